What follows belongs to an exercise in optimizing a design on an open flow for small area and a short achievable clock period; a production flow would make more cautious choices. RTL that was checked went through simulation tests only; none was proved equivalent to the original. Runs are listed by start time; runs that overlapped did not see each other's results, and the first one shown may already differ from the original design. Some runs may be left out. An edit can pass the tests and still lose a function that they never use. Only the layout flow was run in runs 3 to 10, 14, 16, 18, 21, 23, 27, 29 to 31 and 33; the RTL was not checked for function there.

--- flow/run.sh ---
#!/bin/bash
# synth_recipe.tcl (not shown) runs the flow's synth.tcl, then flattens the netlist and writes it again
# the make line also repeats each setting of config.mk as NAME=value (left out here)
make -C /OpenROAD-flow-scripts/flow DESIGN_CONFIG=/design/flow/config.mk WORK_HOME=/design/flow/orfs CLKGATE_MAP_FILE= SYNTH_SCRIPT=/design/flow/synth_recipe.tcl finish
--- flow/constraint.sdc ---
create_clock -name core_clock -period 4.0 [get_ports {CLK}]
set_input_delay 0.8000 -clock core_clock [delete_from_list [all_inputs] [get_ports {CLK}]]
set_output_delay 0.8000 -clock core_clock [all_outputs]
set_load 0.01 [all_outputs]
--- flow/design.v ---
package dmem_pkg;
  localparam int DMEM_DATA_W  = 8;
  localparam int DMEM_MAX_LAT = 15;
  typedef enum logic [1:0] {IDLE, BUSY, DONE} dmem_state_t;
endpackage
module dmem_ram
#(
  parameter int ADDR_W = 8
) (
  input  logic                   clk,
  input  logic                   we_i,
  input  logic [ADDR_W-1:0]      addr_i,
  input  logic [dmem_pkg::DMEM_DATA_W-1:0] wdata_i,
  output logic [dmem_pkg::DMEM_DATA_W-1:0] rdata_o
);
  logic [dmem_pkg::DMEM_DATA_W-1:0] mem_q [2**ADDR_W];
  always_ff @(posedge clk) begin
    if (we_i) begin
      mem_q[addr_i] <= wdata_i;
    end
    rdata_o <= mem_q[addr_i];
  end
endmodule
module data_mem_ctrl
#(
  parameter int ADDR_W  = 8,
  parameter int LATENCY = 2
) (
  input  logic                   CLK,
  input  logic                   Reset,
  input  logic                   MemReq,
  input  logic                   MemWrite,
  input  logic [ADDR_W-1:0]      Addr,
  input  logic [dmem_pkg::DMEM_DATA_W-1:0] DataIn,
  output logic [dmem_pkg::DMEM_DATA_W-1:0] DataMemOut,
  output logic                   MemBusy,
  output logic                   MemDone
);
  localparam int CNT_W = 4;
  if (LATENCY < 1 || LATENCY > dmem_pkg::DMEM_MAX_LAT) begin : g_lat_check
    $error("data_mem_ctrl: LATENCY must be in 1..15");
  end
  dmem_pkg::dmem_state_t            state_q, state_d;
  logic [CNT_W-1:0]       cnt_q, cnt_d;
  logic                   write_q;
  logic [ADDR_W-1:0]      addr_q;
  logic [dmem_pkg::DMEM_DATA_W-1:0] wdata_q;
  logic [dmem_pkg::DMEM_DATA_W-1:0] dout_q;
  logic                   latch_req;
  logic                   commit;
  logic                   ram_we;
  logic [ADDR_W-1:0]      ram_addr;
  logic [dmem_pkg::DMEM_DATA_W-1:0] ram_rdata;
  always_comb begin
    state_d   = state_q;
    cnt_d     = cnt_q;
    latch_req = 1'b0;
    commit    = 1'b0;
    case (state_q)
      dmem_pkg::IDLE: begin
        if (MemReq) begin
          latch_req = 1'b1;
          cnt_d     = CNT_W'(LATENCY - 1);
          state_d   = dmem_pkg::BUSY;
        end
      end
      dmem_pkg::BUSY: begin
        if (cnt_q != '0) begin
          cnt_d = cnt_q - 1'b1;
        end else begin
          commit  = 1'b1;
          state_d = dmem_pkg::DONE;
        end
      end
      dmem_pkg::DONE:    state_d = dmem_pkg::IDLE;
      default: state_d = dmem_pkg::IDLE;
    endcase
  end
  assign ram_addr = (state_q == dmem_pkg::IDLE) ? Addr : addr_q;
  assign ram_we   = commit & write_q & ~Reset;
  dmem_ram #(.ADDR_W(ADDR_W)) u_ram (
    .clk    (CLK),
    .we_i   (ram_we),
    .addr_i (ram_addr),
    .wdata_i(wdata_q),
    .rdata_o(ram_rdata)
  );
  always_ff @(posedge CLK) begin
    if (Reset) begin
      state_q <= dmem_pkg::IDLE;
      cnt_q   <= '0;
      write_q <= 1'b0;
      addr_q  <= '0;
      wdata_q <= '0;
      dout_q  <= '0;
    end else begin
      state_q <= state_d;
      cnt_q   <= cnt_d;
      if (latch_req) begin
        write_q <= MemWrite;
        addr_q  <= Addr;
        wdata_q <= DataIn;
      end
      if (commit && !write_q) begin
        dout_q <= ram_rdata;
      end
    end
  end
  assign DataMemOut = dout_q;
  assign MemBusy    = (state_q != dmem_pkg::IDLE);
  assign MemDone    = (state_q == dmem_pkg::DONE);
endmodule
--- flow/config.mk ---
export PLATFORM = sky130hd
export DESIGN_NAME = data_mem_ctrl
export DESIGN_NICKNAME = data_mem_ctrl
export VERILOG_FILES = /design/flow/design.v
export SDC_FILE = /design/flow/constraint.sdc
export NUM_CORES = 4
export LEC_CHECK = 0
export CAP_MARGIN = 20
export CORE_MARGIN = 2
export CORE_UTILIZATION = 40
export SLEW_MARGIN = 20
==> flow_metrics.py, run 1 <==
metrics = {
    "outcome": {
        "status": "finished clean",
    },
    "logic_synthesis": {
        "synthCells": 4234,
        "ys_seq_elements": 2087,
        "yosys_warnings": 2,
        "synth_ff_type": "edfxtp_1",
        "synth_edf_count": 2048,
        "syn-cell-area_um2": 76800,
        "synthMostInstantiatedCell": "edfxtp_1",
        "avgSynthCellArea_um2": 18.1,
        "netlist-cell-type-count": 45,
        "synthArstFlopShare_pct": 0,
        "netlist.area_leader.share_pct": 80.0,
        "synth_top_cell_by_area": "edfxtp_1",
        "synth_common_cells": "2,048 x edfxtp_1, 512 x a221oi_1, 512 x a22o_1",
        "synth.area.top_cells": "edfxtp_1 80%, a221oi_1 5.8%, a22o_1 5.8%, o22ai_1 2.1%, nor2_1 1.3%",
        "ys_seq_area_share_pct": 81.1,
    },
    "min_path": {
        "hold_depth": 2,
        "hp-start": "dout_q[1]$_SDFFE_PP0P_",
        "hp-class": "reg2reg",
        "holdPathEnd": "dout_q[1]$_SDFFE_PP0P_",
    },
    "setup_path": {
        "crit_family": "compound AO/OA/AOI/OAI gates",
        "critPathRequiredTime_ns": 4.70,
        "startpoint": "state_q[1]$_SDFFE_PP0P_",
        "end_kind": "flip-flop",
        "path_depth": 12,
        "critPathKind": "reg2reg",
        "r2r_cells": 12,
        "reg2reg_slack_ns": 0.15,
        "startpoint_type": "flip-flop",
        "crit_fanout": 28,
        "max_stage_delay_ns": 0.65,
        "r2r_end": "u_ram.rdata_o[6]$_DFF_P_",
        "worstPathBufferInverterCount": 4,
        "crit_chain": "nor2_8, o21ai_4, buf_12, buf_12, buf_4, a22o_1, a221oi_1, o22ai_1, nor4_1, buf_4, a21oi_1, a2111o_1",
        "reg2reg_from": "state_q[1]$_SDFFE_PP0P_",
        "cp_slowest_cell": "nor4_1",
        "arrival_ns": 4.55,
    },
    "floorplanning": {
        "io_pins": 30,
        "row_count": 160,
        "coreArea_um2": 191000,
        "die_w_um": 442,
        "dieArea_um2": 196000,
        "initial_core_util_pct": 40.3,
        "die_h_um": 442,
    },
    "clock_network": {
        "clock_sinks": 2087,
        "path_clk_slew_ns": 0.06,
        "cts_buffers": 200,
        "htree_levels": 4,
        "cts_tree": "done",
        "clkLatencyLatePin_ns": 0.84,
        "clock_path_buffers": 3,
        "clockRootBuffer": "clkbuf_16",
    },
    "timing": {
        "setup_viol": 0,
        "relSlewSlack_pct": 26.6,
        "worst_slack_ns": 0.152,
        "slew_viol_final": 0,
        "period_needed_ns": 3.85,
        "fmaxAchievable_mhz": 260,
        "rsz0062_at_grt": "no",
        "hold_violations": 0,
        "worst_clock_skew_ns": 0.0537,
        "min_period_over_period_pct": 96.2,
        "worst_pin_slew_ns": 1.10,
    },
    "placement": {
        "gp_congestion": 0.862,
        "dp_slack_ns": -0.644,
        "dp_hpwl_mm": 129,
        "placed_cell_area_um2": 85100,
        "port_buffers": 29,
        "dp_cells": 7131,
    },
    "drt": {
        "drc_errors": 0,
        "viasPerCell": 5.95,
        "first_pass_iters": 5,
        "wl_per_cell_um": 27.9,
        "dr_total_vias": 44603,
        "ant_nets": 0,
        "drt-initial-drc-count": 5057,
        "wl_mm": 209,
    },
    "global_route": {
        "gr-total-overflow": 0,
        "grt_pass1_vias": 43878,
        "grt_start_max_net_pins": 137,
        "antenna_found_initial": 2,
        "grt_pass1_wl_mm": 304,
        "track_usage_pct": 20.9,
    },
    "layout": {
        "post-route-util_pct": 48.1,
        "final_cells": 7499,
        "final_cell_area_um2": 91700,
        "nets": 4843,
        "area_delta_synth_final_pct": 19.3,
        "drive_gt1_share_pct": 19.6,
    },
    "job": {
        "max-cap-violations": 0,
    },
}
-- registers in the layout, summed over array words and instances, names as in the netlist --
signal	cells
addr_q	8
cnt_q	4
dout_q	8
state_q	2
u_ram.mem_q	2048
u_ram.rdata_o	8
wdata_q	8
write_q	1
-- worst reg2reg max path: cells and delay by family (launching register included) --
kind / cells / cell delay [ns]
compound gates: 6 / 1.49
buf+inv: 4 / 0.85
flops: 1 / 0.38
simple gates: 2 / 1.00
-- layout by cell type (no fill, tap or decap), drive strengths merged, types with 29 or more instances in the layout --
cell,count
nor4,65
buf,673
edfxtp,2048
a22o,512
nor2,269
dfxtp,39
nand2,100
a21oi,34
a221oi,512
o22ai,256
clkinv,86
clkdlybuf4s50,29
clkbuf,251
-- layer usage --
layer / routed length (um) / GRT usage, %
met5: 0 / 0
met4: 7180 / 7.14
met1: 86600 / 29.2
met3: 16100 / 3.27
met2: 99000 / 33.4
-- cells by family (layout without fill, tap and decap cells) --
family                   Yosys count  in the layout  share of synthesized area [%]
adder cells (fa/ha/maj)            1              1                         0.0163
buffers and inverters            320           1073                           1.79
AND/OR/NAND/NOR                  470            470                           2.67
other                              0              1                              0
AO/OA/AOI/OAI                   1346           1346                           14.3
multiplexers                       8              8                          0.104
flip-flops                      2087           2087                           81.1
XOR/XNOR                           2              2                         0.0228
-- layout make-up --
cell class | count | area, um2
fill | 15790 | 98900
sequential | 2087 | 62300
multi-input combinational | 1827 | 13200
timing repair buffer | 702 | 6410
clock buffer | 251 | 5300
tap | 2511 | 3140
clock inverter | 116 | 1250
inverter | 4 | 17.5
antenna | 1 | 2.50
-- worst max path at each step --
stage,end,slack (ns)
after floorplan,u_ram.mem_q[104][0]$_DFFE_PP_,0.71
after global placement,u_ram.rdata_o[7]$_DFF_P_,-0.72
after global routing,u_ram.rdata_o[6]$_DFF_P_,0.06
after detailed placement,u_ram.rdata_o[7]$_DFF_P_,-0.64
after CTS,u_ram.rdata_o[6]$_DFF_P_,0.04
final,u_ram.rdata_o[6]$_DFF_P_,0.15
-- per-stage QoR --
stage               TNS, ns  hold WS (ns)
finish                    0         0.489
detailed placement    -3.25         0.481
global route              0         0.493
floorplan                 0         0.440
CTS                       0         0.462
global placement      -3.41         0.479
-- what timing repair did --
item | in CTS | in global routing
setup endpoints to repair | 1 | 2
hold endpoints to repair | 0 | 0
hold buffers | 0 | 0
setup buffers | 0 | 0
pin swaps | 0 | 0
cloned | 0 | 0
gates resized for setup | 2 | 3
Power of run 1 is not shown: the default activity estimate is doubtful for this run.
==> run 2, diff against run 1 <==
==> flow/design.v (replaced) <==
package dmem_pkg;
  localparam int DMEM_DATA_W  = 8;
  localparam int DMEM_MAX_LAT = 15;
  typedef enum logic [1:0] {IDLE, BUSY, DONE} dmem_state_t;
endpackage
module dmem_ram
#(
  parameter int ADDR_W = 8
) (
  input  logic                   clk,
  input  logic [1:0]             phase_i,    
  input  logic                   wvalid_i,   
  input  logic [ADDR_W-1:0]      waddr_i,
  input  logic [dmem_pkg::DMEM_DATA_W-1:0] wdata_i,
  output logic                   wdone_o,    
  output logic [2**ADDR_W*dmem_pkg::DMEM_DATA_W-1:0] cells_o    
);
  localparam int RINGS = 2**ADDR_W / 4;
  logic [dmem_pkg::DMEM_DATA_W-1:0] mem_q [2**ADDR_W];
  logic                             wr_here;
  assign wr_here = wvalid_i & (waddr_i[1:0] == phase_i);
  assign wdone_o = wr_here;
  for (genvar k = 0; k < RINGS; k++) begin : g_ring
    always_ff @(posedge clk) begin
      mem_q[4*k+0] <= mem_q[4*k+1];
      mem_q[4*k+1] <= mem_q[4*k+2];
      mem_q[4*k+2] <= mem_q[4*k+3];
      mem_q[4*k+3] <= (wr_here && waddr_i[ADDR_W-1:2] == k) ? wdata_i : mem_q[4*k+0];
    end
  end
  for (genvar i = 0; i < 2**ADDR_W; i++) begin : g_out
    assign cells_o[i*dmem_pkg::DMEM_DATA_W +: dmem_pkg::DMEM_DATA_W] = mem_q[i];
  end
endmodule
module data_mem_ctrl
#(
  parameter int ADDR_W  = 8,
  parameter int LATENCY = 2
) (
  input  logic                   CLK,
  input  logic                   Reset,
  input  logic                   MemReq,
  input  logic                   MemWrite,
  input  logic [ADDR_W-1:0]      Addr,
  input  logic [dmem_pkg::DMEM_DATA_W-1:0] DataIn,
  output logic [dmem_pkg::DMEM_DATA_W-1:0] DataMemOut,
  output logic                   MemBusy,
  output logic                   MemDone
);
  localparam int DW     = dmem_pkg::DMEM_DATA_W;
  localparam int NCELL  = 2**ADDR_W;
  localparam int GROUPS = 4;                  
  localparam int GSIZE  = NCELL / GROUPS;
  if (LATENCY != 2) begin : g_lat_check
    $error("data_mem_ctrl: this implementation supports LATENCY = 2 only");
  end
  logic          busy_q, s0_q, s1_q, done_q;
  logic          accept;
  logic          write_q;
  logic [ADDR_W-1:0] addr_q;
  logic [DW-1:0] wdata_q;
  logic [DW-1:0] dout_q;
  logic [1:0]    phase_q;
  logic          wb_valid_q;
  logic [ADDR_W-1:0] wb_addr_q;
  logic [DW-1:0] wb_data_q;
  logic          wb_done;
  logic [NCELL*DW-1:0] cells;
  logic [1:0]    rpos;
  logic [DW*GROUPS-1:0] part;       
  logic [DW*GROUPS-1:0] part_q;
  logic          fwd_q;
  logic [DW-1:0] rdata;
  assign accept = ~busy_q & MemReq;
  always_ff @(posedge CLK) begin
    if (Reset) begin
      busy_q <= 1'b0;
      s0_q   <= 1'b0;
      s1_q   <= 1'b0;
      done_q <= 1'b0;
      dout_q <= '0;
    end else begin
      busy_q <= accept | s0_q | s1_q;
      s0_q   <= accept;
      s1_q   <= s0_q;
      done_q <= s1_q;
      if (s1_q && !write_q) dout_q <= rdata;
    end
  end
  always_ff @(posedge CLK) begin
    if (accept) begin
      write_q <= MemWrite;
      addr_q  <= Addr;
      wdata_q <= DataIn;
    end
  end
  always_ff @(posedge CLK) begin
    phase_q <= phase_q + 2'd1;
  end
  always_ff @(posedge CLK) begin
    if (s1_q && write_q && !Reset) begin
      wb_valid_q <= 1'b1;
      wb_addr_q  <= addr_q;
      wb_data_q  <= wdata_q;
    end else if (wb_done) begin
      wb_valid_q <= 1'b0;
    end
  end
  dmem_ram #(.ADDR_W(ADDR_W)) u_ram (
    .clk     (CLK),
    .phase_i (phase_q),
    .wvalid_i(wb_valid_q),
    .waddr_i (wb_addr_q),
    .wdata_i (wb_data_q),
    .wdone_o (wb_done),
    .cells_o (cells)
  );
  assign rpos = addr_q[1:0] - phase_q;
  logic [NCELL-1:0] rline;    
  always_comb begin
    for (int i = 0; i < NCELL; i++) rline[i] = ({addr_q[ADDR_W-1:2], rpos} == ADDR_W'(i));
  end
  always_comb begin
    for (int b = 0; b < DW; b++) begin
      for (int g = 0; g < GROUPS; g++) begin
        part[b*GROUPS+g] = 1'b0;
        for (int i = 0; i < GSIZE; i++) begin
          part[b*GROUPS+g] = part[b*GROUPS+g] | (rline[g*GSIZE + i] & cells[(g*GSIZE + i)*DW + b]);
        end
      end
    end
  end
  always_ff @(posedge CLK) begin
    part_q <= part;
    fwd_q  <= wb_valid_q && (wb_addr_q == addr_q);
  end
  always_comb begin
    for (int b = 0; b < DW; b++) begin
      rdata[b] = part_q[b*GROUPS + addr_q[ADDR_W-1:ADDR_W-2]];
    end
    if (fwd_q) rdata = wb_data_q;
  end
  assign DataMemOut = dout_q;
  assign MemBusy    = busy_q;
  assign MemDone    = done_q;
endmodule
==> flow_metrics.py, run 2 <==
metrics = {
    "drt": {
        "first_pass_iters": 8,
        "wl_mm": 266,
        "drc_errors": 0,
        "wl_per_cell_um": 33.9,
        "viasPerCell": 6.27,
        "ant_nets": 0,
        "dr_total_vias": 49079,
        "drt-initial-drc-count": 6662,
    },
    "global_route": {
        "antenna_found_initial": 14,
        "grt_start_max_net_pins": 66,
        "grt_pass1_wl_mm": 369,
        "track_usage_pct": 30.6,
        "grt_pass1_vias": 48076,
        "gr-total-overflow": 0,
    },
    "logic_synthesis": {
        "synthMostInstantiatedCell": "dfxtp_1",
        "avgSynthCellArea_um2": 12.4,
        "syn-cell-area_um2": 66200,
        "synthCells": 5329,
        "synth_top_cell_by_area": "dfxtp_1",
        "synth.area.top_cells": "dfxtp_1 63%, mux2_2 9.8%, a22oi_1 4.6%, mux2i_1 1.9%, nand3_1 1.9%",
        "netlist-cell-type-count": 78,
        "ys_seq_elements": 2129,
        "synthArstFlopShare_pct": 0,
        "netlist.area_leader.share_pct": 63.4,
        "synth_edf_count": 33,
        "synth_ff_type": "dfxtp_1",
        "synth_common_cells": "2,096 x dfxtp_1, 573 x mux2_2, 406 x a22oi_1",
        "ys_seq_area_share_pct": 64.9,
        "yosys_warnings": 3,
    },
    "floorplanning": {
        "die_w_um": 411,
        "initial_core_util_pct": 40.2,
        "dieArea_um2": 169000,
        "die_h_um": 411,
        "io_pins": 30,
        "row_count": 149,
        "coreArea_um2": 165000,
    },
    "layout": {
        "drive_gt1_share_pct": 22.6,
        "final_cell_area_um2": 77500,
        "nets": 5490,
        "largest_reg_flops": 2048,
        "top_register": "u_ram.mem_q",
        "area_delta_synth_final_pct": 17.1,
        "layout_commonest_cell": "dfxtp_1",
        "largestRegisters": "u_ram.mem_q (2048), part_q (32)",
        "final_cell_mix": "2,096 x dfxtp_1, 573 x mux2_2, 406 x a22oi_1",
    },
    "job": {
        "max-cap-violations": 0,
    },
    "clock_network": {
        "clkLatencyLatePin_ns": 0.85,
        "cts_tree": "done",
        "post-cts-setup-buffers": 0,
        "cts_buffers": 201,
        "path_clk_slew_ns": 0.07,
        "clock_sinks": 2129,
        "htree_levels": 4,
        "hold_buffers": 0,
        "clockRootBuffer": "clkbuf_16",
        "clock_path_buffers": 3,
        "cts_resized": 0,
    },
    "timing": {
        "worst_clock_skew_ns": 0.0340,
        "hold_violations": 0,
        "worst_pin_slew_ns": 1.29,
        "slew_viol_final": 0,
        "rsz0062_at_grt": "no",
        "fmaxAchievable_mhz": 271,
        "setup_viol": 0,
        "fin_tns_setup_ns": 0,
        "relSlewSlack_pct": 14.1,
        "min_period_over_period_pct": 92.3,
        "period_needed_ns": 3.69,
    },
    "setup_path": {
        "crit_family": "compound AO/OA/AOI/OAI gates",
        "critPathKind": "reg2reg",
        "cp_slowest_cell": "a2111oi_0",
        "crit_fanout": 29,
        "worstPathBufferInverterCount": 2,
        "critPathRequiredTime_ns": 4.69,
        "end_kind": "flip-flop",
        "arrival_ns": 4.38,
        "max_stage_delay_ns": 0.74,
        "crit_chain": "inv_1, ha_4, xor3_4, nand2_1, buf_4, o32ai_1, a311o_1, a2111oi_0, nand4_1",
        "startpoint_type": "flip-flop",
    },
    "placement": {
        "port_buffers": 29,
        "placed_cell_area_um2": 70600,
        "dp_hpwl_mm": 169,
        "gp_congestion": 0.966,
    },
    "min_path": {
        "hp-class": "reg2reg",
    },
    "outcome": {
        "status": "finished clean",
    },
}
## run 2: cell count changes after synthesis, sizes merged, moves of 73 or more
cell / previous run / this run
edfxtp: 2048 / 33
nand3: 5 / 253
a22oi: 0 / 406
clkbuf: 155 / 228
mux2i: 8 / 127
nand4: 0 / 91
mux2: 0 / 575
o22ai: 256 / 104
a21oi: 34 / 107
a22o: 512 / 57
a221oi: 512 / 24
nor2: 269 / 143
dfxtp: 39 / 2096
## run 2: per-layer routing
layer	vias up	track usage, %	share of wire [%]
met1	24319	40.7	40
met4	6	16.9	6.4
li1	20277	-	-
met2	3567	44.8	42
met5	-	0	0.017
met3	910	8.44	12
## run 2: metrics by stage
step                instances  util (%)  setup WS (ns)  hold WS (ns)
global route             7825      47.1          0.216         0.340
global placement         7454      42.9          0.454         0.325
finish                   7833      47.1          0.309         0.321
CTS                      7822      47.0          0.425         0.319
floorplan                5329         -           1.07         0.323
detailed placement       7454      42.9          0.418         0.332
## run 2: logic make-up (layout without fill, tap and decap cells)
family	count (synthesis)	after routing	synth area share, %
fa+ha+maj	1	1	0.0189
simple gates	964	964	7.64
flops	2129	2129	64.9
mux	715	715	12.2
xor+xnor	13	13	0.218
compound gates	1105	1105	12.5
other cells	0	10	0
buf+inv	402	707	2.53
## run 2: worst register-to-register path: stages (launching register included)
cell and delay (ns):
edfxtp_1 0.44, inv_1 0.13, ha_4 0.14, xor3_4 0.63, nand2_1 0.22, buf_4 0.60
o32ai_1 0.18, a311o_1 0.28, a2111oi_0 0.74, nand4_1 0.19
## run 2: cell type report
| class | instances | area, um2 |
|---|---|---|
| sequential | 2129 | 43000 |
| multi-input combinational | 2798 | 21900 |
| tap | 2189 | 2740 |
| inverter | 4 | 15.0 |
| fill | 14624 | 87100 |
| clock buffer | 304 | 6010 |
| clock inverter | 64 | 848 |
| antenna | 10 | 25.0 |
| timing repair buffer | 335 | 3050 |
## run 2: path summary, 6_finish.rpt
check	from	end	slack, ns	depth (start not counted)
setup / recovery	addr_q[0]$_DFFE_PP_	part_q[20]$_DFF_P_	0.31	9
hold / removal	u_ram.mem_q[233][2]$_DFF_P_	u_ram.mem_q[232][2]$_DFF_P_	0.32	0
setup reg to reg	addr_q[0]$_DFFE_PP_	part_q[20]$_DFF_P_	0.31	9
hold reg to reg	u_ram.mem_q[233][2]$_DFF_P_	u_ram.mem_q[232][2]$_DFF_P_	0.32	0
Power of run 2 is not shown: the default activity estimate is doubtful for this run.
==> run 3, diff against run 2 <==
--- a/flow/design.v
+++ b/flow/design.v
@@ -15,7 +15,8 @@
   output logic                   wdone_o,    
-  output logic [2**ADDR_W*dmem_pkg::DMEM_DATA_W-1:0] cells_o    
+  output logic [2**ADDR_W/2*dmem_pkg::DMEM_DATA_W-1:0] taps_o
 );
+  localparam int DW    = dmem_pkg::DMEM_DATA_W;
   localparam int RINGS = 2**ADDR_W / 4;
-  logic [dmem_pkg::DMEM_DATA_W-1:0] mem_q [2**ADDR_W];
-  logic                             wr_here;
+  logic [DW-1:0] mem_q [2**ADDR_W];
+  logic          wr_here;
   assign wr_here = wvalid_i & (waddr_i[1:0] == phase_i);
@@ -29,5 +30,4 @@
     end
-  end
-  for (genvar i = 0; i < 2**ADDR_W; i++) begin : g_out
-    assign cells_o[i*dmem_pkg::DMEM_DATA_W +: dmem_pkg::DMEM_DATA_W] = mem_q[i];
+    assign taps_o[(2*k+0)*DW +: DW] = mem_q[4*k+0];
+    assign taps_o[(2*k+1)*DW +: DW] = mem_q[4*k+2];
   end
@@ -50,5 +50,5 @@
   localparam int DW     = dmem_pkg::DMEM_DATA_W;
-  localparam int NCELL  = 2**ADDR_W;
+  localparam int NTAP   = 2**ADDR_W / 2;      
   localparam int GROUPS = 4;                  
-  localparam int GSIZE  = NCELL / GROUPS;
+  localparam int GSIZE  = NTAP / GROUPS;
   if (LATENCY != 2) begin : g_lat_check
@@ -67,5 +67,11 @@
   logic          wb_done;
-  logic [NCELL*DW-1:0] cells;
-  logic [1:0]    rpos;
-  logic [DW*GROUPS-1:0] part;       
+  logic [NTAP*DW-1:0] taps;
+  logic [3:0]    pa_now, pa_q, pa;
+  logic [7:0]    pb_now, pb_q, pb;
+  logic [1:0]    pos_now;        
+  logic [1:0]    pos_next;       
+  logic [31:0]   sline;          
+  logic          early_q;        
+  logic          part_en;
+  logic [DW*GROUPS-1:0] part;    
   logic [DW*GROUPS-1:0] part_q;
@@ -73,2 +79,3 @@
   logic [DW-1:0] rdata;
+  logic [ADDR_W-1:0] saddr;
   assign accept = ~busy_q & MemReq;
@@ -115,8 +122,20 @@
     .wdone_o (wb_done),
-    .cells_o (cells)
+    .taps_o  (taps)
   );
-  assign rpos = addr_q[1:0] - phase_q;
-  logic [NCELL-1:0] rline;    
+  assign pos_now  = Addr[1:0] - phase_q;
+  assign pos_next = pos_now - 2'd1;
   always_comb begin
-    for (int i = 0; i < NCELL; i++) rline[i] = ({addr_q[ADDR_W-1:2], rpos} == ADDR_W'(i));
+    for (int i = 0; i < 4; i++) pa_now[i] = (Addr[5:4] == 2'(i));
+    for (int i = 0; i < 8; i++) pb_now[i] = ({Addr[3:2], pos_now[1]} == 3'(i));
+  end
+  always_ff @(posedge CLK) begin
+    pa_q <= pa_now;
+    for (int i = 0; i < 8; i++) pb_q[i] <= ({Addr[3:2], pos_next[1]} == 3'(i));
+    if (~busy_q) early_q <= ~pos_now[0];
+  end
+  assign pa    = busy_q ? pa_q : pa_now;
+  assign pb    = busy_q ? pb_q : pb_now;
+  assign saddr = busy_q ? addr_q : Addr;
+  always_comb begin
+    for (int i = 0; i < 32; i++) sline[i] = pa[i/8] & pb[i%8];
   end
@@ -127,3 +146,3 @@
         for (int i = 0; i < GSIZE; i++) begin
-          part[b*GROUPS+g] = part[b*GROUPS+g] | (rline[g*GSIZE + i] & cells[(g*GSIZE + i)*DW + b]);
+          part[b*GROUPS+g] = part[b*GROUPS+g] | (sline[i] & taps[(g*GSIZE + i)*DW + b]);
         end
@@ -132,5 +151,8 @@
   end
+  assign part_en = ~busy_q | (s0_q & ~early_q);
   always_ff @(posedge CLK) begin
-    part_q <= part;
-    fwd_q  <= wb_valid_q && (wb_addr_q == addr_q);
+    if (part_en) begin
+      part_q <= part;
+      fwd_q  <= wb_valid_q && (wb_addr_q == saddr);
+    end
   end
--- a/flow/config.mk
+++ b/flow/config.mk
@@ -10,2 +10,3 @@
 export CORE_UTILIZATION = 40
+export SETUP_SLACK_MARGIN = 1.7
 export SLEW_MARGIN = 20
==> flow_metrics.py, run 3 <==
metrics = {
    "clock_network": {
        "htree_levels": 4,
        "path_clk_slew_ns": 0.07,
        "clock_sinks": 2142,
        "clkLatencyLatePin_ns": 0.85,
        "clockRootBuffer": "clkbuf_16",
        "cts_buffers": 192,
        "cts_tree": "done",
        "clock_path_buffers": 3,
    },
    "timing": {
        "rsz0062_at_grt": "yes",
        "worst_slack_ns": 0.856,
        "worst_pin_slew_ns": 1.07,
        "slew_viol_final": 0,
        "period_needed_ns": 3.14,
        "worst_clock_skew_ns": 0.0547,
        "hold_violations": 0,
        "setup_viol": 0,
        "min_period_over_period_pct": 78.6,
        "fmaxAchievable_mhz": 318,
        "relSlewSlack_pct": 28.5,
    },
    "global_route": {
        "grt_pass1_wl_mm": 270,
        "use_met2_pct": 39.6,
        "grt_start_max_net_pins": 66,
        "track_usage_pct": 25.9,
        "antenna_found_initial": 10,
        "gr-total-overflow": 0,
        "busiest_layer": "met2",
        "grtUsageMet3_pct": 5.86,
        "grt_pass1_vias": 34803,
        "grt.met1_usage_pct": 34.9,
    },
    "floorplanning": {
        "initial_core_util_pct": 40.3,
        "coreArea_um2": 144000,
        "io_pins": 30,
        "row_count": 139,
        "die_h_um": 385,
        "die_w_um": 385,
        "dieArea_um2": 148000,
    },
    "logic_synthesis": {
        "synthMostInstantiatedCell": "dfxtp_1",
        "syn-cell-area_um2": 57900,
        "avgSynthCellArea_um2": 14.5,
        "synthCells": 3991,
        "synth_edf_count": 67,
        "ys_seq_area_share_pct": 75.2,
        "yosys_warnings": 3,
        "ys_seq_elements": 2142,
        "synthArstFlopShare_pct": 0,
        "synth_ff_type": "dfxtp_1",
        "synth.area.top_cells": "dfxtp_1 72%, mux2_2 10%, edfxtp_1 3.5%, a22o_1 2.4%, a22oi_1 1.8%",
        "synth_common_cells": "2,075 x dfxtp_1, 514 x mux2_2, 184 x clkbuf_1",
        "netlist.area_leader.share_pct": 71.7,
        "synth_top_cell_by_area": "dfxtp_1",
        "netlist-cell-type-count": 59,
    },
    "layout": {
        "top_register": "u_ram.mem_q",
        "nets": 4514,
        "area_delta_synth_final_pct": 26.5,
        "drive_gt1_share_pct": 33.5,
        "post-route-util_pct": 51.0,
        "layout_commonest_cell": "dfxtp_1",
        "largest_reg_flops": 2048,
        "fill_cells": 11963,
        "final_cell_mix": "2,064 x dfxtp_1, 456 x mux2_2, 289 x buf_4",
        "largestRegisters": "u_ram.mem_q (2048), part_q (32)",
    },
    "setup_path": {
        "crit_fanout": 8,
        "startpoint_type": "input pin",
        "max_stage_delay_ns": 0.63,
        "crit_top_cell": "buf_6",
        "crit_chain": "clkdlybuf4s15_1, xnor3_2, buf_6, a22oi_2, buf_4, buf_6, nor2_4, buf_12, a22o_1, a221o_1, or4_1",
        "cp_slowest_cell": "xnor3_2",
        "startpoint": "Addr[1]",
        "critPathKind": "in2reg",
        "arrival_ns": 3.71,
        "reg2reg_from": "phase_q[1]$_DFF_P_",
        "critPathRequiredTime_ns": 4.57,
        "end_kind": "flip-flop",
    },
    "drt": {
        "dr_total_vias": 36295,
        "viasPerCell": 5.54,
        "wl_mm": 198,
        "wl_per_cell_um": 30.2,
        "first_pass_iters": 17,
        "drt-initial-drc-count": 4623,
        "drc_errors": 0,
        "ant_nets": 0,
    },
    "placement": {
        "dp_slack_ns": -0.574,
        "gp_congestion": 0.972,
        "dp_hpwl_mm": 126,
        "port_buffers": 29,
    },
    "min_path": {
        "hp-start": "u_ram.mem_q[101][0]$_DFF_P_",
        "hp-class": "reg2reg",
    },
    "job": {
        "max-cap-violations": 0,
    },
    "outcome": {
        "status": "finished clean",
    },
}
run 3: cell count changes after synthesis, moves of 59 or more:
| cell | previous run | this run |
|---|---|---|
| buf_2 | 116 | 4 |
| nand2_1 | 164 | 82 |
| mux2i_1 | 127 | 15 |
| mux2_2 | 573 | 514 |
| a22o_1 | 57 | 161 |
| nand3_1 | 253 | 24 |
| a32oi_1 | 63 | 0 |
| a22oi_1 | 406 | 142 |
| a21oi_1 | 107 | 28 |
run 3: critical path: cells and delay by family:
kind	cells	cell delay [ns]
AO/OA/AOI/OAI	3	0.75
buffers and inverters	5	0.99
AND/OR/NAND/NOR	2	0.54
XOR/XNOR	1	0.63
run 3: metal layers:
metal / up-vias / wire (um)
li1: 15384 / -
met1: 18231 / 82100
met2: 2115 / 86000
met3: 561 / 18500
met4: 4 / 11100
met5: - / 34
run 3: cells by family (layout without fill, tap and decap cells):
kind of cell | count (synthesis) | in the layout | share of synthesized area (%)
buffers and inverters | 212 | 867 | 1.39
and+or+nand+nor | 442 | 445 | 4.00
other | 0 | 3 | 0
muxes | 538 | 538 | 10.6
AOI/OAI and AO/OA | 641 | 641 | 8.51
adders and majority gates | 1 | 1 | 0.0216
DFF | 2142 | 2142 | 75.2
xor gates and xnor gates | 15 | 16 | 0.279
run 3: final cells by class:
class	count	area, um2	area share [%]
sequential	2142	43600	59.5
timing repair buffer	506	5250	7.16
clock buffer	297	5780	7.89
tap	1903	2380	3.25
multi-input combinational	1641	15600	21.3
clock inverter	54	618	0.844
antenna	3	7.51	0.0102
inverter	10	53.8	0.0735
run 3: path summary, 6_finish.rpt:
| kind | endpoint | slack, ns | depth (start not counted) |
|---|---|---|---|
| min | u_ram.mem_q[100][0]$_DFF_P_ | 0.29 | 0 |
| max | part_q[5]$_DFFE_PP_ | 0.86 | 11 |
| min reg2reg | u_ram.mem_q[100][0]$_DFF_P_ | 0.29 | 0 |
| max reg2reg | part_q[5]$_DFFE_PP_ | 0.87 | 10 |
run 3: per-stage QoR:
stage | TNS [ns] | area, um2 | hold slack (ns) | std cells
floorplan | 0 | 58200 | 0.310 | 3991
global placement | -1.36 | 63000 | 0.310 | 6038
detailed placement | -1.91 | 63000 | 0.312 | 6038
CTS | 0 | 71300 | 0.312 | 6497
global route | 0 | 73200 | 0.298 | 6553
finish | 0 | 73200 | 0.288 | 6556
run 3: what timing repair did:
| action | 4_1_cts | 5_1_grt |
|---|---|---|
| setup buffers | 105 | 54 |
| gates cloned | 3 | 2 |
| setup endpoints to repair | 555 | 562 |
| pin swaps | 78 | 73 |
| resized for setup | 285 | 329 |
| hold buffers | 0 | 0 |
Power of run 3 is not shown: the default activity estimate is doubtful for this run.
==> run 4, diff against run 3 <==
--- a/flow/config.mk
+++ b/flow/config.mk
@@ -7,5 +7,6 @@
 export LEC_CHECK = 0
+export ABC_CLOCK_PERIOD_IN_PS = 2300
 export CAP_MARGIN = 20
 export CORE_MARGIN = 2
-export CORE_UTILIZATION = 40
+export CORE_UTILIZATION = 65
 export SETUP_SLACK_MARGIN = 1.7
==> flow_metrics.py, run 4 <==
metrics = {
    "outcome": {
        "status": "finished clean",
    },
    "drt": {
        "wl_mm": 197,
        "drc_errors": 0,
        "dr_total_vias": 37409,
        "wl_per_cell_um": 34.0,
        "drt-initial-drc-count": 5257,
        "viasPerCell": 6.45,
        "first_pass_iters": 6,
        "ant_nets": 0,
    },
    "setup_path": {
        "critPathKind": "reg2reg",
        "crit_fanout": 6,
        "startpoint_type": "flip-flop",
        "r2r_end": "part_q[29]$_DFFE_PP_",
        "startpoint": "phase_q[1]$_DFF_P_",
        "end_kind": "flip-flop",
        "worstSetupEndpoint": "part_q[29]$_DFFE_PP_",
        "critPathRequiredTime_ns": 4.53,
        "reg2reg_from": "phase_q[1]$_DFF_P_",
        "arrival_ns": 3.60,
        "r2r_cells": 9,
        "reg2reg_slack_ns": 0.93,
    },
    "global_route": {
        "antenna_found_initial": 14,
        "track_usage_pct": 42.0,
        "gr-total-overflow": 0,
        "grt_start_max_net_pins": 66,
        "grt_pass1_wl_mm": 270,
        "grt_pass1_vias": 37112,
    },
    "clock_network": {
        "clockRootBuffer": "clkbuf_16",
        "path_clk_slew_ns": 0.06,
        "clkLatencyLatePin_ns": 0.81,
        "cts_buffers": 189,
        "clock_path_buffers": 3,
        "clock_sinks": 2142,
        "cts_tree": "done",
        "hold_buffers": 0,
        "htree_levels": 4,
    },
    "logic_synthesis": {
        "synth_common_cells": "2,075 x dfxtp_1, 514 x mux2_2, 184 x clkbuf_1",
        "syn-cell-area_um2": 57900,
        "ys_seq_elements": 2142,
        "synth_ff_type": "dfxtp_1",
        "synth_top_cell_by_area": "dfxtp_1",
        "synthArstFlopShare_pct": 0,
        "avgSynthCellArea_um2": 14.5,
        "synth_edf_count": 67,
        "netlist.area_leader.share_pct": 71.7,
        "ys_seq_area_share_pct": 75.2,
        "netlist-cell-type-count": 59,
        "synth.area.top_cells": "dfxtp_1 72%, mux2_2 10%, edfxtp_1 3.5%, a22o_1 2.4%, a22oi_1 1.8%",
        "yosys_warnings": 3,
        "synthMostInstantiatedCell": "dfxtp_1",
        "synthCells": 3991,
    },
    "floorplanning": {
        "dieArea_um2": 91500,
        "coreArea_um2": 88400,
        "row_count": 109,
        "io_pins": 30,
        "die_w_um": 302,
        "initial_core_util_pct": 65.5,
        "die_h_um": 302,
    },
    "timing": {
        "hold_violations": 0,
        "slew_viol_final": 0,
        "worst_slack_ns": 0.929,
        "rsz0062_at_grt": "yes",
        "period_needed_ns": 3.07,
        "fin_hold_ws_ns": 0.314,
        "fmaxAchievable_mhz": 326,
        "setup_viol": 0,
        "worst_pin_slew_ns": 1.02,
        "relSlewSlack_pct": 31.8,
        "min_period_over_period_pct": 76.8,
        "worst_clock_skew_ns": 0.0203,
    },
    "layout": {
        "nets": 4486,
        "post-route-util_pct": 82.3,
        "fill_cells": 4602,
        "layout_commonest_cell": "dfxtp_1",
        "final_cell_mix": "2,067 x dfxtp_1, 336 x mux2_2, 267 x buf_4",
        "largestRegisters": "u_ram.mem_q (2048), part_q (32)",
        "multi_input_area_um2": 16000,
        "largest_reg_flops": 2048,
        "seq_area_um2": 43600,
        "area_delta_synth_final_pct": 25.6,
        "top_register": "u_ram.mem_q",
        "drive_gt1_share_pct": 33.1,
    },
    "placement": {
        "gp_congestion": 0.999,
        "dp_hpwl_mm": 124,
        "port_buffers": 29,
        "dp_slack_ns": -0.317,
    },
    "min_path": {
        "hp-class": "reg2reg",
    },
    "job": {
        "max-cap-violations": 0,
    },
}
## run 4: cell types whose count changed in the layout (fill, tap and decap cells not counted), sizes merged, moves of 2 or more
cell           change
buf               -25
diode              +9
clkbuf             -7
clkdlybuf4s15      -3
clkinvlp           -3
dlygate4sd2        +3
bufinv             +2
dlymetal6s2s       +2
nor2               -2
or2                +2
## run 4: per-layer routing
metal	part of all wire (%)	GRT usage, %
met4	7.3	27.1
met1	38	53.4
met5	0.036	0
met3	11	12.0
met2	44	63.3
## run 4: repair_timing
| item | CTS | global route |
|---|---|---|
| gates resized for setup | 407 | 342 |
| cloned | 4 | 1 |
| endpoints found under the setup margin | 572 | 450 |
| setup buffers | 78 | 55 |
| pin swaps | 94 | 108 |
## run 4: stage by stage
stage | instance area (um2) | setup TNS [ns] | instances
CTS | 70800 | 0 | 5728
finish | 72700 | 0 | 5796
global placement | 62100 | -3.66 | 5301
floorplan | 58200 | 0 | 3991
detailed placement | 62100 | -4.32 | 5301
global route | 72700 | 0 | 5785
## run 4: worst min-delay path by stage
stage,cells after the start,from,endpoint
2_1_floorplan,0,u_ram.mem_q[1][0]$_DFF_P_,u_ram.mem_q[0][0]$_DFF_P_
3_3_place_gp,0,u_ram.mem_q[211][0]$_DFF_P_,u_ram.mem_q[210][0]$_DFF_P_
3_5_place_dp,0,u_ram.mem_q[93][5]$_DFF_P_,u_ram.mem_q[92][5]$_DFF_P_
4_1_cts,0,u_ram.mem_q[125][3]$_DFF_P_,u_ram.mem_q[124][3]$_DFF_P_
5_1_grt,0,u_ram.mem_q[91][3]$_DFF_P_,u_ram.mem_q[90][3]$_DFF_P_
6_report,0,u_ram.mem_q[75][1]$_DFF_P_,u_ram.mem_q[74][1]$_DFF_P_
## run 4: final cells by class
| cell class | instances | area share [%] |
|---|---|---|
| sequential | 2142 | 59.9 |
| multi-input combinational | 1640 | 22.0 |
| clock buffer | 291 | 7.92 |
| timing repair buffer | 482 | 7.20 |
| tap | 1165 | 2.00 |
| clock inverter | 54 | 0.800 |
| inverter | 10 | 0.0740 |
| antenna | 12 | 0.0413 |
## run 4: worst max-delay path, cell delays in order (launching register included)
cell and delay [ns]:
dfxtp_4 0.38, xor3_2 0.56, buf_12 0.18, a22oi_2 0.16, buf_6 0.16, nor2_4 0.05
buf_6 0.11, a22o_1 0.23, or4_4 0.54, or4_1 0.43
## run 4: logic make-up after synthesis
group	after synthesis	share of synthesized area, %
xor+xnor	15	0.279
flops	2142	75.2
mux	538	10.6
simple gates	442	4.00
compound gates	641	8.51
buf+inv	212	1.39
fa+ha+maj	1	0.0216
Power of run 4 is not shown: the default activity estimate is doubtful for this run.
==> run 5, diff against run 4 <==
--- a/flow/config.mk
+++ b/flow/config.mk
@@ -7,3 +7,2 @@
 export LEC_CHECK = 0
-export ABC_CLOCK_PERIOD_IN_PS = 2300
 export CAP_MARGIN = 20
@@ -11,3 +10,4 @@
 export CORE_UTILIZATION = 65
-export SETUP_SLACK_MARGIN = 1.7
+export CTS_CLUSTER_DIAMETER = 60
+export CTS_CLUSTER_SIZE = 30
 export SLEW_MARGIN = 20
==> flow_metrics.py, run 5 <==
metrics = {
    "layout": {
        "fill_cells": 5621,
        "area_delta_synth_final_pct": 13.8,
        "top_register": "u_ram.mem_q",
        "layout_commonest_cell": "dfxtp_1",
        "largestRegisters": "u_ram.mem_q (2048), part_q (32)",
        "largest_reg_flops": 2048,
        "drive_gt1_share_pct": 25.0,
        "final_cells": 5495,
        "final_cell_mix": "2,074 x dfxtp_1, 514 x mux2_2, 271 x buf_4",
        "nets": 4253,
    },
    "logic_synthesis": {
        "synth_ff_type": "dfxtp_1",
        "synthArstFlopShare_pct": 0,
        "synth.area.top_cells": "dfxtp_1 72%, mux2_2 10%, edfxtp_1 3.5%, a22o_1 2.4%, a22oi_1 1.8%",
        "synthCells": 3991,
        "synth_edf_count": 67,
        "syn-cell-area_um2": 57900,
        "avgSynthCellArea_um2": 14.5,
        "synth_common_cells": "2,075 x dfxtp_1, 514 x mux2_2, 184 x clkbuf_1",
        "netlist-cell-type-count": 59,
        "synth_top_cell_by_area": "dfxtp_1",
        "netlist.area_leader.share_pct": 71.7,
        "yosys_warnings": 3,
        "synthMostInstantiatedCell": "dfxtp_1",
        "ys_seq_area_share_pct": 75.2,
        "ys_seq_elements": 2142,
    },
    "drt": {
        "dr_total_vias": 35291,
        "wl_per_cell_um": 33.9,
        "drt-initial-drc-count": 4759,
        "wl_mm": 186,
        "first_pass_iters": 6,
        "drc_errors": 0,
        "ant_nets": 0,
        "viasPerCell": 6.42,
    },
    "placement": {
        "dp_hpwl_mm": 122,
        "dp_cells": 5286,
        "port_buffers": 29,
        "gp_congestion": 0.964,
    },
    "floorplanning": {
        "die_h_um": 302,
        "dieArea_um2": 91500,
        "io_pins": 30,
        "initial_core_util_pct": 65.5,
        "coreArea_um2": 88400,
        "row_count": 109,
        "die_w_um": 302,
    },
    "timing": {
        "fmaxAchievable_mhz": 282,
        "fin_hold_ws_ns": 0.309,
        "hold_violations": 0,
        "worst_pin_slew_ns": 1.09,
        "setup_viol": 0,
        "slew_viol_final": 0,
        "min_period_over_period_pct": 88.7,
        "period_needed_ns": 3.55,
        "worst_clock_skew_ns": 0.0368,
        "relSlewSlack_pct": 27.7,
        "rsz0062_at_grt": "no",
    },
    "global_route": {
        "grt_pass1_vias": 34859,
        "grt_pass1_wl_mm": 259,
        "antenna_found_initial": 9,
        "track_usage_pct": 40.4,
        "gr-total-overflow": 0,
        "grt_start_max_net_pins": 66,
    },
    "setup_path": {
        "critPathKind": "in2reg",
        "end_kind": "flip-flop",
        "crit_top_cell": "buf_4",
        "cp_slowest_cell": "clkdlybuf4s50_1",
        "max_stage_delay_ns": 0.57,
        "crit_chain": "clkdlybuf4s50_1, inv_1, ha_1, xor3_1, buf_4, a22oi_2, buf_12, nor2_4, buf_4, a2111oi_0, nand4_1, or4_1",
        "startpoint_type": "input pin",
        "critPathRequiredTime_ns": 4.49,
        "arrival_ns": 4.04,
        "crit_fanout": 6,
    },
    "clock_network": {
        "cts_resized": 0,
        "clkLatencyLatePin_ns": 0.76,
        "hold_buffers": 0,
        "clockRootBuffer": "clkbuf_16",
        "htree_levels": 3,
        "clock_sinks": 2142,
        "path_clk_slew_ns": 0.11,
        "post-cts-setup-buffers": 0,
        "clock_path_buffers": 3,
        "cts_tree": "done",
        "cts_buffers": 109,
    },
    "outcome": {
        "status": "finished clean",
    },
    "job": {
        "max-cap-violations": 0,
    },
    "min_path": {
        "hp-class": "reg2reg",
    },
}
## run 5: worst paths after layout
check | startpoint | endpoint | slack [ns] | cells after the start
setup / recovery | Addr[0] | part_q[21]$_DFFE_PP_ | 0.45 | 12
hold / removal | u_ram.mem_q[95][1]$_DFF_P_ | u_ram.mem_q[94][1]$_DFF_P_ | 0.31 | 0
setup reg to reg | busy_q$_SDFF_PP0_ | part_q[21]$_DFFE_PP_ | 0.47 | 7
hold reg to reg | u_ram.mem_q[95][1]$_DFF_P_ | u_ram.mem_q[94][1]$_DFF_P_ | 0.31 | 0
## run 5: layer usage
metal / track usage, % / vias to the layer above / wire (um)
met5: 0 / - / 37
met1: 53.3 / 17613 / 73600
met3: 10.1 / 615 / 19100
met2: 61.2 / 2278 / 81300
met4: 23.0 / 6 / 12300
li1: - / 14779 / -
## run 5: kinds of logic after synthesis
group                      synth area share [%]
buffers and inverters                      1.39
muxes                                      10.6
xor gates and xnor gates                  0.279
DFF                                        75.2
AOI/OAI and AO/OA                          8.51
and+or+nand+nor                            4.00
adders and majority gates                0.0216
## run 5: critical path: cells and delay by family
kind            cells  cell delay (ns)
buf+inv             5             1.19
simple gates        3             0.81
compound gates      2             0.69
xor+xnor            1             0.31
fa+ha+maj           1             0.23
## run 5: area by class of cell
type	count	area, um2	area share, %
tap	1165	1460	2.21
clock inverter	86	1280	1.94
inverter	10	37.5	0.0569
antenna	2	5.00	0.00759
timing repair buffer	332	2970	4.51
sequential	2142	43600	66.1
multi-input combinational	1637	13800	20.9
clock buffer	121	2810	4.27
## run 5: per-stage QoR
step / worst slack, ns / TNS (ns) / instance area (um2) / utilization (%)
2_1_floorplan: 0.456 / 0 / 57900 / -
3_3_place_gp: -0.345 / -4.99 / 61800 / 69.9
3_5_place_dp: -0.204 / -2.39 / 61800 / 69.9
4_1_cts: 0.555 / 0 / 65900 / 74.6
5_1_grt: 0.408 / 0 / 65900 / 74.6
6_report: 0.452 / 0 / 65900 / 74.6
Power of run 5 is not shown: the default activity estimate is doubtful for this run.
==> run 6, diff against run 5 <==
--- a/flow/config.mk
+++ b/flow/config.mk
@@ -10,4 +10,4 @@
 export CORE_UTILIZATION = 65
-export CTS_CLUSTER_DIAMETER = 60
-export CTS_CLUSTER_SIZE = 30
+export CTS_BUF_LIST = sky130_fd_sc_hd__clkbuf_8
+export CTS_CLUSTER_SIZE = 24
 export SLEW_MARGIN = 20
==> flow_metrics.py, run 6 <==
metrics = {
    "outcome": {
        "status": "finished clean",
    },
    "clock_network": {
        "path_clk_slew_ns": 0.07,
        "cts_buffers": 322,
        "clockRootBuffer": "clkbuf_8",
        "htree_levels": 5,
        "clock_sinks": 2142,
        "clock_path_buffers": 4,
        "clkLatencyLatePin_ns": 0.99,
        "post-cts-setup-buffers": 0,
        "hold_buffers": 0,
        "cts_resized": 0,
        "cts_tree": "done",
    },
    "global_route": {
        "antenna_found_initial": 16,
        "track_usage_pct": 41.4,
        "gr-total-overflow": 0,
        "grt_pass1_wl_mm": 266,
        "grt_start_max_net_pins": 66,
        "grt_pass1_vias": 37127,
    },
    "logic_synthesis": {
        "synth_ff_type": "dfxtp_1",
        "netlist.area_leader.share_pct": 71.7,
        "synth_common_cells": "2,075 x dfxtp_1, 514 x mux2_2, 184 x clkbuf_1",
        "synthCells": 3991,
        "yosys_warnings": 3,
        "ys_seq_area_share_pct": 75.2,
        "synth.area.top_cells": "dfxtp_1 72%, mux2_2 10%, edfxtp_1 3.5%, a22o_1 2.4%, a22oi_1 1.8%",
        "avgSynthCellArea_um2": 14.5,
        "synthArstFlopShare_pct": 0,
        "syn-cell-area_um2": 57900,
        "synth_top_cell_by_area": "dfxtp_1",
        "netlist-cell-type-count": 59,
        "ys_seq_elements": 2142,
        "synth_edf_count": 67,
        "synthMostInstantiatedCell": "dfxtp_1",
    },
    "timing": {
        "setup_viol": 0,
        "worst_clock_skew_ns": 0.0832,
        "period_needed_ns": 3.50,
        "worst_pin_slew_ns": 1.09,
        "fin_tns_setup_ns": 0,
        "rsz0062_at_grt": "no",
        "fmaxAchievable_mhz": 286,
        "slew_viol_final": 0,
        "relSlewSlack_pct": 27.6,
        "hold_violations": 0,
        "min_period_over_period_pct": 87.4,
    },
    "drt": {
        "viasPerCell": 6.27,
        "ant_nets": 0,
        "dr_total_vias": 36686,
        "drt-initial-drc-count": 4810,
        "drc_errors": 0,
        "wl_per_cell_um": 32.6,
        "first_pass_iters": 6,
        "wl_mm": 190,
    },
    "floorplanning": {
        "dieArea_um2": 91500,
        "row_count": 109,
        "coreArea_um2": 88400,
        "io_pins": 30,
        "initial_core_util_pct": 65.5,
        "die_h_um": 302,
        "die_w_um": 302,
    },
    "layout": {
        "final_cell_mix": "2,074 x dfxtp_1, 514 x mux2_2, 405 x clkbuf_8",
        "nets": 4466,
        "top_register": "u_ram.mem_q",
        "largest_reg_flops": 2048,
        "drive_gt1_share_pct": 28.6,
        "largestRegisters": "u_ram.mem_q (2048), part_q (32)",
        "layout_commonest_cell": "dfxtp_1",
        "area_delta_synth_final_pct": 17.8,
    },
    "setup_path": {
        "cp_slowest_cell": "or2_4",
        "crit_chain": "and2_1, or2_4, buf_12, and3_1, a2111oi_0, buf_4, nand4_1, or4_1",
        "crit_family": "simple AND/OR/NAND/NOR gates",
        "worstPathBufferInverterCount": 2,
        "max_stage_delay_ns": 0.57,
        "crit_fanout": 29,
        "reg2reg_slack_ns": 0.50,
        "startpoint_type": "flip-flop",
        "critPathRequiredTime_ns": 4.68,
        "arrival_ns": 4.17,
        "end_kind": "flip-flop",
        "critPathKind": "reg2reg",
    },
    "min_path": {
        "hp-class": "reg2reg",
    },
    "job": {
        "max-cap-violations": 0,
    },
    "placement": {
        "gp_congestion": 0.964,
        "dp_hpwl_mm": 122,
        "port_buffers": 29,
    },
}
## run 6: per-stage QoR
stage | cells | utilization [%] | instance area [um2] | hold WS, ns | setup slack, ns
finish | 5849 | 77.2 | 68200 | 0.275 | 0.503
detailed placement | 5286 | 69.9 | 61800 | 0.312 | -0.204
global route | 5842 | 77.2 | 68200 | 0.274 | 0.514
CTS | 5840 | 77.2 | 68200 | 0.270 | 0.592
global placement | 5285 | 69.9 | 61800 | 0.310 | -0.345
floorplan | 3991 | - | 57900 | 0.310 | 0.456
## run 6: final cells by class
cell class	count	area [um2]
antenna	9	22.5
inverter	10	37.5
tap	1165	1460
multi-input combinational	1637	13800
clock inverter	149	815
clock buffer	405	5570
sequential	2142	43600
fill	5325	20100
timing repair buffer	332	2970
## run 6: final timing paths
kind / startpoint / end / cells after the start
max: busy_q$_SDFF_PP0_ / part_q[18]$_DFFE_PP_ / 8
min: u_ram.mem_q[43][7]$_DFF_P_ / u_ram.mem_q[42][7]$_DFF_P_ / 0
max reg2reg: busy_q$_SDFF_PP0_ / part_q[18]$_DFFE_PP_ / 8
min reg2reg: u_ram.mem_q[43][7]$_DFF_P_ / u_ram.mem_q[42][7]$_DFF_P_ / 0
## run 6: layer usage
metal  vias to the layer above  wire length [um]  GRT usage, %
met5                         -                97             0
met4                        14             12500          25.9
met3                       729             20600          12.4
met2                      2545             82900          61.9
met1                     18098             74200          53.0
li1                      15300                 -             -
## run 6: kinds of logic after synthesis
kind of cell	Yosys count	share of synthesized area [%]
and+or+nand+nor	442	4.00
muxes	538	10.6
adders and majority gates	1	0.0216
AOI/OAI and AO/OA	641	8.51
buffers and inverters	212	1.39
DFF	2142	75.2
xor gates and xnor gates	15	0.279
Power of run 6 is not shown: the default activity estimate is doubtful for this run.
==> run 7, diff against run 6 <==
--- a/flow/design.v
+++ b/flow/design.v
@@ -10,7 +10,5 @@
   input  logic                   clk,
-  input  logic [1:0]             phase_i,    
-  input  logic                   wvalid_i,   
-  input  logic [ADDR_W-1:0]      waddr_i,
-  input  logic [dmem_pkg::DMEM_DATA_W-1:0] wdata_i,
-  output logic                   wdone_o,    
+  input  logic [2**ADDR_W/4-1:0] clr_n_i,    
+  input  logic [2**ADDR_W/4-1:0] set_n_i,    
+  input  logic [dmem_pkg::DMEM_DATA_W-1:0] wdata_n_i,   
   output logic [2**ADDR_W/2*dmem_pkg::DMEM_DATA_W-1:0] taps_o
@@ -19,16 +17,30 @@
   localparam int RINGS = 2**ADDR_W / 4;
-  logic [DW-1:0] mem_q [2**ADDR_W];
-  logic          wr_here;
-  assign wr_here = wvalid_i & (waddr_i[1:0] == phase_i);
-  assign wdone_o = wr_here;
   for (genvar k = 0; k < RINGS; k++) begin : g_ring
-    always_ff @(posedge clk) begin
-      mem_q[4*k+0] <= mem_q[4*k+1];
-      mem_q[4*k+1] <= mem_q[4*k+2];
-      mem_q[4*k+2] <= mem_q[4*k+3];
-      mem_q[4*k+3] <= (wr_here && waddr_i[ADDR_W-1:2] == k) ? wdata_i : mem_q[4*k+0];
-    end
-    assign taps_o[(2*k+0)*DW +: DW] = mem_q[4*k+0];
-    assign taps_o[(2*k+1)*DW +: DW] = mem_q[4*k+2];
-  end
+    dmem_ring u_ring (
+      .clk      (clk),
+      .clr_n_i  (clr_n_i[k]),
+      .set_n_i  (set_n_i[k]),
+      .wdata_n_i(wdata_n_i),
+      .tap0_o   (taps_o[(2*k+0)*DW +: DW]),
+      .tap2_o   (taps_o[(2*k+1)*DW +: DW])
+    );
+  end
+endmodule
+module dmem_ring (
+  input  logic                   clk,
+  input  logic                   clr_n_i,
+  input  logic                   set_n_i,
+  input  logic [dmem_pkg::DMEM_DATA_W-1:0] wdata_n_i,
+  output logic [dmem_pkg::DMEM_DATA_W-1:0] tap0_o,
+  output logic [dmem_pkg::DMEM_DATA_W-1:0] tap2_o
+);
+  logic [dmem_pkg::DMEM_DATA_W-1:0] p0_q, p1_q, p2_q, p3_q;
+  always_ff @(posedge clk) begin
+    p0_q <= p1_q;
+    p1_q <= p2_q;
+    p2_q <= ~(({dmem_pkg::DMEM_DATA_W{set_n_i}} | wdata_n_i) & p3_q);
+    p3_q <= ~(p0_q & {dmem_pkg::DMEM_DATA_W{clr_n_i}});
+  end
+  assign tap0_o = p0_q;
+  assign tap2_o = p2_q;
 endmodule
@@ -50,2 +62,3 @@
   localparam int DW     = dmem_pkg::DMEM_DATA_W;
+  localparam int RINGS  = 2**ADDR_W / 4;      
   localparam int NTAP   = 2**ADDR_W / 2;      
@@ -57,2 +70,3 @@
   logic          busy_q, s0_q, s1_q, done_q;
+  logic          busy_out_q;     
   logic          accept;
@@ -66,3 +80,2 @@
   logic [DW-1:0] wb_data_q;
-  logic          wb_done;
   logic [NTAP*DW-1:0] taps;
@@ -84,2 +97,3 @@
       busy_q <= 1'b0;
+      busy_out_q <= 1'b0;
       s0_q   <= 1'b0;
@@ -90,2 +104,3 @@
       busy_q <= accept | s0_q | s1_q;
+      busy_out_q <= (MemReq & ~busy_out_q) | s0_q | s1_q;    
       s0_q   <= accept;
@@ -106,2 +121,15 @@
   end
+  logic          clr_now, set_now;
+  logic [ADDR_W-3:0] clr_ring;
+  logic [RINGS-1:0] clr_n, set_n;
+  assign set_now  = wb_valid_q & (phase_q == wb_addr_q[1:0] + 2'd1);
+  assign clr_now  = s1_q ? (write_q & ~Reset & (addr_q[1:0] == phase_q))
+                         : (wb_valid_q & (wb_addr_q[1:0] == phase_q));
+  assign clr_ring = s1_q ? addr_q[ADDR_W-1:2] : wb_addr_q[ADDR_W-1:2];
+  always_comb begin
+    for (int k = 0; k < RINGS; k++) begin
+      clr_n[k] = ~(clr_now & (clr_ring == (ADDR_W-2)'(k)));
+      set_n[k] = ~(set_now & (wb_addr_q[ADDR_W-1:2] == (ADDR_W-2)'(k)));
+    end
+  end
   always_ff @(posedge CLK) begin
@@ -111,3 +139,3 @@
       wb_data_q  <= wdata_q;
-    end else if (wb_done) begin
+    end else if (set_now) begin
       wb_valid_q <= 1'b0;
@@ -116,9 +144,7 @@
   dmem_ram #(.ADDR_W(ADDR_W)) u_ram (
-    .clk     (CLK),
-    .phase_i (phase_q),
-    .wvalid_i(wb_valid_q),
-    .waddr_i (wb_addr_q),
-    .wdata_i (wb_data_q),
-    .wdone_o (wb_done),
-    .taps_o  (taps)
+    .clk      (CLK),
+    .clr_n_i  (clr_n),
+    .set_n_i  (set_n),
+    .wdata_n_i(~wb_data_q),
+    .taps_o   (taps)
   );
@@ -141,10 +167,9 @@
   end
-  always_comb begin
-    for (int b = 0; b < DW; b++) begin
-      for (int g = 0; g < GROUPS; g++) begin
-        part[b*GROUPS+g] = 1'b0;
-        for (int i = 0; i < GSIZE; i++) begin
-          part[b*GROUPS+g] = part[b*GROUPS+g] | (sline[i] & taps[(g*GSIZE + i)*DW + b]);
-        end
+  for (genvar b = 0; b < DW; b++) begin : g_bit
+    for (genvar g = 0; g < GROUPS; g++) begin : g_grp
+      logic [GSIZE-1:0] d;
+      for (genvar i = 0; i < GSIZE; i++) begin : g_tap
+        assign d[i] = taps[(g*GSIZE + i)*DW + b];
       end
+      dmem_rd_or #(.N(GSIZE)) u_or (.sel_i(sline), .d_i(d), .y_o(part[b*GROUPS+g]));
     end
@@ -165,4 +190,14 @@
   assign DataMemOut = dout_q;
-  assign MemBusy    = busy_q;
+  assign MemBusy    = busy_out_q;
   assign MemDone    = done_q;
 endmodule
+module dmem_rd_or
+#(
+  parameter int N = 32
+) (
+  input  logic [N-1:0] sel_i,
+  input  logic [N-1:0] d_i,
+  output logic         y_o
+);
+  assign y_o = |(sel_i & d_i);
+endmodule
--- a/flow/config.mk
+++ b/flow/config.mk
@@ -10,4 +10,6 @@
 export CORE_UTILIZATION = 65
-export CTS_BUF_LIST = sky130_fd_sc_hd__clkbuf_8
-export CTS_CLUSTER_SIZE = 24
+export CTS_CLUSTER_DIAMETER = 60
+export CTS_CLUSTER_SIZE = 30
 export SLEW_MARGIN = 20
+export SYNTH_HIERARCHICAL = 1
+export SYNTH_MINIMUM_KEEP_SIZE = 0
==> flow_metrics.py, run 7 <==
metrics = {
    "clock_network": {
        "htree_levels": 3,
        "cts_tree": "done",
        "cts_buffers": 109,
        "hold_buffers": 0,
        "clkLatencyLatePin_ns": 0.73,
        "clock_sinks": 2143,
        "clockRootBuffer": "clkbuf_16",
        "path_clk_slew_ns": 0.11,
        "clock_path_buffers": 3,
        "cts_resized": 0,
        "post-cts-setup-buffers": 0,
    },
    "timing": {
        "relSlewSlack_pct": 11.0,
        "min_period_over_period_pct": 92.5,
        "slew_viol_final": 0,
        "rsz0062_at_grt": "no",
        "setup_viol": 0,
        "fmaxAchievable_mhz": 270,
        "worst_pin_slew_ns": 1.33,
        "worst_clock_skew_ns": 0.0351,
        "period_needed_ns": 3.70,
        "hold_violations": 0,
    },
    "floorplanning": {
        "dieArea_um2": 87900,
        "initial_core_util_pct": 65.4,
        "die_h_um": 296,
        "row_count": 107,
        "die_w_um": 296,
        "io_pins": 30,
        "coreArea_um2": 85000,
    },
    "setup_path": {
        "critPathRequiredTime_ns": 4.59,
        "reg2reg_from": "phase_q[0]$_DFF_P_",
        "crit_fanout": 32,
        "startpoint_type": "input pin",
        "arrival_ns": 4.29,
        "critPathKind": "in2reg",
        "end_kind": "flip-flop",
        "startpoint": "Addr[0]",
    },
    "logic_synthesis": {
        "synthArstFlopShare_pct": 0,
        "synthMostInstantiatedCell": "dfxtp_1",
        "synth.area.mux_share_pct": 0.761,
        "synth_top_cell_by_area": "dfxtp_1",
        "synth_ff_type": "dfxtp_1",
        "synthAdderAreaFrac_pct": 0.0225,
        "ys_seq_elements": 2143,
        "syn-cell-area_um2": 55600,
        "synth_compound_area_share_pct": 12.3,
        "synth_edf_count": 67,
        "netlist-cell-type-count": 43,
        "synthCells": 4282,
        "netlist.area_leader.share_pct": 74.8,
        "synth_xor_area_share_pct": 0.261,
        "yosys_warnings": 8,
        "ys_seq_area_share_pct": 78.4,
        "synth.area.top_cells": "dfxtp_1 75%, a22oi_1 6.6%, nand2_1 4.4%, edfxtp_1 3.6%, o21ai_1 2.3%",
        "avgSynthCellArea_um2": 13.0,
        "synth_common_cells": "2,076 x dfxtp_1, 646 x nand2_1, 486 x a22oi_1",
        "yosys.area_share.simple_pct": 7.33,
        "synth_comb_area_leader": "compound AO/OA/AOI/OAI gates",
    },
    "global_route": {
        "antenna_found_initial": 9,
        "grt_pass1_wl_mm": 237,
        "gr-total-overflow": 0,
        "grt_pass1_vias": 33628,
        "grt_start_max_net_pins": 49,
        "track_usage_pct": 38.3,
    },
    "drt": {
        "drt-initial-drc-count": 4585,
        "drc_errors": 0,
        "dr_total_vias": 35421,
        "viasPerCell": 6.17,
        "first_pass_iters": 7,
        "wl_per_cell_um": 29.5,
        "ant_nets": 0,
        "wl_mm": 170,
    },
    "placement": {
        "gp_congestion": 0.943,
        "dp_hpwl_mm": 115,
        "port_buffers": 29,
    },
    "layout": {
        "nets": 4528,
        "drive_gt1_share_pct": 10.3,
        "multi_input_area_um2": 11900,
        "fill_cells": 5762,
        "seq_area_um2": 43600,
        "area_delta_synth_final_pct": 13.2,
        "final_cell_mix": "2,076 x dfxtp_1, 646 x nand2_1, 486 x a22oi_1",
        "layout_commonest_cell": "dfxtp_1",
        "post-route-util_pct": 74.0,
    },
    "min_path": {
        "hp-start": "u_ram.g_ring[61].u_ring.p1_q[1]$_DFF_P_",
        "hp-class": "reg2reg",
    },
    "job": {
        "max-cap-violations": 0,
    },
    "outcome": {
        "status": "finished clean",
    },
}
run 7: final timing paths:
path | cells past startpoint | slack [ns] | end
max | 12 | 0.30 | part_q[20]$_DFFE_PP_
max reg2reg | 10 | 0.57 | part_q[20]$_DFFE_PP_
min | 0 | 0.32 | u_ram.g_ring[61].u_ring.p0_q[1]$_DFF_P_
min reg2reg | 0 | 0.32 | u_ram.g_ring[61].u_ring.p0_q[1]$_DFF_P_
run 7: metrics by stage:
step	instance area, um2	setup slack (ns)	cells	TNS [ns]	hold slack [ns]
after floorplan	55600	0.122	4282	0	0.310
after global placement	58900	-0.324	5536	-8.24	0.309
after detailed placement	58900	-0.262	5539	-6.27	0.312
after CTS	62900	0.426	5739	0	0.317
after global routing	62900	0.180	5741	0	0.321
final	62900	0.300	5745	0	0.317
run 7: per-layer routing:
layer  part of all wire, %  track usage [%]
met2                    44             58.3
met1                    42             52.8
met5                 0.062                0
met4                   5.7             18.6
met3                   9.1             7.49
run 7: cell families (layout without fill, tap and decap cells):
kind of cell    after synthesis  after routing
mux                          32             32
xor+xnor                     15             15
buf+inv                     104            418
fa+ha+maj                     1              1
other cells                   0              5
simple gates                931            931
compound gates             1056           1056
flops                      2143           2143
run 7: final cells by class:
| class | count | share of cell area, % |
|---|---|---|
| Clock buffer | 121 | 4.57 |
| Timing Repair Buffer | 206 | 3.28 |
| Tap cell | 1144 | 2.28 |
| Clock inverter | 79 | 1.66 |
| Multi-Input combinational cell | 2035 | 18.8 |
| Antenna cell | 5 | 0.0199 |
| Sequential cell | 2143 | 69.3 |
| Inverter | 12 | 0.0895 |
run 7: modules after synthesis, one instance, submodules excluded, excerpt:
module,cells,area (um2),flops+latches
data_mem_ctrl,474,4740,95
dmem_ring,49,716,32
run 7: worst max-delay path: stages:
cell             delay, ns
clkdlybuf4s50_1       0.61
inv_1                 0.08
ha_1                  0.20
xnor3_1               0.25
nor2_1                0.30
a22oi_1               0.19
buf_4                 0.22
nor2_4                0.90
a22oi_1               0.22
nand4_1               0.23
buf_4                 0.15
or4_1                 0.11
Power of run 7 is not shown: the default activity estimate is doubtful for this run.
==> run 8, diff against run 7 <==
--- a/flow/config.mk
+++ b/flow/config.mk
@@ -12,2 +12,3 @@
 export CTS_CLUSTER_SIZE = 30
+export SETUP_SLACK_MARGIN = 1.3
 export SLEW_MARGIN = 20
==> flow_metrics.py, run 8 <==
metrics = {
    "outcome": {
        "status": "finished clean",
    },
    "setup_path": {
        "crit_fanout": 16,
        "cp_slowest_cell": "or4_1",
        "critPathKind": "reg2reg",
        "max_stage_delay_ns": 0.51,
        "arrival_ns": 3.56,
        "critPathRequiredTime_ns": 4.46,
        "worstPathBufferInverterCount": 2,
        "startpoint_type": "flip-flop",
        "crit_family": "simple AND/OR/NAND/NOR gates",
        "end_kind": "flip-flop",
        "crit_chain": "xnor3_1, and2_4, buf_4, a22oi_2, buf_6, nor2_4, a22oi_1, nand4_1, or4_1",
    },
    "drt": {
        "drt-initial-drc-count": 5414,
        "wl_per_cell_um": 32.4,
        "drc_errors": 0,
        "dr_total_vias": 37211,
        "viasPerCell": 6.38,
        "first_pass_iters": 9,
        "ant_nets": 0,
        "wl_mm": 189,
    },
    "clock_network": {
        "clock_path_buffers": 3,
        "cts_tree": "done",
        "htree_levels": 3,
        "path_clk_slew_ns": 0.11,
        "hold_buffers": 0,
        "clockRootBuffer": "clkbuf_16",
        "clock_sinks": 2143,
        "clkLatencyLatePin_ns": 0.73,
        "cts_buffers": 106,
    },
    "floorplanning": {
        "initial_core_util_pct": 65.4,
        "io_pins": 30,
        "dieArea_um2": 87900,
        "row_count": 107,
        "die_w_um": 296,
        "die_h_um": 296,
        "coreArea_um2": 85000,
    },
    "logic_synthesis": {
        "yosys_warnings": 8,
        "synthMostInstantiatedCell": "dfxtp_1",
        "netlist-cell-type-count": 43,
        "syn-cell-area_um2": 55600,
        "avgSynthCellArea_um2": 13.0,
        "synth_edf_count": 67,
        "netlist.area_leader.share_pct": 74.8,
        "ys_seq_area_share_pct": 78.4,
        "synthCells": 4282,
        "ys_seq_elements": 2143,
        "synth_ff_type": "dfxtp_1",
        "synth_common_cells": "2,076 x dfxtp_1, 646 x nand2_1, 486 x a22oi_1",
        "synthArstFlopShare_pct": 0,
        "synth.area.top_cells": "dfxtp_1 75%, a22oi_1 6.6%, nand2_1 4.4%, edfxtp_1 3.6%, o21ai_1 2.3%",
        "synth_top_cell_by_area": "dfxtp_1",
    },
    "timing": {
        "fmaxAchievable_mhz": 323,
        "period_needed_ns": 3.10,
        "fin_hold_ws_ns": 0.320,
        "worst_pin_slew_ns": 1.28,
        "hold_violations": 0,
        "rsz0062_at_grt": "yes",
        "worst_clock_skew_ns": 0.0293,
        "relSlewSlack_pct": 14.4,
        "setup_viol": 0,
        "min_period_over_period_pct": 77.5,
        "slew_viol_final": 0,
    },
    "global_route": {
        "gr-total-overflow": 0,
        "grt_pass1_vias": 34874,
        "busiest_layer": "met2",
        "grt_start_max_net_pins": 56,
        "grtUsageMet3_pct": 10.4,
        "use_met2_pct": 61.4,
        "grt.met1_usage_pct": 56.1,
        "track_usage_pct": 41.8,
        "grt_pass1_wl_mm": 255,
        "antenna_found_initial": 17,
    },
    "layout": {
        "layout_commonest_cell": "dfxtp_1",
        "drive_gt1_share_pct": 14.4,
        "nets": 4615,
        "final_cells": 5833,
        "final_cell_mix": "2,073 x dfxtp_1, 646 x nand2_1, 384 x a22oi_1",
        "area_delta_synth_final_pct": 16.6,
        "fill_cells": 5411,
    },
    "min_path": {
        "hp-class": "reg2reg",
    },
    "placement": {
        "port_buffers": 29,
        "gp_congestion": 0.990,
        "dp_cells": 5499,
        "dp_hpwl_mm": 118,
    },
    "job": {
        "max-cap-violations": 0,
    },
}
run 8: through the flow:
stage / setup WS, ns / area [um2] / utilization (%) / setup TNS [ns]
floorplan: 0.875 / 55800 / - / 0
global placement: -0.203 / 58400 / 68.7 / -3.40
detailed placement: -0.196 / 58500 / 68.8 / -4.11
CTS: 0.956 / 64000 / 75.3 / 0
global route: 0.910 / 64800 / 76.3 / 0
finish: 0.901 / 64800 / 76.3 / 0
run 8: area by class of cell:
cell class | instances | area, um2 | share of cell area [%]
Sequential cell | 2143 | 43600 | 67.2
Multi-Input combinational cell | 2054 | 12600 | 19.5
Timing Repair Buffer | 277 | 3200 | 4.93
Clock buffer | 124 | 2880 | 4.44
Tap cell | 1144 | 1430 | 2.21
Clock inverter | 72 | 1030 | 1.59
Inverter | 12 | 58.8 | 0.0907
Antenna cell | 7 | 17.5 | 0.0270
run 8: final timing paths:
path                                      startpoint                                       to  slack [ns]  cells past startpoint
max                               phase_q[1]$_DFF_P_                     part_q[26]$_DFFE_PP_        0.90                      9
min reg2reg  u_ram.g_ring[25].u_ring.p1_q[7]$_DFF_P_  u_ram.g_ring[25].u_ring.p0_q[7]$_DFF_P_        0.32                      0
min          u_ram.g_ring[25].u_ring.p1_q[7]$_DFF_P_  u_ram.g_ring[25].u_ring.p0_q[7]$_DFF_P_        0.32                      0
max reg2reg                       phase_q[1]$_DFF_P_                     part_q[26]$_DFFE_PP_        0.90                      9
run 8: per-module statistics from Yosys, one instance, submodules excluded, a selection:
module         copies in the design  cells inside
data_mem_ctrl                     1           474
dmem_ring                        64            49
run 8: timing repair:
| item | CTS | global route |
|---|---|---|
| pin swaps | 95 | 57 |
| endpoints found under the setup margin | 270 | 115 |
| setup buffers | 74 | 31 |
| gates resized for setup | 106 | 77 |
| cloned | 20 | 5 |
run 8: cell families (layout without fill, tap and decap cells):
kind of cell             after synthesis  in the layout  synth area share (%)
AND/OR/NAND/NOR                      931            950                  7.33
flip-flops                          2143           2143                  78.4
adder cells (fa/ha/maj)                1              1                0.0225
XOR/XNOR                              15             15                 0.261
multiplexers                          32             32                 0.761
AO/OA/AOI/OAI                       1056           1056                  12.3
buffers and inverters                104            485                 0.925
other                                  0              7                     0
run 8: layer usage:
metal	routed length, um	vias to the layer above
met2	81000	2432
li1	-	15738
met4	13100	14
met3	21800	621
met5	72	-
met1	72900	18406
run 8: worst reg2reg max path, delay by kind of cell, from the launching register on:
family | cells | cell delay [ns]
AND/OR/NAND/NOR | 4 | 1.15
AO/OA/AOI/OAI | 2 | 0.55
XOR/XNOR | 1 | 0.41
flip-flops | 1 | 0.37
buffers and inverters | 2 | 0.34
Power of run 8 is not shown: the default activity estimate is doubtful for this run.
==> run 9, diff against run 8 <==
--- a/flow/design.v
+++ b/flow/design.v
@@ -64,4 +64,8 @@
   localparam int NTAP   = 2**ADDR_W / 2;      
-  localparam int GROUPS = 4;                  
-  localparam int GSIZE  = NTAP / GROUPS;
+  localparam int GB     = 3;                  
+  localparam int GROUPS = 2**GB;              
+  localparam int GSIZE  = NTAP / GROUPS;      
+  localparam int LB     = ADDR_W - 1 - GB;    
+  localparam int NA     = 2;                  
+  localparam int NB     = LB - NA;            
   if (LATENCY != 2) begin : g_lat_check
@@ -81,7 +85,7 @@
   logic [NTAP*DW-1:0] taps;
-  logic [3:0]    pa_now, pa_q, pa;
-  logic [7:0]    pb_now, pb_q, pb;
-  logic [1:0]    pos_now;        
-  logic [1:0]    pos_next;       
-  logic [31:0]   sline;          
+  logic [2**NA-1:0] pa_now, pa_q, pa;
+  logic [2**NB-1:0] pb_now, pb_q, pb;
+  logic [3:0]    tnow_q;         
+  logic          t_now, t_next;  
+  logic [GSIZE-1:0] sline;       
   logic          early_q;        
@@ -150,7 +154,14 @@
   );
-  assign pos_now  = Addr[1:0] - phase_q;
-  assign pos_next = pos_now - 2'd1;
-  always_comb begin
-    for (int i = 0; i < 4; i++) pa_now[i] = (Addr[5:4] == 2'(i));
-    for (int i = 0; i < 8; i++) pb_now[i] = ({Addr[3:2], pos_now[1]} == 3'(i));
+  always_ff @(posedge CLK) begin
+    for (int a = 0; a < 4; a++) begin
+      logic [1:0] p;
+      p = 2'(a) - (phase_q + 2'd1);
+      tnow_q[a] <= p[1];
+    end
+  end
+  assign t_now  = tnow_q[Addr[1:0]];
+  assign t_next = tnow_q[Addr[1:0] - 2'd1];    
+  always_comb begin
+    for (int i = 0; i < 2**NA; i++) pa_now[i] = (Addr[ADDR_W-1-GB -: NA] == NA'(i));
+    for (int i = 0; i < 2**NB; i++) pb_now[i] = ({Addr[2 +: NB-1], t_now} == NB'(i));
   end
@@ -158,4 +169,4 @@
     pa_q <= pa_now;
-    for (int i = 0; i < 8; i++) pb_q[i] <= ({Addr[3:2], pos_next[1]} == 3'(i));
-    if (~busy_q) early_q <= ~pos_now[0];
+    for (int i = 0; i < 2**NB; i++) pb_q[i] <= ({Addr[2 +: NB-1], t_next} == NB'(i));
+    if (~busy_q) early_q <= ~(Addr[0] ^ phase_q[0]);
   end
@@ -165,3 +176,3 @@
   always_comb begin
-    for (int i = 0; i < 32; i++) sline[i] = pa[i/8] & pb[i%8];
+    for (int i = 0; i < GSIZE; i++) sline[i] = pa[i / 2**NB] & pb[i % 2**NB];
   end
@@ -185,3 +196,3 @@
     for (int b = 0; b < DW; b++) begin
-      rdata[b] = part_q[b*GROUPS + addr_q[ADDR_W-1:ADDR_W-2]];
+      rdata[b] = part_q[b*GROUPS + addr_q[ADDR_W-1 -: GB]];
     end
--- a/flow/config.mk
+++ b/flow/config.mk
@@ -12,3 +12,3 @@
 export CTS_CLUSTER_SIZE = 30
-export SETUP_SLACK_MARGIN = 1.3
+export SETUP_SLACK_MARGIN = 1.6
 export SLEW_MARGIN = 20
==> flow_metrics.py, run 9 <==
metrics = {
    "drt": {
        "ant_nets": 0,
        "drc_errors": 0,
        "wl_mm": 187,
        "drt-initial-drc-count": 5113,
        "wl_per_cell_um": 32.4,
        "first_pass_iters": 6,
        "dr_total_vias": 36976,
        "viasPerCell": 6.39,
    },
    "layout": {
        "final_cells": 5787,
        "drive_gt1_share_pct": 19.8,
        "nets": 4540,
        "area_delta_synth_final_pct": 18.2,
        "final_cell_mix": "2,070 x dfxtp_1, 545 x nand2_1, 268 x o21ai_1",
        "layout_commonest_cell": "dfxtp_1",
    },
    "floorplanning": {
        "io_pins": 30,
        "dieArea_um2": 92000,
        "die_w_um": 303,
        "row_count": 109,
        "coreArea_um2": 88500,
        "initial_core_util_pct": 65.8,
        "die_h_um": 303,
    },
    "timing": {
        "period_needed_ns": 2.71,
        "hold_violations": 0,
        "min_period_over_period_pct": 67.6,
        "fin_hold_ws_ns": 0.322,
        "worst_clock_skew_ns": 0.0361,
        "fmaxAchievable_mhz": 370,
        "worst_pin_slew_ns": 1.17,
        "relSlewSlack_pct": 22.1,
        "worst_slack_ns": 1.29,
        "fin_tns_setup_ns": 0,
        "setup_viol": 0,
        "slew_viol_final": 0,
        "rsz0062_at_grt": "yes",
    },
    "global_route": {
        "use_met2_pct": 59.7,
        "track_usage_pct": 40.5,
        "antenna_found_initial": 7,
        "grt_pass1_vias": 36059,
        "grt_start_max_net_pins": 65,
        "gr-total-overflow": 0,
        "busiest_layer": "met2",
        "grt_pass1_wl_mm": 261,
        "grtUsageMet3_pct": 10.6,
        "grt.met1_usage_pct": 55.1,
    },
    "logic_synthesis": {
        "ys_seq_area_share_pct": 76.5,
        "synth.area.mux_share_pct": 0.995,
        "synthAdderAreaFrac_pct": 0,
        "synthMostInstantiatedCell": "dfxtp_1",
        "synth_compound_area_share_pct": 15.4,
        "avgSynthCellArea_um2": 13.8,
        "synth_ff_type": "dfxtp_1",
        "synth_comb_area_leader": "compound AO/OA/AOI/OAI gates",
        "synthCells": 4217,
        "synth_xor_area_share_pct": 0.243,
        "synth_top_cell_by_area": "dfxtp_1",
        "netlist.area_leader.share_pct": 71.4,
        "ys_seq_elements": 2174,
        "yosys.area_share.simple_pct": 5.84,
        "synth_common_cells": "2,075 x dfxtp_1, 646 x nand2_1, 264 x o21ai_1",
        "yosys_warnings": 8,
        "netlist-cell-type-count": 51,
        "syn-cell-area_um2": 58200,
        "synth_edf_count": 99,
        "synthArstFlopShare_pct": 0,
        "synth.area.top_cells": "dfxtp_1 71%, a221oi_2 6.6%, edfxtp_1 5.1%, nand2_1 4.2%, a22o_1 3.9%",
    },
    "setup_path": {
        "startpoint_type": "flip-flop",
        "critPathKind": "reg2reg",
        "arrival_ns": 3.30,
        "r2r_cells": 14,
        "critPathRequiredTime_ns": 4.60,
        "cp_slowest_cell": "mux4_2",
        "crit_chain": "mux4_2, buf_6, buf_6, nor3_4, a21oi_2, buf_6, buf_6, buf_6, nor2_4, buf_12, buf_12, buf_16, a221oi_4, nand4_1",
        "startpoint": "tnow_q[1]$_DFF_P_",
        "r2r_end": "part_q[5]$_DFFE_PP_",
        "reg2reg_from": "tnow_q[1]$_DFF_P_",
        "crit_fanout": 7,
        "end_kind": "flip-flop",
        "crit_top_cell": "buf_6",
        "max_stage_delay_ns": 0.52,
        "reg2reg_slack_ns": 1.29,
    },
    "clock_network": {
        "htree_levels": 3,
        "hold_buffers": 0,
        "clkLatencyLatePin_ns": 0.75,
        "clockRootBuffer": "clkbuf_16",
        "clock_sinks": 2174,
        "cts_buffers": 114,
        "cts_tree": "done",
        "path_clk_slew_ns": 0.11,
        "clock_path_buffers": 3,
    },
    "placement": {
        "dp_cells": 5403,
        "port_buffers": 29,
        "dp_hpwl_mm": 97.6,
        "gp_congestion": 0.929,
        "dp_slack_ns": 0.166,
    },
    "min_path": {
        "holdPathEnd": "u_ram.g_ring[20].u_ring.p0_q[7]$_DFF_P_",
        "hp-start": "u_ram.g_ring[20].u_ring.p1_q[7]$_DFF_P_",
        "hold_depth": 0,
        "hp-class": "reg2reg",
    },
    "job": {
        "max-cap-violations": 0,
    },
    "outcome": {
        "status": "finished clean",
    },
}
-- run 9: through the flow --
step                util [%]  area (um2)
CTS                     77.1       68300
finish                  77.7       68800
floorplan                  -       58300
global route            77.7       68800
detailed placement      68.6       60700
global placement        68.5       60700
-- run 9: worst max-delay path: cells and delay by family (launching register included) --
family                 cells  cell delay (ns)
flip-flops                 1             0.37
AO/OA/AOI/OAI              2             0.14
AND/OR/NAND/NOR            3             0.39
multiplexers               1             0.52
buffers and inverters      8             1.13
-- run 9: logic make-up after synthesis --
| family | count (synthesis) |
|---|---|
| buffers and inverters | 109 |
| flip-flops | 2174 |
| multiplexers | 35 |
| AND/OR/NAND/NOR | 815 |
| AO/OA/AOI/OAI | 1070 |
| XOR/XNOR | 14 |
-- run 9: per-module statistics from Yosys, one instance, submodules excluded, excerpt --
module / flip-flops and latches / times used / cells inside / area, um2
data_mem_ctrl: 126 / 1 / 505 / 5920
dmem_ring: 32 / 64 / 49 / 716
-- run 9: cell type report --
type / instances / area [um2]
diodes: 3 / 7.51
clock inverters: 88 / 1200
clock buffers: 127 / 2990
multi-input cells: 1938 / 13900
repair buffers: 279 / 4630
inverters: 13 / 51.3
fillers: 5235 / 19700
flip-flops and latches: 2174 / 44500
well taps: 1165 / 1460
-- run 9: what timing repair did --
item	4_1_cts	5_1_grt
cloned	67	2
setup endpoints to repair	689	628
setup buffers	92	5
resized for setup	238	120
pin swaps	168	56
-- run 9: worst max path at each step --
stage                                       to  cells past startpoint  slack, ns
after floorplan           part_q[10]$_DFFE_PP_                      6       0.54
after global placement    part_q[60]$_DFFE_PP_                      9       0.11
after detailed placement  part_q[56]$_DFFE_PP_                      8       0.17
after CTS                 part_q[10]$_DFFE_PP_                     11       1.38
after global routing      part_q[28]$_DFFE_PP_                     10       1.25
final                      part_q[5]$_DFFE_PP_                     14       1.29
-- run 9: routing by layer --
layer,vias up,routed length (um)
met1,18297,74100
met3,604,20900
li1,15751,-
met5,-,59
met4,10,12000
met2,2314,80300
Power of run 9 is not shown: the default activity estimate is doubtful for this run.
==> run 10, diff against run 9 <==
--- a/flow/design.v
+++ b/flow/design.v
@@ -64,3 +64,3 @@
   localparam int NTAP   = 2**ADDR_W / 2;      
-  localparam int GB     = 3;                  
+  localparam int GB     = 2;                  
   localparam int GROUPS = 2**GB;              
==> flow_metrics.py, run 10 <==
metrics = {
    "job": {
        "max-cap-violations": 0,
    },
    "min_path": {
        "holdPathEnd": "u_ram.g_ring[2].u_ring.p0_q[6]$_DFF_P_",
        "hold_depth": 0,
        "hp-class": "reg2reg",
        "hp-start": "u_ram.g_ring[2].u_ring.p1_q[6]$_DFF_P_",
    },
    "setup_path": {
        "max_stage_delay_ns": 0.69,
        "r2r_end": "part_q[15]$_DFFE_PP_",
        "worstPathBufferInverterCount": 3,
        "r2r_cells": 10,
        "end_kind": "flip-flop",
        "crit_chain": "dlygate4sd2_1, nor2b_1, mux2i_2, buf_12, buf_12, nor2_4, a22oi_1, nand4_1, or4_1",
        "reg2reg_from": "tnow_q[0]$_DFF_P_",
        "crit_family": "simple AND/OR/NAND/NOR gates",
        "crit_top_cell": "buf_12",
        "reg2reg_slack_ns": 1.12,
        "startpoint_type": "input pin",
        "arrival_ns": 3.51,
        "critPathRequiredTime_ns": 4.61,
        "cp_slowest_cell": "nor2_4",
        "crit_fanout": 15,
        "critPathKind": "in2reg",
    },
    "global_route": {
        "track_usage_pct": 41.4,
        "gr-total-overflow": 0,
        "grt_pass1_wl_mm": 259,
        "grt_pass1_vias": 34849,
        "grt_start_max_net_pins": 57,
        "antenna_found_initial": 11,
    },
    "drt": {
        "drc_errors": 0,
        "first_pass_iters": 8,
        "dr_total_vias": 37190,
        "ant_nets": 0,
        "drt-initial-drc-count": 5589,
        "wl_per_cell_um": 32.2,
        "wl_mm": 187,
        "viasPerCell": 6.39,
    },
    "floorplanning": {
        "coreArea_um2": 85000,
        "initial_core_util_pct": 65.6,
        "io_pins": 30,
        "die_h_um": 297,
        "row_count": 107,
        "dieArea_um2": 88100,
        "die_w_um": 297,
    },
    "clock_network": {
        "clockRootBuffer": "clkbuf_16",
        "path_clk_slew_ns": 0.11,
        "cts_tree": "done",
        "htree_levels": 3,
        "clock_sinks": 2146,
        "cts_buffers": 107,
        "hold_buffers": 0,
        "clock_path_buffers": 3,
        "clkLatencyLatePin_ns": 0.74,
    },
    "placement": {
        "dp_slack_ns": -0.295,
        "gp_congestion": 0.946,
        "dp_hpwl_mm": 112,
        "port_buffers": 29,
    },
    "timing": {
        "fin_tns_setup_ns": 0,
        "worst_clock_skew_ns": 0.0356,
        "min_period_over_period_pct": 72.4,
        "setup_viol": 0,
        "relSlewSlack_pct": 25.4,
        "period_needed_ns": 2.90,
        "fmaxAchievable_mhz": 345,
        "worst_pin_slew_ns": 1.12,
        "worst_slack_ns": 1.10,
        "hold_violations": 0,
        "rsz0062_at_grt": "yes",
        "slew_viol_final": 0,
    },
    "logic_synthesis": {
        "synth_ff_type": "dfxtp_1",
        "avgSynthCellArea_um2": 13.0,
        "syn-cell-area_um2": 55700,
        "synth_edf_count": 67,
        "synthArstFlopShare_pct": 0,
        "synth_top_cell_by_area": "dfxtp_1",
        "ys_seq_elements": 2146,
        "yosys_warnings": 8,
        "synthCells": 4301,
        "synth_common_cells": "2,079 x dfxtp_1, 648 x nand2_1, 488 x a22oi_1",
        "ys_seq_area_share_pct": 78.3,
        "synth.area.top_cells": "dfxtp_1 75%, a22oi_1 6.6%, nand2_1 4.4%, edfxtp_1 3.6%, o21ai_0 2.3%",
        "synthMostInstantiatedCell": "dfxtp_1",
        "netlist-cell-type-count": 44,
        "netlist.area_leader.share_pct": 74.7,
    },
    "layout": {
        "drive_gt1_share_pct": 15.2,
        "fill_cells": 5472,
        "layout_commonest_cell": "dfxtp_1",
        "nets": 4607,
        "area_delta_synth_final_pct": 16.3,
        "final_cell_mix": "2,074 x dfxtp_1, 642 x nand2_1, 355 x a22oi_1",
    },
    "outcome": {
        "status": "finished clean",
    },
}
run 10: cell count changes in the layout (fill, tap and decap cells not counted), sizes merged, moves of 8 or more:
cell	before	now
a22o	256	0
o21ai	522	514
buf	244	213
edfxtp	99	67
inv	64	52
nand4	66	129
or4	0	32
mux4	17	8
nor2	54	111
a221oi	256	0
and3	9	0
a22oi	9	520
run 10: modules after synthesis, one instance, submodules excluded, a selection:
module | cells | cell area, um2
data_mem_ctrl | 493 | 4880
dmem_ring | 49 | 716
run 10: worst reg2reg max path: stages, from the launching register on:
cell     delay (ns)
dfxtp_2        0.33
mux2_4         0.28
mux2_4         0.33
a22oi_2        0.19
buf_12         0.14
nor2_4         0.07
buf_12         0.15
buf_4          0.15
a22oi_2        0.22
nand4_1        0.23
or4_1          0.54
run 10: cell type report:
class | count | area, um2 | area share [%]
flip-flops and latches | 2146 | 43600 | 67.3
inverters | 15 | 73.8 | 0.114
clock inverters | 73 | 1020 | 1.57
multi-input cells | 2076 | 13000 | 20.1
clock buffers | 123 | 2870 | 4.43
well taps | 1144 | 1430 | 2.21
diodes | 2 | 5.00 | 0.00772
repair buffers | 241 | 2760 | 4.25
run 10: kinds of logic after synthesis:
group / synth area share [%]
flip-flops: 78.3
AO/OA/AOI/OAI: 12.3
AND/OR/NAND/NOR: 7.35
buffers and inverters: 0.990
multiplexers: 0.786
XOR/XNOR: 0.254
run 10: worst max-delay path by stage:
stage	from	end	slack (ns)	cells after the start
2_1_floorplan	Addr[0]	part_q[0]$_DFFE_PP_	0.97	7
3_3_place_gp	Addr[1]	part_q[0]$_DFFE_PP_	-0.14	8
3_5_place_dp	Addr[1]	part_q[16]$_DFFE_PP_	-0.30	9
4_1_cts	tnow_q[0]$_DFF_P_	part_q[10]$_DFFE_PP_	1.21	9
5_1_grt	tnow_q[0]$_DFF_P_	part_q[13]$_DFFE_PP_	1.08	11
6_report	Addr[5]	part_q[16]$_DFFE_PP_	1.10	9
run 10: stage by stage:
stage	cells	instance area (um2)	util (%)	hold slack (ns)
final	5820	64800	76.2	0.318
after global routing	5819	64800	76.2	0.315
after CTS	5800	64200	75.5	0.315
after detailed placement	5462	58200	68.5	0.312
after global placement	5456	58000	68.3	0.310
after floorplan	4301	55900	-	0.310
run 10: repair_timing:
action                     CTS  global route
gates cloned                36             0
pin swaps                  107            47
setup buffers              106            16
resized for setup          165           104
setup endpoints to repair  825           264
run 10: routing by layer:
metal / track usage, % / wire length [um]
met5: 0 / 108
met4: 24.7 / 13200
met3: 11.0 / 22000
met2: 58.8 / 77800
met1: 57.3 / 74100
Power of run 10 is not shown: the default activity estimate is doubtful for this run.
==> run 11, diff against run 10 <==
--- a/flow/design.v
+++ b/flow/design.v
@@ -64,3 +64,3 @@
   localparam int NTAP   = 2**ADDR_W / 2;      
-  localparam int GB     = 2;                  
+  localparam int GB     = 3;                  
   localparam int GROUPS = 2**GB;              
@@ -87,4 +87,4 @@
   logic [2**NB-1:0] pb_now, pb_q, pb;
-  logic [3:0]    tnow_q;         
   logic          t_now, t_next;  
+  logic          phase_nx1;
   logic [GSIZE-1:0] sline;       
@@ -125,2 +125,3 @@
   end
+  assign phase_nx1 = phase_q[1] ^ phase_q[0];
   logic          clr_now, set_now;
@@ -154,11 +155,4 @@
   );
-  always_ff @(posedge CLK) begin
-    for (int a = 0; a < 4; a++) begin
-      logic [1:0] p;
-      p = 2'(a) - (phase_q + 2'd1);
-      tnow_q[a] <= p[1];
-    end
-  end
-  assign t_now  = tnow_q[Addr[1:0]];
-  assign t_next = tnow_q[Addr[1:0] - 2'd1];    
+  assign t_now  = Addr[1] ^ phase_q[1];
+  assign t_next = Addr[1] ^ phase_nx1;       
   always_comb begin
@@ -212,2 +206,13 @@
 );
+  logic [N/8-1:0] o;
+  for (genvar i = 0; i < N/8; i++) begin : g_or8
+    dmem_rd_or8 u_or8 (.sel_i(sel_i[8*i +: 8]), .d_i(d_i[8*i +: 8]), .y_o(o[i]));
+  end
+  assign y_o = |o;
+endmodule
+module dmem_rd_or8 (
+  input  logic [7:0] sel_i,
+  input  logic [7:0] d_i,
+  output logic       y_o
+);
   assign y_o = |(sel_i & d_i);
--- a/flow/config.mk
+++ b/flow/config.mk
@@ -12,3 +12,3 @@
 export CTS_CLUSTER_SIZE = 30
-export SETUP_SLACK_MARGIN = 1.6
+export SETUP_SLACK_MARGIN = 1.7
 export SLEW_MARGIN = 20
==> flow_metrics.py, run 11 <==
metrics = {
    "outcome": {
        "status": "finished clean",
    },
    "global_route": {
        "grt_pass1_vias": 34948,
        "antenna_found_initial": 11,
        "grt_start_max_net_pins": 61,
        "gr-total-overflow": 0,
        "grt_pass1_wl_mm": 237,
        "track_usage_pct": 36.3,
    },
    "logic_synthesis": {
        "synthArstFlopShare_pct": 0,
        "synth_ff_type": "dfxtp_1",
        "ys_seq_area_share_pct": 78.5,
        "yosys_warnings": 8,
        "netlist.area_leader.share_pct": 73.3,
        "syn-cell-area_um2": 56600,
        "synthMostInstantiatedCell": "dfxtp_1",
        "synth_common_cells": "2,072 x dfxtp_1, 585 x nand2_1, 524 x a22oi_1",
        "synth_edf_count": 99,
        "ys_seq_elements": 2171,
        "netlist-cell-type-count": 42,
        "avgSynthCellArea_um2": 13.1,
        "synth.area.top_cells": "dfxtp_1 73%, a22oi_1 7.0%, edfxtp_1 5.3%, nand2_1 3.9%, o21ai_0 2.3%",
        "synthCells": 4330,
        "synth_top_cell_by_area": "dfxtp_1",
    },
    "floorplanning": {
        "dieArea_um2": 89400,
        "die_w_um": 299,
        "coreArea_um2": 86500,
        "die_h_um": 299,
        "row_count": 108,
        "initial_core_util_pct": 65.4,
        "io_pins": 30,
    },
    "timing": {
        "worst_clock_skew_ns": 0.0615,
        "min_period_over_period_pct": 63.2,
        "fin_tns_setup_ns": 0,
        "fmaxAchievable_mhz": 396,
        "worst_pin_slew_ns": 1.13,
        "period_needed_ns": 2.53,
        "slew_viol_final": 0,
        "relSlewSlack_pct": 24.3,
        "rsz0062_at_grt": "yes",
        "setup_viol": 0,
        "fin_hold_ws_ns": 0.301,
        "hold_violations": 0,
    },
    "setup_path": {
        "r2r_cells": 10,
        "crit_family": "simple AND/OR/NAND/NOR gates",
        "reg2reg_from": "busy_q$_SDFF_PP0_",
        "end_kind": "flip-flop",
        "arrival_ns": 3.00,
        "max_stage_delay_ns": 0.39,
        "crit_chain": "buf_12, buf_6, a22oi_2, buf_6, nor2_4, buf_12, buf_16, a22oi_2, nand4_1, or2_1",
        "crit_fanout": 6,
        "startpoint_type": "flip-flop",
        "critPathKind": "reg2reg",
        "reg2reg_slack_ns": 1.47,
        "startpoint": "busy_q$_SDFF_PP0_",
        "critPathRequiredTime_ns": 4.48,
        "r2r_end": "part_q[39]$_DFFE_PP_",
        "worstPathBufferInverterCount": 5,
        "cp_slowest_cell": "dfxtp_4",
    },
    "clock_network": {
        "clock_sinks": 2171,
        "htree_levels": 3,
        "cts_tree": "done",
        "clkLatencyLatePin_ns": 0.75,
        "clock_path_buffers": 3,
        "path_clk_slew_ns": 0.11,
        "clockRootBuffer": "clkbuf_16",
        "cts_buffers": 110,
    },
    "min_path": {
        "hp-start": "u_ram.g_ring[59].u_ring.p1_q[2]$_DFF_P_",
        "hold_depth": 0,
        "hp-class": "reg2reg",
        "holdPathEnd": "u_ram.g_ring[59].u_ring.p0_q[2]$_DFF_P_",
    },
    "placement": {
        "dp_hpwl_mm": 94.7,
        "port_buffers": 29,
        "gp_congestion": 0.907,
        "dp_cells": 5514,
        "placed_cell_area_um2": 59100,
    },
    "layout": {
        "fill_cells": 5352,
        "multi_input_area_um2": 13400,
        "final_cell_area_um2": 67000,
        "final_cell_mix": "2,069 x dfxtp_1, 571 x nand2_1, 370 x a22oi_1",
        "layout_commonest_cell": "dfxtp_1",
        "area_delta_synth_final_pct": 18.3,
        "seq_area_um2": 44500,
        "final_cells": 5886,
        "drive_gt1_share_pct": 16.1,
        "nets": 4651,
    },
    "drt": {
        "ant_nets": 0,
        "first_pass_iters": 6,
        "drt-initial-drc-count": 4660,
        "viasPerCell": 6.21,
        "drc_errors": 0,
        "wl_per_cell_um": 29.0,
        "wl_mm": 171,
        "dr_total_vias": 36549,
    },
    "job": {
        "max-cap-violations": 0,
    },
}
run 11: final cells by class:
class,count,area share [%]
Antenna cell,6,0.0224
Multi-Input combinational cell,2047,20.0
Tap cell,1155,2.16
Timing Repair Buffer,285,5.20
Inverter,16,0.101
Clock buffer,127,4.35
Sequential cell,2171,66.4
Clock inverter,79,1.76
run 11: metrics by stage:
stage	setup slack, ns	util [%]
2_1_floorplan	1.38	-
3_3_place_gp	0.142	68.3
3_5_place_dp	0.134	68.3
4_1_cts	1.43	75.4
5_1_grt	1.49	77.4
6_report	1.47	77.4
run 11: per-module statistics from Yosys (local to each module, per instance), excerpt:
module	cells inside	flops+latches
data_mem_ctrl	490	123
dmem_rd_or8	5	0
dmem_ring	49	32
run 11: worst max path at each step:
stage,depth (start not counted),to
6_report,10,part_q[39]$_DFFE_PP_
5_1_grt,10,part_q[39]$_DFFE_PP_
4_1_cts,4,u_ram.g_ring[18].u_ring.p2_q[1]$_DFF_P_
3_5_place_dp,8,part_q[39]$_DFFE_PP_
3_3_place_gp,8,part_q[39]$_DFFE_PP_
2_1_floorplan,7,part_q[56]$_DFFE_PP_
run 11: routing by layer:
metal / routed length [um] / share of wire [%] / GRT usage [%]
met2: 74500 / 44 / 55.2
met4: 9190 / 5.4 / 16.2
met3: 17500 / 10 / 7.98
met1: 69100 / 41 / 50.4
met5: 199 / 0.12 / 0
run 11: what timing repair did:
item | in CTS | in global routing
endpoints found under the setup margin | 1069 | 600
hold buffers | 0 | 0
cloned | 22 | 13
resized for setup | 187 | 212
pin swaps | 60 | 163
setup buffers | 78 | 47
run 11: kinds of logic (layout without fill, tap and decap cells):
group                     count (synthesis)  in the layout  synth area share [%]
and+or+nand+nor                         925            931                  7.44
AOI/OAI and AO/OA                      1071           1071                  11.9
buffers and inverters                   118            507                  1.01
other                                     0              6                     0
DFF                                    2171           2171                  78.5
muxes                                    28             28                 0.849
xor gates and xnor gates                 17             17                 0.263
run 11: worst reg2reg max path: stages (launching register included):
cell and delay (ns):
dfxtp_4 0.39, buf_12 0.14, buf_6 0.11, a22oi_2 0.25
buf_6 0.16, nor2_4 0.04, buf_12 0.15, buf_16 0.16
a22oi_2 0.15, nand4_1 0.38, or2_1 0.35
Power of run 11 is not shown: the default activity estimate is doubtful for this run.
==> run 12, diff against run 11 <==
--- a/flow/config.mk
+++ b/flow/config.mk
@@ -12,3 +12,3 @@
 export CTS_CLUSTER_SIZE = 30
-export SETUP_SLACK_MARGIN = 1.7
+export SETUP_SLACK_MARGIN = 2.1
 export SLEW_MARGIN = 20
==> flow_metrics.py, run 12 <==
metrics = {
    "outcome": {
        "status": "finished clean",
    },
    "drt": {
        "wl_per_cell_um": 31.0,
        "first_pass_iters": 6,
        "dr_total_vias": 38152,
        "drt-initial-drc-count": 4751,
        "ant_nets": 0,
        "drc_errors": 0,
        "wl_mm": 184,
        "viasPerCell": 6.43,
    },
    "logic_synthesis": {
        "yosys_warnings": 8,
        "synth_edf_count": 99,
        "netlist-cell-type-count": 42,
        "ys_seq_elements": 2171,
        "syn-cell-area_um2": 56600,
        "synth_top_cell_by_area": "dfxtp_1",
        "synthMostInstantiatedCell": "dfxtp_1",
        "netlist.area_leader.share_pct": 73.3,
        "synthCells": 4330,
        "synthArstFlopShare_pct": 0,
        "synth_common_cells": "2,072 x dfxtp_1, 585 x nand2_1, 524 x a22oi_1",
        "ys_seq_area_share_pct": 78.5,
        "synth_ff_type": "dfxtp_1",
        "synth.area.top_cells": "dfxtp_1 73%, a22oi_1 7.0%, edfxtp_1 5.3%, nand2_1 3.9%, o21ai_0 2.3%",
        "avgSynthCellArea_um2": 13.1,
    },
    "global_route": {
        "track_usage_pct": 38.2,
        "grt_start_max_net_pins": 48,
        "gr-total-overflow": 0,
        "antenna_found_initial": 4,
        "grt_pass1_wl_mm": 249,
        "grt_pass1_vias": 36620,
    },
    "timing": {
        "setup_viol": 0,
        "fmaxAchievable_mhz": 393,
        "rsz0062_at_grt": "yes",
        "slew_viol_final": 0,
        "min_period_over_period_pct": 63.6,
        "worst_clock_skew_ns": 0.0300,
        "worst_pin_slew_ns": 0.873,
        "fin_tns_setup_ns": 0,
        "hold_violations": 0,
        "period_needed_ns": 2.55,
        "relSlewSlack_pct": 41.7,
    },
    "clock_network": {
        "clkLatencyLatePin_ns": 0.74,
        "clock_sinks": 2171,
        "htree_levels": 3,
        "clockRootBuffer": "clkbuf_16",
        "cts_tree": "done",
        "cts_buffers": 114,
        "hold_buffers": 0,
        "clock_path_buffers": 3,
        "path_clk_slew_ns": 0.12,
    },
    "setup_path": {
        "critPathRequiredTime_ns": 4.60,
        "startpoint": "Addr[4]",
        "end_kind": "flip-flop",
        "reg2reg_from": "busy_q$_SDFF_PP0_",
        "arrival_ns": 3.14,
        "startpoint_type": "input pin",
        "critPathKind": "in2reg",
        "crit_fanout": 32,
    },
    "floorplanning": {
        "coreArea_um2": 86500,
        "row_count": 108,
        "io_pins": 30,
        "initial_core_util_pct": 65.4,
        "die_h_um": 299,
        "die_w_um": 299,
        "dieArea_um2": 89400,
    },
    "min_path": {
        "hp-class": "reg2reg",
        "hp-start": "u_ram.g_ring[24].u_ring.p1_q[2]$_DFF_P_",
    },
    "placement": {
        "port_buffers": 29,
        "dp_cells": 5507,
        "dp_hpwl_mm": 93.4,
        "gp_congestion": 0.880,
    },
    "layout": {
        "area_delta_synth_final_pct": 27.4,
        "final_cell_mix": "2,059 x dfxtp_1, 441 x o21ai_2, 337 x a22oi_1",
        "layout_commonest_cell": "dfxtp_1",
        "final_cells": 5932,
        "drive_gt1_share_pct": 34.8,
        "nets": 4696,
    },
    "job": {
        "max-cap-violations": 0,
    },
}
-- run 12: per-stage QoR --
stage	hold slack [ns]	utilization (%)	area, um2	setup slack (ns)
after floorplan	0.310	-	57400	1.38
after global placement	0.309	68.5	59300	0.361
after detailed placement	0.312	68.6	59300	0.368
after CTS	0.317	79.8	69000	1.69
after global routing	0.311	83.3	72100	1.49
final	0.317	83.3	72100	1.45
-- run 12: timing repair --
| action | CTS | global route |
|---|---|---|
| setup buffers | 145 | 33 |
| gates cloned | 28 | 2 |
| gates resized for setup | 944 | 853 |
| pin swaps | 349 | 369 |
| setup endpoints to repair | 1168 | 1104 |
-- run 12: metal layers --
layer,vias up,GRT usage (%),routed length (um)
met3,650,8.53,18900
met5,-,0,10
li1,16063,-,-
met2,2309,58.0,81400
met4,2,20.4,11900
met1,19128,51.6,71900
-- run 12: worst max-delay path, stage by stage --
cell and delay [ns]:
dlygate4sd2_1 0.34, nor2b_2 0.33, mux2i_4 0.16, buf_12 0.17
nor2_4 0.45, buf_16 0.37, a22oi_1 0.16, nand4_1 0.16
or2_1 0.15
-- run 12: cell type report --
type / instances / area, um2
flip-flops and latches: 2171 / 44500
clock buffers: 122 / 2960
well taps: 1155 / 1450
clock inverters: 92 / 1300
diodes: 3 / 7.51
fillers: 4395 / 14400
multi-input cells: 2045 / 17300
repair buffers: 328 / 4450
inverters: 16 / 78.8
-- run 12: path summary, 6_finish.rpt --
kind / end / slack (ns) / cells after the start
max reg2reg: part_q[16]$_DFFE_PP_ / 1.48 / 10
min: u_ram.g_ring[24].u_ring.p0_q[2]$_DFF_P_ / 0.32 / 0
min reg2reg: u_ram.g_ring[24].u_ring.p0_q[2]$_DFF_P_ / 0.32 / 0
max: part_q[59]$_DFFE_PP_ / 1.45 / 9
-- run 12: kinds of logic after synthesis --
group	after synthesis	synth area share, %
AOI/OAI and AO/OA	1071	11.9
xor gates and xnor gates	17	0.263
buffers and inverters	118	1.01
DFF	2171	78.5
muxes	28	0.849
and+or+nand+nor	925	7.44
-- run 12: Yosys stat by module, one instance, submodules excluded, excerpt --
| module | cell area [um2] | cells | flip-flops and latches | copies in the design |
|---|---|---|---|---|
| data_mem_ctrl | 5750 | 490 | 123 | 1 |
| dmem_ring | 716 | 49 | 32 | 64 |
| dmem_rd_or8 | 36.3 | 5 | 0 | 128 |
Power of run 12 is not shown: the default activity estimate is doubtful for this run.
==> run 13, diff against run 12 <==
==> flow/flow/run.sh (new file) <==
#!/bin/bash
# Own flow: the standard synthesis unchanged, then the standard layout steps
# with the delay cells (dlygate*, clkdlybuf*) added to the don't-use list so
# that the resizer does not pick them as port or signal buffers.
set -euo pipefail
PLATFORM_DONT_USE="sky130_fd_sc_hd__probe_p_8 sky130_fd_sc_hd__probec_p_8 sky130_fd_sc_hd__lpflow_bleeder_1 sky130_fd_sc_hd__lpflow_clkbufkapwr_1 sky130_fd_sc_hd__lpflow_clkbufkapwr_16 sky130_fd_sc_hd__lpflow_clkbufkapwr_2 sky130_fd_sc_hd__lpflow_clkbufkapwr_4 sky130_fd_sc_hd__lpflow_clkbufkapwr_8 sky130_fd_sc_hd__lpflow_clkinvkapwr_1 sky130_fd_sc_hd__lpflow_clkinvkapwr_16 sky130_fd_sc_hd__lpflow_clkinvkapwr_2 sky130_fd_sc_hd__lpflow_clkinvkapwr_4 sky130_fd_sc_hd__lpflow_clkinvkapwr_8 sky130_fd_sc_hd__lpflow_decapkapwr_12 sky130_fd_sc_hd__lpflow_decapkapwr_3 sky130_fd_sc_hd__lpflow_decapkapwr_4 sky130_fd_sc_hd__lpflow_decapkapwr_6 sky130_fd_sc_hd__lpflow_decapkapwr_8 sky130_fd_sc_hd__lpflow_inputiso0n_1 sky130_fd_sc_hd__lpflow_inputiso0p_1 sky130_fd_sc_hd__lpflow_inputiso1n_1 sky130_fd_sc_hd__lpflow_inputiso1p_1 sky130_fd_sc_hd__lpflow_inputisolatch_1 sky130_fd_sc_hd__lpflow_isobufsrc_1 sky130_fd_sc_hd__lpflow_isobufsrc_16 sky130_fd_sc_hd__lpflow_isobufsrc_2 sky130_fd_sc_hd__lpflow_isobufsrc_4 sky130_fd_sc_hd__lpflow_isobufsrc_8 sky130_fd_sc_hd__lpflow_isobufsrckapwr_16 sky130_fd_sc_hd__lpflow_lsbuf_lh_hl_isowell_tap_1 sky130_fd_sc_hd__lpflow_lsbuf_lh_hl_isowell_tap_2 sky130_fd_sc_hd__lpflow_lsbuf_lh_hl_isowell_tap_4 sky130_fd_sc_hd__lpflow_lsbuf_lh_isowell_4 sky130_fd_sc_hd__lpflow_lsbuf_lh_isowell_tap_1 sky130_fd_sc_hd__lpflow_lsbuf_lh_isowell_tap_2 sky130_fd_sc_hd__lpflow_lsbuf_lh_isowell_tap_4 "
EXTRA_DONT_USE="sky130_fd_sc_hd__dlygate4sd1_1 sky130_fd_sc_hd__dlygate4sd2_1 sky130_fd_sc_hd__dlygate4sd3_1 sky130_fd_sc_hd__dlymetal6s2s_1 sky130_fd_sc_hd__dlymetal6s4s_1 sky130_fd_sc_hd__dlymetal6s6s_1 sky130_fd_sc_hd__clkdlybuf4s15_1 sky130_fd_sc_hd__clkdlybuf4s15_2 sky130_fd_sc_hd__clkdlybuf4s18_1 sky130_fd_sc_hd__clkdlybuf4s18_2 sky130_fd_sc_hd__clkdlybuf4s25_1 sky130_fd_sc_hd__clkdlybuf4s25_2 sky130_fd_sc_hd__clkdlybuf4s50_1 sky130_fd_sc_hd__clkdlybuf4s50_2"
bash standard.sh synth > synth.log 2>&1
bash standard.sh "DONT_USE_CELLS=$PLATFORM_DONT_USE $EXTRA_DONT_USE" finish > layout.log 2>&1
==> flow/standard.sh (new file) <==
#!/bin/bash
# synth_recipe.tcl (not shown) runs the flow's synth.tcl, then flattens the netlist and writes it again
# the make line also repeats each setting of config.mk as NAME=value (left out here)
make -C /OpenROAD-flow-scripts/flow DESIGN_CONFIG=/design/flow/config.mk WORK_HOME=/design/flow/orfs CLKGATE_MAP_FILE= SYNTH_SCRIPT=/design/flow/synth_recipe.tcl "${@:-finish}"
--- a/flow/config.mk
+++ b/flow/config.mk
@@ -12,3 +12,3 @@
 export CTS_CLUSTER_SIZE = 30
-export SETUP_SLACK_MARGIN = 2.1
+export SETUP_SLACK_MARGIN = 1.7
 export SLEW_MARGIN = 20
removed: flow/run.sh
==> flow_metrics.py, run 13 <==
metrics = {
    "outcome": {
        "status": "finished clean",
    },
    "logic_synthesis": {
        "synth_compound_area_share_pct": 11.9,
        "synth_xor_area_share_pct": 0.263,
        "yosys.area_share.simple_pct": 7.44,
        "synth.area.top_cells": "dfxtp_1 73%, a22oi_1 7.0%, edfxtp_1 5.3%, nand2_1 3.9%, o21ai_0 2.3%",
        "avgSynthCellArea_um2": 13.1,
        "synthArstFlopShare_pct": 0,
        "synthCells": 4330,
        "synthAdderAreaFrac_pct": 0,
        "synth_common_cells": "2,072 x dfxtp_1, 585 x nand2_1, 524 x a22oi_1",
        "synth_comb_area_leader": "compound AO/OA/AOI/OAI gates",
        "netlist.area_leader.share_pct": 73.3,
        "yosys_warnings": 8,
        "ys_seq_elements": 2171,
        "netlist-cell-type-count": 42,
        "ys_seq_area_share_pct": 78.5,
        "synthMostInstantiatedCell": "dfxtp_1",
        "synth_edf_count": 99,
        "synth_top_cell_by_area": "dfxtp_1",
        "syn-cell-area_um2": 56600,
        "synth.area.mux_share_pct": 0.849,
        "synth_ff_type": "dfxtp_1",
    },
    "drt": {
        "wl_mm": 159,
        "viasPerCell": 6.09,
        "wl_per_cell_um": 27.0,
        "ant_nets": 0,
        "dr_total_vias": 35830,
        "drt-initial-drc-count": 3790,
        "drc_errors": 0,
        "first_pass_iters": 8,
    },
    "global_route": {
        "grt_pass1_wl_mm": 228,
        "track_usage_pct": 34.4,
        "grt_start_max_net_pins": 45,
        "gr-total-overflow": 0,
        "antenna_found_initial": 11,
        "grt_pass1_vias": 35079,
    },
    "floorplanning": {
        "io_pins": 30,
        "die_w_um": 299,
        "coreArea_um2": 86500,
        "die_h_um": 299,
        "initial_core_util_pct": 65.4,
        "row_count": 108,
        "dieArea_um2": 89400,
    },
    "layout": {
        "area_delta_synth_final_pct": 16.7,
        "nets": 4644,
        "layout_commonest_cell": "dfxtp_1",
        "final_cell_mix": "2,068 x dfxtp_1, 557 x nand2_1, 356 x a22oi_1",
        "drive_gt1_share_pct": 15.8,
        "final_cells": 5885,
    },
    "timing": {
        "worst_clock_skew_ns": 0.0362,
        "fin_tns_setup_ns": 0,
        "fin_hold_ws_ns": 0.222,
        "worst_pin_slew_ns": 1.04,
        "setup_viol": 0,
        "min_period_over_period_pct": 61.9,
        "rsz0062_at_grt": "yes",
        "slew_viol_final": 0,
        "relSlewSlack_pct": 30.4,
        "period_needed_ns": 2.48,
        "hold_violations": 0,
        "fmaxAchievable_mhz": 404,
    },
    "clock_network": {
        "hold_buffers": 0,
        "cts_buffers": 116,
        "htree_levels": 3,
        "cts_tree": "done",
        "clockRootBuffer": "clkbuf_16",
        "path_clk_slew_ns": 0.11,
        "clock_path_buffers": 3,
        "clkLatencyLatePin_ns": 0.75,
        "clock_sinks": 2171,
    },
    "min_path": {
        "hp-start": "DataIn[7]",
        "hp-class": "in2reg",
    },
    "setup_path": {
        "crit_family": "simple AND/OR/NAND/NOR gates",
        "reg2reg_from": "busy_q$_SDFF_PP0_",
        "arrival_ns": 2.97,
        "crit_chain": "buf_1, buf_1, nor3_2, a21oi_4, buf_4, nor2_4, buf_8, a22oi_2, nand4_1, or2_1",
        "critPathKind": "reg2reg",
        "cp_slowest_cell": "dfxtp_4",
        "startpoint_type": "flip-flop",
        "end_kind": "flip-flop",
        "startpoint": "busy_q$_SDFF_PP0_",
        "max_stage_delay_ns": 0.41,
        "critPathRequiredTime_ns": 4.50,
        "crit_fanout": 28,
        "crit_top_cell": "buf_1",
        "worstPathBufferInverterCount": 4,
    },
    "placement": {
        "gp_congestion": 0.869,
        "dp_cells": 5498,
        "dp_hpwl_mm": 93.8,
        "port_buffers": 29,
    },
    "job": {
        "max-cap-violations": 0,
    },
}
## run 13: logic make-up (layout without fill, tap and decap cells)
logic type	Yosys count	in the layout
other cells	0	3
flops	2171	2171
simple gates	925	930
mux	28	28
buf+inv	118	510
xor+xnor	17	17
compound gates	1071	1071
## run 13: routing by layer
metal	GRT usage [%]	part of all wire (%)	vias to the layer above
met3	6.22	8.3	364
li1	-	-	15888
met2	52.2	44	1656
met4	13.6	4.3	12
met1	49.5	43	17910
met5	0	0.050	-
## run 13: path summary, 6_finish.rpt
| path | slack (ns) | cells after the start | to |
|---|---|---|---|
| min | 0.22 | 1 | wdata_q[7]$_DFFE_PP_ |
| max | 1.52 | 10 | part_q[21]$_DFFE_PP_ |
| min reg2reg | 0.32 | 0 | u_ram.g_ring[13].u_ring.p0_q[1]$_DFF_P_ |
| max reg2reg | 1.52 | 10 | part_q[21]$_DFFE_PP_ |
## run 13: stage by stage
stage,util (%),worst slack [ns],instance area [um2]
3_5_place_dp,67.6,0.420,58500
6_report,76.4,1.52,66100
4_1_cts,74.7,1.48,64600
5_1_grt,76.4,1.51,66000
3_3_place_gp,67.6,0.448,58500
2_1_floorplan,-,1.38,56800
## run 13: final cells by class
type | count | area, um2
fill | 5540 | 20400
multi-input combinational | 2046 | 13200
clock inverter | 97 | 1370
clock buffer | 124 | 3010
sequential | 2171 | 44500
inverter | 16 | 72.6
tap | 1155 | 1450
antenna | 3 | 7.51
timing repair buffer | 273 | 2490
## run 13: Yosys stat by module (local to each module, per instance), excerpt
module	times used	flip-flops and latches
data_mem_ctrl	1	123
dmem_ring	64	32
dmem_rd_or8	128	0
## run 13: repair_timing
item	4_1_cts	5_1_grt
cloned	11	8
gates resized for setup	185	260
setup buffers	96	47
endpoints found under the setup margin	1096	772
pin swaps	79	113
Power of run 13 is not shown: the default activity estimate is doubtful for this run.
==> run 14, diff against run 13 <==
--- a/flow/design.v
+++ b/flow/design.v
@@ -75,2 +75,3 @@
   logic          busy_out_q;     
+  logic          busy_rd_q;      
   logic          accept;
@@ -92,4 +93,4 @@
   logic          part_en;
-  logic [DW*GROUPS-1:0] part;    
-  logic [DW*GROUPS-1:0] part_q;
+  logic [DW*GROUPS-1:0] part_n;    
+  logic [DW*GROUPS-1:0] part_n_q;
   logic          fwd_q;
@@ -102,2 +103,3 @@
       busy_out_q <= 1'b0;
+      busy_rd_q  <= 1'b0;
       s0_q   <= 1'b0;
@@ -109,2 +111,3 @@
       busy_out_q <= (MemReq & ~busy_out_q) | s0_q | s1_q;    
+      busy_rd_q  <= (MemReq & ~busy_rd_q) | s0_q | s1_q;     
       s0_q   <= accept;
@@ -166,4 +169,4 @@
   end
-  assign pa    = busy_q ? pa_q : pa_now;
-  assign pb    = busy_q ? pb_q : pb_now;
+  assign pa    = busy_rd_q ? pa_q : pa_now;
+  assign pb    = busy_rd_q ? pb_q : pb_now;
   assign saddr = busy_q ? addr_q : Addr;
@@ -178,3 +181,3 @@
       end
-      dmem_rd_or #(.N(GSIZE)) u_or (.sel_i(sline), .d_i(d), .y_o(part[b*GROUPS+g]));
+      dmem_rd_or #(.N(GSIZE)) u_or (.sel_i(sline), .d_i(d), .y_n_o(part_n[b*GROUPS+g]));
     end
@@ -184,3 +187,3 @@
     if (part_en) begin
-      part_q <= part;
+      part_n_q <= part_n;
       fwd_q  <= wb_valid_q && (wb_addr_q == saddr);
@@ -190,3 +193,3 @@
     for (int b = 0; b < DW; b++) begin
-      rdata[b] = part_q[b*GROUPS + addr_q[ADDR_W-1 -: GB]];
+      rdata[b] = ~part_n_q[b*GROUPS + addr_q[ADDR_W-1 -: GB]];
     end
@@ -204,3 +207,3 @@
   input  logic [N-1:0] d_i,
-  output logic         y_o
+  output logic         y_n_o
 );
@@ -210,3 +213,3 @@
   end
-  assign y_o = |o;
+  assign y_n_o = ~|o;
 endmodule
==> flow_metrics.py, run 14 <==
metrics = {
    "clock_network": {
        "clock_path_buffers": 3,
        "cts_tree": "done",
        "clock_sinks": 2172,
        "clockRootBuffer": "clkbuf_16",
        "clkLatencyLatePin_ns": 0.72,
        "path_clk_slew_ns": 0.10,
        "htree_levels": 3,
        "cts_buffers": 112,
    },
    "setup_path": {
        "arrival_ns": 3.04,
        "crit_chain": "nand2_1, o21a_1, nor2_2, nand2_1, nand2_1",
        "startpoint_type": "flip-flop",
        "reg2reg_from": "wb_addr_q[3]$_DFFE_PP_",
        "crit_top_cell": "nand2_1",
        "r2r_end": "u_ram.g_ring[19].u_ring.p3_q[6]$_DFF_P_",
        "end_kind": "flip-flop",
        "cp_slowest_cell": "edfxtp_1",
        "crit_fanout": 9,
        "critPathRequiredTime_ns": 4.66,
        "critPathKind": "reg2reg",
        "max_stage_delay_ns": 0.64,
        "r2r_cells": 5,
        "reg2reg_slack_ns": 1.62,
    },
    "logic_synthesis": {
        "synth_top_cell_by_area": "dfxtp_1",
        "avgSynthCellArea_um2": 13.0,
        "synth.area.mux_share_pct": 0.947,
        "yosys.area_share.simple_pct": 7.14,
        "synth.area.top_cells": "dfxtp_1 73%, a22oi_1 6.9%, edfxtp_1 5.3%, nand2_1 4.3%, o21ai_0 2.3%",
        "synthMostInstantiatedCell": "dfxtp_1",
        "synthAdderAreaFrac_pct": 0,
        "synth_xor_area_share_pct": 0.312,
        "netlist-cell-type-count": 42,
        "netlist.area_leader.share_pct": 73.4,
        "yosys_warnings": 8,
        "synthArstFlopShare_pct": 0,
        "syn-cell-area_um2": 56500,
        "synth_ff_type": "dfxtp_1",
        "ys_seq_elements": 2172,
        "synth_comb_area_leader": "compound AO/OA/AOI/OAI gates",
        "synth_compound_area_share_pct": 11.9,
        "ys_seq_area_share_pct": 78.7,
        "synth_common_cells": "2,073 x dfxtp_1, 645 x nand2_1, 516 x a22oi_1",
        "synthCells": 4337,
        "synth_edf_count": 99,
    },
    "floorplanning": {
        "dieArea_um2": 89400,
        "coreArea_um2": 86500,
        "initial_core_util_pct": 65.4,
        "die_h_um": 299,
        "die_w_um": 299,
        "row_count": 108,
        "io_pins": 30,
    },
    "layout": {
        "fill_cells": 5852,
        "multi_input_area_um2": 12100,
        "final_cells": 5794,
        "final_cell_mix": "2,067 x dfxtp_1, 565 x nand2_1, 510 x a22oi_1",
        "layout_commonest_cell": "dfxtp_1",
        "num_antenna_cells": 0,
        "area_delta_synth_final_pct": 12.7,
        "nets": 4560,
        "drive_gt1_share_pct": 11.1,
        "seq_area_um2": 44500,
    },
    "timing": {
        "slew_viol_final": 0,
        "fmaxAchievable_mhz": 420,
        "worst_pin_slew_ns": 1.08,
        "relSlewSlack_pct": 27.5,
        "rsz0062_at_grt": "yes",
        "min_period_over_period_pct": 59.5,
        "period_needed_ns": 2.38,
        "setup_viol": 0,
        "worst_clock_skew_ns": 0.0277,
        "fin_tns_setup_ns": 0,
        "hold_violations": 0,
        "fin_hold_ws_ns": 0.257,
    },
    "drt": {
        "wl_mm": 152,
        "dr_total_vias": 34815,
        "drt-initial-drc-count": 3584,
        "first_pass_iters": 6,
        "drc_errors": 0,
        "wl_per_cell_um": 26.2,
        "viasPerCell": 6.01,
        "ant_nets": 0,
    },
    "min_path": {
        "hp-start": "DataIn[2]",
        "hold_depth": 1,
        "holdPathEnd": "wdata_q[2]$_DFFE_PP_",
        "hp-class": "in2reg",
    },
    "placement": {
        "gp_congestion": 0.923,
        "dp_hpwl_mm": 94.6,
        "port_buffers": 29,
        "dp_cells": 5511,
    },
    "global_route": {
        "track_usage_pct": 33.4,
        "grt_start_max_net_pins": 65,
        "grt_pass1_wl_mm": 221,
        "grt_pass1_vias": 33852,
        "gr-total-overflow": 0,
        "antenna_found_initial": 0,
    },
    "job": {
        "max-cap-violations": 0,
    },
    "outcome": {
        "status": "finished clean",
    },
}
run 14: layout make-up:
class | count | area share, %
clock buffer | 132 | 4.85
clock inverter | 81 | 1.84
inverter | 11 | 0.0727
multi-input combinational | 2061 | 19.0
sequential | 2172 | 69.8
tap | 1155 | 2.27
timing repair buffer | 182 | 2.11
run 14: timing repair:
item / in CTS / in global routing
resized for setup: 72 / 132
hold buffers: 0 / 0
pin swaps: 13 / 13
setup endpoints to repair: 1089 / 695
cloned: 1 / 2
setup buffers: 40 / 27
run 14: worst max path at each step:
stage / startpoint / end / slack [ns] / cells after the start
floorplan: Addr[1] / part_n_q[32]$_DFFE_PP_ / 1.32 / 7
global placement: Addr[4] / part_n_q[18]$_DFFE_PP_ / 0.74 / 8
detailed placement: Addr[3] / part_n_q[51]$_DFFE_PP_ / 0.63 / 9
CTS: wb_addr_q[1]$_DFFE_PP_ / u_ram.g_ring[54].u_ring.p2_q[1]$_DFF_P_ / 1.61 / 6
global route: wb_addr_q[4]$_DFFE_PP_ / u_ram.g_ring[46].u_ring.p2_q[0]$_DFF_P_ / 1.59 / 4
finish: wb_addr_q[3]$_DFFE_PP_ / u_ram.g_ring[19].u_ring.p3_q[6]$_DFF_P_ / 1.62 / 5
run 14: critical path: cells and delay by family (launching register included):
| kind | cells | cell delay [ns] |
|---|---|---|
| AND/OR/NAND/NOR | 4 | 1.27 |
| AO/OA/AOI/OAI | 1 | 0.42 |
| flip-flops | 1 | 0.64 |
run 14: through the flow:
step	utilization (%)	instance area [um2]	setup slack, ns
final	73.7	63700	1.62
after global routing	73.7	63700	1.59
after CTS	73.0	63100	1.61
after detailed placement	67.5	58400	0.631
after global placement	67.5	58300	0.738
after floorplan	-	56700	1.32
run 14: Yosys stat by module (local to each module, per instance), excerpt:
module,area [um2],times used
data_mem_ctrl,5850,1
dmem_rd_or8,36.3,128
dmem_ring,716,64
run 14: logic make-up after synthesis:
family | count (synthesis)
compound gates | 1069
xor+xnor | 18
buf+inv | 105
flops | 2172
mux | 32
simple gates | 941
run 14: layer usage:
metal | GRT usage (%) | part of all wire [%] | vias to the layer above
met3 | 6.01 | 8.9 | 237
met1 | 49.6 | 44 | 17350
li1 | - | - | 15661
met2 | 50.2 | 44 | 1567
met4 | 10.7 | 2.8 | 0
met5 | 0 | 0 | -
Power of run 14 is not shown: the default activity estimate is doubtful for this run.
==> run 15, diff against run 14 <==
--- a/flow/design.v
+++ b/flow/design.v
@@ -90,3 +90,2 @@
   logic          phase_nx1;
-  logic [GSIZE-1:0] sline;       
   logic          early_q;        
@@ -129,17 +128,36 @@
   assign phase_nx1 = phase_q[1] ^ phase_q[0];
-  logic          clr_now, set_now;
-  logic [ADDR_W-3:0] clr_ring;
+  logic          commit_w;       
+  logic          wbv_nx;         
+  logic [ADDR_W-1:0] wba_nx;     
+  logic          clr_a_nx, clr_b_nx;
+  logic [ADDR_W-3:0] clr_ring_nx;
+  logic [7:0]    clr_hi_q, clr_lo_q, clr_hi, set_hi_q, set_lo_q;
+  logic          clr_a_q;        
+  logic          set_q;          
   logic [RINGS-1:0] clr_n, set_n;
-  assign set_now  = wb_valid_q & (phase_q == wb_addr_q[1:0] + 2'd1);
-  assign clr_now  = s1_q ? (write_q & ~Reset & (addr_q[1:0] == phase_q))
-                         : (wb_valid_q & (wb_addr_q[1:0] == phase_q));
-  assign clr_ring = s1_q ? addr_q[ADDR_W-1:2] : wb_addr_q[ADDR_W-1:2];
+  assign commit_w    = s1_q & write_q & ~Reset;
+  assign wbv_nx      = commit_w | (wb_valid_q & ~set_q);
+  assign wba_nx      = commit_w ? addr_q : wb_addr_q;
+  assign clr_a_nx    = s0_q & write_q & ~Reset & (addr_q[1:0] == phase_q + 2'd1);
+  assign clr_b_nx    = wbv_nx & (wba_nx[1:0] == phase_q + 2'd1);
+  assign clr_ring_nx = clr_a_nx ? addr_q[ADDR_W-1:2] : wba_nx[ADDR_W-1:2];
+  always_ff @(posedge CLK) begin
+    for (int x = 0; x < 8; x++) begin
+      clr_hi_q[x] <= (clr_a_nx | clr_b_nx) & (clr_ring_nx[5:3] == 3'(x));
+      clr_lo_q[x] <= (clr_ring_nx[2:0] == 3'(x));
+    end
+    clr_a_q  <= clr_a_nx;
+    set_hi_q <= clr_hi;
+    set_lo_q <= clr_lo_q;
+    set_q    <= |clr_hi;
+  end
+  assign clr_hi = clr_hi_q & {8{~(clr_a_q & Reset)}};
   always_comb begin
     for (int k = 0; k < RINGS; k++) begin
-      clr_n[k] = ~(clr_now & (clr_ring == (ADDR_W-2)'(k)));
-      set_n[k] = ~(set_now & (wb_addr_q[ADDR_W-1:2] == (ADDR_W-2)'(k)));
-    end
-  end
-  always_ff @(posedge CLK) begin
-    if (s1_q && write_q && !Reset) begin
+      clr_n[k] = ~(clr_hi[k/8] & clr_lo_q[k%8]);
+      set_n[k] = ~(set_hi_q[k/8] & set_lo_q[k%8]);
+    end
+  end
+  always_ff @(posedge CLK) begin
+    if (commit_w) begin
       wb_valid_q <= 1'b1;
@@ -147,3 +165,3 @@
       wb_data_q  <= wdata_q;
-    end else if (set_now) begin
+    end else if (set_q) begin
       wb_valid_q <= 1'b0;
@@ -172,13 +190,15 @@
   assign saddr = busy_q ? addr_q : Addr;
-  always_comb begin
-    for (int i = 0; i < GSIZE; i++) sline[i] = pa[i / 2**NB] & pb[i % 2**NB];
-  end
   for (genvar b = 0; b < DW; b++) begin : g_bit
+    logic [GROUPS*GSIZE-1:0] d;    
     for (genvar g = 0; g < GROUPS; g++) begin : g_grp
-      logic [GSIZE-1:0] d;
       for (genvar i = 0; i < GSIZE; i++) begin : g_tap
-        assign d[i] = taps[(g*GSIZE + i)*DW + b];
+        assign d[g*GSIZE + i] = taps[(g*GSIZE + i)*DW + b];
       end
-      dmem_rd_or #(.N(GSIZE)) u_or (.sel_i(sline), .d_i(d), .y_n_o(part_n[b*GROUPS+g]));
-    end
+    end
+    dmem_rd_bit #(.NA(NA), .NB(NB), .GROUPS(GROUPS)) u_rd (
+      .pa_i   (pa),
+      .pb_i   (pb),
+      .d_i    (d),
+      .part_n_o(part_n[b*GROUPS +: GROUPS])
+    );
   end
@@ -200,2 +220,22 @@
   assign MemDone    = done_q;
+endmodule
+module dmem_rd_bit
+#(
+  parameter int NA     = 2,
+  parameter int NB     = 2,
+  parameter int GROUPS = 8
+) (
+  input  logic [2**NA-1:0]                pa_i,
+  input  logic [2**NB-1:0]                pb_i,
+  input  logic [GROUPS*2**(NA+NB)-1:0]    d_i,
+  output logic [GROUPS-1:0]               part_n_o
+);
+  localparam int GSIZE = 2**(NA+NB);
+  logic [GSIZE-1:0] sline;
+  always_comb begin
+    for (int i = 0; i < GSIZE; i++) sline[i] = pa_i[i / 2**NB] & pb_i[i % 2**NB];
+  end
+  for (genvar g = 0; g < GROUPS; g++) begin : g_grp
+    dmem_rd_or #(.N(GSIZE)) u_or (.sel_i(sline), .d_i(d_i[g*GSIZE +: GSIZE]), .y_n_o(part_n_o[g]));
+  end
 endmodule
==> flow_metrics.py, run 15 <==
metrics = {
    "logic_synthesis": {
        "netlist-cell-type-count": 46,
        "synthCells": 4515,
        "synth_comb_area_leader": "compound AO/OA/AOI/OAI gates",
        "yosys_warnings": 9,
        "synthAdderAreaFrac_pct": 0,
        "synth_compound_area_share_pct": 11.6,
        "synthMostInstantiatedCell": "dfxtp_1",
        "synth_xor_area_share_pct": 0.266,
        "syn-cell-area_um2": 57900,
        "netlist.area_leader.share_pct": 73.1,
        "synth_edf_count": 91,
        "synth_ff_type": "dfxtp_1",
        "synth_common_cells": "2,115 x dfxtp_1, 662 x nand2_1, 512 x a22oi_1",
        "synth_top_cell_by_area": "dfxtp_1",
        "synthArstFlopShare_pct": 0,
        "yosys.area_share.simple_pct": 8.23,
        "ys_seq_elements": 2206,
        "synth.area.top_cells": "dfxtp_1 73%, a22oi_1 6.6%, edfxtp_1 4.7%, nand2_1 4.3%, o21ai_0 2.3%",
        "ys_seq_area_share_pct": 77.8,
        "synth.area.mux_share_pct": 1.10,
        "avgSynthCellArea_um2": 12.8,
    },
    "layout": {
        "fill_cells": 6069,
        "area_delta_synth_final_pct": 10.7,
        "drive_gt1_share_pct": 9.79,
        "nets": 4635,
        "layout_commonest_cell": "dfxtp_1",
        "final_cell_mix": "2,112 x dfxtp_1, 654 x nand2_1, 470 x a22oi_1",
    },
    "drt": {
        "drt-initial-drc-count": 5747,
        "dr_total_vias": 37198,
        "viasPerCell": 6.33,
        "wl_per_cell_um": 31.3,
        "wl_mm": 184,
        "drc_errors": 0,
        "ant_nets": 0,
        "first_pass_iters": 8,
    },
    "setup_path": {
        "startpoint_type": "flip-flop",
        "arrival_ns": 2.96,
        "critPathKind": "reg2reg",
        "worstPathBufferInverterCount": 3,
        "end_kind": "flip-flop",
        "path_depth": 8,
        "crit_family": "simple AND/OR/NAND/NOR gates",
        "cp_slowest_cell": "nand4_1",
        "r2r_cells": 8,
        "crit_fanout": 8,
        "reg2reg_from": "busy_rd_q$_SDFF_PP0_",
        "max_stage_delay_ns": 0.45,
        "startpoint": "busy_rd_q$_SDFF_PP0_",
        "critPathRequiredTime_ns": 4.58,
        "crit_chain": "buf_12, clkbuf_2, a22o_4, buf_8, and2_4, a22oi_1, nand4_1, nor2_1",
    },
    "timing": {
        "period_needed_ns": 2.37,
        "fmaxAchievable_mhz": 421,
        "worst_clock_skew_ns": 0.0377,
        "relSlewSlack_pct": 26.1,
        "slew_viol_final": 0,
        "rsz0062_at_grt": "yes",
        "min_period_over_period_pct": 59.3,
        "fin_tns_setup_ns": 0,
        "hold_violations": 0,
        "setup_viol": 0,
        "worst_pin_slew_ns": 1.11,
    },
    "clock_network": {
        "path_clk_slew_ns": 0.11,
        "clockRootBuffer": "clkbuf_16",
        "cts_buffers": 109,
        "htree_levels": 3,
        "cts_tree": "done",
        "clock_path_buffers": 3,
        "hold_buffers": 0,
        "clock_sinks": 2206,
        "clkLatencyLatePin_ns": 0.74,
    },
    "outcome": {
        "status": "finished clean",
    },
    "placement": {
        "port_buffers": 29,
        "gp_congestion": 0.987,
        "dp_hpwl_mm": 113,
    },
    "global_route": {
        "grt_pass1_vias": 33757,
        "grt_pass1_wl_mm": 250,
        "grt_start_max_net_pins": 66,
        "gr-total-overflow": 0,
        "track_usage_pct": 39.2,
        "antenna_found_initial": 10,
    },
    "floorplanning": {
        "row_count": 109,
        "initial_core_util_pct": 65.5,
        "dieArea_um2": 91500,
        "io_pins": 30,
        "die_w_um": 303,
        "die_h_um": 303,
        "coreArea_um2": 88400,
    },
    "min_path": {
        "hold_depth": 1,
        "hp-class": "in2reg",
        "hp-start": "DataIn[5]",
    },
    "job": {
        "max-cap-violations": 0,
    },
}
[run 15: cell types whose count changed after synthesis, moves of 12 or more]
cell / delta
clkbuf_1: +20
and2_1: +135
nand2_1: +17
dfxtp_1: +42
nor2_1: -26
mux2_2: +12
[run 15: worst paths after layout]
| check | to | slack (ns) |
|---|---|---|
| setup / recovery | part_n_q[32]$_DFFE_PP_ | 1.63 |
| hold / removal | wdata_q[5]$_DFFE_PP_ | 0.22 |
| setup reg to reg | part_n_q[32]$_DFFE_PP_ | 1.63 |
| hold reg to reg | u_ram.g_ring[16].u_ring.p0_q[0]$_DFF_P_ | 0.31 |
[run 15: repair_timing]
| item | CTS | global route |
|---|---|---|
| setup buffers | 22 | 17 |
| gates resized for setup | 65 | 164 |
| pin swaps | 15 | 61 |
| hold endpoints to repair | 0 | 0 |
| setup endpoints to repair | 79 | 98 |
| cloned | 5 | 4 |
[run 15: Yosys stat by module, one instance, submodules excluded, a selection]
module | area [um2] | copies in the design
dmem_rd_or8 | 36.3 | 128
data_mem_ctrl | 6440 | 1
dmem_ring | 716 | 64
[run 15: logic make-up (layout without fill, tap and decap cells)]
kind of cell    count (synthesis)  count (layout)
flops                        2206            2206
compound gates               1071            1074
simple gates                 1054            1054
buf+inv                       127             310
mux                            41              47
xor+xnor                       16              16
other cells                     0               6
[run 15: metrics by stage]
step                      setup WS (ns)  instance area, um2  instances  utilization (%)  hold WS [ns]
final                              1.63               64100       5878             72.5         0.224
after CTS                          1.70               63500       5850             71.8         0.201
after detailed placement          0.817               59200       5620             67.0         0.312
after floorplan                    1.73               58000       4515                -         0.310
after global routing               1.56               64100       5873             72.5         0.199
after global placement            0.849               59200       5619             67.0         0.309
[run 15: final cells by class]
cell class / count / area, um2 / share of cell area [%]
Clock inverter: 79 / 1030 / 1.61
Timing Repair Buffer: 91 / 641 / 0.999
Multi-Input combinational cell: 2191 / 13000 / 20.2
Clock buffer: 124 / 2860 / 4.45
Sequential cell: 2206 / 45100 / 70.3
Antenna cell: 6 / 15.0 / 0.0234
Inverter: 16 / 68.8 / 0.107
Tap cell: 1165 / 1460 / 2.27
[run 15: routing by layer]
metal	vias to the layer above	part of all wire, %	track usage [%]
met5	-	0.036	0
met4	10	5.7	17.6
met3	542	13	10.9
met2	2502	40	53.9
met1	18150	41	57.8
li1	15994	-	-
Power of run 15 is not shown: the default activity estimate is doubtful for this run.
==> run 16, diff against run 15 <==
--- a/flow/design.v
+++ b/flow/design.v
@@ -61,11 +61,7 @@
 );
-  localparam int DW     = dmem_pkg::DMEM_DATA_W;
-  localparam int RINGS  = 2**ADDR_W / 4;      
-  localparam int NTAP   = 2**ADDR_W / 2;      
-  localparam int GB     = 3;                  
-  localparam int GROUPS = 2**GB;              
-  localparam int GSIZE  = NTAP / GROUPS;      
-  localparam int LB     = ADDR_W - 1 - GB;    
-  localparam int NA     = 2;                  
-  localparam int NB     = LB - NA;            
+  localparam int DW    = dmem_pkg::DMEM_DATA_W;
+  localparam int RINGS = 2**ADDR_W / 4;       
+  localparam int NTAP  = 2**ADDR_W / 2;       
+  localparam int NA    = 3;                   
+  localparam int NB    = 4;                   
   if (LATENCY != 2) begin : g_lat_check
@@ -75,3 +71,2 @@
   logic          busy_out_q;     
-  logic          busy_rd_q;      
   logic          accept;
@@ -82,2 +77,3 @@
   logic [1:0]    phase_q;
+  logic [1:0]    phase_nx;       
   logic          wb_valid_q;
@@ -85,32 +81,18 @@
   logic [DW-1:0] wb_data_q;
-  logic [NTAP*DW-1:0] taps;
-  logic [2**NA-1:0] pa_now, pa_q, pa;
-  logic [2**NB-1:0] pb_now, pb_q, pb;
-  logic          t_now, t_next;  
-  logic          phase_nx1;
-  logic          early_q;        
-  logic          part_en;
-  logic [DW*GROUPS-1:0] part_n;    
-  logic [DW*GROUPS-1:0] part_n_q;
-  logic          fwd_q;
-  logic [DW-1:0] rdata;
-  logic [ADDR_W-1:0] saddr;
-  assign accept = ~busy_q & MemReq;
+  logic [NTAP*DW-1:0] taps;      
+  assign accept   = ~busy_q & MemReq;
+  assign phase_nx = phase_q + 2'd1;
   always_ff @(posedge CLK) begin
     if (Reset) begin
-      busy_q <= 1'b0;
+      busy_q     <= 1'b0;
       busy_out_q <= 1'b0;
-      busy_rd_q  <= 1'b0;
-      s0_q   <= 1'b0;
-      s1_q   <= 1'b0;
-      done_q <= 1'b0;
-      dout_q <= '0;
+      s0_q       <= 1'b0;
+      s1_q       <= 1'b0;
+      done_q     <= 1'b0;
     end else begin
-      busy_q <= accept | s0_q | s1_q;
+      busy_q     <= accept | s0_q | s1_q;
       busy_out_q <= (MemReq & ~busy_out_q) | s0_q | s1_q;    
-      busy_rd_q  <= (MemReq & ~busy_rd_q) | s0_q | s1_q;     
-      s0_q   <= accept;
-      s1_q   <= s0_q;
-      done_q <= s1_q;
-      if (s1_q && !write_q) dout_q <= rdata;
+      s0_q       <= accept;
+      s1_q       <= s0_q;
+      done_q     <= s1_q;
     end
@@ -125,5 +107,4 @@
   always_ff @(posedge CLK) begin
-    phase_q <= phase_q + 2'd1;
-  end
-  assign phase_nx1 = phase_q[1] ^ phase_q[0];
+    phase_q <= phase_nx;
+  end
   logic          commit_w;       
@@ -140,4 +121,4 @@
   assign wba_nx      = commit_w ? addr_q : wb_addr_q;
-  assign clr_a_nx    = s0_q & write_q & ~Reset & (addr_q[1:0] == phase_q + 2'd1);
-  assign clr_b_nx    = wbv_nx & (wba_nx[1:0] == phase_q + 2'd1);
+  assign clr_a_nx    = s0_q & write_q & ~Reset & (addr_q[1:0] == phase_nx);
+  assign clr_b_nx    = wbv_nx & (wba_nx[1:0] == phase_nx);
   assign clr_ring_nx = clr_a_nx ? addr_q[ADDR_W-1:2] : wba_nx[ADDR_W-1:2];
@@ -176,42 +157,35 @@
   );
-  assign t_now  = Addr[1] ^ phase_q[1];
-  assign t_next = Addr[1] ^ phase_nx1;       
+  logic [ADDR_W-1:0] la_nx;      
+  logic [2**NA-1:0]  pa_q;
+  logic [2**NB-1:0]  pb_q;
+  logic [NTAP-1:0]   sline;      
+  logic [DW-1:0]     rd_now;     
+  logic [DW-1:0]     part_q;     
+  logic              late;       
+  logic              fwd;        
+  logic              ld1;        
+  assign la_nx = busy_q ? addr_q : Addr;
+  always_ff @(posedge CLK) begin
+    for (int i = 0; i < 2**NA; i++) pa_q[i] <= (la_nx[7:5] == NA'(i));
+    for (int i = 0; i < 2**NB; i++) pb_q[i] <= ({la_nx[4:2], la_nx[1] ^ phase_nx[1]} == NB'(i));
+  end
   always_comb begin
-    for (int i = 0; i < 2**NA; i++) pa_now[i] = (Addr[ADDR_W-1-GB -: NA] == NA'(i));
-    for (int i = 0; i < 2**NB; i++) pb_now[i] = ({Addr[2 +: NB-1], t_now} == NB'(i));
-  end
-  always_ff @(posedge CLK) begin
-    pa_q <= pa_now;
-    for (int i = 0; i < 2**NB; i++) pb_q[i] <= ({Addr[2 +: NB-1], t_next} == NB'(i));
-    if (~busy_q) early_q <= ~(Addr[0] ^ phase_q[0]);
-  end
-  assign pa    = busy_rd_q ? pa_q : pa_now;
-  assign pb    = busy_rd_q ? pb_q : pb_now;
-  assign saddr = busy_q ? addr_q : Addr;
+    for (int i = 0; i < NTAP; i++) sline[i] = pa_q[i / 2**NB] & pb_q[i % 2**NB];
+  end
   for (genvar b = 0; b < DW; b++) begin : g_bit
-    logic [GROUPS*GSIZE-1:0] d;    
-    for (genvar g = 0; g < GROUPS; g++) begin : g_grp
-      for (genvar i = 0; i < GSIZE; i++) begin : g_tap
-        assign d[g*GSIZE + i] = taps[(g*GSIZE + i)*DW + b];
-      end
-    end
-    dmem_rd_bit #(.NA(NA), .NB(NB), .GROUPS(GROUPS)) u_rd (
-      .pa_i   (pa),
-      .pb_i   (pb),
-      .d_i    (d),
-      .part_n_o(part_n[b*GROUPS +: GROUPS])
-    );
-  end
-  assign part_en = ~busy_q | (s0_q & ~early_q);
-  always_ff @(posedge CLK) begin
-    if (part_en) begin
-      part_n_q <= part_n;
-      fwd_q  <= wb_valid_q && (wb_addr_q == saddr);
-    end
-  end
-  always_comb begin
-    for (int b = 0; b < DW; b++) begin
-      rdata[b] = ~part_n_q[b*GROUPS + addr_q[ADDR_W-1 -: GB]];
-    end
-    if (fwd_q) rdata = wb_data_q;
+    logic [NTAP-1:0] d;
+    for (genvar i = 0; i < NTAP; i++) begin : g_tap
+      assign d[i] = taps[i*DW + b];
+    end
+    dmem_rd_or #(.N(NTAP)) u_or (.sel_i(sline), .d_i(d), .y_o(rd_now[b]));
+  end
+  always_ff @(posedge CLK) begin
+    part_q <= rd_now;
+  end
+  assign late = addr_q[0] ^ phase_q[0];
+  assign fwd  = wb_valid_q & (wb_addr_q == addr_q);
+  assign ld1  = s1_q & ~write_q;
+  always_ff @(posedge CLK) begin
+    if (Reset)    dout_q <= '0;
+    else if (ld1) dout_q <= fwd ? wb_data_q : (late ? part_q : rd_now);
   end
@@ -221,25 +195,5 @@
 endmodule
-module dmem_rd_bit
-#(
-  parameter int NA     = 2,
-  parameter int NB     = 2,
-  parameter int GROUPS = 8
-) (
-  input  logic [2**NA-1:0]                pa_i,
-  input  logic [2**NB-1:0]                pb_i,
-  input  logic [GROUPS*2**(NA+NB)-1:0]    d_i,
-  output logic [GROUPS-1:0]               part_n_o
-);
-  localparam int GSIZE = 2**(NA+NB);
-  logic [GSIZE-1:0] sline;
-  always_comb begin
-    for (int i = 0; i < GSIZE; i++) sline[i] = pa_i[i / 2**NB] & pb_i[i % 2**NB];
-  end
-  for (genvar g = 0; g < GROUPS; g++) begin : g_grp
-    dmem_rd_or #(.N(GSIZE)) u_or (.sel_i(sline), .d_i(d_i[g*GSIZE +: GSIZE]), .y_n_o(part_n_o[g]));
-  end
-endmodule
 module dmem_rd_or
 #(
-  parameter int N = 32
+  parameter int N = 128
 ) (
@@ -247,3 +201,3 @@
   input  logic [N-1:0] d_i,
-  output logic         y_n_o
+  output logic         y_o
 );
@@ -253,3 +207,3 @@
   end
-  assign y_n_o = ~|o;
+  assign y_o = |o;
 endmodule
==> flow_metrics.py, run 16 <==
metrics = {
    "logic_synthesis": {
        "synth_edf_count": 25,
        "synthCells": 4459,
        "ys_seq_elements": 2163,
        "netlist.area_leader.share_pct": 76.4,
        "synth.area.mux_share_pct": 0.290,
        "yosys_warnings": 8,
        "synth_xor_area_share_pct": 0.277,
        "synth_top_cell_by_area": "dfxtp_1",
        "synth_comb_area_leader": "compound AO/OA/AOI/OAI gates",
        "synthMostInstantiatedCell": "dfxtp_1",
        "ys_seq_area_share_pct": 77.7,
        "synth_common_cells": "2,138 x dfxtp_1, 693 x nand2_1, 512 x a22oi_1",
        "avgSynthCellArea_um2": 12.6,
        "yosys.area_share.simple_pct": 8.78,
        "synth.area.top_cells": "dfxtp_1 76%, a22oi_1 6.9%, nand2_1 4.6%, o21ai_0 2.4%, o21ai_1 2.3%",
        "synth_compound_area_share_pct": 11.9,
        "synth_ff_type": "dfxtp_1",
        "netlist-cell-type-count": 45,
        "syn-cell-area_um2": 56000,
        "synthAdderAreaFrac_pct": 0,
        "synthArstFlopShare_pct": 0,
    },
    "clock_network": {
        "path_clk_slew_ns": 0.11,
        "clkLatencyLatePin_ns": 0.73,
        "cts_buffers": 107,
        "htree_levels": 3,
        "cts_tree": "done",
        "clockRootBuffer": "clkbuf_16",
        "clock_path_buffers": 3,
        "clock_sinks": 2163,
    },
    "setup_path": {
        "critPathKind": "reg2reg",
        "crit_chain": "and2_4, a22oi_1, nand4_1, nor4_4, buf_2, nand4_1, nand2_1, nand2_1, mux2i_1, o21ai_0",
        "reg2reg_slack_ns": 1.58,
        "path_depth": 10,
        "critPathRequiredTime_ns": 4.60,
        "cp_slowest_cell": "nor4_4",
        "crit_fanout": 7,
        "r2r_end": "dout_q[1]$_SDFFE_PP0P_",
        "max_stage_delay_ns": 0.52,
        "arrival_ns": 3.03,
        "worstSetupEndpoint": "dout_q[1]$_SDFFE_PP0P_",
        "end_kind": "flip-flop",
        "reg2reg_from": "pb_q[3]$_DFF_P_",
        "r2r_cells": 10,
        "startpoint": "pb_q[3]$_DFF_P_",
        "worstPathBufferInverterCount": 1,
        "crit_family": "simple AND/OR/NAND/NOR gates",
        "startpoint_type": "flip-flop",
    },
    "placement": {
        "port_buffers": 29,
        "gp_congestion": 0.882,
        "dp_slack_ns": 0.816,
        "dp_hpwl_mm": 95.2,
    },
    "job": {
        "max-cap-violations": 0,
    },
    "global_route": {
        "grt_start_max_net_pins": 61,
        "track_usage_pct": 32.4,
        "antenna_found_initial": 11,
        "grt_pass1_wl_mm": 214,
        "grt_pass1_vias": 33137,
        "gr-total-overflow": 0,
    },
    "timing": {
        "fmaxAchievable_mhz": 412,
        "min_period_over_period_pct": 60.6,
        "setup_viol": 0,
        "worst_clock_skew_ns": 0.0355,
        "worst_slack_ns": 1.58,
        "fin_tns_setup_ns": 0,
        "hold_violations": 0,
        "slew_viol_final": 0,
        "relSlewSlack_pct": 13.6,
        "period_needed_ns": 2.42,
        "rsz0062_at_grt": "yes",
        "worst_pin_slew_ns": 1.29,
    },
    "drt": {
        "wl_mm": 146,
        "drc_errors": 0,
        "wl_per_cell_um": 25.2,
        "drt-initial-drc-count": 3697,
        "first_pass_iters": 6,
        "dr_total_vias": 34477,
        "ant_nets": 0,
        "viasPerCell": 5.94,
    },
    "layout": {
        "final_cell_mix": "2,112 x dfxtp_1, 693 x nand2_1, 435 x a22oi_1",
        "area_delta_synth_final_pct": 11.8,
        "layout_commonest_cell": "dfxtp_1",
        "nets": 4594,
        "drive_gt1_share_pct": 11.0,
    },
    "min_path": {
        "hp-start": "DataIn[4]",
        "hp-class": "in2reg",
    },
    "floorplanning": {
        "die_w_um": 298,
        "io_pins": 30,
        "initial_core_util_pct": 65.7,
        "dieArea_um2": 88600,
        "row_count": 107,
        "die_h_um": 298,
        "coreArea_um2": 85300,
    },
    "outcome": {
        "status": "finished clean",
    },
}
run 16: cell types whose count changed after synthesis, sizes merged, moves of 7 or more:
cell | previous run | this run
nand2 | 662 | 693
dfxtp | 2115 | 2138
edfxtp | 91 | 25
nor4 | 4 | 36
nand4 | 129 | 137
a21oi | 13 | 6
nor2 | 88 | 42
mux2 | 13 | 2
o21ai | 534 | 526
mux4 | 16 | 0
run 16: repair_timing:
action / CTS / global route
hold buffers: 0 / 0
pin swaps: 61 / 70
gates resized for setup: 241 / 152
setup buffers: 37 / 15
setup endpoints to repair: 24 / 21
run 16: kinds of logic after synthesis:
group	count (synthesis)
multiplexers	16
AO/OA/AOI/OAI	1063
flip-flops	2163
XOR/XNOR	14
AND/OR/NAND/NOR	1073
buffers and inverters	130
run 16: modules after synthesis, one instance, submodules excluded, excerpt:
module,copies in the design,cells,flip-flops and latches
dmem_ring,64,49,32
data_mem_ctrl,1,643,115
dmem_rd_or8,128,5,0
run 16: layout make-up:
type / instances / area, um2
flip-flops and latches: 2163 / 43600
clock inverters: 73 / 1070
repair buffers: 117 / 709
multi-input cells: 2166 / 12900
clock buffers: 118 / 2810
well taps: 1144 / 1430
fillers: 5893 / 22600
inverters: 19 / 81.3
diodes: 2 / 5.00
run 16: worst min path at each step:
stage | to | slack, ns | depth (start not counted)
after detailed placement | u_ram.g_ring[26].u_ring.p0_q[2]$_DFF_P_ | 0.31 | 0
final | wdata_q[4]$_DFFE_PP_ | 0.24 | 1
after CTS | wdata_q[3]$_DFFE_PP_ | 0.21 | 1
after global placement | u_ram.g_ring[27].u_ring.p0_q[5]$_DFF_P_ | 0.31 | 0
after global routing | wdata_q[4]$_DFFE_PP_ | 0.22 | 1
after floorplan | u_ram.g_ring[0].u_ring.p0_q[0]$_DFF_P_ | 0.31 | 0
run 16: stage by stage:
step	hold WS (ns)	area, um2	util, %	instances
2_1_floorplan	0.310	56000	-	4459
5_1_grt	0.223	62600	73.4	5801
3_5_place_dp	0.312	57300	67.1	5557
6_report	0.237	62600	73.4	5802
4_1_cts	0.211	62100	72.8	5785
3_3_place_gp	0.310	57300	67.1	5557
run 16: per-layer routing:
| metal | part of all wire [%] | GRT usage [%] | vias to the layer above |
|---|---|---|---|
| met3 | 6.9 | 4.81 | 255 |
| li1 | - | - | 15741 |
| met4 | 3.5 | 10.7 | 0 |
| met2 | 44 | 49.6 | 1335 |
| met5 | 0 | 0 | - |
| met1 | 45 | 47.6 | 17146 |
Power of run 16 is not shown: the default activity estimate is doubtful for this run.
==> run 17, diff against run 16 <==
--- a/flow/design.v
+++ b/flow/design.v
@@ -174,2 +174,3 @@
   end
+  logic [DW-1:0]     rd_lo, rd_hi;  
   for (genvar b = 0; b < DW; b++) begin : g_bit
@@ -179,4 +180,6 @@
     end
-    dmem_rd_or #(.N(NTAP)) u_or (.sel_i(sline), .d_i(d), .y_o(rd_now[b]));
-  end
+    dmem_rd_or64 u_lo (.sel_i(sline[NTAP/2-1:0]),    .d_i(d[NTAP/2-1:0]),    .y_o(rd_lo[b]));
+    dmem_rd_or64 u_hi (.sel_i(sline[NTAP-1:NTAP/2]), .d_i(d[NTAP-1:NTAP/2]), .y_o(rd_hi[b]));
+  end
+  assign rd_now = rd_lo | rd_hi;
   always_ff @(posedge CLK) begin
@@ -187,5 +190,14 @@
   assign ld1  = s1_q & ~write_q;
-  always_ff @(posedge CLK) begin
-    if (Reset)    dout_q <= '0;
-    else if (ld1) dout_q <= fwd ? wb_data_q : (late ? part_q : rd_now);
+  logic          take_now;       
+  logic [DW-1:0] dout_other;     
+  assign take_now   = ~Reset & ld1 & ~fwd & ~late;
+  assign dout_other = Reset ? '0
+                    : ~ld1  ? dout_q
+                    : fwd   ? wb_data_q
+                    : late  ? part_q
+                    :         '0;
+  for (genvar b = 0; b < DW; b++) begin : g_dout
+    logic d;
+    dmem_a221o u_sel (.a1(rd_lo[b]), .a2(take_now), .b1(rd_hi[b]), .b2(take_now), .c1(dout_other[b]), .x(d));
+    always_ff @(posedge CLK) dout_q[b] <= d;
   end
@@ -195,15 +207,34 @@
 endmodule
-module dmem_rd_or
-#(
-  parameter int N = 128
-) (
-  input  logic [N-1:0] sel_i,
-  input  logic [N-1:0] d_i,
-  output logic         y_o
-);
-  logic [N/8-1:0] o;
-  for (genvar i = 0; i < N/8; i++) begin : g_or8
+module dmem_rd_or64 (
+  input  logic [63:0] sel_i,
+  input  logic [63:0] d_i,
+  output logic        y_o
+);
+  logic [7:0] o;      
+  logic [3:0] o_n;    
+  for (genvar i = 0; i < 8; i++) begin : g_or8
     dmem_rd_or8 u_or8 (.sel_i(sel_i[8*i +: 8]), .d_i(d_i[8*i +: 8]), .y_o(o[i]));
   end
-  assign y_o = |o;
+  for (genvar i = 0; i < 4; i++) begin : g_nor
+    dmem_nor2 u_nor (.a(o[2*i]), .b(o[2*i+1]), .y(o_n[i]));
+  end
+  dmem_nand4 u_nand (.a(o_n[0]), .b(o_n[1]), .c(o_n[2]), .d(o_n[3]), .y(y_o));
+endmodule
+module dmem_nor2 (
+  input  logic a, b,
+  output logic y
+);
+  assign y = ~(a | b);
+endmodule
+module dmem_nand4 (
+  input  logic a, b, c, d,
+  output logic y
+);
+  assign y = ~(a & b & c & d);
+endmodule
+module dmem_a221o (
+  input  logic a1, a2, b1, b2, c1,
+  output logic x
+);
+  assign x = (a1 & a2) | (b1 & b2) | c1;
 endmodule
==> flow_metrics.py, run 17 <==
metrics = {
    "logic_synthesis": {
        "yosys_warnings": 8,
        "netlist.area_leader.share_pct": 76.2,
        "synthCells": 4502,
        "synth_ff_type": "dfxtp_1",
        "ys_seq_elements": 2163,
        "synth.area.top_cells": "dfxtp_1 76%, a22oi_1 6.8%, nand2_1 4.5%, o21ai_0 2.3%, o21ai_1 2.3%",
        "synth_common_cells": "2,138 x dfxtp_1, 668 x nand2_1, 512 x a22oi_1",
        "avgSynthCellArea_um2": 12.5,
        "ys_seq_area_share_pct": 77.5,
        "synth_edf_count": 25,
        "synthArstFlopShare_pct": 0,
        "synth_top_cell_by_area": "dfxtp_1",
        "syn-cell-area_um2": 56200,
        "netlist-cell-type-count": 46,
        "synthMostInstantiatedCell": "dfxtp_1",
    },
    "layout": {
        "drive_gt1_share_pct": 8.66,
        "final_cell_area_um2": 62000,
        "layout_commonest_cell": "dfxtp_1",
        "post-route-util_pct": 72.6,
        "final_cell_mix": "2,116 x dfxtp_1, 668 x nand2_1, 504 x a22oi_1",
        "fill_cells": 6064,
        "area_delta_synth_final_pct": 10.4,
        "nets": 4590,
    },
    "drt": {
        "dr_total_vias": 34269,
        "ant_nets": 0,
        "viasPerCell": 5.90,
        "wl_mm": 143,
        "drt-initial-drc-count": 3995,
        "wl_per_cell_um": 24.6,
        "drc_errors": 0,
        "first_pass_iters": 8,
    },
    "setup_path": {
        "critPathRequiredTime_ns": 4.61,
        "end_kind": "flip-flop",
        "crit_fanout": 8,
        "critPathKind": "reg2reg",
        "startpoint_type": "flip-flop",
        "arrival_ns": 2.93,
    },
    "floorplanning": {
        "die_w_um": 298,
        "die_h_um": 298,
        "initial_core_util_pct": 65.8,
        "coreArea_um2": 85400,
        "dieArea_um2": 88800,
        "io_pins": 30,
        "row_count": 107,
    },
    "timing": {
        "fin_tns_setup_ns": 0,
        "hold_violations": 0,
        "fmaxAchievable_mhz": 431,
        "rsz0062_at_grt": "yes",
        "relSlewSlack_pct": 16.2,
        "worst_pin_slew_ns": 1.26,
        "period_needed_ns": 2.32,
        "min_period_over_period_pct": 58.0,
        "setup_viol": 0,
        "worst_clock_skew_ns": 0.0403,
        "slew_viol_final": 0,
    },
    "job": {
        "max-cap-violations": 0,
    },
    "clock_network": {
        "path_clk_slew_ns": 0.11,
        "clock_path_buffers": 3,
        "htree_levels": 3,
        "clkLatencyLatePin_ns": 0.73,
        "cts_buffers": 112,
        "clock_sinks": 2163,
        "cts_tree": "done",
        "clockRootBuffer": "clkbuf_16",
    },
    "global_route": {
        "grt_pass1_wl_mm": 210,
        "grt_start_max_net_pins": 48,
        "track_usage_pct": 31.6,
        "antenna_found_initial": 4,
        "grt_pass1_vias": 33112,
        "gr-total-overflow": 0,
    },
    "outcome": {
        "status": "finished clean",
    },
    "min_path": {
        "hp-class": "in2reg",
    },
    "placement": {
        "gp_congestion": 0.901,
        "placed_cell_area_um2": 57400,
        "port_buffers": 29,
        "dp_hpwl_mm": 92.6,
    },
}
[run 17: cell types whose count changed after synthesis, sizes merged, moves of 2 or more]
cell	previous run	this run
nor2	42	114
nor4	36	4
nand2	693	668
a221o	0	8
a311oi	0	8
mux2i	14	6
nand3b	1	9
nand4	137	145
o21ai	526	518
or2	0	8
clkbuf	33	36
buf	78	80
[run 17: layout make-up]
type	instances	area, um2	area share, %
Multi-Input combinational cell	2205	12400	20.0
Sequential cell	2163	43600	70.3
Timing Repair Buffer	70	392	0.632
Clock inverter	86	1150	1.85
Clock buffer	121	2940	4.74
Tap cell	1144	1430	2.31
Antenna cell	6	15.0	0.0242
Inverter	18	92.6	0.149
[run 17: cell families (layout without fill, tap and decap cells)]
group | count (synthesis) | count (layout) | synth area share, %
AO/OA/AOI/OAI | 1070 | 1070 | 12.1
other | 0 | 6 | 0
flip-flops | 2163 | 2163 | 77.5
AND/OR/NAND/NOR | 1114 | 1114 | 9.00
XOR/XNOR | 13 | 13 | 0.227
multiplexers | 8 | 8 | 0.147
buffers and inverters | 134 | 295 | 1.05
[run 17: per-module statistics from Yosys, one instance, submodules excluded, a selection]
| module | cell area, um2 | copies in the design |
|---|---|---|
| data_mem_ctrl | 5320 | 1 |
| dmem_a221o | 10.0 | 8 |
| dmem_nand4 | 6.26 | 16 |
| dmem_nor2 | 3.75 | 64 |
| dmem_rd_or8 | 36.3 | 128 |
| dmem_ring | 716 | 64 |
[run 17: final timing paths]
path | start | endpoint | slack (ns) | cells after the start
setup / recovery | pb_q[4]$_DFF_P_ | dout_q[1]$_DFF_P_ | 1.68 | 7
hold / removal | DataIn[6] | wdata_q[6]$_DFFE_PP_ | 0.26 | 1
setup reg to reg | pb_q[4]$_DFF_P_ | dout_q[1]$_DFF_P_ | 1.68 | 7
hold reg to reg | u_ram.g_ring[55].u_ring.p1_q[2]$_DFF_P_ | u_ram.g_ring[55].u_ring.p0_q[2]$_DFF_P_ | 0.30 | 0
[run 17: timing repair]
action	CTS	global route
pin swaps	19	19
gates resized for setup	78	101
setup buffers	11	1
endpoints found under the setup margin	24	19
hold buffers	0	0
[run 17: worst max-delay path, stage by stage (launching register included)]
cell and delay [ns]:
dfxtp_2 0.45, buf_1 0.26, and2_1 0.33, a22oi_1 0.33, nand4_1 0.23, nor2_1 0.15, nand4_1 0.12, a221o_1 0.35
[run 17: per-stage QoR]
stage / hold WS (ns) / cells / worst slack (ns)
6_report: 0.256 / 5813 / 1.68
5_1_grt: 0.238 / 5807 / 1.64
4_1_cts: 0.227 / 5805 / 1.63
3_5_place_dp: 0.312 / 5587 / 0.909
3_3_place_gp: 0.310 / 5587 / 1.04
2_1_floorplan: 0.310 / 4502 / 1.71
[run 17: routing by layer]
layer	global-route usage [%]	vias up	part of all wire (%)
li1	-	15805	-
met4	9.81	4	3.0
met3	6.60	241	8.6
met1	46.7	16819	46
met5	0.595	-	0.060
met2	46.9	1400	43
Power of run 17 is not shown: the default activity estimate is doubtful for this run.
==> run 18, diff against run 17 <==
--- a/flow/design.v
+++ b/flow/design.v
@@ -174,3 +174,2 @@
   end
-  logic [DW-1:0]     rd_lo, rd_hi;  
   for (genvar b = 0; b < DW; b++) begin : g_bit
@@ -180,6 +179,4 @@
     end
-    dmem_rd_or64 u_lo (.sel_i(sline[NTAP/2-1:0]),    .d_i(d[NTAP/2-1:0]),    .y_o(rd_lo[b]));
-    dmem_rd_or64 u_hi (.sel_i(sline[NTAP-1:NTAP/2]), .d_i(d[NTAP-1:NTAP/2]), .y_o(rd_hi[b]));
-  end
-  assign rd_now = rd_lo | rd_hi;
+    dmem_rd_or #(.N(NTAP)) u_or (.sel_i(sline), .d_i(d), .y_o(rd_now[b]));
+  end
   always_ff @(posedge CLK) begin
@@ -190,14 +187,5 @@
   assign ld1  = s1_q & ~write_q;
-  logic          take_now;       
-  logic [DW-1:0] dout_other;     
-  assign take_now   = ~Reset & ld1 & ~fwd & ~late;
-  assign dout_other = Reset ? '0
-                    : ~ld1  ? dout_q
-                    : fwd   ? wb_data_q
-                    : late  ? part_q
-                    :         '0;
-  for (genvar b = 0; b < DW; b++) begin : g_dout
-    logic d;
-    dmem_a221o u_sel (.a1(rd_lo[b]), .a2(take_now), .b1(rd_hi[b]), .b2(take_now), .c1(dout_other[b]), .x(d));
-    always_ff @(posedge CLK) dout_q[b] <= d;
+  always_ff @(posedge CLK) begin
+    if (Reset)    dout_q <= '0;
+    else if (ld1) dout_q <= fwd ? wb_data_q : (late ? part_q : rd_now);
   end
@@ -207,34 +195,15 @@
 endmodule
-module dmem_rd_or64 (
-  input  logic [63:0] sel_i,
-  input  logic [63:0] d_i,
-  output logic        y_o
-);
-  logic [7:0] o;      
-  logic [3:0] o_n;    
-  for (genvar i = 0; i < 8; i++) begin : g_or8
+module dmem_rd_or
+#(
+  parameter int N = 128
+) (
+  input  logic [N-1:0] sel_i,
+  input  logic [N-1:0] d_i,
+  output logic         y_o
+);
+  logic [N/8-1:0] o;
+  for (genvar i = 0; i < N/8; i++) begin : g_or8
     dmem_rd_or8 u_or8 (.sel_i(sel_i[8*i +: 8]), .d_i(d_i[8*i +: 8]), .y_o(o[i]));
   end
-  for (genvar i = 0; i < 4; i++) begin : g_nor
-    dmem_nor2 u_nor (.a(o[2*i]), .b(o[2*i+1]), .y(o_n[i]));
-  end
-  dmem_nand4 u_nand (.a(o_n[0]), .b(o_n[1]), .c(o_n[2]), .d(o_n[3]), .y(y_o));
-endmodule
-module dmem_nor2 (
-  input  logic a, b,
-  output logic y
-);
-  assign y = ~(a | b);
-endmodule
-module dmem_nand4 (
-  input  logic a, b, c, d,
-  output logic y
-);
-  assign y = ~(a & b & c & d);
-endmodule
-module dmem_a221o (
-  input  logic a1, a2, b1, b2, c1,
-  output logic x
-);
-  assign x = (a1 & a2) | (b1 & b2) | c1;
+  assign y_o = |o;
 endmodule
--- a/flow/config.mk
+++ b/flow/config.mk
@@ -9,5 +9,6 @@
 export CORE_MARGIN = 2
-export CORE_UTILIZATION = 65
+export CORE_UTILIZATION = 75
 export CTS_CLUSTER_DIAMETER = 60
 export CTS_CLUSTER_SIZE = 30
+export PLACE_DENSITY = 0.75
 export SETUP_SLACK_MARGIN = 1.7
==> flow_metrics.py, run 18 <==
metrics = {
    "logic_synthesis": {
        "avgSynthCellArea_um2": 12.6,
        "synthArstFlopShare_pct": 0,
        "ys_seq_area_share_pct": 77.7,
        "synthAdderAreaFrac_pct": 0,
        "synthMostInstantiatedCell": "dfxtp_1",
        "synth_compound_area_share_pct": 11.9,
        "netlist-cell-type-count": 45,
        "yosys_warnings": 8,
        "synthCells": 4459,
        "yosys.area_share.simple_pct": 8.78,
        "synth_ff_type": "dfxtp_1",
        "ys_seq_elements": 2163,
        "synth_top_cell_by_area": "dfxtp_1",
        "netlist.area_leader.share_pct": 76.4,
        "syn-cell-area_um2": 56000,
        "synth.area.mux_share_pct": 0.290,
        "synth_edf_count": 25,
        "synth.area.top_cells": "dfxtp_1 76%, a22oi_1 6.9%, nand2_1 4.6%, o21ai_0 2.4%, o21ai_1 2.3%",
        "synth_xor_area_share_pct": 0.277,
        "synth_common_cells": "2,138 x dfxtp_1, 693 x nand2_1, 512 x a22oi_1",
        "synth_comb_area_leader": "compound AO/OA/AOI/OAI gates",
    },
    "drt": {
        "drt-initial-drc-count": 4141,
        "drc_errors": 0,
        "viasPerCell": 6.35,
        "dr_total_vias": 35315,
        "first_pass_iters": 6,
        "wl_mm": 146,
        "ant_nets": 0,
        "wl_per_cell_um": 26.2,
    },
    "floorplanning": {
        "die_h_um": 277,
        "dieArea_um2": 76900,
        "row_count": 100,
        "io_pins": 30,
        "initial_core_util_pct": 75.5,
        "die_w_um": 277,
        "coreArea_um2": 74200,
    },
    "placement": {
        "port_buffers": 29,
        "gp_congestion": 0.932,
        "dp_hpwl_mm": 92.5,
    },
    "clock_network": {
        "clockRootBuffer": "clkbuf_16",
        "path_clk_slew_ns": 0.11,
        "clock_path_buffers": 3,
        "clkLatencyLatePin_ns": 0.69,
        "htree_levels": 3,
        "clock_sinks": 2163,
        "cts_buffers": 93,
        "cts_tree": "done",
    },
    "timing": {
        "setup_viol": 0,
        "fmaxAchievable_mhz": 418,
        "worst_clock_skew_ns": 0.0339,
        "worst_pin_slew_ns": 1.27,
        "min_period_over_period_pct": 59.8,
        "rsz0062_at_grt": "yes",
        "period_needed_ns": 2.39,
        "hold_violations": 0,
        "slew_viol_final": 0,
        "relSlewSlack_pct": 15.0,
        "fin_tns_setup_ns": 0,
    },
    "global_route": {
        "gr-total-overflow": 0,
        "track_usage_pct": 37.3,
        "grt_pass1_wl_mm": 214,
        "antenna_found_initial": 17,
        "grt_start_max_net_pins": 42,
        "grt_pass1_vias": 34552,
    },
    "min_path": {
        "hold_depth": 1,
        "hp-start": "DataIn[7]",
        "holdPathEnd": "wdata_q[7]$_DFFE_PP_",
        "hp-class": "in2reg",
    },
    "layout": {
        "final_cell_mix": "2,112 x dfxtp_1, 693 x nand2_1, 471 x a22oi_1",
        "layout_commonest_cell": "dfxtp_1",
        "nets": 4549,
        "area_delta_synth_final_pct": 9.25,
        "drive_gt1_share_pct": 8.60,
    },
    "setup_path": {
        "r2r_end": "dout_q[7]$_SDFFE_PP0P_",
        "critPathRequiredTime_ns": 4.56,
        "crit_fanout": 8,
        "reg2reg_from": "pb_q[3]$_DFF_P_",
        "startpoint_type": "flip-flop",
        "arrival_ns": 2.95,
        "reg2reg_slack_ns": 1.61,
        "end_kind": "flip-flop",
        "critPathKind": "reg2reg",
        "r2r_cells": 9,
    },
    "job": {
        "max-cap-violations": 0,
    },
    "outcome": {
        "status": "finished clean",
    },
}
run 18: changes by cell type after synthesis, sizes merged, moves of 3 or more:
cell,change
clkbuf,-3
o21ai,+8
nand2,+25
a311oi,-8
nand3b,-8
mux2i,+8
nor4,+32
a221o,-8
nand4,-8
or2,-8
nor2,-72
run 18: logic make-up after synthesis:
group / after synthesis
XOR/XNOR: 14
AND/OR/NAND/NOR: 1073
flip-flops: 2163
multiplexers: 16
buffers and inverters: 130
AO/OA/AOI/OAI: 1063
run 18: Yosys stat by module (local to each module, per instance), excerpt:
module / flip-flops and latches / times used / area [um2]
data_mem_ctrl: 115 / 1 / 5340
dmem_rd_or8: 0 / 128 / 36.3
dmem_ring: 32 / 64 / 716
run 18: per-stage QoR:
stage | std cells | instance area [um2] | setup WS (ns) | utilization [%] | hold WS [ns]
global route | 5553 | 61200 | 1.51 | 82.5 | 0.288
finish | 5565 | 61200 | 1.61 | 82.5 | 0.277
detailed placement | 5374 | 57000 | 0.731 | 76.8 | 0.312
global placement | 5374 | 57000 | 0.810 | 76.8 | 0.309
CTS | 5540 | 60800 | 1.63 | 81.9 | 0.264
floorplan | 4459 | 56000 | 1.73 | - | 0.310
run 18: per-layer routing:
metal  track usage (%)  wire length, um  vias to the layer above
met1              52.4            59400                    17412
li1                  -                -                    15643
met2              56.1            64300                     1821
met3              7.25            14500                      431
met5                 0               62                        -
met4              17.9             7370                        8
run 18: how the worst max path moves through the flow:
stage,depth (start not counted),end,startpoint,slack [ns]
final,9,dout_q[7]$_SDFFE_PP0P_,pb_q[3]$_DFF_P_,1.61
after global routing,10,dout_q[2]$_SDFFE_PP0P_,pb_q[11]$_DFF_P_,1.51
after CTS,10,dout_q[5]$_SDFFE_PP0P_,pb_q[0]$_DFF_P_,1.63
after detailed placement,7,clr_hi_q[0]$_DFF_P_,Reset,0.73
after global placement,7,clr_hi_q[0]$_DFF_P_,Reset,0.81
after floorplan,5,clr_hi_q[1]$_DFF_P_,Reset,1.73
run 18: layout make-up:
cell class	count	area, um2
flip-flops and latches	2163	43600
fillers	4103	13000
multi-input cells	2166	12600
clock buffers	106	2480
well taps	969	1210
clock inverters	44	641
repair buffers	86	509
inverters	19	81.3
diodes	12	30.0
run 18: critical path, cell delays in order (launching register included):
cell,delay [ns]
dfxtp_4,0.48
and2_1,0.31
a22oi_1,0.24
nand4_1,0.25
nor4_4,0.47
nand4_1,0.17
nand2_1,0.09
nand2_1,0.06
mux2i_1,0.11
o21ai_0,0.08
run 18: what timing repair did:
action                                  CTS  global route
resized for setup                       191           130
hold buffers                              0             0
pin swaps                                47            52
setup buffers                            16            13
endpoints found under the setup margin   28            23
Power of run 18 is not shown: the default activity estimate is doubtful for this run.
==> run 19, diff against run 18 <==
--- a/flow/design.v
+++ b/flow/design.v
@@ -64,4 +64,2 @@
   localparam int NTAP  = 2**ADDR_W / 2;       
-  localparam int NA    = 3;                   
-  localparam int NB    = 4;                   
   if (LATENCY != 2) begin : g_lat_check
@@ -158,5 +156,5 @@
   logic [ADDR_W-1:0] la_nx;      
-  logic [2**NA-1:0]  pa_q;
-  logic [2**NB-1:0]  pb_q;
-  logic [NTAP-1:0]   sline;      
+  logic              lt_nx;      
+  logic [NTAP-1:0]   sline_q;    
+  logic [NTAP-1:0]   sline;
   logic [DW-1:0]     rd_now;     
@@ -167,9 +165,8 @@
   assign la_nx = busy_q ? addr_q : Addr;
-  always_ff @(posedge CLK) begin
-    for (int i = 0; i < 2**NA; i++) pa_q[i] <= (la_nx[7:5] == NA'(i));
-    for (int i = 0; i < 2**NB; i++) pb_q[i] <= ({la_nx[4:2], la_nx[1] ^ phase_nx[1]} == NB'(i));
-  end
-  always_comb begin
-    for (int i = 0; i < NTAP; i++) sline[i] = pa_q[i / 2**NB] & pb_q[i % 2**NB];
-  end
+  assign lt_nx = la_nx[1] ^ phase_nx[1];
+  always_ff @(posedge CLK) begin
+    for (int i = 0; i < NTAP; i++) sline_q[i] <= ({la_nx[ADDR_W-1:2], lt_nx} == (ADDR_W-1)'(i));
+  end
+  assign sline = sline_q;
+  logic [DW-1:0]     rd_lo, rd_hi;  
   for (genvar b = 0; b < DW; b++) begin : g_bit
@@ -179,4 +176,6 @@
     end
-    dmem_rd_or #(.N(NTAP)) u_or (.sel_i(sline), .d_i(d), .y_o(rd_now[b]));
-  end
+    dmem_rd_or64 u_lo (.sel_i(sline[NTAP/2-1:0]),    .d_i(d[NTAP/2-1:0]),    .y_o(rd_lo[b]));
+    dmem_rd_or64 u_hi (.sel_i(sline[NTAP-1:NTAP/2]), .d_i(d[NTAP-1:NTAP/2]), .y_o(rd_hi[b]));
+  end
+  assign rd_now = rd_lo | rd_hi;
   always_ff @(posedge CLK) begin
@@ -187,5 +186,14 @@
   assign ld1  = s1_q & ~write_q;
-  always_ff @(posedge CLK) begin
-    if (Reset)    dout_q <= '0;
-    else if (ld1) dout_q <= fwd ? wb_data_q : (late ? part_q : rd_now);
+  logic          take_now;       
+  logic [DW-1:0] dout_other;     
+  assign take_now   = ~Reset & ld1 & ~fwd & ~late;
+  assign dout_other = Reset ? '0
+                    : ~ld1  ? dout_q
+                    : fwd   ? wb_data_q
+                    : late  ? part_q
+                    :         '0;
+  for (genvar b = 0; b < DW; b++) begin : g_dout
+    logic d;
+    dmem_a221o u_sel (.a1(rd_lo[b]), .a2(take_now), .b1(rd_hi[b]), .b2(take_now), .c1(dout_other[b]), .x(d));
+    always_ff @(posedge CLK) dout_q[b] <= d;
   end
@@ -195,15 +203,34 @@
 endmodule
-module dmem_rd_or
-#(
-  parameter int N = 128
-) (
-  input  logic [N-1:0] sel_i,
-  input  logic [N-1:0] d_i,
-  output logic         y_o
-);
-  logic [N/8-1:0] o;
-  for (genvar i = 0; i < N/8; i++) begin : g_or8
+module dmem_rd_or64 (
+  input  logic [63:0] sel_i,
+  input  logic [63:0] d_i,
+  output logic        y_o
+);
+  logic [7:0] o;      
+  logic [3:0] o_n;    
+  for (genvar i = 0; i < 8; i++) begin : g_or8
     dmem_rd_or8 u_or8 (.sel_i(sel_i[8*i +: 8]), .d_i(d_i[8*i +: 8]), .y_o(o[i]));
   end
-  assign y_o = |o;
+  for (genvar i = 0; i < 4; i++) begin : g_nor
+    dmem_nor2 u_nor (.a(o[2*i]), .b(o[2*i+1]), .y(o_n[i]));
+  end
+  dmem_nand4 u_nand (.a(o_n[0]), .b(o_n[1]), .c(o_n[2]), .d(o_n[3]), .y(y_o));
+endmodule
+module dmem_nor2 (
+  input  logic a, b,
+  output logic y
+);
+  assign y = ~(a | b);
+endmodule
+module dmem_nand4 (
+  input  logic a, b, c, d,
+  output logic y
+);
+  assign y = ~(a & b & c & d);
+endmodule
+module dmem_a221o (
+  input  logic a1, a2, b1, b2, c1,
+  output logic x
+);
+  assign x = (a1 & a2) | (b1 & b2) | c1;
 endmodule
--- a/flow/config.mk
+++ b/flow/config.mk
@@ -9,6 +9,5 @@
 export CORE_MARGIN = 2
-export CORE_UTILIZATION = 75
+export CORE_UTILIZATION = 65
 export CTS_CLUSTER_DIAMETER = 60
 export CTS_CLUSTER_SIZE = 30
-export PLACE_DENSITY = 0.75
 export SETUP_SLACK_MARGIN = 1.7
==> flow_metrics.py, run 19 <==
metrics = {
    "setup_path": {
        "crit_fanout": 19,
        "arrival_ns": 3.04,
        "r2r_cells": 5,
        "worstSetupEndpoint": "sline_q[43]$_DFF_P_",
        "end_kind": "flip-flop",
        "reg2reg_from": "busy_q$_SDFF_PP0_",
        "critPathKind": "reg2reg",
        "startpoint_type": "flip-flop",
        "reg2reg_slack_ns": 1.62,
        "r2r_end": "sline_q[43]$_DFF_P_",
        "startpoint": "busy_q$_SDFF_PP0_",
        "critPathRequiredTime_ns": 4.66,
    },
    "clock_network": {
        "clkLatencyLatePin_ns": 0.75,
        "htree_levels": 3,
        "clock_sinks": 2267,
        "clockRootBuffer": "clkbuf_16",
        "clock_path_buffers": 3,
        "cts_tree": "done",
        "path_clk_slew_ns": 0.10,
        "cts_buffers": 117,
    },
    "global_route": {
        "antenna_found_initial": 10,
        "gr-total-overflow": 0,
        "grt_pass1_wl_mm": 216,
        "grt_pass1_vias": 33464,
        "track_usage_pct": 32.1,
        "grt_start_max_net_pins": 43,
    },
    "drt": {
        "ant_nets": 0,
        "viasPerCell": 5.87,
        "dr_total_vias": 34877,
        "wl_per_cell_um": 24.9,
        "drt-initial-drc-count": 3497,
        "first_pass_iters": 6,
        "wl_mm": 148,
        "drc_errors": 0,
    },
    "timing": {
        "hold_violations": 0,
        "relSlewSlack_pct": 17.7,
        "fmaxAchievable_mhz": 419,
        "rsz0062_at_grt": "yes",
        "period_needed_ns": 2.38,
        "worst_pin_slew_ns": 1.23,
        "setup_viol": 0,
        "fin_tns_setup_ns": 0,
        "min_period_over_period_pct": 59.6,
        "worst_clock_skew_ns": 0.0256,
        "slew_viol_final": 0,
        "worst_slack_ns": 1.62,
    },
    "placement": {
        "dp_hpwl_mm": 96.5,
        "dp_cells": 5713,
        "gp_congestion": 0.880,
        "port_buffers": 29,
        "dp_slack_ns": 1.41,
        "placed_cell_area_um2": 59200,
    },
    "logic_synthesis": {
        "netlist.area_leader.share_pct": 77.4,
        "synth_common_cells": "2,242 x dfxtp_1, 681 x nand2_1, 512 x a22oi_1",
        "ys_seq_area_share_pct": 78.7,
        "ys_seq_elements": 2267,
        "netlist-cell-type-count": 41,
        "yosys_warnings": 8,
        "synth_top_cell_by_area": "dfxtp_1",
        "synth_edf_count": 25,
        "synth_ff_type": "dfxtp_1",
        "synthMostInstantiatedCell": "dfxtp_1",
        "avgSynthCellArea_um2": 12.6,
        "synthCells": 4612,
        "synth.area.top_cells": "dfxtp_1 77%, a22oi_1 6.6%, nand2_1 4.4%, o21ai_0 2.3%, o21ai_1 2.2%",
        "syn-cell-area_um2": 58000,
        "synthArstFlopShare_pct": 0,
    },
    "layout": {
        "nets": 4692,
        "layout_commonest_cell": "dfxtp_1",
        "final_cell_area_um2": 63500,
        "final_cell_mix": "2,231 x dfxtp_1, 679 x nand2_1, 512 x a22oi_1",
        "drive_gt1_share_pct": 5.93,
        "area_delta_synth_final_pct": 9.48,
        "final_cells": 5939,
    },
    "floorplanning": {
        "die_w_um": 303,
        "die_h_um": 303,
        "initial_core_util_pct": 65.6,
        "coreArea_um2": 88400,
        "row_count": 109,
        "dieArea_um2": 91700,
        "io_pins": 30,
    },
    "min_path": {
        "hold_depth": 1,
        "hp-class": "in2reg",
    },
    "outcome": {
        "status": "finished clean",
    },
    "job": {
        "max-cap-violations": 0,
    },
}
run 19: kinds of logic after synthesis:
| group | Yosys count | share of synthesized area [%] |
|---|---|---|
| compound gates | 1066 | 11.6 |
| xor+xnor | 13 | 0.196 |
| buf+inv | 137 | 1.08 |
| flops | 2267 | 78.7 |
| mux | 16 | 0.291 |
| simple gates | 1113 | 8.17 |
run 19: stage by stage:
| stage | utilization (%) | hold slack [ns] |
|---|---|---|
| 4_1_cts | 71.8 | 0.194 |
| 3_5_place_dp | 67.0 | 0.312 |
| 2_1_floorplan | - | 0.310 |
| 3_3_place_gp | 66.9 | 0.310 |
| 5_1_grt | 71.9 | 0.192 |
| 6_report | 71.9 | 0.220 |
run 19: cell type report:
| type | instances | area [um2] |
|---|---|---|
| sequential | 2267 | 45600 |
| fill | 6190 | 24900 |
| multi-input combinational | 2208 | 11800 |
| clock buffer | 126 | 3040 |
| tap | 1165 | 1460 |
| clock inverter | 94 | 1220 |
| timing repair buffer | 61 | 283 |
| inverter | 17 | 73.8 |
| antenna | 1 | 2.50 |
run 19: repair_timing:
item / in CTS / in global routing
pin swaps: 1 / 2
resized for setup: 7 / 8
gates cloned: 0 / 0
hold buffers: 0 / 0
endpoints found under the setup margin: 44 / 37
setup buffers: 3 / 2
run 19: how the worst min path moves through the flow:
stage | from | endpoint | slack, ns
final | DataIn[1] | wdata_q[1]$_DFFE_PP_ | 0.22
after global routing | DataIn[6] | wdata_q[6]$_DFFE_PP_ | 0.19
after CTS | DataIn[0] | wdata_q[0]$_DFFE_PP_ | 0.19
after detailed placement | u_ram.g_ring[30].u_ring.p1_q[0]$_DFF_P_ | u_ram.g_ring[30].u_ring.p0_q[0]$_DFF_P_ | 0.31
after global placement | u_ram.g_ring[62].u_ring.p1_q[7]$_DFF_P_ | u_ram.g_ring[62].u_ring.p0_q[7]$_DFF_P_ | 0.31
after floorplan | u_ram.g_ring[0].u_ring.p1_q[0]$_DFF_P_ | u_ram.g_ring[0].u_ring.p0_q[0]$_DFF_P_ | 0.31
run 19: worst max-delay path, cell delays in order (launching register included):
cell and delay (ns):
dfxtp_2 0.60, mux2i_1 0.36, xor2_1 0.14, nor2_1 0.25
nand2_1 0.64, nor2_1 0.31
run 19: routing by layer:
layer	GRT usage, %	wire (um)
met1	46.5	67200
met2	48.4	64100
met3	5.58	10400
met4	12.6	6250
met5	0	96
run 19: Yosys stat by module (local to each module, per instance), a selection:
| module | flip-flops and latches | cells inside | cell area (um2) |
|---|---|---|---|
| dmem_a221o | 0 | 1 | 10.0 |
| dmem_nand4 | 0 | 1 | 6.26 |
| dmem_ring | 32 | 49 | 716 |
| dmem_nor2 | 0 | 1 | 3.75 |
| data_mem_ctrl | 219 | 748 | 7150 |
| dmem_rd_or8 | 0 | 5 | 36.3 |
Power of run 19 is not shown: the default activity estimate is doubtful for this run.
==> run 20, diff against run 19 <==
--- a/flow/design.v
+++ b/flow/design.v
@@ -64,2 +64,4 @@
   localparam int NTAP  = 2**ADDR_W / 2;       
+  localparam int NA    = 3;                   
+  localparam int NB    = 4;                   
   if (LATENCY != 2) begin : g_lat_check
@@ -156,5 +158,5 @@
   logic [ADDR_W-1:0] la_nx;      
-  logic              lt_nx;      
-  logic [NTAP-1:0]   sline_q;    
-  logic [NTAP-1:0]   sline;
+  logic [2**NA-1:0]  pa_q;
+  logic [2**NB-1:0]  pb_q;
+  logic [NTAP-1:0]   sline;      
   logic [DW-1:0]     rd_now;     
@@ -165,7 +167,9 @@
   assign la_nx = busy_q ? addr_q : Addr;
-  assign lt_nx = la_nx[1] ^ phase_nx[1];
-  always_ff @(posedge CLK) begin
-    for (int i = 0; i < NTAP; i++) sline_q[i] <= ({la_nx[ADDR_W-1:2], lt_nx} == (ADDR_W-1)'(i));
-  end
-  assign sline = sline_q;
+  always_ff @(posedge CLK) begin
+    for (int i = 0; i < 2**NA; i++) pa_q[i] <= (la_nx[7:5] == NA'(i));
+    for (int i = 0; i < 2**NB; i++) pb_q[i] <= ({la_nx[4:2], la_nx[1] ^ phase_nx[1]} == NB'(i));
+  end
+  always_comb begin
+    for (int i = 0; i < NTAP; i++) sline[i] = pa_q[i / 2**NB] & pb_q[i % 2**NB];
+  end
   logic [DW-1:0]     rd_lo, rd_hi;  
--- a/flow/config.mk
+++ b/flow/config.mk
@@ -9,5 +9,6 @@
 export CORE_MARGIN = 2
-export CORE_UTILIZATION = 65
+export CORE_UTILIZATION = 75
 export CTS_CLUSTER_DIAMETER = 60
 export CTS_CLUSTER_SIZE = 30
+export PLACE_DENSITY = 0.75
 export SETUP_SLACK_MARGIN = 1.7
==> flow_metrics.py, run 20 <==
metrics = {
    "drt": {
        "wl_mm": 144,
        "dr_total_vias": 35349,
        "ant_nets": 0,
        "drt-initial-drc-count": 4437,
        "first_pass_iters": 9,
        "wl_per_cell_um": 25.8,
        "wl_met1_mm": 58.2,
        "viasPerCell": 6.32,
        "wl_met3_mm": 14.8,
        "maxUsedRoutingLayer": "met5",
        "met2WireLength_mm": 63.4,
        "drc_errors": 0,
    },
    "layout": {
        "layout_commonest_cell": "dfxtp_1",
        "drive_gt1_share_pct": 6.83,
        "final_cell_mix": "2,111 x dfxtp_1, 668 x nand2_1, 500 x a22oi_1",
        "nets": 4569,
        "area_delta_synth_final_pct": 7.91,
    },
    "setup_path": {
        "cp_slowest_cell": "dfxtp_4",
        "max_stage_delay_ns": 0.45,
        "crit_fanout": 8,
        "critPathRequiredTime_ns": 4.58,
        "arrival_ns": 2.96,
        "crit_chain": "and2_2, a22oi_1, nand4_1, nor2_2, nand4_1, a221o_1",
        "startpoint_type": "flip-flop",
        "end_kind": "flip-flop",
        "crit_top_cell": "nand4_1",
        "critPathKind": "reg2reg",
        "reg2reg_slack_ns": 1.62,
    },
    "clock_network": {
        "clock_sinks": 2163,
        "cts_tree": "done",
        "clock_path_buffers": 3,
        "clockRootBuffer": "clkbuf_16",
        "path_clk_slew_ns": 0.11,
        "htree_levels": 3,
        "cts_buffers": 93,
        "clkLatencyLatePin_ns": 0.70,
    },
    "floorplanning": {
        "die_w_um": 278,
        "row_count": 100,
        "die_h_um": 278,
        "coreArea_um2": 74300,
        "dieArea_um2": 77100,
        "initial_core_util_pct": 75.6,
        "io_pins": 30,
    },
    "min_path": {
        "hp-class": "in2reg",
    },
    "logic_synthesis": {
        "synthCells": 4502,
        "netlist-cell-type-count": 46,
        "synthMostInstantiatedCell": "dfxtp_1",
        "ys_seq_area_share_pct": 77.5,
        "ys_seq_elements": 2163,
        "synth.area.top_cells": "dfxtp_1 76%, a22oi_1 6.8%, nand2_1 4.5%, o21ai_0 2.3%, o21ai_1 2.3%",
        "yosys_warnings": 8,
        "syn-cell-area_um2": 56200,
        "synth_top_cell_by_area": "dfxtp_1",
        "netlist.area_leader.share_pct": 76.2,
        "synth_common_cells": "2,138 x dfxtp_1, 668 x nand2_1, 512 x a22oi_1",
        "avgSynthCellArea_um2": 12.5,
        "synth_ff_type": "dfxtp_1",
        "synthArstFlopShare_pct": 0,
        "synth_edf_count": 25,
    },
    "timing": {
        "hold_violations": 0,
        "relSlewSlack_pct": 8.00,
        "setup_viol": 0,
        "worst_clock_skew_ns": 0.0340,
        "fin_tns_setup_ns": 0,
        "period_needed_ns": 2.38,
        "rsz0062_at_grt": "yes",
        "worst_pin_slew_ns": 1.38,
        "slew_viol_final": 0,
        "fmaxAchievable_mhz": 421,
        "min_period_over_period_pct": 59.4,
    },
    "global_route": {
        "track_usage_pct": 36.8,
        "antenna_found_initial": 20,
        "grt_pass1_wl_mm": 211,
        "grt_pass1_vias": 34126,
        "gr-total-overflow": 0,
        "grt_start_max_net_pins": 42,
    },
    "placement": {
        "port_buffers": 29,
        "gp_congestion": 0.964,
        "dp_hpwl_mm": 90.6,
    },
    "job": {
        "max-cap-violations": 0,
    },
    "outcome": {
        "status": "finished clean",
    },
}
run 20: changes by cell type after synthesis, moves of 11 or more:
| cell | change |
|---|---|
| and2_1 | +128 |
| nor2b_1 | -11 |
| nand2_1 | -13 |
| nor2_1 | -103 |
| dfxtp_1 | -104 |
run 20: through the flow:
step                util [%]  worst slack (ns)  instances  area (um2)  hold slack (ns)
finish                  81.6              1.62       5591       60600            0.272
global placement        76.9             0.794       5402       57100            0.310
floorplan                  -              1.71       4502       56200            0.310
global route            81.5              1.67       5569       60600            0.276
detailed placement      76.9             0.665       5402       57100            0.312
CTS                     81.2              1.66       5549       60300            0.251
run 20: timing repair:
action | in CTS | in global routing
endpoints found under the setup margin | 24 | 86
pin swaps | 6 | 25
gates resized for setup | 111 | 52
setup buffers | 4 | 17
hold buffers | 0 | 0
run 20: worst paths after layout:
| path | start | endpoint | cells past startpoint |
|---|---|---|---|
| max | pb_q[13]$_DFF_P_ | dout_q[1]$_DFF_P_ | 6 |
| min | DataIn[0] | wdata_q[0]$_DFFE_PP_ | 1 |
| max reg2reg | pb_q[13]$_DFF_P_ | dout_q[1]$_DFF_P_ | 6 |
| min reg2reg | u_ram.g_ring[1].u_ring.p1_q[7]$_DFF_P_ | u_ram.g_ring[1].u_ring.p0_q[7]$_DFF_P_ | 0 |
run 20: modules after synthesis (local to each module, per instance), a selection:
module | flops+latches | area [um2]
data_mem_ctrl | 115 | 5320
dmem_rd_or8 | 0 | 36.3
dmem_nand4 | 0 | 6.26
dmem_a221o | 0 | 10.0
dmem_nor2 | 0 | 3.75
dmem_ring | 32 | 716
run 20: per-layer routing:
metal / GRT usage [%] / vias up
met5: 0 / -
met3: 8.04 / 409
met1: 51.1 / 17354
met2: 54.5 / 1869
li1: - / 15707
met4: 19.6 / 10
run 20: area by class of cell:
type / instances / area, um2
sequential: 2163 / 43600
fill: 4314 / 13700
multi-input combinational: 2205 / 12400
clock buffer: 101 / 2420
tap: 969 / 1210
clock inverter: 42 / 534
timing repair buffer: 68 / 324
inverter: 18 / 78.8
antenna: 25 / 62.6
run 20: worst max-delay path, delay by kind of cell (launching register included):
| family | cells | cell delay, ns |
|---|---|---|
| AND/OR/NAND/NOR | 4 | 1.08 |
| AO/OA/AOI/OAI | 2 | 0.71 |
| flip-flops | 1 | 0.45 |
run 20: cell families after synthesis:
logic type | after synthesis | share of synthesized area, %
AO/OA/AOI/OAI | 1070 | 12.1
XOR/XNOR | 13 | 0.227
AND/OR/NAND/NOR | 1114 | 9.00
flip-flops | 2163 | 77.5
multiplexers | 8 | 0.147
buffers and inverters | 134 | 1.05
Power of run 20 is not shown: the default activity estimate is doubtful for this run.
==> run 21, diff against run 20 <==
--- a/flow/design.v
+++ b/flow/design.v
@@ -12,3 +12,3 @@
   input  logic [2**ADDR_W/4-1:0] set_n_i,    
-  input  logic [dmem_pkg::DMEM_DATA_W-1:0] wdata_n_i,   
+  input  logic [1:0][dmem_pkg::DMEM_DATA_W-1:0] wdata_n_i,   
   output logic [2**ADDR_W/2*dmem_pkg::DMEM_DATA_W-1:0] taps_o
@@ -22,3 +22,3 @@
       .set_n_i  (set_n_i[k]),
-      .wdata_n_i(wdata_n_i),
+      .wdata_n_i(wdata_n_i[k / (RINGS/2)]),
       .tap0_o   (taps_o[(2*k+0)*DW +: DW]),
@@ -64,4 +64,2 @@
   localparam int NTAP  = 2**ADDR_W / 2;       
-  localparam int NA    = 3;                   
-  localparam int NB    = 4;                   
   if (LATENCY != 2) begin : g_lat_check
@@ -71,2 +69,3 @@
   logic          busy_out_q;     
+  logic          busy_la_q;      
   logic          accept;
@@ -80,3 +79,3 @@
   logic [ADDR_W-1:0] wb_addr_q;
-  logic [DW-1:0] wb_data_q;
+  logic [1:0][DW-1:0] wb_data_n;    
   logic [NTAP*DW-1:0] taps;      
@@ -88,2 +87,3 @@
       busy_out_q <= 1'b0;
+      busy_la_q  <= 1'b0;
       s0_q       <= 1'b0;
@@ -94,2 +94,3 @@
       busy_out_q <= (MemReq & ~busy_out_q) | s0_q | s1_q;    
+      busy_la_q  <= (MemReq & ~busy_la_q) | s0_q | s1_q;     
       s0_q       <= accept;
@@ -145,3 +146,2 @@
       wb_addr_q  <= addr_q;
-      wb_data_q  <= wdata_q;
     end else if (set_q) begin
@@ -149,2 +149,5 @@
     end
+  end
+  for (genvar h = 0; h < 2; h++) begin : g_wbd
+    dmem_reg8 u_wbd (.clk(CLK), .en_i(commit_w), .d_i(~wdata_q), .q_o(wb_data_n[h]));
   end
@@ -154,3 +157,3 @@
     .set_n_i  (set_n),
-    .wdata_n_i(~wb_data_q),
+    .wdata_n_i(wb_data_n),
     .taps_o   (taps)
@@ -158,5 +161,5 @@
   logic [ADDR_W-1:0] la_nx;      
-  logic [2**NA-1:0]  pa_q;
-  logic [2**NB-1:0]  pb_q;
-  logic [NTAP-1:0]   sline;      
+  logic              lt_nx;      
+  logic [NTAP-1:0]   sline_q;    
+  logic [NTAP-1:0]   sline;
   logic [DW-1:0]     rd_now;     
@@ -166,10 +169,8 @@
   logic              ld1;        
-  assign la_nx = busy_q ? addr_q : Addr;
-  always_ff @(posedge CLK) begin
-    for (int i = 0; i < 2**NA; i++) pa_q[i] <= (la_nx[7:5] == NA'(i));
-    for (int i = 0; i < 2**NB; i++) pb_q[i] <= ({la_nx[4:2], la_nx[1] ^ phase_nx[1]} == NB'(i));
-  end
-  always_comb begin
-    for (int i = 0; i < NTAP; i++) sline[i] = pa_q[i / 2**NB] & pb_q[i % 2**NB];
-  end
+  assign la_nx = busy_la_q ? addr_q : Addr;
+  assign lt_nx = la_nx[1] ^ phase_nx[1];
+  always_ff @(posedge CLK) begin
+    for (int i = 0; i < NTAP; i++) sline_q[i] <= ({la_nx[ADDR_W-1:2], lt_nx} == (ADDR_W-1)'(i));
+  end
+  assign sline = sline_q;
   logic [DW-1:0]     rd_lo, rd_hi;  
@@ -195,11 +196,13 @@
                     : ~ld1  ? dout_q
-                    : fwd   ? wb_data_q
+                    : fwd   ? ~wb_data_n[0]
                     : late  ? part_q
                     :         '0;
+  logic [DW-1:0] dout_d;
+  logic [DW-1:0] dout_out;       
   for (genvar b = 0; b < DW; b++) begin : g_dout
-    logic d;
-    dmem_a221o u_sel (.a1(rd_lo[b]), .a2(take_now), .b1(rd_hi[b]), .b2(take_now), .c1(dout_other[b]), .x(d));
-    always_ff @(posedge CLK) dout_q[b] <= d;
-  end
-  assign DataMemOut = dout_q;
+    dmem_a221o u_sel (.a1(rd_lo[b]), .a2(take_now), .b1(rd_hi[b]), .b2(take_now), .c1(dout_other[b]), .x(dout_d[b]));
+  end
+  always_ff @(posedge CLK) dout_q <= dout_d;
+  dmem_reg8 u_dout_out (.clk(CLK), .en_i(1'b1), .d_i(dout_d), .q_o(dout_out));
+  assign DataMemOut = dout_out;
   assign MemBusy    = busy_out_q;
@@ -247 +250,11 @@
 endmodule
+module dmem_reg8 (
+  input  logic       clk,
+  input  logic       en_i,
+  input  logic [7:0] d_i,
+  output logic [7:0] q_o
+);
+  always_ff @(posedge clk) begin
+    if (en_i) q_o <= d_i;
+  end
+endmodule
--- a/flow/config.mk
+++ b/flow/config.mk
@@ -7,3 +7,3 @@
 export LEC_CHECK = 0
-export CAP_MARGIN = 20
+export CAP_MARGIN = 50
 export CORE_MARGIN = 2
@@ -14,3 +14,3 @@
 export SETUP_SLACK_MARGIN = 1.7
-export SLEW_MARGIN = 20
+export SLEW_MARGIN = 70
 export SYNTH_HIERARCHICAL = 1
==> flow_metrics.py, run 21 <==
metrics = {
    "outcome": {
        "status": "finished clean",
    },
    "clock_network": {
        "clockRootBuffer": "clkbuf_16",
        "clock_sinks": 2284,
        "clock_path_buffers": 3,
        "cts_buffers": 103,
        "cts_tree": "done",
        "htree_levels": 3,
        "path_clk_slew_ns": 0.11,
        "clkLatencyLatePin_ns": 0.72,
    },
    "logic_synthesis": {
        "synthCells": 4628,
        "synth.area.mux_share_pct": 0.338,
        "synth_ff_type": "dfxtp_1",
        "yosys_warnings": 9,
        "synthMostInstantiatedCell": "dfxtp_1",
        "synth.area.top_cells": "dfxtp_1 77%, a22oi_1 6.6%, nand2_1 4.4%, o21ai_0 2.2%, o21ai_1 2.2%",
        "netlist.area_leader.share_pct": 76.7,
        "yosys.area_share.simple_pct": 8.12,
        "synth_xor_area_share_pct": 0.220,
        "synthArstFlopShare_pct": 0,
        "netlist-cell-type-count": 53,
        "syn-cell-area_um2": 58600,
        "ys_seq_elements": 2284,
        "synth_common_cells": "2,243 x dfxtp_1, 692 x nand2_1, 512 x a22oi_1",
        "synthAdderAreaFrac_pct": 0,
        "ys_seq_area_share_pct": 78.8,
        "avgSynthCellArea_um2": 12.7,
        "synth_compound_area_share_pct": 11.5,
        "synth_comb_area_leader": "compound AO/OA/AOI/OAI gates",
        "synth_top_cell_by_area": "dfxtp_1",
        "synth_edf_count": 41,
    },
    "setup_path": {
        "startpoint_type": "flip-flop",
        "critPathKind": "reg2reg",
        "critPathRequiredTime_ns": 4.44,
        "crit_fanout": 8,
        "r2r_end": "u_dout_out.q_o[0]$_DFFE_PP_",
        "r2r_cells": 5,
        "end_kind": "flip-flop",
        "reg2reg_from": "sline_q[69]$_DFF_P_",
        "reg2reg_slack_ns": 1.63,
        "arrival_ns": 2.81,
    },
    "timing": {
        "rsz0062_at_grt": "yes",
        "worst_clock_skew_ns": 0.0247,
        "slew_viol_final": 0,
        "min_period_over_period_pct": 59.2,
        "period_needed_ns": 2.37,
        "hold_violations": 0,
        "fmaxAchievable_mhz": 422,
        "fin_hold_ws_ns": 0.254,
        "worst_slack_ns": 1.63,
        "fin_tns_setup_ns": 0,
        "setup_viol": 0,
    },
    "global_route": {
        "grt_pass1_vias": 35130,
        "track_usage_pct": 36.2,
        "grt_pass1_wl_mm": 217,
        "busiest_layer": "met2",
        "grt.met1_usage_pct": 50.5,
        "gr-total-overflow": 0,
        "grt_start_max_net_pins": 33,
        "antenna_found_initial": 1,
        "use_met2_pct": 55.9,
        "grtUsageMet3_pct": 6.11,
    },
    "floorplanning": {
        "row_count": 102,
        "die_w_um": 283,
        "coreArea_um2": 77300,
        "die_h_um": 283,
        "dieArea_um2": 80300,
        "initial_core_util_pct": 75.7,
        "io_pins": 30,
    },
    "drt": {
        "drt-initial-drc-count": 4440,
        "viasPerCell": 6.20,
        "wl_mm": 148,
        "ant_nets": 0,
        "first_pass_iters": 6,
        "drc_errors": 0,
        "wl_per_cell_um": 25.5,
        "dr_total_vias": 36058,
    },
    "min_path": {
        "holdPathEnd": "wdata_q[1]$_DFFE_PP_",
        "hp-class": "in2reg",
        "hp-start": "DataIn[1]",
        "hold_depth": 1,
    },
    "placement": {
        "dp_slack_ns": 1.23,
        "port_buffers": 29,
        "placed_cell_area_um2": 60100,
        "dp_hpwl_mm": 92.9,
        "gp_congestion": 0.893,
    },
    "layout": {
        "area_delta_synth_final_pct": 8.90,
        "layout_commonest_cell": "dfxtp_1",
        "nets": 4717,
        "final_cell_area_um2": 63800,
        "drive_gt1_share_pct": 7.02,
        "final_cell_mix": "2,204 x dfxtp_1, 662 x nand2_1, 512 x a22oi_1",
    },
    "job": {
        "max-cap-violations": 0,
    },
}
-- run 21: worst max path at each step --
stage | to | from | cells past startpoint | slack (ns)
after global routing | u_dout_out.q_o[1]$_DFFE_PP_ | addr_q[3]$_DFFE_PP_ | 8 | 1.61
after global placement | clr_hi_q[0]$_DFF_P_ | Reset | 7 | 0.87
after floorplan | clr_hi_q[4]$_DFF_P_ | Reset | 7 | 1.77
after CTS | u_dout_out.q_o[0]$_DFFE_PP_ | sline_q[101]$_DFF_P_ | 5 | 1.69
after detailed placement | clr_hi_q[4]$_DFF_P_ | Reset | 8 | 1.23
final | u_dout_out.q_o[0]$_DFFE_PP_ | sline_q[69]$_DFF_P_ | 5 | 1.63
-- run 21: area by class of cell --
type,instances,area [um2]
antenna,1,2.50
clock buffer,122,2760
tap,1040,1300
clock inverter,57,756
sequential,2284,46200
multi-input combinational,2219,12200
timing repair buffer,73,468
fill,4306,13600
inverter,16,67.6
-- run 21: metal layers --
| layer | wire length [um] | share of wire [%] | up-vias |
|---|---|---|---|
| met5 | 0 | 0 | - |
| met4 | 7650 | 5.2 | 0 |
| met3 | 12700 | 8.6 | 365 |
| met2 | 66700 | 45 | 1772 |
| met1 | 60900 | 41 | 17796 |
| li1 | - | - | 16125 |
-- run 21: repair_timing --
item | CTS | global route
hold buffers | 0 | 0
pin swaps | 3 | 8
setup buffers | 12 | 1
endpoints found under the setup margin | 14 | 29
resized for setup | 4 | 14
-- run 21: modules after synthesis, one instance, submodules excluded, excerpt --
module	cells	cell area [um2]	copies in the design	flops+latches
dmem_ring	49	716	64	32
dmem_nor2	1	3.75	64	0
dmem_reg8	8	240	3	8
dmem_rd_or8	5	36.3	128	0
dmem_a221o	1	10.0	8	0
dmem_nand4	1	6.26	16	0
data_mem_ctrl	740	6970	1	212
-- run 21: cell families after synthesis --
kind of cell | after synthesis
flip-flops | 2284
AND/OR/NAND/NOR | 1114
AO/OA/AOI/OAI | 1066
buffers and inverters | 132
multiplexers | 18
XOR/XNOR | 13
other | 1
-- run 21: per-stage QoR --
stage / cells / util (%)
finish: 5812 / 82.5
global route: 5811 / 82.5
CTS: 5809 / 82.3
detailed placement: 5618 / 77.7
global placement: 5607 / 77.0
floorplan: 4635 / -
-- run 21: worst max-delay path, cell delays in order, from the launching register on --
cell and delay [ns]:
dfxtp_1 0.44, a22oi_1 0.39, nand4_1 0.25, nor2_1 0.21
nand4_1 0.32, a221o_1 0.48
Power of run 21 is not shown: the default activity estimate is doubtful for this run.
==> run 22, diff against run 21 <==
==> flow/design.v: back to that of run 17 <==
==> flow_metrics.py, run 22 <==
metrics = {
    "logic_synthesis": {
        "syn-cell-area_um2": 56200,
        "synthCells": 4502,
        "synthMostInstantiatedCell": "dfxtp_1",
        "yosys_warnings": 8,
        "netlist.area_leader.share_pct": 76.2,
        "ys_seq_area_share_pct": 77.5,
        "synth_ff_type": "dfxtp_1",
        "synth_top_cell_by_area": "dfxtp_1",
        "netlist-cell-type-count": 46,
        "synth_common_cells": "2,138 x dfxtp_1, 668 x nand2_1, 512 x a22oi_1",
        "synth_edf_count": 25,
        "synth.area.top_cells": "dfxtp_1 76%, a22oi_1 6.8%, nand2_1 4.5%, o21ai_0 2.3%, o21ai_1 2.3%",
        "synthArstFlopShare_pct": 0,
        "avgSynthCellArea_um2": 12.5,
        "ys_seq_elements": 2163,
    },
    "timing": {
        "period_needed_ns": 2.33,
        "relSlewSlack_pct": 68.8,
        "worst_clock_skew_ns": 0.0418,
        "worst_pin_slew_ns": 0.468,
        "hold_violations": 0,
        "min_period_over_period_pct": 58.4,
        "fin_tns_setup_ns": 0,
        "fmaxAchievable_mhz": 428,
        "setup_viol": 0,
        "rsz0062_at_grt": "yes",
        "slew_viol_final": 0,
    },
    "floorplanning": {
        "coreArea_um2": 74300,
        "die_w_um": 278,
        "row_count": 100,
        "dieArea_um2": 77100,
        "die_h_um": 278,
        "initial_core_util_pct": 75.6,
        "io_pins": 30,
    },
    "global_route": {
        "grt_start_max_net_pins": 42,
        "grt_pass1_vias": 34577,
        "grt_pass1_wl_mm": 214,
        "gr-total-overflow": 0,
        "track_usage_pct": 37.4,
        "antenna_found_initial": 17,
    },
    "drt": {
        "wl_met1_mm": 59.0,
        "wl_per_cell_um": 26.4,
        "viasPerCell": 6.37,
        "maxUsedRoutingLayer": "met5",
        "ant_nets": 0,
        "wl_met3_mm": 14.7,
        "met2WireLength_mm": 66.1,
        "drc_errors": 0,
        "drt-initial-drc-count": 4517,
        "dr_total_vias": 35617,
        "first_pass_iters": 6,
        "wl_mm": 147,
    },
    "clock_network": {
        "htree_levels": 3,
        "path_clk_slew_ns": 0.11,
        "cts_tree": "done",
        "clock_path_buffers": 3,
        "hold_buffers": 0,
        "cts_buffers": 95,
        "clock_sinks": 2163,
        "clockRootBuffer": "clkbuf_16",
        "clkLatencyLatePin_ns": 0.70,
    },
    "placement": {
        "dp_hpwl_mm": 91.2,
        "gp_congestion": 0.964,
        "port_buffers": 29,
    },
    "layout": {
        "fill_cells": 4306,
        "area_delta_synth_final_pct": 8.65,
        "final_cell_mix": "2,097 x dfxtp_1, 666 x nand2_1, 478 x a22oi_1",
        "layout_commonest_cell": "dfxtp_1",
        "drive_gt1_share_pct": 8.13,
        "post-route-util_pct": 82.1,
        "nets": 4566,
    },
    "min_path": {
        "hp-class": "in2reg",
    },
    "setup_path": {
        "arrival_ns": 2.91,
        "crit_fanout": 9,
        "end_kind": "flip-flop",
        "startpoint_type": "flip-flop",
        "critPathKind": "reg2reg",
        "critPathRequiredTime_ns": 4.58,
    },
    "outcome": {
        "status": "finished clean",
    },
    "job": {
        "max-cap-violations": 0,
    },
}
-- run 22: cell count changes after synthesis, moves of 5 or more --
cell	previous run	this run
nand3b_1	4	9
dfxtp_1	2243	2138
a31oi_1	4	10
mux2_2	11	2
edfxtp_1	41	25
and2_1	8	136
nand2_1	692	668
a311oi_1	0	8
a211oi_1	8	0
nor2_1	218	114
-- run 22: cells by family (layout without fill, tap and decap cells) --
logic type | after synthesis | count (layout) | synth area share [%]
flip-flops | 2163 | 2163 | 77.5
AND/OR/NAND/NOR | 1114 | 1114 | 9.00
AO/OA/AOI/OAI | 1070 | 1070 | 12.1
buffers and inverters | 134 | 234 | 1.05
XOR/XNOR | 13 | 13 | 0.227
multiplexers | 8 | 8 | 0.147
other | 0 | 24 | 0
-- run 22: Yosys stat by module, one instance, submodules excluded, a selection --
module	flops+latches	cells	copies in the design	area, um2
dmem_nor2	0	1	64	3.75
data_mem_ctrl	115	638	1	5320
dmem_nand4	0	1	16	6.26
dmem_ring	32	49	64	716
dmem_rd_or8	0	5	128	36.3
dmem_a221o	0	1	8	10.0
-- run 22: area by class of cell --
cell class / count / area, um2 / area share (%)
diodes: 24 / 60.1 / 0.0984
well taps: 969 / 1210 / 1.99
inverters: 18 / 120 / 0.197
flip-flops and latches: 2163 / 43700 / 71.6
multi-input cells: 2205 / 12500 / 20.6
clock buffers: 105 / 2470 / 4.04
repair buffers: 63 / 328 / 0.537
clock inverters: 48 / 623 / 1.02
-- run 22: routing by layer --
| metal | track usage (%) | up-vias |
|---|---|---|
| met5 | 0 | - |
| met4 | 19.0 | 10 |
| met3 | 7.30 | 434 |
| met2 | 57.0 | 1962 |
| met1 | 51.7 | 17488 |
| li1 | - | 15723 |
-- run 22: path summary, 6_finish.rpt --
kind / startpoint / end / slack, ns / depth (start not counted)
max: pb_q[7]$_DFF_P_ / dout_q[5]$_DFF_P_ / 1.67 / 6
min: DataIn[0] / wdata_q[0]$_DFFE_PP_ / 0.27 / 1
max reg2reg: pb_q[7]$_DFF_P_ / dout_q[5]$_DFF_P_ / 1.67 / 6
min reg2reg: u_ram.g_ring[38].u_ring.p1_q[5]$_DFF_P_ / u_ram.g_ring[38].u_ring.p0_q[5]$_DFF_P_ / 0.31 / 0
-- run 22: metrics by stage --
stage                     hold slack (ns)  instance area, um2  cells  setup slack (ns)
after detailed placement            0.312               57400   5405              1.03
after floorplan                     0.310               56200   4502              1.71
after CTS                           0.244               60600   5559              1.68
final                               0.266               61000   5595              1.67
after global placement              0.310               57100   5402             0.794
after global routing                0.256               61000   5574              1.67
-- run 22: what timing repair did --
action,4_1_cts,5_1_grt
setup buffers,1,10
pin swaps,2,31
resized for setup,56,73
endpoints found under the setup margin,19,19
-- run 22: worst max-delay path, stage by stage (launching register included) --
cell and delay [ns]:
dfxtp_4 0.47, and2_1 0.32, a22oi_1 0.27, nand4_1 0.25, nor2_4 0.22, nand4_1 0.28
a221o_1 0.40
Power of run 22 is not shown: the default activity estimate is doubtful for this run.
==> run 23, diff against run 22 <==
--- a/flow/design.v
+++ b/flow/design.v
@@ -12,3 +12,3 @@
   input  logic [2**ADDR_W/4-1:0] set_n_i,    
-  input  logic [dmem_pkg::DMEM_DATA_W-1:0] wdata_n_i,   
+  input  logic [1:0][dmem_pkg::DMEM_DATA_W-1:0] wdata_n_i,   
   output logic [2**ADDR_W/2*dmem_pkg::DMEM_DATA_W-1:0] taps_o
@@ -22,3 +22,3 @@
       .set_n_i  (set_n_i[k]),
-      .wdata_n_i(wdata_n_i),
+      .wdata_n_i(wdata_n_i[k / (RINGS/2)]),
       .tap0_o   (taps_o[(2*k+0)*DW +: DW]),
@@ -64,4 +64,2 @@
   localparam int NTAP  = 2**ADDR_W / 2;       
-  localparam int NA    = 3;                   
-  localparam int NB    = 4;                   
   if (LATENCY != 2) begin : g_lat_check
@@ -71,2 +69,3 @@
   logic          busy_out_q;     
+  logic          busy_la_q;      
   logic          accept;
@@ -80,3 +79,3 @@
   logic [ADDR_W-1:0] wb_addr_q;
-  logic [DW-1:0] wb_data_q;
+  logic [1:0][DW-1:0] wb_data_n;    
   logic [NTAP*DW-1:0] taps;      
@@ -88,2 +87,3 @@
       busy_out_q <= 1'b0;
+      busy_la_q  <= 1'b0;
       s0_q       <= 1'b0;
@@ -94,2 +94,3 @@
       busy_out_q <= (MemReq & ~busy_out_q) | s0_q | s1_q;    
+      busy_la_q  <= (MemReq & ~busy_la_q) | s0_q | s1_q;     
       s0_q       <= accept;
@@ -145,3 +146,2 @@
       wb_addr_q  <= addr_q;
-      wb_data_q  <= wdata_q;
     end else if (set_q) begin
@@ -149,2 +149,5 @@
     end
+  end
+  for (genvar h = 0; h < 2; h++) begin : g_wbd
+    dmem_reg8 u_wbd (.clk(CLK), .en_i(commit_w), .d_i(~wdata_q), .q_o(wb_data_n[h]));
   end
@@ -154,3 +157,3 @@
     .set_n_i  (set_n),
-    .wdata_n_i(~wb_data_q),
+    .wdata_n_i(wb_data_n),
     .taps_o   (taps)
@@ -158,5 +161,5 @@
   logic [ADDR_W-1:0] la_nx;      
-  logic [2**NA-1:0]  pa_q;
-  logic [2**NB-1:0]  pb_q;
-  logic [NTAP-1:0]   sline;      
+  logic              lt_nx;      
+  logic [NTAP-1:0]   sline_q;    
+  logic [NTAP-1:0]   sline;
   logic [DW-1:0]     rd_now;     
@@ -166,10 +169,8 @@
   logic              ld1;        
-  assign la_nx = busy_q ? addr_q : Addr;
-  always_ff @(posedge CLK) begin
-    for (int i = 0; i < 2**NA; i++) pa_q[i] <= (la_nx[7:5] == NA'(i));
-    for (int i = 0; i < 2**NB; i++) pb_q[i] <= ({la_nx[4:2], la_nx[1] ^ phase_nx[1]} == NB'(i));
-  end
-  always_comb begin
-    for (int i = 0; i < NTAP; i++) sline[i] = pa_q[i / 2**NB] & pb_q[i % 2**NB];
-  end
+  assign la_nx = busy_la_q ? addr_q : Addr;
+  assign lt_nx = la_nx[1] ^ phase_nx[1];
+  always_ff @(posedge CLK) begin
+    for (int i = 0; i < NTAP; i++) sline_q[i] <= ({la_nx[ADDR_W-1:2], lt_nx} == (ADDR_W-1)'(i));
+  end
+  assign sline = sline_q;
   logic [DW-1:0]     rd_lo, rd_hi;  
@@ -195,11 +196,13 @@
                     : ~ld1  ? dout_q
-                    : fwd   ? wb_data_q
+                    : fwd   ? ~wb_data_n[0]
                     : late  ? part_q
                     :         '0;
+  logic [DW-1:0] dout_d;
+  logic [DW-1:0] dout_out;       
   for (genvar b = 0; b < DW; b++) begin : g_dout
-    logic d;
-    dmem_a221o u_sel (.a1(rd_lo[b]), .a2(take_now), .b1(rd_hi[b]), .b2(take_now), .c1(dout_other[b]), .x(d));
-    always_ff @(posedge CLK) dout_q[b] <= d;
-  end
-  assign DataMemOut = dout_q;
+    dmem_a221o u_sel (.a1(rd_lo[b]), .a2(take_now), .b1(rd_hi[b]), .b2(take_now), .c1(dout_other[b]), .x(dout_d[b]));
+  end
+  always_ff @(posedge CLK) dout_q <= dout_d;
+  dmem_dff8 u_dout_out (.clk(CLK), .d_i(dout_d), .q_o(dout_out));
+  assign DataMemOut = dout_out;
   assign MemBusy    = busy_out_q;
@@ -247 +250,18 @@
 endmodule
+module dmem_reg8 (
+  input  logic       clk,
+  input  logic       en_i,
+  input  logic [7:0] d_i,
+  output logic [7:0] q_o
+);
+  always_ff @(posedge clk) begin
+    if (en_i) q_o <= d_i;
+  end
+endmodule
+module dmem_dff8 (
+  input  logic       clk,
+  input  logic [7:0] d_i,
+  output logic [7:0] q_o
+);
+  always_ff @(posedge clk) q_o <= d_i;
+endmodule
==> flow_metrics.py, run 23 <==
metrics = {
    "outcome": {
        "status": "finished clean",
    },
    "setup_path": {
        "startpoint_type": "flip-flop",
        "r2r_end": "dout_q[3]$_DFF_P_",
        "reg2reg_from": "sline_q[88]$_DFF_P_",
        "critPathKind": "reg2reg",
        "cp_slowest_cell": "a221o_1",
        "crit_family": "simple AND/OR/NAND/NOR gates",
        "critPathRequiredTime_ns": 4.60,
        "crit_chain": "a22oi_1, nand4_1, nor2_1, nand4_1, a221o_1",
        "crit_top_cell": "nand4_1",
        "arrival_ns": 2.94,
        "crit_fanout": 8,
        "max_stage_delay_ns": 0.47,
        "worstPathBufferInverterCount": 0,
        "r2r_cells": 5,
        "end_kind": "flip-flop",
        "reg2reg_slack_ns": 1.66,
    },
    "timing": {
        "min_period_over_period_pct": 58.5,
        "setup_viol": 0,
        "slew_viol_final": 0,
        "rsz0062_at_grt": "no",
        "period_needed_ns": 2.34,
        "fin_tns_setup_ns": 0,
        "worst_pin_slew_ns": 0.658,
        "relSlewSlack_pct": 55.7,
        "hold_violations": 0,
        "fmaxAchievable_mhz": 427,
        "worst_clock_skew_ns": 0.0383,
    },
    "logic_synthesis": {
        "ys_seq_area_share_pct": 78.8,
        "synthCells": 4627,
        "netlist.area_leader.share_pct": 77.1,
        "synth_ff_type": "dfxtp_1",
        "yosys_warnings": 10,
        "syn-cell-area_um2": 58500,
        "netlist-cell-type-count": 52,
        "synth_common_cells": "2,251 x dfxtp_1, 692 x nand2_1, 512 x a22oi_1",
        "synthMostInstantiatedCell": "dfxtp_1",
        "ys_seq_elements": 2284,
        "synth_top_cell_by_area": "dfxtp_1",
        "synthArstFlopShare_pct": 0,
        "synth.area.top_cells": "dfxtp_1 77%, a22oi_1 6.6%, nand2_1 4.4%, o21ai_0 2.3%, o21ai_1 2.2%",
        "avgSynthCellArea_um2": 12.6,
        "synth_edf_count": 33,
    },
    "min_path": {
        "hp-start": "MemWrite",
        "hold_depth": 1,
        "hp-class": "in2reg",
        "holdPathEnd": "write_q$_DFFE_PP_",
    },
    "placement": {
        "placed_cell_area_um2": 60000,
        "gp_congestion": 0.892,
        "dp_hpwl_mm": 95.0,
        "port_buffers": 29,
    },
    "global_route": {
        "grt_start_max_net_pins": 34,
        "gr-total-overflow": 0,
        "grtUsageMet3_pct": 6.77,
        "grt_pass1_vias": 35360,
        "use_met2_pct": 55.2,
        "antenna_found_initial": 7,
        "busiest_layer": "met2",
        "grt_pass1_wl_mm": 220,
        "grt.met1_usage_pct": 51.1,
        "track_usage_pct": 36.6,
    },
    "layout": {
        "drive_gt1_share_pct": 6.96,
        "area_delta_synth_final_pct": 8.29,
        "nets": 4722,
        "post-route-util_pct": 81.9,
        "layout_commonest_cell": "dfxtp_1",
        "final_cell_mix": "2,204 x dfxtp_1, 666 x nand2_1, 512 x a22oi_1",
        "fill_cells": 4403,
        "final_cell_area_um2": 63300,
    },
    "drt": {
        "wl_mm": 150,
        "ant_nets": 0,
        "wl_per_cell_um": 25.8,
        "drt-initial-drc-count": 4145,
        "drc_errors": 0,
        "dr_total_vias": 36238,
        "first_pass_iters": 6,
        "viasPerCell": 6.25,
    },
    "clock_network": {
        "hold_buffers": 0,
        "clock_sinks": 2284,
        "clkLatencyLatePin_ns": 0.71,
        "path_clk_slew_ns": 0.11,
        "cts_tree": "done",
        "clockRootBuffer": "clkbuf_16",
        "clock_path_buffers": 3,
        "cts_buffers": 97,
        "htree_levels": 3,
    },
    "floorplanning": {
        "coreArea_um2": 77300,
        "die_h_um": 283,
        "die_w_um": 283,
        "row_count": 102,
        "io_pins": 30,
        "dieArea_um2": 80200,
        "initial_core_util_pct": 75.6,
    },
    "job": {
        "max-cap-violations": 0,
    },
}
[run 23: changes by cell type after synthesis, sizes merged, moves of 4 or more]
cell / change
nand2: +24
dfxtp: +113
nor2: +104
a211oi: +8
a311oi: -8
nand3b: -4
and2: -128
edfxtp: +8
a31oi: -6
mux2: +9
[run 23: modules after synthesis, one instance, submodules excluded, a selection]
module         flip-flops and latches  area, um2
dmem_nand4                          0       6.26
data_mem_ctrl                     212       6970
dmem_a221o                          0       10.0
dmem_reg8                           8        240
dmem_nor2                           0       3.75
dmem_ring                          32        716
dmem_rd_or8                         0       36.3
dmem_dff8                           8        160
[run 23: worst max path at each step]
stage                        start                  end  slack [ns]  depth (start not counted)
6_report       sline_q[88]$_DFF_P_    dout_q[3]$_DFF_P_        1.66                          5
3_3_place_gp                 Reset  clr_hi_q[4]$_DFF_P_        1.14                          8
4_1_cts         phase_q[0]$_DFF_P_  clr_hi_q[0]$_DFF_P_        1.70                          5
2_1_floorplan                Reset  clr_hi_q[4]$_DFF_P_        1.77                          7
5_1_grt          write_q$_DFFE_PP_  clr_hi_q[4]$_DFF_P_        1.66                          7
3_5_place_dp                 Reset  clr_hi_q[4]$_DFF_P_        1.23                          8
[run 23: repair_timing]
item | CTS | global route
resized for setup | 9 | 11
pin swaps | 2 | 8
setup endpoints to repair | 15 | 24
setup buffers | 7 | 6
[run 23: cell families after synthesis]
group	count (synthesis)	synth area share [%]
xor+xnor	13	0.220
flops	2284	78.8
simple gates	1114	8.13
compound gates	1066	11.5
mux	18	0.338
buf+inv	132	1.01
[run 23: per-stage QoR]
stage	setup slack [ns]	cells	hold slack, ns
after floorplan	1.77	4627	0.310
after global placement	1.14	5602	0.310
after detailed placement	1.23	5628	0.312
after CTS	1.70	5788	0.237
after global routing	1.66	5798	0.245
final	1.66	5799	0.250
[run 23: cell type report]
type                    count  area, um2  share of cell area [%]
flip-flops and latches   2284      46200                    72.9
inverters                  16       67.6                   0.107
clock buffers             110       2540                    4.01
repair buffers             92        582                   0.919
well taps                1040       1300                    2.06
diodes                      3       7.51                  0.0119
multi-input cells        2211      12200                    19.2
clock inverters            43        502                   0.792
[run 23: routing by layer]
layer / up-vias / part of all wire, % / wire (um)
met5: - / 0.023 / 34
met4: 6 / 5.2 / 7820
met3: 390 / 9.0 / 13400
met2: 1855 / 45 / 66700
met1: 17868 / 41 / 61700
li1: 16119 / - / -
Power of run 23 is not shown: the default activity estimate is doubtful for this run.
==> run 24, diff against run 23 <==
==> flow/design.v: back to that of run 19 <==
==> flow_metrics.py, run 24 <==
metrics = {
    "outcome": {
        "status": "finished clean",
    },
    "logic_synthesis": {
        "synthCells": 4612,
        "ys_seq_elements": 2267,
        "syn-cell-area_um2": 58000,
        "synth_edf_count": 25,
        "netlist-cell-type-count": 41,
        "yosys_warnings": 8,
        "synth.area.top_cells": "dfxtp_1 77%, a22oi_1 6.6%, nand2_1 4.4%, o21ai_0 2.3%, o21ai_1 2.2%",
        "synth_common_cells": "2,242 x dfxtp_1, 681 x nand2_1, 512 x a22oi_1",
        "ys_seq_area_share_pct": 78.7,
        "netlist.area_leader.share_pct": 77.4,
        "synthArstFlopShare_pct": 0,
        "avgSynthCellArea_um2": 12.6,
        "synth_top_cell_by_area": "dfxtp_1",
        "synthMostInstantiatedCell": "dfxtp_1",
        "synth_ff_type": "dfxtp_1",
    },
    "timing": {
        "fmaxAchievable_mhz": 447,
        "slew_viol_final": 0,
        "period_needed_ns": 2.24,
        "rsz0062_at_grt": "no",
        "setup_viol": 0,
        "worst_slack_ns": 1.76,
        "hold_violations": 0,
        "worst_clock_skew_ns": 0.0270,
        "worst_pin_slew_ns": 0.472,
        "min_period_over_period_pct": 55.9,
        "fin_tns_setup_ns": 0,
        "relSlewSlack_pct": 68.5,
    },
    "placement": {
        "dp_cells": 5574,
        "dp_slack_ns": 1.61,
        "gp_congestion": 0.890,
        "dp_hpwl_mm": 92.5,
        "port_buffers": 29,
    },
    "drt": {
        "wl_per_cell_um": 25.2,
        "drc_errors": 0,
        "viasPerCell": 6.16,
        "drt-initial-drc-count": 4332,
        "first_pass_iters": 6,
        "dr_total_vias": 35445,
        "wl_mm": 145,
        "ant_nets": 0,
    },
    "job": {
        "max-cap-violations": 0,
    },
    "setup_path": {
        "critPathRequiredTime_ns": 3.20,
        "crit_family": "flip-flops",
        "arrival_ns": 1.44,
        "cp_slowest_cell": "dfxtp_1",
        "worstPathBufferInverterCount": 1,
        "max_stage_delay_ns": 0.55,
        "end_kind": "primary output",
        "crit_chain": "buf_1",
        "critPathKind": "reg2out",
        "crit_fanout": 2,
        "startpoint_type": "flip-flop",
    },
    "global_route": {
        "antenna_found_initial": 4,
        "track_usage_pct": 36.2,
        "grt_pass1_wl_mm": 213,
        "grt_start_max_net_pins": 39,
        "gr-total-overflow": 0,
        "grt_pass1_vias": 34699,
    },
    "layout": {
        "post-route-util_pct": 82.4,
        "final_cell_mix": "2,220 x dfxtp_1, 655 x nand2_1, 512 x a22oi_1",
        "area_delta_synth_final_pct": 8.18,
        "layout_commonest_cell": "dfxtp_1",
        "drive_gt1_share_pct": 6.07,
        "final_cells": 5756,
        "num_antenna_cells": 0,
        "nets": 4681,
        "fill_cells": 4257,
    },
    "clock_network": {
        "path_clk_slew_ns": 0.11,
        "clock_sinks": 2267,
        "cts_buffers": 100,
        "clockRootBuffer": "clkbuf_16",
        "cts_tree": "done",
        "clock_path_buffers": 3,
        "htree_levels": 3,
        "clkLatencyLatePin_ns": 0.70,
    },
    "min_path": {
        "hp-class": "reg2reg",
    },
    "floorplanning": {
        "die_w_um": 282,
        "initial_core_util_pct": 76.1,
        "dieArea_um2": 79600,
        "die_h_um": 282,
        "row_count": 101,
        "io_pins": 30,
        "coreArea_um2": 76200,
    },
}
[run 24: logic make-up (layout without fill, tap and decap cells)]
kind of cell    count (synthesis)  in the layout  share of synthesized area [%]
flops                        2267           2267                           78.7
simple gates                 1113           1113                           8.17
compound gates               1066           1066                           11.6
buf+inv                       137            251                           1.08
mux                            16             16                          0.291
xor+xnor                       13             13                          0.196
[run 24: layer usage]
layer,track usage (%),vias to the layer above,routed length [um]
li1,-,16003,-
met4,17.4,6,7690
met2,54.9,1680,64300
met5,0,-,41
met3,5.81,329,12000
met1,51.2,17427,60900
[run 24: final cells by class]
cell class | count | area [um2] | share of cell area (%)
inverters | 17 | 119 | 0.189
repair buffers | 67 | 360 | 0.574
flip-flops and latches | 2267 | 45700 | 72.8
multi-input cells | 2208 | 12000 | 19.2
well taps | 1030 | 1290 | 2.05
clock buffers | 118 | 2640 | 4.21
clock inverters | 49 | 606 | 0.965
[run 24: modules after synthesis, one instance, submodules excluded, a selection]
module / area [um2] / copies in the design / flip-flops and latches
dmem_a221o: 10.0 / 8 / 0
data_mem_ctrl: 7150 / 1 / 219
dmem_nand4: 6.26 / 16 / 0
dmem_rd_or8: 36.3 / 128 / 0
dmem_nor2: 3.75 / 64 / 0
dmem_ring: 716 / 64 / 32
[run 24: final timing paths]
check | from | to | cells past startpoint | slack [ns]
min | u_ram.g_ring[2].u_ring.p1_q[6]$_DFF_P_ | u_ram.g_ring[2].u_ring.p0_q[6]$_DFF_P_ | 0 | 0.32
min reg2reg | u_ram.g_ring[2].u_ring.p1_q[6]$_DFF_P_ | u_ram.g_ring[2].u_ring.p0_q[6]$_DFF_P_ | 0 | 0.32
max | dout_q[0]$_DFF_P_ | DataMemOut[0] | 1 | 1.76
max reg2reg | sline_q[43]$_DFF_P_ | dout_q[1]$_DFF_P_ | 5 | 1.77
[run 24: metrics by stage]
| step | instance area [um2] | hold slack, ns |
|---|---|---|
| detailed placement | 59300 | 0.312 |
| floorplan | 58000 | 0.310 |
| global route | 62800 | 0.326 |
| CTS | 62600 | 0.318 |
| finish | 62800 | 0.316 |
| global placement | 59000 | 0.309 |
[run 24: repair_timing]
item | in CTS | in global routing
setup endpoints to repair | 2 | 5
pin swaps | 0 | 2
setup buffers | 1 | 14
resized for setup | 0 | 6
hold buffers | 0 | 0
Power of run 24 is not shown: the default activity estimate is doubtful for this run.
==> run 25, diff against run 24 <==
--- a/flow/config.mk
+++ b/flow/config.mk
@@ -9,6 +9,6 @@
 export CORE_MARGIN = 2
-export CORE_UTILIZATION = 75
+export CORE_UTILIZATION = 82
 export CTS_CLUSTER_DIAMETER = 60
 export CTS_CLUSTER_SIZE = 30
-export PLACE_DENSITY = 0.75
+export PLACE_DENSITY = 0.82
 export SETUP_SLACK_MARGIN = 1.7
==> flow_metrics.py, run 25 <==
metrics = {
    "global_route": {
        "antenna_found_initial": 9,
        "track_usage_pct": 41.6,
        "grt_start_max_net_pins": 41,
        "gr-total-overflow": 0,
        "grt_pass1_vias": 36607,
        "grt_pass1_wl_mm": 227,
    },
    "setup_path": {
        "critPathKind": "reg2reg",
        "end_kind": "flip-flop",
        "max_stage_delay_ns": 0.46,
        "crit_chain": "a22oi_1, nand4_1, nor2_2, nand4_1, a221o_1",
        "arrival_ns": 2.91,
        "reg2reg_slack_ns": 1.66,
        "critPathRequiredTime_ns": 4.58,
        "cp_slowest_cell": "a221o_1",
        "crit_fanout": 8,
        "startpoint_type": "flip-flop",
        "r2r_end": "dout_q[4]$_DFF_P_",
        "reg2reg_from": "sline_q[34]$_DFF_P_",
        "crit_top_cell": "nand4_1",
        "r2r_cells": 5,
    },
    "logic_synthesis": {
        "synth_compound_area_share_pct": 11.6,
        "yosys_warnings": 8,
        "synthMostInstantiatedCell": "dfxtp_1",
        "syn-cell-area_um2": 58000,
        "synth_edf_count": 25,
        "synth_top_cell_by_area": "dfxtp_1",
        "synth_comb_area_leader": "compound AO/OA/AOI/OAI gates",
        "ys_seq_area_share_pct": 78.7,
        "synth.area.mux_share_pct": 0.291,
        "synthCells": 4612,
        "synth_ff_type": "dfxtp_1",
        "synth.area.top_cells": "dfxtp_1 77%, a22oi_1 6.6%, nand2_1 4.4%, o21ai_0 2.3%, o21ai_1 2.2%",
        "netlist.area_leader.share_pct": 77.4,
        "ys_seq_elements": 2267,
        "synth_common_cells": "2,242 x dfxtp_1, 681 x nand2_1, 512 x a22oi_1",
        "netlist-cell-type-count": 41,
        "avgSynthCellArea_um2": 12.6,
        "synthAdderAreaFrac_pct": 0,
        "synthArstFlopShare_pct": 0,
        "synth_xor_area_share_pct": 0.196,
        "yosys.area_share.simple_pct": 8.17,
    },
    "clock_network": {
        "path_clk_slew_ns": 0.11,
        "cts_tree": "done",
        "htree_levels": 3,
        "cts_buffers": 90,
        "clockRootBuffer": "clkbuf_16",
        "hold_buffers": 0,
        "clkLatencyLatePin_ns": 0.70,
        "clock_sinks": 2267,
        "clock_path_buffers": 3,
    },
    "drt": {
        "first_pass_iters": 6,
        "drt-initial-drc-count": 5646,
        "drc_errors": 0,
        "wl_per_cell_um": 27.5,
        "dr_total_vias": 37412,
        "wl_mm": 155,
        "ant_nets": 0,
        "viasPerCell": 6.65,
    },
    "placement": {
        "dp_hpwl_mm": 97.5,
        "gp_congestion": 0.972,
        "port_buffers": 29,
    },
    "layout": {
        "multi_input_area_um2": 11900,
        "layout_commonest_cell": "dfxtp_1",
        "area_delta_synth_final_pct": 6.79,
        "final_cell_mix": "2,164 x dfxtp_1, 657 x nand2_1, 512 x a22oi_1",
        "fill_cells": 2946,
        "nets": 4667,
        "drive_gt1_share_pct": 6.24,
        "seq_area_um2": 45800,
    },
    "floorplanning": {
        "die_h_um": 270,
        "io_pins": 30,
        "row_count": 97,
        "die_w_um": 270,
        "initial_core_util_pct": 82.8,
        "dieArea_um2": 72900,
        "coreArea_um2": 70000,
    },
    "timing": {
        "fmaxAchievable_mhz": 428,
        "fin_tns_setup_ns": 0,
        "min_period_over_period_pct": 58.4,
        "period_needed_ns": 2.34,
        "relSlewSlack_pct": 67.4,
        "setup_viol": 0,
        "rsz0062_at_grt": "yes",
        "hold_violations": 0,
        "slew_viol_final": 0,
        "worst_clock_skew_ns": 0.0292,
        "worst_pin_slew_ns": 0.489,
    },
    "min_path": {
        "hp-start": "u_ram.g_ring[10].u_ring.p1_q[4]$_DFF_P_",
        "holdPathEnd": "u_ram.g_ring[10].u_ring.p0_q[4]$_DFF_P_",
        "hp-class": "reg2reg",
        "hold_depth": 0,
    },
    "outcome": {
        "status": "finished clean",
    },
    "job": {
        "max-cap-violations": 0,
    },
}
==> run 25: cell type report <==
| class | instances | area share (%) |
|---|---|---|
| multi-input combinational | 2208 | 19.2 |
| antenna | 8 | 0.0323 |
| sequential | 2267 | 73.9 |
| tap | 940 | 1.90 |
| timing repair buffer | 63 | 0.511 |
| clock inverter | 21 | 0.424 |
| inverter | 17 | 0.196 |
| clock buffer | 104 | 3.84 |
==> run 25: cell families (layout without fill, tap and decap cells) <==
| group | after synthesis | in the layout |
|---|---|---|
| AOI/OAI and AO/OA | 1066 | 1066 |
| xor gates and xnor gates | 13 | 13 |
| buffers and inverters | 137 | 205 |
| DFF | 2267 | 2267 |
| muxes | 16 | 16 |
| other | 0 | 8 |
| and+or+nand+nor | 1113 | 1113 |
==> run 25: routing by layer <==
layer	vias to the layer above	routed length, um	GRT usage, %
met1	18368	58200	55.8
met2	2543	69300	63.4
met4	4	9590	23.0
met3	519	17500	9.38
met5	-	22	0
li1	15978	-	-
==> run 25: how the worst max path moves through the flow <==
stage / to / cells after the start / from / slack, ns
finish: dout_q[4]$_DFF_P_ / 5 / sline_q[34]$_DFF_P_ / 1.66
global route: dout_q[3]$_DFF_P_ / 9 / addr_q[4]$_DFFE_PP_ / 1.67
floorplan: dout_q[0]$_DFF_P_ / 5 / addr_q[0]$_DFFE_PP_ / 1.79
detailed placement: sline_q[20]$_DFF_P_ / 6 / Addr[1] / 1.67
global placement: dout_q[1]$_DFF_P_ / 6 / addr_q[2]$_DFFE_PP_ / 1.51
CTS: dout_q[4]$_DFF_P_ / 5 / sline_q[34]$_DFF_P_ / 1.70
==> run 25: per-stage QoR <==
| step | area (um2) | util, % | std cells | hold WS, ns | setup slack [ns] |
|---|---|---|---|---|---|
| CTS | 61800 | 88.2 | 5608 | 0.319 | 1.70 |
| detailed placement | 59100 | 84.5 | 5482 | 0.312 | 1.67 |
| global route | 61900 | 88.5 | 5623 | 0.321 | 1.67 |
| global placement | 58800 | 84.0 | 5477 | 0.309 | 1.51 |
| floorplan | 58000 | - | 4612 | 0.310 | 1.79 |
| finish | 62000 | 88.5 | 5628 | 0.323 | 1.66 |
==> run 25: critical path, delay by kind of cell (launching register included) <==
kind,cells,cell delay [ns]
and+or+nand+nor,3,0.93
AOI/OAI and AO/OA,2,0.85
DFF,1,0.44
==> run 25: per-module statistics from Yosys, one instance, submodules excluded, excerpt <==
module | copies in the design | cells
dmem_ring | 64 | 49
dmem_a221o | 8 | 1
data_mem_ctrl | 1 | 748
dmem_rd_or8 | 128 | 5
dmem_nor2 | 64 | 1
dmem_nand4 | 16 | 1
==> run 25: what timing repair did <==
action,4_1_cts,5_1_grt
setup buffers,1,12
resized for setup,0,8
endpoints found under the setup margin,1,10
pin swaps,0,1
Power of run 25 is not shown: the default activity estimate is doubtful for this run.
==> run 26, diff against run 25 <==
--- a/flow/config.mk
+++ b/flow/config.mk
@@ -9,7 +9,7 @@
 export CORE_MARGIN = 2
-export CORE_UTILIZATION = 82
+export CORE_UTILIZATION = 75
 export CTS_CLUSTER_DIAMETER = 60
 export CTS_CLUSTER_SIZE = 30
-export PLACE_DENSITY = 0.82
-export SETUP_SLACK_MARGIN = 1.7
+export PLACE_DENSITY = 0.75
+export SETUP_SLACK_MARGIN = 2.3
 export SLEW_MARGIN = 70
==> flow_metrics.py, run 26 <==
metrics = {
    "clock_network": {
        "hold_buffers": 0,
        "cts_tree": "done",
        "path_clk_slew_ns": 0.11,
        "clock_path_buffers": 3,
        "clockRootBuffer": "clkbuf_16",
        "clkLatencyLatePin_ns": 0.72,
        "cts_buffers": 98,
        "htree_levels": 3,
        "clock_sinks": 2267,
    },
    "logic_synthesis": {
        "synthMostInstantiatedCell": "dfxtp_1",
        "synthCells": 4612,
        "synthArstFlopShare_pct": 0,
        "ys_seq_elements": 2267,
        "synth_common_cells": "2,242 x dfxtp_1, 681 x nand2_1, 512 x a22oi_1",
        "syn-cell-area_um2": 58000,
        "netlist.area_leader.share_pct": 77.4,
        "synth_top_cell_by_area": "dfxtp_1",
        "synth_ff_type": "dfxtp_1",
        "netlist-cell-type-count": 41,
        "avgSynthCellArea_um2": 12.6,
        "synth.area.top_cells": "dfxtp_1 77%, a22oi_1 6.6%, nand2_1 4.4%, o21ai_0 2.3%, o21ai_1 2.2%",
        "yosys_warnings": 8,
        "synth_edf_count": 25,
        "ys_seq_area_share_pct": 78.7,
    },
    "layout": {
        "drive_gt1_share_pct": 13.2,
        "layout_commonest_cell": "dfxtp_1",
        "final_cell_mix": "2,108 x dfxtp_1, 650 x nand2_1, 462 x a22oi_1",
        "area_delta_synth_final_pct": 11.6,
        "nets": 4752,
        "fill_cells": 3775,
    },
    "global_route": {
        "grt_pass1_vias": 34948,
        "track_usage_pct": 37.3,
        "grt_pass1_wl_mm": 219,
        "grt_start_max_net_pins": 46,
        "antenna_found_initial": 6,
        "gr-total-overflow": 0,
    },
    "drt": {
        "first_pass_iters": 8,
        "viasPerCell": 6.29,
        "drc_errors": 0,
        "wl_per_cell_um": 26.3,
        "ant_nets": 0,
        "dr_total_vias": 36631,
        "wl_mm": 153,
        "drt-initial-drc-count": 4693,
    },
    "setup_path": {
        "startpoint": "addr_q[1]$_DFFE_PP_",
        "critPathKind": "reg2reg",
        "critPathRequiredTime_ns": 4.63,
        "reg2reg_from": "addr_q[1]$_DFFE_PP_",
        "crit_fanout": 5,
        "max_stage_delay_ns": 0.46,
        "crit_chain": "xnor2_1, nand3_1, nor4_4, buf_4, buf_6, buf_1, nand2_1, a311oi_1, a221o_1",
        "crit_family": "compound AO/OA/AOI/OAI gates",
        "end_kind": "flip-flop",
        "arrival_ns": 2.77,
        "worstPathBufferInverterCount": 3,
        "startpoint_type": "flip-flop",
        "cp_slowest_cell": "edfxtp_1",
    },
    "floorplanning": {
        "die_h_um": 282,
        "coreArea_um2": 76200,
        "row_count": 101,
        "io_pins": 30,
        "die_w_um": 282,
        "dieArea_um2": 79600,
        "initial_core_util_pct": 76.1,
    },
    "min_path": {
        "hp-start": "u_ram.g_ring[14].u_ring.p1_q[3]$_DFF_P_",
        "hp-class": "reg2reg",
    },
    "placement": {
        "gp_congestion": 0.924,
        "dp_hpwl_mm": 96.8,
        "port_buffers": 29,
    },
    "timing": {
        "fmaxAchievable_mhz": 468,
        "setup_viol": 0,
        "hold_violations": 0,
        "worst_clock_skew_ns": 0.0410,
        "period_needed_ns": 2.14,
        "min_period_over_period_pct": 53.4,
        "relSlewSlack_pct": 49.5,
        "rsz0062_at_grt": "yes",
        "fin_tns_setup_ns": 0,
        "slew_viol_final": 0,
        "worst_pin_slew_ns": 0.757,
    },
    "job": {
        "max-cap-violations": 0,
    },
    "outcome": {
        "status": "finished clean",
    },
}
-- run 26: cell count changes in the layout (fill, tap and decap cells not counted), moves of 50 or more --
cell,before,now
nor2_1,210,88
nor2_4,0,65
nor2_2,7,64
dfxtp_1,2164,2108
a22oi_1,512,462
a22oi_2,0,50
-- run 26: layer usage --
layer  wire [um]  global-route usage, %  share of wire [%]  vias to the layer above
li1            -                      -                  -                    16165
met1       62600                   53.4                 41                    17986
met2       68000                   57.2                 44                     2038
met3       14700                   5.99                9.6                      436
met4        8190                   15.2                5.3                        6
met5          32                      0              0.021                        -
-- run 26: worst register-to-register path, cell delays in order (launching register included) --
cell	delay, ns
edfxtp_1	0.46
xnor2_1	0.19
nand3_1	0.15
nor4_4	0.27
buf_4	0.17
buf_6	0.12
buf_1	0.11
nand2_1	0.07
a311oi_1	0.36
a221o_1	0.19
-- run 26: timing repair --
action | CTS | global route
setup buffers | 43 | 44
pin swaps | 95 | 128
gates resized for setup | 273 | 216
setup endpoints to repair | 170 | 167
gates cloned | 1 | 0
-- run 26: per-stage QoR --
step                instance area, um2  setup slack (ns)  instances  hold WS (ns)  util, %
global placement                 59000              1.41       5564         0.310     77.4
global route                     64800              1.82       5825         0.327     85.0
finish                           64800              1.86       5827         0.322     85.0
CTS                              63600              1.96       5778         0.311     83.5
floorplan                        58100              2.19       4612         0.310        -
detailed placement               59300              1.53       5573         0.312     77.9
-- run 26: per-module statistics from Yosys, one instance, submodules excluded, excerpt --
module / cell area (um2) / flops+latches / cells
dmem_nand4: 6.26 / 0 / 1
dmem_rd_or8: 36.3 / 0 / 5
dmem_nor2: 3.75 / 0 / 1
data_mem_ctrl: 7150 / 219 / 748
dmem_ring: 716 / 32 / 49
dmem_a221o: 10.0 / 0 / 1
-- run 26: layout make-up --
| cell class | instances | area [um2] | share of cell area (%) |
|---|---|---|---|
| clock inverter | 50 | 643 | 0.993 |
| sequential | 2267 | 46000 | 71.0 |
| inverter | 17 | 101 | 0.156 |
| antenna | 4 | 10.0 | 0.0155 |
| clock buffer | 111 | 2550 | 3.94 |
| timing repair buffer | 140 | 1020 | 1.58 |
| multi-input combinational | 2208 | 13200 | 20.4 |
| tap | 1030 | 1290 | 1.99 |
-- run 26: kinds of logic (layout without fill, tap and decap cells) --
family / Yosys count / after routing / share of synthesized area, %
xor gates and xnor gates: 13 / 13 / 0.196
buffers and inverters: 137 / 318 / 1.08
muxes: 16 / 16 / 0.291
and+or+nand+nor: 1113 / 1113 / 8.17
AOI/OAI and AO/OA: 1066 / 1066 / 11.6
DFF: 2267 / 2267 / 78.7
other: 0 / 4 / 0
-- run 26: final timing paths --
kind	to	slack [ns]	cells after the start
worst max-delay path	dout_q[2]$_DFF_P_	1.86	9
worst min-delay path	u_ram.g_ring[14].u_ring.p0_q[3]$_DFF_P_	0.32	0
worst max register to register	dout_q[2]$_DFF_P_	1.86	9
worst min register to register	u_ram.g_ring[14].u_ring.p0_q[3]$_DFF_P_	0.32	0
Power of run 26 is not shown: the default activity estimate is doubtful for this run.
==> run 27, diff against run 26 <==
==> flow/design.v: back to that of run 23 <==
--- a/flow/config.mk
+++ b/flow/config.mk
@@ -13,3 +13,3 @@
 export PLACE_DENSITY = 0.75
-export SETUP_SLACK_MARGIN = 2.3
+export SETUP_SLACK_MARGIN = 2.0
 export SLEW_MARGIN = 70
==> flow_metrics.py, run 27 <==
metrics = {
    "logic_synthesis": {
        "synthMostInstantiatedCell": "dfxtp_1",
        "syn-cell-area_um2": 58500,
        "synth_compound_area_share_pct": 11.5,
        "synthArstFlopShare_pct": 0,
        "netlist-cell-type-count": 52,
        "synth_xor_area_share_pct": 0.220,
        "synth_top_cell_by_area": "dfxtp_1",
        "yosys_warnings": 10,
        "synthAdderAreaFrac_pct": 0,
        "ys_seq_area_share_pct": 78.8,
        "synthCells": 4627,
        "synth_ff_type": "dfxtp_1",
        "synth.area.mux_share_pct": 0.338,
        "avgSynthCellArea_um2": 12.6,
        "synth_comb_area_leader": "compound AO/OA/AOI/OAI gates",
        "ys_seq_elements": 2284,
        "yosys.area_share.simple_pct": 8.13,
        "netlist.area_leader.share_pct": 77.1,
        "synth.area.top_cells": "dfxtp_1 77%, a22oi_1 6.6%, nand2_1 4.4%, o21ai_0 2.3%, o21ai_1 2.2%",
        "synth_edf_count": 33,
        "synth_common_cells": "2,251 x dfxtp_1, 692 x nand2_1, 512 x a22oi_1",
    },
    "floorplanning": {
        "initial_core_util_pct": 75.6,
        "row_count": 102,
        "coreArea_um2": 77300,
        "dieArea_um2": 80200,
        "die_h_um": 283,
        "die_w_um": 283,
        "io_pins": 30,
    },
    "clock_network": {
        "cts_buffers": 100,
        "clock_sinks": 2284,
        "clkLatencyLatePin_ns": 0.70,
        "clockRootBuffer": "clkbuf_16",
        "htree_levels": 3,
        "cts_tree": "done",
        "hold_buffers": 0,
        "clock_path_buffers": 3,
        "path_clk_slew_ns": 0.11,
    },
    "timing": {
        "worst_clock_skew_ns": 0.0299,
        "fmaxAchievable_mhz": 446,
        "fin_tns_setup_ns": 0,
        "setup_viol": 0,
        "relSlewSlack_pct": 63.1,
        "worst_pin_slew_ns": 0.554,
        "period_needed_ns": 2.24,
        "hold_violations": 0,
        "rsz0062_at_grt": "yes",
        "min_period_over_period_pct": 56.1,
        "slew_viol_final": 0,
    },
    "setup_path": {
        "critPathRequiredTime_ns": 4.63,
        "end_kind": "flip-flop",
        "startpoint_type": "flip-flop",
        "crit_fanout": 3,
        "critPathKind": "reg2reg",
        "arrival_ns": 2.87,
    },
    "global_route": {
        "track_usage_pct": 35.8,
        "antenna_found_initial": 6,
        "grt_pass1_wl_mm": 216,
        "grt_pass1_vias": 35091,
        "gr-total-overflow": 0,
        "grt_start_max_net_pins": 34,
    },
    "min_path": {
        "hp-class": "in2reg",
    },
    "placement": {
        "dp_hpwl_mm": 92.4,
        "gp_congestion": 0.951,
        "port_buffers": 29,
    },
    "layout": {
        "final_cell_mix": "2,193 x dfxtp_1, 650 x nand2_1, 511 x a22oi_1",
        "layout_commonest_cell": "dfxtp_1",
        "nets": 4728,
        "area_delta_synth_final_pct": 9.09,
        "post-route-util_pct": 82.5,
        "drive_gt1_share_pct": 8.47,
    },
    "outcome": {
        "status": "finished clean",
    },
    "drt": {
        "dr_total_vias": 35818,
        "ant_nets": 0,
        "first_pass_iters": 6,
        "wl_mm": 146,
        "viasPerCell": 6.16,
        "wl_per_cell_um": 25.2,
        "drt-initial-drc-count": 4057,
        "drc_errors": 0,
    },
    "job": {
        "max-cap-violations": 0,
    },
}
## run 27: cells by family (layout without fill, tap and decap cells)
family,Yosys count,after routing
other,0,2
AND/OR/NAND/NOR,1114,1114
multiplexers,18,18
AO/OA/AOI/OAI,1066,1066
flip-flops,2284,2284
XOR/XNOR,13,13
buffers and inverters,132,274
## run 27: what timing repair did
action | 4_1_cts | 5_1_grt
endpoints found under the setup margin | 231 | 75
pin swaps | 16 | 7
endpoints found under the hold margin | 0 | 0
gates resized for setup | 64 | 35
gates cloned | 0 | 1
setup buffers | 25 | 4
## run 27: worst max-delay path, cell delays in order (launching register included)
cell,delay [ns]
edfxtp_1,0.46
xnor2_1,0.20
nand4_1,0.17
nor4_4,0.39
buf_4,0.19
buf_6,0.11
mux2_4,0.30
a211oi_2,0.19
a221o_1,0.16
## run 27: per-module statistics from Yosys (local to each module, per instance), excerpt
module	cells	flops+latches	copies in the design
data_mem_ctrl	739	212	1
dmem_ring	49	32	64
dmem_reg8	8	8	2
dmem_dff8	8	8	1
dmem_rd_or8	5	0	128
dmem_a221o	1	0	8
dmem_nand4	1	0	16
dmem_nor2	1	0	64
## run 27: final timing paths
path / endpoint / from / cells past startpoint / slack (ns)
worst max register to register: dout_q[1]$_DFF_P_ / addr_q[4]$_DFFE_PP_ / 8 / 1.76
worst max-delay path: dout_q[1]$_DFF_P_ / addr_q[4]$_DFFE_PP_ / 8 / 1.76
worst min register to register: u_ram.g_ring[32].u_ring.p0_q[0]$_DFF_P_ / u_ram.g_ring[32].u_ring.p1_q[0]$_DFF_P_ / 0 / 0.32
worst min-delay path: wdata_q[3]$_DFFE_PP_ / DataIn[3] / 1 / 0.28
## run 27: final cells by class
type / count / area [um2]
sequential: 2284 / 46200
timing repair inverter: 1 / 8.76
multi-input combinational: 2211 / 12400
tap: 1040 / 1300
fill: 4333 / 13500
clock inverter: 49 / 618
inverter: 16 / 72.6
antenna: 2 / 5.00
timing repair buffer: 94 / 644
clock buffer: 114 / 2620
## run 27: through the flow
stage,hold slack [ns],instance area [um2],setup WS (ns),cells
global placement,0.310,59500,0.971,5600
detailed placement,0.312,60000,1.21,5616
floorplan,0.310,58600,1.86,4627
finish,0.278,63800,1.76,5811
CTS,0.252,63600,1.88,5804
global route,0.262,63800,1.70,5809
## run 27: layer usage
layer | global-route usage [%] | wire length (um) | up-vias
li1 | - | - | 16133
met5 | 0 | 46 | -
met2 | 56.6 | 66900 | 1708
met4 | 16.8 | 7400 | 8
met1 | 48.7 | 59900 | 17599
met3 | 6.26 | 12000 | 370
Power of run 27 is not shown: the default activity estimate is doubtful for this run.
==> run 28, diff against run 27 <==
==> flow/design.v: back to that of run 19 <==
==> flow_metrics.py, run 28 <==
metrics = {
    "clock_network": {
        "clock_sinks": 2267,
        "clock_path_buffers": 3,
        "cts_buffers": 100,
        "htree_levels": 3,
        "path_clk_slew_ns": 0.11,
        "cts_tree": "done",
        "clockRootBuffer": "clkbuf_16",
        "clkLatencyLatePin_ns": 0.71,
    },
    "floorplanning": {
        "row_count": 101,
        "initial_core_util_pct": 76.1,
        "die_h_um": 282,
        "io_pins": 30,
        "die_w_um": 282,
        "dieArea_um2": 79600,
        "coreArea_um2": 76200,
    },
    "layout": {
        "drive_gt1_share_pct": 7.62,
        "final_cell_mix": "2,198 x dfxtp_1, 655 x nand2_1, 501 x a22oi_1",
        "area_delta_synth_final_pct": 9.05,
        "fill_cells": 4125,
        "post-route-util_pct": 83.0,
        "layout_commonest_cell": "dfxtp_1",
        "nets": 4696,
    },
    "logic_synthesis": {
        "ys_seq_elements": 2267,
        "synthArstFlopShare_pct": 0,
        "synthMostInstantiatedCell": "dfxtp_1",
        "yosys_warnings": 8,
        "ys_seq_area_share_pct": 78.7,
        "netlist-cell-type-count": 41,
        "netlist.area_leader.share_pct": 77.4,
        "syn-cell-area_um2": 58000,
        "synth_top_cell_by_area": "dfxtp_1",
        "synth_ff_type": "dfxtp_1",
        "synth.area.top_cells": "dfxtp_1 77%, a22oi_1 6.6%, nand2_1 4.4%, o21ai_0 2.3%, o21ai_1 2.2%",
        "synthCells": 4612,
        "avgSynthCellArea_um2": 12.6,
        "synth_common_cells": "2,242 x dfxtp_1, 681 x nand2_1, 512 x a22oi_1",
        "synth_edf_count": 25,
    },
    "timing": {
        "hold_violations": 0,
        "fin_tns_setup_ns": 0,
        "worst_clock_skew_ns": 0.0349,
        "relSlewSlack_pct": 69.3,
        "fmaxAchievable_mhz": 481,
        "worst_pin_slew_ns": 0.455,
        "period_needed_ns": 2.08,
        "slew_viol_final": 0,
        "setup_viol": 0,
        "min_period_over_period_pct": 52.0,
        "rsz0062_at_grt": "yes",
    },
    "global_route": {
        "grt_pass1_wl_mm": 215,
        "grt_start_max_net_pins": 39,
        "antenna_found_initial": 7,
        "gr-total-overflow": 0,
        "grt_pass1_vias": 34475,
        "track_usage_pct": 36.6,
    },
    "drt": {
        "first_pass_iters": 6,
        "drc_errors": 0,
        "dr_total_vias": 35882,
        "ant_nets": 0,
        "drt-initial-drc-count": 4382,
        "wl_per_cell_um": 25.5,
        "wl_mm": 147,
        "viasPerCell": 6.22,
    },
    "setup_path": {
        "arrival_ns": 2.66,
        "critPathRequiredTime_ns": 4.58,
        "critPathKind": "reg2reg",
        "startpoint_type": "flip-flop",
        "end_kind": "flip-flop",
        "crit_fanout": 8,
    },
    "outcome": {
        "status": "finished clean",
    },
    "placement": {
        "gp_congestion": 0.938,
        "dp_hpwl_mm": 92.6,
        "port_buffers": 29,
    },
    "job": {
        "max-cap-violations": 0,
    },
    "min_path": {
        "hp-class": "reg2reg",
    },
}
-- run 28: timing repair --
item | in CTS | in global routing
gates resized for setup | 80 | 37
hold buffers | 0 | 0
pin swaps | 7 | 15
setup endpoints to repair | 154 | 47
setup buffers | 13 | 13
-- run 28: cells by family after synthesis --
logic type | after synthesis | share of synthesized area, %
flops | 2267 | 78.7
simple gates | 1113 | 8.17
compound gates | 1066 | 11.6
buf+inv | 137 | 1.08
mux | 16 | 0.291
xor+xnor | 13 | 0.196
-- run 28: Yosys stat by module, one instance, submodules excluded, excerpt --
module,area (um2),copies in the design,flops+latches
dmem_ring,716,64,32
data_mem_ctrl,7150,1,219
dmem_a221o,10.0,8,0
dmem_nor2,3.75,64,0
dmem_rd_or8,36.3,128,0
dmem_nand4,6.26,16,0
-- run 28: cell type report --
type / count / area [um2] / share of cell area (%)
Sequential cell: 2267 / 45700 / 72.3
Multi-Input combinational cell: 2208 / 12300 / 19.4
Clock buffer: 113 / 2590 / 4.10
Tap cell: 1030 / 1290 / 2.04
Clock inverter: 52 / 716 / 1.13
Timing Repair Buffer: 82 / 536 / 0.846
Inverter: 17 / 119 / 0.188
Antenna cell: 2 / 5.00 / 0.00791
-- run 28: critical path: stages (launching register included) --
cell	delay [ns]
dfxtp_1	0.46
a22oi_1	0.27
nand4_1	0.32
nor2_4	0.24
nand4_1	0.24
a221o_1	0.41
-- run 28: worst paths after layout --
| kind | from | end | slack [ns] | cells past startpoint |
|---|---|---|---|---|
| worst min-delay path | u_ram.g_ring[11].u_ring.p1_q[1]$_DFF_P_ | u_ram.g_ring[11].u_ring.p0_q[1]$_DFF_P_ | 0.31 | 0 |
| worst max register to register | sline_q[24]$_DFF_P_ | dout_q[0]$_DFF_P_ | 1.92 | 5 |
| worst max-delay path | sline_q[24]$_DFF_P_ | dout_q[0]$_DFF_P_ | 1.92 | 5 |
| worst min register to register | u_ram.g_ring[11].u_ring.p1_q[1]$_DFF_P_ | u_ram.g_ring[11].u_ring.p0_q[1]$_DFF_P_ | 0.31 | 0 |
-- run 28: metal layers --
metal	track usage, %	vias up	part of all wire (%)
li1	-	16070	-
met1	53.0	17604	41
met2	53.9	1848	44
met3	6.31	358	9.6
met4	17.9	2	5.3
met5	0	-	0.0088
-- run 28: per-stage QoR --
stage | setup slack, ns | instance area [um2] | std cells | hold WS (ns)
final | 1.92 | 63300 | 5771 | 0.313
after floorplan | 2.05 | 58000 | 4612 | 0.310
after global placement | 1.21 | 59000 | 5569 | 0.310
after global routing | 1.88 | 63300 | 5769 | 0.314
after CTS | 1.93 | 63000 | 5756 | 0.312
after detailed placement | 1.60 | 59400 | 5578 | 0.312
Power of run 28 is not shown: the default activity estimate is doubtful for this run.
==> run 29, diff against run 28 <==
--- a/flow/design.v
+++ b/flow/design.v
@@ -195,4 +195,6 @@
   for (genvar b = 0; b < DW; b++) begin : g_dout
-    logic d;
-    dmem_a221o u_sel (.a1(rd_lo[b]), .a2(take_now), .b1(rd_hi[b]), .b2(take_now), .c1(dout_other[b]), .x(d));
+    logic lo_n, hi_n, d;
+    dmem_nand2 u_lo  (.a(rd_lo[b]), .b(take_now), .y(lo_n));
+    dmem_nand2 u_hi  (.a(rd_hi[b]), .b(take_now), .y(hi_n));
+    dmem_nand3 u_sel (.a(lo_n), .b(hi_n), .c(~dout_other[b]), .y(d));
     always_ff @(posedge CLK) dout_q[b] <= d;
@@ -230,7 +232,13 @@
 endmodule
-module dmem_a221o (
-  input  logic a1, a2, b1, b2, c1,
-  output logic x
-);
-  assign x = (a1 & a2) | (b1 & b2) | c1;
+module dmem_nand2 (
+  input  logic a, b,
+  output logic y
+);
+  assign y = ~(a & b);
+endmodule
+module dmem_nand3 (
+  input  logic a, b, c,
+  output logic y
+);
+  assign y = ~(a & b & c);
 endmodule
==> flow_metrics.py, run 29 <==
metrics = {
    "global_route": {
        "grt_start_max_net_pins": 42,
        "antenna_found_initial": 13,
        "grt_pass1_wl_mm": 216,
        "gr-total-overflow": 0,
        "grt_pass1_vias": 35356,
        "track_usage_pct": 36.8,
    },
    "logic_synthesis": {
        "synthAdderAreaFrac_pct": 0,
        "synth_top_cell_by_area": "dfxtp_1",
        "synth_edf_count": 25,
        "ys_seq_area_share_pct": 78.7,
        "synth.area.mux_share_pct": 0.214,
        "avgSynthCellArea_um2": 12.6,
        "netlist-cell-type-count": 46,
        "synth.area.top_cells": "dfxtp_1 77%, a22oi_1 6.6%, nand2_1 4.6%, o21ai_0 2.3%, o21ai_1 2.2%",
        "yosys.area_share.simple_pct": 8.43,
        "synth_xor_area_share_pct": 0.220,
        "synth_compound_area_share_pct": 11.4,
        "synth_common_cells": "2,242 x dfxtp_1, 712 x nand2_1, 512 x a22oi_1",
        "synth_ff_type": "dfxtp_1",
        "ys_seq_elements": 2267,
        "synthMostInstantiatedCell": "dfxtp_1",
        "synth_comb_area_leader": "compound AO/OA/AOI/OAI gates",
        "yosys_warnings": 8,
        "syn-cell-area_um2": 58000,
        "netlist.area_leader.share_pct": 77.4,
        "synthArstFlopShare_pct": 0,
        "synthCells": 4618,
    },
    "timing": {
        "min_period_over_period_pct": 53.1,
        "period_needed_ns": 2.12,
        "worst_pin_slew_ns": 0.579,
        "relSlewSlack_pct": 61.4,
        "rsz0062_at_grt": "yes",
        "fin_tns_setup_ns": 0,
        "worst_clock_skew_ns": 0.0295,
        "hold_violations": 0,
        "slew_viol_final": 0,
        "fmaxAchievable_mhz": 471,
        "setup_viol": 0,
    },
    "placement": {
        "gp_congestion": 0.903,
        "dp_cells": 5589,
        "dp_hpwl_mm": 92.9,
        "port_buffers": 29,
    },
    "floorplanning": {
        "die_h_um": 282,
        "initial_core_util_pct": 76.1,
        "row_count": 101,
        "dieArea_um2": 79500,
        "die_w_um": 282,
        "coreArea_um2": 76200,
        "io_pins": 30,
    },
    "layout": {
        "fill_cells": 4060,
        "nets": 4729,
        "drive_gt1_share_pct": 8.38,
        "layout_commonest_cell": "dfxtp_1",
        "final_cell_mix": "2,183 x dfxtp_1, 681 x nand2_1, 504 x a22oi_1",
        "area_delta_synth_final_pct": 9.59,
        "final_cells": 5805,
    },
    "outcome": {
        "status": "finished clean",
    },
    "drt": {
        "ant_nets": 0,
        "first_pass_iters": 6,
        "drt-initial-drc-count": 4395,
        "viasPerCell": 6.20,
        "wl_mm": 148,
        "dr_total_vias": 35984,
        "wl_per_cell_um": 25.4,
        "drc_errors": 0,
    },
    "clock_network": {
        "path_clk_slew_ns": 0.10,
        "cts_buffers": 101,
        "clock_path_buffers": 3,
        "clock_sinks": 2267,
        "clockRootBuffer": "clkbuf_16",
        "clkLatencyLatePin_ns": 0.72,
        "htree_levels": 3,
        "hold_buffers": 0,
        "cts_tree": "done",
    },
    "setup_path": {
        "arrival_ns": 2.76,
        "reg2reg_from": "busy_q$_SDFF_PP0_",
        "critPathRequiredTime_ns": 4.63,
        "startpoint_type": "flip-flop",
        "crit_fanout": 20,
        "end_kind": "flip-flop",
        "critPathKind": "reg2reg",
        "startpoint": "busy_q$_SDFF_PP0_",
    },
    "min_path": {
        "hp-class": "in2reg",
        "hp-start": "DataIn[7]",
    },
    "job": {
        "max-cap-violations": 0,
    },
}
==> run 29: worst paths after layout <==
| kind | slack, ns | depth (start not counted) | end |
|---|---|---|---|
| worst max-delay path | 1.88 | 5 | sline_q[80]$_DFF_P_ |
| worst min-delay path | 0.25 | 1 | wdata_q[7]$_DFFE_PP_ |
| worst max register to register | 1.88 | 5 | sline_q[80]$_DFF_P_ |
| worst min register to register | 0.32 | 0 | u_ram.g_ring[12].u_ring.p0_q[5]$_DFF_P_ |
==> run 29: metrics by stage <==
step | util [%] | hold slack (ns) | worst slack (ns) | area, um2
2_1_floorplan | - | 0.310 | 1.75 | 58000
3_3_place_gp | 77.5 | 0.309 | 0.922 | 59000
3_5_place_dp | 78.0 | 0.312 | 1.01 | 59500
4_1_cts | 82.8 | 0.227 | 1.93 | 63100
5_1_grt | 83.4 | 0.233 | 1.81 | 63500
6_report | 83.4 | 0.252 | 1.88 | 63500
==> run 29: timing repair <==
| action | in CTS | in global routing |
|---|---|---|
| endpoints found under the setup margin | 50 | 132 |
| gates resized for setup | 76 | 67 |
| cloned | 0 | 2 |
| setup buffers | 23 | 20 |
| pin swaps | 11 | 17 |
==> run 29: modules after synthesis (local to each module, per instance), a selection <==
module         cell area (um2)  copies in the design
dmem_nand3                5.00                     8
dmem_ring                  716                    64
dmem_nand4                6.26                    16
dmem_nand2                3.75                    16
dmem_rd_or8               36.3                   128
dmem_nor2                 3.75                    64
data_mem_ctrl             7090                     1
==> run 29: final cells by class <==
class,instances,area (um2),share of cell area (%)
well taps,1030,1290,2.03
inverters,14,128,0.201
diodes,4,10.0,0.0158
multi-input cells,2223,12300,19.4
flip-flops and latches,2267,45800,72.0
clock inverters,48,622,0.979
clock buffers,117,2700,4.26
repair buffers,102,678,1.07
==> run 29: logic make-up after synthesis <==
| kind of cell | count (synthesis) |
|---|---|
| compound gates | 1051 |
| buf+inv | 128 |
| simple gates | 1147 |
| flops | 2267 |
| xor+xnor | 13 |
| mux | 12 |
==> run 29: critical path, cell delays in order (launching register included) <==
cell and delay [ns]:
dfxtp_4 0.55, mux2i_2 0.35, xnor2_1 0.17, nor2_2 0.39, nand2_2 0.39, nor2_1 0.19
==> run 29: layer usage <==
metal | routed length (um) | track usage, % | share of wire (%) | vias up
li1 | - | - | - | 16105
met1 | 60400 | 50.1 | 41 | 17652
met2 | 66200 | 56.4 | 45 | 1764
met3 | 13400 | 7.98 | 9.1 | 443
met4 | 7490 | 18.1 | 5.1 | 20
met5 | 149 | 0 | 0.10 | -
Power of run 29 is not shown: the default activity estimate is doubtful for this run.
==> run 30, diff against run 29 <==
--- a/flow/design.v
+++ b/flow/design.v
@@ -184,3 +184,7 @@
   assign late = addr_q[0] ^ phase_q[0];
-  assign fwd  = wb_valid_q & (wb_addr_q == addr_q);
+  logic          fwd_q;
+  always_ff @(posedge CLK) begin
+    fwd_q <= wb_valid_q & (wb_addr_q == addr_q);
+  end
+  assign fwd  = fwd_q;
   assign ld1  = s1_q & ~write_q;
==> flow_metrics.py, run 30 <==
metrics = {
    "outcome": {
        "status": "finished clean",
    },
    "layout": {
        "num_antenna_cells": 0,
        "area_delta_synth_final_pct": 9.07,
        "post-route-util_pct": 82.1,
        "layout_commonest_cell": "dfxtp_1",
        "nets": 4714,
        "final_cell_mix": "2,198 x dfxtp_1, 676 x nand2_1, 512 x a22oi_1",
        "drive_gt1_share_pct": 7.52,
    },
    "setup_path": {
        "max_stage_delay_ns": 0.43,
        "end_kind": "primary output",
        "crit_chain": "buf_6",
        "startpoint": "dout_q[7]$_DFF_P_",
        "critPathKind": "reg2out",
        "crit_family": "flip-flops",
        "crit_fanout": 2,
        "reg2reg_from": "busy_q$_SDFF_PP0_",
        "worstPathBufferInverterCount": 1,
        "worstSetupEndpoint": "DataMemOut[7]",
        "critPathRequiredTime_ns": 3.20,
        "startpoint_type": "flip-flop",
        "r2r_cells": 5,
        "reg2reg_slack_ns": 1.95,
        "r2r_end": "sline_q[17]$_DFF_P_",
        "path_depth": 1,
        "arrival_ns": 1.27,
        "cp_slowest_cell": "dfxtp_4",
    },
    "timing": {
        "rsz0062_at_grt": "yes",
        "relSlewSlack_pct": 65.8,
        "fmaxAchievable_mhz": 482,
        "period_needed_ns": 2.07,
        "hold_violations": 0,
        "worst_clock_skew_ns": 0.0286,
        "fin_tns_setup_ns": 0,
        "slew_viol_final": 0,
        "setup_viol": 0,
        "min_period_over_period_pct": 51.8,
        "worst_pin_slew_ns": 0.511,
    },
    "floorplanning": {
        "io_pins": 30,
        "die_h_um": 282,
        "coreArea_um2": 77100,
        "row_count": 102,
        "die_w_um": 282,
        "dieArea_um2": 79600,
        "initial_core_util_pct": 75.3,
    },
    "logic_synthesis": {
        "syn-cell-area_um2": 58000,
        "synth_common_cells": "2,243 x dfxtp_1, 709 x nand2_1, 512 x a22oi_1",
        "synthArstFlopShare_pct": 0,
        "avgSynthCellArea_um2": 12.5,
        "synthMostInstantiatedCell": "dfxtp_1",
        "yosys_warnings": 8,
        "netlist-cell-type-count": 46,
        "synth.area.top_cells": "dfxtp_1 77%, a22oi_1 6.6%, nand2_1 4.6%, o21ai_0 2.3%, o21ai_1 2.2%",
        "ys_seq_elements": 2268,
        "netlist.area_leader.share_pct": 77.4,
        "synth_edf_count": 25,
        "ys_seq_area_share_pct": 78.7,
        "synthCells": 4642,
        "synth_ff_type": "dfxtp_1",
        "synth_top_cell_by_area": "dfxtp_1",
    },
    "global_route": {
        "grt_start_max_net_pins": 46,
        "grt_pass1_vias": 35140,
        "track_usage_pct": 37.0,
        "grt_pass1_wl_mm": 216,
        "gr-total-overflow": 0,
        "antenna_found_initial": 6,
    },
    "drt": {
        "drt-initial-drc-count": 4532,
        "drc_errors": 0,
        "wl_per_cell_um": 25.6,
        "ant_nets": 0,
        "wl_mm": 149,
        "dr_total_vias": 35929,
        "viasPerCell": 6.20,
        "first_pass_iters": 6,
    },
    "clock_network": {
        "htree_levels": 3,
        "clock_sinks": 2268,
        "hold_buffers": 0,
        "path_clk_slew_ns": 0.11,
        "cts_buffers": 100,
        "clock_path_buffers": 3,
        "clockRootBuffer": "clkbuf_16",
        "clkLatencyLatePin_ns": 0.71,
        "cts_tree": "done",
    },
    "placement": {
        "port_buffers": 29,
        "dp_hpwl_mm": 94.2,
        "gp_congestion": 0.940,
    },
    "job": {
        "max-cap-violations": 0,
    },
    "min_path": {
        "hp-class": "reg2reg",
    },
}
==> run 30: cell types whose count changed in the layout (fill, tap and decap cells not counted), moves of 7 or more <==
| cell | before | now |
|---|---|---|
| dfxtp_2 | 35 | 22 |
| a311o_1 | 8 | 0 |
| buf_2 | 25 | 8 |
| dfxtp_1 | 2183 | 2198 |
| nor2_1 | 183 | 191 |
| a21oi_1 | 2 | 9 |
| a22oi_2 | 8 | 0 |
| buf_1 | 40 | 31 |
| nand3b_1 | 13 | 3 |
| a211o_1 | 0 | 8 |
| a22oi_1 | 504 | 512 |
==> run 30: area by class of cell <==
class / count / area, um2
clock buffer: 112 / 2680
timing repair buffer: 71 / 500
clock inverter: 55 / 672
fill: 4373 / 13800
sequential: 2268 / 45800
inverter: 17 / 126
multi-input combinational: 2236 / 12300
tap: 1040 / 1300
==> run 30: timing repair <==
| action | CTS | global route |
|---|---|---|
| setup buffers | 8 | 8 |
| endpoints found under the setup margin | 149 | 71 |
| resized for setup | 56 | 15 |
| pin swaps | 2 | 0 |
==> run 30: cells by family (layout without fill, tap and decap cells) <==
kind of cell              after synthesis  after routing  synth area share [%]
DFF                                  2268           2268                  78.7
and+or+nand+nor                      1145           1145                  8.35
AOI/OAI and AO/OA                    1070           1070                  11.6
buffers and inverters                 138            255                  1.04
xor gates and xnor gates               13             13                 0.220
muxes                                   8              8                 0.142
==> run 30: modules after synthesis, one instance, submodules excluded, excerpt <==
module / cells inside / times used / area (um2)
dmem_nand4: 1 / 16 / 6.26
dmem_nand3: 1 / 8 / 5.00
data_mem_ctrl: 762 / 1 / 7150
dmem_nor2: 1 / 64 / 3.75
dmem_nand2: 1 / 16 / 3.75
dmem_rd_or8: 5 / 128 / 36.3
dmem_ring: 49 / 64 / 716
==> run 30: per-stage QoR <==
stage,area [um2],setup slack (ns),cells,hold slack [ns]
floorplan,58100,1.96,4642,0.310
global placement,59100,0.958,5604,0.310
detailed placement,59600,1.07,5614,0.312
CTS,63100,1.94,5789,0.308
global route,63300,1.92,5799,0.312
finish,63300,1.93,5799,0.311
==> run 30: routing by layer <==
metal,share of wire [%],vias up,global-route usage (%)
li1,-,16107,-
met2,44,1776,56.3
met5,0.015,-,0
met3,9.6,367,7.31
met4,5.4,4,18.6
met1,41,17675,51.2
==> run 30: worst min-delay path by stage <==
stage | start | end | slack (ns) | cells after the start
finish | u_ram.g_ring[59].u_ring.p1_q[4]$_DFF_P_ | u_ram.g_ring[59].u_ring.p0_q[4]$_DFF_P_ | 0.31 | 0
global route | u_ram.g_ring[15].u_ring.p1_q[5]$_DFF_P_ | u_ram.g_ring[15].u_ring.p0_q[5]$_DFF_P_ | 0.31 | 0
CTS | Addr[1] | addr_q[1]$_DFFE_PP_ | 0.31 | 1
detailed placement | u_ram.g_ring[7].u_ring.p1_q[1]$_DFF_P_ | u_ram.g_ring[7].u_ring.p0_q[1]$_DFF_P_ | 0.31 | 0
global placement | u_ram.g_ring[49].u_ring.p1_q[1]$_DFF_P_ | u_ram.g_ring[49].u_ring.p0_q[1]$_DFF_P_ | 0.31 | 0
floorplan | u_ram.g_ring[0].u_ring.p1_q[0]$_DFF_P_ | u_ram.g_ring[0].u_ring.p0_q[0]$_DFF_P_ | 0.31 | 0
Power of run 30 is not shown: the default activity estimate is doubtful for this run.
==> run 31, diff against run 30 <==
--- a/flow/config.mk
+++ b/flow/config.mk
@@ -10,4 +10,4 @@
 export CORE_UTILIZATION = 75
-export CTS_CLUSTER_DIAMETER = 60
-export CTS_CLUSTER_SIZE = 30
+export CTS_CLUSTER_DIAMETER = 45
+export CTS_CLUSTER_SIZE = 22
 export PLACE_DENSITY = 0.75
==> flow_metrics.py, run 31 <==
metrics = {
    "global_route": {
        "gr-total-overflow": 0,
        "grt_pass1_wl_mm": 222,
        "track_usage_pct": 38.1,
        "antenna_found_initial": 7,
        "grt_pass1_vias": 36282,
        "grt_start_max_net_pins": 46,
    },
    "layout": {
        "post-route-util_pct": 84.5,
        "area_delta_synth_final_pct": 12.2,
        "final_cell_area_um2": 65100,
        "final_cell_mix": "2,190 x dfxtp_1, 675 x nand2_1, 510 x a22oi_1",
        "multi_input_area_um2": 12400,
        "fill_cells": 3963,
        "layout_commonest_cell": "dfxtp_1",
        "nets": 4768,
        "drive_gt1_share_pct": 9.55,
        "seq_area_um2": 45800,
    },
    "setup_path": {
        "critPathKind": "reg2reg",
        "critPathRequiredTime_ns": 4.63,
        "startpoint": "sline_q[74]$_DFF_P_",
        "arrival_ns": 2.74,
        "crit_family": "simple AND/OR/NAND/NOR gates",
        "reg2reg_from": "sline_q[74]$_DFF_P_",
        "cp_slowest_cell": "dfxtp_1",
        "crit_fanout": 8,
        "reg2reg_slack_ns": 1.89,
        "crit_chain": "a22oi_1, nand4_1, nor2_1, nand4_1, or2_2",
        "end_kind": "flip-flop",
        "startpoint_type": "flip-flop",
        "max_stage_delay_ns": 0.46,
        "worstPathBufferInverterCount": 0,
        "crit_top_cell": "nand4_1",
    },
    "timing": {
        "hold_violations": 0,
        "fmaxAchievable_mhz": 473,
        "setup_viol": 0,
        "fin_tns_setup_ns": 0,
        "period_needed_ns": 2.11,
        "worst_clock_skew_ns": 0.0383,
        "rsz0062_at_grt": "yes",
        "slew_viol_final": 0,
        "relSlewSlack_pct": 63.9,
        "min_period_over_period_pct": 52.8,
        "worst_pin_slew_ns": 0.537,
    },
    "job": {
        "max-cap-violations": 0,
    },
    "drt": {
        "wl_per_cell_um": 26.0,
        "dr_total_vias": 36795,
        "ant_nets": 0,
        "drt-initial-drc-count": 4524,
        "first_pass_iters": 9,
        "drc_errors": 0,
        "wl_mm": 153,
        "viasPerCell": 6.24,
    },
    "min_path": {
        "hp-start": "u_ram.g_ring[7].u_ring.p1_q[3]$_DFF_P_",
        "hp-class": "reg2reg",
    },
    "floorplanning": {
        "die_h_um": 282,
        "dieArea_um2": 79600,
        "initial_core_util_pct": 75.3,
        "io_pins": 30,
        "die_w_um": 282,
        "coreArea_um2": 77100,
        "row_count": 102,
    },
    "clock_network": {
        "cts_buffers": 145,
        "clock_sinks": 2268,
        "clockRootBuffer": "clkbuf_16",
        "hold_buffers": 0,
        "htree_levels": 4,
        "clock_path_buffers": 3,
        "cts_tree": "done",
        "path_clk_slew_ns": 0.08,
        "clkLatencyLatePin_ns": 0.77,
    },
    "logic_synthesis": {
        "synth_top_cell_by_area": "dfxtp_1",
        "ys_seq_area_share_pct": 78.7,
        "avgSynthCellArea_um2": 12.5,
        "ys_seq_elements": 2268,
        "synth_ff_type": "dfxtp_1",
        "syn-cell-area_um2": 58000,
        "netlist.area_leader.share_pct": 77.4,
        "yosys_warnings": 8,
        "synth.area.top_cells": "dfxtp_1 77%, a22oi_1 6.6%, nand2_1 4.6%, o21ai_0 2.3%, o21ai_1 2.2%",
        "netlist-cell-type-count": 46,
        "synthCells": 4642,
        "synthArstFlopShare_pct": 0,
        "synth_common_cells": "2,243 x dfxtp_1, 709 x nand2_1, 512 x a22oi_1",
        "synth_edf_count": 25,
        "synthMostInstantiatedCell": "dfxtp_1",
    },
    "placement": {
        "placed_cell_area_um2": 59600,
        "gp_congestion": 0.940,
        "port_buffers": 29,
        "dp_hpwl_mm": 94.2,
    },
    "outcome": {
        "status": "finished clean",
    },
}
run 31: changes by cell type in the layout (fill, tap and decap cells not counted), sizes merged:
cell,delta
diode,+1
clkinv,+10
clkinvlp,+8
buf,+8
clkbuf,+61
inv,+7
bufinv,+7
run 31: final cells by class:
cell class / instances / area share (%)
Clock inverter: 87 / 1.66
Sequential cell: 2268 / 70.3
Multi-Input combinational cell: 2236 / 19.0
Antenna cell: 1 / 0.00384
Inverter: 17 / 0.194
Tap cell: 1040 / 2.00
Clock buffer: 172 / 6.03
Timing Repair Buffer: 80 / 0.859
run 31: cell families (layout without fill, tap and decap cells):
group	count (synthesis)	in the layout	synth area share [%]
and+or+nand+nor	1145	1145	8.35
buffers and inverters	138	356	1.04
xor gates and xnor gates	13	13	0.220
other	0	1	0
AOI/OAI and AO/OA	1070	1070	11.6
DFF	2268	2268	78.7
muxes	8	8	0.142
run 31: what timing repair did:
action,CTS,global route
pin swaps,2,8
endpoints found under the setup margin,133,48
gates resized for setup,57,37
endpoints found under the hold margin,0,0
setup buffers,11,15
run 31: Yosys stat by module, one instance, submodules excluded, excerpt:
module	cell area (um2)	cells inside	times used
dmem_ring	716	49	64
dmem_nand2	3.75	1	16
dmem_nand3	5.00	1	8
data_mem_ctrl	7150	762	1
dmem_rd_or8	36.3	5	128
dmem_nor2	3.75	1	64
dmem_nand4	6.26	1	16
run 31: final timing paths:
path | depth (start not counted) | end
hold reg to reg | 0 | u_ram.g_ring[7].u_ring.p0_q[3]$_DFF_P_
setup reg to reg | 5 | part_q[4]$_DFF_P_
hold / removal | 0 | u_ram.g_ring[7].u_ring.p0_q[3]$_DFF_P_
setup / recovery | 5 | part_q[4]$_DFF_P_
run 31: per-layer routing:
layer / track usage (%) / share of wire, % / vias up
met5: 0 / 0.022 / -
met4: 19.1 / 5.3 / 6
met3: 9.56 / 10 / 444
met2: 58.0 / 45 / 1949
met1: 51.1 / 40 / 18102
li1: - / - / 16294
run 31: stage by stage:
stage | hold WS (ns) | setup WS [ns] | cells
2_1_floorplan | 0.310 | 1.96 | 4642
3_3_place_gp | 0.310 | 0.958 | 5604
3_5_place_dp | 0.312 | 1.07 | 5614
4_1_cts | 0.282 | 1.91 | 5884
5_1_grt | 0.319 | 1.90 | 5901
6_report | 0.317 | 1.89 | 5901
Power of run 31 is not shown: the default activity estimate is doubtful for this run.
==> run 32, diff against run 31 <==
--- a/flow/design.v
+++ b/flow/design.v
@@ -69,2 +69,3 @@
   logic          busy_out_q;     
+  logic          busy_la_q;      
   logic          accept;
@@ -86,2 +87,3 @@
       busy_out_q <= 1'b0;
+      busy_la_q  <= 1'b0;
       s0_q       <= 1'b0;
@@ -92,2 +94,3 @@
       busy_out_q <= (MemReq & ~busy_out_q) | s0_q | s1_q;    
+      busy_la_q  <= (MemReq & ~busy_la_q) | s0_q | s1_q;     
       s0_q       <= accept;
@@ -164,3 +167,3 @@
   logic              ld1;        
-  assign la_nx = busy_q ? addr_q : Addr;
+  assign la_nx = busy_la_q ? addr_q : Addr;
   assign lt_nx = la_nx[1] ^ phase_nx[1];
--- a/flow/config.mk
+++ b/flow/config.mk
@@ -10,4 +10,4 @@
 export CORE_UTILIZATION = 75
-export CTS_CLUSTER_DIAMETER = 45
-export CTS_CLUSTER_SIZE = 22
+export CTS_CLUSTER_DIAMETER = 60
+export CTS_CLUSTER_SIZE = 30
 export PLACE_DENSITY = 0.75
==> flow_metrics.py, run 32 <==
metrics = {
    "outcome": {
        "status": "finished clean",
    },
    "setup_path": {
        "end_kind": "flip-flop",
        "max_stage_delay_ns": 0.44,
        "crit_fanout": 8,
        "critPathKind": "reg2reg",
        "worstPathBufferInverterCount": 1,
        "crit_chain": "a22oi_1, nand4_1, nor2_4, nand4_1, buf_2, or2_2",
        "startpoint_type": "flip-flop",
        "crit_family": "simple AND/OR/NAND/NOR gates",
        "cp_slowest_cell": "dfxtp_1",
        "critPathRequiredTime_ns": 4.60,
        "crit_top_cell": "nand4_1",
        "arrival_ns": 2.63,
    },
    "logic_synthesis": {
        "yosys_warnings": 8,
        "synth_edf_count": 25,
        "synthCells": 4631,
        "syn-cell-area_um2": 58000,
        "netlist-cell-type-count": 43,
        "synthArstFlopShare_pct": 0,
        "ys_seq_elements": 2269,
        "synthMostInstantiatedCell": "dfxtp_1",
        "synth_ff_type": "dfxtp_1",
        "synth_common_cells": "2,244 x dfxtp_1, 714 x nand2_1, 512 x a22oi_1",
        "avgSynthCellArea_um2": 12.5,
        "synth_top_cell_by_area": "dfxtp_1",
        "ys_seq_area_share_pct": 78.7,
        "netlist.area_leader.share_pct": 77.4,
        "synth.area.top_cells": "dfxtp_1 77%, a22oi_1 6.6%, nand2_1 4.6%, o21ai_0 2.3%, o21ai_1 2.2%",
    },
    "placement": {
        "port_buffers": 29,
        "gp_congestion": 0.909,
        "dp_slack_ns": 1.25,
        "dp_hpwl_mm": 93.0,
    },
    "floorplanning": {
        "die_w_um": 282,
        "io_pins": 30,
        "coreArea_um2": 76300,
        "initial_core_util_pct": 76.0,
        "die_h_um": 282,
        "row_count": 101,
        "dieArea_um2": 79600,
    },
    "clock_network": {
        "clock_path_buffers": 3,
        "clockRootBuffer": "clkbuf_16",
        "cts_buffers": 96,
        "clkLatencyLatePin_ns": 0.70,
        "path_clk_slew_ns": 0.11,
        "hold_buffers": 0,
        "clock_sinks": 2269,
        "cts_tree": "done",
        "htree_levels": 3,
    },
    "drt": {
        "ant_nets": 0,
        "wl_per_cell_um": 25.7,
        "first_pass_iters": 8,
        "dr_total_vias": 36178,
        "viasPerCell": 6.26,
        "drt-initial-drc-count": 4085,
        "drc_errors": 0,
        "wl_mm": 148,
    },
    "timing": {
        "worst_pin_slew_ns": 0.481,
        "worst_slack_ns": 1.97,
        "relSlewSlack_pct": 67.9,
        "fmaxAchievable_mhz": 493,
        "min_period_over_period_pct": 50.7,
        "fin_tns_setup_ns": 0,
        "rsz0062_at_grt": "yes",
        "fin_hold_ws_ns": 0.284,
        "slew_viol_final": 0,
        "setup_viol": 0,
        "hold_violations": 0,
        "period_needed_ns": 2.03,
        "worst_clock_skew_ns": 0.0324,
    },
    "global_route": {
        "track_usage_pct": 36.8,
        "grt_start_max_net_pins": 43,
        "gr-total-overflow": 0,
        "antenna_found_initial": 8,
        "grt_pass1_vias": 35182,
        "grt_pass1_wl_mm": 216,
    },
    "layout": {
        "area_delta_synth_final_pct": 9.00,
        "final_cell_mix": "2,194 x dfxtp_1, 684 x nand2_1, 507 x a22oi_1",
        "layout_commonest_cell": "dfxtp_1",
        "nets": 4717,
        "drive_gt1_share_pct": 7.65,
    },
    "job": {
        "max-cap-violations": 0,
    },
    "min_path": {
        "hp-class": "in2reg",
    },
}
[run 32: cells by family after synthesis]
group	after synthesis	share of synthesized area (%)
flip-flops	2269	78.7
XOR/XNOR	13	0.220
AND/OR/NAND/NOR	1148	8.37
multiplexers	12	0.213
buffers and inverters	129	0.985
AO/OA/AOI/OAI	1060	11.5
[run 32: modules after synthesis (local to each module, per instance), a selection]
module         area, um2  times used  cells inside  flops+latches
dmem_nand4          6.26          16             1              0
dmem_nand2          3.75          16             1              0
data_mem_ctrl       7130           1           751            221
dmem_rd_or8         36.3         128             5              0
dmem_ring            716          64            49             32
dmem_nor2           3.75          64             1              0
dmem_nand3          5.00           8             1              0
[run 32: worst reg2reg max path, delay by kind of cell, from the launching register on]
family | cells | cell delay (ns)
AOI/OAI and AO/OA | 1 | 0.36
and+or+nand+nor | 4 | 0.94
DFF | 1 | 0.44
buffers and inverters | 1 | 0.20
[run 32: final timing paths]
| check | cells after the start | slack, ns | from | endpoint |
|---|---|---|---|---|
| hold / removal | 1 | 0.28 | DataIn[0] | wdata_q[0]$_DFFE_PP_ |
| setup reg to reg | 6 | 1.97 | sline_q[49]$_DFF_P_ | part_q[6]$_DFF_P_ |
| setup / recovery | 6 | 1.97 | sline_q[49]$_DFF_P_ | part_q[6]$_DFF_P_ |
| hold reg to reg | 0 | 0.32 | u_ram.g_ring[27].u_ring.p1_q[5]$_DFF_P_ | u_ram.g_ring[27].u_ring.p0_q[5]$_DFF_P_ |
[run 32: layout make-up]
class / instances / area (um2)
sequential: 2269 / 45800
fill: 4182 / 13100
multi-input combinational: 2233 / 12400
clock buffer: 106 / 2540
tap: 1030 / 1290
clock inverter: 41 / 561
timing repair buffer: 83 / 551
inverter: 14 / 103
antenna: 4 / 10.0
[run 32: timing repair]
item | CTS | global route
setup endpoints to repair | 167 | 84
pin swaps | 12 | 9
resized for setup | 57 | 32
hold endpoints to repair | 0 | 0
setup buffers | 15 | 14
cloned | 0 | 0
[run 32: routing by layer]
layer  wire, um  part of all wire (%)  GRT usage (%)
met1      61100                    41           51.9
met2      65500                    44           55.2
met3      14000                   9.4           6.74
met4       7840                   5.3           18.5
met5         66                 0.044              0
[run 32: stage by stage]
step	instance area [um2]	utilization, %	instances
finish	63200	82.9	5780
global route	63200	82.8	5776
CTS	62900	82.4	5759
detailed placement	59600	78.0	5597
global placement	59100	77.4	5589
floorplan	58100	-	4631
Power of run 32 is not shown: the default activity estimate is doubtful for this run.
==> run 33, diff against run 32 <==
--- a/flow/design.v
+++ b/flow/design.v
@@ -112,5 +112,3 @@
   logic          wbv_nx;         
-  logic [ADDR_W-1:0] wba_nx;     
-  logic          clr_a_nx, clr_b_nx;
-  logic [ADDR_W-3:0] clr_ring_nx;
+  logic          clr_a_nx;
   logic [7:0]    clr_hi_q, clr_lo_q, clr_hi, set_hi_q, set_lo_q;
@@ -121,11 +119,24 @@
   assign wbv_nx      = commit_w | (wb_valid_q & ~set_q);
-  assign wba_nx      = commit_w ? addr_q : wb_addr_q;
-  assign clr_a_nx    = s0_q & write_q & ~Reset & (addr_q[1:0] == phase_nx);
-  assign clr_b_nx    = wbv_nx & (wba_nx[1:0] == phase_nx);
-  assign clr_ring_nx = clr_a_nx ? addr_q[ADDR_W-1:2] : wba_nx[ADDR_W-1:2];
-  always_ff @(posedge CLK) begin
+  logic          cs0, cs1;       
+  logic          clr_w_nx;       
+  logic [ADDR_W-3:0] ring_nr;    
+  logic          clr_nr;         
+  logic [7:0]    hi_nr, lo_nr, hi_r, lo_r;
+  assign cs0      = s0_q & write_q;
+  assign cs1      = s1_q & write_q;
+  assign clr_w_nx = wb_valid_q & ~set_q & (wb_addr_q[1:0] == phase_nx);
+  assign clr_a_nx = cs0 & ~Reset & (addr_q[1:0] == phase_nx);
+  assign clr_nr   = (cs0 | cs1) ? (addr_q[1:0] == phase_nx) : clr_w_nx;
+  assign ring_nr  = (cs0 | cs1) ? addr_q[ADDR_W-1:2] : wb_addr_q[ADDR_W-1:2];
+  always_comb begin
     for (int x = 0; x < 8; x++) begin
-      clr_hi_q[x] <= (clr_a_nx | clr_b_nx) & (clr_ring_nx[5:3] == 3'(x));
-      clr_lo_q[x] <= (clr_ring_nx[2:0] == 3'(x));
-    end
+      hi_nr[x] = clr_nr & (ring_nr[5:3] == 3'(x));
+      lo_nr[x] = (ring_nr[2:0] == 3'(x));
+      hi_r[x]  = clr_w_nx & (wb_addr_q[7:5] == 3'(x));
+      lo_r[x]  = (wb_addr_q[4:2] == 3'(x));
+    end
+  end
+  always_ff @(posedge CLK) begin
+    clr_hi_q <= Reset ? hi_r : hi_nr;
+    clr_lo_q <= Reset ? lo_r : lo_nr;
     clr_a_q  <= clr_a_nx;
@@ -162,4 +173,3 @@
   logic [NTAP-1:0]   sline;
-  logic [DW-1:0]     rd_now;     
-  logic [DW-1:0]     part_q;     
+  logic [DW-1:0]     part_lo_q, part_hi_q;    
   logic              late;       
@@ -182,5 +192,5 @@
   end
-  assign rd_now = rd_lo | rd_hi;
-  always_ff @(posedge CLK) begin
-    part_q <= rd_now;
+  always_ff @(posedge CLK) begin
+    part_lo_q <= rd_lo;
+    part_hi_q <= rd_hi;
   end
@@ -199,3 +209,3 @@
                     : fwd   ? wb_data_q
-                    : late  ? part_q
+                    : late  ? (part_lo_q | part_hi_q)
                     :         '0;
==> flow_metrics.py, run 33 <==
metrics = {
    "outcome": {
        "status": "finished clean",
    },
    "setup_path": {
        "critPathKind": "reg2reg",
        "worstPathBufferInverterCount": 0,
        "max_stage_delay_ns": 0.44,
        "path_depth": 6,
        "reg2reg_from": "sline_q[93]$_DFF_P_",
        "critPathRequiredTime_ns": 4.57,
        "crit_family": "simple AND/OR/NAND/NOR gates",
        "worstSetupEndpoint": "dout_q[7]$_DFF_P_",
        "crit_chain": "a22oi_1, nand4_1, nor2_2, nand4_1, nand2_1, nand3_1",
        "crit_top_cell": "nand4_1",
        "startpoint_type": "flip-flop",
        "crit_fanout": 8,
        "startpoint": "sline_q[93]$_DFF_P_",
        "cp_slowest_cell": "dfxtp_2",
        "end_kind": "flip-flop",
        "r2r_end": "dout_q[7]$_DFF_P_",
        "r2r_cells": 6,
        "reg2reg_slack_ns": 1.92,
        "arrival_ns": 2.65,
    },
    "placement": {
        "dp_slack_ns": 1.62,
        "dp_cells": 5589,
        "port_buffers": 29,
        "gp_congestion": 0.933,
        "dp_hpwl_mm": 94.8,
    },
    "drt": {
        "drt-initial-drc-count": 3743,
        "viasPerCell": 6.16,
        "wl_mm": 146,
        "ant_nets": 0,
        "wl_per_cell_um": 25.3,
        "drc_errors": 0,
        "dr_total_vias": 35603,
        "first_pass_iters": 6,
    },
    "floorplanning": {
        "initial_core_util_pct": 75.4,
        "io_pins": 30,
        "die_w_um": 283,
        "dieArea_um2": 79900,
        "die_h_um": 283,
        "row_count": 102,
        "coreArea_um2": 77200,
    },
    "global_route": {
        "grt_pass1_vias": 34871,
        "gr-total-overflow": 0,
        "grt_pass1_wl_mm": 214,
        "grt_start_max_net_pins": 40,
        "antenna_found_initial": 5,
        "track_usage_pct": 36.3,
    },
    "layout": {
        "layout_commonest_cell": "dfxtp_1",
        "nets": 4688,
        "final_cells": 5780,
        "drive_gt1_share_pct": 7.91,
        "final_cell_mix": "2,159 x dfxtp_1, 651 x nand2_1, 513 x a22oi_1",
        "fill_cells": 4330,
        "area_delta_synth_final_pct": 8.88,
        "num_antenna_cells": 0,
    },
    "logic_synthesis": {
        "synth.area.top_cells": "dfxtp_1 77%, a22oi_1 6.6%, nand2_1 4.3%, o21ai_0 2.2%, o21ai_1 2.2%",
        "synth_compound_area_share_pct": 11.5,
        "yosys.area_share.simple_pct": 8.20,
        "ys_seq_area_share_pct": 78.8,
        "synthAdderAreaFrac_pct": 0,
        "synth_ff_type": "dfxtp_1",
        "syn-cell-area_um2": 58300,
        "avgSynthCellArea_um2": 12.6,
        "ys_seq_elements": 2277,
        "synth.area.mux_share_pct": 0.217,
        "synthMostInstantiatedCell": "dfxtp_1",
        "synth_top_cell_by_area": "dfxtp_1",
        "synthCells": 4618,
        "netlist.area_leader.share_pct": 77.1,
        "synthArstFlopShare_pct": 0,
        "synth_xor_area_share_pct": 0.256,
        "synth_edf_count": 33,
        "yosys_warnings": 8,
        "synth_comb_area_leader": "compound AO/OA/AOI/OAI gates",
        "synth_common_cells": "2,244 x dfxtp_1, 667 x nand2_1, 513 x a22oi_1",
        "netlist-cell-type-count": 40,
    },
    "timing": {
        "worst_slack_ns": 1.92,
        "relSlewSlack_pct": 68.8,
        "setup_viol": 0,
        "worst_clock_skew_ns": 0.0314,
        "slew_viol_final": 0,
        "min_period_over_period_pct": 51.9,
        "rsz0062_at_grt": "yes",
        "fin_tns_setup_ns": 0,
        "period_needed_ns": 2.08,
        "hold_violations": 0,
        "worst_pin_slew_ns": 0.466,
        "fmaxAchievable_mhz": 481,
    },
    "min_path": {
        "hp-class": "in2reg",
    },
    "clock_network": {
        "clock_path_buffers": 3,
        "cts_tree": "done",
        "clockRootBuffer": "clkbuf_16",
        "htree_levels": 3,
        "cts_buffers": 102,
        "path_clk_slew_ns": 0.11,
        "clock_sinks": 2277,
        "clkLatencyLatePin_ns": 0.71,
    },
    "job": {
        "max-cap-violations": 0,
    },
}
-- run 33: layer usage --
metal,vias up,part of all wire [%],global-route usage [%]
met3,352,8.0,6.33
met5,-,0.018,0
met1,17559,41,48.7
li1,16084,-,-
met4,4,5.3,18.4
met2,1604,46,57.3
-- run 33: modules after synthesis (local to each module, per instance), excerpt --
module / flip-flops and latches / times used / cell area [um2]
dmem_nor2: 0 / 64 / 3.75
dmem_ring: 32 / 64 / 716
dmem_nand4: 0 / 16 / 6.26
data_mem_ctrl: 229 / 1 / 7360
dmem_nand2: 0 / 16 / 3.75
dmem_nand3: 0 / 8 / 5.00
dmem_rd_or8: 0 / 128 / 36.3
-- run 33: layout make-up --
| class | instances | area, um2 | area share [%] |
|---|---|---|---|
| flip-flops and latches | 2277 | 46100 | 72.6 |
| multi-input cells | 2212 | 12100 | 19.1 |
| clock buffers | 117 | 2710 | 4.28 |
| well taps | 1040 | 1300 | 2.05 |
| clock inverters | 59 | 741 | 1.17 |
| repair buffers | 62 | 400 | 0.631 |
| inverters | 13 | 104 | 0.164 |
-- run 33: cells by family after synthesis --
| logic type | Yosys count |
|---|---|
| xor gates and xnor gates | 14 |
| AOI/OAI and AO/OA | 1070 |
| DFF | 2277 |
| buffers and inverters | 129 |
| and+or+nand+nor | 1116 |
| muxes | 12 |
-- run 33: per-stage QoR --
step | area [um2] | utilization, % | hold WS (ns)
6_report | 63400 | 82.1 | 0.267
5_1_grt | 63400 | 82.1 | 0.250
4_1_cts | 63300 | 81.9 | 0.245
3_5_place_dp | 59700 | 77.3 | 0.312
3_3_place_gp | 59200 | 76.7 | 0.310
2_1_floorplan | 58300 | - | 0.310
-- run 33: worst min path at each step --
stage	to	from	cells after the start	slack, ns
3_5_place_dp	u_ram.g_ring[47].u_ring.p0_q[4]$_DFF_P_	u_ram.g_ring[47].u_ring.p1_q[4]$_DFF_P_	0	0.31
2_1_floorplan	u_ram.g_ring[0].u_ring.p0_q[0]$_DFF_P_	u_ram.g_ring[0].u_ring.p1_q[0]$_DFF_P_	0	0.31
5_1_grt	wdata_q[7]$_DFFE_PP_	DataIn[7]	1	0.25
3_3_place_gp	u_ram.g_ring[61].u_ring.p0_q[7]$_DFF_P_	u_ram.g_ring[61].u_ring.p1_q[7]$_DFF_P_	0	0.31
6_report	wdata_q[7]$_DFFE_PP_	DataIn[7]	1	0.27
4_1_cts	wdata_q[7]$_DFFE_PP_	DataIn[7]	1	0.25
-- run 33: repair_timing --
item                                    4_1_cts  5_1_grt
resized for setup                            36       14
endpoints found under the setup margin       93       55
setup buffers                                 6        7
hold buffers                                  0        0
pin swaps                                     1        3
Power of run 33 is not shown: the default activity estimate is doubtful for this run.
==> run 34, diff against run 33 <==
--- a/flow/design.v
+++ b/flow/design.v
@@ -112,3 +112,5 @@
   logic          wbv_nx;         
-  logic          clr_a_nx;
+  logic [ADDR_W-1:0] wba_nx;     
+  logic          clr_a_nx, clr_b_nx;
+  logic [ADDR_W-3:0] clr_ring_nx;
   logic [7:0]    clr_hi_q, clr_lo_q, clr_hi, set_hi_q, set_lo_q;
@@ -119,24 +121,11 @@
   assign wbv_nx      = commit_w | (wb_valid_q & ~set_q);
-  logic          cs0, cs1;       
-  logic          clr_w_nx;       
-  logic [ADDR_W-3:0] ring_nr;    
-  logic          clr_nr;         
-  logic [7:0]    hi_nr, lo_nr, hi_r, lo_r;
-  assign cs0      = s0_q & write_q;
-  assign cs1      = s1_q & write_q;
-  assign clr_w_nx = wb_valid_q & ~set_q & (wb_addr_q[1:0] == phase_nx);
-  assign clr_a_nx = cs0 & ~Reset & (addr_q[1:0] == phase_nx);
-  assign clr_nr   = (cs0 | cs1) ? (addr_q[1:0] == phase_nx) : clr_w_nx;
-  assign ring_nr  = (cs0 | cs1) ? addr_q[ADDR_W-1:2] : wb_addr_q[ADDR_W-1:2];
-  always_comb begin
+  assign wba_nx      = commit_w ? addr_q : wb_addr_q;
+  assign clr_a_nx    = s0_q & write_q & ~Reset & (addr_q[1:0] == phase_nx);
+  assign clr_b_nx    = wbv_nx & (wba_nx[1:0] == phase_nx);
+  assign clr_ring_nx = clr_a_nx ? addr_q[ADDR_W-1:2] : wba_nx[ADDR_W-1:2];
+  always_ff @(posedge CLK) begin
     for (int x = 0; x < 8; x++) begin
-      hi_nr[x] = clr_nr & (ring_nr[5:3] == 3'(x));
-      lo_nr[x] = (ring_nr[2:0] == 3'(x));
-      hi_r[x]  = clr_w_nx & (wb_addr_q[7:5] == 3'(x));
-      lo_r[x]  = (wb_addr_q[4:2] == 3'(x));
-    end
-  end
-  always_ff @(posedge CLK) begin
-    clr_hi_q <= Reset ? hi_r : hi_nr;
-    clr_lo_q <= Reset ? lo_r : lo_nr;
+      clr_hi_q[x] <= (clr_a_nx | clr_b_nx) & (clr_ring_nx[5:3] == 3'(x));
+      clr_lo_q[x] <= (clr_ring_nx[2:0] == 3'(x));
+    end
     clr_a_q  <= clr_a_nx;
@@ -173,3 +162,4 @@
   logic [NTAP-1:0]   sline;
-  logic [DW-1:0]     part_lo_q, part_hi_q;    
+  logic [DW-1:0]     rd_now;     
+  logic [DW-1:0]     part_q;     
   logic              late;       
@@ -192,5 +182,5 @@
   end
-  always_ff @(posedge CLK) begin
-    part_lo_q <= rd_lo;
-    part_hi_q <= rd_hi;
+  assign rd_now = rd_lo | rd_hi;
+  always_ff @(posedge CLK) begin
+    part_q <= rd_now;
   end
@@ -209,3 +199,3 @@
                     : fwd   ? wb_data_q
-                    : late  ? (part_lo_q | part_hi_q)
+                    : late  ? part_q
                     :         '0;
--- a/flow/config.mk
+++ b/flow/config.mk
@@ -13,3 +13,3 @@
 export PLACE_DENSITY = 0.75
-export SETUP_SLACK_MARGIN = 2.0
+export SETUP_SLACK_MARGIN = 1.9
 export SLEW_MARGIN = 70
==> flow_metrics.py, run 34 <==
metrics = {
    "setup_path": {
        "end_kind": "flip-flop",
        "critPathRequiredTime_ns": 4.60,
        "crit_chain": "a22oi_1, nand4_1, nor2_2, nand4_1, or2_2",
        "arrival_ns": 2.75,
        "crit_top_cell": "nand4_1",
        "max_stage_delay_ns": 0.44,
        "reg2reg_slack_ns": 1.85,
        "cp_slowest_cell": "dfxtp_1",
        "crit_fanout": 8,
        "critPathKind": "reg2reg",
        "startpoint_type": "flip-flop",
    },
    "logic_synthesis": {
        "ys_seq_area_share_pct": 78.7,
        "syn-cell-area_um2": 58000,
        "synth_edf_count": 25,
        "ys_seq_elements": 2269,
        "synthCells": 4631,
        "netlist-cell-type-count": 43,
        "synthArstFlopShare_pct": 0,
        "yosys_warnings": 8,
        "synth_top_cell_by_area": "dfxtp_1",
        "synth_ff_type": "dfxtp_1",
        "synth.area.top_cells": "dfxtp_1 77%, a22oi_1 6.6%, nand2_1 4.6%, o21ai_0 2.3%, o21ai_1 2.2%",
        "avgSynthCellArea_um2": 12.5,
        "synth_common_cells": "2,244 x dfxtp_1, 714 x nand2_1, 512 x a22oi_1",
        "netlist.area_leader.share_pct": 77.4,
        "synthMostInstantiatedCell": "dfxtp_1",
    },
    "timing": {
        "relSlewSlack_pct": 63.4,
        "hold_violations": 0,
        "fin_hold_ws_ns": 0.317,
        "worst_slack_ns": 1.85,
        "worst_pin_slew_ns": 0.534,
        "fmaxAchievable_mhz": 466,
        "fin_tns_setup_ns": 0,
        "min_period_over_period_pct": 53.7,
        "setup_viol": 0,
        "period_needed_ns": 2.15,
        "rsz0062_at_grt": "no",
        "worst_clock_skew_ns": 0.0361,
        "slew_viol_final": 0,
    },
    "clock_network": {
        "clockRootBuffer": "clkbuf_16",
        "clock_path_buffers": 3,
        "hold_buffers": 0,
        "cts_buffers": 97,
        "clock_sinks": 2269,
        "clkLatencyLatePin_ns": 0.71,
        "path_clk_slew_ns": 0.11,
        "cts_tree": "done",
        "htree_levels": 3,
    },
    "floorplanning": {
        "row_count": 101,
        "initial_core_util_pct": 76.0,
        "coreArea_um2": 76300,
        "dieArea_um2": 79600,
        "die_h_um": 282,
        "die_w_um": 282,
        "io_pins": 30,
    },
    "layout": {
        "fill_cells": 4286,
        "area_delta_synth_final_pct": 8.42,
        "final_cell_mix": "2,198 x dfxtp_1, 684 x nand2_1, 512 x a22oi_1",
        "drive_gt1_share_pct": 6.95,
        "seq_area_um2": 45800,
        "layout_commonest_cell": "dfxtp_1",
        "nets": 4695,
        "post-route-util_pct": 82.4,
        "multi_input_area_um2": 12200,
    },
    "global_route": {
        "track_usage_pct": 37.1,
        "grt_pass1_wl_mm": 217,
        "grt_pass1_vias": 34810,
        "antenna_found_initial": 13,
        "gr-total-overflow": 0,
        "grt_start_max_net_pins": 43,
    },
    "placement": {
        "gp_congestion": 0.909,
        "dp_hpwl_mm": 94.4,
        "port_buffers": 29,
        "dp_slack_ns": 1.14,
    },
    "drt": {
        "ant_nets": 0,
        "wl_mm": 149,
        "first_pass_iters": 8,
        "drt-initial-drc-count": 4618,
        "dr_total_vias": 35999,
        "drc_errors": 0,
        "viasPerCell": 6.25,
        "wl_per_cell_um": 25.9,
    },
    "job": {
        "max-cap-violations": 0,
    },
    "outcome": {
        "status": "finished clean",
    },
    "min_path": {
        "hp-class": "reg2reg",
    },
}
[run 34: changes by cell type in the layout (fill, tap and decap cells not counted), moves of 9 or more]
cell | before | now
dfxtp_1 | 2159 | 2198
dfxtp_2 | 65 | 23
inv_6 | 21 | 12
nand2_1 | 651 | 684
nand2_4 | 0 | 19
nand3_4 | 9 | 0
nor3_1 | 16 | 3
[run 34: cell families after synthesis]
family	count (synthesis)	share of synthesized area [%]
and+or+nand+nor	1148	8.37
DFF	2269	78.7
muxes	12	0.213
AOI/OAI and AO/OA	1060	11.5
xor gates and xnor gates	13	0.220
buffers and inverters	129	0.985
[run 34: metal layers]
layer | vias to the layer above | part of all wire, % | track usage, %
met5 | - | 0.065 | 0
met3 | 351 | 10 | 7.45
met2 | 1847 | 43 | 54.3
met4 | 16 | 4.5 | 16.3
li1 | 16034 | - | -
met1 | 17751 | 42 | 54.1
[run 34: worst max-delay path: cells and delay by family (launching register included)]
| family | cells | cell delay (ns) |
|---|---|---|
| DFF | 1 | 0.44 |
| AOI/OAI and AO/OA | 1 | 0.41 |
| and+or+nand+nor | 4 | 1.19 |
[run 34: cell type report]
cell class | count | share of cell area [%]
Inverter | 14 | 0.163
Antenna cell | 2 | 0.00796
Clock inverter | 46 | 0.925
Sequential cell | 2269 | 72.8
Multi-Input combinational cell | 2233 | 19.5
Timing Repair Buffer | 60 | 0.587
Tap cell | 1030 | 2.05
Clock buffer | 109 | 4.01
[run 34: metrics by stage]
stage	instance area (um2)	cells
6_report	62900	5763
5_1_grt	62900	5762
4_1_cts	62700	5758
3_5_place_dp	59500	5598
3_3_place_gp	59100	5589
2_1_floorplan	58100	4631
[run 34: repair_timing]
action / CTS / global route
endpoints found under the setup margin: 31 / 84
hold endpoints to repair: 0 / 0
gates resized for setup: 23 / 23
setup buffers: 5 / 2
pin swaps: 3 / 3
[run 34: final timing paths]
| check | depth (start not counted) | to | start |
|---|---|---|---|
| setup reg to reg | 5 | part_q[5]$_DFF_P_ | sline_q[21]$_DFF_P_ |
| hold / removal | 0 | u_ram.g_ring[61].u_ring.p0_q[2]$_DFF_P_ | u_ram.g_ring[61].u_ring.p1_q[2]$_DFF_P_ |
| setup / recovery | 5 | part_q[5]$_DFF_P_ | sline_q[21]$_DFF_P_ |
| hold reg to reg | 0 | u_ram.g_ring[61].u_ring.p0_q[2]$_DFF_P_ | u_ram.g_ring[61].u_ring.p1_q[2]$_DFF_P_ |
[run 34: Yosys stat by module (local to each module, per instance), a selection]
| module | cell area [um2] | cells inside | times used |
|---|---|---|---|
| dmem_nor2 | 3.75 | 1 | 64 |
| dmem_nand3 | 5.00 | 1 | 8 |
| dmem_nand4 | 6.26 | 1 | 16 |
| dmem_rd_or8 | 36.3 | 5 | 128 |
| dmem_ring | 716 | 49 | 64 |
| dmem_nand2 | 3.75 | 1 | 16 |
| data_mem_ctrl | 7130 | 751 | 1 |
Power of run 34 is not shown: the default activity estimate is doubtful for this run.
==> run 35, diff against run 34 <==
--- a/flow/config.mk
+++ b/flow/config.mk
@@ -13,3 +13,3 @@
 export PLACE_DENSITY = 0.75
-export SETUP_SLACK_MARGIN = 1.9
+export SETUP_SLACK_MARGIN = 2.15
 export SLEW_MARGIN = 70
==> flow_metrics.py, run 35 <==
metrics = {
    "min_path": {
        "hp-class": "reg2reg",
        "holdPathEnd": "u_ram.g_ring[61].u_ring.p0_q[1]$_DFF_P_",
        "hp-start": "u_ram.g_ring[61].u_ring.p1_q[1]$_DFF_P_",
        "hold_depth": 0,
    },
    "clock_network": {
        "clockRootBuffer": "clkbuf_16",
        "path_clk_slew_ns": 0.11,
        "clock_path_buffers": 3,
        "cts_buffers": 97,
        "htree_levels": 3,
        "clkLatencyLatePin_ns": 0.70,
        "hold_buffers": 0,
        "clock_sinks": 2269,
        "cts_tree": "done",
    },
    "setup_path": {
        "critPathKind": "reg2reg",
        "crit_fanout": 5,
        "startpoint_type": "flip-flop",
        "reg2reg_from": "addr_q[1]$_DFFE_PP_",
        "worstPathBufferInverterCount": 3,
        "end_kind": "flip-flop",
        "arrival_ns": 2.66,
        "critPathRequiredTime_ns": 4.61,
        "startpoint": "addr_q[1]$_DFFE_PP_",
        "max_stage_delay_ns": 0.40,
        "crit_chain": "buf_1, xnor3_1, a41oi_4, buf_6, buf_1, nor2b_2, o32ai_4, nor3b_2",
        "r2r_end": "clr_hi_q[5]$_DFF_P_",
        "cp_slowest_cell": "edfxtp_1",
        "r2r_cells": 8,
        "crit_family": "simple AND/OR/NAND/NOR gates",
        "crit_top_cell": "buf_1",
        "reg2reg_slack_ns": 1.95,
    },
    "timing": {
        "setup_viol": 0,
        "slew_viol_final": 0,
        "fin_tns_setup_ns": 0,
        "worst_pin_slew_ns": 0.572,
        "worst_clock_skew_ns": 0.0344,
        "fin_hold_ws_ns": 0.325,
        "relSlewSlack_pct": 61.7,
        "hold_violations": 0,
        "rsz0062_at_grt": "yes",
        "period_needed_ns": 2.05,
        "fmaxAchievable_mhz": 488,
        "worst_slack_ns": 1.95,
        "min_period_over_period_pct": 51.2,
    },
    "placement": {
        "dp_hpwl_mm": 93.9,
        "port_buffers": 29,
        "dp_slack_ns": 1.24,
        "gp_congestion": 0.889,
    },
    "logic_synthesis": {
        "ys_seq_elements": 2269,
        "synth.area.top_cells": "dfxtp_1 77%, a22oi_1 6.6%, nand2_1 4.6%, o21ai_0 2.3%, o21ai_1 2.2%",
        "synth_ff_type": "dfxtp_1",
        "avgSynthCellArea_um2": 12.5,
        "synthMostInstantiatedCell": "dfxtp_1",
        "synth_top_cell_by_area": "dfxtp_1",
        "netlist-cell-type-count": 43,
        "synth_edf_count": 25,
        "netlist.area_leader.share_pct": 77.4,
        "synth_common_cells": "2,244 x dfxtp_1, 714 x nand2_1, 512 x a22oi_1",
        "syn-cell-area_um2": 58000,
        "synthArstFlopShare_pct": 0,
        "yosys_warnings": 8,
        "ys_seq_area_share_pct": 78.7,
        "synthCells": 4631,
    },
    "floorplanning": {
        "coreArea_um2": 76300,
        "die_w_um": 282,
        "dieArea_um2": 79600,
        "die_h_um": 282,
        "io_pins": 30,
        "initial_core_util_pct": 76.0,
        "row_count": 101,
    },
    "layout": {
        "nets": 4733,
        "drive_gt1_share_pct": 9.94,
        "post-route-util_pct": 83.8,
        "area_delta_synth_final_pct": 10.3,
        "layout_commonest_cell": "dfxtp_1",
        "final_cell_mix": "2,170 x dfxtp_1, 686 x nand2_1, 472 x a22oi_1",
    },
    "drt": {
        "ant_nets": 0,
        "dr_total_vias": 36502,
        "wl_mm": 152,
        "drc_errors": 0,
        "drt-initial-drc-count": 4726,
        "viasPerCell": 6.29,
        "first_pass_iters": 6,
        "wl_per_cell_um": 26.1,
    },
    "outcome": {
        "status": "finished clean",
    },
    "global_route": {
        "track_usage_pct": 36.7,
        "antenna_found_initial": 10,
        "gr-total-overflow": 0,
        "grt_pass1_vias": 34387,
        "grt_start_max_net_pins": 41,
        "grt_pass1_wl_mm": 215,
    },
    "job": {
        "max-cap-violations": 0,
    },
}
## run 35: stage by stage
step	cells	instance area, um2
2_1_floorplan	4631	58100
3_5_place_dp	5604	59500
5_1_grt	5798	64000
3_3_place_gp	5595	59100
6_report	5803	64000
4_1_cts	5769	63200
## run 35: cell families after synthesis
logic type                synth area share, %
AOI/OAI and AO/OA                        11.5
xor gates and xnor gates                0.220
buffers and inverters                   0.985
DFF                                      78.7
muxes                                   0.213
and+or+nand+nor                          8.37
## run 35: area by class of cell
type	count	area [um2]
Antenna cell	5	12.5
Clock buffer	113	2630
Clock inverter	41	495
Fill cell	4055	12400
Inverter	14	120
Multi-Input combinational cell	2233	12900
Sequential cell	2269	45900
Tap cell	1030	1290
Timing Repair Buffer	98	678
## run 35: per-module statistics from Yosys (local to each module, per instance), a selection
| module | area (um2) | cells |
|---|---|---|
| dmem_nand3 | 5.00 | 1 |
| dmem_nand4 | 6.26 | 1 |
| dmem_nand2 | 3.75 | 1 |
| dmem_nor2 | 3.75 | 1 |
| data_mem_ctrl | 7130 | 751 |
| dmem_rd_or8 | 36.3 | 5 |
| dmem_ring | 716 | 49 |
## run 35: how the worst max path moves through the flow
stage / end / depth (start not counted)
finish: clr_hi_q[5]$_DFF_P_ / 8
global route: clr_hi_q[0]$_DFF_P_ / 8
CTS: MemDone / 1
detailed placement: clr_hi_q[0]$_DFF_P_ / 9
global placement: clr_lo_q[6]$_DFF_P_ / 7
floorplan: clr_lo_q[5]$_DFF_P_ / 7
## run 35: timing repair
item,in CTS,in global routing
cloned,0,0
endpoints found under the setup margin,168,158
pin swaps,25,68
setup buffers,11,26
resized for setup,149,124
## run 35: per-layer routing
layer / global-route usage (%) / part of all wire (%)
met2: 54.8 / 44
met1: 52.1 / 41
met3: 8.14 / 10
met5: 0 / 0.042
met4: 16.0 / 4.9
Power of run 35 is not shown: the default activity estimate is doubtful for this run.
==> run 36, diff against run 35 <==
--- a/flow/config.mk
+++ b/flow/config.mk
@@ -11,5 +11,5 @@
 export CTS_CLUSTER_DIAMETER = 60
-export CTS_CLUSTER_SIZE = 30
+export CTS_CLUSTER_SIZE = 34
 export PLACE_DENSITY = 0.75
-export SETUP_SLACK_MARGIN = 2.15
+export SETUP_SLACK_MARGIN = 2.0
 export SLEW_MARGIN = 70
==> flow_metrics.py, run 36 <==
metrics = {
    "floorplanning": {
        "coreArea_um2": 76300,
        "dieArea_um2": 79600,
        "row_count": 101,
        "io_pins": 30,
        "die_w_um": 282,
        "die_h_um": 282,
        "initial_core_util_pct": 76.0,
    },
    "setup_path": {
        "crit_fanout": 8,
        "critPathKind": "reg2reg",
        "crit_top_cell": "nand4_1",
        "reg2reg_from": "sline_q[53]$_DFF_P_",
        "startpoint_type": "flip-flop",
        "startpoint": "sline_q[53]$_DFF_P_",
        "arrival_ns": 2.73,
        "reg2reg_slack_ns": 1.86,
        "cp_slowest_cell": "dfxtp_1",
        "critPathRequiredTime_ns": 4.59,
        "max_stage_delay_ns": 0.46,
        "crit_chain": "a22oi_1, nand4_1, nor2_4, nand4_1, or2_2",
        "worstSetupEndpoint": "part_q[1]$_DFF_P_",
        "end_kind": "flip-flop",
        "r2r_cells": 5,
        "r2r_end": "part_q[1]$_DFF_P_",
    },
    "global_route": {
        "gr-total-overflow": 0,
        "busiest_layer": "met2",
        "grtUsageMet3_pct": 7.81,
        "grt_start_max_net_pins": 43,
        "antenna_found_initial": 4,
        "grt.met1_usage_pct": 51.6,
        "use_met2_pct": 55.2,
        "grt_pass1_vias": 35002,
        "track_usage_pct": 36.7,
        "grt_pass1_wl_mm": 216,
    },
    "timing": {
        "worst_clock_skew_ns": 0.0486,
        "hold_violations": 0,
        "fin_tns_setup_ns": 0,
        "min_period_over_period_pct": 53.4,
        "period_needed_ns": 2.14,
        "slew_viol_final": 0,
        "worst_pin_slew_ns": 0.497,
        "rsz0062_at_grt": "yes",
        "fmaxAchievable_mhz": 468,
        "setup_viol": 0,
        "relSlewSlack_pct": 66.5,
    },
    "layout": {
        "area_delta_synth_final_pct": 9.04,
        "seq_area_um2": 45800,
        "nets": 4709,
        "fill_cells": 4237,
        "final_cells": 5776,
        "drive_gt1_share_pct": 7.69,
        "final_cell_mix": "2,192 x dfxtp_1, 684 x nand2_1, 506 x a22oi_1",
        "layout_commonest_cell": "dfxtp_1",
        "multi_input_area_um2": 12400,
    },
    "logic_synthesis": {
        "synth_common_cells": "2,244 x dfxtp_1, 714 x nand2_1, 512 x a22oi_1",
        "synth_ff_type": "dfxtp_1",
        "syn-cell-area_um2": 58000,
        "synthMostInstantiatedCell": "dfxtp_1",
        "ys_seq_elements": 2269,
        "synth_top_cell_by_area": "dfxtp_1",
        "synthArstFlopShare_pct": 0,
        "netlist.area_leader.share_pct": 77.4,
        "ys_seq_area_share_pct": 78.7,
        "netlist-cell-type-count": 43,
        "yosys_warnings": 8,
        "synth_edf_count": 25,
        "synthCells": 4631,
        "avgSynthCellArea_um2": 12.5,
        "synth.area.top_cells": "dfxtp_1 77%, a22oi_1 6.6%, nand2_1 4.6%, o21ai_0 2.3%, o21ai_1 2.2%",
    },
    "clock_network": {
        "clkLatencyLatePin_ns": 0.70,
        "clock_path_buffers": 3,
        "path_clk_slew_ns": 0.11,
        "clock_sinks": 2269,
        "cts_buffers": 91,
        "htree_levels": 3,
        "cts_tree": "done",
        "clockRootBuffer": "clkbuf_16",
    },
    "min_path": {
        "hp-class": "in2reg",
        "hp-start": "DataIn[0]",
        "hold_depth": 1,
    },
    "placement": {
        "gp_congestion": 0.909,
        "port_buffers": 29,
        "dp_cells": 5597,
        "dp_hpwl_mm": 93.0,
    },
    "drt": {
        "drt-initial-drc-count": 4164,
        "ant_nets": 0,
        "dr_total_vias": 36067,
        "first_pass_iters": 5,
        "wl_mm": 149,
        "drc_errors": 0,
        "wl_per_cell_um": 25.7,
        "viasPerCell": 6.24,
    },
    "job": {
        "max-cap-violations": 0,
    },
    "outcome": {
        "status": "finished clean",
    },
}
-- run 36: cell counts after synthesis --
No cell type changed its count.
-- run 36: kinds of logic after synthesis --
group | count (synthesis) | synth area share (%)
flip-flops | 2269 | 78.7
AND/OR/NAND/NOR | 1148 | 8.37
AO/OA/AOI/OAI | 1060 | 11.5
buffers and inverters | 129 | 0.985
XOR/XNOR | 13 | 0.220
multiplexers | 12 | 0.213
-- run 36: layout make-up --
cell class                      count  area share, %
Sequential cell                  2269           72.4
Clock buffer                      104           3.86
Antenna cell                        2        0.00791
Multi-Input combinational cell   2233           19.6
Tap cell                         1030           2.04
Clock inverter                     44           1.08
Inverter                           14          0.166
Timing Repair Buffer               80          0.856
-- run 36: worst min path at each step --
stage | to
after floorplan | u_ram.g_ring[0].u_ring.p0_q[0]$_DFF_P_
after global routing | wdata_q[4]$_DFFE_PP_
after CTS | wdata_q[4]$_DFFE_PP_
final | wdata_q[0]$_DFFE_PP_
after detailed placement | u_ram.g_ring[11].u_ring.p0_q[2]$_DFF_P_
after global placement | u_ram.g_ring[2].u_ring.p0_q[2]$_DFF_P_
-- run 36: critical path, delay by kind of cell (launching register included) --
kind            cells  cell delay [ns]
simple gates        4             1.29
flops               1             0.46
compound gates      1             0.28
-- run 36: routing by layer --
layer / up-vias / routed length, um
li1: 16071 / -
met1: 17786 / 61200
met2: 1867 / 65700
met3: 335 / 14700
met4: 8 / 7000
met5: - / 53
-- run 36: what timing repair did --
action | 4_1_cts | 5_1_grt
gates resized for setup | 56 | 39
hold buffers | 0 | 0
endpoints found under the setup margin | 166 | 65
setup buffers | 14 | 13
pin swaps | 11 | 9
-- run 36: modules after synthesis, one instance, submodules excluded, excerpt --
module         flip-flops and latches  cells inside
data_mem_ctrl                     221           751
dmem_ring                          32            49
dmem_rd_or8                         0             5
dmem_nand4                          0             1
dmem_nand3                          0             1
dmem_nand2                          0             1
dmem_nor2                           0             1
-- run 36: metrics by stage --
step | hold slack, ns | instance area [um2] | utilization, % | setup slack, ns
2_1_floorplan | 0.310 | 58100 | - | 1.78
3_3_place_gp | 0.309 | 59100 | 77.4 | 1.06
3_5_place_dp | 0.312 | 59600 | 78.0 | 1.25
4_1_cts | 0.272 | 62900 | 82.4 | 1.97
5_1_grt | 0.271 | 63300 | 82.9 | 1.90
6_report | 0.284 | 63300 | 82.9 | 1.86
Power of run 36 is not shown: the default activity estimate is doubtful for this run.
==> run 37, diff against run 36 <==
--- a/flow/config.mk
+++ b/flow/config.mk
@@ -9,6 +9,6 @@
 export CORE_MARGIN = 2
-export CORE_UTILIZATION = 75
+export CORE_UTILIZATION = 70
 export CTS_CLUSTER_DIAMETER = 60
-export CTS_CLUSTER_SIZE = 34
-export PLACE_DENSITY = 0.75
+export CTS_CLUSTER_SIZE = 30
+export PLACE_DENSITY = 0.7
 export SETUP_SLACK_MARGIN = 2.0
==> flow_metrics.py, run 37 <==
metrics = {
    "outcome": {
        "status": "finished clean",
    },
    "clock_network": {
        "path_clk_slew_ns": 0.10,
        "cts_tree": "done",
        "cts_buffers": 107,
        "clkLatencyLatePin_ns": 0.72,
        "htree_levels": 3,
        "clock_sinks": 2269,
        "clockRootBuffer": "clkbuf_16",
        "clock_path_buffers": 3,
        "hold_buffers": 0,
    },
    "layout": {
        "nets": 4726,
        "area_delta_synth_final_pct": 10.2,
        "layout_commonest_cell": "dfxtp_1",
        "drive_gt1_share_pct": 8.75,
        "final_cell_mix": "2,187 x dfxtp_1, 673 x nand2_1, 512 x a22oi_1",
    },
    "global_route": {
        "grt_pass1_wl_mm": 218,
        "track_usage_pct": 34.4,
        "grt_start_max_net_pins": 51,
        "antenna_found_initial": 3,
        "gr-total-overflow": 0,
        "grt_pass1_vias": 34457,
    },
    "logic_synthesis": {
        "netlist.area_leader.share_pct": 77.4,
        "netlist-cell-type-count": 43,
        "ys_seq_elements": 2269,
        "synth.area.top_cells": "dfxtp_1 77%, a22oi_1 6.6%, nand2_1 4.6%, o21ai_0 2.3%, o21ai_1 2.2%",
        "synth_common_cells": "2,244 x dfxtp_1, 714 x nand2_1, 512 x a22oi_1",
        "synth_top_cell_by_area": "dfxtp_1",
        "synthMostInstantiatedCell": "dfxtp_1",
        "yosys_warnings": 8,
        "synthCells": 4631,
        "synth_edf_count": 25,
        "ys_seq_area_share_pct": 78.7,
        "synthArstFlopShare_pct": 0,
        "avgSynthCellArea_um2": 12.5,
        "syn-cell-area_um2": 58000,
        "synth_ff_type": "dfxtp_1",
    },
    "setup_path": {
        "arrival_ns": 1.26,
        "crit_chain": "buf_6",
        "crit_fanout": 1,
        "end_kind": "primary output",
        "startpoint": "done_q$_SDFF_PP0_",
        "startpoint_type": "flip-flop",
        "crit_family": "flip-flops",
        "critPathKind": "reg2out",
        "worstPathBufferInverterCount": 1,
        "cp_slowest_cell": "dfxtp_4",
        "critPathRequiredTime_ns": 3.20,
        "reg2reg_from": "sline_q[59]$_DFF_P_",
        "max_stage_delay_ns": 0.42,
    },
    "floorplanning": {
        "io_pins": 30,
        "die_h_um": 292,
        "dieArea_um2": 85200,
        "initial_core_util_pct": 70.7,
        "coreArea_um2": 82100,
        "row_count": 105,
        "die_w_um": 292,
    },
    "timing": {
        "period_needed_ns": 2.06,
        "worst_pin_slew_ns": 0.511,
        "min_period_over_period_pct": 51.6,
        "fin_tns_setup_ns": 0,
        "rsz0062_at_grt": "yes",
        "setup_viol": 0,
        "relSlewSlack_pct": 64.9,
        "slew_viol_final": 0,
        "fmaxAchievable_mhz": 485,
        "worst_clock_skew_ns": 0.0289,
        "hold_violations": 0,
    },
    "placement": {
        "gp_congestion": 0.903,
        "dp_hpwl_mm": 95.0,
        "port_buffers": 29,
    },
    "drt": {
        "viasPerCell": 6.10,
        "wl_mm": 149,
        "first_pass_iters": 6,
        "drc_errors": 0,
        "dr_total_vias": 35758,
        "drt-initial-drc-count": 3962,
        "wl_per_cell_um": 25.5,
        "ant_nets": 0,
    },
    "min_path": {
        "hp-start": "u_ram.g_ring[49].u_ring.p1_q[3]$_DFF_P_",
        "hp-class": "reg2reg",
    },
    "job": {
        "max-cap-violations": 0,
    },
}
-- run 37: cell counts after synthesis --
No cell type changed its count.
-- run 37: per-stage QoR --
stage | cell area, um2 | std cells | utilization (%) | setup slack, ns | hold slack (ns)
6_report | 63900 | 5858 | 77.9 | 1.94 | 0.318
5_1_grt | 63900 | 5857 | 77.9 | 1.90 | 0.281
4_1_cts | 63600 | 5838 | 77.5 | 1.93 | 0.287
3_5_place_dp | 59700 | 5642 | 72.7 | 1.10 | 0.312
3_3_place_gp | 59100 | 5634 | 72.0 | 1.07 | 0.310
2_1_floorplan | 58100 | 4631 | - | 1.78 | 0.310
-- run 37: path summary, 6_finish.rpt --
path,slack (ns),end,depth (start not counted)
setup / recovery,1.94,MemDone,1
hold / removal,0.32,u_ram.g_ring[49].u_ring.p0_q[3]$_DFF_P_,0
setup reg to reg,2.00,part_q[5]$_DFF_P_,5
hold reg to reg,0.32,u_ram.g_ring[49].u_ring.p0_q[3]$_DFF_P_,0
-- run 37: area by class of cell --
class / count / area, um2
antenna: 1 / 2.50
clock buffer: 119 / 2800
clock inverter: 71 / 983
fill: 5081 / 18200
inverter: 14 / 148
multi-input combinational: 2233 / 12300
sequential: 2269 / 45800
tap: 1070 / 1340
timing repair buffer: 81 / 543
-- run 37: Yosys stat by module (local to each module, per instance), a selection --
module	flip-flops and latches	cells	area (um2)
dmem_rd_or8	0	5	36.3
dmem_nand3	0	1	5.00
dmem_nand4	0	1	6.26
dmem_nand2	0	1	3.75
data_mem_ctrl	221	751	7130
dmem_nor2	0	1	3.75
dmem_ring	32	49	716
-- run 37: per-layer routing --
metal | wire length, um | GRT usage, % | up-vias
li1 | - | - | 16117
met1 | 65200 | 50.5 | 17789
met2 | 65400 | 51.8 | 1588
met3 | 13300 | 6.62 | 258
met4 | 5210 | 11.5 | 6
met5 | 132 | 0 | -
-- run 37: logic make-up after synthesis --
family | count (synthesis) | share of synthesized area (%)
xor gates and xnor gates | 13 | 0.220
AOI/OAI and AO/OA | 1060 | 11.5
muxes | 12 | 0.213
buffers and inverters | 129 | 0.985
and+or+nand+nor | 1148 | 8.37
DFF | 2269 | 78.7
-- run 37: what timing repair did --
action | 4_1_cts | 5_1_grt
pin swaps | 1 | 6
setup buffers | 6 | 16
gates resized for setup | 50 | 33
hold endpoints to repair | 0 | 0
setup endpoints to repair | 162 | 155
Power of run 37 is not shown: the default activity estimate is doubtful for this run.
==> run 38, diff against run 37 <==
--- a/flow/config.mk
+++ b/flow/config.mk
@@ -9,6 +9,7 @@
 export CORE_MARGIN = 2
-export CORE_UTILIZATION = 70
+export CORE_UTILIZATION = 75
+export CTS_BUF_LIST = sky130_fd_sc_hd__clkbuf_8 sky130_fd_sc_hd__clkbuf_16
 export CTS_CLUSTER_DIAMETER = 60
 export CTS_CLUSTER_SIZE = 30
-export PLACE_DENSITY = 0.7
+export PLACE_DENSITY = 0.75
 export SETUP_SLACK_MARGIN = 2.0
==> flow_metrics.py, run 38 <==
metrics = {
    "setup_path": {
        "reg2reg_slack_ns": 1.96,
        "crit_chain": "a22oi_1, nand4_1, nor2_4, nand4_1, buf_2, or2_2",
        "end_kind": "flip-flop",
        "max_stage_delay_ns": 0.45,
        "critPathRequiredTime_ns": 4.60,
        "crit_top_cell": "nand4_1",
        "critPathKind": "reg2reg",
        "cp_slowest_cell": "dfxtp_1",
        "crit_fanout": 8,
        "r2r_end": "part_q[6]$_DFF_P_",
        "arrival_ns": 2.64,
        "worstSetupEndpoint": "part_q[6]$_DFF_P_",
        "startpoint_type": "flip-flop",
        "reg2reg_from": "sline_q[49]$_DFF_P_",
        "startpoint": "sline_q[49]$_DFF_P_",
        "r2r_cells": 6,
    },
    "layout": {
        "layout_commonest_cell": "dfxtp_1",
        "seq_area_um2": 45800,
        "drive_gt1_share_pct": 7.65,
        "fill_cells": 4182,
        "area_delta_synth_final_pct": 8.99,
        "nets": 4717,
        "multi_input_area_um2": 12400,
        "final_cell_mix": "2,194 x dfxtp_1, 684 x nand2_1, 507 x a22oi_1",
    },
    "clock_network": {
        "cts_buffers": 96,
        "clock_sinks": 2269,
        "path_clk_slew_ns": 0.11,
        "clkLatencyLatePin_ns": 0.70,
        "htree_levels": 3,
        "cts_tree": "done",
        "clock_path_buffers": 3,
        "clockRootBuffer": "clkbuf_16",
    },
    "placement": {
        "gp_congestion": 0.909,
        "port_buffers": 29,
        "dp_slack_ns": 1.25,
        "dp_hpwl_mm": 93.0,
    },
    "logic_synthesis": {
        "synth.area.top_cells": "dfxtp_1 77%, a22oi_1 6.6%, nand2_1 4.6%, o21ai_0 2.3%, o21ai_1 2.2%",
        "avgSynthCellArea_um2": 12.5,
        "synth_edf_count": 25,
        "synth_ff_type": "dfxtp_1",
        "netlist-cell-type-count": 43,
        "synth_common_cells": "2,244 x dfxtp_1, 714 x nand2_1, 512 x a22oi_1",
        "synth.area.mux_share_pct": 0.213,
        "synth_top_cell_by_area": "dfxtp_1",
        "synthCells": 4631,
        "synth_compound_area_share_pct": 11.5,
        "synthArstFlopShare_pct": 0,
        "synthMostInstantiatedCell": "dfxtp_1",
        "synth_xor_area_share_pct": 0.220,
        "netlist.area_leader.share_pct": 77.4,
        "synth_comb_area_leader": "compound AO/OA/AOI/OAI gates",
        "ys_seq_elements": 2269,
        "ys_seq_area_share_pct": 78.7,
        "yosys.area_share.simple_pct": 8.37,
        "synthAdderAreaFrac_pct": 0,
        "yosys_warnings": 8,
        "syn-cell-area_um2": 58000,
    },
    "timing": {
        "period_needed_ns": 2.04,
        "setup_viol": 0,
        "worst_pin_slew_ns": 0.495,
        "relSlewSlack_pct": 66.9,
        "hold_violations": 0,
        "rsz0062_at_grt": "yes",
        "fin_tns_setup_ns": 0,
        "slew_viol_final": 0,
        "worst_clock_skew_ns": 0.0337,
        "min_period_over_period_pct": 51.0,
        "worst_slack_ns": 1.96,
        "fmaxAchievable_mhz": 491,
    },
    "drt": {
        "viasPerCell": 6.27,
        "first_pass_iters": 6,
        "drc_errors": 0,
        "drt-initial-drc-count": 4115,
        "ant_nets": 0,
        "wl_per_cell_um": 25.7,
        "dr_total_vias": 36261,
        "wl_mm": 149,
    },
    "floorplanning": {
        "die_h_um": 282,
        "coreArea_um2": 76300,
        "row_count": 101,
        "io_pins": 30,
        "die_w_um": 282,
        "initial_core_util_pct": 76.0,
        "dieArea_um2": 79600,
    },
    "min_path": {
        "hp-class": "in2reg",
        "hp-start": "DataIn[0]",
        "hold_depth": 1,
    },
    "global_route": {
        "track_usage_pct": 36.8,
        "grt_start_max_net_pins": 43,
        "grt_pass1_vias": 35179,
        "antenna_found_initial": 8,
        "grt_pass1_wl_mm": 216,
        "gr-total-overflow": 0,
    },
    "outcome": {
        "status": "finished clean",
    },
    "job": {
        "max-cap-violations": 0,
    },
}
-- run 38: cell counts after synthesis --
Identical to the previous run, type by type.
-- run 38: layer usage --
| layer | up-vias | GRT usage, % | routed length (um) |
|---|---|---|---|
| met2 | 1808 | 55.2 | 65800 |
| met3 | 401 | 6.74 | 13700 |
| met5 | - | 0 | 67 |
| met1 | 17948 | 51.9 | 61500 |
| li1 | 16094 | - | - |
| met4 | 10 | 18.5 | 7660 |
-- run 38: cells by family (layout without fill, tap and decap cells) --
group                  Yosys count  in the layout
AO/OA/AOI/OAI                 1060           1060
XOR/XNOR                        13             13
buffers and inverters          129            244
flip-flops                    2269           2269
multiplexers                    12             12
other                            0              3
AND/OR/NAND/NOR               1148           1148
-- run 38: area by class of cell --
type	count	area share, %
Antenna cell	3	0.0119
Tap cell	1030	2.04
Multi-Input combinational cell	2233	19.6
Clock inverter	45	0.910
Inverter	14	0.162
Sequential cell	2269	72.4
Timing Repair Buffer	83	0.871
Clock buffer	102	4.00
-- run 38: worst min-delay path by stage --
stage	end	slack [ns]
after global placement	u_ram.g_ring[2].u_ring.p0_q[2]$_DFF_P_	0.31
after CTS	wdata_q[0]$_DFFE_PP_	0.26
after floorplan	u_ram.g_ring[0].u_ring.p0_q[0]$_DFF_P_	0.31
after global routing	wdata_q[0]$_DFFE_PP_	0.28
after detailed placement	u_ram.g_ring[11].u_ring.p0_q[2]$_DFF_P_	0.31
final	wdata_q[0]$_DFFE_PP_	0.28
-- run 38: repair_timing --
action                     CTS  global route
resized for setup           57            32
setup endpoints to repair  167            84
pin swaps                   12             9
setup buffers               15            14
hold buffers                 0             0
-- run 38: modules after synthesis (local to each module, per instance), a selection --
| module | flops+latches | cell area (um2) | cells | times used |
|---|---|---|---|---|
| dmem_nand3 | 0 | 5.00 | 1 | 8 |
| dmem_nand2 | 0 | 3.75 | 1 | 16 |
| dmem_ring | 32 | 716 | 49 | 64 |
| data_mem_ctrl | 221 | 7130 | 751 | 1 |
| dmem_nand4 | 0 | 6.26 | 1 | 16 |
| dmem_nor2 | 0 | 3.75 | 1 | 64 |
| dmem_rd_or8 | 0 | 36.3 | 5 | 128 |
-- run 38: worst max-delay path: cells and delay by family (launching register included) --
kind,cells,cell delay (ns)
flip-flops,1,0.45
AO/OA/AOI/OAI,1,0.36
AND/OR/NAND/NOR,4,0.92
buffers and inverters,1,0.20
-- run 38: stage by stage --
step | util, % | hold slack [ns] | instances | cell area [um2]
after floorplan | - | 0.310 | 4631 | 58100
after global placement | 77.4 | 0.309 | 5589 | 59100
after detailed placement | 78.0 | 0.312 | 5597 | 59600
after CTS | 82.4 | 0.263 | 5759 | 62900
after global routing | 82.8 | 0.282 | 5776 | 63200
final | 82.9 | 0.284 | 5779 | 63200
Power of run 38 is not shown: the default activity estimate is doubtful for this run.
==> run 39, diff against run 38 <==
--- a/flow/config.mk
+++ b/flow/config.mk
@@ -10,3 +10,2 @@
 export CORE_UTILIZATION = 75
-export CTS_BUF_LIST = sky130_fd_sc_hd__clkbuf_8 sky130_fd_sc_hd__clkbuf_16
 export CTS_CLUSTER_DIAMETER = 60
@@ -15,3 +14,3 @@
 export SETUP_SLACK_MARGIN = 2.0
-export SLEW_MARGIN = 70
+export SLEW_MARGIN = 60
 export SYNTH_HIERARCHICAL = 1
==> flow_metrics.py, run 39 <==
metrics = {
    "timing": {
        "period_needed_ns": 2.05,
        "worst_pin_slew_ns": 0.653,
        "worst_clock_skew_ns": 0.0324,
        "fmaxAchievable_mhz": 488,
        "relSlewSlack_pct": 56.4,
        "setup_viol": 0,
        "min_period_over_period_pct": 51.2,
        "hold_violations": 0,
        "slew_viol_final": 0,
        "rsz0062_at_grt": "yes",
        "fin_tns_setup_ns": 0,
    },
    "layout": {
        "final_cell_area_um2": 63000,
        "nets": 4710,
        "area_delta_synth_final_pct": 8.58,
        "final_cell_mix": "2,212 x dfxtp_1, 690 x nand2_1, 503 x a22oi_1",
        "layout_commonest_cell": "dfxtp_1",
        "drive_gt1_share_pct": 6.95,
        "fill_cells": 4227,
    },
    "logic_synthesis": {
        "synth_ff_type": "dfxtp_1",
        "synthArstFlopShare_pct": 0,
        "synth_edf_count": 25,
        "netlist-cell-type-count": 43,
        "ys_seq_elements": 2269,
        "syn-cell-area_um2": 58000,
        "avgSynthCellArea_um2": 12.5,
        "synth.area.top_cells": "dfxtp_1 77%, a22oi_1 6.6%, nand2_1 4.6%, o21ai_0 2.3%, o21ai_1 2.2%",
        "synth_common_cells": "2,244 x dfxtp_1, 714 x nand2_1, 512 x a22oi_1",
        "netlist.area_leader.share_pct": 77.4,
        "synthMostInstantiatedCell": "dfxtp_1",
        "synth_top_cell_by_area": "dfxtp_1",
        "ys_seq_area_share_pct": 78.7,
        "synthCells": 4631,
        "yosys_warnings": 8,
    },
    "clock_network": {
        "path_clk_slew_ns": 0.11,
        "clock_sinks": 2269,
        "htree_levels": 3,
        "clockRootBuffer": "clkbuf_16",
        "cts_tree": "done",
        "cts_buffers": 97,
        "hold_buffers": 0,
        "clock_path_buffers": 3,
        "clkLatencyLatePin_ns": 0.70,
    },
    "setup_path": {
        "startpoint_type": "flip-flop",
        "max_stage_delay_ns": 0.53,
        "arrival_ns": 2.60,
        "crit_chain": "mux2i_1, xor2_1, nor2_4, nand2_4, nor2_1",
        "startpoint": "busy_la_q$_SDFF_PP0_",
        "cp_slowest_cell": "dfxtp_4",
        "reg2reg_from": "busy_la_q$_SDFF_PP0_",
        "end_kind": "flip-flop",
        "crit_family": "simple AND/OR/NAND/NOR gates",
        "critPathKind": "reg2reg",
        "critPathRequiredTime_ns": 4.55,
        "crit_fanout": 20,
        "reg2reg_slack_ns": 1.95,
        "worstPathBufferInverterCount": 0,
    },
    "drt": {
        "ant_nets": 0,
        "first_pass_iters": 6,
        "viasPerCell": 6.22,
        "dr_total_vias": 35953,
        "drt-initial-drc-count": 4204,
        "drc_errors": 0,
        "wl_per_cell_um": 25.5,
        "wl_mm": 147,
    },
    "global_route": {
        "grt_pass1_vias": 35049,
        "track_usage_pct": 36.6,
        "grt_pass1_wl_mm": 215,
        "grt_start_max_net_pins": 43,
        "gr-total-overflow": 0,
        "antenna_found_initial": 13,
    },
    "floorplanning": {
        "initial_core_util_pct": 76.0,
        "die_h_um": 282,
        "row_count": 101,
        "io_pins": 30,
        "coreArea_um2": 76300,
        "dieArea_um2": 79600,
        "die_w_um": 282,
    },
    "placement": {
        "placed_cell_area_um2": 59300,
        "dp_hpwl_mm": 92.4,
        "port_buffers": 29,
        "gp_congestion": 0.909,
    },
    "min_path": {
        "hp-class": "in2reg",
        "hp-start": "DataIn[6]",
    },
    "job": {
        "max-cap-violations": 0,
    },
    "outcome": {
        "status": "finished clean",
    },
}
==> run 39: cell type report <==
cell class	instances	area, um2	share of cell area (%)
Inverter	14	92.6	0.147
Timing Repair Buffer	75	454	0.721
Sequential cell	2269	45700	72.6
Multi-Input combinational cell	2233	12300	19.5
Clock inverter	48	538	0.854
Clock buffer	109	2580	4.09
Antenna cell	1	2.50	0.00397
Tap cell	1030	1290	2.05
==> run 39: metal layers <==
metal	up-vias	GRT usage, %	share of wire (%)
li1	16079	-	-
met1	17802	51.4	42
met2	1722	55.3	44
met3	330	7.79	9.1
met4	20	16.5	4.5
met5	-	0	0.093
==> run 39: cells by family after synthesis <==
logic type / Yosys count / synth area share [%]
AO/OA/AOI/OAI: 1060 / 11.5
XOR/XNOR: 13 / 0.220
buffers and inverters: 129 / 0.985
flip-flops: 2269 / 78.7
multiplexers: 12 / 0.213
AND/OR/NAND/NOR: 1148 / 8.37
==> run 39: worst paths after layout <==
check,end,cells after the start
hold / removal,wdata_q[6]$_DFFE_PP_,1
hold reg to reg,u_ram.g_ring[12].u_ring.p0_q[5]$_DFF_P_,0
setup reg to reg,sline_q[29]$_DFF_P_,5
setup / recovery,sline_q[29]$_DFF_P_,5
==> run 39: Yosys stat by module, one instance, submodules excluded, excerpt <==
module / flip-flops and latches / copies in the design / area [um2]
data_mem_ctrl: 221 / 1 / 7130
dmem_ring: 32 / 64 / 716
dmem_nand4: 0 / 16 / 6.26
dmem_nand3: 0 / 8 / 5.00
dmem_rd_or8: 0 / 128 / 36.3
dmem_nand2: 0 / 16 / 3.75
dmem_nor2: 0 / 64 / 3.75
==> run 39: timing repair <==
action | in CTS | in global routing
pin swaps | 8 | 17
setup endpoints to repair | 170 | 160
gates resized for setup | 73 | 49
setup buffers | 11 | 17
==> run 39: metrics by stage <==
stage / util, % / setup WS, ns / std cells / hold WS (ns)
finish: 82.5 / 1.95 / 5779 / 0.283
global route: 82.5 / 1.89 / 5778 / 0.273
CTS: 82.1 / 1.88 / 5761 / 0.267
detailed placement: 77.6 / 1.09 / 5593 / 0.312
global placement: 77.4 / 1.06 / 5589 / 0.309
floorplan: - / 1.78 / 4631 / 0.310
Power of run 39 is not shown: the default activity estimate is doubtful for this run.

[re-timing with driven ports]
In the flow no input, the clock included, has a driving cell. The finished layouts below were timed again as built, in two steps.
Step 1 sets driving cells, clkbuf_16 on the clock port and buf_2 on the other inputs (assumed; they add their load-dependent delay and slew).
Step 2, shift: input delay + t, output delay - t, t = (earliest + latest rising clock arrival at the registers) / 2. This alone moves slack from input paths to output paths.
Slacks: no drivers / after step 1 / after step 2; pairs: no drivers / after step 1.
run | t (ns) | setup WS [ns] | worst data-port slew with drivers (ns) | cell pins on the clock port's net
run 1 | 0.901 | 0.152 / 0.152 / -0.620 | 0.04 | 1
run 2 | 0.925 | 0.309 / 0.309 / 0.309 | 0.05 | 1
run 3 | 0.891 | 0.856 / 0.861 / -0.029 | 0.07 | 1
run 4 | 0.873 | 0.929 / 0.929 / 0.213 | 0.07 | 1
run 5 | 0.818 | 0.452 / 0.466 / -0.330 | 0.05 | 1
run 6 | 1.014 | 0.503 / 0.503 / -0.351 | 0.05 | 1
run 7 | 0.780 | 0.300 / 0.344 / -0.435 | 0.11 | 1
run 8 | 0.780 | 0.901 / 0.901 / 0.175 | 0.15 | 1
run 9 | 0.804 | 1.295 / 1.295 / 0.579 | 0.05 | 1
run 10 | 0.788 | 1.104 / 1.100 / 0.311 | 0.12 | 1
run 11 | 0.796 | 1.472 / 1.472 / 0.754 | 0.09 | 1
run 12 | 0.797 | 1.454 / 1.479 / 0.707 | 0.06 | 1
run 13 | 0.799 | 1.525 / 1.525 / 0.855 | 0.12 | 1
run 14 | 0.778 | 1.620 / 1.620 / 0.932 | 0.10 | 1
run 15 | 0.799 | 1.627 / 1.627 / 0.888 | 0.06 | 1
run 16 | 0.783 | 1.576 / 1.576 / 1.129 | 0.04 | 1
run 17 | 0.781 | 1.678 / 1.678 / 1.246 | 0.21 | 1
run 18 | 0.742 | 1.608 / 1.608 / 1.152 | 0.15 | 1
run 19 | 0.812 | 1.616 / 1.616 / 1.332 | 0.13 | 1
run 20 | 0.748 | 1.623 / 1.623 / 1.061 | 0.15 | 1
run 21 | 0.768 | 1.632 / 1.632 / 1.198 | 0.09 | 1
run 22 | 0.749 | 1.665 / 1.665 / 1.179 | 0.15 | 1
run 23 | 0.763 | 1.658 / 1.658 / 1.109 | 0.14 | 1
run 24 | 0.759 | 1.763 / 1.690 / 1.416 | 0.14 | 1
run 25 | 0.758 | 1.664 / 1.664 / 1.615 | 0.13 | 1
run 26 | 0.766 | 1.864 / 1.864 / 1.518 | 0.14 | 1
run 27 | 0.758 | 1.756 / 1.756 / 1.241 | 0.15 | 1
run 28 | 0.762 | 1.921 / 1.906 / 1.478 | 0.12 | 1
run 29 | 0.772 | 1.876 / 1.864 / 1.293 | 0.10 | 1
run 30 | 0.771 | 1.927 / 1.856 / 1.285 | 0.11 | 1
run 31 | 0.818 | 1.886 / 1.853 / 1.232 | 0.11 | 1
run 32 | 0.754 | 1.971 / 1.913 / 1.276 | 0.12 | 1
run 33 | 0.762 | 1.922 / 1.899 / 1.531 | 0.14 | 1
run 34 | 0.764 | 1.853 / 1.853 / 1.260 | 0.12 | 1
run 35 | 0.752 | 1.953 / 1.907 / 1.322 | 0.11 | 1
run 36 | 0.746 | 1.865 / 1.865 / 1.239 | 0.11 | 1
run 37 | 0.768 | 1.936 / 1.870 / 1.349 | 0.09 | 1
run 38 | 0.756 | 1.962 / 1.912 / 1.278 | 0.12 | 1
run 39 | 0.752 | 1.952 / 1.931 / 1.267 | 0.11 | 1
With both steps, setup timing fails in 5 of these runs, where it was met with ideal ports. The setup slack of run 3, which loses most, moves by +0.005 ns with the drivers and by -0.885 ns with both steps.
